Source: an optimization exercise on an open RTL-to-GDS flow (aim: small area and a short achievable clock period). Production flows keep margins and buffers that such runs may drop. At most, simulation tests tie the RTL to the original design; equivalence was not proved. The runs stand in the order in which they began. Some may have run side by side, so a run need not build on the results above it, and the first need not be the original design. Some runs may be left out. An edit can pass the tests and still lose a function that they never use. Function not checked in runs 4 to 9, 11 to 13, 20, 29, 30, 33, 39, 49 and 50: the RTL went through the layout flow alone. In runs 17 to 50 the design's own scripts or RTL, not TritonCTS, make the clock network. The clock port is modelled as an ideal driver, which makes a skipped or thinned clock tree look cheaper than it is; a real chip needs a root buffer or a tree. Power figures rest on the tool's default switching activity, not on a simulated workload.

<file path="design/flow/design.v">
package core_pkg;
  localparam int chan_w   = 8;
  localparam int rgb_w    = 24;
  localparam int bridge_w = 32;
  localparam int rtc_w    = 65;
  localparam logic [bridge_w-1:0] addr_reset_pulse   = 32'h0000_0050;
  localparam logic [bridge_w-1:0] addr_deadzone      = 32'h0000_010C;
  localparam logic [bridge_w-1:0] addr_square_pixels = 32'h0000_0200;
  localparam logic [bridge_w-1:0] addr_color_corr    = 32'h0000_0208;
  localparam logic [chan_w-1:0] stick_center = 8'd128;
  localparam logic [chan_w-1:0] percent_full = 8'd100;
  localparam logic [9:0] gain_r = 10'd234;
  localparam logic [9:0] gain_g = 10'd258;
  localparam logic [9:0] gain_b = 10'd304;
  typedef struct packed {
    logic [chan_w-1:0] r;
    logic [chan_w-1:0] g;
    logic [chan_w-1:0] b;
  } pixel_view_t;
  typedef struct packed {
    logic [8:0]  pad_hi;
    logic        slot_interlace_odd;
    logic        slot_square;
    logic [12:0] pad_lo;
  } slot_view_t;
  typedef union packed {
    pixel_view_t pixel;
    slot_view_t  slot;
  } video_word_u;
endpackage
module core_settings_regs #(
  parameter int reset_pulse_cycles = 1048576
) (
  input  logic                          clk_74a,
  input  logic                          pll_core_locked,
  input  logic                          bridge_wr,
  input  logic [core_pkg::bridge_w-1:0] bridge_addr,
  input  logic [core_pkg::bridge_w-1:0] bridge_wr_data,
  output logic                          core_reset,
  output logic [core_pkg::chan_w-1:0]   deadzone,
  output logic [core_pkg::chan_w-1:0]   color_corr,
  output logic                          square_pixels
);
  localparam int cnt_w = $clog2(reset_pulse_cycles + 1);
  logic [cnt_w-1:0] pulse_count;
  always_ff @(posedge clk_74a or negedge pll_core_locked) begin
    if (!pll_core_locked) begin
      pulse_count <= '0;
    end else begin
      if (pulse_count != '0) begin
        pulse_count <= pulse_count - cnt_w'(1);
      end
      if (bridge_wr && bridge_addr == core_pkg::addr_reset_pulse) begin
        pulse_count <= cnt_w'(reset_pulse_cycles);
      end
    end
  end
  assign core_reset = !pll_core_locked || (pulse_count != '0);
  always_ff @(posedge clk_74a or negedge pll_core_locked) begin
    if (!pll_core_locked) begin
      deadzone      <= '0;
      color_corr    <= '0;
      square_pixels <= 1'b0;
    end else if (bridge_wr) begin
      case (bridge_addr)
        core_pkg::addr_deadzone: begin
          deadzone <= bridge_wr_data[core_pkg::chan_w-1:0];
        end
        core_pkg::addr_color_corr: begin
          color_corr <= bridge_wr_data[core_pkg::chan_w-1:0];
        end
        core_pkg::addr_square_pixels: begin
          square_pixels <= bridge_wr_data[0];
        end
        default: begin
        end
      endcase
    end
  end
endmodule
module stick_deadzone (
  input  logic                        clk_74a,
  input  logic                        pll_core_locked,
  input  logic [core_pkg::chan_w-1:0] joy_x,
  input  logic [core_pkg::chan_w-1:0] joy_y,
  input  logic [core_pkg::chan_w-1:0] deadzone,
  output logic [core_pkg::chan_w-1:0] stick_x,
  output logic [core_pkg::chan_w-1:0] stick_y
);
  logic [core_pkg::chan_w-1:0] dist_x;
  logic [core_pkg::chan_w-1:0] dist_y;
  logic [core_pkg::chan_w:0]   dist_total;
  logic                        outside;
  function automatic logic [core_pkg::chan_w-1:0] axis_dist(
    input logic [core_pkg::chan_w-1:0] axis
  );
    if (axis[7]) begin
      axis_dist = {1'b0, axis[6:0]};
    end else begin
      axis_dist = 8'd128 - {1'b0, axis[6:0]};
    end
  endfunction
  assign dist_x     = axis_dist(joy_x);
  assign dist_y     = axis_dist(joy_y);
  assign dist_total = {1'b0, dist_x} + {1'b0, dist_y};
  assign outside    = dist_total > {1'b0, deadzone};
  always_ff @(posedge clk_74a or negedge pll_core_locked) begin
    if (!pll_core_locked) begin
      stick_x <= core_pkg::stick_center;
      stick_y <= core_pkg::stick_center;
    end else begin
      stick_x <= outside ? joy_x : core_pkg::stick_center;
      stick_y <= outside ? joy_y : core_pkg::stick_center;
    end
  end
endmodule
module color_correct (
  input  logic                        clk_74a,
  input  logic                        pll_core_locked,
  input  logic [core_pkg::rgb_w-1:0]  rgb_in,
  input  logic                        de_in,
  input  logic                        vs_in,
  input  logic [core_pkg::chan_w-1:0] snap_index,
  input  logic [core_pkg::chan_w-1:0] color_corr,
  input  logic                        square_pixels,
  output core_pkg::video_word_u       video_rgb,
  output logic                        video_de
);
  logic [15:0]                 cc_wide;
  logic [core_pkg::chan_w-1:0] cc;
  logic                        prev_de;
  logic                        prev_vs;
  logic [core_pkg::chan_w-1:0] latched_snap;
  core_pkg::video_word_u       pix_word;
  core_pkg::video_word_u       slot_word;
  function automatic logic [7:0] blend(
    input logic [7:0] c,
    input logic [9:0] gain,
    input logic [7:0] strength
  );
    logic [15:0] keep_term;
    logic [9:0]  scaled;
    logic [17:0] gain_term;
    logic [18:0] sum;
    logic [10:0] result;
    keep_term = 16'(c) * (16'd255 - 16'(strength));
    scaled    = 10'((18'(c) * 18'(gain)) >> 8);
    gain_term = 18'(scaled) * 18'(strength);
    sum       = 19'(keep_term) + 19'(gain_term);
    result    = sum[18:8];
    blend = (result > 11'd255) ? 8'd255 : result[7:0];
  endfunction
  assign cc_wide = (16'(color_corr) * 16'd255) / 16'(core_pkg::percent_full);
  assign cc      = (cc_wide > 16'd255) ? 8'd255 : cc_wide[7:0];
  always_comb begin
    pix_word.pixel.r = blend(rgb_in[23:16], core_pkg::gain_r, cc);
    pix_word.pixel.g = blend(rgb_in[15:8], core_pkg::gain_g, cc);
    pix_word.pixel.b = blend(rgb_in[7:0], core_pkg::gain_b, cc);
  end
  always_comb begin
    slot_word.slot.pad_hi             = '0;
    slot_word.slot.slot_interlace_odd = ~latched_snap[0];
    slot_word.slot.slot_square        = square_pixels;
    slot_word.slot.pad_lo             = '0;
  end
  always_ff @(posedge clk_74a or negedge pll_core_locked) begin
    if (!pll_core_locked) begin
      prev_de      <= 1'b0;
      prev_vs      <= 1'b0;
      latched_snap <= '0;
      video_de     <= 1'b0;
      video_rgb    <= '0;
    end else begin
      prev_de  <= de_in;
      prev_vs  <= vs_in;
      video_de <= de_in;
      if (vs_in && !prev_vs) begin
        latched_snap <= snap_index;
      end
      if (de_in) begin
        video_rgb <= pix_word;
      end else if (prev_de) begin
        video_rgb <= slot_word;
      end
    end
  end
endmodule
module rtc_packer (
  input  logic                          clk_74a,
  input  logic                          pll_core_locked,
  input  logic [core_pkg::bridge_w-1:0] rtc_date,
  input  logic [core_pkg::bridge_w-1:0] rtc_time,
  output logic [core_pkg::rtc_w-1:0]    rtc_word
);
  logic [core_pkg::bridge_w-1:0] prev_time;
  logic                          rtc_changed;
  always_ff @(posedge clk_74a or negedge pll_core_locked) begin
    if (!pll_core_locked) begin
      prev_time   <= '0;
      rtc_changed <= 1'b0;
    end else if (rtc_time != prev_time) begin
      prev_time   <= rtc_time;
      rtc_changed <= ~rtc_changed;
    end
  end
  assign rtc_word = {
    rtc_changed,
    8'h00,
    8'h01,
    rtc_date[23:16],
    rtc_date[15:8],
    rtc_date[7:0],
    rtc_time[23:16],
    rtc_time[15:8],
    rtc_time[7:0]
  };
endmodule
module core_top #(
  parameter int reset_pulse_cycles = 1048576
) (
  input  logic                          clk_74a,
  input  logic                          pll_core_locked,
  input  logic [core_pkg::bridge_w-1:0] bridge_addr,
  input  logic                          bridge_wr,
  input  logic [core_pkg::bridge_w-1:0] bridge_wr_data,
  input  logic [31:0]                   cont1_joy,
  input  logic [core_pkg::bridge_w-1:0] rtc_date,
  input  logic [core_pkg::bridge_w-1:0] rtc_time,
  input  logic [core_pkg::rgb_w-1:0]    rgb_in,
  input  logic                          de_in,
  input  logic                          vs_in,
  input  logic [core_pkg::chan_w-1:0]   snap_index,
  output logic                          core_reset,
  output logic [core_pkg::chan_w-1:0]   stick_x,
  output logic [core_pkg::chan_w-1:0]   stick_y,
  output logic [23:0]                   video_rgb,
  output logic                          video_de,
  output logic [core_pkg::rtc_w-1:0]    rtc_word
);
  logic [core_pkg::chan_w-1:0] deadzone;
  logic [core_pkg::chan_w-1:0] color_corr;
  logic                        square_pixels;
  core_settings_regs #(
    .reset_pulse_cycles(reset_pulse_cycles)
  ) i_settings (
    .clk_74a        (clk_74a),
    .pll_core_locked(pll_core_locked),
    .bridge_wr      (bridge_wr),
    .bridge_addr    (bridge_addr),
    .bridge_wr_data (bridge_wr_data),
    .core_reset     (core_reset),
    .deadzone       (deadzone),
    .color_corr     (color_corr),
    .square_pixels  (square_pixels)
  );
  stick_deadzone i_stick (
    .clk_74a        (clk_74a),
    .pll_core_locked(pll_core_locked),
    .joy_x          (cont1_joy[7:0]),
    .joy_y          (cont1_joy[15:8]),
    .deadzone       (deadzone),
    .stick_x        (stick_x),
    .stick_y        (stick_y)
  );
  color_correct i_color (
    .clk_74a        (clk_74a),
    .pll_core_locked(pll_core_locked),
    .rgb_in         (rgb_in),
    .de_in          (de_in),
    .vs_in          (vs_in),
    .snap_index     (snap_index),
    .color_corr     (color_corr),
    .square_pixels  (square_pixels),
    .video_rgb      (video_rgb),
    .video_de       (video_de)
  );
  rtc_packer i_rtc (
    .clk_74a        (clk_74a),
    .pll_core_locked(pll_core_locked),
    .rtc_date       (rtc_date),
    .rtc_time       (rtc_time),
    .rtc_word       (rtc_word)
  );
endmodule
</file>
<file path="design/flow/run.sh">
#!/bin/bash
# synth_recipe.tcl (not shown) runs the flow's synth.tcl, then flattens the netlist and writes it again
# the make line also repeats each setting of config.mk as NAME=value (left out here)
make -C /OpenROAD-flow-scripts/flow DESIGN_CONFIG=/design/flow/config.mk WORK_HOME=/design/flow/orfs CLKGATE_MAP_FILE= SYNTH_SCRIPT=/design/flow/synth_recipe.tcl finish
</file>
<file path="design/flow/config.mk">
export PLATFORM = sky130hd
export DESIGN_NAME = core_top
export DESIGN_NICKNAME = core_top
export VERILOG_FILES = /design/flow/design.v
export SDC_FILE = /design/flow/constraint.sdc
export NUM_CORES = 4
export LEC_CHECK = 0
export CAP_MARGIN = 20
export CORE_MARGIN = 2
export CORE_UTILIZATION = 40
export SLEW_MARGIN = 20
</file>
<file path="design/flow/constraint.sdc">
create_clock -name core_clock -period 18.0 [get_ports {clk_74a}]
set_input_delay 3.6000 -clock core_clock [delete_from_list [all_inputs] [get_ports {clk_74a}]]
set_output_delay 3.6000 -clock core_clock [all_outputs]
set_load 0.01 [all_outputs]
</file>
==> run_results.csv, run 1 <==
group,metric,value,unit
critical_path,worstReg2RegEnd,"i_color.video_rgb[23]",
timing,fin_crit,17350,ps
synth,synthTopCellsByCount,"inv_1 (497), ha_1 (328), fa_1 (317), nand2_1 (198), nor2_1 (187)",
drt,wire_per_inst,16.8,um
die,dieArea,62800,sq um
timing,setup_tns,0,ps
grt,grt_util_met2,34.3,%
critical_path,worst_ep_required_time,18330,ps
synth,netlist_area,24300,sq um
worst_hold_path,hold_start,"i_rtc.rtc_changed",
placement,portBuffers,184,
timing,clock_skew,12.0,ps
critical_path,critical_path.most_common_cell,"fa_1",
critical_path,worstRegToRegCells,62,
grt,grt_start_max_net_pins,65,
timing,final-setup-viol-count,0,
clocking,holdBufCountCts,0,
clocking,cts_num_sinks,114,
timing,max_freq,0.0576,GHz
grt,use_met3,3.09,%
synth,synth_ff_type,"dfrtp_1",
final_layout,instances_no_fill,3698,
timing,drv_slew,0,
critical_path,slowest_stage,"or4b_2",
synth,yosysTopAreaCell,"fa_1",
synth,seq_area_frac_synth,11.7,%
die,coreArea,60200,sq um
grt,grt_pass1_vias,20273,
drt,detail_route.first_pass.iterations,5,
drt,vias,19167,
clocking,clockRootBuffer,"clkbuf_16",
synth,yosysWarningCount,4,
final_layout,drive_above_1_share,8.54,%
placement,gp_congestion,0.856,
placement,hpwl,50.2,mm
timing,worst_pin_slew,981,ps
synth,async_flop_share,100,%
outcome,outcome,"complete, no violations",
final_layout,fin_util,46.5,%
drt,wl,62.3,mm
synth,yosys.cell_count.top_type,"inv_1",
clocking,clock_path_buffers,2,
critical_path,cp_data_arrival_time,17670,ps
grt,antenna_found_initial,3,
critical_path,crit_fanout,15,
timing,finalCritPeriodShare,96.4,%
critical_path,critPathKind,"flop to flop",
worst_hold_path,whs_path_depth,1,
synth,ys_types,98,
die,num_rows,90,
synth,ys_ff_latch,114,
clocking,cts_buffers,17,
grt,grt_pass1_wl,104,mm
critical_path,r2r_slack,650,ps
synth,synth_cells,2752,
die,start_util,40.4,%
die,fp.dieH,251,um
critical_path,cpPeakStageDelay,670,ps
final_layout,final_nets,3743,
critical_path,timing.rr.start,"i_settings.color_corr[1]",
clocking,clk_latency,430,ps
grt,grtUsageMet1,27.0,%
final_layout,syn_to_final_growth,15.1,%
drt,drc,0,
synth,synth_top_area_share,26.1,%
critical_path,cp-end-kind,"flop",
die,die-width,251,um
grt,grt_overflow,0,
worst_hold_path,hold_end,"i_rtc.rtc_changed",
clocking,path_clk_slew,70,ps
grt,grt_use_total,20.3,%
grt,busiest_layer,"met2",
critical_path,cp-start-kind,"flop",
worst_hold_path,hp-class,"flop to flop",
drt,drt_iter0_drc,1044,
placement,dp_cells,3642,
die,num_io_pins,304,
synth,postSynthAreaPerCell,8.84,sq um
timing,hold_viol_final,0,
timing,relSlewSlack,34.6,%
clocking,cts_tree,"done",
synth,synth_edf_count,0,
drt,vias_per_cell,5.18,
clocking,h-tree-depth,4,
synth,synthTopCellsByArea,"fa_1 (26%), ha_1 (17%), dfrtp_1 (12%)",
run,maxCapViolations,0,
drt,drt.antenna.violating_nets,0,
## flip-flops by register name, indices dropped and copies added (netlist names)
signal / flops
i_color.latched_snap: 1
i_color.prev_de: 1
i_color.prev_vs: 1
i_color.video_rgb: 24
i_rtc.prev_time: 32
i_rtc.rtc_changed: 1
i_settings.color_corr: 8
i_settings.deadzone: 8
i_settings.pulse_count: 21
i_settings.square_pixels: 1
i_stick.stick_x: 8
i_stick.stick_y: 8
## metrics by stage
stage                     instance area, sq um  hold slack (ps)  worst slack, ps
after floorplan                          24400              448             1580
after global placement                   27000              463              178
after detailed placement                 27000              463              147
after CTS                                27600              475              100
after global routing                     28000              502             -112
final                                    28000              472              653
## layer usage
| layer | vias up | wire length, um | part of all wire [%] |
|---|---|---|---|
| li1 | 9139 | - | - |
| met1 | 9424 | 27700 | 45 |
| met2 | 529 | 29900 | 48 |
| met3 | 73 | 3190 | 5.1 |
| met4 | 2 | 1490 | 2.4 |
| met5 | - | 13 | 0.021 |
## repair_timing
action,CTS,global route
endpoints found under the setup margin,0,24
gates resized for setup,0,47
setup buffers,0,21
## worst max path at each step
stage	startpoint	to	slack, ps	cells after the start
3_3_place_gp	i_settings.color_corr[4]	i_color.video_rgb[23]	180	62
5_1_grt	i_settings.color_corr[4]	i_color.video_rgb[7]	-110	67
4_1_cts	i_settings.color_corr[5]	i_color.video_rgb[7]	100	57
6_report	i_settings.color_corr[1]	i_color.video_rgb[23]	650	62
3_5_place_dp	i_settings.color_corr[5]	i_color.video_rgb[7]	150	57
2_1_floorplan	i_settings.color_corr[1]	i_color.video_rgb[15]	1580	61
## worst max-delay path, delay by kind of cell, from the launching register on
family          cells  cell delay [ps]
flops               1              470
buf+inv            11             1310
xor+xnor            1              200
compound gates     25             5390
mux                 1              210
simple gates        9             2610
fa+ha+maj          15             7000
## layout make-up
class,instances,area [sq um]
clock buffer,21,460
antenna,2,5.00
multi-input combinational,1975,18900
inverter,497,1870
clock inverter,11,153
sequential,114,2860
tap,782,978
fill,5683,32200
timing repair buffer,296,2750
## placed cells by master (no fill, tap or decap), types with 10 or more instances in the layout
master,n
inv_1,494
ha_1,326
fa_1,316
nand2_1,198
nor2_1,184
clkdlybuf4s50_1,183
dfrtp_1,109
buf_4,107
a21oi_1,90
xnor2_1,79
xor2_1,73
and2_1,63
nor2b_1,47
nor3_1,44
o21ai_0,41
and3_1,40
nand2b_1,29
a21o_1,28
nand3_1,28
o21bai_1,27
o31ai_1,25
o21a_1,21
o22a_1,21
nor4_1,19
nand4_1,18
clkbuf_16,17
conb_1,16
o211ai_1,15
a211oi_1,11
o21ai_1,11
a31oi_1,11
a21oi_2,10
and4_1,10
## cells by family (layout without fill, tap and decap cells)
family / count (synthesis) / in the layout / share of synthesized area [%]
other: 2 / 18 / 0.0309
AND/OR/NAND/NOR: 739 / 739 / 15.3
flip-flops: 114 / 114 / 11.7
AO/OA/AOI/OAI: 404 / 405 / 11.9
multiplexers: 14 / 14 / 0.643
buffers and inverters: 678 / 825 / 11.7
XOR/XNOR: 155 / 155 / 5.66
adder cells (fa/ha/maj): 646 / 646 / 43.0
Power of run 1 is not shown: default switching activity piles up to over one toggle a cycle in this logic, so the estimate is an artifact.
==> inputs of run 2 (changes only) <==
--- a/design/flow/design.v
+++ b/design/flow/design.v
@@ -39,9 +39,11 @@
   output logic                          core_reset,
   output logic [core_pkg::chan_w-1:0]   deadzone,
-  output logic [core_pkg::chan_w-1:0]   color_corr,
+  output logic [core_pkg::chan_w-1:0]   strength,
   output logic                          square_pixels
 );
   localparam int cnt_w = $clog2(reset_pulse_cycles + 1);
   logic [cnt_w-1:0] pulse_count;
+  logic [19:0]      strength_wide;
+  logic [7:0]       strength_next;
   always_ff @(posedge clk_74a or negedge pll_core_locked) begin
     if (!pll_core_locked) begin
@@ -57,8 +59,10 @@
   end
   assign core_reset = !pll_core_locked || (pulse_count != '0);
+  assign strength_wide = 20'(bridge_wr_data[6:0]) * 20'd5223;
+  assign strength_next = (bridge_wr_data[7:0] >= 8'd100) ? 8'd255 : strength_wide[18:11];
   always_ff @(posedge clk_74a or negedge pll_core_locked) begin
     if (!pll_core_locked) begin
       deadzone      <= '0;
-      color_corr    <= '0;
+      strength      <= '0;
       square_pixels <= 1'b0;
     end else if (bridge_wr) begin
@@ -68,5 +72,5 @@
         end
         core_pkg::addr_color_corr: begin
-          color_corr <= bridge_wr_data[core_pkg::chan_w-1:0];
+          strength <= strength_next;
         end
         core_pkg::addr_square_pixels: begin
@@ -122,43 +126,44 @@
   input  logic                        vs_in,
   input  logic [core_pkg::chan_w-1:0] snap_index,
-  input  logic [core_pkg::chan_w-1:0] color_corr,
+  input  logic [core_pkg::chan_w-1:0] strength,
   input  logic                        square_pixels,
   output core_pkg::video_word_u       video_rgb,
   output logic                        video_de
 );
-  logic [15:0]                 cc_wide;
-  logic [core_pkg::chan_w-1:0] cc;
-  logic                        prev_de;
-  logic                        prev_vs;
-  logic [core_pkg::chan_w-1:0] latched_snap;
-  core_pkg::video_word_u       pix_word;
-  core_pkg::video_word_u       slot_word;
-  function automatic logic [7:0] blend(
-    input logic [7:0] c,
-    input logic [9:0] gain,
-    input logic [7:0] strength
-  );
-    logic [15:0] keep_term;
-    logic [9:0]  scaled;
-    logic [17:0] gain_term;
-    logic [18:0] sum;
-    logic [10:0] result;
-    keep_term = 16'(c) * (16'd255 - 16'(strength));
-    scaled    = 10'((18'(c) * 18'(gain)) >> 8);
-    gain_term = 18'(scaled) * 18'(strength);
-    sum       = 19'(keep_term) + 19'(gain_term);
-    result    = sum[18:8];
-    blend = (result > 11'd255) ? 8'd255 : result[7:0];
-  endfunction
-  assign cc_wide = (16'(color_corr) * 16'd255) / 16'(core_pkg::percent_full);
-  assign cc      = (cc_wide > 16'd255) ? 8'd255 : cc_wide[7:0];
+  logic                  prev_vs;
+  logic                  snap_even;
+  core_pkg::video_word_u pix_word;
+  core_pkg::video_word_u slot_word;
+  function automatic logic [7:0] blend_r(input logic [7:0] c, input logic [7:0] s);
+    logic [12:0] c22;
+    logic [4:0]  e;
+    logic [15:0] sum;
+    c22 = 13'(c) * 13'd22;
+    e   = 5'((c22 + 13'd255) >> 8);
+    sum = {c, 8'd0} - 16'(c) - 16'(s) * 16'(e);
+    blend_r = sum[15:8];
+  endfunction
+  function automatic logic [7:0] blend_g(input logic [7:0] c, input logic [7:0] s);
+    logic [7:0] x;
+    x = c[7] ? s : 8'd0;
+    blend_g = c - 8'(x < c);
+  endfunction
+  function automatic logic [7:0] blend_b(input logic [7:0] c, input logic [7:0] s);
+    logic [9:0]  c3;
+    logic [5:0]  d;
+    logic [16:0] sum;
+    c3  = 10'(c) * 10'd3;
+    d   = c3[9:4];
+    sum = {1'b0, c, 8'd0} - 17'(c) + 17'(s) * 17'(d);
+    blend_b = sum[16] ? 8'd255 : sum[15:8];
+  endfunction
   always_comb begin
-    pix_word.pixel.r = blend(rgb_in[23:16], core_pkg::gain_r, cc);
-    pix_word.pixel.g = blend(rgb_in[15:8], core_pkg::gain_g, cc);
-    pix_word.pixel.b = blend(rgb_in[7:0], core_pkg::gain_b, cc);
+    pix_word.pixel.r = blend_r(rgb_in[23:16], strength);
+    pix_word.pixel.g = blend_g(rgb_in[15:8], strength);
+    pix_word.pixel.b = blend_b(rgb_in[7:0], strength);
   end
   always_comb begin
     slot_word.slot.pad_hi             = '0;
-    slot_word.slot.slot_interlace_odd = ~latched_snap[0];
+    slot_word.slot.slot_interlace_odd = snap_even;
     slot_word.slot.slot_square        = square_pixels;
     slot_word.slot.pad_lo             = '0;
@@ -166,19 +171,17 @@
   always_ff @(posedge clk_74a or negedge pll_core_locked) begin
     if (!pll_core_locked) begin
-      prev_de      <= 1'b0;
-      prev_vs      <= 1'b0;
-      latched_snap <= '0;
-      video_de     <= 1'b0;
-      video_rgb    <= '0;
-    end else begin
-      prev_de  <= de_in;
+      prev_vs   <= 1'b0;
+      snap_even <= 1'b1;
+      video_de  <= 1'b0;
+      video_rgb <= '0;
+    end else begin
       prev_vs  <= vs_in;
       video_de <= de_in;
       if (vs_in && !prev_vs) begin
-        latched_snap <= snap_index;
+        snap_even <= ~snap_index[0];
       end
       if (de_in) begin
         video_rgb <= pix_word;
-      end else if (prev_de) begin
+      end else if (video_de) begin
         video_rgb <= slot_word;
       end
@@ -199,7 +202,7 @@
       prev_time   <= '0;
       rtc_changed <= 1'b0;
-    end else if (rtc_time != prev_time) begin
+    end else begin
       prev_time   <= rtc_time;
-      rtc_changed <= ~rtc_changed;
+      rtc_changed <= rtc_changed ^ (rtc_time != prev_time);
     end
   end
@@ -239,5 +242,5 @@
 );
   logic [core_pkg::chan_w-1:0] deadzone;
-  logic [core_pkg::chan_w-1:0] color_corr;
+  logic [core_pkg::chan_w-1:0] strength;
   logic                        square_pixels;
   core_settings_regs #(
@@ -251,5 +254,5 @@
     .core_reset     (core_reset),
     .deadzone       (deadzone),
-    .color_corr     (color_corr),
+    .strength       (strength),
     .square_pixels  (square_pixels)
   );
@@ -270,5 +273,5 @@
     .vs_in          (vs_in),
     .snap_index     (snap_index),
-    .color_corr     (color_corr),
+    .strength       (strength),
     .square_pixels  (square_pixels),
     .video_rgb      (video_rgb),
==> run 2 against run 1 <==
Still clean. Largest cell class unchanged. Routed wire length is 56% lower. Cell area shrank 49%. Critical path type is now input port to flop. Worst hold slack better by 11 ps.
==> run_results.csv, run 2 <==
group,metric,value,unit
drt,wire_per_inst,14.6,um
clocking,h-tree-depth,4,
placement,dp_cells,1835,
clocking,clk_latency,420,ps
worst_hold_path,hold_end,"i_color.video_rgb[15]",
drt,drt_iter0_drc,351,
critical_path,slowest_stage,"o31ai_1",
timing,fin_crit,12520,ps
critical_path,cp-end-kind,"flop",
drt,route.met3.wl,740,um
die,dieArea,31500,sq um
worst_hold_path,hp-class,"flop to flop",
synth,async_flop_share,100,%
placement,hpwl,21.8,mm
die,fp.dieH,178,um
clocking,holdBufCountCts,0,
timing,clock_skew,15.0,ps
clocking,clockRootBuffer,"clkbuf_16",
clocking,post_cts_buffers,0,
final_layout,instances_no_fill,1866,
final_layout,syn_to_final_growth,19.5,%
worst_hold_path,hold_start,"i_color.video_rgb[15]",
synth,ys_ff_latch,114,
die,num_io_pins,304,
drt,top_layer,"met4",
final_layout,multiInputGateArea,7950,sq um
critical_path,worstReg2RegEnd,"i_color.video_rgb[2]",
final_layout,diodes,0,
final_layout,ff_latch_area,2860,sq um
drt,drt.antenna.violating_nets,0,
grt,grt_pass1_vias,9156,
placement,post-place-ws,5140,ps
drt,detail_route.first_pass.iterations,4,
final_layout,drive_above_1_share,4.00,%
timing,setup_slack,5480,ps
final_layout,layout_common_cells,"ha_1 (203), inv_1 (188), clkdlybuf4s50_1 (183)",
synth,synth_ff_type,"dfrtp_1",
final_layout,largest_reg_flops,32,
drt,vias_per_cell,4.94,
critical_path,critPathKind,"input port to flop",
final_layout,fin_util,48.6,%
timing,hold_viol_final,0,
timing,drv_slew,0,
critical_path,r2r_slack,10940,ps
critical_path,worst_ep_required_time,18290,ps
drt,drc,0,
grt,grt_pass1_wl,45.2,mm
die,num_rows,63,
clocking,clock_path_buffers,2,
clocking,path_clk_slew,60,ps
synth,synth_edf_count,0,
synth,ys_types,68,
final_layout,regMostFlops,"i_rtc.prev_time",
final_layout,final_nets,1924,
critical_path,crit_fanout,8,
synth,synth_top_area_share,23.0,%
placement,portBuffers,184,
synth,synthTopCellsByCount,"ha_1 (203), inv_1 (188), dfrtp_1 (111), nand2_1 (95), a21oi_1 (78)",
drt,vias,9223,
clocking,cts_num_sinks,114,
grt,antenna_found_initial,0,
power_and_ir_drop,ir_drop,0.0545,mV
die,coreArea,29600,sq um
worst_hold_path,whs_path_depth,2,
grt,grt_start_max_net_pins,67,
power_and_ir_drop,p_leak,6.93,nW
final_layout,top_regs,"i_rtc.prev_time: 32 flops, i_color.video_rgb: 24 flops, i_settings.pulse_count: 21 flops",
synth,synth_cells,1333,
clocking,cts_tree,"done",
drt,dr_wl_met2,13.1,mm
synth,seq_area_frac_synth,23.7,%
drt,wl,27.2,mm
timing,finalCritPeriodShare,69.6,%
synth,yosys.cell_count.top_type,"ha_1",
timing,max_freq,0.0799,GHz
synth,postSynthAreaPerCell,9.04,sq um
critical_path,worstRegToRegCells,25,
synth,yosysTopAreaCell,"dfrtp_1",
final_layout,layout_commonest_cell,"ha_1",
grt,grt_use_total,17.8,%
drt,met1_length,13.1,mm
clocking,cts_buffers,17,
die,start_util,40.7,%
run,maxCapViolations,0,
critical_path,cp_data_arrival_time,12820,ps
placement,gp_congestion,0.790,
final_layout,fill_cells,2879,
timing,final-setup-viol-count,0,
synth,netlist_area,12100,sq um
die,die-width,178,um
critical_path,cpPeakStageDelay,610,ps
synth,synthTopCellsByArea,"dfrtp_1 (23%), ha_1 (21%), fa_1 (10%)",
timing,setup_tns,0,ps
critical_path,cp-start-kind,"input port",
critical_path,timing.rr.start,"i_settings.strength[0]",
timing,worst_pin_slew,968,ps
grt,grt_overflow,0,
clocking,cts_resized,0,
outcome,outcome,"complete, no violations",
power_and_ir_drop,total_power,0.000880,W
synth,yosysWarningCount,4,
timing,relSlewSlack,34.9,%
power_and_ir_drop,power_density,61.1,nW/um^2
timing,rsz0062_at_grt,"false",
## run 2: final cells by class
class,instances,share of cell area (%)
Clock buffer,17,2.95
Clock inverter,14,0.730
Inverter,189,4.93
Multi-Input combinational cell,954,55.2
Sequential cell,114,19.8
Tap cell,390,3.39
Timing Repair Buffer,188,13.0
## run 2: metal layers
layer / track usage (%) / vias up
met4: 3.72 / 0
met3: 2.74 / 14
met2: 29.2 / 111
li1: - / 4660
met1: 24.7 / 4438
met5: 0 / -
## run 2: worst max-delay path, delay by kind of cell
kind / cells / cell delay (ps)
and+or+nand+nor: 9 / 1960
adders and majority gates: 9 / 3720
AOI/OAI and AO/OA: 11 / 2450
xor gates and xnor gates: 1 / 490
buffers and inverters: 3 / 600
## run 2: logic make-up after synthesis
logic type | after synthesis | synth area share [%]
xor+xnor | 107 | 7.78
simple gates | 336 | 14.3
buf+inv | 279 | 10.8
flops | 114 | 23.7
compound gates | 226 | 11.8
other cells | 2 | 0.0623
mux | 6 | 0.529
fa+ha+maj | 263 | 31.0
## run 2: report_power, final
group	switching (W)	total, W	internal [W]
Clock	0.000137	0.000314	0.000177
Sequential	0.00000566	0.000274	0.000268
Combinational	0.000160	0.000292	0.000132
Total	0.000303	0.000880	0.000577
## run 2: worst max path at each step
stage | start | endpoint
floorplan | rgb_in[17] | i_color.video_rgb[22]
global placement | rgb_in[17] | i_color.video_rgb[22]
detailed placement | rgb_in[17] | i_color.video_rgb[22]
CTS | rgb_in[17] | i_color.video_rgb[22]
global route | rgb_in[17] | i_color.video_rgb[22]
finish | rgb_in[17] | i_color.video_rgb[22]
## run 2: through the flow
stage               cell area (sq um)  hold slack, ps
floorplan                       12100             448
global placement                13900             462
detailed placement              13900             467
CTS                             14400             480
global route                    14400             505
finish                          14400             483
==> inputs of run 3 (changes only) <==
==> design/flow/flow/run.sh (new file) <==
#!/bin/bash
# Standard layout, but with the smallest buffer on the ports instead of the
# delay buffer buffer_ports picks by itself.
set -o pipefail
export BUFFER_PORTS_ARGS="-buffer_cell sky130_fd_sc_hd__buf_1"
bash standard.sh 2>&1 | tee standard.log
==> design/flow/standard.sh (new file) <==
#!/bin/bash
# synth_recipe.tcl (not shown) runs the flow's synth.tcl, then flattens the netlist and writes it again
# the make line also repeats each setting of config.mk as NAME=value (left out here)
make -C /OpenROAD-flow-scripts/flow DESIGN_CONFIG=/design/flow/config.mk WORK_HOME=/design/flow/orfs CLKGATE_MAP_FILE= SYNTH_SCRIPT=/design/flow/synth_recipe.tcl "${@:-finish}"
removed: design/flow/run.sh
==> run 3 against run 2 <==
Global-route usage fell by 0.87 points. First-iteration DRC count shrank 3.1%. Routed wire length decreased by 4.4%. Cell count hardly changed. Via count is 0.52% lower.
==> run_results.csv, run 3 <==
group,metric,value,unit
critical_path,cp-start-kind,"input port",
drt,drt.antenna.violating_nets,0,
grt,grt_start_max_net_pins,67,
drt,detail_route.first_pass.iterations,4,
critical_path,crit_buf_inv,3,
final_layout,diodes,0,
worst_hold_path,hold_start,"i_rtc.rtc_changed",
power_and_ir_drop,power.internal,0.000627,W
clocking,path_clk_slew,50,ps
power_and_ir_drop,power.switching,0.000294,W
synth,netlist_area,12100,sq um
synth,ys_ff_latch,114,
grt,busiest_layer,"met2",
grt,grt_util_met2,27.7,%
power_and_ir_drop,p_leak,6.51,nW
critical_path,cp_data_arrival_time,12490,ps
timing,rsz0062_at_grt,"false",
die,num_io_pins,304,
grt,grtUsageMet1,23.1,%
synth,synthTopCellsByCount,"ha_1 (203), inv_1 (188), dfrtp_1 (111), nand2_1 (95), a21oi_1 (78)",
final_layout,drive_above_1_share,4.13,%
drt,vias_per_cell,4.91,
synth,synth_edf_count,0,
timing,drv_slew,0,
final_layout,top_regs,"i_rtc.prev_time: 32 flops, i_color.video_rgb: 24 flops, i_settings.pulse_count: 21 flops",
synth,yosysTopAreaCell,"dfrtp_1",
power_and_ir_drop,combPwrFrac,28.8,%
synth,ys_types,68,
final_layout,regMostFlops,"i_rtc.prev_time",
timing,relSlewSlack,32.9,%
die,num_rows,63,
worst_hold_path,whs_path_depth,1,
critical_path,worstReg2RegEnd,"i_color.video_rgb[0]",
synth,yosys.cell_count.top_type,"ha_1",
critical_path,worst_ep_required_time,18310,ps
drt,drt_iter0_drc,340,
worst_hold_path,hold_end,"i_rtc.rtc_changed",
critical_path,worstRegToRegCells,25,
final_layout,largest_reg_flops,32,
die,die-width,178,um
critical_path,crit_start,"rgb_in[17]",
placement,place_area,12700,sq um
synth,synth_ff_type,"dfrtp_1",
critical_path,timing.rr.start,"i_settings.strength[0]",
clocking,clockRootBuffer,"clkbuf_16",
timing,setup_tns,0,ps
critical_path,cp-end-kind,"flop",
critical_path,crit_family,"adder cells",
synth,synthTopCellsByArea,"dfrtp_1 (23%), ha_1 (21%), fa_1 (10%)",
timing,fin_crit,12180,ps
synth,seq_area_frac_synth,23.7,%
die,start_util,40.7,%
die,fp.dieH,178,um
clocking,cts_tree,"done",
timing,clock_skew,11.4,ps
drt,vias,9175,
clocking,cts_resized,0,
power_and_ir_drop,p_sw_share,31.9,%
grt,use_met3,2.61,%
placement,portBuffers,184,
die,coreArea,29600,sq um
drt,wire_per_inst,13.9,um
timing,final-setup-viol-count,0,
drt,wl,26.0,mm
placement,hpwl,21.0,mm
critical_path,cpPeakStageDelay,630,ps
power_and_ir_drop,p_seq_share,29.7,%
die,dieArea,31500,sq um
clocking,h-tree-depth,4,
worst_hold_path,hp-class,"flop to flop",
grt,grt_pass1_vias,8919,
synth,yosysWarningCount,4,
grt,grt_pass1_wl,42.8,mm
power_and_ir_drop,ir_drop,0.0636,mV
placement,gp_congestion,0.837,
power_and_ir_drop,power_density,68.8,nW/um^2
drt,drc,0,
final_layout,layout_common_cells,"ha_1 (203), inv_1 (188), buf_1 (183)",
final_layout,final_nets,1924,
final_layout,design_area,13400,sq um
final_layout,layout_commonest_cell,"ha_1",
synth,async_flop_share,100,%
clocking,cts_num_sinks,114,
critical_path,crit_fanout,8,
synth,synth_top_area_share,23.0,%
synth,postSynthAreaPerCell,9.04,sq um
critical_path,r2r_slack,10840,ps
clocking,post_cts_buffers,0,
timing,worst_pin_slew,998,ps
grt,grt_use_total,16.9,%
timing,finalCritPeriodShare,67.7,%
power_and_ir_drop,pwr-share-clk,41.5,%
clocking,holdBufCountCts,0,
grt,grt_overflow,0,
critical_path,slowest_stage,"o31ai_1",
run,maxCapViolations,0,
timing,hold_viol_final,0,
synth,synth_cells,1333,
critical_path,critPathKind,"input port to flop",
clocking,clk_latency,430,ps
final_layout,syn_to_final_growth,11.1,%
clocking,cts_buffers,17,
final_layout,fin_util,45.2,%
grt,antenna_found_initial,0,
timing,max_freq,0.0821,GHz
clocking,clock_path_buffers,2,
outcome,outcome,"complete, no violations",
==> run 3: layer usage <==
| layer | part of all wire, % | up-vias |
|---|---|---|
| li1 | - | 4641 |
| met1 | 48 | 4380 |
| met2 | 48 | 129 |
| met3 | 3.1 | 25 |
| met4 | 1.3 | 0 |
| met5 | 0 | - |
==> run 3: worst reg2reg max path, stage by stage, from the launching register on <==
cell and delay [ps]:
dfrtp_1 700, nand2_1 180, fa_1 540, fa_1 520, fa_1 540, inv_1 40, ha_1 320, nor2b_1 140
o21ai_0 210, a21boi_0 170, o21ai_0 230, a21boi_0 120, o21a_1 180, o21ai_0 220, a21oi_1 100, a2111oi_0 440
ha_1 320, inv_1 60, ha_1 290, a21o_1 200, a21oi_1 170, inv_1 70, a21oi_1 170, xnor2_1 80
o31ai_1 800, a21oi_1 150
==> run 3: cells by family (layout without fill, tap and decap cells) <==
kind of cell             count (synthesis)  count (layout)  share of synthesized area (%)
AO/OA/AOI/OAI                          226             226                           11.8
XOR/XNOR                               107             107                           7.78
adder cells (fa/ha/maj)                263             263                           31.0
buffers and inverters                  279             409                           10.8
flip-flops                             114             114                           23.7
multiplexers                             6               6                          0.529
other                                    2              16                         0.0623
AND/OR/NAND/NOR                        336             336                           14.3
==> run 3: final cells by class <==
type                       count  area (sq um)
sequential                   114          2860
multi-input combinational    954          7960
timing repair buffer         188           724
clock inverter                12           201
clock buffer                  20           457
fill                        2973         16200
inverter                     189           709
tap                          390           488
==> run 3: per-stage QoR <==
step | hold WS (ps) | worst slack (ps) | power, W | cells
after detailed placement | 467 | 5490 | 0.000546 | 1835
final | 477 | 5820 | 0.000921 | 1867
after global routing | 512 | 5060 | 0.000985 | 1867
after floorplan | 448 | 6600 | 0.000474 | 1347
after CTS | 478 | 5800 | 0.000935 | 1867
after global placement | 462 | 5610 | 0.000541 | 1835
==> run 3: power groups by stage <==
stage | logic, W | registers (W) | clock network, W
6_report | 0.000265 | 0.000274 | 0.000383
3_5_place_dp | 0.000268 | 0.000278 | 0
5_1_grt | 0.000306 | 0.000275 | 0.000404
4_1_cts | 0.000270 | 0.000274 | 0.000391
3_3_place_gp | 0.000263 | 0.000278 | 0
2_1_floorplan | 0.000193 | 0.000281 | 0
==> run 3: worst max path at each step <==
stage | depth (start not counted) | endpoint | slack (ps)
floorplan | 33 | i_color.video_rgb[22] | 6600
global placement | 33 | i_color.video_rgb[22] | 5610
detailed placement | 33 | i_color.video_rgb[22] | 5490
CTS | 33 | i_color.video_rgb[22] | 5800
global route | 33 | i_color.video_rgb[22] | 5060
finish | 33 | i_color.video_rgb[22] | 5820
--- run 4: outline of the changes from run 3 ---
design/flow/design.v: 287 -> 966 lines; modules unchanged: 4
  color_correct: edited, 70 -> 47 lines, not shown
  cc_red: new, 338 lines, not shown
  cc_blue: new, 364 lines, not shown
==> run 4 against run 3 <==
Still clean. Non-clock buffer count is the same. Maximum frequency grew 31%. Total power down 10%. Global-route usage rose by 1.5 points. Routed wire length shrank 2.6%. Count of clock-buffer cells in the layout fell by 1. Die area down 8.1%. First-iteration DRC count up 7.6%. Synthesized area fell by 8.3%.
==> run_results.csv, run 4 <==
group,metric,value,unit
outcome,outcome,"complete, no violations",
synth,yosysWarningCount,6,
worst_hold_path,hold_start,"i_color.video_rgb[8]",
worst_hold_path,whs_path_depth,2,
placement,hpwl,20.0,mm
drt,vias,8481,
critical_path,critPathKind,"input port to flop",
final_layout,fill_cells,2694,
timing,hold_viol_final,0,
power_and_ir_drop,p_leak,5.52,nW
final_layout,layout_common_cells,"buf_1 (183), inv_1 (155), ha_1 (128)",
synth,yosysTopAreaCell,"dfrtp_1",
final_layout,final_nets,1721,
grt,grt_pass1_vias,8534,
critical_path,worst_ep_required_time,18300,ps
synth,synth-compound-area-share,12.6,%
timing,finalCritPeriodShare,51.8,%
synth,synth_top_area_share,25.1,%
power_and_ir_drop,ir_drop,0.0545,mV
clocking,post_cts_buffers,0,
synth,ys_ff_latch,114,
final_layout,regMostFlops,"i_rtc.prev_time",
timing,fin_crit,9320,ps
synth,yosys.cell_count.top_type,"inv_1",
timing,relSlewSlack,26.4,%
timing,worst_pin_slew,1100,ps
synth,postSynthAreaPerCell,9.23,sq um
die,start_util,40.9,%
clocking,holdBufCountCts,0,
timing,drv_slew,0,
drt,detail_route.first_pass.iterations,4,
timing,final-setup-viol-count,0,
timing,setup_tns,0,ps
critical_path,cp-end-kind,"flop",
critical_path,cp-start-kind,"input port",
final_layout,drive_above_1_share,5.01,%
drt,drt.antenna.violating_nets,0,
grt,grt_overflow,0,
die,num_io_pins,304,
final_layout,syn_to_final_growth,10.5,%
die,fp.dieH,170,um
clocking,cts_tree,"done",
final_layout,layout_commonest_cell,"buf_1",
drt,drc,0,
synth,ys_types,77,
critical_path,r2r_slack,12770,ps
die,num_rows,60,
critical_path,worstReg2RegEnd,"i_color.video_rgb[6]",
synth,synthTopCellsByCount,"inv_1 (155), ha_1 (128), dfrtp_1 (111), nand2_1 (97), fa_1 (73)",
clocking,cts_resized,0,
critical_path,timing.rr.start,"i_settings.strength[7]",
synth,synthTopCellsByArea,"dfrtp_1 (25%), ha_1 (14%), fa_1 (13%)",
critical_path,cp_data_arrival_time,9610,ps
placement,portBuffers,184,
synth,seq_area_frac_synth,25.8,%
drt,wl,25.4,mm
grt,grt_pass1_wl,42.4,mm
synth,synthXorXnorAreaFrac,6.97,%
die,die-width,170,um
grt,antenna_found_initial,3,
timing,max_freq,0.107,GHz
synth,synth_fa_ha_area_share,27.7,%
drt,wire_per_inst,15.1,um
worst_hold_path,hold_end,"i_color.video_rgb[8]",
timing,rsz0062_at_grt,"false",
synth,synth_comb_area_leader,"adder cells",
clocking,cts_buffers,17,
synth,async_flop_share,100,%
clocking,clk_latency,410,ps
die,coreArea,27000,sq um
synth,synth_edf_count,0,
clocking,clockRootBuffer,"clkbuf_16",
synth,synth_ff_type,"dfrtp_1",
power_and_ir_drop,power_density,67.8,nW/um^2
final_layout,largest_reg_flops,32,
clocking,clock_path_buffers,2,
clocking,path_clk_slew,60,ps
synth,synth_cells,1198,
synth,muxShareOfSynthArea,0.872,%
grt,grt_use_total,18.4,%
power_and_ir_drop,total_power,0.000828,W
run,maxCapViolations,0,
clocking,h-tree-depth,4,
drt,drt_iter0_drc,366,
clocking,cts_num_sinks,114,
critical_path,worstRegToRegCells,15,
placement,gp_congestion,0.827,
worst_hold_path,hp-class,"flop to flop",
final_layout,top_regs,"i_rtc.prev_time: 32 flops, i_color.video_rgb: 24 flops, i_settings.pulse_count: 21 flops",
timing,clock_skew,12.6,ps
critical_path,crit_fanout,16,
synth,netlist_area,11100,sq um
grt,grt_start_max_net_pins,80,
synth,synth-simple-area-share,15.0,%
die,dieArea,29000,sq um
drt,vias_per_cell,5.05,
## run 4: changes by cell type after synthesis, sizes merged, moves of 4 or more
cell and delta:
inv -33, a21o +6, nor2b -11, nor2 +4
a31oi +5, a211o -4, o21ai -6, fa +13
and3 -10, clkbuf +6, a21boi -6, xnor2 -19
ha -75, a21oi -22
## run 4: layout make-up
cell class / count / area (sq um) / share of cell area (%)
Multi-Input combinational cell: 846 / 7040 / 57.7
Sequential cell: 114 / 2860 / 23.4
Timing Repair Buffer: 188 / 728 / 5.96
Inverter: 156 / 586 / 4.79
Clock buffer: 19 / 443 / 3.63
Tap cell: 341 / 427 / 3.49
Clock inverter: 13 / 128 / 1.04
Antenna cell: 1 / 2.50 / 0.0205
## run 4: worst max-delay path, stage by stage
cell and delay [ps]:
buf_1 590, nor2b_1 170, a22o_1 280, a221oi_2 320, nor3_1 110, xnor2_1 550
nand2_1 130, ha_1 320, inv_1 60, fa_1 450, fa_1 540, inv_1 50
fa_1 390, ha_1 350, a21o_1 170, a21o_1 160, a21o_1 200, nor4b_1 320
o21ai_2 150, a21oi_1 310, nor2_1 90, o31a_1 280
## run 4: logic make-up after synthesis
group                      after synthesis
other                                    2
and+or+nand+nor                        321
buffers and inverters                  252
adders and majority gates              201
AOI/OAI and AO/OA                      211
xor gates and xnor gates                88
muxes                                    9
DFF                                    114
## run 4: worst max path at each step
| stage | from | to | cells after the start |
|---|---|---|---|
| 2_1_floorplan | rgb_in[17] | i_color.video_rgb[21] | 22 |
| 3_3_place_gp | rgb_in[20] | i_color.video_rgb[21] | 22 |
| 3_5_place_dp | rgb_in[20] | i_color.video_rgb[21] | 22 |
| 4_1_cts | rgb_in[20] | i_color.video_rgb[21] | 22 |
| 5_1_grt | rgb_in[20] | i_color.video_rgb[21] | 22 |
| 6_report | rgb_in[20] | i_color.video_rgb[21] | 22 |
## run 4: routing by layer
metal  vias to the layer above  part of all wire [%]  global-route usage [%]
li1                       4197                     -                       -
met1                      4096                    47                    24.6
met2                       168                    48                    31.0
met3                        16                   4.2                    3.70
met4                         4                  0.64                    3.46
met5                         -                 0.091                       0
## run 4: report_power, final
group / internal [W] / switching, W
Sequential: 0.000269 / 0.00000814
Combinational: 0.0000922 / 0.000131
Clock: 0.000196 / 0.000132
## run 4: per-stage QoR
step	instance area (sq um)	hold WS [ps]	cells	utilization, %	setup WS, ps
2_1_floorplan	11100	448	1212	-	9220
3_3_place_gp	11600	463	1645	43.1	8250
3_5_place_dp	11600	469	1645	43.1	8210
4_1_cts	12200	482	1677	45.2	8620
5_1_grt	12200	503	1677	45.2	8260
6_report	12200	478	1678	45.2	8680
--- run 5: outline of the changes from run 4 ---
design/flow/design.v: 966 -> 732 lines; modules unchanged: 5
  cc_red: edited, 338 -> 310 lines, not shown
  cc_blue: edited, 364 -> 158 lines, not shown
==> run 5 against run 4 <==
Synthesized area up 6.6%. First-iteration DRC count up 31%. Synthesized cell count rose by 4.1%. Die area grew 6.4%. Critical endpoint is now i_color.video_rgb[22]. Highest routed layer is now met4.
==> run_results.csv, run 5 <==
group,metric,value,unit
outcome,outcome,"complete, no violations",
clocking,cts_num_sinks,114,
drt,detail_route.first_pass.iterations,5,
grt,antenna_found_initial,0,
power_and_ir_drop,ir_drop,0.0572,mV
clocking,clockRootBuffer,"clkbuf_16",
timing,final-setup-viol-count,0,
die,dieArea,30800,sq um
worst_hold_path,hold_start,"i_rtc.rtc_changed",
clocking,post_cts_buffers,0,
worst_hold_path,whs_path_depth,1,
timing,rsz0062_at_grt,"false",
power_and_ir_drop,total_power,0.00105,W
critical_path,timing.rr.start,"i_settings.strength[0]",
worst_hold_path,hp-class,"flop to flop",
die,die-width,176,um
clocking,path_clk_slew,60,ps
grt,grt_pass1_vias,8973,
critical_path,worstRegToRegCells,25,
clocking,cts_resized,0,
placement,place_area,12400,sq um
critical_path,crit_fanout,17,
final_layout,multiInputGateArea,7800,sq um
grt,grt_pass1_wl,45.0,mm
placement,hpwl,22.0,mm
critical_path,r2r_slack,9370,ps
power_and_ir_drop,pwr-share-clk,32.4,%
worst_hold_path,hold_end,"i_rtc.rtc_changed",
timing,drv_slew,0,
synth,yosysWarningCount,6,
die,start_util,40.8,%
synth,yosysTopAreaCell,"dfrtp_1",
synth,ys_ff_latch,114,
power_and_ir_drop,power.internal,0.000662,W
synth,postSynthAreaPerCell,9.45,sq um
placement,portBuffers,184,
power_and_ir_drop,combPwrFrac,40.4,%
critical_path,cp_data_arrival_time,8970,ps
final_layout,diodes,0,
synth,synth_top_area_share,23.6,%
critical_path,worstReg2RegEnd,"i_color.video_rgb[22]",
synth,synth_edf_count,0,
drt,vias_per_cell,4.96,
critical_path,worst_ep_required_time,18280,ps
synth,async_flop_share,100,%
die,num_io_pins,304,
die,num_rows,62,
synth,synthTopCellsByArea,"dfrtp_1 (24%), fa_1 (18%), ha_1 (15%)",
power_and_ir_drop,p_seq_share,27.1,%
timing,hold_viol_final,0,
power_and_ir_drop,p_sw_share,37.0,%
placement,gp_congestion,0.860,
final_layout,design_area,13000,sq um
timing,setup_tns,0,ps
timing,relSlewSlack,37.6,%
synth,synthTopCellsByCount,"inv_1 (150), ha_1 (143), dfrtp_1 (111), nand2_1 (109), fa_1 (108)",
final_layout,layout_commonest_cell,"buf_1",
drt,drt_iter0_drc,479,
synth,synth_cells,1247,
final_layout,largest_reg_flops,32,
timing,max_freq,0.115,GHz
critical_path,cp-start-kind,"input port",
drt,wire_per_inst,15.2,um
clocking,h-tree-depth,4,
clocking,holdBufCountCts,0,
final_layout,layout_common_cells,"buf_1 (183), inv_1 (150), ha_1 (143)",
drt,vias,8801,
synth,ys_types,70,
timing,finalCritPeriodShare,48.3,%
final_layout,top_regs,"i_rtc.prev_time: 32 flops, i_color.video_rgb: 24 flops, i_settings.pulse_count: 21 flops",
clocking,clock_path_buffers,2,
drt,wl,26.9,mm
die,fp.dieH,176,um
final_layout,drive_above_1_share,4.46,%
synth,synth_ff_type,"dfrtp_1",
synth,netlist_area,11800,sq um
clocking,cts_tree,"done",
final_layout,fill_cells,2861,
timing,clock_skew,6.60,ps
drt,drt.antenna.violating_nets,0,
synth,seq_area_frac_synth,24.3,%
drt,drc,0,
final_layout,syn_to_final_growth,10.6,%
grt,grt_start_max_net_pins,77,
power_and_ir_drop,p_leak,5.97,nW
timing,fin_crit,8690,ps
run,maxCapViolations,0,
grt,grt_use_total,18.1,%
grt,grt_overflow,0,
die,coreArea,28900,sq um
clocking,clk_latency,420,ps
final_layout,final_nets,1824,
timing,worst_pin_slew,936,ps
power_and_ir_drop,power_density,80.6,nW/um^2
power_and_ir_drop,power.switching,0.000389,W
final_layout,regMostFlops,"i_rtc.prev_time",
synth,yosys.cell_count.top_type,"inv_1",
critical_path,critPathKind,"input port to flop",
critical_path,cp-end-kind,"flop",
final_layout,ff_latch_area,2860,sq um
clocking,cts_buffers,17,
-- run 5: routing by layer --
| layer | routed length (um) | GRT usage [%] | vias up |
|---|---|---|---|
| met4 | 282 | 3.79 | 0 |
| met3 | 1120 | 2.86 | 25 |
| met1 | 12900 | 26.0 | 4259 |
| met2 | 12600 | 29.0 | 202 |
| met5 | 0 | 0 | - |
| li1 | - | - | 4315 |
-- run 5: cells by family after synthesis --
logic type,after synthesis,synth area share (%)
simple gates,352,14.6
fa+ha+maj,252,33.6
buf+inv,243,9.97
compound gates,179,9.63
flops,114,24.3
xor+xnor,100,7.44
mux,5,0.457
other cells,2,0.0638
-- run 5: worst max-delay path by stage --
stage	startpoint	endpoint	slack [ps]	cells after the start
final	rgb_in[20]	i_color.video_rgb[22]	9310	18
after global routing	rgb_in[20]	i_color.video_rgb[22]	8850	18
after CTS	rgb_in[20]	i_color.video_rgb[22]	9250	18
after detailed placement	rgb_in[20]	i_color.video_rgb[22]	8830	18
after global placement	rgb_in[20]	i_color.video_rgb[22]	8890	18
after floorplan	rgb_in[18]	i_color.video_rgb[22]	9910	19
-- run 5: through the flow --
stage	util (%)	hold slack (ps)	setup WS, ps	std cells
finish	45.1	478	9310	1773
global route	45.1	494	8850	1773
CTS	45.1	479	9250	1773
detailed placement	43.1	467	8830	1741
global placement	43.1	463	8890	1741
floorplan	-	448	9910	1261
-- run 5: final cells by class --
type                    instances  area share [%]
multi-input cells             904            59.9
clock buffers                  17            3.27
repair buffers                188            5.56
inverters                     151            4.35
flip-flops and latches        114            21.9
well taps                     384            3.69
clock inverters                15            1.32
-- run 5: power by group through the flow --
stage	clock network, W	registers (W)	logic, W
3_3_place_gp	0	0.000289	0.000417
6_report	0.000341	0.000285	0.000425
3_5_place_dp	0	0.000289	0.000427
5_1_grt	0.000359	0.000287	0.000491
2_1_floorplan	0	0.000294	0.000316
4_1_cts	0.000348	0.000285	0.000430
-- run 5: worst max-delay path: stages --
cell       delay, ps
buf_1            580
nor2_1           190
o21ai_0          200
a21oi_1           90
a21oi_1          190
a2bb2oi_1        610
nand2_1          160
fa_1             440
fa_1             460
fa_1             500
ha_1             360
a21oi_1          200
nor2b_1           60
o21a_1           180
or3_1            460
a311oi_2         410
xnor2_1          160
o21ai_0           90
==> inputs of run 6 (changes only) <==
==> design/flow/flow/run.sh (replaced) <==
#!/bin/bash
# Standard layout with the smallest buffer on the ports, and timing repair
# aiming for slack beyond the 18 ns constraint.
set -o pipefail
export BUFFER_PORTS_ARGS="-buffer_cell sky130_fd_sc_hd__buf_1"
export SETUP_SLACK_MARGIN=10.0
bash standard.sh 2>&1 | tee standard.log
==> run 6 against run 5 <==
Sequential power hardly changed. Synthesized area stayed put. Still clean. Register-to-register slack improved by 900 ps. Critical path type is now input port to output port. Global-route usage increased by 0.29 points.
==> run_results.csv, run 6 <==
group,metric,value,unit
synth,synthTopCellsByArea,"dfrtp_1 (24%), fa_1 (18%), ha_1 (15%)",
critical_path,critPathKind,"input port to output port",
clocking,clock_path_buffers,2,
synth,seq_area_frac_synth,24.3,%
synth,async_flop_share,100,%
synth,synthTopCellsByCount,"inv_1 (150), ha_1 (143), dfrtp_1 (111), nand2_1 (109), fa_1 (108)",
clocking,clk_latency,420,ps
synth,yosys.cell_count.top_type,"inv_1",
timing,fin_crit,7880,ps
die,coreArea,28900,sq um
grt,grt_use_total,18.4,%
synth,ys_ff_latch,114,
placement,portBuffers,184,
placement,hpwl,21.9,mm
final_layout,largest_reg_flops,32,
clocking,path_clk_slew,60,ps
die,die-width,176,um
power_and_ir_drop,p_leak,6.04,nW
timing,drv_slew,0,
grt,grt_start_max_net_pins,74,
grt,grt_overflow,0,
grt,grt_pass1_vias,8924,
timing,finalCritPeriodShare,43.8,%
synth,synth_ff_type,"dfrtp_1",
final_layout,fin_util,45.9,%
timing,hold_viol_final,0,
final_layout,top_regs,"i_rtc.prev_time: 32 flops, i_color.video_rgb: 24 flops, i_settings.pulse_count: 21 flops",
die,num_rows,62,
worst_hold_path,hp-class,"flop to flop",
die,dieArea,30800,sq um
critical_path,cp-start-kind,"input port",
power_and_ir_drop,ir_drop,0.0628,mV
final_layout,drive_above_1_share,7.37,%
clocking,holdBufCountCts,0,
clocking,cts_buffers,17,
clocking,cts_num_sinks,114,
final_layout,diodes,0,
synth,synth_top_area_share,23.6,%
drt,wl,27.4,mm
drt,drt_iter0_drc,424,
synth,yosysTopAreaCell,"dfrtp_1",
die,fp.dieH,176,um
drt,vias,8793,
grt,antenna_found_initial,0,
synth,netlist_area,11800,sq um
final_layout,regMostFlops,"i_rtc.prev_time",
final_layout,final_nets,1833,
drt,drc,0,
synth,synth_edf_count,0,
run,maxCapViolations,0,
critical_path,worst_ep_required_time,14400,ps
timing,relSlewSlack,39.7,%
critical_path,cp_data_arrival_time,4280,ps
drt,detail_route.first_pass.iterations,5,
clocking,clockRootBuffer,"clkbuf_16",
timing,setup_tns,0,ps
timing,max_freq,0.127,GHz
synth,yosysWarningCount,6,
timing,clock_skew,12.0,ps
placement,gp_congestion,0.871,
final_layout,syn_to_final_growth,12.4,%
synth,synth_cells,1247,
synth,ys_types,70,
power_and_ir_drop,power_density,80.8,nW/um^2
synth,postSynthAreaPerCell,9.45,sq um
timing,final-setup-viol-count,0,
drt,wire_per_inst,15.4,um
critical_path,cp-end-kind,"output port",
drt,drt.antenna.violating_nets,0,
timing,worst_pin_slew,904,ps
die,num_io_pins,304,
clocking,cts_tree,"done",
final_layout,layout_commonest_cell,"buf_1",
timing,rsz0062_at_grt,"false",
final_layout,layout_common_cells,"buf_1 (172), inv_1 (148), ha_1 (141)",
grt,grt_pass1_wl,45.5,mm
die,start_util,40.8,%
critical_path,crit_fanout,43,
drt,vias_per_cell,4.93,
outcome,outcome,"complete, no violations",
clocking,h-tree-depth,4,
-- run 6: logic make-up after synthesis --
kind of cell,after synthesis,synth area share [%]
simple gates,352,14.6
fa+ha+maj,252,33.6
buf+inv,243,9.97
compound gates,179,9.63
flops,114,24.3
xor+xnor,100,7.44
mux,5,0.457
other cells,2,0.0638
-- run 6: routing by layer --
layer	share of wire [%]	track usage (%)	wire, um
met2	48	30.1	13100
met1	47	26.1	12900
met5	0	0	0
met3	3.6	2.19	997
met4	1.2	4.48	341
-- run 6: path summary, 6_finish.rpt --
kind | start | end | slack, ps | depth (start not counted)
worst max-delay path | pll_core_locked | core_reset | 10120 | 3
worst min-delay path | i_color.snap_even | i_color.snap_even | 470 | 2
worst max register to register | i_settings.strength[1] | i_color.video_rgb[22] | 10270 | 25
worst min register to register | i_color.snap_even | i_color.snap_even | 470 | 2
max in group asynchronous | pll_core_locked | i_color.prev_vs | 13630 | 2
min in group asynchronous | pll_core_locked | i_stick.stick_x[0] | 3120 | 1
-- run 6: what timing repair did --
item                                    CTS  global route
gates resized for setup                  14            27
pin swaps                                 1             4
endpoints found under the setup margin    7            10
setup buffers                             8             2
-- run 6: critical path, cell delays in order --
cell and delay, ps:
clkbuf_8 340, nand2_1 160, buf_1 160
-- run 6: power by group --
part | switching [W] | internal, W
logic | 0.000251 | 0.000190
clock network | 0.000135 | 0.000208
registers | 0.0000108 | 0.000275
-- run 6: layout make-up --
type	count	area, sq um
Inverter	151	571
Clock inverter	15	174
Tap cell	384	480
Clock buffer	17	425
Timing Repair Buffer	197	817
Multi-Input combinational cell	904	7900
Sequential cell	114	2870
Fill cell	2839	15600
-- run 6: per-stage QoR --
stage               std cells  setup slack, ps  hold WS [ps]  power (W)  instance area (sq um)
floorplan                1261            10030           448   0.000610                  11800
global placement         1740             9140           463   0.000707                  12400
detailed placement       1740             9140           469   0.000713                  12400
CTS                      1780            10000           479    0.00107                  13100
global route             1782             9970           507    0.00116                  13200
finish                   1782            10120           474    0.00107                  13200
==> inputs of run 7 (changes only) <==
--- a/design/flow/flow/run.sh
+++ b/design/flow/flow/run.sh
@@ -4,4 +4,4 @@
 set -o pipefail
 export BUFFER_PORTS_ARGS="-buffer_cell sky130_fd_sc_hd__buf_1"
-export SETUP_SLACK_MARGIN=10.0
+export SETUP_SLACK_MARGIN=10.6
 bash standard.sh 2>&1 | tee standard.log
==> run 7 against run 6 <==
Synthesized cell count did not move. Combinational power rose by 22%. Non-clock buffer count rose by 60. Routed wire length rose by 9.6%. Critical path type unchanged. Sequential share of layout area fell by 1.9 points. Cell count rose by 3.5%. Die area did not move. Maximum frequency rose by 4.9%. Critical endpoint unchanged. Total power rose by 8.5%. Sequential power barely moved. First-iteration DRC count fell by 7.8%. Clock power fell by 2%.
==> run_results.csv, run 7 <==
group,metric,value,unit
outcome,outcome,"complete, no violations",
critical_path,cp_data_arrival_time,3910,ps
clocking,cts_num_sinks,114,
critical_path,crit_family,"buffers and inverters",
synth,synthTopCellsByArea,"dfrtp_1 (24%), fa_1 (18%), ha_1 (15%)",
synth,ys_ff_latch,114,
synth,synth_ff_type,"dfrtp_1",
die,coreArea,28900,sq um
final_layout,largest_reg_flops,32,
clocking,h-tree-depth,4,
drt,wl,30.0,mm
synth,yosys.cell_count.top_type,"inv_1",
worst_hold_path,hp-class,"flop to flop",
power_and_ir_drop,power.switching,0.000435,W
timing,worst_pin_slew,852,ps
die,num_io_pins,304,
worst_hold_path,whs_path_depth,2,
power_and_ir_drop,p_leak,6.65,nW
critical_path,cp_cell_sequence,"clkbuf_16, nand2_4, buf_6",
final_layout,instances_no_fill,1844,
timing,rsz0062_at_grt,"true",
die,fp.dieH,176,um
synth,yosysTopAreaCell,"dfrtp_1",
critical_path,cpPeakStageDelay,140,ps
clocking,cts_buffers,17,
clocking,path_clk_slew,60,ps
critical_path,crit_buf_inv,2,
timing,final-setup-viol-count,0,
power_and_ir_drop,p_sw_share,37.5,%
timing,drv_slew,0,
synth,seq_area_frac_synth,24.3,%
clocking,clockRootBuffer,"clkbuf_16",
run,maxCapViolations,0,
timing,setup_tns,0,ps
synth,ys_types,70,
drt,drt_iter0_drc,391,
critical_path,worst_ep_required_time,14400,ps
clocking,clock_path_buffers,2,
synth,netlist_area,11800,sq um
final_layout,final_nets,1893,
timing,fin_crit,7510,ps
worst_hold_path,hold_start,"i_color.video_rgb[16]",
power_and_ir_drop,p_seq_share,24.6,%
die,dieArea,30800,sq um
power_and_ir_drop,ir_drop,0.0450,mV
final_layout,fill_cells,2629,
critical_path,r2r_slack,10590,ps
timing,finalCritPeriodShare,41.7,%
final_layout,layout_common_cells,"inv_1 (140), ha_1 (135), buf_1 (116)",
final_layout,layout_commonest_cell,"inv_1",
die,die-width,176,um
power_and_ir_drop,power.internal,0.000725,W
clocking,clk_latency,420,ps
drt,vias,9286,
synth,synth_edf_count,0,
power_and_ir_drop,power_density,80.1,nW/um^2
critical_path,critPathKind,"input port to output port",
synth,async_flop_share,100,%
critical_path,slowest_stage,"buf_6",
critical_path,timing.rr.start,"i_settings.strength[1]",
placement,dp_cells,1740,
drt,vias_per_cell,5.04,
final_layout,drive_above_1_share,18.4,%
critical_path,cp.depth,3,
final_layout,syn_to_final_growth,23.0,%
synth,postSynthAreaPerCell,9.45,sq um
power_and_ir_drop,combPwrFrac,46.4,%
grt,grt_use_total,19.7,%
synth,synth_top_area_share,23.6,%
timing,clock_skew,8.90,ps
critical_path,worstRegToRegCells,26,
critical_path,crit_fanout,3,
die,num_rows,62,
timing,hold_viol_final,0,
clocking,cts_tree,"done",
drt,drc,0,
grt,grt_overflow,0,
critical_path,cp-start-kind,"input port",
timing,max_freq,0.133,GHz
synth,yosysWarningCount,6,
critical_path,cp-end-kind,"output port",
grt,grt_start_max_net_pins,66,
placement,gp_congestion,0.846,
placement,hpwl,22.0,mm
timing,relSlewSlack,43.2,%
die,start_util,40.8,%
synth,synth_cells,1247,
grt,grt_pass1_vias,9380,
grt,grt_pass1_wl,48.5,mm
synth,synthTopCellsByCount,"inv_1 (150), ha_1 (143), dfrtp_1 (111), nand2_1 (109), fa_1 (108)",
drt,detail_route.first_pass.iterations,5,
power_and_ir_drop,pwr-share-clk,29.1,%
critical_path,crit_start,"pll_core_locked",
final_layout,regMostFlops,"i_rtc.prev_time",
drt,wire_per_inst,16.3,um
final_layout,top_regs,"i_rtc.prev_time: 32 flops, i_color.video_rgb: 24 flops, i_settings.pulse_count: 21 flops",
drt,drt.antenna.violating_nets,0,
placement,portBuffers,184,
grt,antenna_found_initial,2,
[run 7: power by group through the flow]
| stage | registers (W) | clock network [W] | logic [W] |
|---|---|---|---|
| 2_1_floorplan | 0.000294 | 0 | 0.000339 |
| 3_3_place_gp | 0.000289 | 0 | 0.000440 |
| 3_5_place_dp | 0.000289 | 0 | 0.000448 |
| 4_1_cts | 0.000285 | 0.000344 | 0.000499 |
| 5_1_grt | 0.000287 | 0.000358 | 0.000607 |
| 6_report | 0.000285 | 0.000337 | 0.000538 |
[run 7: layout make-up]
cell class	count	area, sq um	share of cell area [%]
Antenna cell	2	5.00	0.0345
Clock buffer	17	425	2.94
Clock inverter	15	158	1.09
Inverter	151	578	3.99
Multi-Input combinational cell	904	8160	56.3
Sequential cell	114	2860	19.8
Tap cell	384	480	3.32
Timing Repair Buffer	257	1820	12.6
[run 7: layer usage]
metal | global-route usage (%) | wire, um
met5 | 0 | 0
met4 | 6.92 | 987
met3 | 3.64 | 1240
met2 | 30.8 | 14000
met1 | 27.5 | 13800
[run 7: repair_timing]
item,in CTS,in global routing
setup endpoints to repair,41,43
hold buffers,0,0
setup buffers,51,17
pin swaps,19,12
resized for setup,224,36
cloned,2,0
[run 7: cell families after synthesis]
kind of cell,after synthesis,synth area share [%]
adder cells (fa/ha/maj),252,33.6
other,2,0.0638
buffers and inverters,243,9.97
XOR/XNOR,100,7.44
multiplexers,5,0.457
AND/OR/NAND/NOR,352,14.6
flip-flops,114,24.3
AO/OA/AOI/OAI,179,9.63
[run 7: final timing paths]
check	to
worst min register to register	i_color.video_rgb[16]
worst max-delay path	core_reset
max in group asynchronous	i_settings.strength[1]
min in group asynchronous	i_rtc.prev_time[19]
worst max register to register	i_color.video_rgb[23]
worst min-delay path	i_color.video_rgb[16]
[run 7: stage by stage]
| stage | area, sq um | util [%] | hold WS, ps | power [W] | setup WS (ps) |
|---|---|---|---|---|---|
| 3_3_place_gp | 12500 | 43.4 | 463 | 0.000730 | 9450 |
| 6_report | 14500 | 50.2 | 482 | 0.00116 | 10490 |
| 4_1_cts | 14200 | 49.2 | 485 | 0.00113 | 10490 |
| 2_1_floorplan | 12000 | - | 448 | 0.000633 | 10390 |
| 3_5_place_dp | 12500 | 43.4 | 471 | 0.000738 | 9410 |
| 5_1_grt | 14500 | 50.2 | 502 | 0.00125 | 10340 |
[run 7: worst min-delay path, stage by stage, from the launching register on]
cell and delay (ps):
dfrtp_1 340, nand2_1 40, o21ai_0 60
==> inputs of run 8 (changes only) <==
==> design/flow/design.v: back to that of run 4 <==
--- a/design/flow/flow/run.sh
+++ b/design/flow/flow/run.sh
@@ -4,4 +4,4 @@
 set -o pipefail
 export BUFFER_PORTS_ARGS="-buffer_cell sky130_fd_sc_hd__buf_1"
-export SETUP_SLACK_MARGIN=10.6
+export SETUP_SLACK_MARGIN=10.0
 bash standard.sh 2>&1 | tee standard.log
==> run 8 against run 7 <==
Still clean. First-iteration DRC count decreased by 2.0%. Cell count is 7.9% lower. Clock skew is 6.8 ps higher. Non-clock buffer count is 50 lower. Die area is 6.0% lower. Sequential power down 3%. Global-route usage is 0.51 points lower. Count of clock-buffer cells in the layout unchanged. Flip-flop and latch count unchanged. Critical path type is now input port to flop.
==> run_results.csv, run 8 <==
group,metric,value,unit
grt,grt_overflow,0,
synth,ys_types,77,
timing,hold_viol_final,0,
timing,clock_skew,15.7,ps
timing,fin_crit,8420,ps
clocking,cts_tree,"done",
grt,antenna_found_initial,4,
timing,worst_pin_slew,925,ps
synth,seq_area_frac_synth,25.8,%
final_layout,layout_common_cells,"buf_1 (172), inv_1 (147), ha_1 (119)",
final_layout,regMostFlops,"i_rtc.prev_time",
clocking,cts_buffers,17,
clocking,clockRootBuffer,"clkbuf_16",
synth,yosys.cell_count.top_type,"inv_1",
run,maxCapViolations,0,
synth,synth_ff_type,"dfrtp_1",
final_layout,syn_to_final_growth,16.5,%
final_layout,layout_commonest_cell,"buf_1",
synth,synthTopCellsByArea,"dfrtp_1 (25%), ha_1 (14%), fa_1 (13%)",
synth,async_flop_share,100,%
timing,setup_slack,9580,ps
placement,hpwl,20.1,mm
final_layout,largest_reg_flops,32,
drt,drt.antenna.violating_nets,0,
grt,grt_start_max_net_pins,71,
die,num_io_pins,304,
power_and_ir_drop,power_density,67.8,nW/um^2
grt,grt_pass1_wl,44.3,mm
synth,ys_ff_latch,114,
synth,synth_top_area_share,25.1,%
placement,place_area,11800,sq um
drt,vias_per_cell,5.03,
grt,grt_use_total,19.2,%
critical_path,cpPeakStageDelay,560,ps
clocking,clk_latency,420,ps
critical_path,crit_fanout,3,
timing,hold_ws,486,ps
critical_path,cp_cell_sequence,"buf_12, or3_4, a22o_1, a221oi_4, nor3_4, xnor2_2, nand2_1, ha_4, inv_2, fa_1, fa_1, inv_2, fa_1, ha_4, a21o_1, a21o_1, a21o_1, nor4b_2, o21ai_2, a21oi_2, buf_4, xnor2_2, o21ai_2",
synth,synthTopCellsByCount,"inv_1 (155), ha_1 (128), dfrtp_1 (111), nand2_1 (97), fa_1 (73)",
synth,synth_edf_count,0,
final_layout,top_regs,"i_rtc.prev_time: 32 flops, i_color.video_rgb: 24 flops, i_settings.pulse_count: 21 flops",
synth,synth_cells,1198,
drt,detail_route.first_pass.iterations,4,
final_layout,drive_above_1_share,11.3,%
die,coreArea,27000,sq um
critical_path,cp-end-kind,"flop",
synth,yosysWarningCount,6,
die,num_rows,60,
worst_hold_path,hp-class,"flop to flop",
final_layout,fill_cells,2592,
timing,rsz0062_at_grt,"true",
drt,wl,26.6,mm
drt,drc,0,
critical_path,crit_buf_inv,4,
drt,drt_iter0_drc,383,
clocking,path_clk_slew,70,ps
clocking,cts_num_sinks,114,
final_layout,multiInputGateArea,7450,sq um
die,dieArea,29000,sq um
critical_path,cp_data_arrival_time,8710,ps
final_layout,ff_latch_area,2860,sq um
critical_path,cp-start-kind,"input port",
die,die-width,170,um
power_and_ir_drop,p_leak,5.78,nW
critical_path,worst_ep_required_time,18290,ps
final_layout,design_area,12900,sq um
die,start_util,40.9,%
critical_path,slowest_stage,"fa_1",
final_layout,final_nets,1740,
timing,max_freq,0.119,GHz
placement,portBuffers,184,
placement,gp_congestion,0.842,
drt,vias,8549,
timing,finalCritPeriodShare,46.8,%
synth,yosysTopAreaCell,"dfrtp_1",
placement,post-place-ws,8430,ps
synth,netlist_area,11100,sq um
outcome,outcome,"complete, no violations",
drt,wire_per_inst,15.7,um
synth,postSynthAreaPerCell,9.23,sq um
clocking,clock_path_buffers,2,
power_and_ir_drop,ir_drop,0.0466,mV
critical_path,crit_family,"adder cells",
grt,grt_pass1_vias,8697,
clocking,h-tree-depth,4,
critical_path,critPathKind,"input port to flop",
timing,final-setup-viol-count,0,
timing,setup_tns,0,ps
timing,relSlewSlack,38.3,%
timing,drv_slew,0,
die,fp.dieH,170,um
==> run 8: changes by cell type after synthesis, sizes merged, moves of 9 or more <==
cell	before	now
ha	143	128
xnor2	47	36
fa	108	73
o21a	8	17
nor2	90	60
nand2	110	97
a21oi	45	56
==> run 8: logic make-up (layout without fill, tap and decap cells) <==
family                   Yosys count  after routing  synth area share (%)
AO/OA/AOI/OAI                    211            211                  12.6
XOR/XNOR                          88             88                  6.97
adder cells (fa/ha/maj)          201            201                  27.7
buffers and inverters            252            395                  10.9
flip-flops                       114            114                  25.8
multiplexers                       9              9                 0.872
other                              2             18                0.0679
AND/OR/NAND/NOR                  321            321                  15.0
==> run 8: what timing repair did <==
action,in CTS,in global routing
setup buffers,14,4
resized for setup,50,25
gates cloned,1,1
pin swaps,32,14
setup endpoints to repair,17,17
hold buffers,0,0
==> run 8: routing by layer <==
| metal | track usage, % | share of wire [%] | vias to the layer above |
|---|---|---|---|
| met5 | 0 | 0.049 | - |
| met4 | 3.57 | 0.69 | 2 |
| met3 | 4.28 | 4.6 | 15 |
| met2 | 32.2 | 49 | 183 |
| met1 | 25.7 | 46 | 4112 |
| li1 | - | - | 4237 |
==> run 8: path summary, 6_finish.rpt <==
path                                        startpoint                    end  slack (ps)  cells past startpoint
worst max-delay path                        rgb_in[16]  i_color.video_rgb[19]        9580                     23
worst min-delay path                 i_rtc.rtc_changed      i_rtc.rtc_changed         490                      1
worst max register to register  i_settings.strength[6]   i_color.video_rgb[7]       13280                     16
worst min register to register       i_rtc.rtc_changed      i_rtc.rtc_changed         490                      1
max in group asynchronous              pll_core_locked   i_color.video_rgb[2]       13900                      2
min in group asynchronous              pll_core_locked    i_rtc.prev_time[19]        2980                      1
==> run 8: final cells by class <==
type,count,area share [%]
sequential,114,22.2
tap,341,3.31
timing repair buffer,207,7.47
multi-input combinational,846,57.8
inverter,156,4.57
clock buffer,17,3.30
clock inverter,15,1.29
antenna,2,0.0389
==> run 8: stage by stage <==
| step | power (W) | instances | util, % |
|---|---|---|---|
| floorplan | 0.000451 | 1212 | - |
| finish | 0.000873 | 1698 | 47.7 |
| CTS | 0.000878 | 1691 | 47.0 |
| detailed placement | 0.000513 | 1644 | 43.6 |
| global route | 0.000927 | 1696 | 47.6 |
| global placement | 0.000509 | 1644 | 43.6 |
==> run 8: power by group <==
part / leakage, nW / switching, W / internal, W
Sequential: 1.34 / 0.00000796 / 0.000269
Combinational: 4.16 / 0.000141 / 0.000109
Clock: 0.282 / 0.000149 / 0.000197
==> run 9: too many edits to list; what changed since run 8 <==
design/flow/design.v: 966 -> 865 lines; modules unchanged: 4
  core_settings_regs: edited, 54 -> 187 lines, not shown
  cc_red: edited, 338 -> 310 lines, not shown
  cc_blue: edited, 364 -> 158 lines, not shown
--- a/design/flow/config.mk
+++ b/design/flow/config.mk
@@ -9,3 +9,6 @@
 export CORE_MARGIN = 2
 export CORE_UTILIZATION = 40
+export CTS_BUF_LIST = sky130_fd_sc_hd__clkbuf_8
+export CTS_CLUSTER_DIAMETER = 100
+export CTS_CLUSTER_SIZE = 30
 export SLEW_MARGIN = 20
==> run 9 against run 8 <==
Total power fell by 16%. Count of clock-buffer cells in the layout did not move. Sequential share of layout area rose by 1.5 points. Critical path depth fell by 19. Critical path type is now input port to output port. Largest power group is now registers.
==> run_results.csv, run 9 <==
group,metric,value,unit
outcome,outcome,"complete, no violations",
power_and_ir_drop,p_leak,5.59,nW
synth,async_flop_share,100,%
grt,antenna_found_initial,4,
final_layout,fill_cells,2721,
synth,synth_top_area_share,25.4,%
final_layout,drive_above_1_share,7.15,%
synth,yosysWarningCount,6,
final_layout,layout_commonest_cell,"buf_1",
final_layout,largest_reg_flops,32,
critical_path,worst_ep_required_time,14400,ps
timing,drv_slew,0,
synth,synthTopCellsByCount,"inv_1 (134), dfrtp_1 (111), nand2_1 (104), fa_1 (100), ha_1 (99)",
timing,rsz0062_at_grt,"true",
die,num_io_pins,304,
clocking,cts_num_sinks,114,
power_and_ir_drop,power_density,60.9,nW/um^2
die,coreArea,26900,sq um
timing,finalCritPeriodShare,43.6,%
clocking,h-tree-depth,4,
timing,max_freq,0.127,GHz
grt,grt_use_total,18.4,%
drt,vias,8215,
power_and_ir_drop,p_sw_share,36.0,%
grt,grt_pass1_wl,41.9,mm
critical_path,critPathKind,"input port to output port",
clocking,cts_buffers,17,
final_layout,top_regs,"i_rtc.prev_time: 32 flops, i_color.video_rgb: 24 flops, i_settings.pulse_lfsr: 21 flops",
drt,drc,0,
placement,dp_cells,1593,
synth,netlist_area,10900,sq um
timing,relSlewSlack,40.7,%
final_layout,syn_to_final_growth,10.8,%
clocking,holdBufCountCts,0,
synth,postSynthAreaPerCell,9.53,sq um
drt,drt_iter0_drc,365,
die,num_rows,60,
timing,fin_crit,7850,ps
drt,wire_per_inst,15.4,um
die,start_util,40.7,%
synth,ys_ff_latch,114,
die,dieArea,28700,sq um
drt,wl,25.4,mm
clocking,clockRootBuffer,"clkbuf_8",
power_and_ir_drop,pwr-share-clk,33.3,%
worst_hold_path,hp-class,"flop to flop",
run,maxCapViolations,0,
placement,portBuffers,184,
synth,ys_types,72,
final_layout,final_nets,1684,
critical_path,cp-start-kind,"input port",
synth,synth_cells,1146,
clocking,clk_latency,440,ps
power_and_ir_drop,p_seq_share,37.2,%
power_and_ir_drop,power.switching,0.000265,W
critical_path,cp_cell_sequence,"clkbuf_16, nor4b_4, nand4_1, buf_1",
power_and_ir_drop,power.internal,0.000472,W
die,fp.dieH,169,um
placement,place_area,11500,sq um
drt,detail_route.first_pass.iterations,5,
synth,seq_area_frac_synth,26.1,%
critical_path,cpPeakStageDelay,190,ps
clocking,path_clk_slew,70,ps
grt,grt_pass1_vias,8301,
power_and_ir_drop,total_power,0.000737,W
synth,yosysTopAreaCell,"dfrtp_1",
timing,final-setup-viol-count,0,
drt,drt.antenna.violating_nets,0,
final_layout,instances_no_fill,1644,
power_and_ir_drop,ir_drop,0.0437,mV
critical_path,crit_family,"buffers and inverters",
timing,worst_pin_slew,882,ps
placement,gp_congestion,0.845,
critical_path,slowest_stage,"nor4b_4",
final_layout,regMostFlops,"i_rtc.prev_time",
clocking,cts_tree,"done",
final_layout,design_area,12100,sq um
clocking,clock_path_buffers,2,
die,die-width,169,um
synth,synthTopCellsByArea,"dfrtp_1 (25%), fa_1 (18%), ha_1 (11%)",
final_layout,layout_common_cells,"buf_1 (179), inv_1 (134), dfrtp_1 (107)",
drt,vias_per_cell,5.00,
critical_path,r2r_slack,10330,ps
power_and_ir_drop,combPwrFrac,29.4,%
critical_path,cp-end-kind,"output port",
critical_path,crit_fanout,16,
grt,grt_start_max_net_pins,56,
synth,yosys.cell_count.top_type,"inv_1",
timing,setup_tns,0,ps
placement,hpwl,20.1,mm
timing,hold_viol_final,0,
synth,synth_edf_count,0,
timing,clock_skew,20.7,ps
critical_path,crit_buf_inv,2,
grt,grt_overflow,0,
synth,synth_ff_type,"dfrtp_1",
critical_path,cp_data_arrival_time,4250,ps
==> run 9: routing by layer <==
layer / track usage, % / routed length, um
met1: 24.0 / 11400
met2: 31.2 / 12500
met3: 4.03 / 1190
met4: 4.12 / 272
met5: 0 / 27
==> run 9: cell type report <==
type,instances,area (sq um),share of cell area (%)
Multi-Input combinational cell,813,7010,57.9
Sequential cell,114,2870,23.7
Timing Repair Buffer,205,885,7.31
Inverter,137,514,4.25
Tap cell,341,427,3.52
Clock buffer,17,234,1.93
Clock inverter,15,159,1.31
Antenna cell,2,5.00,0.0413
==> run 9: logic make-up (layout without fill, tap and decap cells) <==
kind of cell               Yosys count  in the layout  synth area share (%)
xor gates and xnor gates            77             77                  6.17
other                                2             18                0.0687
buffers and inverters              233            374                  10.5
muxes                                8              8                 0.767
AOI/OAI and AO/OA                  189            189                  11.1
DFF                                114            114                  26.1
and+or+nand+nor                    322            322                  15.4
adders and majority gates          201            201                  29.8
==> run 9: final timing paths <==
kind / from / cells past startpoint / to
max: pll_core_locked / 4 / core_reset
min: i_color.snap_even / 2 / i_color.snap_even
max reg2reg: i_settings.strength[0] / 24 / i_color.video_rgb[22]
min reg2reg: i_color.snap_even / 2 / i_color.snap_even
max in group asynchronous: pll_core_locked / 2 / i_settings.strength[2]
min in group asynchronous: pll_core_locked / 1 / i_rtc.prev_time[29]
==> run 9: power groups by stage <==
stage          sequential [W]  combinational (W)  clock (W)
2_1_floorplan        0.000283           0.000155          0
3_3_place_gp         0.000279           0.000211          0
3_5_place_dp         0.000280           0.000214          0
4_1_cts              0.000275           0.000217   0.000254
5_1_grt              0.000276           0.000250   0.000266
6_report             0.000275           0.000217   0.000246
==> run 9: repair_timing <==
action | in CTS | in global routing
setup buffers | 0 | 15
setup endpoints to repair | 6 | 16
hold endpoints to repair | 0 | 0
gates cloned | 1 | 1
resized for setup | 7 | 15
pin swaps | 0 | 0
==> run 9: stage by stage <==
stage / setup WS [ps] / hold slack (ps) / util [%]
after CTS: 9990 / 485 / 44.4
final: 10150 / 481 / 45.0
after global placement: 9340 / 464 / 42.8
after floorplan: 10290 / 448 / -
after global routing: 9960 / 513 / 45.0
after detailed placement: 9350 / 472 / 42.8
==> run 9: tightest hold or removal path: cells and delay by family, from the launching register on <==
family,cells,cell delay (ps)
compound gates,1,70
flops,1,370
simple gates,1,40
==> inputs of run 10 (changes only) <==
--- a/design/flow/design.v
+++ b/design/flow/design.v
@@ -225,21 +225,18 @@
   output logic [core_pkg::chan_w-1:0] stick_y
 );
-  logic [core_pkg::chan_w-1:0] dist_x;
-  logic [core_pkg::chan_w-1:0] dist_y;
-  logic [core_pkg::chan_w:0]   dist_total;
-  logic                        outside;
-  function automatic logic [core_pkg::chan_w-1:0] axis_dist(
-    input logic [core_pkg::chan_w-1:0] axis
-  );
-    if (axis[7]) begin
-      axis_dist = {1'b0, axis[6:0]};
-    end else begin
-      axis_dist = 8'd128 - {1'b0, axis[6:0]};
-    end
-  endfunction
-  assign dist_x     = axis_dist(joy_x);
-  assign dist_y     = axis_dist(joy_y);
-  assign dist_total = {1'b0, dist_x} + {1'b0, dist_y};
-  assign outside    = dist_total > {1'b0, deadzone};
+  logic [6:0] ux;
+  logic [6:0] uy;
+  logic [7:0] sum_s;
+  logic [7:0] sum_c;
+  logic [8:0] total;
+  logic       ny;
+  logic       outside;
+  assign ux = joy_x[6:0] ^ {7{~joy_x[7]}};
+  assign uy = joy_y[6:0] ^ {7{~joy_y[7]}};
+  assign sum_s = {~deadzone[7], ux ^ uy ^ ~deadzone[6:0]};
+  assign sum_c = {(ux & uy) | (ux & ~deadzone[6:0]) | (uy & ~deadzone[6:0]), ~joy_x[7]};
+  assign ny    = ~joy_y[7];
+  assign total = 9'(sum_s) + 9'(sum_c) + 9'(ny);
+  assign outside = total[8];
   always_ff @(posedge clk_74a or negedge pll_core_locked) begin
     if (!pll_core_locked) begin
==> design/flow/flow/run.sh (replaced) <==
#!/bin/bash
# The standard layout (standard.sh), with three changes to how it is made:
# - the ports get the smallest buffer (buf_1) instead of the delay buffer
#   buffer_ports picks by itself;
# - timing repair aims for 10 ns of setup slack, well beyond the 18 ns
#   constraint, so that it shortens the critical paths;
# - clock tree synthesis uses clkbuf_8 and no dummy loads.
# The constraints (constraint.sdc) and everything else are the standard flow's.
set -o pipefail
export BUFFER_PORTS_ARGS="-buffer_cell sky130_fd_sc_hd__buf_1"
export SETUP_SLACK_MARGIN=10.0
export CTS_ARGS="-sink_clustering_enable -repair_clock_nets -buf_list sky130_fd_sc_hd__clkbuf_8 -dont_use_dummy_load"
bash standard.sh 2>&1 | tee standard.log
--- a/design/flow/config.mk
+++ b/design/flow/config.mk
@@ -9,6 +9,3 @@
 export CORE_MARGIN = 2
 export CORE_UTILIZATION = 40
-export CTS_BUF_LIST = sky130_fd_sc_hd__clkbuf_8
-export CTS_CLUSTER_DIAMETER = 100
-export CTS_CLUSTER_SIZE = 30
 export SLEW_MARGIN = 20
==> run 10 against run 9 <==
Still clean on timing, DRC and antenna. Cell area is 3.1% lower. Maximum frequency is 0.20% lower. Sequential share of layout area is 0.74 points higher. Register-to-register slack hardly changed. Non-clock buffer count is 5 higher. Critical path type unchanged. Critical endpoint unchanged. Largest power group unchanged. Highest routed layer is now met4.
==> run_results.csv, run 10 <==
group,metric,value,unit
outcome,outcome,"complete, no violations",
clocking,clockRootBuffer,"clkbuf_8",
timing,worst_pin_slew,825,ps
die,num_io_pins,304,
drt,drt_iter0_drc,329,
timing,fin_crit,7860,ps
synth,netlist_area,10600,sq um
synth,synth_top_area_share,26.3,%
synth,synth-compound-area-share,10.9,%
synth,synth_comb_area_leader,"adder cells",
drt,wl,23.6,mm
die,dieArea,27700,sq um
synth,synth_ff_type,"dfrtp_1",
final_layout,ff_latch_area,2860,sq um
synth,async_flop_share,100,%
clocking,cts_num_sinks,114,
timing,max_freq,0.127,GHz
synth,synth-simple-area-share,14.0,%
critical_path,crit_fanout,17,
die,start_util,40.7,%
timing,relSlewSlack,44.6,%
synth,synth_edf_count,0,
synth,muxShareOfSynthArea,0.604,%
die,die-width,167,um
synth,ys_types,68,
grt,antenna_found_initial,0,
drt,wire_per_inst,15.1,um
timing,hold_ws,470,ps
clocking,h-tree-depth,4,
drt,detail_route.first_pass.iterations,4,
drt,vias_per_cell,5.01,
clocking,clk_latency,430,ps
grt,grt_overflow,0,
placement,gp_congestion,0.809,
run,maxCapViolations,0,
critical_path,cp-start-kind,"input port",
power_and_ir_drop,power_density,51.0,nW/um^2
final_layout,final_nets,1617,
synth,seq_area_frac_synth,27.0,%
placement,hpwl,18.5,mm
synth,synthTopCellsByCount,"inv_1 (124), dfrtp_1 (111), fa_1 (106), nand2_1 (96), ha_1 (89)",
critical_path,cp_data_arrival_time,4260,ps
grt,grt_start_max_net_pins,52,
synth,postSynthAreaPerCell,9.83,sq um
die,fp.dieH,167,um
synth,synth_cells,1075,
timing,clock_skew,35.3,ps
power_and_ir_drop,total_power,0.000598,W
die,coreArea,26000,sq um
critical_path,critPathKind,"input port to output port",
clocking,path_clk_slew,50,ps
grt,grt_pass1_wl,39.2,mm
timing,drv_slew,0,
synth,synthTopCellsByArea,"dfrtp_1 (26%), fa_1 (20%), ha_1 (11%)",
critical_path,cp-end-kind,"output port",
final_layout,diodes,0,
power_and_ir_drop,ir_drop,0.0484,mV
clocking,clock_path_buffers,2,
timing,setup_tns,0,ps
final_layout,multiInputGateArea,6810,sq um
final_layout,drive_above_1_share,7.44,%
timing,finalCritPeriodShare,43.7,%
synth,synth_fa_ha_area_share,30.9,%
drt,drc,0,
final_layout,layout_commonest_cell,"buf_1",
worst_hold_path,hp-class,"flop to flop",
final_layout,top_regs,"i_rtc.prev_time: 32 flops, i_color.video_rgb: 24 flops, i_settings.pulse_lfsr: 21 flops",
die,num_rows,59,
drt,vias,7812,
drt,drt.antenna.violating_nets,0,
synth,yosysTopAreaCell,"dfrtp_1",
final_layout,regMostFlops,"i_rtc.prev_time",
timing,setup_slack,10140,ps
final_layout,largest_reg_flops,32,
timing,rsz0062_at_grt,"true",
synth,synthXorXnorAreaFrac,6.30,%
placement,post-place-ws,9120,ps
grt,grt_pass1_vias,8011,
clocking,cts_buffers,17,
timing,hold_viol_final,0,
final_layout,syn_to_final_growth,10.9,%
clocking,cts_tree,"done",
power_and_ir_drop,p_leak,5.28,nW
final_layout,layout_common_cells,"buf_1 (176), inv_1 (123), dfrtp_1 (107)",
synth,yosysWarningCount,6,
timing,final-setup-viol-count,0,
grt,grt_use_total,17.2,%
placement,portBuffers,184,
synth,ys_ff_latch,114,
critical_path,worst_ep_required_time,14400,ps
synth,yosys.cell_count.top_type,"inv_1",
final_layout,fill_cells,2559,
==> run 10: worst paths after layout <==
kind / from / end / slack [ps] / cells past startpoint
min in group asynchronous: pll_core_locked / i_settings.pulse_lfsr[3] / 3000 / 1
max: pll_core_locked / core_reset / 10140 / 4
max reg2reg: i_settings.strength[1] / i_color.video_rgb[21] / 10320 / 23
min: i_rtc.rtc_changed / i_rtc.rtc_changed / 470 / 1
max in group asynchronous: pll_core_locked / i_settings.strength[0] / 14080 / 2
min reg2reg: i_rtc.rtc_changed / i_rtc.rtc_changed / 470 / 1
==> run 10: worst max-delay path: stages <==
cell and delay, ps:
clkbuf_16 160, nor4b_4 190, nand4_1 140, buf_1 170
==> run 10: metal layers <==
layer / up-vias / share of wire (%) / global-route usage, %
li1: 3765 / - / -
met1: 3836 / 44 / 22.5
met2: 178 / 50 / 29.6
met3: 33 / 4.6 / 2.97
met4: 0 / 1.9 / 4.57
met5: - / 0 / 0
==> run 10: per-stage QoR <==
| stage | util (%) | std cells | cell area (sq um) |
|---|---|---|---|
| 6_report | 45.1 | 1558 | 11700 |
| 5_1_grt | 45.1 | 1558 | 11700 |
| 4_1_cts | 44.1 | 1538 | 11500 |
| 3_5_place_dp | 42.9 | 1518 | 11200 |
| 3_3_place_gp | 42.9 | 1518 | 11100 |
| 2_1_floorplan | - | 1089 | 10600 |
==> run 10: cell families after synthesis <==
family	count (synthesis)
flip-flops	114
multiplexers	5
XOR/XNOR	76
AO/OA/AOI/OAI	169
adder cells (fa/ha/maj)	198
AND/OR/NAND/NOR	293
buffers and inverters	218
other	2
==> run 10: area by class of cell <==
cell class                      count  share of cell area (%)
Inverter                          125                    4.03
Clock buffer                       17                    2.00
Tap cell                          335                    3.57
Sequential cell                   114                    24.4
Timing Repair Buffer              210                    7.90
Multi-Input combinational cell    757                    58.1
==> run 10: timing repair <==
item,4_1_cts,5_1_grt
setup endpoints to repair,7,13
hold buffers,0,0
gates resized for setup,12,25
pin swaps,0,5
cloned,1,1
setup buffers,2,19
==> run 10: report_power, final <==
part           internal [W]  switching, W
logic             0.0000603     0.0000898
clock network     0.0000827     0.0000882
registers          0.000270    0.00000723
--- run 11: outline of the changes from run 10 ---
design/flow/design.v: 862 -> 1101 lines; modules unchanged: 4
  color_correct: edited, 47 -> 52 lines
  cc_rb: new, 702 lines, not shown
  removed: cc_red, cc_blue
==> module color_correct, changes in run 11 <==
@@ -16,6 +16,11 @@
   core_pkg::video_word_u pix_word;
   core_pkg::video_word_u slot_word;
-  cc_red  i_red  (.c(rgb_in[23:16]), .s(strength), .o(pix_word.pixel.r));
-  cc_blue i_blue (.c(rgb_in[7:0]),   .s(strength), .o(pix_word.pixel.b));
+  cc_rb i_rb (
+    .cr (rgb_in[23:16]),
+    .cb (rgb_in[7:0]),
+    .s  (strength),
+    .or_(pix_word.pixel.r),
+    .ob (pix_word.pixel.b)
+  );
   assign out_g            = rgb_in[15:8] - 8'((rgb_in[15] ? strength : 8'd0) < rgb_in[15:8]);
   assign pix_word.pixel.g = out_g;
==> run 11 against run 10 <==
Clock skew decreased by 11 ps. Non-clock buffer count rose by 2. Flip-flop and latch count is the same. First-iteration DRC count shrank 16%. Core utilization rose by 1.4 points. Count of clock-buffer cells in the layout is the same. Combinational power rose by 29%. Sequential share of layout area rose by 0.81 points. Critical path depth rose by 18. Worst setup slack worse by 420 ps. Cell area is 3.5% lower.
==> run_results.csv, run 11 <==
group,metric,value,unit
die,num_rows,57,
critical_path,crit_family,"adder cells",
clocking,cts_tree,"done",
critical_path,cp-start-kind,"input port",
clocking,clock_path_buffers,2,
power_and_ir_drop,p_sw_share,32.2,%
timing,relSlewSlack,34.3,%
synth,synthTopCellsByCount,"inv_1 (129), dfrtp_1 (111), nand2_1 (105), ha_1 (74), fa_1 (71)",
placement,portBuffers,184,
die,dieArea,26000,sq um
critical_path,worst_ep_required_time,18310,ps
timing,rsz0062_at_grt,"true",
synth,ys_types,76,
critical_path,critPathKind,"input port to flop",
drt,detail_route.first_pass.iterations,5,
synth,yosysTopAreaCell,"dfrtp_1",
power_and_ir_drop,combPwrFrac,30.3,%
clocking,path_clk_slew,60,ps
grt,grt_pass1_wl,39.1,mm
die,start_util,40.7,%
power_and_ir_drop,power_density,56.5,nW/um^2
critical_path,cpPeakStageDelay,530,ps
final_layout,syn_to_final_growth,14.5,%
drt,vias_per_cell,4.99,
synth,ys_ff_latch,114,
final_layout,layout_commonest_cell,"buf_1",
drt,drt_iter0_drc,275,
critical_path,cp_cell_sequence,"buf_12, inv_12, o21ai_4, nor2_1, a21o_1, xnor2_4, nand2_2, fa_2, fa_1, inv_2, fa_1, inv_2, fa_1, inv_1, ha_2, a2111oi_4, o21ai_2, a31oi_4, o21bai_4, o211a_1, or4_1, a31o_1",
critical_path,slowest_stage,"fa_1",
synth,postSynthAreaPerCell,9.43,sq um
timing,final-setup-viol-count,0,
power_and_ir_drop,power.switching,0.000206,W
synth,synth_edf_count,0,
die,fp.dieH,161,um
synth,yosys.cell_count.top_type,"inv_1",
drt,wl,23.3,mm
synth,synth_top_area_share,28.1,%
power_and_ir_drop,power.internal,0.000434,W
placement,hpwl,18.0,mm
timing,fin_crit,8290,ps
synth,netlist_area,9890,sq um
final_layout,fill_cells,2380,
power_and_ir_drop,ir_drop,0.0374,mV
final_layout,multiInputGateArea,6250,sq um
critical_path,cp-end-kind,"flop",
critical_path,crit_buf_inv,5,
die,num_io_pins,304,
synth,synthTopCellsByArea,"dfrtp_1 (28%), fa_1 (14%), ha_1 (9.4%)",
final_layout,largest_reg_flops,32,
die,die-width,161,um
final_layout,regMostFlops,"i_rtc.prev_time",
drt,wire_per_inst,15.4,um
critical_path,critical_path.most_common_cell,"fa_1",
drt,drc,0,
grt,grt_overflow,0,
final_layout,final_nets,1534,
run,maxCapViolations,0,
power_and_ir_drop,p_leak,5.07,nW
clocking,cts_num_sinks,114,
critical_path,cp_data_arrival_time,8600,ps
grt,grt_pass1_vias,7815,
final_layout,top_regs,"i_rtc.prev_time: 32 flops, i_color.video_rgb: 24 flops, i_settings.pulse_lfsr: 21 flops",
placement,gp_congestion,0.809,
final_layout,design_area,11300,sq um
final_layout,drive_above_1_share,11.3,%
worst_hold_path,hp-class,"flop to flop",
power_and_ir_drop,p_seq_share,43.5,%
synth,seq_area_frac_synth,28.9,%
grt,grt_start_max_net_pins,64,
clocking,clk_latency,420,ps
timing,drv_slew,0,
drt,vias,7574,
final_layout,ff_latch_area,2860,sq um
synth,synth_ff_type,"dfrtp_1",
synth,yosysWarningCount,5,
clocking,h-tree-depth,4,
timing,worst_pin_slew,982,ps
timing,max_freq,0.121,GHz
outcome,outcome,"complete, no violations",
grt,antenna_found_initial,3,
timing,setup_tns,0,ps
synth,synth_cells,1049,
critical_path,crit_fanout,4,
drt,drt.antenna.violating_nets,0,
timing,hold_viol_final,0,
power_and_ir_drop,pwr-share-clk,26.2,%
clocking,clockRootBuffer,"clkbuf_8",
clocking,cts_buffers,17,
synth,async_flop_share,100,%
placement,place_area,10500,sq um
grt,grt_use_total,18.8,%
timing,clock_skew,24.7,ps
timing,finalCritPeriodShare,46.0,%
die,coreArea,24300,sq um
final_layout,layout_common_cells,"buf_1 (170), inv_1 (120), dfrtp_1 (111)",
==> run 11: kinds of logic (layout without fill, tap and decap cells) <==
kind of cell | Yosys count | in the layout | share of synthesized area (%)
compound gates | 180 | 180 | 13.0
xor+xnor | 76 | 76 | 6.73
fa+ha+maj | 146 | 146 | 23.8
buf+inv | 233 | 360 | 11.7
flops | 114 | 114 | 28.9
mux | 6 | 6 | 0.633
other cells | 2 | 20 | 0.0759
simple gates | 292 | 292 | 15.2
==> run 11: timing repair <==
action | 4_1_cts | 5_1_grt
cloned | 1 | 0
pin swaps | 23 | 14
hold buffers | 0 | 0
gates resized for setup | 62 | 29
endpoints found under the setup margin | 17 | 16
setup buffers | 16 | 7
==> run 11: power groups by stage <==
stage	Clock (W)	Sequential (W)	Combinational (W)
finish	0.000168	0.000278	0.000194
global route	0.000187	0.000280	0.000218
CTS	0.000178	0.000278	0.000190
detailed placement	0	0.000283	0.000176
global placement	0	0.000283	0.000173
floorplan	0	0.000287	0.000123
==> run 11: layout make-up <==
| class | count | area share [%] |
|---|---|---|
| inverter | 131 | 4.51 |
| clock buffer | 17 | 2.07 |
| timing repair buffer | 212 | 9.32 |
| multi-input combinational | 716 | 55.2 |
| antenna | 4 | 0.0884 |
| sequential | 114 | 25.2 |
| tap | 324 | 3.58 |
==> run 11: metal layers <==
| metal | wire, um | GRT usage, % | vias up |
|---|---|---|---|
| li1 | - | - | 3660 |
| met1 | 10500 | 24.7 | 3699 |
| met2 | 11200 | 30.9 | 191 |
| met3 | 1380 | 5.08 | 22 |
| met4 | 221 | 4.71 | 2 |
| met5 | 13 | 0 | - |
==> run 11: worst paths after layout <==
check	startpoint	end	slack (ps)	cells past startpoint
max in group asynchronous	pll_core_locked	i_stick.stick_y[2]	13950	2
min in group asynchronous	pll_core_locked	i_settings.deadzone[1]	3030	1
worst max-delay path	rgb_in[1]	i_color.video_rgb[7]	9710	22
worst min-delay path	i_color.video_rgb[12]	i_color.video_rgb[12]	470	2
worst max register to register	i_settings.strength[6]	i_color.video_rgb[7]	12960	16
worst min register to register	i_color.video_rgb[12]	i_color.video_rgb[12]	470	2
==> run 11: metrics by stage <==
step | power, W | worst slack [ps] | utilization [%] | instances | hold slack, ps
2_1_floorplan | 0.000410 | 9670 | - | 1063 | 448
3_3_place_gp | 0.000456 | 8530 | 43.2 | 1473 | 466
3_5_place_dp | 0.000459 | 8520 | 43.2 | 1473 | 471
4_1_cts | 0.000647 | 9730 | 45.7 | 1507 | 485
5_1_grt | 0.000685 | 9520 | 46.5 | 1514 | 509
6_report | 0.000640 | 9710 | 46.5 | 1518 | 475
## Run 12: large edit since run 11, in outline
design/flow/design.v: 1101 -> 847 lines; modules unchanged: 5
  cc_rb: edited, 702 -> 448 lines, not shown
==> run 12 against run 11 <==
Global-route usage decreased by 0.93 points. First-iteration DRC count is 5.1% higher. Via count up 4.3%. Register-to-register slack got worse by 2700 ps. Maximum frequency up 4.5%. Critical path type is now input port to output port. Flip-flop and latch count unchanged. Total power rose by 28%. Largest cell class unchanged. Still clean. Non-clock buffer count decreased by 12. Worst hold slack about the same. Core utilization decreased by 2.1 points. Cell area up 2.0%.
==> run_results.csv, run 12 <==
group,metric,value,unit
worst_hold_path,hp-class,"flop to flop",
critical_path,cp-end-kind,"output port",
grt,grt_start_max_net_pins,46,
die,die-width,166,um
clocking,clockRootBuffer,"clkbuf_8",
final_layout,fill_cells,2585,
placement,hpwl,19.1,mm
outcome,outcome,"complete, no violations",
synth,yosysWarningCount,5,
placement,portBuffers,184,
critical_path,cp-start-kind,"input port",
die,start_util,40.6,%
critical_path,slowest_stage,"nor4b_2",
clocking,cts_num_sinks,114,
placement,place_area,11100,sq um
clocking,h-tree-depth,4,
critical_path,worstRegToRegCells,25,
power_and_ir_drop,power.switching,0.000308,W
critical_path,crit_family,"simple AND/OR/NAND/NOR gates",
timing,drv_slew,0,
clocking,clk_latency,420,ps
final_layout,design_area,11500,sq um
synth,seq_area_frac_synth,27.1,%
critical_path,crit_fanout,18,
grt,grt_overflow,0,
grt,antenna_found_initial,0,
placement,gp_congestion,0.824,
timing,rsz0062_at_grt,"false",
clocking,clock_path_buffers,2,
die,num_io_pins,304,
final_layout,ff_latch_area,2860,sq um
synth,synth_cells,1106,
critical_path,r2r_slack,10310,ps
timing,finalCritPeriodShare,44.1,%
synth,ys_ff_latch,114,
final_layout,instances_no_fill,1578,
final_layout,multiInputGateArea,6720,sq um
timing,relSlewSlack,34.8,%
final_layout,syn_to_final_growth,9.39,%
drt,drt_iter0_drc,289,
grt,grt_use_total,17.8,%
synth,yosys.cell_count.top_type,"nand2_1",
timing,max_freq,0.126,GHz
critical_path,crit_buf_inv,2,
drt,drt.antenna.violating_nets,0,
timing,final-setup-viol-count,0,
final_layout,top_regs,"i_rtc.prev_time: 32 flops, i_color.video_rgb: 24 flops, i_settings.pulse_lfsr: 21 flops",
grt,grt_pass1_wl,40.4,mm
drt,dr_wl_met2,11.7,mm
synth,synthTopCellsByCount,"nand2_1 (123), inv_1 (122), dfrtp_1 (111), fa_1 (106), ha_1 (89)",
synth,synth_edf_count,0,
synth,synth_top_area_share,26.3,%
critical_path,critPathCapture,"core_reset",
timing,hold_viol_final,0,
drt,wire_per_inst,15.2,um
die,dieArea,27700,sq um
final_layout,diodes,0,
critical_path,cp_data_arrival_time,4330,ps
critical_path,cpPeakStageDelay,210,ps
power_and_ir_drop,p_seq_share,34.8,%
power_and_ir_drop,p_sw_share,37.5,%
drt,wl,24.0,mm
synth,async_flop_share,100,%
final_layout,layout_commonest_cell,"buf_1",
drt,top_layer,"met4",
critical_path,cp_cell_sequence,"clkbuf_16, nor4b_2, nand4b_1, buf_1",
drt,vias_per_cell,5.01,
drt,drc,0,
die,fp.dieH,166,um
timing,worst_pin_slew,976,ps
power_and_ir_drop,power.internal,0.000514,W
critical_path,cp.depth,4,
timing,clock_skew,29.9,ps
power_and_ir_drop,power_density,71.2,nW/um^2
synth,postSynthAreaPerCell,9.55,sq um
synth,synth_ff_type,"dfrtp_1",
clocking,path_clk_slew,50,ps
drt,detail_route.first_pass.iterations,5,
die,num_rows,59,
synth,netlist_area,10600,sq um
drt,vias,7900,
grt,grt_pass1_vias,8205,
final_layout,final_nets,1637,
power_and_ir_drop,total_power,0.000822,W
critical_path,timing.rr.start,"i_settings.strength[1]",
die,coreArea,26000,sq um
power_and_ir_drop,pwr-share-clk,20.6,%
clocking,cts_tree,"done",
critical_path,worstReg2RegEnd,"i_color.video_rgb[22]",
drt,route.met3.wl,1.23,mm
final_layout,layout_common_cells,"buf_1 (172), nand2_1 (123), inv_1 (120)",
final_layout,regMostFlops,"i_rtc.prev_time",
critical_path,crit_start,"pll_core_locked",
synth,yosysTopAreaCell,"dfrtp_1",
power_and_ir_drop,p_leak,5.32,nW
critical_path,worst_ep_required_time,14400,ps
power_and_ir_drop,ir_drop,0.0385,mV
drt,met1_length,10.7,mm
clocking,cts_buffers,17,
critical_path,critPathKind,"input port to output port",
timing,setup_tns,0,ps
worst_hold_path,hold_start,"i_rtc.rtc_changed",
placement,dp_cells,1549,
timing,fin_crit,7930,ps
power_and_ir_drop,combPwrFrac,44.7,%
final_layout,largest_reg_flops,32,
synth,synthTopCellsByArea,"dfrtp_1 (26%), fa_1 (20%), ha_1 (11%)",
final_layout,drive_above_1_share,6.44,%
run,maxCapViolations,0,
synth,ys_types,70,
## run 12: changes by cell type after synthesis, moves of 8 or more
cell,before,now
ha_1,74,89
and2_1,52,39
fa_1,71,106
nand2_1,105,123
o21ai_0,35,56
o21a_1,18,10
nor2_1,30,77
a21oi_1,40,28
## run 12: metal layers
metal,vias to the layer above,track usage (%)
met4,0,4.24
met2,188,30.3
met1,3879,23.6
met3,26,3.40
met5,-,0
li1,3807,-
## run 12: metrics by stage
step	util [%]	setup WS, ps	hold WS [ps]
detailed placement	42.8	9200	465
global route	44.4	9990	503
finish	44.4	10070	474
global placement	42.8	9230	453
floorplan	-	10180	448
CTS	44.1	10000	474
## run 12: timing repair
| action | in CTS | in global routing |
|---|---|---|
| setup endpoints to repair | 7 | 15 |
| hold buffers | 0 | 0 |
| pin swaps | 0 | 5 |
| setup buffers | 6 | 5 |
| gates resized for setup | 11 | 24 |
| gates cloned | 0 | 1 |
## run 12: kinds of logic after synthesis
family,Yosys count,synth area share (%)
AOI/OAI and AO/OA,160,9.71
xor gates and xnor gates,76,6.38
adders and majority gates,196,30.7
buffers and inverters,217,10.3
DFF,114,27.1
muxes,4,0.498
other,2,0.0711
and+or+nand+nor,337,15.3
## run 12: area by class of cell
type | count | area share, %
Timing Repair Buffer | 200 | 7.38
Clock buffer | 17 | 2.03
Inverter | 123 | 4.03
Sequential cell | 114 | 24.8
Tap cell | 335 | 3.63
Multi-Input combinational cell | 789 | 58.2
## run 12: how the worst min path moves through the flow
| stage | endpoint | slack (ps) | cells after the start |
|---|---|---|---|
| 2_1_floorplan | i_rtc.rtc_changed | 450 | 1 |
| 3_3_place_gp | i_color.video_rgb[3] | 450 | 2 |
| 3_5_place_dp | i_color.video_rgb[3] | 460 | 2 |
| 4_1_cts | i_rtc.rtc_changed | 470 | 1 |
| 5_1_grt | i_settings.pulse_lfsr[5] | 500 | 1 |
| 6_report | i_rtc.rtc_changed | 470 | 1 |
## run 12: power groups by stage
stage                     Sequential [W]  Clock, W  Combinational (W)
after floorplan                 0.000296         0           0.000264
after global placement          0.000290         0           0.000355
after detailed placement        0.000290         0           0.000361
after CTS                       0.000286  0.000179           0.000365
after global routing            0.000288  0.000189           0.000424
final                           0.000286  0.000169           0.000367
==> inputs of run 13 (changes only) <==
==> design/flow/flow/run.sh (replaced) <==
#!/bin/bash
# The standard layout (standard.sh), with these changes to how it is made:
# - the ports get the smallest buffer (buf_1) instead of the delay buffer
#   buffer_ports picks by itself;
# - after global placement, the gate that makes core_reset gets its own
#   buffer on pll_core_locked (clone_reset_buf.tcl), apart from the reset tree;
# - timing repair aims for 10 ns of setup slack, well beyond the 18 ns
#   constraint, so that it shortens the critical paths;
# - clock tree synthesis uses clkbuf_8 and no dummy loads.
# The constraints (constraint.sdc) and everything else are the standard flow's.
set -eo pipefail
export BUFFER_PORTS_ARGS="-buffer_cell sky130_fd_sc_hd__buf_1"
export SETUP_SLACK_MARGIN=10.0
export CTS_ARGS="-sink_clustering_enable -repair_clock_nets -buf_list sky130_fd_sc_hd__clkbuf_8 -dont_use_dummy_load"
RES=$PWD/orfs/results/sky130hd/core_top/base
bash standard.sh $RES/3_3_place_gp.odb 2>&1 | tee standard_1.log
CLONE_ODB=$RES/3_3_place_gp.odb openroad -no_init -exit flow/clone_reset_buf.tcl 2>&1 | tee clone.log
bash standard.sh 2>&1 | tee standard_2.log
==> design/flow/flow/clone_reset_buf.tcl (new file) <==
# Give the core_reset gate its own input buffer on pll_core_locked, so that
# the combinational pll_core_locked -> core_reset path does not wait on the
# buffer that also drives the registers' reset tree.
set odb_file $::env(CLONE_ODB)
read_db $odb_file
set block [ord::get_db_block]
set db [ord::get_db]
set pnet [$block findNet pll_core_locked]
set inbuf ""
foreach it [$pnet getITerms] {
  if {[$it isInputSignal]} { set inbuf [$it getInst] }
}
if {$inbuf eq ""} { puts "clone: no input buffer found"; exit 0 }
set bnet [[$inbuf findITerm X] getNet]
# core_reset port -> output buffer -> gate
set onet [$block findNet core_reset]
set obuf ""
foreach it [$onet getITerms] { if {[$it isOutputSignal]} { set obuf [$it getInst] } }
set gnet [[$obuf findITerm A] getNet]
proc driver_inst {net} {
  foreach it [$net getITerms] { if {[$it isOutputSignal]} { return [$it getInst] } }
  return ""
}
# search the fan-in cone of core_reset (a few gates deep) for the input pin
# fed by the pll_core_locked input buffer, directly or through buffers
proc on_inbuf {net bnet} {
  for {set k 0} {$k < 4} {incr k} {
    if {[$net getName] eq [$bnet getName]} { return 1 }
    set d [driver_inst $net]
    if {$d eq "" || ![string match "*buf*" [[$d getMaster] getName]]} { return 0 }
    set net [[$d findITerm A] getNet]
  }
  return 0
}
set gpin ""
set frontier [list $gnet]
for {set lvl 0} {$lvl < 4 && $gpin eq ""} {incr lvl} {
  set next {}
  foreach net $frontier {
    set g [driver_inst $net]
    if {$g eq ""} { continue }
    foreach it [$g getITerms] {
      if {![$it isInputSignal] || [$it getNet] eq "NULL"} { continue }
      if {[on_inbuf [$it getNet] $bnet]} { set gpin $it; set gate $g; break }
      lappend next [$it getNet]
    }
    if {$gpin ne ""} { break }
  }
  set frontier $next
}
if {$gpin eq ""} { puts "clone: core_reset gate not on the input buffer net"; exit 0 }
puts "clone: input buffer [$inbuf getName], output buffer [$obuf getName], gate [$gate getName] pin [[$gpin getMTerm] getName]"
set m [$db findMaster sky130_fd_sc_hd__buf_1]
set ni [odb::dbInst_create $block $m "core_reset_pll_buf"]
set nn [odb::dbNet_create $block "core_reset_pll_net"]
[$ni findITerm A] connect $pnet
[$ni findITerm X] connect $nn
$gpin disconnect
$gpin connect $nn
foreach t [$ni getITerms] { set n [$t getMTerm]; if {[$n getSigType] eq "POWER"} { $t connect [$block findNet VDD] } ; if {[$n getSigType] eq "GROUND"} { $t connect [$block findNet VSS] } }
set loc [$gate getLocation]
$ni setLocation [lindex $loc 0] [lindex $loc 1]
$ni setPlacementStatus PLACED
write_db $odb_file
==> run 13 against run 12 <==
Synthesized area unchanged. Synthesized cell count unchanged. Highest routed layer is now met5. Count of clock-buffer cells in the layout unchanged. Critical path depth unchanged. First-iteration DRC count decreased by 8.0%. Clock power about the same. Non-clock buffer count increased by 1. Still clean. Sequential power about the same. Cell area decreased by 0.22%. Worst hold slack improved by 1.2 ps.
==> run_results.csv, run 13 <==
group,metric,value,unit
outcome,outcome,"complete, no violations",
power_and_ir_drop,total_power,0.000818,W
grt,grt_overflow,0,
run,maxCapViolations,0,
drt,drt_iter0_drc,266,
critical_path,critPathKind,"input port to output port",
synth,synthTopCellsByArea,"dfrtp_1 (26%), fa_1 (20%), ha_1 (11%)",
critical_path,crit_fanout,2,
final_layout,layout_common_cells,"buf_1 (174), nand2_1 (123), inv_1 (120)",
timing,rsz0062_at_grt,"true",
critical_path,worst_ep_required_time,14400,ps
die,start_util,40.6,%
final_layout,fill_cells,2605,
worst_hold_path,hold_start,"i_rtc.rtc_changed",
power_and_ir_drop,ir_drop,0.0466,mV
timing,clock_skew,27.0,ps
clocking,clock_path_buffers,2,
final_layout,drive_above_1_share,6.19,%
critical_path,cp_cell_sequence,"buf_1, nor4b_1, nand4b_1, buf_1",
critical_path,crit_buf_inv,2,
final_layout,syn_to_final_growth,9.15,%
power_and_ir_drop,power_density,71.0,nW/um^2
timing,setup_tns,0,ps
timing,drv_slew,0,
synth,synth_top_area_share,26.3,%
drt,drc,0,
placement,gp_congestion,0.824,
synth,synthTopCellsByCount,"nand2_1 (123), inv_1 (122), dfrtp_1 (111), fa_1 (106), ha_1 (89)",
power_and_ir_drop,pwr-share-clk,20.3,%
timing,setup_slack,10120,ps
synth,synth_edf_count,0,
timing,fin_crit,7880,ps
synth,postSynthAreaPerCell,9.55,sq um
grt,grt_start_max_net_pins,46,
clocking,h-tree-depth,4,
synth,ys_types,70,
critical_path,crit_start,"pll_core_locked",
clocking,holdBufCountCts,0,
drt,vias_per_cell,4.96,
placement,post-place-ws,9170,ps
power_and_ir_drop,p_seq_share,35.0,%
critical_path,critical_path.most_common_cell,"buf_1",
synth,yosysWarningCount,5,
timing,relSlewSlack,34.5,%
worst_hold_path,hp-class,"flop to flop",
synth,yosysTopAreaCell,"dfrtp_1",
critical_path,crit_family,"simple AND/OR/NAND/NOR gates",
power_and_ir_drop,p_sw_share,37.3,%
final_layout,final_nets,1638,
final_layout,top_regs,"i_rtc.prev_time: 32 flops, i_color.video_rgb: 24 flops, i_settings.pulse_lfsr: 21 flops",
final_layout,regMostFlops,"i_rtc.prev_time",
clocking,cts_buffers,17,
clocking,path_clk_slew,60,ps
final_layout,largest_reg_flops,32,
grt,antenna_found_initial,1,
synth,netlist_area,10600,sq um
die,dieArea,27700,sq um
timing,hold_viol_final,0,
die,num_rows,59,
power_and_ir_drop,power.switching,0.000305,W
clocking,clk_latency,420,ps
critical_path,cp-start-kind,"input port",
grt,grt_use_total,17.7,%
final_layout,layout_commonest_cell,"buf_1",
power_and_ir_drop,power.internal,0.000513,W
timing,worst_pin_slew,981,ps
drt,wire_per_inst,14.9,um
critical_path,cp-end-kind,"output port",
timing,final-setup-viol-count,0,
grt,grt_pass1_vias,8084,
critical_path,cpPeakStageDelay,270,ps
critical_path,timing.rr.start,"i_settings.strength[1]",
drt,detail_route.first_pass.iterations,6,
synth,ys_ff_latch,114,
final_layout,diodes,0,
synth,async_flop_share,100,%
drt,wl,23.6,mm
critical_path,slowest_stage,"nor4b_1",
die,coreArea,26000,sq um
synth,synth_cells,1106,
clocking,clockRootBuffer,"clkbuf_8",
die,num_io_pins,304,
clocking,cts_tree,"done",
timing,finalCritPeriodShare,43.8,%
critical_path,cp_data_arrival_time,4280,ps
synth,synth_ff_type,"dfrtp_1",
drt,vias,7827,
die,die-width,166,um
placement,hpwl,19.2,mm
power_and_ir_drop,p_leak,5.31,nW
timing,max_freq,0.127,GHz
grt,grt_pass1_wl,39.8,mm
power_and_ir_drop,combPwrFrac,44.8,%
placement,portBuffers,184,
synth,yosys.cell_count.top_type,"nand2_1",
drt,drt.antenna.violating_nets,0,
synth,seq_area_frac_synth,27.1,%
clocking,cts_num_sinks,114,
die,fp.dieH,166,um
run 13: cell counts after synthesis:
No cell type changed its count.
run 13: final timing paths:
path	to	slack (ps)	cells after the start
worst min-delay path	i_rtc.rtc_changed	480	1
worst min register to register	i_rtc.rtc_changed	480	1
worst max register to register	i_color.video_rgb[21]	10290	25
worst max-delay path	core_reset	10120	4
max in group asynchronous	i_settings.strength[0]	13790	2
min in group asynchronous	i_stick.stick_x[6]	3160	1
run 13: worst reg2reg max path, stage by stage, from the launching register on:
cell       delay, ps
dfrtp_2          430
ha_2             220
nor2_1            70
o21a_1           200
fa_2             580
inv_1             70
fa_1             440
fa_1             430
fa_2             380
fa_2             370
fa_1             520
nand2_1           80
fa_1             520
inv_1             50
fa_1             460
fa_1             500
inv_1             50
fa_1             550
ha_4             230
o211a_1          250
o2111ai_1        110
nor2b_1          100
o41a_1           500
nor3_2           230
nand2b_1         190
a22o_1           140
run 13: power by group through the flow:
stage / combinational [W] / sequential, W / clock, W
floorplan: 0.000264 / 0.000296 / 0
global placement: 0.000355 / 0.000290 / 0
detailed placement: 0.000361 / 0.000290 / 0
CTS: 0.000364 / 0.000286 / 0.000175
global route: 0.000423 / 0.000288 / 0.000185
finish: 0.000366 / 0.000286 / 0.000166
run 13: routing by layer:
layer	GRT usage (%)	vias up	wire length (um)
li1	-	3809	-
met1	23.1	3815	10300
met2	29.9	173	11600
met3	4.13	28	1360
met4	4.24	2	330
met5	0	-	13
run 13: layout make-up:
type | count | area [sq um] | area share, %
repair buffers | 200 | 830 | 7.20
plain buffers | 1 | 3.75 | 0.0326
inverters | 123 | 465 | 4.04
clock buffers | 17 | 234 | 2.03
multi-input cells | 789 | 6710 | 58.2
flip-flops and latches | 114 | 2860 | 24.9
well taps | 335 | 419 | 3.64
run 13: per-stage QoR:
stage / instances / util, % / hold WS (ps) / instance area, sq um
floorplan: 1120 / - / 448 / 10600
global placement: 1549 / 42.8 / 453 / 11100
detailed placement: 1550 / 42.9 / 465 / 11100
CTS: 1574 / 44.0 / 475 / 11400
global route: 1579 / 44.3 / 501 / 11500
finish: 1579 / 44.3 / 476 / 11500
run 13: what timing repair did:
item,in CTS,in global routing
setup buffers,7,5
endpoints found under the setup margin,6,12
pin swaps,0,5
resized for setup,9,21
run 13: logic make-up after synthesis:
group / count (synthesis) / share of synthesized area, %
AOI/OAI and AO/OA: 160 / 9.71
xor gates and xnor gates: 76 / 6.38
adders and majority gates: 196 / 30.7
buffers and inverters: 217 / 10.3
DFF: 114 / 27.1
muxes: 4 / 0.498
other: 2 / 0.0711
and+or+nand+nor: 337 / 15.3
==> inputs of run 14 (changes only) <==
--- a/design/flow/design.v
+++ b/design/flow/design.v
@@ -42,19 +42,27 @@
   output logic                          square_pixels
 );
-  localparam logic [20:0] pulse_start = 21'h000001;
-  localparam logic [20:0] pulse_last  = 21'h1ffc00;
-  logic [20:0] pulse_lfsr;
+  localparam logic [19:0] pulse_start = 20'h00001;
+  localparam logic [19:0] pulse_last  = 20'h80000;
+  logic [19:0] pulse_lfsr;
+  logic        pulse_active;
   always_ff @(posedge clk_74a or negedge pll_core_locked) begin
     if (!pll_core_locked) begin
-      pulse_lfsr <= '0;
+      pulse_lfsr   <= '0;
+      pulse_active <= 1'b0;
     end else if (bridge_wr && bridge_addr == core_pkg::addr_reset_pulse) begin
-      pulse_lfsr <= pulse_start;
-    end else if (pulse_lfsr == pulse_last) begin
-      pulse_lfsr <= '0;
+      pulse_lfsr   <= pulse_start;
+      pulse_active <= 1'b1;
     end else begin
-      pulse_lfsr <= {pulse_lfsr[19:0], pulse_lfsr[20] ^ pulse_lfsr[18]};
+      if (pulse_lfsr == pulse_last) begin
+        pulse_lfsr <= '0;
+      end else begin
+        pulse_lfsr <= {pulse_lfsr[18:0], pulse_lfsr[19] ^ pulse_lfsr[16]};
+      end
+      if (pulse_lfsr == '0) begin
+        pulse_active <= 1'b0;
+      end
     end
   end
-  assign core_reset = !pll_core_locked || (pulse_lfsr != '0);
+  assign core_reset = !pll_core_locked || pulse_active;
   logic [2:0] strength_g;
   logic [7:0] strength_raw;
==> run 14 against run 13 <==
Critical path depth increased by 9. Combinational power decreased by 56%. Die area increased by 0.43%. Synthesized area increased by 0.44%. Worst setup slack improved by 160 ps. Non-clock buffer count decreased by 13. Critical path type is now input port to flop. Still clean on timing, DRC and antenna. Largest power group is now registers.
==> run_results.csv, run 14 <==
group,metric,value,unit
drt,drt.antenna.violating_nets,0,
clocking,clk_latency,430,ps
final_layout,syn_to_final_growth,7.98,%
critical_path,worstReg2RegEnd,"i_color.video_rgb[22]",
drt,wire_per_inst,15.6,um
clocking,holdBufCountCts,0,
final_layout,final_nets,1626,
timing,worst_pin_slew,1070,ps
clocking,clockRootBuffer,"clkbuf_8",
critical_path,cpPeakStageDelay,520,ps
synth,synth_edf_count,0,
clocking,clock_path_buffers,2,
synth,yosys.cell_count.top_type,"inv_1",
critical_path,cp-end-kind,"flop",
synth,async_flop_share,100,%
timing,setup_tns,0,ps
clocking,path_clk_slew,90,ps
drt,vias_per_cell,5.00,
run,maxCapViolations,0,
final_layout,drive_above_1_share,4.79,%
final_layout,top_regs,"i_rtc.prev_time: 32 flops, i_color.video_rgb: 24 flops, i_settings.pulse_lfsr: 20 flops",
critical_path,worst_ep_required_time,18290,ps
timing,hold_ws,466,ps
grt,grt_use_total,18.1,%
timing,drv_slew,0,
power_and_ir_drop,ir_drop,0.0352,mV
grt,grt_overflow,0,
synth,synthTopCellsByCount,"inv_1 (127), nand2_1 (120), dfrtp_1 (111), fa_1 (106), ha_1 (89)",
power_and_ir_drop,power_density,53.9,nW/um^2
critical_path,cp_data_arrival_time,8010,ps
timing,fin_crit,7720,ps
outcome,outcome,"complete, no violations",
final_layout,ff_latch_area,2860,sq um
placement,portBuffers,184,
die,coreArea,26100,sq um
placement,gp_congestion,0.809,
final_layout,diodes,0,
grt,grt_start_max_net_pins,63,
drt,drc,0,
worst_hold_path,hp-class,"flop to flop",
clocking,cts_buffers,17,
critical_path,critPathCapture,"i_color.video_rgb[5]",
final_layout,fin_util,43.9,%
timing,finalCritPeriodShare,42.9,%
die,dieArea,27800,sq um
final_layout,layout_common_cells,"buf_1 (178), inv_1 (127), nand2_1 (120)",
timing,relSlewSlack,28.3,%
final_layout,multiInputGateArea,6720,sq um
timing,hold_viol_final,0,
synth,netlist_area,10600,sq um
critical_path,crit_start,"rgb_in[7]",
placement,hpwl,19.7,mm
drt,detail_route.first_pass.iterations,7,
critical_path,worstRegToRegCells,23,
synth,seq_area_frac_synth,26.9,%
grt,grt_pass1_wl,40.9,mm
final_layout,layout_commonest_cell,"buf_1",
critical_path,timing.rr.start,"i_settings.strength[0]",
die,num_io_pins,304,
critical_path,cp_cell_sequence,"buf_1, fa_1, inv_1, fa_1, fa_1, fa_1, ha_1, a21oi_1, o221ai_1, a21oi_1, o311ai_1, or2_1, o41a_1",
timing,rsz0062_at_grt,"false",
critical_path,critical_path.most_common_cell,"fa_1",
synth,synth_top_area_share,26.2,%
clocking,cts_tree,"done",
timing,clock_skew,28.4,ps
final_layout,fill_cells,2581,
die,start_util,40.7,%
synth,synth_ff_type,"dfrtp_1",
power_and_ir_drop,p_leak,5.15,nW
synth,ys_types,69,
die,num_rows,59,
critical_path,r2r_slack,10380,ps
die,die-width,167,um
critical_path,cp-start-kind,"input port",
synth,postSynthAreaPerCell,9.55,sq um
final_layout,regMostFlops,"i_rtc.prev_time",
grt,antenna_found_initial,0,
critical_path,slowest_stage,"buf_1",
synth,yosysTopAreaCell,"dfrtp_1",
synth,ys_ff_latch,114,
timing,final-setup-viol-count,0,
clocking,cts_num_sinks,114,
final_layout,largest_reg_flops,32,
critical_path,crit_fanout,14,
critical_path,critPathKind,"input port to flop",
synth,yosysWarningCount,5,
drt,drt_iter0_drc,420,
clocking,h-tree-depth,4,
drt,vias,7842,
timing,max_freq,0.130,GHz
grt,grt_pass1_vias,8032,
die,fp.dieH,167,um
synth,synth_cells,1110,
drt,wl,24.5,mm
synth,synthTopCellsByArea,"dfrtp_1 (26%), fa_1 (20%), ha_1 (11%)",
power_and_ir_drop,total_power,0.000617,W
-- run 14: worst min path at each step --
stage                                      endpoint                      start  depth (start not counted)  slack, ps
final                      i_settings.pulse_lfsr[1]   i_settings.pulse_lfsr[0]                          1        470
after global routing      i_settings.pulse_lfsr[14]  i_settings.pulse_lfsr[13]                          1        500
after CTS                  i_settings.pulse_lfsr[1]   i_settings.pulse_lfsr[0]                          1        470
after detailed placement          i_rtc.rtc_changed          i_rtc.rtc_changed                          1        470
after global placement        i_color.video_rgb[15]      i_color.video_rgb[15]                          2        460
after floorplan                   i_rtc.rtc_changed          i_rtc.rtc_changed                          1        450
-- run 14: through the flow --
stage               cells  area [sq um]  setup WS (ps)
finish               1567         11400          10280
global route         1567         11400          10010
CTS                  1567         11400          10080
detailed placement   1550         11200           9220
global placement     1549         11200           9320
floorplan            1124         10700          10340
-- run 14: routing by layer --
metal	global-route usage (%)	share of wire (%)
met5	0	0
met4	2.66	0.63
met3	3.80	4.3
met2	30.3	49
met1	24.8	46
-- run 14: area by class of cell --
type	instances	area share, %
tap	335	3.66
inverter	130	4.26
timing repair buffer	187	6.33
multi-input combinational	783	58.7
buffer	1	0.0328
clock buffer	17	2.04
sequential	114	25.0
-- run 14: worst max-delay path: cells and delay by family --
kind	cells	cell delay [ps]
adders and majority gates	5	2160
AOI/OAI and AO/OA	5	1330
buffers and inverters	2	620
and+or+nand+nor	1	280
-- run 14: power by group --
part | switching (W) | internal, W | total, W
combinational | 0.000102 | 0.0000610 | 0.000162
sequential | 0.00000778 | 0.000273 | 0.000281
clock | 0.0000906 | 0.0000829 | 0.000173
total | 0.000200 | 0.000417 | 0.000617
-- run 14: cell families after synthesis --
logic type / share of synthesized area [%]
and+or+nand+nor: 15.0
buffers and inverters: 10.5
adders and majority gates: 30.6
AOI/OAI and AO/OA: 10.0
DFF: 26.9
xor gates and xnor gates: 6.03
muxes: 0.826
other: 0.0708
-- run 14: repair_timing --
item | in CTS | in global routing
resized for setup | 5 | 14
setup endpoints to repair | 6 | 15
setup buffers | 0 | 0
==> inputs of run 15 (changes only) <==
--- a/design/flow/flow/run.sh
+++ b/design/flow/flow/run.sh
@@ -11,5 +11,5 @@
 set -eo pipefail
 export BUFFER_PORTS_ARGS="-buffer_cell sky130_fd_sc_hd__buf_1"
-export SETUP_SLACK_MARGIN=10.0
+export SETUP_SLACK_MARGIN=10.5
 export CTS_ARGS="-sink_clustering_enable -repair_clock_nets -buf_list sky130_fd_sc_hd__clkbuf_8 -dont_use_dummy_load"
 RES=$PWD/orfs/results/sky130hd/core_top/base
==> run 15 against run 14 <==
Still clean. Synthesized area stayed put. Count of clock-buffer cells in the layout stayed put. Register-to-register slack better by 360 ps. First-iteration DRC count is 17% higher. Non-clock buffer count is 14 higher. Worst setup slack better by 230 ps. Maximum frequency is 3.1% higher. Clock power hardly changed. Cell count is 0.89% higher. Critical path depth is 10 lower. Cell area is 3.1% higher. Largest power group unchanged.
==> run_results.csv, run 15 <==
group,metric,value,unit
drt,vias_per_cell,5.00,
final_layout,diodes,0,
drt,vias,7908,
final_layout,instances_no_fill,1581,
grt,grt_pass1_vias,8007,
final_layout,drive_above_1_share,12.7,%
critical_path,slowest_stage,"buf_1",
final_layout,final_nets,1640,
power_and_ir_drop,power_density,52.7,nW/um^2
timing,fin_crit,7490,ps
power_and_ir_drop,combPwrFrac,26.9,%
die,num_io_pins,304,
timing,clock_skew,22.8,ps
final_layout,layout_commonest_cell,"buf_1",
critical_path,cpPeakStageDelay,150,ps
drt,wl,24.6,mm
synth,netlist_area,10600,sq um
critical_path,cp-start-kind,"input port",
power_and_ir_drop,p_leak,5.38,nW
timing,worst_pin_slew,1060,ps
clocking,cts_num_sinks,114,
power_and_ir_drop,power.switching,0.000201,W
power_and_ir_drop,p_sw_share,32.3,%
die,fp.dieH,167,um
power_and_ir_drop,p_seq_share,45.2,%
drt,drc,0,
final_layout,fin_util,45.3,%
timing,finalCritPeriodShare,41.6,%
synth,synth_top_area_share,26.2,%
timing,setup_tns,0,ps
synth,postSynthAreaPerCell,9.55,sq um
critical_path,cp-end-kind,"output port",
grt,grt_overflow,0,
clocking,clk_latency,430,ps
critical_path,cp_cell_sequence,"buf_1, nand2b_1, buf_1",
final_layout,top_regs,"i_rtc.prev_time: 32 flops, i_color.video_rgb: 24 flops, i_settings.pulse_lfsr: 20 flops",
synth,synthTopCellsByCount,"inv_1 (127), nand2_1 (120), dfrtp_1 (111), fa_1 (106), ha_1 (89)",
grt,grt_pass1_wl,40.7,mm
placement,gp_congestion,0.831,
synth,ys_types,69,
die,start_util,40.7,%
die,die-width,167,um
drt,detail_route.first_pass.iterations,5,
timing,max_freq,0.134,GHz
critical_path,critPathKind,"input port to output port",
die,coreArea,26100,sq um
synth,yosys.cell_count.top_type,"inv_1",
die,dieArea,27800,sq um
run,maxCapViolations,0,
clocking,clockRootBuffer,"clkbuf_8",
placement,hpwl,19.4,mm
clocking,h-tree-depth,4,
grt,grt_use_total,17.9,%
critical_path,cp_data_arrival_time,3890,ps
drt,drt_iter0_drc,493,
grt,grt_start_max_net_pins,59,
final_layout,syn_to_final_growth,11.3,%
synth,yosysTopAreaCell,"dfrtp_1",
worst_hold_path,hp-class,"flop to flop",
clocking,cts_tree,"done",
synth,seq_area_frac_synth,26.9,%
power_and_ir_drop,power.internal,0.000421,W
critical_path,worst_ep_required_time,14400,ps
clocking,clock_path_buffers,2,
critical_path,crit_fanout,2,
timing,hold_viol_final,0,
placement,dp_cells,1550,
drt,wire_per_inst,15.5,um
synth,synth_ff_type,"dfrtp_1",
final_layout,layout_common_cells,"buf_1 (125), inv_1 (123), nand2_1 (119)",
clocking,path_clk_slew,90,ps
drt,drt.antenna.violating_nets,0,
clocking,holdBufCountCts,0,
clocking,cts_buffers,17,
die,num_rows,59,
critical_path,critical_path.most_common_cell,"buf_1",
synth,yosysWarningCount,5,
placement,portBuffers,184,
final_layout,largest_reg_flops,32,
power_and_ir_drop,pwr-share-clk,27.9,%
synth,synth_cells,1110,
power_and_ir_drop,ir_drop,0.0460,mV
synth,ys_ff_latch,114,
final_layout,regMostFlops,"i_rtc.prev_time",
synth,synth_edf_count,0,
outcome,outcome,"complete, no violations",
synth,async_flop_share,100,%
timing,drv_slew,0,
timing,rsz0062_at_grt,"false",
timing,final-setup-viol-count,0,
synth,synthTopCellsByArea,"dfrtp_1 (26%), fa_1 (20%), ha_1 (11%)",
grt,antenna_found_initial,0,
timing,relSlewSlack,29.0,%
[run 15: power by group through the flow]
stage	clock (W)	combinational [W]	sequential [W]
3_3_place_gp	0	0.000159	0.000285
4_1_cts	0.000180	0.000165	0.000281
2_1_floorplan	0	0.000111	0.000290
5_1_grt	0.000191	0.000191	0.000282
3_5_place_dp	0	0.000161	0.000286
6_report	0.000173	0.000168	0.000281
[run 15: what timing repair did]
item | 4_1_cts | 5_1_grt
setup buffers | 6 | 8
hold endpoints to repair | 0 | 0
pin swaps | 0 | 8
endpoints found under the setup margin | 38 | 25
resized for setup | 55 | 59
[run 15: critical path: cells and delay by family]
| kind | cells | cell delay, ps |
|---|---|---|
| AND/OR/NAND/NOR | 1 | 60 |
| buffers and inverters | 2 | 220 |
[run 15: final cells by class]
cell class,instances,area [sq um]
buffer,1,3.75
sequential,114,2860
inverter,130,492
multi-input combinational,783,6890
timing repair buffer,201,906
clock buffer,17,234
fill,2554,14300
tap,335,419
[run 15: metrics by stage]
stage / hold slack (ps) / total power, W / cell area (sq um) / setup WS, ps
2_1_floorplan: 448 / 0.000401 / 10700 / 10490
3_3_place_gp: 460 / 0.000444 / 11200 / 9670
3_5_place_dp: 473 / 0.000447 / 11200 / 9590
4_1_cts: 481 / 0.000626 / 11600 / 10470
5_1_grt: 504 / 0.000664 / 11800 / 10490
6_report: 474 / 0.000622 / 11800 / 10510
[run 15: cells by family after synthesis]
| group | count (synthesis) | share of synthesized area (%) |
|---|---|---|
| XOR/XNOR | 73 | 6.03 |
| adder cells (fa/ha/maj) | 196 | 30.6 |
| flip-flops | 114 | 26.9 |
| other | 2 | 0.0708 |
| AO/OA/AOI/OAI | 170 | 10.0 |
| multiplexers | 8 | 0.826 |
| AND/OR/NAND/NOR | 320 | 15.0 |
| buffers and inverters | 227 | 10.5 |
[run 15: metal layers]
layer  part of all wire (%)  global-route usage [%]
met5                      0                       0
met4                    1.5                    4.24
met3                    4.3                    3.30
met2                     48                    29.6
met1                     46                    24.5
[run 15: path summary, 6_finish.rpt]
kind / from / endpoint / slack (ps) / cells after the start
max: pll_core_locked / core_reset / 10510 / 3
min reg2reg: i_settings.pulse_lfsr[4] / i_settings.pulse_lfsr[5] / 470 / 1
min in group asynchronous: pll_core_locked / i_rtc.prev_time[26] / 3240 / 1
max reg2reg: i_settings.strength[1] / i_color.video_rgb[23] / 10740 / 25
min: i_settings.pulse_lfsr[4] / i_settings.pulse_lfsr[5] / 470 / 1
max in group asynchronous: pll_core_locked / i_settings.strength[0] / 13410 / 2
==> inputs of run 16 (changes only) <==
--- a/design/flow/flow/run.sh
+++ b/design/flow/flow/run.sh
@@ -11,5 +11,5 @@
 set -eo pipefail
 export BUFFER_PORTS_ARGS="-buffer_cell sky130_fd_sc_hd__buf_1"
-export SETUP_SLACK_MARGIN=10.5
+export SETUP_SLACK_MARGIN=10.3
 export CTS_ARGS="-sink_clustering_enable -repair_clock_nets -buf_list sky130_fd_sc_hd__clkbuf_8 -dont_use_dummy_load"
 RES=$PWD/orfs/results/sky130hd/core_top/base
==> run 16 against run 15 <==
Still clean. Sequential share of layout area increased by 0.50 points. First-iteration DRC count down 11%. Synthesized cell count did not move. Combinational power decreased by 3%. Worst setup slack lost 70 ps. Die area is the same. Register-to-register slack got worse by 120 ps.
==> run_results.csv, run 16 <==
group,metric,value,unit
outcome,outcome,"complete, no violations",
clocking,clk_latency,430,ps
placement,gp_congestion,0.809,
power_and_ir_drop,p_seq_share,45.5,%
final_layout,largest_reg_flops,32,
synth,seq_area_frac_synth,26.9,%
power_and_ir_drop,p_leak,5.23,nW
grt,grt_pass1_wl,40.9,mm
run,maxCapViolations,0,
drt,drt.antenna.violating_nets,0,
power_and_ir_drop,power.internal,0.000417,W
power_and_ir_drop,power.switching,0.000200,W
die,num_rows,59,
synth,synth-simple-area-share,15.0,%
synth,synth-compound-area-share,10.0,%
synth,yosys.cell_count.top_type,"inv_1",
synth,synth_edf_count,0,
power_and_ir_drop,power_density,53.4,nW/um^2
worst_hold_path,hp-class,"flop to flop",
final_layout,multiInputGateArea,6740,sq um
synth,postSynthAreaPerCell,9.55,sq um
final_layout,design_area,11600,sq um
critical_path,critPathKind,"input port to output port",
drt,drt_iter0_drc,441,
timing,relSlewSlack,27.2,%
placement,portBuffers,184,
timing,rsz0062_at_grt,"false",
synth,synthTopCellsByArea,"dfrtp_1 (26%), fa_1 (20%), ha_1 (11%)",
drt,detail_route.first_pass.iterations,7,
worst_hold_path,hold_start,"i_rtc.rtc_changed",
final_layout,fin_util,44.4,%
synth,synth_top_area_share,26.2,%
final_layout,top_regs,"i_rtc.prev_time: 32 flops, i_color.video_rgb: 24 flops, i_settings.pulse_lfsr: 20 flops",
power_and_ir_drop,combPwrFrac,26.4,%
final_layout,final_nets,1637,
synth,synth_ff_type,"dfrtp_1",
synth,netlist_area,10600,sq um
final_layout,layout_common_cells,"buf_1 (172), inv_1 (126), nand2_1 (120)",
placement,hpwl,19.7,mm
critical_path,worstReg2RegEnd,"i_color.video_rgb[23]",
timing,hold_viol_final,0,
grt,grt_overflow,0,
grt,grt_pass1_vias,8035,
synth,synth_fa_ha_area_share,30.6,%
critical_path,crit_family,"buffers and inverters",
critical_path,worst_ep_required_time,14400,ps
synth,yosysTopAreaCell,"dfrtp_1",
synth,ys_ff_latch,114,
timing,fin_crit,7560,ps
critical_path,timing.rr.start,"i_settings.strength[1]",
timing,setup_tns,0,ps
clocking,cts_num_sinks,114,
critical_path,crit_buf_inv,2,
timing,finalCritPeriodShare,42.0,%
die,start_util,40.7,%
critical_path,slowest_stage,"buf_1",
clocking,cts_tree,"done",
timing,worst_pin_slew,1090,ps
final_layout,layout_commonest_cell,"buf_1",
power_and_ir_drop,p_sw_share,32.4,%
critical_path,cp_cell_sequence,"buf_1, buf_1",
synth,synth_comb_area_leader,"adder cells",
drt,wl,24.6,mm
die,die-width,167,um
power_and_ir_drop,pwr-share-clk,28.1,%
timing,clock_skew,32.6,ps
die,num_io_pins,304,
critical_path,crit_fanout,3,
drt,drc,0,
clocking,h-tree-depth,4,
power_and_ir_drop,ir_drop,0.0352,mV
grt,grt_start_max_net_pins,63,
timing,max_freq,0.132,GHz
timing,drv_slew,0,
die,fp.dieH,167,um
synth,async_flop_share,100,%
critical_path,cp-start-kind,"input port",
critical_path,worstRegToRegCells,23,
synth,synthTopCellsByCount,"inv_1 (127), nand2_1 (120), dfrtp_1 (111), fa_1 (106), ha_1 (89)",
clocking,path_clk_slew,70,ps
synth,ys_types,69,
final_layout,ff_latch_area,2860,sq um
power_and_ir_drop,total_power,0.000617,W
final_layout,syn_to_final_growth,9.07,%
critical_path,r2r_slack,10620,ps
synth,synth_cells,1110,
synth,synthXorXnorAreaFrac,6.03,%
synth,yosysWarningCount,5,
clocking,cts_buffers,17,
clocking,clockRootBuffer,"clkbuf_8",
die,dieArea,27800,sq um
critical_path,cpPeakStageDelay,180,ps
worst_hold_path,hold_end,"i_rtc.rtc_changed",
die,coreArea,26100,sq um
drt,vias,7858,
critical_path,cp-end-kind,"output port",
placement,place_area,11200,sq um
drt,vias_per_cell,4.98,
synth,muxShareOfSynthArea,0.826,%
final_layout,diodes,0,
worst_hold_path,whs_path_depth,1,
drt,wire_per_inst,15.6,um
timing,hold_ws,466,ps
critical_path,critical_path.most_common_cell,"buf_1",
critical_path,cp_data_arrival_time,3960,ps
final_layout,drive_above_1_share,6.68,%
final_layout,fill_cells,2578,
clocking,holdBufCountCts,0,
final_layout,regMostFlops,"i_rtc.prev_time",
timing,final-setup-viol-count,0,
grt,grt_use_total,18.1,%
clocking,clock_path_buffers,2,
grt,antenna_found_initial,0,
run 16: changes by cell type in the layout (fill, tap and decap cells not counted), sizes merged:
| cell | change |
|---|---|
| clkbuf | -8 |
| clkinv | +1 |
| buf | +5 |
| clkinvlp | -1 |
run 16: area by class of cell:
class | count | share of cell area, %
buffer | 1 | 0.0325
clock buffer | 17 | 2.02
inverter | 130 | 4.22
multi-input combinational | 783 | 58.3
sequential | 114 | 24.8
tap | 335 | 3.62
timing repair buffer | 198 | 7.09
run 16: through the flow:
stage | std cells | setup slack [ps]
2_1_floorplan | 1124 | 10340
3_3_place_gp | 1549 | 9320
3_5_place_dp | 1550 | 9220
4_1_cts | 1567 | 10310
5_1_grt | 1578 | 10300
6_report | 1578 | 10440
run 16: how the worst max path moves through the flow:
stage | start | endpoint | slack [ps] | cells after the start
finish | rtc_time[13] | rtc_word[13] | 10440 | 2
global route | rgb_in[3] | i_color.video_rgb[5] | 10300 | 13
CTS | i_settings.strength[0] | i_color.video_rgb[22] | 10310 | 23
detailed placement | rgb_in[20] | i_color.video_rgb[22] | 9220 | 17
global placement | rgb_in[20] | i_color.video_rgb[22] | 9320 | 17
floorplan | rgb_in[5] | i_color.video_rgb[5] | 10340 | 14
run 16: cells by family after synthesis:
family | Yosys count
xor+xnor | 73
fa+ha+maj | 196
simple gates | 320
buf+inv | 227
mux | 8
compound gates | 170
other cells | 2
flops | 114
run 16: timing repair:
action                     in CTS  in global routing
setup endpoints to repair      14                 15
pin swaps                       0                  2
setup buffers                   0                 11
gates resized for setup        15                 24
run 16: power groups by stage:
stage / Sequential (W) / Clock (W) / Combinational (W)
2_1_floorplan: 0.000290 / 0 / 0.000110
3_3_place_gp: 0.000285 / 0 / 0.000159
3_5_place_dp: 0.000285 / 0 / 0.000162
4_1_cts: 0.000281 / 0.000180 / 0.000164
5_1_grt: 0.000282 / 0.000193 / 0.000187
6_report: 0.000281 / 0.000173 / 0.000163
run 16: routing by layer:
| metal | up-vias | wire length, um | part of all wire (%) | GRT usage [%] |
|---|---|---|---|---|
| met4 | 0 | 155 | 0.63 | 2.66 |
| li1 | 3831 | - | - | - |
| met2 | 194 | 12000 | 49 | 30.3 |
| met3 | 15 | 1120 | 4.6 | 3.78 |
| met5 | - | 0 | 0 | 0 |
| met1 | 3818 | 11400 | 46 | 24.8 |
==> inputs of run 17 (changes only) <==
--- a/design/flow/flow/run.sh
+++ b/design/flow/flow/run.sh
@@ -5,12 +5,18 @@
 # - after global placement, the gate that makes core_reset gets its own
 #   buffer on pll_core_locked (clone_reset_buf.tcl), apart from the reset tree;
+# - after clock tree synthesis, its 17-buffer H-tree is replaced by a root
+#   buffer and 8 leaf buffers over k-means groups of the registers
+#   (post_cts.tcl, manual_cts.tcl);
 # - timing repair aims for 10 ns of setup slack, well beyond the 18 ns
-#   constraint, so that it shortens the critical paths;
-# - clock tree synthesis uses clkbuf_8 and no dummy loads.
+#   constraint, so that it shortens the critical paths.
 # The constraints (constraint.sdc) and everything else are the standard flow's.
 set -eo pipefail
 export BUFFER_PORTS_ARGS="-buffer_cell sky130_fd_sc_hd__buf_1"
-export SETUP_SLACK_MARGIN=10.3
+export SETUP_SLACK_MARGIN=10.0
 export CTS_ARGS="-sink_clustering_enable -repair_clock_nets -buf_list sky130_fd_sc_hd__clkbuf_8 -dont_use_dummy_load"
+export POST_CTS_TCL=$PWD/flow/post_cts.tcl
+export MCTS_LEAVES=8
+export MCTS_LEAF=sky130_fd_sc_hd__clkbuf_8
+export MCTS_ROOT=sky130_fd_sc_hd__clkbuf_8
 RES=$PWD/orfs/results/sky130hd/core_top/base
 bash standard.sh $RES/3_3_place_gp.odb 2>&1 | tee standard_1.log
==> design/flow/flow/manual_cts.tcl (new file) <==
# Manual clock tree: the clock port drives one root buffer, which drives one
# leaf buffer per group of registers; the groups are formed by k-means on the
# register positions. Used instead of TritonCTS's H-tree, which for this small
# design builds 17 buffers.
proc manual_clock_tree {nleaf leaf_master root_master} {
  set block [ord::get_db_block]
  set db [ord::get_db]
  set clknet [$block findNet clk_74a]
  set sinks {}
  foreach it [$clknet getITerms] {
    if {[$it isInputSignal]} { lappend sinks $it }
  }
  set n [llength $sinks]
  # positions
  set xs {}; set ys {}
  foreach it $sinks {
    set b [[$it getInst] getBBox]
    lappend xs [expr {([$b xMin] + [$b xMax]) / 2.0}]
    lappend ys [expr {([$b yMin] + [$b yMax]) / 2.0}]
  }
  # k-means, initial centres spread along x then y
  set idx [lsort -integer -indices [lmap x $xs {expr {int($x)}}]]
  set cx {}; set cy {}
  for {set k 0} {$k < $nleaf} {incr k} {
    set i [lindex $idx [expr {int(($k + 0.5) * $n / $nleaf)}]]
    lappend cx [lindex $xs $i]; lappend cy [lindex $ys $i]
  }
  for {set iter 0} {$iter < 50} {incr iter} {
    set asg {}
    for {set i 0} {$i < $n} {incr i} {
      set best 0; set bd 1e30
      for {set k 0} {$k < $nleaf} {incr k} {
        set d [expr {abs([lindex $xs $i] - [lindex $cx $k]) + abs([lindex $ys $i] - [lindex $cy $k])}]
        if {$d < $bd} { set bd $d; set best $k }
      }
      lappend asg $best
    }
    set ncx {}; set ncy {}
    for {set k 0} {$k < $nleaf} {incr k} {
      set sx 0; set sy 0; set c 0
      for {set i 0} {$i < $n} {incr i} {
        if {[lindex $asg $i] == $k} { set sx [expr {$sx + [lindex $xs $i]}]; set sy [expr {$sy + [lindex $ys $i]}]; incr c }
      }
      if {$c > 0} { lappend ncx [expr {$sx / $c}]; lappend ncy [expr {$sy / $c}] } else { lappend ncx [lindex $cx $k]; lappend ncy [lindex $cy $k] }
    }
    set cx $ncx; set cy $ncy
  }
  set lm [$db findMaster $leaf_master]
  set rm [$db findMaster $root_master]
  set vdd [$block findNet VDD]; set vss [$block findNet VSS]
  proc pg {inst vdd vss} {
    foreach t [$inst getITerms] {
      set s [[$t getMTerm] getSigType]
      if {$s eq "POWER"} { $t connect $vdd }
      if {$s eq "GROUND"} { $t connect $vss }
    }
  }
  # root buffer at the centre of the leaves
  set rx 0; set ry 0
  foreach x $cx y $cy { set rx [expr {$rx + $x}]; set ry [expr {$ry + $y}] }
  set rx [expr {int($rx / $nleaf)}]; set ry [expr {int($ry / $nleaf)}]
  set root [odb::dbInst_create $block $rm "clkroot_buf"]
  set rnet [odb::dbNet_create $block "clkroot_net"]
  $rnet setSigType CLOCK
  [$root findITerm A] connect $clknet
  [$root findITerm X] connect $rnet
  pg $root $vdd $vss
  $root setLocation $rx $ry; $root setPlacementStatus PLACED
  for {set k 0} {$k < $nleaf} {incr k} {
    set lb [odb::dbInst_create $block $lm "clkleaf_buf_$k"]
    set lnet [odb::dbNet_create $block "clkleaf_net_$k"]
    $lnet setSigType CLOCK
    [$lb findITerm A] connect $rnet
    [$lb findITerm X] connect $lnet
    pg $lb $vdd $vss
    $lb setLocation [expr {int([lindex $cx $k])}] [expr {int([lindex $cy $k])}]
    $lb setPlacementStatus PLACED
    for {set i 0} {$i < $n} {incr i} {
      if {[lindex $asg $i] == $k} {
        set it [lindex $sinks $i]
        $it disconnect
        $it connect $lnet
      }
    }
  }
  puts "manual_clock_tree: $n sinks, $nleaf leaves"
}
==> design/flow/flow/post_cts.tcl (new file) <==
# POST_CTS hook: replace TritonCTS's clock tree (an H-tree of 17 buffers for
# this small design) with a two-level tree: the clock port drives one root
# buffer, which drives one leaf buffer per k-means group of registers.
source [file join [file dirname [info script]] manual_cts.tcl]
set block [ord::get_db_block]
set clknet [$block findNet clk_74a]
# registers' clock pins, wherever CTS connected them
set sinks {}
foreach inst [$block getInsts] {
  set ck [$inst findITerm CLK]
  if {$ck ne "NULL" && [$ck getNet] ne "NULL"} { lappend sinks $ck }
}
# remove the CTS buffers and their nets
set removed 0
foreach inst [$block getInsts] {
  set m [[$inst getMaster] getName]
  if {[string match "clkbuf_*" [$inst getName]] || [string match "clkload*" [$inst getName]]} {
    odb::dbInst_destroy $inst; incr removed
  }
}
foreach net [$block getNets] {
  if {[string match "clknet_*" [$net getName]]} { odb::dbNet_destroy $net }
}
foreach ck $sinks { if {[$ck getNet] ne "NULL"} { $ck disconnect }; $ck connect $clknet }
puts "post_cts: removed $removed CTS cells, [llength $sinks] sinks"
manual_clock_tree $::env(MCTS_LEAVES) $::env(MCTS_LEAF) $::env(MCTS_ROOT)
detailed_placement
check_placement -verbose
estimate_parasitics -placement
==> run 17 against run 16 <==
Still clean on timing, DRC and antenna. Cell area shrank 1.9%. Synthesized area is the same. Combinational power is essentially flat. Clock power shrank 29%. Register-to-register slack lost 270 ps. Global-route usage shrank 0.70 points. Worst setup slack lost 160 ps. Critical path depth grew 12. Total power shrank 8.5%. Critical path type is now input port to flop. Largest power group unchanged.
==> run_results.csv, run 17 <==
group,metric,value,unit
final_layout,layout_commonest_cell,"buf_1",
timing,drv_slew,0,
grt,grt_start_max_net_pins,63,
placement,portBuffers,184,
final_layout,drive_above_1_share,4.25,%
grt,grt_pass1_vias,7936,
synth,seq_area_frac_synth,26.9,%
final_layout,fin_util,43.5,%
placement,hpwl,19.7,mm
grt,grt_use_total,17.4,%
drt,drt.antenna.violating_nets,0,
synth,async_flop_share,100,%
final_layout,layout_common_cells,"buf_1 (177), inv_1 (127), nand2_1 (120)",
placement,post-place-ws,9220,ps
synth,synthTopCellsByArea,"dfrtp_1 (26%), fa_1 (20%), ha_1 (11%)",
synth,synth_cells,1110,
grt,grt_pass1_wl,40.3,mm
timing,worst_pin_slew,1070,ps
worst_hold_path,hold_end,"i_rtc.rtc_changed",
worst_hold_path,hold_start,"i_rtc.rtc_changed",
grt,grt_overflow,0,
worst_hold_path,whs_path_depth,1,
die,start_util,40.7,%
drt,vias_per_cell,4.98,
die,dieArea,27800,sq um
critical_path,timing.rr.start,"i_settings.strength[0]",
final_layout,regMostFlops,"i_rtc.prev_time",
critical_path,cp_data_arrival_time,7970,ps
drt,drc,0,
timing,fin_crit,7710,ps
power_and_ir_drop,power_density,49.8,nW/um^2
timing,rsz0062_at_grt,"false",
timing,setup_tns,0,ps
run,maxCapViolations,0,
synth,yosys.cell_count.top_type,"inv_1",
drt,vias,7763,
synth,ys_types,69,
drt,wl,24.3,mm
critical_path,worst_ep_required_time,18260,ps
power_and_ir_drop,p_leak,5.10,nW
drt,drt_iter0_drc,468,
synth,yosysWarningCount,5,
timing,hold_viol_final,0,
placement,place_area,11200,sq um
synth,ys_ff_latch,114,
timing,setup_slack,10290,ps
final_layout,fill_cells,2586,
synth,synth_edf_count,0,
worst_hold_path,hp-class,"flop to flop",
placement,gp_congestion,0.809,
timing,max_freq,0.130,GHz
final_layout,design_area,11300,sq um
final_layout,final_nets,1618,
die,num_io_pins,304,
final_layout,multiInputGateArea,6720,sq um
critical_path,worstReg2RegEnd,"i_color.video_rgb[23]",
timing,relSlewSlack,28.4,%
final_layout,largest_reg_flops,32,
clocking,clk_latency,400,ps
critical_path,cp-start-kind,"input port",
synth,netlist_area,10600,sq um
critical_path,worstRegToRegCells,23,
outcome,outcome,"complete, no violations",
timing,finalCritPeriodShare,42.9,%
clocking,cts_num_sinks,114,
grt,antenna_found_initial,0,
timing,final-setup-viol-count,0,
final_layout,diodes,0,
die,num_rows,59,
die,fp.dieH,167,um
critical_path,critPathKind,"input port to flop",
final_layout,top_regs,"i_rtc.prev_time: 32 flops, i_color.video_rgb: 24 flops, i_settings.pulse_lfsr: 20 flops",
critical_path,cp-end-kind,"flop",
die,coreArea,26100,sq um
drt,detail_route.first_pass.iterations,4,
critical_path,r2r_slack,10350,ps
synth,synth_top_area_share,26.2,%
synth,synth_ff_type,"dfrtp_1",
timing,clock_skew,27.7,ps
clocking,path_clk_slew,90,ps
synth,synthTopCellsByCount,"inv_1 (127), nand2_1 (120), dfrtp_1 (111), fa_1 (106), ha_1 (89)",
drt,wire_per_inst,15.6,um
final_layout,ff_latch_area,2860,sq um
die,die-width,167,um
power_and_ir_drop,ir_drop,0.0530,mV
synth,postSynthAreaPerCell,9.55,sq um
synth,yosysTopAreaCell,"dfrtp_1",
critical_path,crit_fanout,12,
final_layout,syn_to_final_growth,6.95,%
[run 17: cell count changes in the layout (fill, tap and decap cells not counted), moves of 2 or more]
cell | previous run | this run
a21oi_2 | 3 | 1
fa_1 | 104 | 106
clkbuf_8 | 17 | 9
fa_2 | 2 | 0
o21ai_0 | 39 | 42
clkbuf_4 | 3 | 1
buf_4 | 14 | 3
a21oi_1 | 56 | 58
clkbuf_2 | 7 | 5
o21ai_1 | 5 | 2
buf_1 | 172 | 177
[run 17: metrics by stage]
stage                     power (W)  instances  hold slack [ps]
after floorplan            0.000400       1124              448
after global placement     0.000444       1549              463
after detailed placement   0.000447       1550              466
after global routing       0.000606       1559              507
final                      0.000565       1559              469
[run 17: area by class of cell]
| type | instances | share of cell area, % |
|---|---|---|
| sequential | 114 | 25.3 |
| tap | 335 | 3.70 |
| buffer | 10 | 1.13 |
| inverter | 130 | 4.30 |
| timing repair buffer | 187 | 6.40 |
| multi-input combinational | 783 | 59.2 |
[run 17: metal layers]
metal | up-vias | global-route usage, % | part of all wire, %
met5 | - | 0 | 0
met4 | 0 | 1.80 | 0.80
li1 | 3796 | - | -
met2 | 169 | 29.8 | 48
met3 | 18 | 2.31 | 4.7
met1 | 3780 | 24.4 | 46
[run 17: cells by family (layout without fill, tap and decap cells)]
family	count (synthesis)	after routing	synth area share, %
compound gates	170	170	10.0
xor+xnor	73	73	6.03
fa+ha+maj	196	196	30.6
buf+inv	227	327	10.5
flops	114	114	26.9
mux	8	8	0.826
other cells	2	16	0.0708
simple gates	320	320	15.0
[run 17: how the worst max path moves through the flow]
stage	start	to	slack (ps)
2_1_floorplan	rgb_in[5]	i_color.video_rgb[5]	10340
3_3_place_gp	rgb_in[20]	i_color.video_rgb[22]	9320
3_5_place_dp	rgb_in[20]	i_color.video_rgb[22]	9220
5_1_grt	i_settings.strength[0]	i_color.video_rgb[19]	10030
6_report	rgb_in[4]	i_color.video_rgb[5]	10290
[run 17: critical path, stage by stage]
cell,delay [ps]
clkbuf_2,270
nand2_1,120
fa_1,440
fa_1,540
inv_1,50
fa_1,460
fa_1,470
ha_1,400
a21oi_1,300
o221ai_1,240
a21oi_1,220
o311ai_1,150
or2_1,280
o41a_1,420
[run 17: power breakdown]
part / leakage (nW) / internal (W) / total (W) / switching [W]
combinational: 3.60 / 0.0000610 / 0.000162 / 0.000101
clock: 0.0647 / 0.0000451 / 0.000123 / 0.0000776
sequential: 1.43 / 0.000272 / 0.000280 / 0.00000773
==> inputs of run 18 (changes only) <==
--- a/design/flow/flow/run.sh
+++ b/design/flow/flow/run.sh
@@ -8,10 +8,10 @@
 #   buffer and 8 leaf buffers over k-means groups of the registers
 #   (post_cts.tcl, manual_cts.tcl);
-# - timing repair aims for 10 ns of setup slack, well beyond the 18 ns
+# - timing repair aims for 10.3 ns of setup slack, well beyond the 18 ns
 #   constraint, so that it shortens the critical paths.
 # The constraints (constraint.sdc) and everything else are the standard flow's.
 set -eo pipefail
 export BUFFER_PORTS_ARGS="-buffer_cell sky130_fd_sc_hd__buf_1"
-export SETUP_SLACK_MARGIN=10.0
+export SETUP_SLACK_MARGIN=10.3
 export CTS_ARGS="-sink_clustering_enable -repair_clock_nets -buf_list sky130_fd_sc_hd__clkbuf_8 -dont_use_dummy_load"
 export POST_CTS_TCL=$PWD/flow/post_cts.tcl
==> run 18 against run 17 <==
Still clean. Via count is essentially flat. Total power grew 0.26%. Core utilization grew 0.59 points. Synthesized cell count is the same. Highest routed layer unchanged.
==> run_results.csv, run 18 <==
group,metric,value,unit
outcome,outcome,"complete, no violations",
critical_path,cp_data_arrival_time,3960,ps
drt,drc,0,
placement,hpwl,19.7,mm
timing,worst_pin_slew,1070,ps
power_and_ir_drop,ir_drop,0.0531,mV
final_layout,layout_commonest_cell,"buf_1",
die,num_io_pins,304,
critical_path,cp-end-kind,"output port",
run,maxCapViolations,0,
critical_path,critical_path.most_common_cell,"buf_1",
critical_path,cpPeakStageDelay,180,ps
drt,drt_iter0_drc,475,
die,dieArea,27800,sq um
drt,wl,24.4,mm
final_layout,largest_reg_flops,32,
final_layout,top_regs,"i_rtc.prev_time: 32 flops, i_color.video_rgb: 24 flops, i_settings.pulse_lfsr: 20 flops",
synth,synth_top_area_share,26.2,%
synth,synthTopCellsByArea,"dfrtp_1 (26%), fa_1 (20%), ha_1 (11%)",
synth,async_flop_share,100,%
timing,finalCritPeriodShare,42.0,%
critical_path,crit_buf_inv,2,
timing,hold_viol_final,0,
drt,drt.antenna.violating_nets,0,
placement,gp_congestion,0.809,
critical_path,critPathKind,"input port to output port",
synth,synth_cells,1110,
timing,max_freq,0.132,GHz
synth,postSynthAreaPerCell,9.55,sq um
timing,drv_slew,0,
power_and_ir_drop,p_leak,5.19,nW
grt,grt_pass1_wl,40.3,mm
grt,grt_overflow,0,
die,coreArea,26100,sq um
synth,yosysTopAreaCell,"dfrtp_1",
placement,portBuffers,184,
critical_path,worstRegToRegCells,23,
worst_hold_path,whs_path_depth,1,
synth,synth_edf_count,0,
critical_path,crit_fanout,3,
critical_path,slowest_stage,"buf_1",
die,die-width,167,um
final_layout,regMostFlops,"i_rtc.prev_time",
timing,fin_crit,7560,ps
critical_path,cp.depth,2,
timing,relSlewSlack,28.3,%
clocking,clk_latency,400,ps
critical_path,worst_ep_required_time,14400,ps
synth,ys_types,69,
critical_path,cp_cell_sequence,"buf_1, buf_1",
synth,ys_ff_latch,114,
drt,wire_per_inst,15.5,um
worst_hold_path,hp-class,"flop to flop",
final_layout,fill_cells,2577,
clocking,path_clk_slew,90,ps
die,start_util,40.7,%
timing,rsz0062_at_grt,"false",
final_layout,layout_common_cells,"buf_1 (171), inv_1 (126), nand2_1 (120)",
final_layout,drive_above_1_share,6.54,%
clocking,cts_num_sinks,114,
synth,yosysWarningCount,5,
timing,clock_skew,27.6,ps
timing,hold_ws,469,ps
power_and_ir_drop,power_density,49.3,nW/um^2
drt,vias,7770,
grt,grt_use_total,17.4,%
timing,final-setup-viol-count,0,
critical_path,crit_family,"buffers and inverters",
die,fp.dieH,167,um
die,num_rows,59,
grt,grt_start_max_net_pins,63,
final_layout,syn_to_final_growth,8.40,%
drt,vias_per_cell,4.94,
final_layout,diodes,0,
synth,seq_area_frac_synth,26.9,%
synth,synthTopCellsByCount,"inv_1 (127), nand2_1 (120), dfrtp_1 (111), fa_1 (106), ha_1 (89)",
synth,yosys.cell_count.top_type,"inv_1",
grt,grt_pass1_vias,7939,
drt,detail_route.first_pass.iterations,4,
grt,antenna_found_initial,0,
synth,netlist_area,10600,sq um
timing,setup_tns,0,ps
synth,synth_ff_type,"dfrtp_1",
final_layout,final_nets,1632,
critical_path,cp-start-kind,"input port",
## run 18: final cells by class
type                            instances  area, sq um  share of cell area [%]
Tap cell                              335          419                    3.65
Multi-Input combinational cell        783         6750                    58.7
Timing Repair Buffer                  201          843                    7.34
Buffer                                 10          128                    1.11
Sequential cell                       114         2860                    24.9
Inverter                              130          492                    4.28
## run 18: path summary, 6_finish.rpt
| kind | start | end | slack, ps |
|---|---|---|---|
| max in group asynchronous | pll_core_locked | i_settings.strength[0] | 13420 |
| hold reg to reg | i_rtc.rtc_changed | i_rtc.rtc_changed | 470 |
| hold / removal | i_rtc.rtc_changed | i_rtc.rtc_changed | 470 |
| setup / recovery | rtc_time[13] | rtc_word[13] | 10440 |
| min in group asynchronous | pll_core_locked | i_rtc.prev_time[27] | 3320 |
| setup reg to reg | i_settings.strength[1] | i_color.video_rgb[19] | 10600 |
## run 18: per-stage QoR
| step | cell area [sq um] | worst slack, ps | power (W) | utilization, % | std cells |
|---|---|---|---|---|---|
| after floorplan | 10700 | 10340 | 0.000400 | - | 1124 |
| after global placement | 11200 | 9320 | 0.000444 | 42.9 | 1549 |
| after detailed placement | 11200 | 9220 | 0.000447 | 42.9 | 1550 |
| after global routing | 11500 | 10310 | 0.000607 | 44.1 | 1573 |
| final | 11500 | 10440 | 0.000567 | 44.1 | 1573 |
## run 18: per-layer routing
| layer | global-route usage (%) | share of wire (%) | vias up |
|---|---|---|---|
| li1 | - | - | 3816 |
| met5 | 0 | 0 | - |
| met3 | 2.31 | 4.8 | 18 |
| met2 | 29.8 | 49 | 151 |
| met1 | 24.4 | 46 | 3785 |
| met4 | 1.80 | 0.79 | 0 |
## run 18: kinds of logic after synthesis
kind of cell	Yosys count	share of synthesized area, %
buffers and inverters	227	10.5
flip-flops	114	26.9
adder cells (fa/ha/maj)	196	30.6
other	2	0.0708
XOR/XNOR	73	6.03
multiplexers	8	0.826
AO/OA/AOI/OAI	170	10.0
AND/OR/NAND/NOR	320	15.0
## run 18: report_power, final
part / internal [W] / leakage [nW] / switching [W]
registers: 0.000272 / 1.43 / 0.00000771
logic: 0.0000618 / 3.69 / 0.000102
clock network: 0.0000451 / 0.0647 / 0.0000776
==> inputs of run 19 (changes only) <==
--- a/design/flow/flow/run.sh
+++ b/design/flow/flow/run.sh
@@ -3,4 +3,7 @@
 # - the ports get the smallest buffer (buf_1) instead of the delay buffer
 #   buffer_ports picks by itself;
+# - after synthesis, polar.py removes inverters between adder cells by
+#   flipping full adders (a full adder is self-dual), without touching the
+#   registers or changing the logic function;
 # - after global placement, the gate that makes core_reset gets its own
 #   buffer on pll_core_locked (clone_reset_buf.tcl), apart from the reset tree;
@@ -20,4 +23,6 @@
 export MCTS_ROOT=sky130_fd_sc_hd__clkbuf_8
 RES=$PWD/orfs/results/sky130hd/core_top/base
+bash standard.sh $RES/1_2_yosys.v 2>&1 | tee standard_0.log
+python3 flow/polar.py $RES/1_2_yosys.v $RES/1_2_yosys.v 2>&1 | tee polar.log
 bash standard.sh $RES/3_3_place_gp.odb 2>&1 | tee standard_1.log
 CLONE_ODB=$RES/3_3_place_gp.odb openroad -no_init -exit flow/clone_reset_buf.tcl 2>&1 | tee clone.log
==> design/flow/flow/polar.py (new file) <==
#!/usr/bin/env python3
"""Inverter cleanup on a mapped sky130 netlist from yosys.

A full adder is self-dual: FA(~a, ~b, ~c) = (~sum, ~cout). Yosys's extract_fa
leaves inverters between adder cells when neighbouring adders were extracted
in opposite polarity. This pass flips full adders where that removes
inverters, and removes inverter pairs. The logic function is unchanged.
usage: polar.py in.v out.v
"""
import re, sys, collections

INV = "sky130_fd_sc_hd__inv_1"
FA_RE = re.compile(r"sky130_fd_sc_hd__fa_\d+$")

def parse(text):
    # split module into header, cell instances, trailer
    m = re.search(r"(module\s.*?;)(.*)(endmodule)", text, re.S)
    head, body, tail = text[:m.end(1)], m.group(2), text[m.start(3):]
    items = []   # list of ("raw", str) or ("cell", typ, name, [(pin, net)])
    pos = 0
    cell_re = re.compile(r"\s*(sky130_fd_sc_hd__\w+)\s+(\S+)\s*\((.*?)\);", re.S)
    for stmt in re.finditer(r"[^;]*;", body, re.S):
        s = stmt.group(0)
        cm = cell_re.fullmatch(s)
        if cm:
            pins = [(p, n.strip()) for p, n in re.findall(r"\.(\w+)\(([^()]*)\)", cm.group(3))]
            items.append(["cell", cm.group(1), cm.group(2), pins])
        else:
            items.append(["raw", s])
        pos = stmt.end()
    rest = body[pos:]
    return head, items, rest, tail

OUTPINS = {"X", "Y", "Q", "Q_N", "SUM", "COUT", "HI", "LO"}

def run(text):
    head, items, rest, tail = parse(text)
    cells = [it for it in items if it[0] == "cell"]
    newwires = []
    cnt = [0]
    def fresh():
        cnt[0] += 1
        w = f"_polar{cnt[0]}_"
        newwires.append(w)
        return w
    def build():
        drv, loads = {}, collections.defaultdict(list)
        for c in cells:
            if c[0] != "cell": continue
            for i, (p, n) in enumerate(c[3]):
                if p in OUTPINS: drv[n] = (c, p)
                else: loads[n].append((c, i))
        return drv, loads
    protected = set()  # nets that are ports: never remove their drivers' identity
    ports = set(re.findall(r"(?:input|output)\s+(?:\[[^\]]*\]\s*)?([^;\s]+)", head + "".join(x[1] for x in items if x[0] == "raw")))
    changed = True
    rounds = 0
    while changed and rounds < 50:
        changed = False; rounds += 1
        drv, loads = build()
        # 1) inverter pairs: inv(inv(x)) -> x for loads that are not ports
        for c in cells:
            if c[0] != "cell" or c[1] != INV: continue
            a = dict(c[3])["A"]; y = dict(c[3])["Y"]
            d = drv.get(a)
            if d and d[0][1] == INV and y not in ports:
                x = dict(d[0][3])["A"]
                for (lc, i) in loads[y]:
                    lc[3][i] = (lc[3][i][0], x)
                c[0] = "dead"; changed = True
        if changed: 
            cells[:] = [c for c in cells if c[0] == "cell"]
            # drop inverters with no loads
            drv, loads = build()
            for c in cells:
                if c[1] == INV and dict(c[3])["Y"] not in ports and not loads[dict(c[3])["Y"]]:
                    c[0] = "dead"
            cells[:] = [c for c in cells if c[0] == "cell"]
            continue
        # 2) flip a full adder when that saves inverters
        best = None
        for c in cells:
            if not FA_RE.match(c[1]): continue
            pins = dict(c[3])
            ins = [pins["A"], pins["B"], pins["CIN"]]
            outs = [pins["SUM"], pins["COUT"]]
            cost = 0
            for n in ins:
                d = drv.get(n)
                if d and d[0][1] == INV and len(loads[n]) == 1 and n not in ports:
                    cost -= 1          # its inverter goes away
                else:
                    cost += 1          # needs a new inverter
            for n in outs:
                ls = loads[n]
                if n in ports or not ls: cost += 1; continue
                if all(lc[1] == INV for lc, _ in ls):
                    cost -= len(ls)    # each load inverter goes away
                    cost += 0
                else:
                    cost += 1          # new inverter on the output
            if cost < 0 and (best is None or cost < best[0]):
                best = (cost, c)
        if best:
            cost, c = best
            pins = dict(c[3])
            newpins = []
            for p, n in c[3]:
                if p in ("A", "B", "CIN"):
                    d = drv.get(n)
                    if d and d[0][1] == INV and len(loads[n]) == 1 and n not in ports:
                        newpins.append((p, dict(d[0][3])["A"])); d[0][0] = "dead"
                    else:
                        w = fresh(); cells.append(["cell", INV, f"_polar_i{cnt[0]}_", [("A", n), ("Y", w)]])
                        newpins.append((p, w))
                elif p in ("SUM", "COUT"):
                    ls = loads[n]
                    w = fresh()
                    if n not in ports and ls and all(lc[1] == INV for lc, _ in ls):
                        # every load is an inverter: they now see the true value
                        for lc, i in ls:
                            y = dict(lc[3])["Y"]
                            for (llc, j) in loads[y]:
                                llc[3][j] = (llc[3][j][0], w)
                            if y in ports:
                                lc[3] = [("A", w), ("Y", y)]; lc[1] = "sky130_fd_sc_hd__buf_1"
                            else:
                                lc[0] = "dead"
                    else:
                        cells.append(["cell", INV, f"_polar_o{cnt[0]}_", [("A", w), ("Y", n)]])
                    newpins.append((p, w))
                else:
                    newpins.append((p, n))
            c[3] = newpins
            cells[:] = [x for x in cells if x[0] == "cell"]
            changed = True
    # re-emit
    out = [head]
    wires = "".join(f"\n  wire {w};" for w in newwires)
    out.append(wires)
    for it in items:
        if it[0] == "raw": out.append(it[1])
    for c in cells:
        pins = ",\n".join(f"    .{p}({n}{' ' if n.startswith(chr(92)) else ''})" for p, n in c[3])
        out.append(f"\n  {c[1]} {c[2]} (\n{pins}\n  );")
    out.append(rest); out.append("\n" + tail)
    return "".join(out)

if __name__ == "__main__":
    text = open(sys.argv[1]).read()
    res = run(text)
    open(sys.argv[2], "w").write(res)
    b = len(re.findall(INV + r"\s", text)); a = len(re.findall(INV + r"\s", res))
    print(f"polar: inverters {b} -> {a}", file=sys.stderr)
==> run 19 against run 18 <==
Flip-flop and latch count is the same. Core utilization is essentially flat. Routed wire length fell by 3.4%. Total power decreased by 0.16%.
==> run_results.csv, run 19 <==
group,metric,value,unit
critical_path,crit_buf_inv,2,
critical_path,cp_data_arrival_time,3970,ps
critical_path,worstRegToRegCells,22,
drt,drc,0,
placement,gp_congestion,0.838,
die,start_util,40.5,%
synth,synth_cells,1082,
die,coreArea,25900,sq um
final_layout,regMostFlops,"i_rtc.prev_time",
final_layout,final_nets,1607,
die,die-width,166,um
outcome,outcome,"complete, no violations",
critical_path,timing.rr.start,"i_settings.strength[1]",
critical_path,r2r_slack,10670,ps
drt,drt_iter0_drc,392,
timing,fin_crit,7570,ps
grt,grt_pass1_wl,40.0,mm
final_layout,diodes,0,
critical_path,cp-end-kind,"output port",
power_and_ir_drop,power.internal,0.000380,W
drt,wl,23.6,mm
final_layout,layout_commonest_cell,"buf_1",
final_layout,largest_reg_flops,32,
drt,drt.antenna.violating_nets,0,
timing,final-setup-viol-count,0,
clocking,path_clk_slew,110,ps
die,fp.dieH,166,um
worst_hold_path,hold_end,"i_settings.pulse_lfsr[7]",
timing,relSlewSlack,29.7,%
die,dieArea,27600,sq um
synth,postSynthAreaPerCell,9.70,sq um
run,maxCapViolations,0,
placement,hpwl,18.9,mm
placement,portBuffers,184,
power_and_ir_drop,combPwrFrac,29.0,%
final_layout,top_regs,"i_rtc.prev_time: 32 flops, i_color.video_rgb: 24 flops, i_settings.pulse_lfsr: 20 flops",
critical_path,critical_path.most_common_cell,"buf_1",
die,num_rows,59,
worst_hold_path,whs_path_depth,1,
drt,vias,7750,
critical_path,crit_fanout,3,
die,num_io_pins,304,
critical_path,crit_family,"buffers and inverters",
timing,setup_tns,0,ps
timing,drv_slew,0,
timing,rsz0062_at_grt,"false",
final_layout,design_area,11400,sq um
grt,grt_pass1_vias,7887,
critical_path,worstReg2RegEnd,"i_color.video_rgb[23]",
timing,finalCritPeriodShare,42.1,%
final_layout,layout_common_cells,"buf_1 (174), nand2_1 (120), dfrtp_1 (107)",
worst_hold_path,hold_start,"i_settings.pulse_lfsr[6]",
grt,antenna_found_initial,0,
power_and_ir_drop,power.switching,0.000186,W
timing,hold_viol_final,0,
power_and_ir_drop,p_leak,4.96,nW
synth,yosysWarningCount,5,
critical_path,slowest_stage,"buf_1",
critical_path,cpPeakStageDelay,190,ps
critical_path,critPathKind,"input port to output port",
worst_hold_path,hp-class,"flop to flop",
final_layout,syn_to_final_growth,8.76,%
power_and_ir_drop,power_density,49.5,nW/um^2
drt,wire_per_inst,15.2,um
power_and_ir_drop,pwr-share-clk,21.5,%
timing,max_freq,0.132,GHz
clocking,clk_latency,390,ps
synth,netlist_area,10500,sq um
final_layout,drive_above_1_share,6.76,%
power_and_ir_drop,p_sw_share,32.8,%
critical_path,cp_cell_sequence,"buf_1, buf_1",
clocking,cts_num_sinks,114,
power_and_ir_drop,p_seq_share,49.5,%
critical_path,worst_ep_required_time,14400,ps
drt,detail_route.first_pass.iterations,4,
power_and_ir_drop,ir_drop,0.0575,mV
timing,worst_pin_slew,1050,ps
drt,vias_per_cell,5.01,
grt,grt_overflow,0,
grt,grt_start_max_net_pins,81,
critical_path,cp-start-kind,"input port",
placement,place_area,11100,sq um
timing,clock_skew,41.5,ps
grt,grt_use_total,17.3,%
==> run 19: metal layers <==
| metal | GRT usage [%] | wire length (um) |
|---|---|---|
| met1 | 25.4 | 11300 |
| met2 | 28.4 | 11200 |
| met3 | 1.86 | 929 |
| met4 | 2.27 | 226 |
| met5 | 0 | 0 |
==> run 19: worst max-delay path by stage <==
stage / start / to / slack (ps) / depth (start not counted)
after global placement: rgb_in[20] / i_color.video_rgb[22] / 9260 / 17
final: rtc_time[6] / rtc_word[6] / 10430 / 2
after global routing: rgb_in[20] / i_color.video_rgb[22] / 10300 / 18
after floorplan: rgb_in[4] / i_color.video_rgb[5] / 10320 / 14
after detailed placement: rgb_in[20] / i_color.video_rgb[22] / 9130 / 17
==> run 19: cell type report <==
type | instances | area [sq um]
fillers | 2511 | 14500
multi-input cells | 783 | 6760
flip-flops and latches | 114 | 2860
repair buffers | 204 | 863
well taps | 335 | 419
inverters | 102 | 387
plain buffers | 10 | 128
==> run 19: power groups by stage <==
| stage | logic, W | clock network, W | registers, W |
|---|---|---|---|
| floorplan | 0.000110 | 0 | 0.000290 |
| global placement | 0.000158 | 0 | 0.000285 |
| detailed placement | 0.000161 | 0 | 0.000285 |
| global route | 0.000188 | 0.000140 | 0.000282 |
| finish | 0.000164 | 0.000122 | 0.000280 |
==> run 19: stage by stage <==
step	power (W)	setup WS, ps	hold slack, ps	instances	utilization (%)
finish	0.000566	10430	475	1548	44.1
global placement	0.000443	9260	458	1521	42.7
global route	0.000609	10300	478	1548	44.1
floorplan	0.000400	10320	448	1096	-
detailed placement	0.000446	9130	469	1522	42.7
==> run 20: too many edits to list; what changed since run 19 <==
design/flow/design.v: 855 -> 1016 lines; modules unchanged: 5
  cc_rb: edited, 448 -> 609 lines, not shown
==> run 20 against run 19 <==
Sequential power increased by 2%. Core utilization shrank 0.59 points. Synthesized area decreased by 3.5%. First-iteration DRC count up 25%. Routed wire length rose by 2.6%. Cell area fell by 4.7%. Largest cell class unchanged. Still clean on timing, DRC and antenna. Worst hold slack lost 17 ps. Critical path type unchanged. Maximum frequency grew 0.41%. Synthesized cell count grew 2.5%. Global-route usage increased by 0.83 points. Cell count rose by 0.26%.
==> run_results.csv, run 20 <==
group,metric,value,unit
final_layout,ff_latch_area,2860,sq um
worst_hold_path,hp-class,"flop to flop",
critical_path,worst_ep_required_time,14400,ps
final_layout,fill_cells,2480,
timing,relSlewSlack,36.5,%
drt,wire_per_inst,15.6,um
die,num_rows,58,
final_layout,final_nets,1570,
clocking,cts_num_sinks,114,
placement,gp_congestion,0.841,
final_layout,drive_above_1_share,4.09,%
die,die-width,163,um
drt,drt.antenna.violating_nets,0,
final_layout,regMostFlops,"i_rtc.prev_time",
die,start_util,40.5,%
die,num_io_pins,304,
die,fp.dieH,163,um
critical_path,critPathKind,"input port to output port",
timing,drv_slew,0,
grt,antenna_found_initial,0,
final_layout,fin_util,43.5,%
synth,postSynthAreaPerCell,9.13,sq um
power_and_ir_drop,pwr-share-clk,17.8,%
synth,netlist_area,10100,sq um
timing,worst_pin_slew,949,ps
drt,vias_per_cell,5.12,
outcome,outcome,"complete, no violations",
power_and_ir_drop,p_sw_share,36.8,%
critical_path,crit_family,"buffers and inverters",
critical_path,cp_cell_sequence,"buf_1, buf_1",
power_and_ir_drop,ir_drop,0.0442,mV
critical_path,crit_fanout,3,
placement,portBuffers,184,
timing,fin_crit,7540,ps
critical_path,cpPeakStageDelay,180,ps
timing,max_freq,0.133,GHz
drt,wl,24.2,mm
grt,grt_overflow,0,
critical_path,cp_data_arrival_time,3940,ps
power_and_ir_drop,p_seq_share,41.2,%
timing,final-setup-viol-count,0,
power_and_ir_drop,p_leak,4.94,nW
drt,drc,0,
final_layout,layout_common_cells,"buf_1 (184), inv_1 (108), dfrtp_1 (108)",
critical_path,critical_path.most_common_cell,"buf_1",
final_layout,syn_to_final_growth,7.47,%
grt,grt_use_total,18.1,%
timing,hold_viol_final,0,
drt,drt_iter0_drc,491,
timing,setup_tns,0,ps
final_layout,top_regs,"i_rtc.prev_time: 32 flops, i_color.video_rgb: 24 flops, i_settings.pulse_lfsr: 20 flops",
final_layout,diodes,0,
placement,hpwl,19.2,mm
grt,grt_start_max_net_pins,71,
power_and_ir_drop,combPwrFrac,41.0,%
final_layout,multiInputGateArea,6270,sq um
clocking,clk_latency,410,ps
die,coreArea,25000,sq um
power_and_ir_drop,power_density,63.5,nW/um^2
placement,place_area,10700,sq um
timing,rsz0062_at_grt,"false",
grt,grt_pass1_wl,39.4,mm
final_layout,largest_reg_flops,32,
critical_path,cp-end-kind,"output port",
timing,clock_skew,37.9,ps
power_and_ir_drop,power.internal,0.000437,W
critical_path,slowest_stage,"buf_1",
drt,vias,7951,
grt,grt_pass1_vias,7698,
grt,grtUsageMet1,24.5,%
final_layout,design_area,10900,sq um
die,dieArea,26600,sq um
grt,grt_util_met2,30.2,%
power_and_ir_drop,power.switching,0.000255,W
final_layout,layout_commonest_cell,"buf_1",
critical_path,crit_buf_inv,2,
grt,use_met3,3.96,%
critical_path,cp-start-kind,"input port",
timing,hold_ws,457,ps
grt,busiest_layer,"met2",
timing,finalCritPeriodShare,41.9,%
synth,synth_cells,1109,
drt,detail_route.first_pass.iterations,5,
run,maxCapViolations,0,
clocking,path_clk_slew,110,ps
synth,yosysWarningCount,5,
[run 20: per-layer routing]
layer	vias up	share of wire, %	routed length, um
li1	3923	-	-
met1	3806	44	10700
met2	201	48	11500
met3	21	7.0	1710
met4	0	1.2	295
met5	-	0	0
[run 20: power groups by stage]
stage | clock network [W] | logic [W] | registers (W)
3_5_place_dp | 0 | 0.000284 | 0.000290
6_report | 0.000123 | 0.000284 | 0.000285
2_1_floorplan | 0 | 0.000205 | 0.000297
3_3_place_gp | 0 | 0.000281 | 0.000289
5_1_grt | 0.000139 | 0.000325 | 0.000287
[run 20: final timing paths]
path	slack [ps]	depth (start not counted)	start	endpoint
setup / recovery	10460	2	rtc_time[15]	rtc_word[15]
hold / removal	460	2	i_color.prev_vs	i_color.snap_even
setup reg to reg	10680	27	i_settings.strength[0]	i_color.video_rgb[19]
hold reg to reg	460	2	i_color.prev_vs	i_color.snap_even
max in group asynchronous	13380	2	pll_core_locked	i_settings.strength[1]
min in group asynchronous	3220	1	pll_core_locked	i_color.video_rgb[2]
[run 20: tightest hold or removal path, cell delays in order (launching register included)]
cell and delay, ps:
dfrtp_1 310, nand2b_1 110, o21ai_0 80
[run 20: metrics by stage]
stage               worst slack, ps  cells  total power, W
floorplan                     10680   1123        0.000501
global placement               9830   1536        0.000570
detailed placement             9840   1537        0.000574
global route                  10320   1552        0.000750
finish                        10460   1552        0.000692
[run 20: final cells by class]
class | instances | share of cell area [%]
Timing Repair Buffer | 196 | 7.24
Inverter | 111 | 3.90
Tap cell | 330 | 3.79
Sequential cell | 114 | 26.3
Multi-Input combinational cell | 791 | 57.6
Buffer | 10 | 1.17
==> inputs of run 21 (changes only) <==
--- a/design/flow/design.v
+++ b/design/flow/design.v
@@ -237,5 +237,4 @@
   logic [7:0] sum_s;
   logic [7:0] sum_c;
-  logic [8:0] total;
   logic       ny;
   logic       outside;
@@ -245,6 +244,36 @@
   assign sum_c = {(ux & uy) | (ux & ~deadzone[6:0]) | (uy & ~deadzone[6:0]), ~joy_x[7]};
   assign ny    = ~joy_y[7];
-  assign total = 9'(sum_s) + 9'(sum_c) + 9'(ny);
-  assign outside = total[8];
+  wire dz_0 = sum_s[0] & sum_c[0];
+  wire dz_1 = sum_s[0] | sum_c[0];
+  wire dz_2 = sum_s[1] & sum_c[1];
+  wire dz_3 = sum_s[1] | sum_c[1];
+  wire dz_4 = sum_s[2] & sum_c[2];
+  wire dz_5 = sum_s[2] | sum_c[2];
+  wire dz_6 = sum_s[3] & sum_c[3];
+  wire dz_7 = sum_s[3] | sum_c[3];
+  wire dz_8 = sum_s[4] & sum_c[4];
+  wire dz_9 = sum_s[4] | sum_c[4];
+  wire dz_10 = sum_s[5] & sum_c[5];
+  wire dz_11 = sum_s[5] | sum_c[5];
+  wire dz_12 = sum_s[6] & sum_c[6];
+  wire dz_13 = sum_s[6] | sum_c[6];
+  wire dz_14 = sum_s[7] & sum_c[7];
+  wire dz_15 = sum_s[7] | sum_c[7];
+  wire dz_16 = dz_0 | (dz_1 & ny);
+  wire dz_17 = dz_2 | (dz_3 & dz_16);
+  wire dz_18 = dz_3 & dz_1;
+  wire dz_19 = dz_6 | (dz_7 & dz_4);
+  wire dz_20 = dz_7 & dz_5;
+  wire dz_21 = dz_10 | (dz_11 & dz_8);
+  wire dz_22 = dz_11 & dz_9;
+  wire dz_23 = dz_14 | (dz_15 & dz_12);
+  wire dz_24 = dz_15 & dz_13;
+  wire dz_25 = dz_19 | (dz_20 & dz_17);
+  wire dz_26 = dz_20 & dz_18;
+  wire dz_27 = dz_23 | (dz_24 & dz_21);
+  wire dz_28 = dz_24 & dz_22;
+  wire dz_29 = dz_27 | (dz_28 & dz_25);
+  wire dz_30 = dz_28 & dz_26;
+  assign outside = dz_29;
   always_ff @(posedge clk_74a or negedge pll_core_locked) begin
     if (!pll_core_locked) begin
@@ -281,5 +310,39 @@
     .ob (pix_word.pixel.b)
   );
-  assign out_g            = rgb_in[15:8] - 8'((rgb_in[15] ? strength : 8'd0) < rgb_in[15:8]);
+  logic g_lt;
+  logic g_dec;
+  wire gl_0 = rgb_in[8] & ~strength[0];
+  wire gl_1 = rgb_in[8] | ~strength[0];
+  wire gl_2 = rgb_in[9] & ~strength[1];
+  wire gl_3 = rgb_in[9] | ~strength[1];
+  wire gl_4 = rgb_in[10] & ~strength[2];
+  wire gl_5 = rgb_in[10] | ~strength[2];
+  wire gl_6 = rgb_in[11] & ~strength[3];
+  wire gl_7 = rgb_in[11] | ~strength[3];
+  wire gl_8 = rgb_in[12] & ~strength[4];
+  wire gl_9 = rgb_in[12] | ~strength[4];
+  wire gl_10 = rgb_in[13] & ~strength[5];
+  wire gl_11 = rgb_in[13] | ~strength[5];
+  wire gl_12 = rgb_in[14] & ~strength[6];
+  wire gl_13 = rgb_in[14] | ~strength[6];
+  wire gl_14 = rgb_in[15] & ~strength[7];
+  wire gl_15 = rgb_in[15] | ~strength[7];
+  wire gl_16 = gl_2 | (gl_3 & gl_0);
+  wire gl_17 = gl_3 & gl_1;
+  wire gl_18 = gl_6 | (gl_7 & gl_4);
+  wire gl_19 = gl_7 & gl_5;
+  wire gl_20 = gl_10 | (gl_11 & gl_8);
+  wire gl_21 = gl_11 & gl_9;
+  wire gl_22 = gl_14 | (gl_15 & gl_12);
+  wire gl_23 = gl_15 & gl_13;
+  wire gl_24 = gl_18 | (gl_19 & gl_16);
+  wire gl_25 = gl_19 & gl_17;
+  wire gl_26 = gl_22 | (gl_23 & gl_20);
+  wire gl_27 = gl_23 & gl_21;
+  wire gl_28 = gl_26 | (gl_27 & gl_24);
+  wire gl_29 = gl_27 & gl_25;
+  assign g_lt             = gl_28;
+  assign g_dec            = rgb_in[15] ? g_lt : (rgb_in[15:8] != 8'd0);
+  assign out_g            = rgb_in[15:8] - {7'd0, g_dec};
   assign pix_word.pixel.g = out_g;
   always_comb begin
==> run 21 against run 20 <==
Still clean on timing, DRC and antenna. Via count fell by 3.6%. Clock power barely moved. Routed wire length fell by 6.7%. Sequential power barely moved. Clock skew rose by 3.6 ps. Sequential share of layout area rose by 0.36 points. Synthesized area fell by 2.9%. Maximum frequency rose by 0.18%. Worst hold slack improved by 24 ps. First-iteration DRC count fell by 2.2%. Total power fell by 2.6%. Critical path type unchanged. Largest cell class unchanged.
==> run_results.csv, run 21 <==
group,metric,value,unit
grt,antenna_found_initial,0,
drt,wire_per_inst,14.9,um
clocking,path_clk_slew,80,ps
drt,vias_per_cell,5.06,
final_layout,layout_common_cells,"buf_1 (180), dfrtp_1 (107), inv_1 (103)",
critical_path,cp-start-kind,"input port",
critical_path,crit_fanout,3,
placement,hpwl,17.8,mm
grt,grt_pass1_wl,36.8,mm
critical_path,r2r_slack,10600,ps
die,fp.dieH,161,um
drt,wl,22.6,mm
final_layout,syn_to_final_growth,9.37,%
run,maxCapViolations,0,
drt,drt.antenna.violating_nets,0,
critical_path,timing.rr.start,"i_settings.strength[1]",
timing,clock_skew,41.5,ps
timing,fin_crit,7530,ps
critical_path,cp-end-kind,"output port",
die,dieArea,25800,sq um
clocking,cts_num_sinks,114,
final_layout,layout_commonest_cell,"buf_1",
timing,final-setup-viol-count,0,
die,num_io_pins,304,
critical_path,cpPeakStageDelay,170,ps
grt,grt_pass1_vias,7366,
final_layout,diodes,0,
synth,yosysWarningCount,5,
grt,grt_start_max_net_pins,61,
final_layout,drive_above_1_share,6.12,%
critical_path,critical_path.most_common_cell,"buf_1",
drt,detail_route.first_pass.iterations,5,
final_layout,fin_util,44.3,%
final_layout,largest_reg_flops,32,
critical_path,critPathKind,"input port to output port",
timing,setup_tns,0,ps
final_layout,final_nets,1526,
critical_path,worstReg2RegEnd,"i_color.video_rgb[22]",
die,num_rows,57,
timing,hold_ws,481,ps
timing,drv_slew,0,
timing,finalCritPeriodShare,41.8,%
final_layout,regMostFlops,"i_rtc.prev_time",
timing,max_freq,0.133,GHz
synth,postSynthAreaPerCell,9.20,sq um
critical_path,cp_data_arrival_time,3930,ps
final_layout,fill_cells,2414,
die,coreArea,24200,sq um
critical_path,worstRegToRegCells,26,
placement,gp_congestion,0.807,
power_and_ir_drop,p_leak,4.83,nW
outcome,outcome,"complete, no violations",
drt,vias,7668,
worst_hold_path,hold_end,"i_color.video_rgb[16]",
drt,drt_iter0_drc,480,
die,start_util,40.5,%
worst_hold_path,hp-class,"flop to flop",
synth,netlist_area,9830,sq um
timing,hold_viol_final,0,
timing,relSlewSlack,37.7,%
critical_path,crit_buf_inv,2,
critical_path,cp_cell_sequence,"buf_1, buf_1",
clocking,clk_latency,410,ps
timing,worst_pin_slew,931,ps
grt,grt_overflow,0,
critical_path,worst_ep_required_time,14400,ps
power_and_ir_drop,power_density,62.6,nW/um^2
power_and_ir_drop,total_power,0.000673,W
critical_path,crit_family,"buffers and inverters",
grt,grt_use_total,17.2,%
die,die-width,161,um
synth,synth_cells,1069,
timing,rsz0062_at_grt,"true",
placement,portBuffers,184,
drt,drc,0,
worst_hold_path,whs_path_depth,2,
critical_path,slowest_stage,"buf_1",
worst_hold_path,hold_start,"i_color.video_rgb[16]",
final_layout,top_regs,"i_rtc.prev_time: 32 flops, i_color.video_rgb: 24 flops, i_settings.pulse_lfsr: 20 flops",
power_and_ir_drop,ir_drop,0.0553,mV
## run 21: report_power, final
group,internal [W],total [W],leakage (nW),switching [W]
logic,0.000114,0.000266,3.37,0.000152
registers,0.000276,0.000284,1.40,0.00000891
clock network,0.0000451,0.000123,0.0647,0.0000778
## run 21: per-stage QoR
step	instances	area [sq um]	worst slack, ps
2_1_floorplan	1083	9880	10500
3_3_place_gp	1493	10400	9610
3_5_place_dp	1494	10400	9610
5_1_grt	1516	10800	10320
6_report	1516	10800	10470
## run 21: layout make-up
class	count	area, sq um	area share (%)
Multi-Input combinational cell	760	6110	56.8
Sequential cell	114	2870	26.7
Timing Repair Buffer	203	850	7.90
Tap cell	324	405	3.77
Inverter	105	395	3.68
Buffer	10	128	1.19
## run 21: how the worst max path moves through the flow
stage | from | cells past startpoint | slack, ps | to
global placement | i_settings.strength[0] | 26 | 9610 | i_color.video_rgb[22]
global route | rgb_in[18] | 15 | 10320 | i_color.video_rgb[22]
finish | rtc_time[11] | 2 | 10470 | rtc_word[11]
detailed placement | rgb_in[6] | 14 | 9610 | i_color.video_rgb[2]
floorplan | rgb_in[23] | 15 | 10500 | i_color.video_rgb[22]
## run 21: metal layers
layer	vias up	GRT usage, %	routed length (um)
li1	3807	-	-
met1	3642	23.4	10400
met2	206	29.6	10700
met3	13	2.61	1180
met4	0	2.64	241
met5	-	0	0
==> inputs of run 22 (changes only) <==
--- a/design/flow/flow/run.sh
+++ b/design/flow/flow/run.sh
@@ -9,5 +9,6 @@
 #   buffer on pll_core_locked (clone_reset_buf.tcl), apart from the reset tree;
 # - after clock tree synthesis, its 17-buffer H-tree is replaced by a root
-#   buffer and 8 leaf buffers over k-means groups of the registers
+#   buffer and leaf buffers over k-means groups of the registers, as many
+#   groups (from 8) as keep the estimated clock-pin slew under 95 ps
 #   (post_cts.tcl, manual_cts.tcl);
 # - timing repair aims for 10.3 ns of setup slack, well beyond the 18 ns
@@ -20,4 +21,5 @@
 export POST_CTS_TCL=$PWD/flow/post_cts.tcl
 export MCTS_LEAVES=8
+export MCTS_SLEW_TARGET=0.095
 export MCTS_LEAF=sky130_fd_sc_hd__clkbuf_8
 export MCTS_ROOT=sky130_fd_sc_hd__clkbuf_8
==> design/flow/flow/post_cts.tcl (replaced) <==
source [file join [file dirname [info script]] manual_cts.tcl]
set block [ord::get_db_block]
set clknet [$block findNet clk_74a]
set sinks {}
foreach inst [$block getInsts] {
  set ck [$inst findITerm CLK]
  if {$ck ne "NULL" && [$ck getNet] ne "NULL"} { lappend sinks $ck }
}
proc remove_tree {block} {
  set removed 0
  foreach inst [$block getInsts] {
    set n [$inst getName]
    if {[string match "clkbuf_*" $n] || [string match "clkload*" $n] || [string match "clkroot_buf" $n] || [string match "clkleaf_buf_*" $n]} {
      odb::dbInst_destroy $inst; incr removed
    }
  }
  foreach net [$block getNets] {
    set n [$net getName]
    if {[string match "clknet_*" $n] || $n eq "clkroot_net" || [string match "clkleaf_net_*" $n]} { odb::dbNet_destroy $net }
  }
  return $removed
}
proc worst_clk_slew {} {
  estimate_parasitics -placement
  set worst 0
  foreach pin [get_pins -of_objects [all_registers] -filter "name==CLK"] {
    set s [get_property $pin slew_max]
    if {$s > $worst} { set worst $s }
  }
  return $worst
}
set target $::env(MCTS_SLEW_TARGET)
for {set nleaf $::env(MCTS_LEAVES)} {$nleaf <= 20} {incr nleaf} {
  set removed [remove_tree $block]
  foreach ck $sinks { if {[$ck getNet] ne "NULL"} { $ck disconnect }; $ck connect $clknet }
  manual_clock_tree $nleaf $::env(MCTS_LEAF) $::env(MCTS_ROOT)
  set w [worst_clk_slew]
  puts "post_cts: $nleaf leaves, removed $removed cells, worst clock-pin slew $w"
  if {$w <= $target} { break }
}
detailed_placement
check_placement -verbose
set w [worst_clk_slew]
puts "post_cts: after legalizing, worst clock-pin slew $w"
==> run 22 against run 21 <==
Total power grew 3.1%. Combinational power about the same. First-iteration DRC count fell by 5.4%. Clock skew shrank 27 ps. Synthesized cell count is the same. Core utilization is essentially flat. Worst hold slack got worse by 6.1 ps. Die area unchanged. Worst setup slack worse by 5.6 ps. Cell count barely moved. Highest routed layer unchanged.
==> run_results.csv, run 22 <==
group,metric,value,unit
synth,synth_cells,1069,
placement,place_area,10400,sq um
clocking,path_clk_slew,70,ps
clocking,clk_latency,430,ps
final_layout,layout_commonest_cell,"buf_1",
final_layout,largest_reg_flops,32,
timing,finalCritPeriodShare,41.9,%
grt,grt_start_max_net_pins,61,
critical_path,worst_ep_required_time,14400,ps
critical_path,slowest_stage,"buf_1",
placement,hpwl,17.8,mm
power_and_ir_drop,total_power,0.000695,W
final_layout,final_nets,1525,
drt,drt_iter0_drc,454,
timing,clock_skew,14.7,ps
timing,drv_slew,0,
drt,vias,7723,
power_and_ir_drop,power_density,64.7,nW/um^2
die,die-width,161,um
timing,rsz0062_at_grt,"true",
outcome,outcome,"complete, no violations",
grt,grt_pass1_wl,36.9,mm
critical_path,cp-start-kind,"input port",
synth,netlist_area,9830,sq um
final_layout,design_area,10700,sq um
die,fp.dieH,161,um
critical_path,cp_cell_sequence,"buf_1, buf_1",
drt,vias_per_cell,5.10,
final_layout,top_regs,"i_rtc.prev_time: 32 flops, i_color.video_rgb: 24 flops, i_settings.pulse_lfsr: 20 flops",
drt,wire_per_inst,14.9,um
timing,fin_crit,7540,ps
placement,portBuffers,184,
grt,antenna_found_initial,0,
worst_hold_path,hp-class,"flop to flop",
critical_path,cp-end-kind,"output port",
drt,drc,0,
die,num_rows,57,
final_layout,syn_to_final_growth,9.28,%
final_layout,drive_above_1_share,5.71,%
die,coreArea,24200,sq um
timing,worst_pin_slew,938,ps
die,dieArea,25800,sq um
synth,postSynthAreaPerCell,9.20,sq um
grt,grt_pass1_vias,7411,
die,start_util,40.5,%
timing,setup_tns,0,ps
power_and_ir_drop,p_leak,4.84,nW
timing,relSlewSlack,37.3,%
timing,hold_ws,475,ps
placement,gp_congestion,0.807,
critical_path,critPathKind,"input port to output port",
synth,yosysWarningCount,5,
critical_path,crit_fanout,3,
run,maxCapViolations,0,
grt,grt_overflow,0,
final_layout,diodes,0,
placement,post-place-ws,9610,ps
timing,final-setup-viol-count,0,
critical_path,critical_path.most_common_cell,"buf_1",
timing,max_freq,0.133,GHz
drt,detail_route.first_pass.iterations,5,
critical_path,crit_family,"buffers and inverters",
power_and_ir_drop,ir_drop,0.0485,mV
critical_path,cp_data_arrival_time,3940,ps
critical_path,cpPeakStageDelay,170,ps
critical_path,crit_buf_inv,2,
clocking,cts_num_sinks,114,
die,num_io_pins,304,
final_layout,regMostFlops,"i_rtc.prev_time",
drt,drt.antenna.violating_nets,0,
timing,hold_viol_final,0,
timing,setup_slack,10460,ps
drt,wl,22.6,mm
grt,grt_use_total,17.2,%
final_layout,layout_common_cells,"buf_1 (180), dfrtp_1 (107), inv_1 (103)",
-- run 22: cell count changes in the layout (fill, tap and decap cells not counted), sizes merged --
cell / change
buf: -5
clkdlybuf4s15: +1
clkbuf: +4
clkdlybuf4s18: -1
-- run 22: per-stage QoR --
stage          instances  util (%)
6_report            1515      44.3
5_1_grt             1515      44.3
3_5_place_dp        1494      42.9
3_3_place_gp        1493      42.9
2_1_floorplan       1083         -
-- run 22: layer usage --
metal	up-vias	part of all wire [%]	track usage [%]
li1	3806	-	-
met1	3677	46	23.4
met2	222	47	29.7
met3	18	5.3	2.56
met4	0	1.2	3.00
met5	-	0	0
-- run 22: worst paths after layout --
check                                             from                     to  slack [ps]  cells past startpoint
min in group asynchronous              pll_core_locked     i_stick.stick_y[1]        3340                      2
worst max register to register  i_settings.strength[1]  i_color.video_rgb[22]       10500                     26
worst min register to register       i_rtc.rtc_changed      i_rtc.rtc_changed         470                      1
worst min-delay path                 i_rtc.rtc_changed      i_rtc.rtc_changed         470                      1
max in group asynchronous              pll_core_locked    i_rtc.prev_time[15]       13410                      3
worst max-delay path                      rtc_time[11]           rtc_word[11]       10460                      2
-- run 22: final cells by class --
class | instances | area, sq um
fill | 2413 | 13500
multi-input combinational | 760 | 6080
sequential | 114 | 2870
timing repair buffer | 198 | 811
tap | 324 | 405
inverter | 105 | 395
buffer | 14 | 183
-- run 22: power breakdown --
group / switching (W) / leakage (nW) / internal (W) / total [W]
combinational: 0.000152 / 3.35 / 0.000112 / 0.000264
clock: 0.0000821 / 0.0935 / 0.0000637 / 0.000146
sequential: 0.00000901 / 1.40 / 0.000276 / 0.000285
total: 0.000243 / 4.84 / 0.000452 / 0.000695
==> inputs of run 23 (changes only) <==
--- a/design/flow/flow/run.sh
+++ b/design/flow/flow/run.sh
@@ -14,8 +14,11 @@
 # - timing repair aims for 10.3 ns of setup slack, well beyond the 18 ns
 #   constraint, so that it shortens the critical paths.
+# - the constant outputs share the tie cells synthesis made, instead of one
+#   tie cell per output (SKIP_REPAIR_TIE_FANOUT).
 # The constraints (constraint.sdc) and everything else are the standard flow's.
 set -eo pipefail
 export BUFFER_PORTS_ARGS="-buffer_cell sky130_fd_sc_hd__buf_1"
 export SETUP_SLACK_MARGIN=10.3
+export SKIP_REPAIR_TIE_FANOUT=1
 export CTS_ARGS="-sink_clustering_enable -repair_clock_nets -buf_list sky130_fd_sc_hd__clkbuf_8 -dont_use_dummy_load"
 export POST_CTS_TCL=$PWD/flow/post_cts.tcl
--- a/design/flow/config.mk
+++ b/design/flow/config.mk
@@ -6,6 +6,6 @@
 export NUM_CORES = 4
 export LEC_CHECK = 0
-export CAP_MARGIN = 20
+export CAP_MARGIN = 5
 export CORE_MARGIN = 2
 export CORE_UTILIZATION = 40
-export SLEW_MARGIN = 20
+export SLEW_MARGIN = 5
==> run 23 against run 22 <==
Register-to-register slack hardly changed. Maximum frequency fell by 0.24%. Sequential share of layout area grew 0.12 points. Via count is 0.14% lower. Synthesized area stayed put. Critical path depth rose by 13. Routed wire length up 1.4%. Cell count down 0.86%. Worst hold slack better by 7.6 ps.
==> run_results.csv, run 23 <==
group,metric,value,unit
outcome,outcome,"complete, no violations",
timing,finalCritPeriodShare,42.0,%
grt,grt_overflow,0,
power_and_ir_drop,combPwrFrac,38.2,%
placement,portBuffers,184,
placement,post-place-ws,9510,ps
placement,hpwl,17.8,mm
drt,detail_route.first_pass.iterations,5,
worst_hold_path,hp-class,"flop to flop",
timing,fin_crit,7550,ps
power_and_ir_drop,p_seq_share,41.4,%
drt,drt.antenna.violating_nets,0,
final_layout,layout_common_cells,"buf_1 (180), dfrtp_1 (107), inv_1 (103)",
drt,vias,7712,
power_and_ir_drop,p_leak,4.78,nW
synth,netlist_area,9830,sq um
critical_path,critPathKind,"input port to flop",
drt,drt_iter0_drc,500,
clocking,clk_latency,430,ps
final_layout,diodes,0,
placement,gp_congestion,0.805,
final_layout,syn_to_final_growth,8.77,%
grt,grt_pass1_vias,7603,
drt,drc,0,
grt,grt_use_total,17.6,%
die,die-width,161,um
timing,final-setup-viol-count,0,
power_and_ir_drop,pwr-share-clk,20.5,%
timing,worst_pin_slew,1060,ps
power_and_ir_drop,ir_drop,0.0595,mV
final_layout,layout_commonest_cell,"buf_1",
timing,hold_viol_final,0,
clocking,path_clk_slew,80,ps
critical_path,worst_ep_required_time,18320,ps
die,fp.dieH,161,um
synth,yosysWarningCount,5,
synth,postSynthAreaPerCell,9.20,sq um
critical_path,crit_fanout,12,
run,maxCapViolations,0,
timing,clock_skew,30.0,ps
final_layout,regMostFlops,"i_rtc.prev_time",
die,coreArea,24200,sq um
timing,max_freq,0.132,GHz
grt,grt_pass1_wl,37.8,mm
die,num_io_pins,304,
timing,drv_slew,0,
drt,wl,22.9,mm
critical_path,cp-start-kind,"input port",
critical_path,cp-end-kind,"flop",
die,num_rows,57,
critical_path,cp_data_arrival_time,7880,ps
power_and_ir_drop,power.switching,0.000242,W
synth,synth_cells,1069,
drt,vias_per_cell,5.13,
grt,grt_start_max_net_pins,77,
power_and_ir_drop,p_sw_share,35.3,%
timing,rsz0062_at_grt,"true",
final_layout,top_regs,"i_rtc.prev_time: 32 flops, i_color.video_rgb: 24 flops, i_settings.pulse_lfsr: 20 flops",
timing,setup_tns,0,ps
final_layout,final_nets,1512,
timing,relSlewSlack,28.7,%
final_layout,largest_reg_flops,32,
final_layout,drive_above_1_share,6.11,%
power_and_ir_drop,power.internal,0.000445,W
timing,setup_slack,10450,ps
drt,wire_per_inst,15.3,um
die,dieArea,25800,sq um
grt,antenna_found_initial,0,
clocking,cts_num_sinks,114,
power_and_ir_drop,power_density,64.3,nW/um^2
die,start_util,40.5,%
==> run 23: final cells by class <==
| type | count | area [sq um] |
|---|---|---|
| multi-input cells | 746 | 6030 |
| fillers | 2423 | 13600 |
| well taps | 324 | 405 |
| plain buffers | 13 | 169 |
| flip-flops and latches | 114 | 2870 |
| inverters | 105 | 399 |
| repair buffers | 200 | 825 |
==> run 23: final timing paths <==
check / cells after the start / to / startpoint / slack (ps)
max in group asynchronous: 2 / i_settings.strength[1] / pll_core_locked / 13260
worst max-delay path: 15 / i_color.video_rgb[22] / rgb_in[22] / 10450
worst max register to register: 25 / i_color.video_rgb[22] / i_settings.strength[0] / 10500
worst min register to register: 2 / i_color.video_rgb[16] / i_color.video_rgb[16] / 480
worst min-delay path: 2 / i_color.video_rgb[16] / i_color.video_rgb[16] / 480
min in group asynchronous: 1 / i_color.video_rgb[23] / pll_core_locked / 3200
==> run 23: critical path, cell delays in order <==
cell	delay, ps
clkbuf_2	180
inv_1	170
ha_4	240
a222oi_1	360
ha_1	320
fa_1	490
fa_1	540
nand2b_1	130
o221ai_1	130
or4_1	540
nand3b_1	230
a21o_1	260
a211oi_4	300
o21ai_0	120
a32o_1	260
==> run 23: power by group through the flow <==
stage | Combinational (W) | Sequential [W] | Clock [W]
floorplan | 0.000183 | 0.000297 | 0
global placement | 0.000250 | 0.000289 | 0
detailed placement | 0.000255 | 0.000290 | 0
global route | 0.000301 | 0.000287 | 0.000158
finish | 0.000262 | 0.000284 | 0.000141
==> run 23: through the flow <==
stage | instance area [sq um] | total power [W] | instances | hold slack [ps] | utilization, %
after floorplan | 9830 | 0.000480 | 1069 | 448 | -
after global placement | 10300 | 0.000539 | 1478 | 461 | 42.6
after detailed placement | 10300 | 0.000545 | 1479 | 470 | 42.7
after global routing | 10700 | 0.000746 | 1502 | 512 | 44.1
final | 10700 | 0.000687 | 1502 | 483 | 44.1
==> run 23: routing by layer <==
metal  up-vias  share of wire (%)  track usage, %
li1       3802                  -               -
met4         0                1.5            3.45
met1      3684                 47            23.9
met5         -                  0               0
met3        17                5.7            2.84
met2       209                 46            29.9
==> inputs of run 24 (changes only) <==
--- a/design/flow/config.mk
+++ b/design/flow/config.mk
@@ -6,6 +6,7 @@
 export NUM_CORES = 4
 export LEC_CHECK = 0
-export CAP_MARGIN = 5
+export CAP_MARGIN = 20
 export CORE_MARGIN = 2
-export CORE_UTILIZATION = 40
-export SLEW_MARGIN = 5
+export CORE_UTILIZATION = 65
+export PLACE_DENSITY = 0.75
+export SLEW_MARGIN = 20
==> run 24 against run 23 <==
Still clean. Flip-flop and latch count is the same. Sequential power about the same. Clock skew down 7.1 ps. Critical endpoint is now rtc_word[12].
==> run_results.csv, run 24 <==
group,metric,value,unit
critical_path,cp-start-kind,"input port",
final_layout,largest_reg_flops,32,
die,start_util,67.1,%
final_layout,syn_to_final_growth,7.13,%
outcome,outcome,"complete, no violations",
final_layout,drive_above_1_share,6.09,%
synth,yosysWarningCount,5,
synth,netlist_area,9830,sq um
critical_path,cp-end-kind,"output port",
drt,drc,0,
critical_path,cp_data_arrival_time,3950,ps
die,dieArea,16100,sq um
critical_path,critPathKind,"input port to output port",
timing,setup_tns,0,ps
grt,grt_pass1_vias,7683,
grt,grt_pass1_wl,36.2,mm
timing,drv_slew,0,
final_layout,regMostFlops,"i_rtc.prev_time",
die,num_rows,44,
final_layout,diodes,0,
grt,antenna_found_initial,0,
critical_path,cpPeakStageDelay,180,ps
drt,drt_iter0_drc,363,
power_and_ir_drop,power_density,65.4,nW/um^2
worst_hold_path,hp-class,"flop to flop",
final_layout,fill_cells,1158,
power_and_ir_drop,ir_drop,0.0486,mV
placement,dp_cells,1339,
final_layout,top_regs,"i_rtc.prev_time: 32 flops, i_color.video_rgb: 24 flops, i_settings.pulse_lfsr: 20 flops",
final_layout,fin_util,71.9,%
drt,detail_route.first_pass.iterations,6,
placement,place_area,10200,sq um
clocking,clk_latency,440,ps
critical_path,cp_cell_sequence,"buf_1, buf_1",
timing,max_freq,0.132,GHz
critical_path,slowest_stage,"buf_1",
timing,hold_viol_final,0,
critical_path,crit_buf_inv,2,
timing,fin_crit,7550,ps
grt,grt_use_total,27.2,%
die,fp.dieH,127,um
run,maxCapViolations,0,
timing,rsz0062_at_grt,"true",
drt,vias_per_cell,5.77,
die,coreArea,14600,sq um
placement,gp_congestion,0.908,
timing,final-setup-viol-count,0,
critical_path,crit_family,"buffers and inverters",
critical_path,critical_path.most_common_cell,"buf_1",
power_and_ir_drop,p_leak,4.81,nW
final_layout,design_area,10500,sq um
final_layout,instances_no_fill,1367,
timing,relSlewSlack,31.6,%
final_layout,layout_common_cells,"buf_1 (182), dfrtp_1 (107), inv_1 (103)",
placement,hpwl,16.9,mm
grt,grt_overflow,0,
critical_path,worst_ep_required_time,14400,ps
die,die-width,127,um
timing,finalCritPeriodShare,41.9,%
timing,worst_pin_slew,1020,ps
clocking,path_clk_slew,60,ps
die,num_io_pins,304,
drt,wire_per_inst,16.0,um
synth,postSynthAreaPerCell,9.20,sq um
synth,synth_cells,1069,
final_layout,final_nets,1517,
drt,drt.antenna.violating_nets,0,
drt,vias,7894,
placement,portBuffers,184,
clocking,cts_num_sinks,114,
timing,clock_skew,22.8,ps
grt,grt_start_max_net_pins,67,
critical_path,crit_fanout,3,
drt,wl,21.9,mm
final_layout,layout_commonest_cell,"buf_1",
[run 24: changes by cell type in the layout (fill, tap and decap cells not counted), moves of 2 or more]
cell | before | now
fa_1 | 60 | 63
fa_2 | 4 | 1
buf_4 | 16 | 20
buf_1 | 180 | 182
ha_4 | 2 | 0
ha_2 | 2 | 4
clkbuf_2 | 3 | 1
[run 24: final timing paths]
check                                     endpoint  cells past startpoint  slack, ps                    from
max                                   rtc_word[12]                      2      10450            rtc_time[12]
min                          i_color.video_rgb[11]                      2        480   i_color.video_rgb[11]
max reg2reg                  i_color.video_rgb[22]                     26      10470  i_settings.strength[0]
min reg2reg                  i_color.video_rgb[11]                      2        480   i_color.video_rgb[11]
max in group asynchronous     i_color.video_rgb[1]                      2      13440         pll_core_locked
min in group asynchronous  i_settings.pulse_active                      1       3220         pll_core_locked
[run 24: layout make-up]
type	count	area [sq um]	share of cell area, %
multi-input combinational	746	6000	57.0
sequential	114	2870	27.2
timing repair buffer	204	852	8.09
inverter	105	398	3.78
tap	184	230	2.19
buffer	14	183	1.73
[run 24: where the power goes]
group          switching (W)  leakage (nW)  internal [W]  total [W]
registers         0.00000888          1.40      0.000276   0.000285
logic               0.000150          3.31      0.000110   0.000259
clock network      0.0000809        0.0935     0.0000636   0.000144
[run 24: per-layer routing]
layer	track usage, %	routed length, um	vias up
met3	5.15	1490	42
met2	48.1	10700	274
met4	5.24	383	0
met1	35.4	9340	3765
li1	-	-	3813
met5	0	0	-
[run 24: stage by stage]
| stage | setup slack, ps | hold slack, ps | power (W) |
|---|---|---|---|
| floorplan | 10500 | 448 | 0.000480 |
| global placement | 9610 | 463 | 0.000534 |
| detailed placement | 9570 | 469 | 0.000542 |
| global route | 10160 | 495 | 0.000742 |
| finish | 10450 | 483 | 0.000688 |
==> inputs of run 25 (changes only) <==
--- a/design/flow/flow/run.sh
+++ b/design/flow/flow/run.sh
@@ -19,5 +19,5 @@
 set -eo pipefail
 export BUFFER_PORTS_ARGS="-buffer_cell sky130_fd_sc_hd__buf_1"
-export SETUP_SLACK_MARGIN=10.3
+export SETUP_SLACK_MARGIN=10.2
 export SKIP_REPAIR_TIE_FANOUT=1
 export CTS_ARGS="-sink_clustering_enable -repair_clock_nets -buf_list sky130_fd_sc_hd__clkbuf_8 -dont_use_dummy_load"
--- a/design/flow/config.mk
+++ b/design/flow/config.mk
@@ -8,5 +8,4 @@
 export CAP_MARGIN = 20
 export CORE_MARGIN = 2
-export CORE_UTILIZATION = 65
-export PLACE_DENSITY = 0.75
+export CORE_UTILIZATION = 40
 export SLEW_MARGIN = 20
==> run 25 against run 24 <==
Critical path depth is 13 higher. Core utilization decreased by 28 points. Clock power is essentially flat. Largest cell class unchanged.
==> run_results.csv, run 25 <==
group,metric,value,unit
timing,drv_slew,0,
final_layout,drive_above_1_share,6.02,%
synth,yosysWarningCount,5,
outcome,outcome,"complete, no violations",
critical_path,crit_fanout,12,
critical_path,cp_data_arrival_time,7920,ps
final_layout,final_nets,1514,
timing,max_freq,0.132,GHz
placement,dp_cells,1479,
critical_path,cp-start-kind,"input port",
final_layout,diodes,0,
critical_path,cpPeakStageDelay,540,ps
grt,grt_overflow,0,
worst_hold_path,hp-class,"flop to flop",
drt,drt.antenna.violating_nets,0,
drt,drt_iter0_drc,566,
critical_path,cp_cell_sequence,"clkbuf_2, inv_1, ha_2, a222oi_1, ha_1, fa_1, fa_1, nand2b_1, o221ai_1, or4_1, nand3b_1, a21o_1, a211oi_2, o21ai_0, a32o_1",
critical_path,critPathKind,"input port to flop",
placement,gp_congestion,0.805,
grt,grt_start_max_net_pins,77,
placement,portBuffers,184,
timing,hold_viol_final,0,
run,maxCapViolations,0,
placement,hpwl,17.8,mm
critical_path,critical_path.most_common_cell,"fa_1",
final_layout,largest_reg_flops,32,
timing,worst_pin_slew,966,ps
final_layout,layout_commonest_cell,"buf_1",
die,num_rows,57,
timing,finalCritPeriodShare,42.2,%
clocking,cts_num_sinks,114,
clocking,path_clk_slew,80,ps
grt,grt_use_total,17.6,%
synth,synth_cells,1069,
drt,drc,0,
synth,postSynthAreaPerCell,9.20,sq um
critical_path,crit_buf_inv,2,
drt,wl,22.8,mm
grt,antenna_found_initial,0,
timing,fin_crit,7600,ps
power_and_ir_drop,power_density,64.1,nW/um^2
power_and_ir_drop,p_leak,4.79,nW
timing,setup_tns,0,ps
grt,grt_pass1_vias,7586,
critical_path,slowest_stage,"fa_1",
die,die-width,161,um
power_and_ir_drop,total_power,0.000685,W
critical_path,worst_ep_required_time,18320,ps
timing,relSlewSlack,35.6,%
drt,vias_per_cell,5.13,
die,dieArea,25800,sq um
drt,detail_route.first_pass.iterations,6,
final_layout,layout_common_cells,"buf_1 (181), dfrtp_1 (107), inv_1 (103)",
die,num_io_pins,304,
drt,vias,7723,
final_layout,regMostFlops,"i_rtc.prev_time",
clocking,clk_latency,430,ps
critical_path,crit_family,"adder cells",
timing,final-setup-viol-count,0,
final_layout,syn_to_final_growth,8.71,%
drt,wire_per_inst,15.1,um
final_layout,instances_no_fill,1504,
die,coreArea,24200,sq um
timing,rsz0062_at_grt,"true",
timing,clock_skew,30.9,ps
die,fp.dieH,161,um
grt,grt_pass1_wl,37.8,mm
die,start_util,40.5,%
power_and_ir_drop,ir_drop,0.0591,mV
critical_path,cp-end-kind,"flop",
synth,netlist_area,9830,sq um
final_layout,top_regs,"i_rtc.prev_time: 32 flops, i_color.video_rgb: 24 flops, i_settings.pulse_lfsr: 20 flops",
-- run 25: changes by cell type in the layout (fill, tap and decap cells not counted), sizes merged --
cell and delta:
clkinvlp +1, buf -3, inv -1, clkdlybuf4s15 +1, clkdlybuf4s18 -1
-- run 25: layer usage --
metal  wire length [um]  global-route usage (%)  share of wire [%]
met1              10600                    23.9                 47
met4                365                    3.49                1.6
met5                  0                       0                  0
met3               1350                    2.84                5.9
met2              10500                    29.8                 46
-- run 25: area by class of cell --
cell class	instances	area (sq um)
flip-flops and latches	114	2870
plain buffers	13	169
multi-input cells	746	6000
repair buffers	202	840
fillers	2416	13600
inverters	105	402
well taps	324	405
-- run 25: report_power, final --
| group | switching, W | internal (W) | leakage [nW] |
|---|---|---|---|
| clock network | 0.0000819 | 0.0000590 | 0.0863 |
| logic | 0.000150 | 0.000109 | 3.30 |
| registers | 0.00000877 | 0.000276 | 1.40 |
| total | 0.000241 | 0.000444 | 4.79 |
-- run 25: per-stage QoR --
step	cell area, sq um	setup slack [ps]	hold slack [ps]	utilization, %
after global placement	10300	9600	461	42.6
after global routing	10700	10140	512	44.1
final	10700	10400	482	44.1
after floorplan	9830	10500	448	-
after detailed placement	10300	9510	470	42.7
-- run 25: worst paths after layout --
path,cells past startpoint,from,endpoint,slack (ps)
worst min register to register,2,i_color.video_rgb[16],i_color.video_rgb[16],480
worst max-delay path,15,rgb_in[22],i_color.video_rgb[22],10400
worst min-delay path,2,i_color.video_rgb[16],i_color.video_rgb[16],480
max in group asynchronous,2,pll_core_locked,i_settings.strength[1],13270
min in group asynchronous,1,pll_core_locked,i_color.video_de,3190
worst max register to register,26,i_settings.strength[0],i_color.video_rgb[22],10420
-- run 25: worst min-delay path: stages (launching register included) --
cell and delay [ps]:
dfrtp_1 350, nand2_1 40, o21ai_0 60
==> inputs of run 26 (changes only) <==
--- a/design/flow/flow/run.sh
+++ b/design/flow/flow/run.sh
@@ -19,5 +19,5 @@
 set -eo pipefail
 export BUFFER_PORTS_ARGS="-buffer_cell sky130_fd_sc_hd__buf_1"
-export SETUP_SLACK_MARGIN=10.2
+export SETUP_SLACK_MARGIN=10.45
 export SKIP_REPAIR_TIE_FANOUT=1
 export CTS_ARGS="-sink_clustering_enable -repair_clock_nets -buf_list sky130_fd_sc_hd__clkbuf_8 -dont_use_dummy_load"
==> run 26 against run 25 <==
Core utilization up 0.70 points. Worst hold slack got worse by 0.71 ps. Die area did not move. Critical path depth fell by 13. Flip-flop and latch count did not move. Routed wire length grew 1.2%. Clock skew is essentially flat. Global-route usage increased by 0.082 points. Synthesized cell count did not move. Via count increased by 0.66%. Highest routed layer unchanged.
==> run_results.csv, run 26 <==
group,metric,value,unit
critical_path,cpPeakStageDelay,170,ps
grt,grt_pass1_vias,7610,
final_layout,design_area,10900,sq um
final_layout,layout_commonest_cell,"buf_1",
final_layout,drive_above_1_share,8.82,%
grt,grt_pass1_wl,37.9,mm
placement,gp_congestion,0.805,
final_layout,top_regs,"i_rtc.prev_time: 32 flops, i_color.video_rgb: 24 flops, i_settings.pulse_lfsr: 20 flops",
timing,worst_pin_slew,965,ps
die,die-width,161,um
run,maxCapViolations,0,
drt,drt.antenna.violating_nets,0,
grt,antenna_found_initial,0,
die,num_rows,57,
timing,finalCritPeriodShare,41.7,%
die,dieArea,25800,sq um
final_layout,layout_common_cells,"buf_1 (170), dfrtp_1 (107), inv_1 (101)",
drt,vias_per_cell,5.13,
critical_path,critPathCapture,"rtc_word[14]",
timing,setup_slack,10490,ps
timing,clock_skew,31.2,ps
critical_path,crit_buf_inv,2,
synth,yosysWarningCount,5,
die,start_util,40.5,%
placement,post-place-ws,9510,ps
power_and_ir_drop,p_leak,4.88,nW
critical_path,worstRegToRegCells,23,
critical_path,worstReg2RegEnd,"i_color.video_rgb[22]",
final_layout,syn_to_final_growth,10.4,%
power_and_ir_drop,combPwrFrac,39.1,%
power_and_ir_drop,p_seq_share,40.8,%
placement,place_area,10300,sq um
critical_path,cp_cell_sequence,"buf_1, buf_1",
die,fp.dieH,161,um
timing,hold_viol_final,0,
drt,wl,23.0,mm
timing,drv_slew,0,
timing,hold_ws,482,ps
outcome,outcome,"complete, no violations",
power_and_ir_drop,power_density,64.3,nW/um^2
final_layout,multiInputGateArea,6090,sq um
power_and_ir_drop,ir_drop,0.0597,mV
timing,fin_crit,7510,ps
timing,max_freq,0.133,GHz
final_layout,ff_latch_area,2870,sq um
timing,final-setup-viol-count,0,
synth,netlist_area,9830,sq um
drt,drc,0,
grt,grt_start_max_net_pins,77,
clocking,clk_latency,430,ps
placement,portBuffers,184,
synth,synth_cells,1069,
clocking,cts_num_sinks,114,
timing,rsz0062_at_grt,"true",
drt,detail_route.first_pass.iterations,5,
drt,vias,7774,
power_and_ir_drop,p_sw_share,35.1,%
die,coreArea,24200,sq um
power_and_ir_drop,pwr-share-clk,20.1,%
critical_path,cp.depth,2,
critical_path,worst_ep_required_time,14400,ps
critical_path,critPathKind,"input port to output port",
final_layout,fill_cells,2415,
critical_path,r2r_slack,10640,ps
final_layout,fin_util,44.8,%
critical_path,cp-end-kind,"output port",
timing,relSlewSlack,35.7,%
critical_path,timing.rr.start,"i_settings.strength[0]",
power_and_ir_drop,power.internal,0.000453,W
drt,wire_per_inst,15.2,um
grt,grt_use_total,17.6,%
grt,grt_overflow,0,
clocking,path_clk_slew,80,ps
timing,setup_tns,0,ps
die,num_io_pins,304,
final_layout,largest_reg_flops,32,
critical_path,critical_path.most_common_cell,"buf_1",
critical_path,cp-start-kind,"input port",
critical_path,crit_fanout,3,
final_layout,regMostFlops,"i_rtc.prev_time",
synth,postSynthAreaPerCell,9.20,sq um
final_layout,final_nets,1524,
worst_hold_path,hp-class,"flop to flop",
critical_path,slowest_stage,"buf_1",
critical_path,crit_family,"buffers and inverters",
critical_path,crit_start,"rtc_time[14]",
placement,hpwl,17.8,mm
power_and_ir_drop,power.switching,0.000245,W
drt,drt_iter0_drc,495,
critical_path,cp_data_arrival_time,3910,ps
final_layout,diodes,0,
==> run 26: power by group through the flow <==
stage          registers [W]  clock network [W]  logic (W)
6_report            0.000285           0.000140   0.000273
2_1_floorplan       0.000297                  0   0.000183
5_1_grt             0.000287           0.000158   0.000312
3_5_place_dp        0.000290                  0   0.000255
3_3_place_gp        0.000289                  0   0.000250
==> run 26: layer usage <==
metal,vias up,wire length [um],global-route usage (%)
met5,-,0,0
met4,0,383,3.45
met3,19,1210,2.84
met2,206,10700,30.1
met1,3718,10700,23.9
li1,3831,-,-
==> run 26: worst min path at each step <==
| stage | start | to | slack (ps) | cells after the start |
|---|---|---|---|---|
| after global placement | i_rtc.rtc_changed | i_rtc.rtc_changed | 460 | 1 |
| final | i_color.video_rgb[16] | i_color.video_rgb[16] | 480 | 2 |
| after floorplan | i_rtc.rtc_changed | i_rtc.rtc_changed | 450 | 1 |
| after detailed placement | i_color.video_rgb[21] | i_color.video_rgb[21] | 470 | 2 |
| after global routing | i_color.video_rgb[16] | i_color.video_rgb[16] | 510 | 2 |
==> run 26: layout make-up <==
type | instances | share of cell area (%)
Multi-Input combinational cell | 746 | 56.1
Sequential cell | 114 | 26.4
Timing Repair Buffer | 212 | 8.56
Tap cell | 324 | 3.73
Inverter | 105 | 3.68
Buffer | 13 | 1.56
==> run 26: metrics by stage <==
stage | total power (W) | cells
6_report | 0.000698 | 1514
5_1_grt | 0.000757 | 1514
3_5_place_dp | 0.000545 | 1479
3_3_place_gp | 0.000539 | 1478
2_1_floorplan | 0.000480 | 1069
==> run 26: worst reg2reg max path, delay by kind of cell, from the launching register on <==
family	cells	cell delay [ps]
adders and majority gates	10	4100
DFF	1	450
AOI/OAI and AO/OA	7	1550
buffers and inverters	3	250
and+or+nand+nor	3	900
==> inputs of run 27 (changes only) <==
--- a/design/flow/flow/run.sh
+++ b/design/flow/flow/run.sh
@@ -19,5 +19,5 @@
 set -eo pipefail
 export BUFFER_PORTS_ARGS="-buffer_cell sky130_fd_sc_hd__buf_1"
-export SETUP_SLACK_MARGIN=10.45
+export SETUP_SLACK_MARGIN=10.3
 export SKIP_REPAIR_TIE_FANOUT=1
 export CTS_ARGS="-sink_clustering_enable -repair_clock_nets -buf_list sky130_fd_sc_hd__clkbuf_8 -dont_use_dummy_load"
==> run 27 against run 26 <==
Total power decreased by 1.6%. Flip-flop and latch count stayed put. Cell area fell by 1.4%. Clock power hardly changed. First-iteration DRC count up 1.4%.
==> run_results.csv, run 27 <==
group,metric,value,unit
power_and_ir_drop,power_density,64.2,nW/um^2
critical_path,cp-start-kind,"input port",
drt,drt_iter0_drc,502,
placement,hpwl,17.8,mm
clocking,clk_latency,430,ps
drt,wl,22.9,mm
drt,drc,0,
placement,gp_congestion,0.805,
power_and_ir_drop,p_leak,4.79,nW
timing,max_freq,0.132,GHz
final_layout,regMostFlops,"i_rtc.prev_time",
drt,wire_per_inst,15.2,um
final_layout,top_regs,"i_rtc.prev_time: 32 flops, i_color.video_rgb: 24 flops, i_settings.pulse_lfsr: 20 flops",
critical_path,crit_buf_inv,2,
critical_path,worst_ep_required_time,18320,ps
timing,relSlewSlack,35.7,%
power_and_ir_drop,total_power,0.000687,W
power_and_ir_drop,ir_drop,0.0594,mV
clocking,path_clk_slew,80,ps
critical_path,cp_data_arrival_time,7880,ps
final_layout,layout_common_cells,"buf_1 (180), dfrtp_1 (107), inv_1 (103)",
clocking,cts_num_sinks,114,
placement,post-place-ws,9510,ps
placement,portBuffers,184,
grt,grt_use_total,17.6,%
placement,dp_cells,1479,
critical_path,cpPeakStageDelay,540,ps
drt,vias_per_cell,5.14,
critical_path,timing.rr.start,"i_settings.strength[0]",
synth,netlist_area,9830,sq um
critical_path,worstReg2RegEnd,"i_color.video_rgb[22]",
final_layout,fill_cells,2423,
worst_hold_path,hold_end,"i_color.video_rgb[16]",
die,start_util,40.5,%
final_layout,syn_to_final_growth,8.86,%
grt,grt_overflow,0,
synth,yosysWarningCount,5,
drt,detail_route.first_pass.iterations,6,
final_layout,drive_above_1_share,6.11,%
critical_path,cp-end-kind,"flop",
die,coreArea,24200,sq um
critical_path,r2r_slack,10500,ps
die,dieArea,25800,sq um
critical_path,critical_path.most_common_cell,"fa_1",
timing,clock_skew,30.0,ps
grt,antenna_found_initial,0,
timing,fin_crit,7550,ps
die,num_io_pins,304,
drt,drt.antenna.violating_nets,0,
synth,synth_cells,1069,
critical_path,cp_cell_sequence,"clkbuf_2, inv_1, ha_4, a222oi_1, ha_1, fa_1, fa_1, nand2b_1, o221ai_1, or4_1, nand3b_1, a21o_1, a211oi_4, o21ai_0, a32o_1",
timing,hold_viol_final,0,
worst_hold_path,hp-class,"flop to flop",
die,die-width,161,um
worst_hold_path,hold_start,"i_color.video_rgb[16]",
grt,grt_pass1_wl,37.8,mm
critical_path,crit_fanout,12,
timing,hold_ws,482,ps
final_layout,final_nets,1512,
run,maxCapViolations,0,
critical_path,worstRegToRegCells,25,
die,num_rows,57,
timing,final-setup-viol-count,0,
outcome,outcome,"complete, no violations",
critical_path,crit_family,"adder cells",
critical_path,slowest_stage,"fa_1",
final_layout,diodes,0,
final_layout,largest_reg_flops,32,
final_layout,instances_no_fill,1502,
worst_hold_path,whs_path_depth,2,
timing,finalCritPeriodShare,42.0,%
die,fp.dieH,161,um
timing,drv_slew,0,
grt,grt_pass1_vias,7603,
timing,setup_slack,10450,ps
timing,setup_tns,0,ps
synth,postSynthAreaPerCell,9.20,sq um
drt,vias,7717,
grt,grt_start_max_net_pins,77,
timing,worst_pin_slew,965,ps
final_layout,layout_commonest_cell,"buf_1",
critical_path,critPathKind,"input port to flop",
timing,rsz0062_at_grt,"true",
run 27: layout make-up:
type                       count  area (sq um)  area share [%]
timing repair buffer         200           825            7.70
multi-input combinational    746          6040            56.4
tap                          324           405            3.79
buffer                        13           169            1.58
sequential                   114          2870            26.8
inverter                     105           399            3.73
run 27: through the flow:
stage	cell area, sq um	utilization (%)
global route	10700	44.1
detailed placement	10300	42.7
floorplan	9830	-
finish	10700	44.1
global placement	10300	42.6
run 27: per-layer routing:
layer	global-route usage (%)	share of wire (%)	vias to the layer above
li1	-	-	3803
met1	23.9	47	3692
met2	29.9	46	205
met3	2.84	5.8	17
met4	3.45	1.5	0
met5	0	0	-
run 27: worst reg2reg max path, cell delays in order (launching register included):
cell	delay [ps]
dfrtp_4	450
ha_2	220
a211oi_1	110
fa_2	410
fa_1	450
fa_1	480
fa_2	360
inv_1	90
fa_2	270
inv_1	120
fa_1	460
fa_2	540
inv_1	40
a222oi_1	400
fa_1	500
inv_1	70
ha_1	240
fa_1	570
inv_1	60
ha_1	190
a21o_1	190
a21oi_2	200
nor3b_4	300
a211oi_4	120
or3_1	320
a32o_1	250
run 27: power breakdown:
part | leakage [nW] | switching (W) | internal (W)
Sequential | 1.40 | 0.00000878 | 0.000276
Clock | 0.0863 | 0.0000815 | 0.0000590
Combinational | 3.30 | 0.000152 | 0.000110
Total | 4.79 | 0.000242 | 0.000445
run 27: how the worst max path moves through the flow:
stage,startpoint,end,slack (ps),cells past startpoint
finish,rgb_in[22],i_color.video_rgb[22],10450,15
global route,i_settings.strength[0],i_color.video_rgb[22],10250,26
detailed placement,i_settings.strength[0],i_color.video_rgb[22],9510,26
global placement,i_settings.strength[0],i_color.video_rgb[22],9600,26
floorplan,rgb_in[23],i_color.video_rgb[22],10500,15
==> inputs of run 28 (changes only) <==
--- a/design/flow/flow/run.sh
+++ b/design/flow/flow/run.sh
@@ -21,4 +21,5 @@
 export SETUP_SLACK_MARGIN=10.3
 export SKIP_REPAIR_TIE_FANOUT=1
+export REMOVE_ABC_BUFFERS=1
 export CTS_ARGS="-sink_clustering_enable -repair_clock_nets -buf_list sky130_fd_sc_hd__clkbuf_8 -dont_use_dummy_load"
 export POST_CTS_TCL=$PWD/flow/post_cts.tcl
==> run 28 against run 27 <==
Still clean on timing, DRC and antenna. Routed wire length grew 14%. Combinational power about the same. Core utilization increased by 0.24 points. Critical path type unchanged. Highest routed layer is now met5.
==> run_results.csv, run 28 <==
group,metric,value,unit
synth,synth_cells,1069,
final_layout,drive_above_1_share,7.08,%
die,num_rows,57,
power_and_ir_drop,pwr-share-clk,20.9,%
timing,finalCritPeriodShare,42.2,%
final_layout,syn_to_final_growth,9.46,%
final_layout,fill_cells,2464,
synth,postSynthAreaPerCell,9.20,sq um
die,dieArea,25800,sq um
die,num_io_pins,304,
die,fp.dieH,161,um
power_and_ir_drop,power_density,64.7,nW/um^2
power_and_ir_drop,p_seq_share,41.1,%
worst_hold_path,hp-class,"flop to flop",
die,start_util,40.5,%
drt,vias,7905,
power_and_ir_drop,power.switching,0.000246,W
timing,relSlewSlack,51.6,%
placement,portBuffers,184,
timing,rsz0062_at_grt,"true",
timing,hold_viol_final,0,
synth,yosysWarningCount,5,
timing,drv_slew,0,
critical_path,crit_fanout,12,
final_layout,largest_reg_flops,32,
final_layout,final_nets,1520,
drt,drt_iter0_drc,439,
critical_path,critical_path.most_common_cell,"fa_1",
drt,wire_per_inst,17.3,um
clocking,cts_num_sinks,114,
final_layout,diodes,0,
die,coreArea,24200,sq um
timing,final-setup-viol-count,0,
power_and_ir_drop,combPwrFrac,38.0,%
power_and_ir_drop,p_sw_share,35.2,%
critical_path,cp-start-kind,"input port",
power_and_ir_drop,ir_drop,0.0517,mV
power_and_ir_drop,p_leak,4.81,nW
final_layout,regMostFlops,"i_rtc.prev_time",
worst_hold_path,hold_start,"i_rtc.rtc_changed",
critical_path,slowest_stage,"fa_1",
placement,hpwl,20.7,mm
drt,wl,26.2,mm
timing,setup_tns,0,ps
grt,antenna_found_initial,1,
run,maxCapViolations,0,
critical_path,cp_data_arrival_time,7900,ps
clocking,clk_latency,430,ps
grt,grt_pass1_wl,42.2,mm
critical_path,cp-end-kind,"flop",
placement,gp_congestion,0.865,
grt,grt_use_total,20.2,%
critical_path,critPathKind,"input port to flop",
critical_path,crit_start,"rgb_in[22]",
clocking,path_clk_slew,80,ps
die,die-width,161,um
placement,post-place-ws,9540,ps
drt,vias_per_cell,5.24,
final_layout,layout_commonest_cell,"buf_1",
timing,clock_skew,18.1,ps
timing,fin_crit,7600,ps
timing,setup_slack,10400,ps
grt,grt_pass1_vias,7775,
critical_path,timing.rr.start,"i_settings.strength[1]",
drt,drc,0,
critical_path,worst_ep_required_time,18300,ps
final_layout,top_regs,"i_rtc.prev_time: 32 flops, i_color.video_rgb: 24 flops, i_settings.pulse_lfsr: 20 flops",
grt,grt_overflow,0,
power_and_ir_drop,power.internal,0.000451,W
drt,drt.antenna.violating_nets,0,
final_layout,layout_common_cells,"buf_1 (179), dfrtp_1 (107), inv_1 (102)",
timing,max_freq,0.132,GHz
critical_path,cpPeakStageDelay,530,ps
critical_path,cp_cell_sequence,"buf_2, clkinvlp_4, ha_4, a222oi_1, ha_1, fa_1, fa_1, nand2b_1, o221ai_1, or4_1, nand3b_1, a21o_1, a211oi_4, o21ai_0, a32o_1",
drt,detail_route.first_pass.iterations,6,
timing,worst_pin_slew,725,ps
grt,grt_start_max_net_pins,83,
synth,netlist_area,9830,sq um
outcome,outcome,"complete, no violations",
[run 28: layout make-up]
class                      count  area [sq um]  share of cell area (%)
buffer                        14           183                    1.70
timing repair buffer         207           877                    8.15
multi-input combinational    746          6030                    56.0
tap                          324           405                    3.77
inverter                     105           403                    3.74
sequential                   114          2860                    26.6
[run 28: metrics by stage]
stage	total power [W]	cells	instance area (sq um)	hold WS, ps	util [%]
floorplan	0.000461	965	9200	449	-
global placement	0.000542	1482	10400	464	42.8
detailed placement	0.000546	1483	10400	469	42.8
global route	0.000754	1510	10800	507	44.4
finish	0.000697	1510	10800	477	44.4
[run 28: worst max-delay path: cells and delay by family]
| family | cells | cell delay, ps |
|---|---|---|
| buf+inv | 2 | 380 |
| simple gates | 3 | 830 |
| compound gates | 6 | 1490 |
| fa+ha+maj | 4 | 1570 |
[run 28: routing by layer]
layer / up-vias / wire length (um) / global-route usage (%)
met3: 23 / 3200 / 9.68
met2: 274 / 10700 / 28.8
li1: 3817 / - / -
met4: 4 / 239 / 2.23
met5: - / 162 / 3.98
met1: 3787 / 11900 / 28.4
[run 28: worst paths after layout]
check / endpoint / slack, ps / cells past startpoint
max: i_color.video_rgb[22] / 10400 / 15
min: i_rtc.rtc_changed / 480 / 1
max reg2reg: i_color.video_rgb[22] / 10520 / 26
min reg2reg: i_rtc.rtc_changed / 480 / 1
max in group asynchronous: i_settings.strength[1] / 13690 / 2
min in group asynchronous: i_stick.stick_y[1] / 3140 / 1
[run 28: power groups by stage]
| stage | Combinational [W] | Sequential [W] | Clock, W |
|---|---|---|---|
| 2_1_floorplan | 0.000165 | 0.000297 | 0 |
| 3_3_place_gp | 0.000252 | 0.000291 | 0 |
| 3_5_place_dp | 0.000256 | 0.000291 | 0 |
| 5_1_grt | 0.000302 | 0.000289 | 0.000163 |
| 6_report | 0.000265 | 0.000286 | 0.000145 |
--- run 29: outline of the changes from run 28 ---
design/flow/design.v: 1079 -> 1089 lines; modules unchanged: 5
  cc_rb: edited, 609 -> 619 lines, not shown
--- a/design/flow/flow/run.sh
+++ b/design/flow/flow/run.sh
@@ -21,5 +21,4 @@
 export SETUP_SLACK_MARGIN=10.3
 export SKIP_REPAIR_TIE_FANOUT=1
-export REMOVE_ABC_BUFFERS=1
 export CTS_ARGS="-sink_clustering_enable -repair_clock_nets -buf_list sky130_fd_sc_hd__clkbuf_8 -dont_use_dummy_load"
 export POST_CTS_TCL=$PWD/flow/post_cts.tcl
==> run 29 against run 28 <==
Still clean. Total power increased by 2.7%. Sequential power about the same. Worst setup slack improved by 63 ps. Combinational power increased by 9.1%. Clock skew increased by 10 ps. Synthesized cell count decreased by 4.6%. Sequential share of layout area increased by 0.085 points. Register-to-register slack improved by 90 ps. Worst hold slack improved by 2.5 ps. Cell area decreased by 0.23%. Critical path depth decreased by 13.
==> run_results.csv, run 29 <==
group,metric,value,unit
outcome,outcome,"complete, no violations",
drt,wire_per_inst,15.3,um
run,maxCapViolations,0,
clocking,clk_latency,410,ps
grt,grt_util_met2,29.4,%
final_layout,syn_to_final_growth,10.6,%
power_and_ir_drop,combPwrFrac,40.4,%
die,num_rows,57,
final_layout,layout_commonest_cell,"buf_1",
die,fp.dieH,160,um
critical_path,crit_buf_inv,2,
drt,vias,7306,
timing,fin_crit,7530,ps
placement,portBuffers,184,
final_layout,fin_util,44.7,%
critical_path,cp-end-kind,"output port",
clocking,path_clk_slew,50,ps
drt,wl,22.4,mm
grt,busiest_layer,"met2",
critical_path,cp_data_arrival_time,3930,ps
timing,hold_viol_final,0,
synth,netlist_area,9700,sq um
timing,max_freq,0.133,GHz
critical_path,cp-start-kind,"input port",
drt,vias_per_cell,5.00,
die,start_util,40.4,%
timing,hold_ws,479,ps
grt,grt_use_total,17.3,%
power_and_ir_drop,pwr-share-clk,19.4,%
power_and_ir_drop,power.switching,0.000253,W
critical_path,cpPeakStageDelay,170,ps
worst_hold_path,hp-class,"flop to flop",
power_and_ir_drop,p_leak,4.77,nW
critical_path,crit_fanout,3,
final_layout,layout_common_cells,"buf_1 (174), dfrtp_1 (107), inv_1 (97)",
grt,grt_overflow,0,
timing,relSlewSlack,44.1,%
grt,grt_start_max_net_pins,69,
die,dieArea,25500,sq um
power_and_ir_drop,p_sw_share,35.4,%
grt,grtUsageMet1,24.3,%
placement,hpwl,17.6,mm
critical_path,critical_path.most_common_cell,"buf_1",
final_layout,regMostFlops,"i_rtc.prev_time",
drt,drt.antenna.violating_nets,0,
final_layout,drive_above_1_share,8.89,%
placement,post-place-ws,9310,ps
critical_path,worst_ep_required_time,14400,ps
power_and_ir_drop,power_density,66.6,nW/um^2
timing,rsz0062_at_grt,"false",
critical_path,slowest_stage,"buf_1",
grt,antenna_found_initial,1,
timing,worst_pin_slew,839,ps
timing,clock_skew,28.4,ps
grt,grt_pass1_wl,36.9,mm
grt,grt_pass1_vias,7340,
timing,finalCritPeriodShare,41.9,%
placement,gp_congestion,0.830,
synth,postSynthAreaPerCell,9.51,sq um
critical_path,crit_family,"buffers and inverters",
clocking,cts_num_sinks,114,
power_and_ir_drop,ir_drop,0.0553,mV
die,die-width,160,um
final_layout,diodes,0,
timing,final-setup-viol-count,0,
final_layout,top_regs,"i_rtc.prev_time: 32 flops, i_color.video_rgb: 24 flops, i_settings.pulse_lfsr: 20 flops",
synth,synth_cells,1020,
final_layout,final_nets,1465,
power_and_ir_drop,power.internal,0.000462,W
grt,use_met3,2.78,%
drt,drt_iter0_drc,408,
timing,setup_tns,0,ps
power_and_ir_drop,p_seq_share,40.2,%
power_and_ir_drop,total_power,0.000715,W
drt,drc,0,
die,coreArea,24000,sq um
critical_path,cp_cell_sequence,"buf_1, buf_1",
timing,setup_slack,10470,ps
synth,yosysWarningCount,5,
die,num_io_pins,304,
final_layout,largest_reg_flops,32,
critical_path,critPathKind,"input port to output port",
timing,drv_slew,0,
drt,detail_route.first_pass.iterations,6,
## run 29: per-layer routing
layer / share of wire (%) / wire length [um] / up-vias
met5: 0.072 / 16 / -
met4: 1.1 / 235 / 2
met3: 5.0 / 1130 / 20
met2: 47 / 10600 / 183
met1: 46 / 10400 / 3498
li1: - / - / 3603
## run 29: area by class of cell
class | instances | area, sq um
inverters | 97 | 364
repair buffers | 207 | 922
flip-flops and latches | 114 | 2870
multi-input cells | 705 | 6010
plain buffers | 13 | 169
well taps | 324 | 405
fillers | 2385 | 13300
## run 29: worst min-delay path: cells and delay by family, from the launching register on
kind	cells	cell delay [ps]
and+or+nand+nor	1	50
AOI/OAI and AO/OA	1	60
DFF	1	340
## run 29: power groups by stage
stage | registers (W) | logic [W] | clock network (W)
floorplan | 0.000297 | 0.000195 | 0
global placement | 0.000292 | 0.000263 | 0
detailed placement | 0.000292 | 0.000267 | 0
global route | 0.000290 | 0.000328 | 0.000154
finish | 0.000287 | 0.000289 | 0.000139
## run 29: path summary, 6_finish.rpt
check	end	slack, ps	from	cells after the start
worst max-delay path	rtc_word[3]	10470	rtc_time[3]	2
worst min-delay path	i_color.video_rgb[9]	480	i_color.video_rgb[9]	2
worst max register to register	i_color.video_rgb[21]	10610	i_settings.strength[1]	25
worst min register to register	i_color.video_rgb[9]	480	i_color.video_rgb[9]	2
max in group asynchronous	i_settings.strength[1]	13360	pll_core_locked	2
min in group asynchronous	i_stick.stick_y[6]	3220	pll_core_locked	1
## run 29: per-stage QoR
step                cells  cell area, sq um
detailed placement   1430             10200
finish               1460             10700
floorplan            1020              9770
global placement     1429             10200
global route         1460             10700
## Run 30: large edit since run 29, in outline
design/flow/design.v: 1089 -> 1150 lines; modules unchanged: 5
  cc_rb: edited, 619 -> 680 lines, not shown
==> run 30 against run 29 <==
Still clean on timing, DRC and antenna. Maximum frequency fell by 10%. Combinational power fell by about 30%. Cell area fell by 1.2%. Synthesized cell count fell by 2.5%. Sequential power fell by 3%. Critical path type is now input port to flop.
==> run_results.csv, run 30 <==
group,metric,value,unit
outcome,outcome,"complete, no violations",
drt,dr_wl_met2,11.2,mm
clocking,clk_latency,430,ps
worst_hold_path,hp-class,"flop to flop",
critical_path,worst_ep_required_time,18290,ps
final_layout,layout_commonest_cell,"buf_1",
grt,grt_overflow,0,
drt,vias_per_cell,5.13,
drt,detail_route.first_pass.iterations,7,
die,dieArea,24600,sq um
power_and_ir_drop,power_density,59.2,nW/um^2
timing,finalCritPeriodShare,46.7,%
synth,netlist_area,9360,sq um
timing,setup_tns,0,ps
grt,grt_pass1_wl,37.5,mm
placement,gp_congestion,0.831,
final_layout,multiInputGateArea,5730,sq um
final_layout,fill_cells,2210,
critical_path,crit_fanout,8,
critical_path,cp-end-kind,"flop",
clocking,cts_num_sinks,114,
final_layout,syn_to_final_growth,13.3,%
die,fp.dieH,157,um
timing,relSlewSlack,31.9,%
grt,grt_use_total,18.9,%
die,num_rows,55,
drt,drc,0,
synth,postSynthAreaPerCell,9.41,sq um
synth,synth_cells,994,
final_layout,layout_common_cells,"buf_1 (175), dfrtp_1 (110), inv_1 (84)",
placement,portBuffers,184,
drt,met1_length,10.2,mm
die,num_io_pins,304,
timing,max_freq,0.119,GHz
drt,wire_per_inst,16.1,um
worst_hold_path,whs_path_depth,1,
timing,fin_crit,8400,ps
drt,drt_iter0_drc,449,
critical_path,cp-start-kind,"input port",
drt,top_layer,"met4",
placement,place_area,9870,sq um
die,die-width,157,um
final_layout,drive_above_1_share,11.6,%
timing,worst_pin_slew,1020,ps
timing,final-setup-viol-count,0,
final_layout,largest_reg_flops,32,
grt,grt_pass1_vias,7313,
drt,vias,7377,
run,maxCapViolations,0,
final_layout,ff_latch_area,2860,sq um
power_and_ir_drop,ir_drop,0.0454,mV
critical_path,worstRegToRegCells,23,
die,start_util,41.1,%
grt,antenna_found_initial,0,
timing,hold_viol_final,0,
critical_path,cp_data_arrival_time,8680,ps
grt,grt_start_max_net_pins,61,
final_layout,regMostFlops,"i_rtc.prev_time",
timing,drv_slew,0,
critical_path,critPathKind,"input port to flop",
power_and_ir_drop,p_leak,4.64,nW
final_layout,final_nets,1430,
drt,wl,23.1,mm
timing,rsz0062_at_grt,"true",
die,coreArea,22800,sq um
final_layout,top_regs,"i_rtc.prev_time: 32 flops, i_color.video_rgb: 24 flops, i_settings.pulse_lfsr: 20 flops",
synth,yosysWarningCount,5,
placement,hpwl,17.6,mm
drt,route.met3.wl,1.33,mm
drt,drt.antenna.violating_nets,0,
clocking,path_clk_slew,70,ps
timing,clock_skew,25.7,ps
final_layout,design_area,10600,sq um
## run 30: cell types whose count changed in the layout (fill, tap and decap cells not counted), sizes merged, moves of 9 or more
| cell | before | now |
|---|---|---|
| and2 | 12 | 22 |
| inv | 97 | 88 |
| nand2 | 91 | 61 |
| nor2b | 46 | 31 |
| buf | 200 | 219 |
| o22ai | 5 | 15 |
| nor2 | 42 | 64 |
| fa | 69 | 56 |
| ha | 61 | 50 |
## run 30: final timing paths
| kind | slack (ps) | from | endpoint |
|---|---|---|---|
| min | 470 | i_rtc.rtc_changed | i_rtc.rtc_changed |
| min in group asynchronous | 3290 | pll_core_locked | i_stick.stick_x[1] |
| max in group asynchronous | 13440 | pll_core_locked | i_settings.strength[0] |
| max | 9600 | rgb_in[19] | i_color.video_rgb[21] |
| max reg2reg | 10560 | i_settings.strength[1] | i_color.video_rgb[21] |
| min reg2reg | 470 | i_rtc.rtc_changed | i_rtc.rtc_changed |
## run 30: critical path, cell delays in order
cell,delay [ps]
buf_12,110
and3b_1,200
a221o_1,340
a21oi_2,120
a22oi_2,90
buf_6,150
xnor2_4,190
buf_6,160
buf_4,110
nor2_1,30
a21oi_1,130
a22oi_1,90
ha_1,330
fa_1,460
fa_1,530
inv_2,50
a222oi_1,310
buf_4,190
buf_6,80
a22oi_2,90
nor2b_4,150
a211o_1,340
o21ai_4,180
o21ai_2,100
mux2_4,300
a221o_1,250
## run 30: final cells by class
type / count / area share [%]
diodes: 1 / 0.0236
plain buffers: 14 / 1.72
inverters: 89 / 3.19
multi-input cells: 686 / 54.0
flip-flops and latches: 114 / 27.0
well taps: 313 / 3.69
repair buffers: 222 / 10.4
## run 30: power by group
group | leakage [nW] | total, W | internal (W) | switching, W
logic | 3.12 | 0.000203 | 0.0000895 | 0.000114
registers | 1.43 | 0.000278 | 0.000270 | 0.00000753
clock network | 0.0935 | 0.000146 | 0.0000638 | 0.0000827
total | 4.64 | 0.000627 | 0.000423 | 0.000204
## run 30: layer usage
| metal | global-route usage (%) | vias to the layer above |
|---|---|---|
| met1 | 25.9 | 3499 |
| li1 | - | 3608 |
| met2 | 32.1 | 241 |
| met3 | 2.42 | 29 |
| met4 | 4.19 | 0 |
| met5 | 0 | - |
## run 30: stage by stage
stage | setup WS, ps | hold slack, ps | util (%) | instances | power (W)
after floorplan | 9580 | 448 | - | 994 | 0.000409
after global placement | 8300 | 462 | 43.3 | 1392 | 0.000451
after detailed placement | 8300 | 464 | 43.3 | 1393 | 0.000452
after global routing | 9420 | 512 | 46.5 | 1438 | 0.000670
final | 9600 | 469 | 46.5 | 1439 | 0.000627
--- run 31: outline of the changes from run 30 ---
design/flow/design.v: 1150 -> 1063 lines; modules unchanged: 5
  cc_rb: edited, 680 -> 593 lines, not shown
==> run 31 against run 30 <==
Synthesized area up 3.6%. First-iteration DRC count down 24%. Still clean on timing, DRC and antenna. Flip-flop and latch count unchanged.
==> run_results.csv, run 31 <==
group,metric,value,unit
outcome,outcome,"complete, no violations",
final_layout,diodes,0,
timing,rsz0062_at_grt,"false",
clocking,path_clk_slew,70,ps
final_layout,top_regs,"i_rtc.prev_time: 32 flops, i_color.video_rgb: 24 flops, i_settings.pulse_lfsr: 20 flops",
drt,wl,22.9,mm
timing,max_freq,0.132,GHz
final_layout,final_nets,1472,
timing,worst_pin_slew,892,ps
power_and_ir_drop,power.internal,0.000449,W
grt,grt_pass1_vias,7521,
grt,grt_start_max_net_pins,62,
critical_path,cp-end-kind,"output port",
clocking,cts_num_sinks,114,
drt,met1_length,10.7,mm
power_and_ir_drop,p_leak,4.71,nW
power_and_ir_drop,power.switching,0.000246,W
synth,postSynthAreaPerCell,9.30,sq um
timing,relSlewSlack,40.4,%
critical_path,cp.depth,2,
die,num_rows,56,
power_and_ir_drop,p_seq_share,41.3,%
grt,grt_overflow,0,
critical_path,crit_family,"buffers and inverters",
drt,wire_per_inst,15.6,um
drt,drt.antenna.violating_nets,0,
timing,hold_viol_final,0,
worst_hold_path,hold_start,"i_rtc.rtc_changed",
placement,portBuffers,184,
die,dieArea,25500,sq um
critical_path,slowest_stage,"buf_1",
drt,top_layer,"met4",
placement,gp_congestion,0.870,
power_and_ir_drop,total_power,0.000695,W
drt,route.met3.wl,1.38,mm
power_and_ir_drop,p_sw_share,35.4,%
die,die-width,160,um
drt,dr_wl_met2,10.5,mm
die,start_util,41.1,%
worst_hold_path,hp-class,"flop to flop",
timing,drv_slew,0,
grt,grt_pass1_wl,37.7,mm
timing,final-setup-viol-count,0,
final_layout,instances_no_fill,1470,
drt,vias_per_cell,5.17,
die,fp.dieH,160,um
timing,fin_crit,7580,ps
final_layout,regMostFlops,"i_rtc.prev_time",
critical_path,cp-start-kind,"input port",
drt,drc,0,
critical_path,cp_cell_sequence,"buf_1, buf_1",
power_and_ir_drop,power_density,65.6,nW/um^2
final_layout,largest_reg_flops,32,
placement,dp_cells,1450,
critical_path,crit_start,"rtc_time[4]",
grt,antenna_found_initial,0,
final_layout,design_area,10600,sq um
timing,hold_ws,474,ps
final_layout,drive_above_1_share,7.65,%
critical_path,worstRegToRegCells,24,
critical_path,worst_ep_required_time,14400,ps
final_layout,syn_to_final_growth,9.24,%
die,coreArea,23600,sq um
run,maxCapViolations,0,
critical_path,cpPeakStageDelay,200,ps
critical_path,crit_fanout,3,
drt,detail_route.first_pass.iterations,5,
final_layout,layout_common_cells,"buf_1 (179), dfrtp_1 (108), nand2_1 (94)",
final_layout,layout_commonest_cell,"buf_1",
worst_hold_path,whs_path_depth,1,
power_and_ir_drop,combPwrFrac,37.8,%
clocking,clk_latency,430,ps
critical_path,cp_data_arrival_time,3980,ps
critical_path,critical_path.most_common_cell,"buf_1",
timing,setup_tns,0,ps
drt,vias,7602,
synth,synth_cells,1042,
synth,netlist_area,9690,sq um
critical_path,timing.rr.start,"i_settings.strength[2]",
power_and_ir_drop,pwr-share-clk,20.9,%
grt,grt_use_total,17.7,%
synth,yosysWarningCount,5,
placement,hpwl,17.9,mm
die,num_io_pins,304,
placement,place_area,10200,sq um
critical_path,crit_buf_inv,2,
final_layout,fill_cells,2377,
critical_path,critPathKind,"input port to output port",
power_and_ir_drop,ir_drop,0.0441,mV
drt,drt_iter0_drc,339,
timing,finalCritPeriodShare,42.1,%
timing,clock_skew,31.7,ps
run 31: power groups by stage:
stage	Combinational (W)	Clock (W)	Sequential, W
after floorplan	0.000185	0	0.000298
after global placement	0.000253	0	0.000292
after detailed placement	0.000256	0	0.000292
after global routing	0.000299	0.000164	0.000289
final	0.000263	0.000145	0.000287
run 31: cell type report:
class / instances / area, sq um / area share [%]
sequential: 114 / 2860 / 27.0
buffer: 14 / 183 / 1.72
inverter: 93 / 353 / 3.33
tap: 319 / 399 / 3.77
timing repair buffer: 198 / 813 / 7.68
multi-input combinational: 732 / 5980 / 56.5
run 31: path summary, 6_finish.rpt:
check | slack, ps | to
setup / recovery | 10420 | rtc_word[4]
min in group asynchronous | 3250 | i_color.video_rgb[16]
hold / removal | 470 | i_rtc.rtc_changed
hold reg to reg | 470 | i_rtc.rtc_changed
setup reg to reg | 10660 | i_color.video_rgb[21]
max in group asynchronous | 13400 | i_settings.strength[1]
run 31: through the flow:
stage	util, %	setup slack (ps)
finish	44.8	10420
floorplan	-	10350
detailed placement	43.3	9180
global placement	43.3	9170
global route	44.8	10300
run 31: layer usage:
metal / GRT usage (%) / vias to the layer above
li1: - / 3720
met1: 24.8 / 3625
met2: 29.2 / 229
met3: 2.83 / 28
met4: 2.98 / 0
met5: 0 / -
==> inputs of run 32 (changes only) <==
--- a/design/flow/flow/run.sh
+++ b/design/flow/flow/run.sh
@@ -19,5 +19,5 @@
 set -eo pipefail
 export BUFFER_PORTS_ARGS="-buffer_cell sky130_fd_sc_hd__buf_1"
-export SETUP_SLACK_MARGIN=10.3
+export SETUP_SLACK_MARGIN=10.45
 export SKIP_REPAIR_TIE_FANOUT=1
 export CTS_ARGS="-sink_clustering_enable -repair_clock_nets -buf_list sky130_fd_sc_hd__clkbuf_8 -dont_use_dummy_load"
==> run 32 against run 31 <==
Still clean. Synthesized cell count is the same. Cell count rose by 1.7%. Total power is 1.2% higher. Synthesized area unchanged. Via count increased by 1.7%. Highest routed layer unchanged.
==> run_results.csv, run 32 <==
group,metric,value,unit
outcome,outcome,"complete, no violations",
placement,portBuffers,184,
timing,max_freq,0.133,GHz
final_layout,design_area,10900,sq um
critical_path,cp-start-kind,"input port",
timing,drv_slew,0,
critical_path,crit_fanout,3,
grt,grt_use_total,17.6,%
critical_path,crit_family,"buffers and inverters",
drt,wl,23.2,mm
grt,grt_pass1_wl,37.8,mm
critical_path,worst_ep_required_time,14400,ps
placement,dp_cells,1448,
critical_path,slowest_stage,"buf_1",
final_layout,instances_no_fill,1495,
critical_path,critical_path.most_common_cell,"buf_1",
timing,final-setup-viol-count,0,
placement,place_area,10200,sq um
timing,rsz0062_at_grt,"false",
timing,finalCritPeriodShare,41.8,%
critical_path,cp.depth,2,
drt,drt_iter0_drc,381,
synth,synth_cells,1042,
grt,grt_start_max_net_pins,76,
critical_path,cpPeakStageDelay,170,ps
critical_path,cp-end-kind,"output port",
placement,gp_congestion,0.870,
timing,setup_tns,0,ps
die,die-width,160,um
die,fp.dieH,160,um
final_layout,final_nets,1497,
drt,detail_route.first_pass.iterations,5,
critical_path,critPathKind,"input port to output port",
critical_path,crit_buf_inv,2,
final_layout,drive_above_1_share,12.0,%
power_and_ir_drop,power_density,64.5,nW/um^2
timing,relSlewSlack,33.5,%
grt,grt_pass1_vias,7577,
grt,grt_overflow,0,
power_and_ir_drop,ir_drop,0.0420,mV
power_and_ir_drop,total_power,0.000703,W
final_layout,largest_reg_flops,32,
drt,drt.antenna.violating_nets,0,
final_layout,syn_to_final_growth,12.4,%
final_layout,fin_util,46.1,%
drt,vias,7735,
die,start_util,41.1,%
critical_path,cp_cell_sequence,"buf_1, buf_1",
final_layout,layout_commonest_cell,"buf_1",
synth,netlist_area,9690,sq um
grt,antenna_found_initial,0,
final_layout,layout_common_cells,"buf_1 (159), dfrtp_1 (107), nand2_1 (94)",
timing,worst_pin_slew,996,ps
timing,clock_skew,20.7,ps
die,num_rows,56,
die,coreArea,23600,sq um
final_layout,regMostFlops,"i_rtc.prev_time",
worst_hold_path,whs_path_depth,2,
final_layout,fill_cells,2341,
synth,postSynthAreaPerCell,9.30,sq um
clocking,clk_latency,420,ps
die,num_io_pins,304,
drt,drc,0,
final_layout,diodes,0,
final_layout,top_regs,"i_rtc.prev_time: 32 flops, i_color.video_rgb: 24 flops, i_settings.pulse_lfsr: 20 flops",
drt,vias_per_cell,5.17,
drt,wire_per_inst,15.5,um
synth,yosysWarningCount,5,
timing,hold_viol_final,0,
worst_hold_path,hp-class,"flop to flop",
clocking,path_clk_slew,60,ps
critical_path,worstRegToRegCells,24,
timing,fin_crit,7530,ps
critical_path,cp_data_arrival_time,3930,ps
run,maxCapViolations,0,
placement,hpwl,17.7,mm
power_and_ir_drop,p_leak,4.89,nW
die,dieArea,25500,sq um
clocking,cts_num_sinks,114,
==> run 32: stage by stage <==
stage | hold slack (ps) | worst slack [ps]
after floorplan | 448 | 10390
after global placement | 463 | 9350
after detailed placement | 470 | 9310
after global routing | 496 | 10430
final | 474 | 10470
==> run 32: power breakdown <==
group	leakage (nW)	total (W)	switching [W]	internal, W
clock network	0.0863	0.000140	0.0000805	0.0000591
registers	1.40	0.000287	0.0000104	0.000276
logic	3.40	0.000277	0.000158	0.000118
total	4.89	0.000703	0.000249	0.000454
==> run 32: cell type report <==
| type | instances | area, sq um | share of cell area (%) |
|---|---|---|---|
| tap | 319 | 399 | 3.66 |
| inverter | 93 | 363 | 3.33 |
| buffer | 13 | 169 | 1.55 |
| timing repair buffer | 224 | 1090 | 10.0 |
| multi-input combinational | 732 | 6000 | 55.1 |
| sequential | 114 | 2870 | 26.3 |
==> run 32: final timing paths <==
path	endpoint	startpoint	slack, ps
min reg2reg	i_color.snap_even	i_color.snap_even	470
max in group asynchronous	i_settings.strength[1]	pll_core_locked	13360
max reg2reg	i_color.video_rgb[19]	i_settings.strength[0]	10810
min	i_color.snap_even	i_color.snap_even	470
max	rtc_word[17]	rtc_time[17]	10470
min in group asynchronous	i_stick.stick_x[2]	pll_core_locked	3200
==> run 32: tightest hold or removal path, cell delays in order, from the launching register on <==
cell	delay, ps
dfstp_2	370
nand2_1	40
o21ai_0	60
==> run 32: metal layers <==
metal  vias to the layer above  global-route usage (%)  wire [um]
met5                         -                       0          0
met4                         0                    2.31        250
met3                        24                    2.44       1190
met2                       217                    28.7      10600
met1                      3729                    25.6      11100
li1                       3765                       -          -
==> run 33: too many edits to list; what changed since run 32 <==
design/flow/design.v: 1063 -> 1029 lines; modules unchanged: 4
  stick_deadzone: edited, 62 -> 39 lines, not shown
  cc_rb: edited, 593 -> 582 lines, shown in part
==> module cc_rb as of run 33, first 33 of 582 lines <==
module cc_rb (
  input  logic [7:0] cr,
  input  logic [7:0] cb,
  input  logic [7:0] s,
  output logic [7:0] or_,
  output logic [7:0] ob
);
  logic [3:0] r_f;
  always_comb begin
    case (cr[6:0])
      7'd0: r_f = 4'd0;
      7'd1: r_f = 4'd1;
      7'd2: r_f = 4'd1;
      7'd3: r_f = 4'd1;
      7'd4: r_f = 4'd1;
      7'd5: r_f = 4'd1;
      7'd6: r_f = 4'd1;
      7'd7: r_f = 4'd1;
      7'd8: r_f = 4'd1;
      7'd9: r_f = 4'd1;
      7'd10: r_f = 4'd1;
      7'd11: r_f = 4'd1;
      7'd12: r_f = 4'd2;
      7'd13: r_f = 4'd2;
      7'd14: r_f = 4'd2;
      7'd15: r_f = 4'd2;
      7'd16: r_f = 4'd2;
      7'd17: r_f = 4'd2;
      7'd18: r_f = 4'd2;
      7'd19: r_f = 4'd2;
      7'd20: r_f = 4'd2;
      7'd21: r_f = 4'd2;
      7'd22: r_f = 4'd2;
--- a/design/flow/flow/run.sh
+++ b/design/flow/flow/run.sh
@@ -19,5 +19,5 @@
 set -eo pipefail
 export BUFFER_PORTS_ARGS="-buffer_cell sky130_fd_sc_hd__buf_1"
-export SETUP_SLACK_MARGIN=10.45
+export SETUP_SLACK_MARGIN=10.3
 export SKIP_REPAIR_TIE_FANOUT=1
 export CTS_ARGS="-sink_clustering_enable -repair_clock_nets -buf_list sky130_fd_sc_hd__clkbuf_8 -dont_use_dummy_load"
==> run 33 against run 32 <==
Register-to-register slack lost 40 ps. Synthesized cell count shrank 2.6%. Worst hold slack got worse by 2.1 ps. Core utilization shrank 0.87 points. Sequential share of layout area is 0.75 points higher. Critical path depth is the same. Critical path type unchanged.
==> run_results.csv, run 33 <==
group,metric,value,unit
critical_path,cp-end-kind,"output port",
placement,portBuffers,184,
drt,met1_length,9.98,mm
drt,route.met3.wl,911,um
die,dieArea,25000,sq um
drt,top_layer,"met4",
drt,drc,0,
critical_path,crit_fanout,3,
die,coreArea,23400,sq um
worst_hold_path,whs_path_depth,1,
grt,grt_start_max_net_pins,65,
timing,finalCritPeriodShare,42.0,%
placement,gp_congestion,0.848,
final_layout,regMostFlops,"i_rtc.prev_time",
critical_path,crit_buf_inv,2,
critical_path,cp_data_arrival_time,3950,ps
final_layout,drive_above_1_share,8.12,%
clocking,cts_num_sinks,114,
critical_path,cpPeakStageDelay,180,ps
power_and_ir_drop,power_density,67.3,nW/um^2
timing,rsz0062_at_grt,"true",
critical_path,slowest_stage,"buf_1",
critical_path,critPathKind,"input port to output port",
critical_path,critical_path.most_common_cell,"buf_1",
drt,vias_per_cell,5.03,
timing,relSlewSlack,43.3,%
outcome,outcome,"complete, no violations",
drt,dr_wl_met2,11.4,mm
critical_path,worstRegToRegCells,26,
grt,grt_pass1_wl,35.7,mm
grt,antenna_found_initial,0,
run,maxCapViolations,0,
grt,grt_overflow,0,
final_layout,largest_reg_flops,32,
timing,max_freq,0.132,GHz
final_layout,final_nets,1461,
final_layout,top_regs,"i_rtc.prev_time: 32 flops, i_color.video_rgb: 24 flops, i_settings.pulse_lfsr: 20 flops",
final_layout,multiInputGateArea,5860,sq um
critical_path,cp-start-kind,"input port",
synth,yosysWarningCount,5,
drt,wl,22.5,mm
timing,clock_skew,19.3,ps
timing,hold_ws,472,ps
power_and_ir_drop,ir_drop,0.0448,mV
timing,drv_slew,0,
timing,fin_crit,7550,ps
critical_path,cp_cell_sequence,"buf_1, buf_1",
final_layout,ff_latch_area,2870,sq um
drt,drt.antenna.violating_nets,0,
synth,postSynthAreaPerCell,9.37,sq um
final_layout,diodes,0,
clocking,clk_latency,440,ps
worst_hold_path,hp-class,"flop to flop",
die,die-width,158,um
synth,synth_cells,1015,
die,start_util,40.6,%
die,num_io_pins,304,
die,num_rows,56,
timing,setup_tns,0,ps
drt,wire_per_inst,15.4,um
synth,netlist_area,9510,sq um
drt,vias,7375,
die,fp.dieH,158,um
final_layout,layout_common_cells,"buf_1 (175), dfrtp_1 (107), nand2_1 (84)",
placement,hpwl,17.5,mm
final_layout,syn_to_final_growth,11.4,%
critical_path,worst_ep_required_time,14400,ps
grt,grt_use_total,17.7,%
critical_path,crit_family,"buffers and inverters",
timing,worst_pin_slew,851,ps
clocking,path_clk_slew,60,ps
final_layout,fill_cells,2335,
power_and_ir_drop,p_leak,4.73,nW
timing,final-setup-viol-count,0,
timing,hold_viol_final,0,
final_layout,layout_commonest_cell,"buf_1",
critical_path,cp.depth,2,
grt,grt_pass1_vias,7218,
drt,detail_route.first_pass.iterations,5,
drt,drt_iter0_drc,305,
[run 33: worst paths after layout]
path / start / slack (ps) / end
worst max-delay path: rtc_time[1] / 10450 / rtc_word[1]
worst min-delay path: i_settings.pulse_lfsr[1] / 470 / i_settings.pulse_lfsr[2]
worst max register to register: i_settings.strength[1] / 10770 / i_color.video_rgb[21]
worst min register to register: i_settings.pulse_lfsr[1] / 470 / i_settings.pulse_lfsr[2]
max in group asynchronous: pll_core_locked / 13440 / i_settings.strength[1]
min in group asynchronous: pll_core_locked / 3220 / i_rtc.rtc_changed
[run 33: layer usage]
layer  vias up  GRT usage [%]
li1       3645              -
met1      3551           23.9
met2       159           30.8
met3        20           2.27
met4         0           3.09
met5         -              0
[run 33: layout make-up]
class | count | share of cell area, %
Multi-Input combinational cell | 720 | 55.3
Sequential cell | 114 | 27.1
Timing Repair Buffer | 211 | 8.64
Tap cell | 319 | 3.77
Inverter | 83 | 2.98
Buffer | 18 | 2.24
[run 33: where the power goes]
group | internal [W] | leakage (nW) | switching [W]
sequential | 0.000275 | 1.40 | 0.00000878
combinational | 0.000111 | 3.20 | 0.000150
clock | 0.0000822 | 0.122 | 0.0000854
[run 33: through the flow]
step / area, sq um / worst slack (ps) / std cells / util [%] / power [W]
after floorplan: 9550 / 10310 / 1015 / - / 0.000474
after global placement: 10000 / 9160 / 1421 / 42.7 / 0.000534
after detailed placement: 10000 / 9150 / 1422 / 42.8 / 0.000538
after global routing: 10600 / 10260 / 1465 / 45.3 / 0.000766
final: 10600 / 10450 / 1465 / 45.3 / 0.000713
==> inputs of run 34 (changes only) <==
--- a/design/flow/design.v
+++ b/design/flow/design.v
@@ -244,13 +244,36 @@
   assign sum_c = {(ux & uy) | (ux & ~deadzone[6:0]) | (uy & ~deadzone[6:0]), ~joy_x[7]};
   assign ny    = ~joy_y[7];
-  wire dz_0 = (sum_s[0] & sum_c[0]) | ((sum_s[0] | sum_c[0]) & ny);
-  wire dz_1 = (sum_s[1] & sum_c[1]) | ((sum_s[1] | sum_c[1]) & dz_0);
-  wire dz_2 = (sum_s[2] & sum_c[2]) | ((sum_s[2] | sum_c[2]) & dz_1);
-  wire dz_3 = (sum_s[3] & sum_c[3]) | ((sum_s[3] | sum_c[3]) & dz_2);
-  wire dz_4 = (sum_s[4] & sum_c[4]) | ((sum_s[4] | sum_c[4]) & dz_3);
-  wire dz_5 = (sum_s[5] & sum_c[5]) | ((sum_s[5] | sum_c[5]) & dz_4);
-  wire dz_6 = (sum_s[6] & sum_c[6]) | ((sum_s[6] | sum_c[6]) & dz_5);
-  wire dz_7 = (sum_s[7] & sum_c[7]) | ((sum_s[7] | sum_c[7]) & dz_6);
-  assign outside = dz_7;
+  wire dz_0 = sum_s[0] & sum_c[0];
+  wire dz_1 = sum_s[0] | sum_c[0];
+  wire dz_2 = sum_s[1] & sum_c[1];
+  wire dz_3 = sum_s[1] | sum_c[1];
+  wire dz_4 = sum_s[2] & sum_c[2];
+  wire dz_5 = sum_s[2] | sum_c[2];
+  wire dz_6 = sum_s[3] & sum_c[3];
+  wire dz_7 = sum_s[3] | sum_c[3];
+  wire dz_8 = sum_s[4] & sum_c[4];
+  wire dz_9 = sum_s[4] | sum_c[4];
+  wire dz_10 = sum_s[5] & sum_c[5];
+  wire dz_11 = sum_s[5] | sum_c[5];
+  wire dz_12 = sum_s[6] & sum_c[6];
+  wire dz_13 = sum_s[6] | sum_c[6];
+  wire dz_14 = sum_s[7] & sum_c[7];
+  wire dz_15 = sum_s[7] | sum_c[7];
+  wire dz_16 = dz_0 | (dz_1 & ny);
+  wire dz_17 = dz_2 | (dz_3 & dz_16);
+  wire dz_18 = dz_3 & dz_1;
+  wire dz_19 = dz_6 | (dz_7 & dz_4);
+  wire dz_20 = dz_7 & dz_5;
+  wire dz_21 = dz_10 | (dz_11 & dz_8);
+  wire dz_22 = dz_11 & dz_9;
+  wire dz_23 = dz_14 | (dz_15 & dz_12);
+  wire dz_24 = dz_15 & dz_13;
+  wire dz_25 = dz_19 | (dz_20 & dz_17);
+  wire dz_26 = dz_20 & dz_18;
+  wire dz_27 = dz_23 | (dz_24 & dz_21);
+  wire dz_28 = dz_24 & dz_22;
+  wire dz_29 = dz_27 | (dz_28 & dz_25);
+  wire dz_30 = dz_28 & dz_26;
+  assign outside = dz_29;
   always_ff @(posedge clk_74a or negedge pll_core_locked) begin
     if (!pll_core_locked) begin
==> run 34 against run 33 <==
Still clean on timing, DRC and antenna. Cell area decreased by 1.6%. Sequential power is essentially flat. Combinational power rose by 4%. Worst setup slack lost 17 ps. Total power fell by 2.2%. Sequential share of layout area grew 0.41 points. Cell count fell by 0.61%. Synthesized area increased by 0.24%. Worst hold slack better by 8.6 ps. Register-to-register slack got worse by 40 ps. Largest cell class unchanged.
==> run_results.csv, run 34 <==
group,metric,value,unit
drt,vias_per_cell,5.12,
drt,wire_per_inst,16.0,um
timing,setup_tns,0,ps
final_layout,fill_cells,2325,
clocking,path_clk_slew,90,ps
critical_path,cp-start-kind,"input port",
critical_path,slowest_stage,"fa_1",
drt,drt_iter0_drc,410,
die,dieArea,25100,sq um
power_and_ir_drop,power_density,66.9,nW/um^2
final_layout,layout_common_cells,"buf_1 (178), dfrtp_1 (107), nand2_1 (93)",
grt,grt_use_total,18.4,%
die,num_rows,56,
timing,final-setup-viol-count,0,
placement,hpwl,18.3,mm
grt,grt_overflow,0,
grt,grt_pass1_vias,7388,
critical_path,cp_cell_sequence,"buf_2, or3_1, o211ai_1, a32o_2, a31o_4, nor2_4, a22o_1, fa_1, fa_1, nand2b_1, o21ai_0, a2111oi_2, or3_4, o2111ai_4, a311oi_2, xnor2_1, a21oi_1",
final_layout,fin_util,44.5,%
clocking,clk_latency,420,ps
timing,rsz0062_at_grt,"true",
drt,vias,7459,
timing,finalCritPeriodShare,42.1,%
placement,gp_congestion,0.797,
die,fp.dieH,158,um
drt,drt.antenna.violating_nets,0,
die,start_util,40.7,%
final_layout,layout_commonest_cell,"buf_1",
grt,grt_start_max_net_pins,69,
final_layout,final_nets,1452,
power_and_ir_drop,p_leak,4.63,nW
synth,synth_cells,1021,
critical_path,crit_family,"compound AO/OA/AOI/OAI gates",
die,coreArea,23400,sq um
final_layout,regMostFlops,"i_rtc.prev_time",
grt,grtUsageMet1,25.0,%
grt,busiest_layer,"met2",
final_layout,syn_to_final_growth,9.33,%
timing,relSlewSlack,34.7,%
timing,hold_viol_final,0,
timing,worst_pin_slew,979,ps
worst_hold_path,hp-class,"flop to flop",
drt,drc,0,
critical_path,critPathKind,"input port to flop",
grt,antenna_found_initial,0,
drt,detail_route.first_pass.iterations,5,
die,num_io_pins,304,
clocking,cts_num_sinks,114,
critical_path,cp-end-kind,"flop",
timing,max_freq,0.132,GHz
critical_path,crit_buf_inv,1,
placement,portBuffers,184,
critical_path,cp_data_arrival_time,7850,ps
timing,fin_crit,7570,ps
power_and_ir_drop,ir_drop,0.0463,mV
drt,wl,23.3,mm
grt,grt_util_met2,32.0,%
grt,use_met3,2.26,%
synth,yosysWarningCount,5,
final_layout,top_regs,"i_rtc.prev_time: 32 flops, i_color.video_rgb: 24 flops, i_settings.pulse_lfsr: 20 flops",
timing,clock_skew,28.4,ps
final_layout,drive_above_1_share,7.30,%
synth,postSynthAreaPerCell,9.34,sq um
die,die-width,158,um
run,maxCapViolations,0,
final_layout,largest_reg_flops,32,
timing,drv_slew,0,
synth,netlist_area,9530,sq um
critical_path,critical_path.most_common_cell,"fa_1",
final_layout,diodes,0,
grt,grt_pass1_wl,37.4,mm
critical_path,crit_fanout,9,
critical_path,worst_ep_required_time,18280,ps
outcome,outcome,"complete, no violations",
critical_path,cpPeakStageDelay,580,ps
## run 34: report_power, final
part           leakage, nW  switching [W]  internal [W]
clock               0.0863      0.0000797     0.0000591
sequential            1.40      0.0000100      0.000276
combinational         3.14       0.000158      0.000114
## run 34: area by class of cell
class	instances	area (sq um)	share of cell area [%]
Multi-Input combinational cell	719	5820	55.8
Sequential cell	114	2860	27.5
Timing Repair Buffer	201	836	8.02
Tap cell	319	399	3.83
Inverter	90	339	3.25
Buffer	13	169	1.62
## run 34: worst register-to-register path: stages (launching register included)
cell       delay [ps]
dfrtp_4           490
ha_1              210
a211oi_1          120
fa_1              470
fa_1              460
fa_1              460
fa_1              470
fa_2              640
inv_1              90
fa_1              410
inv_1              80
fa_1              220
xnor2_1            80
and2_1            150
ha_1              290
fa_1              500
inv_1              50
fa_1              460
ha_1              360
nand2_1            90
or3b_4            390
o2111ai_4         230
a311oi_2          140
xnor2_1           210
a21oi_1           100
## run 34: stage by stage
step                      total power (W)  cells  worst slack (ps)  hold WS (ps)  instance area [sq um]
after global routing             0.000751   1456             10210           506                  10400
final                            0.000697   1456             10430           481                  10400
after global placement           0.000545   1430              9490           464                  10000
after floorplan                  0.000481   1021             10300           448                   9560
after detailed placement         0.000550   1431              9460           468                  10100
## run 34: routing by layer
metal / vias to the layer above / routed length [um]
met3: 27 / 1050
li1: 3641 / -
met5: - / 0
met2: 175 / 11400
met1: 3616 / 10500
met4: 0 / 340
## run 34: worst paths after layout
| check | startpoint | to | depth (start not counted) | slack [ps] |
|---|---|---|---|---|
| min in group asynchronous | pll_core_locked | i_color.video_rgb[13] | 1 | 3240 |
| worst min register to register | i_color.video_rgb[20] | i_color.video_rgb[20] | 2 | 480 |
| worst max-delay path | rgb_in[18] | i_color.video_rgb[22] | 17 | 10430 |
| max in group asynchronous | pll_core_locked | i_color.video_rgb[15] | 2 | 13440 |
| worst max register to register | i_settings.strength[0] | i_color.video_rgb[22] | 24 | 10730 |
| worst min-delay path | i_color.video_rgb[20] | i_color.video_rgb[20] | 2 | 480 |
==> inputs of run 35 (changes only) <==
--- a/design/flow/design.v
+++ b/design/flow/design.v
@@ -200,5 +200,31 @@
     endcase
   end
-  assign strength_raw  = {bridge_wr_data[6:0], 1'b0} + {2'b0, bridge_wr_data[6:1]} + {5'b0, strength_g};
+  wire st_0 = bridge_wr_data[0] ^ bridge_wr_data[2];
+  wire st_1 = bridge_wr_data[0] & bridge_wr_data[2];
+  wire st_2 = bridge_wr_data[1] ^ bridge_wr_data[3] ^ strength_g[2];
+  wire st_3 = (bridge_wr_data[1] & bridge_wr_data[3]) | (bridge_wr_data[1] & strength_g[2]) | (bridge_wr_data[3] & strength_g[2]);
+  wire st_4 = bridge_wr_data[2] ^ bridge_wr_data[4];
+  wire st_5 = bridge_wr_data[2] & bridge_wr_data[4];
+  wire st_6 = bridge_wr_data[3] ^ bridge_wr_data[5];
+  wire st_7 = bridge_wr_data[3] & bridge_wr_data[5];
+  wire st_8 = bridge_wr_data[4] ^ bridge_wr_data[6];
+  wire st_9 = bridge_wr_data[4] & bridge_wr_data[6];
+  wire st_10 = bridge_wr_data[1] ^ strength_g[0];
+  wire st_11 = bridge_wr_data[1] & strength_g[0];
+  wire st_12 = st_0 ^ strength_g[1] ^ st_11;
+  wire st_13 = (st_0 & strength_g[1]) | (st_0 & st_11) | (strength_g[1] & st_11);
+  wire st_14 = st_1 ^ st_2 ^ st_13;
+  wire st_15 = (st_1 & st_2) | (st_1 & st_13) | (st_2 & st_13);
+  wire st_16 = st_3 ^ st_4 ^ st_15;
+  wire st_17 = (st_3 & st_4) | (st_3 & st_15) | (st_4 & st_15);
+  wire st_18 = st_5 ^ st_6 ^ st_17;
+  wire st_19 = (st_5 & st_6) | (st_5 & st_17) | (st_6 & st_17);
+  wire st_20 = st_7 ^ st_8 ^ st_19;
+  wire st_21 = (st_7 & st_8) | (st_7 & st_19) | (st_8 & st_19);
+  wire st_22 = st_9 ^ bridge_wr_data[5] ^ st_21;
+  wire st_23 = (st_9 & bridge_wr_data[5]) | (st_9 & st_21) | (bridge_wr_data[5] & st_21);
+  wire st_24 = bridge_wr_data[6] ^ 1'b0 ^ st_23;
+  wire st_25 = (bridge_wr_data[6] & 1'b0) | (bridge_wr_data[6] & st_23) | (1'b0 & st_23);
+  assign strength_raw  = {st_24, st_22, st_20, st_18, st_16, st_14, st_12, st_10};
   assign strength_next = strength_raw | {8{bridge_wr_data[7:0] >= 8'd100}};
   always_ff @(posedge clk_74a or negedge pll_core_locked) begin
@@ -244,36 +270,13 @@
   assign sum_c = {(ux & uy) | (ux & ~deadzone[6:0]) | (uy & ~deadzone[6:0]), ~joy_x[7]};
   assign ny    = ~joy_y[7];
-  wire dz_0 = sum_s[0] & sum_c[0];
-  wire dz_1 = sum_s[0] | sum_c[0];
-  wire dz_2 = sum_s[1] & sum_c[1];
-  wire dz_3 = sum_s[1] | sum_c[1];
-  wire dz_4 = sum_s[2] & sum_c[2];
-  wire dz_5 = sum_s[2] | sum_c[2];
-  wire dz_6 = sum_s[3] & sum_c[3];
-  wire dz_7 = sum_s[3] | sum_c[3];
-  wire dz_8 = sum_s[4] & sum_c[4];
-  wire dz_9 = sum_s[4] | sum_c[4];
-  wire dz_10 = sum_s[5] & sum_c[5];
-  wire dz_11 = sum_s[5] | sum_c[5];
-  wire dz_12 = sum_s[6] & sum_c[6];
-  wire dz_13 = sum_s[6] | sum_c[6];
-  wire dz_14 = sum_s[7] & sum_c[7];
-  wire dz_15 = sum_s[7] | sum_c[7];
-  wire dz_16 = dz_0 | (dz_1 & ny);
-  wire dz_17 = dz_2 | (dz_3 & dz_16);
-  wire dz_18 = dz_3 & dz_1;
-  wire dz_19 = dz_6 | (dz_7 & dz_4);
-  wire dz_20 = dz_7 & dz_5;
-  wire dz_21 = dz_10 | (dz_11 & dz_8);
-  wire dz_22 = dz_11 & dz_9;
-  wire dz_23 = dz_14 | (dz_15 & dz_12);
-  wire dz_24 = dz_15 & dz_13;
-  wire dz_25 = dz_19 | (dz_20 & dz_17);
-  wire dz_26 = dz_20 & dz_18;
-  wire dz_27 = dz_23 | (dz_24 & dz_21);
-  wire dz_28 = dz_24 & dz_22;
-  wire dz_29 = dz_27 | (dz_28 & dz_25);
-  wire dz_30 = dz_28 & dz_26;
-  assign outside = dz_29;
+  wire dz_0 = (sum_s[0] & sum_c[0]) | ((sum_s[0] | sum_c[0]) & ny);
+  wire dz_1 = (sum_s[1] & sum_c[1]) | ((sum_s[1] | sum_c[1]) & dz_0);
+  wire dz_2 = (sum_s[2] & sum_c[2]) | ((sum_s[2] | sum_c[2]) & dz_1);
+  wire dz_3 = (sum_s[3] & sum_c[3]) | ((sum_s[3] | sum_c[3]) & dz_2);
+  wire dz_4 = (sum_s[4] & sum_c[4]) | ((sum_s[4] | sum_c[4]) & dz_3);
+  wire dz_5 = (sum_s[5] & sum_c[5]) | ((sum_s[5] | sum_c[5]) & dz_4);
+  wire dz_6 = (sum_s[6] & sum_c[6]) | ((sum_s[6] | sum_c[6]) & dz_5);
+  wire dz_7 = (sum_s[7] & sum_c[7]) | ((sum_s[7] | sum_c[7]) & dz_6);
+  assign outside = dz_7;
   always_ff @(posedge clk_74a or negedge pll_core_locked) begin
     if (!pll_core_locked) begin
@@ -313,34 +316,12 @@
   logic g_dec;
   wire gl_0 = rgb_in[8] & ~strength[0];
-  wire gl_1 = rgb_in[8] | ~strength[0];
-  wire gl_2 = rgb_in[9] & ~strength[1];
-  wire gl_3 = rgb_in[9] | ~strength[1];
-  wire gl_4 = rgb_in[10] & ~strength[2];
-  wire gl_5 = rgb_in[10] | ~strength[2];
-  wire gl_6 = rgb_in[11] & ~strength[3];
-  wire gl_7 = rgb_in[11] | ~strength[3];
-  wire gl_8 = rgb_in[12] & ~strength[4];
-  wire gl_9 = rgb_in[12] | ~strength[4];
-  wire gl_10 = rgb_in[13] & ~strength[5];
-  wire gl_11 = rgb_in[13] | ~strength[5];
-  wire gl_12 = rgb_in[14] & ~strength[6];
-  wire gl_13 = rgb_in[14] | ~strength[6];
-  wire gl_14 = rgb_in[15] & ~strength[7];
-  wire gl_15 = rgb_in[15] | ~strength[7];
-  wire gl_16 = gl_2 | (gl_3 & gl_0);
-  wire gl_17 = gl_3 & gl_1;
-  wire gl_18 = gl_6 | (gl_7 & gl_4);
-  wire gl_19 = gl_7 & gl_5;
-  wire gl_20 = gl_10 | (gl_11 & gl_8);
-  wire gl_21 = gl_11 & gl_9;
-  wire gl_22 = gl_14 | (gl_15 & gl_12);
-  wire gl_23 = gl_15 & gl_13;
-  wire gl_24 = gl_18 | (gl_19 & gl_16);
-  wire gl_25 = gl_19 & gl_17;
-  wire gl_26 = gl_22 | (gl_23 & gl_20);
-  wire gl_27 = gl_23 & gl_21;
-  wire gl_28 = gl_26 | (gl_27 & gl_24);
-  wire gl_29 = gl_27 & gl_25;
-  assign g_lt             = gl_28;
+  wire gl_1 = (rgb_in[9] & ~strength[1]) | ((rgb_in[9] | ~strength[1]) & gl_0);
+  wire gl_2 = (rgb_in[10] & ~strength[2]) | ((rgb_in[10] | ~strength[2]) & gl_1);
+  wire gl_3 = (rgb_in[11] & ~strength[3]) | ((rgb_in[11] | ~strength[3]) & gl_2);
+  wire gl_4 = (rgb_in[12] & ~strength[4]) | ((rgb_in[12] | ~strength[4]) & gl_3);
+  wire gl_5 = (rgb_in[13] & ~strength[5]) | ((rgb_in[13] | ~strength[5]) & gl_4);
+  wire gl_6 = (rgb_in[14] & ~strength[6]) | ((rgb_in[14] | ~strength[6]) & gl_5);
+  wire gl_7 = (rgb_in[15] & ~strength[7]) | ((rgb_in[15] | ~strength[7]) & gl_6);
+  assign g_lt             = gl_7;
   assign g_dec            = rgb_in[15] ? g_lt : (rgb_in[15:8] != 8'd0);
   assign out_g            = rgb_in[15:8] - {7'd0, g_dec};
==> run 35 against run 34 <==
Die area decreased by 2.1%. Synthesized cell count shrank 2.6%. Sequential share of layout area is 0.26 points higher. Sequential power up 2%. Flip-flop and latch count did not move. Combinational power is 5% higher. Clock power is 14% higher. Worst hold slack worse by 1.2 ps. Cell count fell by 2.3%. Worst setup slack improved by 0.90 ps. Synthesized area is 2.1% lower. Critical path type unchanged. Critical endpoint is now i_color.video_rgb[19]. Largest power group unchanged.
==> run_results.csv, run 35 <==
group,metric,value,unit
grt,grtUsageMet1,24.3,%
clocking,clk_latency,440,ps
final_layout,syn_to_final_growth,10.8,%
drt,drc,0,
grt,grt_overflow,0,
critical_path,critical_path.most_common_cell,"a21oi_4",
timing,setup_tns,0,ps
placement,gp_congestion,0.845,
die,coreArea,22800,sq um
critical_path,cp-end-kind,"flop",
power_and_ir_drop,total_power,0.000735,W
grt,use_met3,2.05,%
die,dieArea,24600,sq um
timing,clock_skew,24.3,ps
grt,grt_util_met2,32.1,%
drt,vias,7141,
die,num_rows,55,
placement,portBuffers,184,
critical_path,critPathKind,"input port to flop",
die,num_io_pins,304,
critical_path,timing.rr.start,"i_settings.strength[1]",
grt,grt_use_total,18.3,%
final_layout,final_nets,1424,
timing,finalCritPeriodShare,42.1,%
grt,grt_pass1_wl,36.5,mm
drt,detail_route.first_pass.iterations,5,
critical_path,worstRegToRegCells,25,
die,start_util,41.0,%
power_and_ir_drop,ir_drop,0.0509,mV
placement,dp_cells,1399,
outcome,outcome,"complete, no violations",
synth,netlist_area,9330,sq um
grt,antenna_found_initial,0,
synth,postSynthAreaPerCell,9.39,sq um
timing,max_freq,0.132,GHz
final_layout,instances_no_fill,1423,
final_layout,fin_util,45.4,%
critical_path,cp-start-kind,"input port",
drt,drt_iter0_drc,405,
final_layout,layout_common_cells,"buf_1 (174), dfrtp_1 (107), inv_1 (87)",
worst_hold_path,whs_path_depth,2,
timing,worst_pin_slew,984,ps
critical_path,worstReg2RegEnd,"i_color.video_rgb[21]",
synth,yosysWarningCount,5,
critical_path,crit_fanout,13,
final_layout,regMostFlops,"i_rtc.prev_time",
worst_hold_path,hp-class,"flop to flop",
synth,synth_cells,994,
timing,relSlewSlack,34.4,%
final_layout,fill_cells,2261,
grt,busiest_layer,"met2",
drt,wl,22.4,mm
worst_hold_path,hold_start,"i_color.snap_even",
placement,hpwl,17.2,mm
die,fp.dieH,157,um
final_layout,diodes,0,
timing,rsz0062_at_grt,"false",
timing,fin_crit,7570,ps
die,die-width,157,um
critical_path,slowest_stage,"or4_4",
drt,wire_per_inst,15.7,um
drt,drt.antenna.violating_nets,0,
critical_path,cp_cell_sequence,"clkbuf_4, or4_4, a21oi_4, nor4_2, or3_4, and2_4, nand2_1, o21ai_1, fa_1, inv_1, fa_1, nand2b_4, a21oi_4, nand3_2, a21oi_4, nand3_2, a211o_1, a32o_1",
final_layout,largest_reg_flops,32,
critical_path,cp_data_arrival_time,7910,ps
run,maxCapViolations,0,
drt,vias_per_cell,5.02,
power_and_ir_drop,p_leak,4.53,nW
timing,drv_slew,0,
critical_path,r2r_slack,10600,ps
final_layout,drive_above_1_share,9.01,%
clocking,path_clk_slew,80,ps
final_layout,top_regs,"i_rtc.prev_time: 32 flops, i_color.video_rgb: 24 flops, i_settings.pulse_lfsr: 20 flops",
grt,grt_start_max_net_pins,73,
critical_path,worst_ep_required_time,18340,ps
grt,grt_pass1_vias,7312,
timing,hold_viol_final,0,
worst_hold_path,hold_end,"i_color.snap_even",
clocking,cts_num_sinks,114,
critical_path,cpPeakStageDelay,560,ps
power_and_ir_drop,power_density,71.1,nW/um^2
final_layout,layout_commonest_cell,"buf_1",
timing,final-setup-viol-count,0,
run 35: worst max-delay path by stage:
stage	slack, ps	from	endpoint	cells past startpoint
2_1_floorplan	10310	rgb_in[18]	i_color.video_rgb[21]	21
3_3_place_gp	9400	rgb_in[19]	i_color.video_rgb[21]	21
3_5_place_dp	9420	rgb_in[19]	i_color.video_rgb[21]	20
5_1_grt	10290	rgb_in[21]	i_color.video_rgb[19]	18
6_report	10430	rgb_in[21]	i_color.video_rgb[19]	18
run 35: worst max-delay path, delay by kind of cell:
kind	cells	cell delay [ps]
buffers and inverters	2	230
AO/OA/AOI/OAI	6	1330
AND/OR/NAND/NOR	8	1800
adder cells (fa/ha/maj)	2	940
run 35: per-layer routing:
metal	part of all wire [%]	routed length, um
met5	0	0
met4	1.6	363
met3	4.0	897
met1	45	10100
met2	49	11100
run 35: per-stage QoR:
step	cell area (sq um)	setup slack, ps	hold slack, ps
6_report	10300	10430	479
2_1_floorplan	9430	10310	448
5_1_grt	10300	10290	508
3_5_place_dp	9940	9420	472
3_3_place_gp	9940	9400	462
run 35: area by class of cell:
| cell class | count | area (sq um) | share of cell area, % |
|---|---|---|---|
| Multi-Input combinational cell | 690 | 5690 | 55.0 |
| Sequential cell | 114 | 2870 | 27.7 |
| Timing Repair Buffer | 202 | 845 | 8.17 |
| Tap cell | 313 | 392 | 3.79 |
| Inverter | 88 | 334 | 3.23 |
| Buffer | 16 | 210 | 2.03 |
run 35: where the power goes:
group / switching [W] / total (W) / internal, W
combinational: 0.000167 / 0.000286 / 0.000120
sequential: 0.0000108 / 0.000291 / 0.000280
clock: 0.0000849 / 0.000158 / 0.0000730
total: 0.000262 / 0.000735 / 0.000472
==> inputs of run 36 (changes only) <==
--- a/design/flow/design.v
+++ b/design/flow/design.v
@@ -42,25 +42,45 @@
   output logic                          square_pixels
 );
-  localparam logic [19:0] pulse_start = 20'h00001;
-  localparam logic [19:0] pulse_last  = 20'h80000;
-  logic [19:0] pulse_lfsr;
-  logic        pulse_active;
-  always_ff @(posedge clk_74a or negedge pll_core_locked) begin
-    if (!pll_core_locked) begin
-      pulse_lfsr   <= '0;
-      pulse_active <= 1'b0;
-    end else if (bridge_wr && bridge_addr == core_pkg::addr_reset_pulse) begin
-      pulse_lfsr   <= pulse_start;
-      pulse_active <= 1'b1;
-    end else begin
-      if (pulse_lfsr == pulse_last) begin
+  logic pulse_active;
+  if (reset_pulse_cycles == 1048576) begin : g_lfsr
+    localparam logic [19:0] pulse_start = 20'h00001;
+    localparam logic [19:0] pulse_last  = 20'h80000;
+    logic [19:0] pulse_lfsr;
+    logic        pulse_run;
+    always_ff @(posedge clk_74a or negedge pll_core_locked) begin
+      if (!pll_core_locked) begin
         pulse_lfsr <= '0;
+        pulse_run  <= 1'b0;
+      end else if (bridge_wr && bridge_addr == core_pkg::addr_reset_pulse) begin
+        pulse_lfsr <= pulse_start;
+        pulse_run  <= 1'b1;
       end else begin
-        pulse_lfsr <= {pulse_lfsr[18:0], pulse_lfsr[19] ^ pulse_lfsr[16]};
+        if (pulse_lfsr == pulse_last) begin
+          pulse_lfsr <= '0;
+        end else begin
+          pulse_lfsr <= {pulse_lfsr[18:0], pulse_lfsr[19] ^ pulse_lfsr[16]};
+        end
+        if (pulse_lfsr == '0) begin
+          pulse_run <= 1'b0;
+        end
       end
-      if (pulse_lfsr == '0) begin
-        pulse_active <= 1'b0;
+    end
+    assign pulse_active = pulse_run;
+  end else begin : g_count
+    localparam int cnt_w = $clog2(reset_pulse_cycles + 1);
+    logic [cnt_w-1:0] pulse_count;
+    always_ff @(posedge clk_74a or negedge pll_core_locked) begin
+      if (!pll_core_locked) begin
+        pulse_count <= '0;
+      end else begin
+        if (pulse_count != '0) begin
+          pulse_count <= pulse_count - cnt_w'(1);
+        end
+        if (bridge_wr && bridge_addr == core_pkg::addr_reset_pulse) begin
+          pulse_count <= cnt_w'(reset_pulse_cycles);
+        end
       end
     end
+    assign pulse_active = (pulse_count != '0);
   end
   assign core_reset = !pll_core_locked || pulse_active;
==> run 36 against run 35 <==
Flip-flop and latch count unchanged. Combinational power down 44%. Clock skew grew 6.6 ps. Sequential power decreased by 5%. Cell count rose by 1.3%. Critical path depth shrank 1. Via count rose by 2.9%.
==> run_results.csv, run 36 <==
group,metric,value,unit
synth,netlist_area,9500,sq um
final_layout,final_nets,1437,
timing,finalCritPeriodShare,42.1,%
power_and_ir_drop,power_density,54.8,nW/um^2
clocking,path_clk_slew,70,ps
timing,hold_viol_final,0,
worst_hold_path,hold_start,"i_color.video_rgb[11]",
final_layout,fin_util,44.5,%
clocking,clk_latency,420,ps
die,start_util,40.6,%
critical_path,slowest_stage,"or4_1",
clocking,cts_num_sinks,114,
timing,rsz0062_at_grt,"false",
critical_path,crit_family,"adder cells",
timing,fin_crit,7570,ps
run,maxCapViolations,0,
final_layout,drive_above_1_share,7.75,%
critical_path,cp_data_arrival_time,7860,ps
drt,drt.antenna.violating_nets,0,
timing,worst_pin_slew,908,ps
critical_path,cp-end-kind,"flop",
outcome,outcome,"complete, no violations",
critical_path,cpPeakStageDelay,520,ps
die,num_rows,56,
power_and_ir_drop,power.internal,0.000389,W
placement,hpwl,17.4,mm
drt,wire_per_inst,16.0,um
placement,gp_congestion,0.879,
final_layout,diodes,0,
worst_hold_path,hp-class,"flop to flop",
synth,postSynthAreaPerCell,9.43,sq um
critical_path,crit_fanout,16,
worst_hold_path,whs_path_depth,2,
final_layout,top_regs,"i_rtc.prev_time: 32 flops, i_color.video_rgb: 24 flops, i_settings.g_lfsr.pulse_lfsr: 20 flops",
power_and_ir_drop,power.switching,0.000182,W
drt,vias_per_cell,5.10,
critical_path,worst_ep_required_time,18290,ps
grt,grt_use_total,17.8,%
grt,antenna_found_initial,0,
critical_path,crit_buf_inv,3,
final_layout,largest_reg_flops,32,
power_and_ir_drop,ir_drop,0.0453,mV
timing,max_freq,0.132,GHz
critical_path,r2r_slack,10590,ps
final_layout,regMostFlops,"i_rtc.prev_time",
die,num_io_pins,304,
critical_path,worstRegToRegCells,22,
drt,wl,23.1,mm
die,dieArea,25000,sq um
timing,relSlewSlack,39.2,%
power_and_ir_drop,p_sw_share,31.9,%
power_and_ir_drop,p_seq_share,48.6,%
worst_hold_path,hold_end,"i_color.video_rgb[11]",
final_layout,layout_common_cells,"buf_1 (174), dfrtp_1 (107), inv_1 (92)",
critical_path,worstReg2RegEnd,"i_color.video_rgb[21]",
critical_path,critical_path.most_common_cell,"buf_4",
power_and_ir_drop,p_leak,4.48,nW
die,fp.dieH,158,um
drt,detail_route.first_pass.iterations,5,
critical_path,cp_cell_sequence,"buf_4, or4_1, a21o_1, o211ai_4, nand2_4, buf_4, mux2i_1, o21ai_1, ha_1, fa_1, maj3_2, maj3_2, a211o_1, o21bai_4, buf_4, fa_1, a22o_1",
drt,drc,0,
synth,yosysWarningCount,5,
power_and_ir_drop,combPwrFrac,28.0,%
die,coreArea,23400,sq um
final_layout,layout_commonest_cell,"buf_1",
placement,portBuffers,184,
final_layout,syn_to_final_growth,9.64,%
power_and_ir_drop,pwr-share-clk,23.5,%
timing,drv_slew,0,
drt,vias,7348,
timing,clock_skew,31.0,ps
synth,synth_cells,1008,
die,die-width,158,um
critical_path,timing.rr.start,"i_settings.strength[3]",
grt,grt_pass1_wl,36.2,mm
grt,grt_overflow,0,
critical_path,critPathKind,"input port to flop",
drt,drt_iter0_drc,441,
timing,setup_tns,0,ps
grt,grt_pass1_vias,7147,
critical_path,cp-start-kind,"input port",
timing,final-setup-viol-count,0,
grt,grt_start_max_net_pins,83,
## run 36: worst max path at each step
| stage | from | end | slack [ps] | cells after the start |
|---|---|---|---|---|
| 6_report | rgb_in[21] | i_color.video_rgb[16] | 10430 | 17 |
| 5_1_grt | i_settings.strength[0] | i_color.video_rgb[21] | 10260 | 23 |
| 3_5_place_dp | rgb_in[21] | i_color.video_rgb[20] | 9400 | 17 |
| 3_3_place_gp | rgb_in[21] | i_color.video_rgb[20] | 9470 | 17 |
| 2_1_floorplan | rgb_in[21] | i_color.video_rgb[20] | 10320 | 17 |
## run 36: worst min-delay path: stages, from the launching register on
cell and delay, ps:
dfrtp_1 350, nand2_1 50, o21ai_0 60
## run 36: metrics by stage
| step | worst slack (ps) | power, W | std cells | hold WS [ps] | area (sq um) |
|---|---|---|---|---|---|
| 5_1_grt | 10260 | 0.000608 | 1442 | 495 | 10400 |
| 2_1_floorplan | 10320 | 0.000392 | 1008 | 445 | 9530 |
| 3_5_place_dp | 9400 | 0.000433 | 1409 | 469 | 9980 |
| 6_report | 10430 | 0.000571 | 1442 | 484 | 10400 |
| 3_3_place_gp | 9470 | 0.000432 | 1408 | 464 | 9980 |
## run 36: layer usage
metal / routed length, um / GRT usage, % / vias up / part of all wire (%)
li1: - / - / 3606 / -
met1: 10800 / 26.0 / 3529 / 47
met2: 10800 / 29.0 / 187 / 47
met3: 1010 / 1.92 / 26 / 4.4
met4: 390 / 3.05 / 0 / 1.7
met5: 0 / 0 / - / 0
## run 36: area by class of cell
| type | count | area [sq um] |
|---|---|---|
| Buffer | 12 | 155 |
| Multi-Input combinational cell | 694 | 5720 |
| Inverter | 95 | 360 |
| Timing Repair Buffer | 208 | 918 |
| Sequential cell | 114 | 2870 |
| Tap cell | 319 | 399 |
| Fill cell | 2333 | 13000 |
## run 36: power groups by stage
stage / Combinational [W] / Clock [W] / Sequential [W]
after floorplan: 0.000106 / 0 / 0.000287
after global placement: 0.000150 / 0 / 0.000282
after detailed placement: 0.000151 / 0 / 0.000282
after global routing: 0.000181 / 0.000148 / 0.000279
final: 0.000160 / 0.000134 / 0.000277
==> inputs of run 37 (changes only) <==
--- a/design/flow/design.v
+++ b/design/flow/design.v
@@ -42,30 +42,27 @@
   output logic                          square_pixels
 );
-  logic pulse_active;
-  if (reset_pulse_cycles == 1048576) begin : g_lfsr
-    localparam logic [19:0] pulse_start = 20'h00001;
-    localparam logic [19:0] pulse_last  = 20'h80000;
-    logic [19:0] pulse_lfsr;
-    logic        pulse_run;
-    always_ff @(posedge clk_74a or negedge pll_core_locked) begin
-      if (!pll_core_locked) begin
+  localparam logic [19:0] pulse_start = 20'h00001;
+  localparam logic [19:0] pulse_last  = 20'h80000;
+  logic [19:0] pulse_lfsr;
+  logic        pulse_active;
+  always_ff @(posedge clk_74a or negedge pll_core_locked) begin
+    if (!pll_core_locked) begin
+      pulse_lfsr   <= '0;
+      pulse_active <= 1'b0;
+    end else if (bridge_wr && bridge_addr == core_pkg::addr_reset_pulse) begin
+      pulse_lfsr   <= pulse_start;
+      pulse_active <= 1'b1;
+    end else begin
+      if (pulse_lfsr == pulse_last) begin
         pulse_lfsr <= '0;
-        pulse_run  <= 1'b0;
-      end else if (bridge_wr && bridge_addr == core_pkg::addr_reset_pulse) begin
-        pulse_lfsr <= pulse_start;
-        pulse_run  <= 1'b1;
       end else begin
-        if (pulse_lfsr == pulse_last) begin
-          pulse_lfsr <= '0;
-        end else begin
-          pulse_lfsr <= {pulse_lfsr[18:0], pulse_lfsr[19] ^ pulse_lfsr[16]};
-        end
-        if (pulse_lfsr == '0) begin
-          pulse_run <= 1'b0;
-        end
+        pulse_lfsr <= {pulse_lfsr[18:0], pulse_lfsr[19] ^ pulse_lfsr[16]};
+      end
+      if (pulse_lfsr == '0) begin
+        pulse_active <= 1'b0;
       end
     end
-    assign pulse_active = pulse_run;
-  end else begin : g_count
+  end
+  if (reset_pulse_cycles != 1048576) begin : g_count
     localparam int cnt_w = $clog2(reset_pulse_cycles + 1);
     logic [cnt_w-1:0] pulse_count;
@@ -82,7 +79,8 @@
       end
     end
-    assign pulse_active = (pulse_count != '0);
+    assign core_reset = !pll_core_locked || (pulse_count != '0);
+  end else begin : g_lfsr_out
+    assign core_reset = !pll_core_locked || pulse_active;
   end
-  assign core_reset = !pll_core_locked || pulse_active;
   logic [2:0] strength_g;
   logic [7:0] strength_raw;
==> run 37 against run 36 <==
Still clean. Combinational power increased by 79%. Register-to-register slack about the same. Die area is 1.8% lower. Cell count fell by 1.3%. Global-route usage rose by 0.50 points. Synthesized area shrank 1.8%. Sequential power grew 5%. Routed wire length shrank 2.8%. Worst setup slack gained 1.5 ps.
==> run_results.csv, run 37 <==
group,metric,value,unit
timing,worst_pin_slew,984,ps
critical_path,crit_fanout,13,
critical_path,cp-start-kind,"input port",
critical_path,critical_path.most_common_cell,"a21oi_4",
timing,relSlewSlack,34.4,%
critical_path,cp.depth,18,
drt,vias,7141,
timing,finalCritPeriodShare,42.1,%
placement,hpwl,17.2,mm
drt,drt.antenna.violating_nets,0,
outcome,outcome,"complete, no violations",
clocking,cts_num_sinks,114,
critical_path,cpPeakStageDelay,560,ps
final_layout,diodes,0,
critical_path,cp_data_arrival_time,7910,ps
timing,hold_viol_final,0,
critical_path,cp-end-kind,"flop",
final_layout,layout_commonest_cell,"buf_1",
grt,grt_pass1_vias,7312,
critical_path,worst_ep_required_time,18340,ps
final_layout,drive_above_1_share,9.01,%
timing,final-setup-viol-count,0,
placement,portBuffers,184,
synth,postSynthAreaPerCell,9.39,sq um
clocking,clk_latency,440,ps
die,coreArea,22800,sq um
final_layout,final_nets,1424,
timing,fin_crit,7570,ps
drt,drt_iter0_drc,405,
grt,grt_pass1_wl,36.5,mm
timing,drv_slew,0,
final_layout,syn_to_final_growth,10.8,%
power_and_ir_drop,power_density,71.1,nW/um^2
synth,synth_cells,994,
final_layout,fill_cells,2261,
clocking,path_clk_slew,80,ps
final_layout,largest_reg_flops,32,
critical_path,slowest_stage,"or4_4",
drt,detail_route.first_pass.iterations,5,
die,start_util,41.0,%
critical_path,crit_family,"simple AND/OR/NAND/NOR gates",
timing,rsz0062_at_grt,"false",
die,fp.dieH,157,um
die,num_io_pins,304,
final_layout,top_regs,"i_rtc.prev_time: 32 flops, i_color.video_rgb: 24 flops, i_settings.pulse_lfsr: 20 flops",
critical_path,worstRegToRegCells,25,
synth,yosysWarningCount,5,
final_layout,multiInputGateArea,5690,sq um
final_layout,layout_common_cells,"buf_1 (174), dfrtp_1 (107), inv_1 (87)",
synth,netlist_area,9330,sq um
drt,wl,22.4,mm
critical_path,critPathKind,"input port to flop",
critical_path,crit_start,"rgb_in[21]",
timing,max_freq,0.132,GHz
worst_hold_path,whs_path_depth,2,
die,num_rows,55,
power_and_ir_drop,ir_drop,0.0509,mV
critical_path,timing.rr.start,"i_settings.strength[1]",
grt,grt_start_max_net_pins,73,
timing,clock_skew,24.3,ps
placement,gp_congestion,0.845,
die,dieArea,24600,sq um
timing,setup_tns,0,ps
drt,drc,0,
grt,antenna_found_initial,0,
final_layout,design_area,10300,sq um
critical_path,cp_cell_sequence,"clkbuf_4, or4_4, a21oi_4, nor4_2, or3_4, and2_4, nand2_1, o21ai_1, fa_1, inv_1, fa_1, nand2b_4, a21oi_4, nand3_2, a21oi_4, nand3_2, a211o_1, a32o_1",
drt,vias_per_cell,5.02,
grt,grt_use_total,18.3,%
final_layout,regMostFlops,"i_rtc.prev_time",
final_layout,ff_latch_area,2870,sq um
die,die-width,157,um
power_and_ir_drop,p_leak,4.53,nW
critical_path,r2r_slack,10600,ps
drt,wire_per_inst,15.7,um
placement,place_area,9940,sq um
critical_path,worstReg2RegEnd,"i_color.video_rgb[21]",
critical_path,critPathCapture,"i_color.video_rgb[19]",
run,maxCapViolations,0,
grt,grt_overflow,0,
critical_path,crit_buf_inv,2,
worst_hold_path,hp-class,"flop to flop",
[run 37: routing by layer]
metal	routed length, um	vias to the layer above	GRT usage, %
met2	11100	176	32.1
met3	897	30	2.05
met1	10100	3411	24.3
met5	0	-	0
li1	-	3524	-
met4	363	0	4.06
[run 37: worst min path at each step]
stage,from,to
floorplan,i_rtc.rtc_changed,i_rtc.rtc_changed
detailed placement,i_rtc.rtc_changed,i_rtc.rtc_changed
finish,i_color.snap_even,i_color.snap_even
global route,i_settings.pulse_lfsr[17],i_settings.pulse_lfsr[18]
global placement,i_settings.pulse_lfsr[17],i_settings.pulse_lfsr[18]
[run 37: cell type report]
cell class | count | area share, %
inverter | 88 | 3.23
tap | 313 | 3.79
sequential | 114 | 27.7
timing repair buffer | 202 | 8.17
multi-input combinational | 690 | 55.0
buffer | 16 | 2.03
[run 37: through the flow]
step | utilization [%] | hold WS, ps | cells | total power, W | setup WS, ps
2_1_floorplan | - | 448 | 994 | 0.000500 | 10310
3_3_place_gp | 43.6 | 462 | 1398 | 0.000567 | 9400
3_5_place_dp | 43.6 | 472 | 1399 | 0.000569 | 9420
5_1_grt | 45.4 | 508 | 1423 | 0.000786 | 10290
6_report | 45.4 | 479 | 1423 | 0.000735 | 10430
[run 37: worst reg2reg max path: cells and delay by family, from the launching register on]
kind / cells / cell delay, ps
compound gates: 7 / 1150
xor+xnor: 2 / 290
fa+ha+maj: 12 / 4960
buf+inv: 2 / 160
flops: 1 / 470
simple gates: 2 / 270
[run 37: where the power goes]
group	switching, W	internal (W)	total [W]
sequential	0.0000108	0.000280	0.000291
combinational	0.000167	0.000120	0.000286
clock	0.0000849	0.0000730	0.000158
total	0.000262	0.000472	0.000735
==> inputs of run 38 (changes only) <==
--- a/design/flow/flow/run.sh
+++ b/design/flow/flow/run.sh
@@ -9,5 +9,5 @@
 #   buffer on pll_core_locked (clone_reset_buf.tcl), apart from the reset tree;
 # - after clock tree synthesis, its 17-buffer H-tree is replaced by a root
-#   buffer and leaf buffers over k-means groups of the registers, as many
+#   buffer and leaf buffers over equal-size k-means groups of the registers, as many
 #   groups (from 8) as keep the estimated clock-pin slew under 95 ps
 #   (post_cts.tcl, manual_cts.tcl);
--- a/design/flow/flow/manual_cts.tcl
+++ b/design/flow/flow/manual_cts.tcl
@@ -1,5 +1,7 @@
 # Manual clock tree: the clock port drives one root buffer, which drives one
 # leaf buffer per group of registers; the groups are formed by k-means on the
-# register positions. Used instead of TritonCTS's H-tree, which for this small
+# register positions, with each group limited to an equal share of the
+# registers (assignment of the closest register-centre pairs first).
+# Used instead of TritonCTS's H-tree, which for this small
 # design builds 17 buffers.
 proc manual_clock_tree {nleaf leaf_master root_master} {
@@ -26,13 +28,21 @@
     lappend cx [lindex $xs $i]; lappend cy [lindex $ys $i]
   }
-  for {set iter 0} {$iter < 50} {incr iter} {
-    set asg {}
+  set cap [expr {($n + $nleaf - 1) / $nleaf}]
+  for {set iter 0} {$iter < 30} {incr iter} {
+    # capacity-limited assignment: closest (sink, centre) pairs first
+    set pairs {}
     for {set i 0} {$i < $n} {incr i} {
-      set best 0; set bd 1e30
       for {set k 0} {$k < $nleaf} {incr k} {
-        set d [expr {abs([lindex $xs $i] - [lindex $cx $k]) + abs([lindex $ys $i] - [lindex $cy $k])}]
-        if {$d < $bd} { set bd $d; set best $k }
+        lappend pairs [list [expr {abs([lindex $xs $i] - [lindex $cx $k]) + abs([lindex $ys $i] - [lindex $cy $k])}] $i $k]
       }
-      lappend asg $best
+    }
+    set pairs [lsort -real -index 0 $pairs]
+    set asg [lrepeat $n -1]
+    set cnt [lrepeat $nleaf 0]
+    foreach p $pairs {
+      lassign $p d i k
+      if {[lindex $asg $i] >= 0 || [lindex $cnt $k] >= $cap} { continue }
+      lset asg $i $k
+      lset cnt $k [expr {[lindex $cnt $k] + 1}]
     }
     set ncx {}; set ncy {}
@@ -47,5 +57,5 @@
   }
   set lm [$db findMaster $leaf_master]
-  set rm [$db findMaster $root_master]
+  if {$root_master ne "none"} { set rm [$db findMaster $root_master] }
   set vdd [$block findNet VDD]; set vss [$block findNet VSS]
   proc pg {inst vdd vss} {
@@ -60,11 +70,15 @@
   foreach x $cx y $cy { set rx [expr {$rx + $x}]; set ry [expr {$ry + $y}] }
   set rx [expr {int($rx / $nleaf)}]; set ry [expr {int($ry / $nleaf)}]
-  set root [odb::dbInst_create $block $rm "clkroot_buf"]
-  set rnet [odb::dbNet_create $block "clkroot_net"]
-  $rnet setSigType CLOCK
-  [$root findITerm A] connect $clknet
-  [$root findITerm X] connect $rnet
-  pg $root $vdd $vss
-  $root setLocation $rx $ry; $root setPlacementStatus PLACED
+  if {$root_master eq "none"} {
+    set rnet $clknet
+  } else {
+    set root [odb::dbInst_create $block $rm "clkroot_buf"]
+    set rnet [odb::dbNet_create $block "clkroot_net"]
+    $rnet setSigType CLOCK
+    [$root findITerm A] connect $clknet
+    [$root findITerm X] connect $rnet
+    pg $root $vdd $vss
+    $root setLocation $rx $ry; $root setPlacementStatus PLACED
+  }
   for {set k 0} {$k < $nleaf} {incr k} {
     set lb [odb::dbInst_create $block $lm "clkleaf_buf_$k"]
==> run 38 against run 37 <==
Worst hold slack gained 2.1 ps. Still clean on timing, DRC and antenna. Highest routed layer unchanged. Critical endpoint is now i_color.video_rgb[21]. Cell count shrank 0.14%. Global-route usage barely moved.
==> run_results.csv, run 38 <==
group,metric,value,unit
placement,place_area,9940,sq um
drt,wl,22.3,mm
worst_hold_path,hold_start,"i_color.snap_even",
synth,synth_cells,994,
drt,drt.antenna.violating_nets,0,
timing,hold_viol_final,0,
power_and_ir_drop,total_power,0.000711,W
placement,portBuffers,184,
timing,relSlewSlack,33.6,%
die,dieArea,24600,sq um
drt,vias,7127,
critical_path,cp_data_arrival_time,7870,ps
die,coreArea,22800,sq um
final_layout,top_regs,"i_rtc.prev_time: 32 flops, i_color.video_rgb: 24 flops, i_settings.pulse_lfsr: 20 flops",
power_and_ir_drop,p_leak,4.51,nW
timing,rsz0062_at_grt,"false",
clocking,path_clk_slew,80,ps
final_layout,syn_to_final_growth,10.3,%
critical_path,cp-start-kind,"input port",
final_layout,regMostFlops,"i_rtc.prev_time",
placement,hpwl,17.2,mm
run,maxCapViolations,0,
timing,fin_crit,7580,ps
outcome,outcome,"complete, no violations",
final_layout,diodes,0,
drt,drc,0,
drt,vias_per_cell,5.02,
timing,clock_skew,8.59,ps
final_layout,layout_commonest_cell,"buf_1",
grt,grt_use_total,18.3,%
timing,hold_ws,482,ps
clocking,cts_num_sinks,114,
critical_path,slowest_stage,"or4_4",
final_layout,multiInputGateArea,5690,sq um
critical_path,crit_start,"rgb_in[19]",
die,num_io_pins,304,
die,fp.dieH,157,um
grt,grt_pass1_wl,36.4,mm
critical_path,timing.rr.start,"i_settings.strength[1]",
clocking,clk_latency,400,ps
grt,grt_start_max_net_pins,73,
worst_hold_path,hp-class,"flop to flop",
final_layout,fin_util,45.2,%
grt,grt_overflow,0,
grt,grt_pass1_vias,7253,
timing,finalCritPeriodShare,42.1,%
die,start_util,41.0,%
critical_path,crit_fanout,14,
grt,antenna_found_initial,0,
critical_path,critPathKind,"input port to flop",
critical_path,crit_family,"simple AND/OR/NAND/NOR gates",
die,num_rows,55,
drt,detail_route.first_pass.iterations,5,
critical_path,cpPeakStageDelay,550,ps
final_layout,layout_common_cells,"buf_1 (174), dfrtp_1 (107), inv_1 (87)",
final_layout,drive_above_1_share,8.84,%
timing,final-setup-viol-count,0,
placement,gp_congestion,0.845,
power_and_ir_drop,ir_drop,0.0494,mV
critical_path,worst_ep_required_time,18290,ps
timing,worst_pin_slew,996,ps
timing,drv_slew,0,
critical_path,cp-end-kind,"flop",
critical_path,cp_cell_sequence,"buf_2, or4_4, a21oi_4, nor4_2, or3_4, and2_4, nand2_1, o21ai_0, fa_1, fa_1, nor2b_2, o2111ai_4, a2111oi_4, a21oi_4, a31oi_4, nor3_2, nand2b_1, a22o_1",
critical_path,crit_buf_inv,1,
final_layout,fill_cells,2271,
synth,netlist_area,9330,sq um
synth,postSynthAreaPerCell,9.39,sq um
final_layout,largest_reg_flops,32,
power_and_ir_drop,power_density,69.0,nW/um^2
die,die-width,157,um
drt,wire_per_inst,15.7,um
synth,yosysWarningCount,5,
timing,setup_tns,0,ps
timing,max_freq,0.132,GHz
drt,drt_iter0_drc,406,
final_layout,ff_latch_area,2870,sq um
final_layout,design_area,10300,sq um
final_layout,final_nets,1422,
## run 38: per-layer routing
metal | GRT usage (%) | share of wire, % | vias up
li1 | - | - | 3524
met1 | 24.3 | 45 | 3409
met2 | 31.9 | 49 | 170
met3 | 2.30 | 4.2 | 24
met4 | 3.89 | 1.9 | 0
met5 | 0 | 0 | -
## run 38: stage by stage
step | instances | setup slack, ps
after global routing | 1421 | 10290
final | 1421 | 10420
after global placement | 1398 | 9400
after detailed placement | 1399 | 9420
after floorplan | 994 | 10310
## run 38: final timing paths
kind,endpoint,slack (ps),cells past startpoint
max in group asynchronous,i_rtc.prev_time[7],13450,2
worst max-delay path,i_color.video_rgb[21],10420,18
worst min register to register,i_color.snap_even,480,2
min in group asynchronous,i_stick.stick_x[4],3230,1
worst min-delay path,i_color.snap_even,480,2
worst max register to register,i_color.video_rgb[23],10630,25
## run 38: power by group
group | switching, W | internal, W | total, W
combinational | 0.000166 | 0.000120 | 0.000286
sequential | 0.0000107 | 0.000279 | 0.000290
clock | 0.0000799 | 0.0000545 | 0.000134
## run 38: final cells by class
cell class	count	share of cell area, %
multi-input cells	690	55.2
flip-flops and latches	114	27.9
repair buffers	204	8.35
well taps	313	3.81
inverters	88	3.25
plain buffers	12	1.51
## run 38: worst min-delay path, cell delays in order (launching register included)
cell and delay [ps]:
dfstp_2 370, nand2_1 40, o21ai_0 70
==> inputs of run 39 (changes only) <==
--- a/design/flow/design.v
+++ b/design/flow/design.v
@@ -38,5 +38,5 @@
   input  logic [core_pkg::bridge_w-1:0] bridge_wr_data,
   output logic                          core_reset,
-  output logic [core_pkg::chan_w-1:0]   deadzone,
+  output logic [core_pkg::chan_w-1:0]   deadzone_n,
   output logic [core_pkg::chan_w-1:0]   strength,
   output logic                          square_pixels
@@ -248,5 +248,5 @@
   always_ff @(posedge clk_74a or negedge pll_core_locked) begin
     if (!pll_core_locked) begin
-      deadzone      <= '0;
+      deadzone_n    <= '1;
       strength      <= '0;
       square_pixels <= 1'b0;
@@ -254,5 +254,5 @@
       case (bridge_addr)
         core_pkg::addr_deadzone: begin
-          deadzone <= bridge_wr_data[core_pkg::chan_w-1:0];
+          deadzone_n <= ~bridge_wr_data[core_pkg::chan_w-1:0];
         end
         core_pkg::addr_color_corr: begin
@@ -273,5 +273,5 @@
   input  logic [core_pkg::chan_w-1:0] joy_x,
   input  logic [core_pkg::chan_w-1:0] joy_y,
-  input  logic [core_pkg::chan_w-1:0] deadzone,
+  input  logic [core_pkg::chan_w-1:0] deadzone_n,
   output logic [core_pkg::chan_w-1:0] stick_x,
   output logic [core_pkg::chan_w-1:0] stick_y
@@ -285,6 +285,6 @@
   assign ux = joy_x[6:0] ^ {7{~joy_x[7]}};
   assign uy = joy_y[6:0] ^ {7{~joy_y[7]}};
-  assign sum_s = {~deadzone[7], ux ^ uy ^ ~deadzone[6:0]};
-  assign sum_c = {(ux & uy) | (ux & ~deadzone[6:0]) | (uy & ~deadzone[6:0]), ~joy_x[7]};
+  assign sum_s = {deadzone_n[7], ux ^ uy ^ deadzone_n[6:0]};
+  assign sum_c = {(ux & uy) | (ux & deadzone_n[6:0]) | (uy & deadzone_n[6:0]), ~joy_x[7]};
   assign ny    = ~joy_y[7];
   wire dz_0 = (sum_s[0] & sum_c[0]) | ((sum_s[0] | sum_c[0]) & ny);
@@ -1005,5 +1005,5 @@
   output logic [core_pkg::rtc_w-1:0]    rtc_word
 );
-  logic [core_pkg::chan_w-1:0] deadzone;
+  logic [core_pkg::chan_w-1:0] deadzone_n;
   logic [core_pkg::chan_w-1:0] strength;
   logic                        square_pixels;
@@ -1017,5 +1017,5 @@
     .bridge_wr_data (bridge_wr_data),
     .core_reset     (core_reset),
-    .deadzone       (deadzone),
+    .deadzone_n     (deadzone_n),
     .strength       (strength),
     .square_pixels  (square_pixels)
@@ -1026,5 +1026,5 @@
     .joy_x          (cont1_joy[7:0]),
     .joy_y          (cont1_joy[15:8]),
-    .deadzone       (deadzone),
+    .deadzone_n     (deadzone_n),
     .stick_x        (stick_x),
     .stick_y        (stick_y)
==> run 39 against run 38 <==
Still clean on timing, DRC and antenna. Global-route usage fell by 0.36 points. Synthesized area rose by 2.0%. Worst setup slack improved by 38 ps. Combinational power rose by 5%. Synthesized cell count rose by 0.60%.
==> run_results.csv, run 39 <==
group,metric,value,unit
final_layout,drive_above_1_share,10.5,%
synth,synth_cells,1000,
grt,grt_pass1_vias,7311,
timing,hold_viol_final,0,
timing,max_freq,0.133,GHz
timing,final-setup-viol-count,0,
run,maxCapViolations,0,
timing,finalCritPeriodShare,41.9,%
drt,drt_iter0_drc,392,
timing,rsz0062_at_grt,"false",
power_and_ir_drop,p_seq_share,39.7,%
grt,antenna_found_initial,1,
power_and_ir_drop,power.switching,0.000265,W
die,start_util,40.7,%
final_layout,top_regs,"i_rtc.prev_time: 32 flops, i_color.video_rgb: 24 flops, i_settings.pulse_lfsr: 20 flops",
drt,drc,0,
die,die-width,158,um
final_layout,largest_reg_flops,32,
critical_path,cp_data_arrival_time,7860,ps
timing,relSlewSlack,42.4,%
die,num_io_pins,304,
final_layout,diodes,0,
final_layout,regMostFlops,"i_rtc.prev_time",
power_and_ir_drop,p_sw_share,36.4,%
timing,drv_slew,0,
critical_path,cp-start-kind,"input port",
power_and_ir_drop,pwr-share-clk,18.9,%
clocking,clk_latency,400,ps
worst_hold_path,hp-class,"flop to flop",
clocking,cts_num_sinks,114,
drt,vias,7301,
timing,fin_crit,7550,ps
timing,setup_tns,0,ps
synth,netlist_area,9520,sq um
power_and_ir_drop,power.internal,0.000462,W
drt,wl,22.7,mm
timing,worst_pin_slew,863,ps
grt,grt_start_max_net_pins,69,
die,coreArea,23400,sq um
grt,grt_overflow,0,
power_and_ir_drop,total_power,0.000727,W
grt,grt_use_total,17.9,%
drt,detail_route.first_pass.iterations,5,
critical_path,critPathKind,"input port to flop",
critical_path,crit_fanout,9,
placement,gp_congestion,0.872,
final_layout,final_nets,1428,
critical_path,cp-end-kind,"flop",
final_layout,layout_common_cells,"buf_1 (173), dfrtp_1 (99), inv_1 (78)",
grt,grt_pass1_wl,36.4,mm
clocking,path_clk_slew,80,ps
power_and_ir_drop,ir_drop,0.0563,mV
final_layout,syn_to_final_growth,9.68,%
die,dieArea,25000,sq um
timing,clock_skew,16.7,ps
placement,hpwl,17.6,mm
critical_path,worst_ep_required_time,18320,ps
final_layout,fill_cells,2331,
die,fp.dieH,158,um
drt,vias_per_cell,5.09,
drt,drt.antenna.violating_nets,0,
drt,wire_per_inst,15.8,um
power_and_ir_drop,combPwrFrac,41.4,%
power_and_ir_drop,p_leak,4.50,nW
power_and_ir_drop,power_density,69.6,nW/um^2
final_layout,layout_commonest_cell,"buf_1",
die,num_rows,56,
synth,postSynthAreaPerCell,9.52,sq um
outcome,outcome,"complete, no violations",
synth,yosysWarningCount,5,
placement,portBuffers,184,
[run 39: worst max-delay path, stage by stage]
cell	delay (ps)
clkbuf_2	190
or3b_2	480
o311a_1	160
a221oi_2	320
or2_4	200
and2_4	180
nand2_1	60
o21ai_1	80
inv_1	60
fa_1	470
inv_1	50
fa_2	560
nor2_1	60
o21ai_1	140
nand4_1	160
a32oi_2	290
nand2_2	140
a311oi_4	340
buf_4	170
nand3_1	70
o211ai_1	90
[run 39: power by group through the flow]
stage | Clock, W | Combinational, W | Sequential [W]
2_1_floorplan | 0 | 0.000204 | 0.000301
3_3_place_gp | 0 | 0.000277 | 0.000293
3_5_place_dp | 0 | 0.000281 | 0.000294
5_1_grt | 0.000153 | 0.000340 | 0.000291
6_report | 0.000137 | 0.000301 | 0.000289
[run 39: area by class of cell]
| cell class | count | area, sq um | share of cell area, % |
|---|---|---|---|
| Multi-Input combinational cell | 696 | 5780 | 55.4 |
| Sequential cell | 114 | 2870 | 27.5 |
| Timing Repair Buffer | 207 | 901 | 8.63 |
| Buffer | 12 | 155 | 1.49 |
| Tap cell | 319 | 399 | 3.82 |
| Inverter | 85 | 330 | 3.16 |
[run 39: path summary, 6_finish.rpt]
check | startpoint | to | slack, ps | cells after the start
max in group asynchronous | pll_core_locked | i_settings.strength[0] | 13420 | 2
setup reg to reg | i_settings.strength[0] | i_color.video_rgb[23] | 10690 | 28
hold reg to reg | i_rtc.rtc_changed | i_rtc.rtc_changed | 470 | 1
hold / removal | i_rtc.rtc_changed | i_rtc.rtc_changed | 470 | 1
min in group asynchronous | pll_core_locked | i_stick.stick_y[3] | 3230 | 1
setup / recovery | rgb_in[20] | i_color.video_rgb[23] | 10450 | 21
[run 39: per-stage QoR]
stage	hold slack (ps)	instance area, sq um	setup WS [ps]	util, %	instances
2_1_floorplan	445	9550	10240	-	1000
3_3_place_gp	460	10000	9660	42.8	1404
3_5_place_dp	454	10000	9630	42.8	1405
5_1_grt	486	10400	10260	44.6	1433
6_report	470	10400	10450	44.6	1433
[run 39: routing by layer]
metal	global-route usage, %	wire [um]	up-vias
li1	-	-	3564
met1	23.2	9760	3556
met2	31.9	11400	163
met3	3.54	1260	16
met4	2.23	217	2
met5	0	11	-
==> inputs of run 40 (changes only) <==
--- a/design/flow/design.v
+++ b/design/flow/design.v
@@ -38,5 +38,5 @@
   input  logic [core_pkg::bridge_w-1:0] bridge_wr_data,
   output logic                          core_reset,
-  output logic [core_pkg::chan_w-1:0]   deadzone_n,
+  output logic [core_pkg::chan_w-1:0]   deadzone,
   output logic [core_pkg::chan_w-1:0]   strength,
   output logic                          square_pixels
@@ -248,5 +248,5 @@
   always_ff @(posedge clk_74a or negedge pll_core_locked) begin
     if (!pll_core_locked) begin
-      deadzone_n    <= '1;
+      deadzone      <= '0;
       strength      <= '0;
       square_pixels <= 1'b0;
@@ -254,5 +254,5 @@
       case (bridge_addr)
         core_pkg::addr_deadzone: begin
-          deadzone_n <= ~bridge_wr_data[core_pkg::chan_w-1:0];
+          deadzone <= bridge_wr_data[core_pkg::chan_w-1:0];
         end
         core_pkg::addr_color_corr: begin
@@ -273,5 +273,5 @@
   input  logic [core_pkg::chan_w-1:0] joy_x,
   input  logic [core_pkg::chan_w-1:0] joy_y,
-  input  logic [core_pkg::chan_w-1:0] deadzone_n,
+  input  logic [core_pkg::chan_w-1:0] deadzone,
   output logic [core_pkg::chan_w-1:0] stick_x,
   output logic [core_pkg::chan_w-1:0] stick_y
@@ -285,6 +285,6 @@
   assign ux = joy_x[6:0] ^ {7{~joy_x[7]}};
   assign uy = joy_y[6:0] ^ {7{~joy_y[7]}};
-  assign sum_s = {deadzone_n[7], ux ^ uy ^ deadzone_n[6:0]};
-  assign sum_c = {(ux & uy) | (ux & deadzone_n[6:0]) | (uy & deadzone_n[6:0]), ~joy_x[7]};
+  assign sum_s = {~deadzone[7], ux ^ uy ^ ~deadzone[6:0]};
+  assign sum_c = {(ux & uy) | (ux & ~deadzone[6:0]) | (uy & ~deadzone[6:0]), ~joy_x[7]};
   assign ny    = ~joy_y[7];
   wire dz_0 = (sum_s[0] & sum_c[0]) | ((sum_s[0] | sum_c[0]) & ny);
@@ -1005,5 +1005,5 @@
   output logic [core_pkg::rtc_w-1:0]    rtc_word
 );
-  logic [core_pkg::chan_w-1:0] deadzone_n;
+  logic [core_pkg::chan_w-1:0] deadzone;
   logic [core_pkg::chan_w-1:0] strength;
   logic                        square_pixels;
@@ -1017,5 +1017,5 @@
     .bridge_wr_data (bridge_wr_data),
     .core_reset     (core_reset),
-    .deadzone_n     (deadzone_n),
+    .deadzone       (deadzone),
     .strength       (strength),
     .square_pixels  (square_pixels)
@@ -1026,5 +1026,5 @@
     .joy_x          (cont1_joy[7:0]),
     .joy_y          (cont1_joy[15:8]),
-    .deadzone_n     (deadzone_n),
+    .deadzone       (deadzone),
     .stick_x        (stick_x),
     .stick_y        (stick_y)
--- a/design/flow/config.mk
+++ b/design/flow/config.mk
@@ -8,4 +8,5 @@
 export CAP_MARGIN = 20
 export CORE_MARGIN = 2
-export CORE_UTILIZATION = 40
+export CORE_UTILIZATION = 55
+export PLACE_DENSITY = 0.8
 export SLEW_MARGIN = 20
==> run 40 against run 39 <==
Cell count down 7.5%. Still clean. Clock skew down 2.6 ps. Combinational power down 2%. Synthesized cell count down 0.60%. Maximum frequency down 1.2%. Sequential share of layout area up 0.45 points.
==> run_results.csv, run 40 <==
group,metric,value,unit
power_and_ir_drop,power.internal,0.000458,W
drt,drc,0,
grt,grt_pass1_wl,35.0,mm
grt,grt_pass1_vias,7426,
die,num_io_pins,304,
final_layout,layout_common_cells,"buf_1 (175), dfrtp_1 (107), inv_1 (87)",
worst_hold_path,whs_path_depth,1,
drt,top_layer,"met4",
drt,drt_iter0_drc,477,
final_layout,regMostFlops,"i_rtc.prev_time",
clocking,path_clk_slew,80,ps
final_layout,diodes,0,
die,num_rows,47,
timing,setup_tns,0,ps
timing,drv_slew,0,
critical_path,cp-start-kind,"input port",
final_layout,layout_commonest_cell,"buf_1",
timing,fin_crit,7640,ps
drt,met1_length,9.03,mm
critical_path,worstRegToRegCells,25,
timing,final-setup-viol-count,0,
drt,vias,7390,
power_and_ir_drop,p_leak,4.50,nW
critical_path,cp_cell_sequence,"clkbuf_4, or4_4, a21oi_4, nor4_4, or3_4, and2_4, nand2_2, o21ai_2, fa_1, inv_1, fa_1, nand2b_4, o2111ai_4, a211oi_2, o31ai_2, a31oi_4, nor3_2, nand2b_1, a22o_1",
power_and_ir_drop,pwr-share-clk,18.5,%
drt,route.met3.wl,1.20,mm
drt,wire_per_inst,16.4,um
clocking,clk_latency,400,ps
final_layout,drive_above_1_share,9.58,%
run,maxCapViolations,0,
critical_path,critical_path.most_common_cell,"fa_1",
critical_path,crit_buf_inv,2,
power_and_ir_drop,ir_drop,0.0530,mV
power_and_ir_drop,combPwrFrac,41.1,%
critical_path,worst_ep_required_time,18290,ps
timing,hold_viol_final,0,
grt,grt_start_max_net_pins,69,
timing,hold_ws,481,ps
timing,worst_pin_slew,837,ps
drt,detail_route.first_pass.iterations,5,
clocking,cts_num_sinks,114,
synth,yosysWarningCount,5,
grt,grt_overflow,0,
final_layout,final_nets,1420,
die,die-width,134,um
final_layout,design_area,10200,sq um
final_layout,fill_cells,1422,
power_and_ir_drop,power_density,70.3,nW/um^2
die,start_util,56.3,%
timing,clock_skew,14.0,ps
final_layout,syn_to_final_growth,9.62,%
outcome,outcome,"complete, no violations",
grt,grt_use_total,23.6,%
placement,gp_congestion,0.857,
placement,portBuffers,184,
power_and_ir_drop,p_sw_share,36.3,%
grt,antenna_found_initial,0,
drt,dr_wl_met2,11.0,mm
synth,netlist_area,9330,sq um
worst_hold_path,hp-class,"flop to flop",
critical_path,cp.depth,19,
critical_path,cpPeakStageDelay,560,ps
critical_path,cp-end-kind,"flop",
final_layout,top_regs,"i_rtc.prev_time: 32 flops, i_color.video_rgb: 24 flops, i_settings.pulse_lfsr: 20 flops",
critical_path,slowest_stage,"fa_1",
placement,hpwl,16.5,mm
drt,drt.antenna.violating_nets,0,
timing,finalCritPeriodShare,42.4,%
critical_path,crit_family,"simple AND/OR/NAND/NOR gates",
synth,postSynthAreaPerCell,9.39,sq um
timing,relSlewSlack,44.2,%
drt,wl,21.7,mm
synth,synth_cells,994,
die,fp.dieH,134,um
die,dieArea,18000,sq um
critical_path,cp_data_arrival_time,7930,ps
critical_path,crit_fanout,7,
power_and_ir_drop,p_seq_share,40.4,%
drt,vias_per_cell,5.57,
placement,place_area,9810,sq um
final_layout,largest_reg_flops,32,
power_and_ir_drop,power.switching,0.000261,W
die,coreArea,16600,sq um
timing,max_freq,0.131,GHz
timing,rsz0062_at_grt,"true",
critical_path,critPathKind,"input port to flop",
-- run 40: through the flow --
step                      util (%)  std cells  worst slack, ps  total power [W]
final                         61.7       1326            10360         0.000719
after floorplan                  -        994            10310         0.000500
after global placement        59.1       1303             9550         0.000558
after global routing          61.7       1326            10210         0.000767
after detailed placement      59.1       1304             9480         0.000567
-- run 40: layout make-up --
type                       count  area (sq um)  share of cell area, %
buffer                        12           155                   1.52
inverter                      88           334                   3.27
tap                          220           275                   2.69
sequential                   114          2860                   28.0
timing repair buffer         202           852                   8.33
multi-input combinational    690          5750                   56.2
-- run 40: path summary, 6_finish.rpt --
path                                        start                    end  slack [ps]
hold reg to reg                 i_rtc.rtc_changed      i_rtc.rtc_changed         480
max in group asynchronous         pll_core_locked    i_rtc.prev_time[18]       13490
min in group asynchronous         pll_core_locked   i_color.video_rgb[6]        3230
hold / removal                  i_rtc.rtc_changed      i_rtc.rtc_changed         480
setup / recovery                       rgb_in[17]  i_color.video_rgb[21]       10360
setup reg to reg           i_settings.strength[1]  i_color.video_rgb[23]       10500
-- run 40: per-layer routing --
layer / track usage (%) / vias up
met3: 3.59 / 52
met4: 5.73 / 0
met1: 31.0 / 3580
met2: 41.2 / 238
met5: 0 / -
li1: - / 3520
-- run 40: power groups by stage --
stage	sequential [W]	combinational, W	clock, W
2_1_floorplan	0.000303	0.000197	0
3_3_place_gp	0.000295	0.000263	0
3_5_place_dp	0.000295	0.000271	0
5_1_grt	0.000293	0.000329	0.000145
6_report	0.000291	0.000295	0.000133
==> inputs of run 41 (changes only) <==
--- a/design/flow/config.mk
+++ b/design/flow/config.mk
@@ -8,5 +8,5 @@
 export CAP_MARGIN = 20
 export CORE_MARGIN = 2
-export CORE_UTILIZATION = 55
-export PLACE_DENSITY = 0.8
+export CORE_UTILIZATION = 40
+export GPL_TIMING_DRIVEN = 0
 export SLEW_MARGIN = 20
==> run 41 against run 40 <==
Still clean on timing, DRC and antenna. Worst hold slack better by 6.7 ps. Clock skew is 7.1 ps lower. Via count is 4.6% higher. Critical endpoint is now i_color.video_rgb[16]. Highest routed layer unchanged.
==> run_results.csv, run 41 <==
group,metric,value,unit
drt,detail_route.first_pass.iterations,6,
power_and_ir_drop,ir_drop,0.0531,mV
grt,grt_use_total,19.8,%
die,num_rows,55,
final_layout,regMostFlops,"i_rtc.prev_time",
placement,portBuffers,204,
clocking,cts_num_sinks,114,
power_and_ir_drop,total_power,0.000746,W
worst_hold_path,hp-class,"flop to flop",
timing,max_freq,0.127,GHz
timing,clock_skew,6.88,ps
timing,fin_crit,7870,ps
critical_path,worstRegToRegCells,26,
timing,hold_ws,488,ps
die,dieArea,24600,sq um
final_layout,multiInputGateArea,5750,sq um
power_and_ir_drop,p_leak,5.00,nW
drt,drt_iter0_drc,407,
grt,grt_util_met2,35.3,%
final_layout,largest_reg_flops,32,
final_layout,final_nets,1549,
drt,drc,0,
placement,place_area,10600,sq um
run,maxCapViolations,0,
critical_path,critPathKind,"input port to flop",
clocking,path_clk_slew,80,ps
grt,grt_start_max_net_pins,34,
final_layout,syn_to_final_growth,19.9,%
timing,finalCritPeriodShare,43.7,%
clocking,clk_latency,390,ps
drt,vias_per_cell,4.99,
timing,worst_pin_slew,826,ps
final_layout,ff_latch_area,2860,sq um
grt,grt_pass1_vias,7806,
die,die-width,157,um
timing,hold_viol_final,0,
final_layout,drive_above_1_share,15.1,%
critical_path,timing.rr.start,"i_settings.strength[2]",
grt,grtUsageMet1,25.8,%
final_layout,layout_commonest_cell,"buf_1",
final_layout,design_area,11200,sq um
die,start_util,41.0,%
power_and_ir_drop,power_density,66.7,nW/um^2
final_layout,layout_common_cells,"buf_1 (202), dfrtp_1 (108), buf_4 (88)",
final_layout,top_regs,"i_rtc.prev_time: 32 flops, i_color.video_rgb: 24 flops, i_settings.pulse_lfsr: 20 flops",
timing,relSlewSlack,44.8,%
grt,use_met3,2.49,%
critical_path,cp-start-kind,"input port",
synth,yosysWarningCount,5,
critical_path,cp_data_arrival_time,8150,ps
worst_hold_path,whs_path_depth,1,
drt,wire_per_inst,15.9,um
drt,drt.antenna.violating_nets,0,
critical_path,worst_ep_required_time,18280,ps
outcome,outcome,"complete, no violations",
worst_hold_path,hold_start,"i_rtc.rtc_changed",
timing,setup_tns,0,ps
grt,grt_overflow,0,
drt,wl,24.6,mm
placement,hpwl,19.7,mm
critical_path,crit_fanout,6,
critical_path,cp-end-kind,"flop",
synth,netlist_area,9330,sq um
die,fp.dieH,157,um
timing,rsz0062_at_grt,"true",
final_layout,diodes,0,
synth,synth_cells,994,
grt,busiest_layer,"met2",
final_layout,fill_cells,2251,
synth,postSynthAreaPerCell,9.39,sq um
timing,drv_slew,0,
placement,gp_congestion,0.858,
grt,grt_pass1_wl,39.3,mm
grt,antenna_found_initial,0,
die,coreArea,22800,sq um
die,num_io_pins,304,
critical_path,r2r_slack,10310,ps
critical_path,worstReg2RegEnd,"i_color.video_rgb[21]",
drt,vias,7727,
worst_hold_path,hold_end,"i_rtc.rtc_changed",
timing,final-setup-viol-count,0,
## run 41: area by class of cell
| type | count | area share (%) |
|---|---|---|
| buffer | 113 | 7.40 |
| inverter | 88 | 2.97 |
| multi-input combinational | 690 | 51.4 |
| sequential | 114 | 25.6 |
| tap | 313 | 3.50 |
| timing repair buffer | 230 | 9.12 |
## run 41: critical path, cell delays in order
cell,delay [ps]
buf_8,100
buf_6,110
or4_4,540
a21oi_4,190
nor4_4,50
or3_1,390
buf_6,130
and2_4,130
buf_6,120
buf_4,130
nand2_1,50
o21ai_0,70
inv_1,70
fa_1,410
inv_1,90
fa_1,440
maj3_1,370
nand3_2,110
nor2_1,60
a21oi_1,240
fa_2,510
a22o_1,220
## run 41: worst max path at each step
stage / startpoint / endpoint / slack [ps] / cells after the start
after floorplan: rgb_in[18] / i_color.video_rgb[21] / 10310 / 21
after global placement: pll_core_locked / core_reset / 5780 / 3
after detailed placement: rgb_in[19] / i_color.video_rgb[21] / 9360 / 21
after global routing: rgb_in[18] / i_color.video_rgb[21] / 10000 / 23
final: rgb_in[18] / i_color.video_rgb[16] / 10130 / 22
## run 41: through the flow
| stage | setup WS [ps] | cells | utilization (%) |
|---|---|---|---|
| floorplan | 10310 | 994 | - |
| global placement | 5780 | 1511 | 46.5 |
| detailed placement | 9360 | 1515 | 46.7 |
| global route | 10000 | 1548 | 49.1 |
| finish | 10130 | 1548 | 49.1 |
## run 41: routing by layer
metal,up-vias,wire (um)
met3,30,1390
met2,239,12600
met4,0,444
met5,-,0
li1,3773,-
met1,3685,10200
## run 41: power by group
| part | switching (W) | internal (W) |
|---|---|---|
| Combinational | 0.000181 | 0.000145 |
| Sequential | 0.0000105 | 0.000279 |
| Clock | 0.0000807 | 0.0000499 |
| Total | 0.000272 | 0.000474 |
==> inputs of run 42 (changes only) <==
--- a/design/flow/config.mk
+++ b/design/flow/config.mk
@@ -9,4 +9,4 @@
 export CORE_MARGIN = 2
 export CORE_UTILIZATION = 40
-export GPL_TIMING_DRIVEN = 0
 export SLEW_MARGIN = 20
+export TNS_END_PERCENT = 0
==> run 42 against run 41 <==
Worst setup slack improved by 180 ps. Global-route usage decreased by 1.6 points. Clock power is essentially flat. Via count is 7.9% lower. Die area unchanged. Clock skew up 0.98 ps. Register-to-register slack better by 150 ps. Critical path type unchanged. Critical endpoint is now i_color.video_rgb[21]. Largest cell class unchanged.
==> run_results.csv, run 42 <==
group,metric,value,unit
final_layout,instances_no_fill,1417,
synth,synth_cells,994,
timing,finalCritPeriodShare,42.8,%
power_and_ir_drop,combPwrFrac,39.6,%
critical_path,worstRegToRegCells,25,
final_layout,regMostFlops,"i_rtc.prev_time",
grt,grt_start_max_net_pins,73,
placement,portBuffers,184,
timing,worst_pin_slew,989,ps
final_layout,drive_above_1_share,7.34,%
power_and_ir_drop,ir_drop,0.0494,mV
final_layout,layout_common_cells,"buf_1 (178), dfrtp_1 (107), inv_1 (87)",
power_and_ir_drop,p_sw_share,35.9,%
grt,antenna_found_initial,0,
placement,dp_cells,1399,
critical_path,cp-end-kind,"flop",
drt,vias_per_cell,5.02,
final_layout,design_area,10200,sq um
die,num_io_pins,304,
synth,postSynthAreaPerCell,9.39,sq um
drt,vias,7118,
timing,fin_crit,7700,ps
grt,grt_use_total,18.3,%
power_and_ir_drop,power.switching,0.000252,W
run,maxCapViolations,0,
timing,rsz0062_at_grt,"true",
timing,final-setup-viol-count,0,
placement,gp_congestion,0.845,
timing,relSlewSlack,34.1,%
placement,hpwl,17.2,mm
worst_hold_path,whs_path_depth,2,
timing,max_freq,0.130,GHz
final_layout,layout_commonest_cell,"buf_1",
placement,post-place-ws,9420,ps
final_layout,diodes,0,
final_layout,syn_to_final_growth,9.37,%
critical_path,cp_cell_sequence,"buf_2, or4_4, a21oi_2, nor4_2, or3_4, and2_1, nand2_1, o21ai_0, fa_1, fa_1, nor2b_2, o2111ai_4, a2111oi_4, a21oi_4, a31oi_2, nor3_2, nand2b_1, a22o_1",
final_layout,largest_reg_flops,32,
die,die-width,157,um
grt,grt_pass1_wl,36.4,mm
worst_hold_path,hp-class,"flop to flop",
grt,grt_pass1_vias,7253,
timing,drv_slew,0,
clocking,cts_num_sinks,114,
timing,setup_tns,0,ps
drt,detail_route.first_pass.iterations,5,
critical_path,cp_data_arrival_time,7980,ps
clocking,path_clk_slew,80,ps
critical_path,cpPeakStageDelay,550,ps
drt,wl,22.3,mm
power_and_ir_drop,pwr-share-clk,19.1,%
drt,drt_iter0_drc,389,
critical_path,worst_ep_required_time,18290,ps
die,coreArea,22800,sq um
grt,grt_overflow,0,
drt,drc,0,
power_and_ir_drop,p_seq_share,41.3,%
critical_path,critical_path.most_common_cell,"fa_1",
critical_path,crit_fanout,13,
timing,setup_slack,10300,ps
die,num_rows,55,
power_and_ir_drop,p_leak,4.47,nW
outcome,outcome,"complete, no violations",
final_layout,fill_cells,2274,
timing,clock_skew,7.86,ps
die,start_util,41.0,%
drt,wire_per_inst,15.7,um
power_and_ir_drop,power_density,68.9,nW/um^2
critical_path,slowest_stage,"or4_4",
clocking,clk_latency,400,ps
drt,drt.antenna.violating_nets,0,
final_layout,top_regs,"i_rtc.prev_time: 32 flops, i_color.video_rgb: 24 flops, i_settings.pulse_lfsr: 20 flops",
die,dieArea,24600,sq um
die,fp.dieH,157,um
critical_path,critPathKind,"input port to flop",
placement,place_area,9940,sq um
power_and_ir_drop,power.internal,0.000450,W
critical_path,cp-start-kind,"input port",
final_layout,final_nets,1418,
synth,netlist_area,9330,sq um
synth,yosysWarningCount,5,
timing,hold_viol_final,0,
run 42: changes by cell type in the layout (fill, tap and decap cells not counted), sizes merged:
cell and change:
clkinv -1, clkinvlp +1, clkbuf -23, buf -108
run 42: power groups by stage:
| stage | clock network, W | logic [W] | registers, W |
|---|---|---|---|
| 3_5_place_dp | 0 | 0.000275 | 0.000295 |
| 3_3_place_gp | 0 | 0.000272 | 0.000295 |
| 5_1_grt | 0.000152 | 0.000313 | 0.000293 |
| 2_1_floorplan | 0 | 0.000197 | 0.000303 |
| 6_report | 0.000134 | 0.000278 | 0.000290 |
run 42: worst paths after layout:
check / end / slack (ps) / start
min reg2reg: i_color.snap_even / 480 / i_color.snap_even
max: i_color.video_rgb[21] / 10300 / rgb_in[21]
min in group asynchronous: i_stick.stick_x[4] / 3230 / pll_core_locked
min: i_color.snap_even / 480 / i_color.snap_even
max reg2reg: i_color.video_rgb[23] / 10460 / i_settings.strength[1]
max in group asynchronous: i_rtc.prev_time[7] / 13430 / pll_core_locked
run 42: per-stage QoR:
stage,total power (W),hold slack [ps],utilization [%]
after floorplan,0.000500,448,-
after global placement,0.000567,462,43.6
after detailed placement,0.000569,472,43.6
after global routing,0.000757,511,44.8
final,0.000703,482,44.8
run 42: per-layer routing:
layer  vias up  GRT usage, %  wire length [um]
li1       3508             -                 -
met1      3425          24.3             10100
met2       159          31.9             10900
met3        26          2.30               888
met4         0          3.89               427
met5         -             0                 0
run 42: critical path, delay by kind of cell:
| family | cells | cell delay (ps) |
|---|---|---|
| and+or+nand+nor | 8 | 1820 |
| buffers and inverters | 1 | 180 |
| adders and majority gates | 2 | 960 |
| AOI/OAI and AO/OA | 7 | 1400 |
run 42: cell type report:
cell class	instances	area (sq um)	area share, %
flip-flops and latches	114	2870	28.1
inverters	88	334	3.27
plain buffers	12	155	1.52
well taps	313	392	3.84
repair buffers	200	822	8.06
multi-input cells	690	5630	55.2
==> inputs of run 43 (changes only) <==
--- a/design/flow/config.mk
+++ b/design/flow/config.mk
@@ -10,3 +10,3 @@
 export CORE_UTILIZATION = 40
 export SLEW_MARGIN = 20
-export TNS_END_PERCENT = 0
+export TNS_END_PERCENT = 10
==> run 43 against run 42 <==
Critical path type unchanged. Global-route usage stayed put. Sequential power barely moved. Clock power hardly changed. Critical path depth stayed put. Cell count did not move. Register-to-register slack about the same.
==> run_results.csv, run 43 <==
group,metric,value,unit
grt,use_met3,2.30,%
critical_path,worst_ep_required_time,18290,ps
placement,place_area,9940,sq um
grt,grtUsageMet1,24.3,%
grt,grt_pass1_wl,36.4,mm
final_layout,design_area,10200,sq um
timing,finalCritPeriodShare,42.8,%
critical_path,worstReg2RegEnd,"i_color.video_rgb[23]",
timing,fin_crit,7700,ps
final_layout,diodes,0,
final_layout,multiInputGateArea,5630,sq um
drt,wl,22.3,mm
placement,post-place-ws,9420,ps
die,die-width,157,um
clocking,path_clk_slew,80,ps
final_layout,largest_reg_flops,32,
run,maxCapViolations,0,
clocking,cts_num_sinks,114,
worst_hold_path,hp-class,"flop to flop",
synth,netlist_area,9330,sq um
timing,final-setup-viol-count,0,
drt,drt.antenna.violating_nets,0,
drt,vias_per_cell,5.02,
grt,grt_pass1_vias,7253,
timing,relSlewSlack,34.1,%
die,coreArea,22800,sq um
timing,clock_skew,7.86,ps
timing,hold_ws,482,ps
drt,drt_iter0_drc,389,
timing,rsz0062_at_grt,"true",
critical_path,timing.rr.start,"i_settings.strength[1]",
placement,portBuffers,184,
critical_path,cp-end-kind,"flop",
final_layout,drive_above_1_share,7.34,%
grt,grt_start_max_net_pins,73,
synth,postSynthAreaPerCell,9.39,sq um
grt,grt_use_total,18.3,%
die,num_rows,55,
critical_path,cp_data_arrival_time,7980,ps
final_layout,ff_latch_area,2870,sq um
critical_path,worstRegToRegCells,25,
timing,worst_pin_slew,989,ps
clocking,clk_latency,400,ps
grt,antenna_found_initial,0,
critical_path,slowest_stage,"or4_4",
critical_path,critPathCapture,"i_color.video_rgb[21]",
drt,wire_per_inst,15.7,um
drt,vias,7118,
drt,drc,0,
synth,yosysWarningCount,5,
grt,grt_overflow,0,
power_and_ir_drop,ir_drop,0.0494,mV
placement,hpwl,17.2,mm
critical_path,crit_start,"rgb_in[21]",
critical_path,cp_cell_sequence,"buf_2, or4_4, a21oi_2, nor4_2, or3_4, and2_1, nand2_1, o21ai_0, fa_1, fa_1, nor2b_2, o2111ai_4, a2111oi_4, a21oi_4, a31oi_2, nor3_2, nand2b_1, a22o_1",
placement,gp_congestion,0.845,
grt,busiest_layer,"met2",
die,num_io_pins,304,
critical_path,cp-start-kind,"input port",
final_layout,regMostFlops,"i_rtc.prev_time",
timing,drv_slew,0,
final_layout,layout_common_cells,"buf_1 (178), dfrtp_1 (107), inv_1 (87)",
final_layout,final_nets,1418,
drt,detail_route.first_pass.iterations,5,
final_layout,fill_cells,2274,
timing,hold_viol_final,0,
timing,setup_tns,0,ps
grt,grt_util_met2,31.9,%
critical_path,crit_fanout,13,
outcome,outcome,"complete, no violations",
critical_path,cpPeakStageDelay,550,ps
final_layout,top_regs,"i_rtc.prev_time: 32 flops, i_color.video_rgb: 24 flops, i_settings.pulse_lfsr: 20 flops",
power_and_ir_drop,power_density,68.9,nW/um^2
power_and_ir_drop,p_leak,4.47,nW
critical_path,critPathKind,"input port to flop",
critical_path,critical_path.most_common_cell,"fa_1",
die,start_util,41.0,%
placement,dp_cells,1399,
final_layout,syn_to_final_growth,9.37,%
die,dieArea,24600,sq um
critical_path,r2r_slack,10460,ps
final_layout,layout_commonest_cell,"buf_1",
final_layout,instances_no_fill,1417,
timing,setup_slack,10300,ps
die,fp.dieH,157,um
timing,max_freq,0.130,GHz
synth,synth_cells,994,
==> run 43: worst max-delay path: cells and delay by family <==
kind / cells / cell delay [ps]
buffers and inverters: 1 / 180
AO/OA/AOI/OAI: 7 / 1400
adder cells (fa/ha/maj): 2 / 960
AND/OR/NAND/NOR: 8 / 1820
==> run 43: power by group <==
group / switching [W] / internal (W) / total [W] / leakage [nW]
sequential: 0.0000107 / 0.000279 / 0.000290 / 1.39
combinational: 0.000162 / 0.000117 / 0.000278 / 3.00
clock: 0.0000797 / 0.0000545 / 0.000134 / 0.0791
==> run 43: layout make-up <==
| type | instances | share of cell area [%] |
|---|---|---|
| inverter | 88 | 3.27 |
| sequential | 114 | 28.1 |
| timing repair buffer | 200 | 8.06 |
| multi-input combinational | 690 | 55.2 |
| tap | 313 | 3.84 |
| buffer | 12 | 1.52 |
==> run 43: routing by layer <==
metal  part of all wire (%)  vias to the layer above
met2                     49                      159
met1                     45                     3425
met4                    1.9                        0
li1                       -                     3508
met5                      0                        -
met3                    4.0                       26
==> run 43: how the worst min path moves through the flow <==
stage,slack (ps),cells after the start,end,start
2_1_floorplan,450,1,i_rtc.rtc_changed,i_rtc.rtc_changed
3_3_place_gp,460,1,i_settings.pulse_lfsr[18],i_settings.pulse_lfsr[17]
3_5_place_dp,470,1,i_rtc.rtc_changed,i_rtc.rtc_changed
5_1_grt,510,1,i_settings.pulse_lfsr[18],i_settings.pulse_lfsr[17]
6_report,480,2,i_color.snap_even,i_color.snap_even
==> run 43: per-stage QoR <==
step	total power (W)	utilization, %
6_report	0.000703	44.8
5_1_grt	0.000757	44.8
3_3_place_gp	0.000567	43.6
2_1_floorplan	0.000500	-
3_5_place_dp	0.000569	43.6
==> inputs of run 44 (changes only) <==
--- a/design/flow/flow/run.sh
+++ b/design/flow/flow/run.sh
@@ -19,5 +19,5 @@
 set -eo pipefail
 export BUFFER_PORTS_ARGS="-buffer_cell sky130_fd_sc_hd__buf_1"
-export SETUP_SLACK_MARGIN=10.3
+export SETUP_SLACK_MARGIN=10.5
 export SKIP_REPAIR_TIE_FANOUT=1
 export CTS_ARGS="-sink_clustering_enable -repair_clock_nets -buf_list sky130_fd_sc_hd__clkbuf_8 -dont_use_dummy_load"
--- a/design/flow/config.mk
+++ b/design/flow/config.mk
@@ -10,3 +10,2 @@
 export CORE_UTILIZATION = 40
 export SLEW_MARGIN = 20
-export TNS_END_PERCENT = 10
==> run 44 against run 43 <==
Still clean. Synthesized cell count stayed put. Core utilization grew 2.0 points. Maximum frequency grew 1.3%. Routed wire length up 3.7%. Critical path depth is 1 higher. Combinational power is 12% higher. Total power increased by 3.7%. Register-to-register slack gained 130 ps. Die area did not move. Worst setup slack gained 100 ps. Cell area increased by 4.4%. Sequential share of layout area decreased by 1.2 points. Critical path type unchanged. Largest cell class unchanged.
==> run_results.csv, run 44 <==
group,metric,value,unit
die,num_rows,55,
timing,drv_slew,0,
timing,fin_crit,7600,ps
placement,hpwl,17.3,mm
final_layout,drive_above_1_share,16.7,%
die,start_util,41.0,%
grt,grt_pass1_wl,36.8,mm
critical_path,cp-end-kind,"flop",
timing,final-setup-viol-count,0,
grt,grt_start_max_net_pins,79,
critical_path,worstRegToRegCells,26,
final_layout,final_nets,1437,
synth,synth_cells,994,
grt,grt_pass1_vias,7316,
final_layout,syn_to_final_growth,14.2,%
placement,portBuffers,184,
final_layout,layout_common_cells,"buf_1 (123), dfrtp_1 (107), inv_1 (85)",
critical_path,critPathKind,"input port to flop",
final_layout,regMostFlops,"i_rtc.prev_time",
die,dieArea,24600,sq um
critical_path,cp-start-kind,"input port",
grt,antenna_found_initial,0,
power_and_ir_drop,power_density,68.4,nW/um^2
drt,vias,7343,
synth,netlist_area,9330,sq um
drt,detail_route.first_pass.iterations,5,
drt,drc,0,
critical_path,cpPeakStageDelay,540,ps
final_layout,diodes,0,
power_and_ir_drop,p_leak,4.77,nW
drt,vias_per_cell,5.11,
synth,postSynthAreaPerCell,9.39,sq um
timing,relSlewSlack,43.6,%
timing,finalCritPeriodShare,42.2,%
grt,grt_overflow,0,
final_layout,largest_reg_flops,32,
critical_path,cp.depth,19,
timing,clock_skew,7.01,ps
die,num_io_pins,304,
die,fp.dieH,157,um
worst_hold_path,hp-class,"flop to flop",
grt,grt_use_total,18.5,%
critical_path,cp_cell_sequence,"buf_12, or4_4, a21oi_4, nor4_4, or3_4, buf_4, o21ai_1, inv_1, fa_1, fa_1, nand2b_4, o2111ai_4, buf_6, a2111oi_4, a21oi_4, a31oi_4, nor3_4, nand2b_4, a22o_1",
critical_path,crit_family,"compound AO/OA/AOI/OAI gates",
clocking,clk_latency,390,ps
power_and_ir_drop,ir_drop,0.0551,mV
final_layout,top_regs,"i_rtc.prev_time: 32 flops, i_color.video_rgb: 24 flops, i_settings.pulse_lfsr: 20 flops",
drt,wl,23.2,mm
clocking,cts_num_sinks,114,
outcome,outcome,"complete, no violations",
timing,hold_viol_final,0,
final_layout,layout_commonest_cell,"buf_1",
timing,setup_tns,0,ps
synth,yosysWarningCount,5,
worst_hold_path,whs_path_depth,2,
critical_path,crit_buf_inv,4,
die,die-width,157,um
timing,hold_ws,477,ps
timing,max_freq,0.132,GHz
run,maxCapViolations,0,
clocking,path_clk_slew,80,ps
drt,drt_iter0_drc,355,
timing,worst_pin_slew,845,ps
drt,wire_per_inst,16.1,um
timing,rsz0062_at_grt,"true",
critical_path,slowest_stage,"or4_4",
critical_path,worst_ep_required_time,18280,ps
critical_path,crit_fanout,7,
critical_path,cp_data_arrival_time,7870,ps
drt,drt.antenna.violating_nets,0,
final_layout,fill_cells,2217,
placement,gp_congestion,0.847,
die,coreArea,22800,sq um
## run 44: worst min-delay path: cells and delay by family, from the launching register on
| family | cells | cell delay, ps |
|---|---|---|
| flip-flops | 1 | 340 |
| AO/OA/AOI/OAI | 1 | 60 |
| AND/OR/NAND/NOR | 1 | 40 |
## run 44: final timing paths
check                      slack, ps                    from                endpoint
max in group asynchronous      13640         pll_core_locked       i_color.snap_even
min in group asynchronous       3210         pll_core_locked  i_settings.deadzone[5]
max reg2reg                    10590  i_settings.strength[1]   i_color.video_rgb[23]
max                            10400              rgb_in[21]   i_color.video_rgb[21]
min reg2reg                      480   i_color.video_rgb[15]   i_color.video_rgb[15]
min                              480   i_color.video_rgb[15]   i_color.video_rgb[15]
## run 44: metal layers
layer  up-vias  global-route usage [%]  wire, um  part of all wire [%]
met3        24                    3.21      1480                   6.4
met4         0                    3.41       329                   1.4
met1      3537                    23.7      9690                    42
li1       3554                       -         -                     -
met5         -                       0         0                     0
met2       228                    32.9     11700                    50
## run 44: stage by stage
stage | cells | total power (W) | worst slack [ps] | instance area [sq um] | utilization [%]
6_report | 1436 | 0.000729 | 10400 | 10700 | 46.8
5_1_grt | 1436 | 0.000785 | 10250 | 10700 | 46.8
3_5_place_dp | 1397 | 0.000568 | 9460 | 9930 | 43.6
3_3_place_gp | 1396 | 0.000566 | 9450 | 9930 | 43.6
2_1_floorplan | 994 | 0.000502 | 10320 | 9440 | -
## run 44: power breakdown
group | switching [W] | total [W] | internal (W)
Sequential | 0.0000113 | 0.000290 | 0.000279
Combinational | 0.000173 | 0.000310 | 0.000137
Clock | 0.0000780 | 0.000128 | 0.0000499
Total | 0.000262 | 0.000729 | 0.000466
## run 44: area by class of cell
| type | instances | area [sq um] | area share, % |
|---|---|---|---|
| Tap cell | 313 | 392 | 3.68 |
| Timing Repair Buffer | 220 | 1100 | 10.4 |
| Sequential cell | 114 | 2870 | 26.9 |
| Multi-Input combinational cell | 690 | 5820 | 54.6 |
| Buffer | 11 | 141 | 1.33 |
| Inverter | 88 | 335 | 3.15 |
==> inputs of run 45 (changes only) <==
--- a/design/flow/config.mk
+++ b/design/flow/config.mk
@@ -10,2 +10,3 @@
 export CORE_UTILIZATION = 40
 export SLEW_MARGIN = 20
+export TNS_END_PERCENT = 0
==> run 45 against run 44 <==
Still clean. Clock power is 6% higher. Flip-flop and latch count stayed put. Core utilization is 1.2 points lower. Worst setup slack better by 56 ps. Routed wire length is 4.2% lower. First-iteration DRC count is 1.1% lower. Cell area is 2.6% lower. Sequential power hardly changed. Register-to-register slack better by 170 ps. Maximum frequency is 0.74% higher. Sequential share of layout area is 0.73 points higher. Largest cell class unchanged.
==> run_results.csv, run 45 <==
group,metric,value,unit
outcome,outcome,"complete, no violations",
timing,fin_crit,7540,ps
clocking,path_clk_slew,80,ps
final_layout,layout_common_cells,"buf_1 (173), dfrtp_1 (107), inv_1 (87)",
timing,clock_skew,12.2,ps
placement,dp_cells,1398,
power_and_ir_drop,p_seq_share,40.8,%
final_layout,final_nets,1426,
grt,grt_start_max_net_pins,75,
worst_hold_path,hp-class,"flop to flop",
timing,rsz0062_at_grt,"true",
timing,final-setup-viol-count,0,
drt,drt_iter0_drc,351,
final_layout,layout_commonest_cell,"buf_1",
die,dieArea,24600,sq um
critical_path,worst_ep_required_time,14400,ps
critical_path,critPathKind,"input port to output port",
drt,vias,7148,
drt,drc,0,
critical_path,cp-end-kind,"output port",
grt,grt_pass1_vias,7171,
critical_path,slowest_stage,"buf_1",
power_and_ir_drop,power.internal,0.000455,W
timing,drv_slew,0,
grt,grt_pass1_wl,35.8,mm
die,num_rows,55,
grt,grt_use_total,18.0,%
grt,antenna_found_initial,0,
timing,relSlewSlack,38.9,%
final_layout,regMostFlops,"i_rtc.prev_time",
critical_path,crit_family,"buffers and inverters",
timing,finalCritPeriodShare,41.9,%
die,coreArea,22800,sq um
placement,hpwl,17.1,mm
final_layout,drive_above_1_share,9.89,%
grt,grt_overflow,0,
timing,worst_pin_slew,916,ps
final_layout,multiInputGateArea,5710,sq um
critical_path,crit_buf_inv,2,
timing,setup_tns,0,ps
final_layout,ff_latch_area,2870,sq um
final_layout,diodes,0,
critical_path,crit_fanout,3,
final_layout,instances_no_fill,1425,
power_and_ir_drop,power_density,68.5,nW/um^2
critical_path,cpPeakStageDelay,180,ps
placement,gp_congestion,0.826,
drt,drt.antenna.violating_nets,0,
critical_path,cp_data_arrival_time,3940,ps
power_and_ir_drop,combPwrFrac,40.1,%
critical_path,critical_path.most_common_cell,"buf_1",
placement,portBuffers,184,
die,fp.dieH,157,um
die,num_io_pins,304,
run,maxCapViolations,0,
timing,hold_viol_final,0,
clocking,clk_latency,400,ps
drt,wire_per_inst,15.6,um
synth,synth_cells,994,
power_and_ir_drop,p_leak,4.54,nW
die,start_util,41.0,%
power_and_ir_drop,ir_drop,0.0527,mV
critical_path,cp-start-kind,"input port",
synth,yosysWarningCount,5,
drt,vias_per_cell,5.02,
synth,postSynthAreaPerCell,9.39,sq um
die,die-width,157,um
clocking,cts_num_sinks,114,
synth,netlist_area,9330,sq um
final_layout,fill_cells,2218,
timing,max_freq,0.133,GHz
critical_path,cp_cell_sequence,"buf_1, buf_1",
timing,hold_ws,478,ps
power_and_ir_drop,power.switching,0.000256,W
drt,detail_route.first_pass.iterations,5,
drt,wl,22.2,mm
final_layout,largest_reg_flops,32,
final_layout,top_regs,"i_rtc.prev_time: 32 flops, i_color.video_rgb: 24 flops, i_settings.pulse_lfsr: 20 flops",
final_layout,fin_util,45.5,%
final_layout,syn_to_final_growth,11.2,%
power_and_ir_drop,pwr-share-clk,19.1,%
power_and_ir_drop,p_sw_share,36.0,%
==> run 45: final timing paths <==
check                                  startpoint                     end  slack (ps)  cells past startpoint
max                                  rtc_time[16]            rtc_word[16]       10460                      2
min                             i_rtc.rtc_changed       i_rtc.rtc_changed         480                      1
max reg2reg                i_settings.strength[1]   i_color.video_rgb[21]       10760                     26
min reg2reg                     i_rtc.rtc_changed       i_rtc.rtc_changed         480                      1
max in group asynchronous         pll_core_locked     i_rtc.prev_time[17]       13440                      2
min in group asynchronous         pll_core_locked  i_settings.strength[4]        3220                      1
==> run 45: per-stage QoR <==
step                      area (sq um)  setup slack, ps  power, W
final                            10400            10460  0.000711
after global routing             10400            10400  0.000765
after global placement            9930             9430  0.000565
after detailed placement          9930             9470  0.000567
after floorplan                   9430            10310  0.000500
==> run 45: cell type report <==
type | instances | share of cell area (%)
plain buffers | 12 | 1.50
inverters | 88 | 3.20
multi-input cells | 690 | 55.1
flip-flops and latches | 114 | 27.6
well taps | 313 | 3.78
repair buffers | 208 | 8.83
==> run 45: metal layers <==
layer / up-vias / track usage (%) / wire length (um)
li1: 3531 / - / -
met1: 3412 / 23.7 / 9760
met2: 182 / 32.1 / 11000
met3: 23 / 2.13 / 1090
met4: 0 / 3.23 / 357
met5: - / 0 / 0
==> run 45: power by group through the flow <==
stage	Clock (W)	Sequential [W]	Combinational (W)
after floorplan	0	0.000303	0.000197
after global placement	0	0.000295	0.000270
after detailed placement	0	0.000295	0.000272
after global routing	0.000152	0.000293	0.000320
final	0.000136	0.000290	0.000285
==> inputs of run 46 (changes only) <==
--- a/design/flow/flow/run.sh
+++ b/design/flow/flow/run.sh
@@ -19,5 +19,5 @@
 set -eo pipefail
 export BUFFER_PORTS_ARGS="-buffer_cell sky130_fd_sc_hd__buf_1"
-export SETUP_SLACK_MARGIN=10.5
+export SETUP_SLACK_MARGIN=10.6
 export SKIP_REPAIR_TIE_FANOUT=1
 export CTS_ARGS="-sink_clustering_enable -repair_clock_nets -buf_list sky130_fd_sc_hd__clkbuf_8 -dont_use_dummy_load"
==> run 46 against run 45 <==
Worst hold slack hardly changed. Combinational power hardly changed. Clock skew hardly changed. First-iteration DRC count is 9.1% higher. Total power is 0.12% higher. Critical path type is now input port to flop.
==> run_results.csv, run 46 <==
group,metric,value,unit
clocking,path_clk_slew,80,ps
synth,yosysWarningCount,5,
critical_path,timing.rr.start,"i_settings.strength[1]",
drt,drc,0,
timing,clock_skew,12.2,ps
placement,hpwl,17.1,mm
critical_path,cp_data_arrival_time,7810,ps
die,coreArea,22800,sq um
placement,portBuffers,184,
worst_hold_path,hold_end,"i_rtc.rtc_changed",
timing,relSlewSlack,38.8,%
final_layout,regMostFlops,"i_rtc.prev_time",
final_layout,final_nets,1424,
final_layout,multiInputGateArea,5700,sq um
critical_path,worstReg2RegEnd,"i_color.video_rgb[21]",
timing,worst_pin_slew,918,ps
drt,detail_route.first_pass.iterations,4,
timing,setup_tns,0,ps
synth,synth_cells,994,
outcome,outcome,"complete, no violations",
drt,vias,7164,
worst_hold_path,hold_start,"i_rtc.rtc_changed",
grt,grt_pass1_vias,7193,
synth,netlist_area,9330,sq um
power_and_ir_drop,p_leak,4.57,nW
grt,antenna_found_initial,0,
die,fp.dieH,157,um
timing,finalCritPeriodShare,41.8,%
critical_path,cp-end-kind,"flop",
critical_path,crit_fanout,13,
synth,postSynthAreaPerCell,9.39,sq um
drt,vias_per_cell,5.03,
final_layout,drive_above_1_share,10.6,%
final_layout,syn_to_final_growth,11.0,%
timing,fin_crit,7520,ps
clocking,clk_latency,400,ps
critical_path,worst_ep_required_time,18290,ps
final_layout,layout_common_cells,"buf_1 (160), dfrtp_1 (107), inv_1 (87)",
die,start_util,41.0,%
power_and_ir_drop,ir_drop,0.0527,mV
drt,wl,22.2,mm
final_layout,fill_cells,2220,
die,dieArea,24600,sq um
clocking,cts_num_sinks,114,
power_and_ir_drop,power_density,68.7,nW/um^2
die,num_io_pins,304,
grt,grt_use_total,18.1,%
final_layout,ff_latch_area,2870,sq um
grt,grt_pass1_wl,35.9,mm
die,num_rows,55,
run,maxCapViolations,0,
grt,grt_start_max_net_pins,75,
grt,grt_overflow,0,
timing,hold_ws,478,ps
timing,rsz0062_at_grt,"true",
final_layout,layout_commonest_cell,"buf_1",
timing,hold_viol_final,0,
final_layout,diodes,0,
drt,wire_per_inst,15.6,um
drt,drt.antenna.violating_nets,0,
timing,final-setup-viol-count,0,
critical_path,critPathKind,"input port to flop",
placement,gp_congestion,0.826,
worst_hold_path,whs_path_depth,1,
critical_path,worstRegToRegCells,25,
final_layout,top_regs,"i_rtc.prev_time: 32 flops, i_color.video_rgb: 24 flops, i_settings.pulse_lfsr: 20 flops",
critical_path,cp-start-kind,"input port",
final_layout,largest_reg_flops,32,
critical_path,r2r_slack,10660,ps
timing,drv_slew,0,
die,die-width,157,um
worst_hold_path,hp-class,"flop to flop",
timing,max_freq,0.133,GHz
drt,drt_iter0_drc,383,
-- run 46: worst max-delay path by stage --
stage | startpoint | end | cells past startpoint
after detailed placement | rgb_in[19] | i_color.video_rgb[21] | 20
after global routing | rgb_in[21] | i_color.video_rgb[21] | 19
after global placement | rgb_in[19] | i_color.video_rgb[21] | 21
after floorplan | rgb_in[18] | i_color.video_rgb[21] | 21
final | rgb_in[21] | i_color.video_rgb[21] | 19
-- run 46: power by group --
group | leakage, nW | internal, W | switching (W) | total (W)
combinational | 3.10 | 0.000122 | 0.000164 | 0.000286
sequential | 1.39 | 0.000279 | 0.0000110 | 0.000290
clock | 0.0791 | 0.0000546 | 0.0000811 | 0.000136
total | 4.57 | 0.000456 | 0.000256 | 0.000712
-- run 46: worst max-delay path: stages --
cell,delay [ps]
buf_6,130
or4_4,530
a21oi_2,160
nor4_2,60
or3_4,360
and2_4,170
nand2_1,70
o21ai_2,70
fa_2,520
inv_1,60
fa_2,540
nand2b_4,160
o2111ai_4,150
a2111oi_4,440
a21oi_4,90
a31oi_4,290
nor3_2,80
nand2b_4,140
a22o_1,170
-- run 46: layout make-up --
| cell class | count | share of cell area, % |
|---|---|---|
| buffer | 12 | 1.50 |
| inverter | 88 | 3.20 |
| timing repair buffer | 206 | 8.85 |
| tap | 313 | 3.78 |
| multi-input combinational | 690 | 55.0 |
| sequential | 114 | 27.7 |
-- run 46: per-stage QoR --
stage,utilization [%],instance area [sq um],worst slack (ps),power (W),cells
6_report,45.5,10400,10480,0.000712,1423
5_1_grt,45.5,10400,10350,0.000765,1423
3_5_place_dp,43.6,9930,9470,0.000567,1398
3_3_place_gp,43.6,9930,9430,0.000565,1397
2_1_floorplan,-,9430,10310,0.000500,994
-- run 46: per-layer routing --
layer | global-route usage, % | up-vias | share of wire, % | routed length [um]
met5 | 0 | - | 0 | 0
met4 | 3.23 | 0 | 1.6 | 356
met3 | 2.13 | 23 | 4.7 | 1050
met2 | 32.2 | 181 | 50 | 11000
met1 | 23.7 | 3432 | 44 | 9770
li1 | - | 3528 | - | -
==> inputs of run 47 (changes only) <==
--- a/design/flow/flow/run.sh
+++ b/design/flow/flow/run.sh
@@ -19,5 +19,5 @@
 set -eo pipefail
 export BUFFER_PORTS_ARGS="-buffer_cell sky130_fd_sc_hd__buf_1"
-export SETUP_SLACK_MARGIN=10.6
+export SETUP_SLACK_MARGIN=10.8
 export SKIP_REPAIR_TIE_FANOUT=1
 export CTS_ARGS="-sink_clustering_enable -repair_clock_nets -buf_list sky130_fd_sc_hd__clkbuf_8 -dont_use_dummy_load"
==> run 47 against run 46 <==
Still clean. Routed wire length up 0.26%. Die area unchanged. Sequential share of layout area down 0.093 points. Maximum frequency about the same. Cell count unchanged. Total power up 0.22%. Worst hold slack worse by 0.94 ps.
==> run_results.csv, run 47 <==
group,metric,value,unit
outcome,outcome,"complete, no violations",
grt,grt_overflow,0,
final_layout,regMostFlops,"i_rtc.prev_time",
worst_hold_path,hold_start,"i_rtc.rtc_changed",
final_layout,fin_util,45.6,%
timing,relSlewSlack,38.5,%
run,maxCapViolations,0,
power_and_ir_drop,power_density,68.6,nW/um^2
clocking,cts_num_sinks,114,
drt,drt_iter0_drc,353,
critical_path,critPathKind,"input port to flop",
placement,gp_congestion,0.826,
timing,hold_ws,477,ps
drt,wire_per_inst,15.6,um
critical_path,timing.rr.start,"i_settings.strength[1]",
synth,postSynthAreaPerCell,9.39,sq um
final_layout,top_regs,"i_rtc.prev_time: 32 flops, i_color.video_rgb: 24 flops, i_settings.pulse_lfsr: 20 flops",
synth,synth_cells,994,
worst_hold_path,whs_path_depth,1,
grt,grt_pass1_wl,35.9,mm
timing,clock_skew,12.7,ps
timing,rsz0062_at_grt,"true",
clocking,clk_latency,400,ps
drt,drt.antenna.violating_nets,0,
critical_path,cp-start-kind,"input port",
critical_path,worstReg2RegEnd,"i_color.video_rgb[21]",
die,start_util,41.0,%
placement,hpwl,17.1,mm
power_and_ir_drop,p_leak,4.65,nW
final_layout,layout_common_cells,"buf_1 (134), dfrtp_1 (107), inv_1 (87)",
die,die-width,157,um
critical_path,r2r_slack,10660,ps
grt,grt_use_total,18.0,%
timing,drv_slew,0,
die,coreArea,22800,sq um
timing,hold_viol_final,0,
timing,max_freq,0.133,GHz
grt,grt_pass1_vias,7196,
placement,portBuffers,184,
final_layout,layout_commonest_cell,"buf_1",
worst_hold_path,hold_end,"i_rtc.rtc_changed",
drt,wl,22.2,mm
drt,drc,0,
timing,worst_pin_slew,922,ps
synth,netlist_area,9330,sq um
critical_path,worstRegToRegCells,25,
timing,finalCritPeriodShare,41.8,%
die,dieArea,24600,sq um
power_and_ir_drop,ir_drop,0.0525,mV
clocking,path_clk_slew,80,ps
drt,vias_per_cell,5.05,
drt,detail_route.first_pass.iterations,5,
die,num_io_pins,304,
grt,antenna_found_initial,0,
final_layout,drive_above_1_share,13.1,%
critical_path,cp-end-kind,"flop",
drt,vias,7186,
final_layout,diodes,0,
critical_path,worst_ep_required_time,18290,ps
grt,grt_start_max_net_pins,75,
critical_path,crit_fanout,13,
final_layout,final_nets,1424,
critical_path,cp_data_arrival_time,7810,ps
timing,fin_crit,7520,ps
synth,yosysWarningCount,5,
final_layout,largest_reg_flops,32,
die,num_rows,55,
timing,setup_tns,0,ps
final_layout,syn_to_final_growth,11.4,%
worst_hold_path,hp-class,"flop to flop",
die,fp.dieH,157,um
timing,final-setup-viol-count,0,
==> run 47: worst max-delay path by stage <==
stage / from / end / slack [ps] / cells past startpoint
floorplan: rgb_in[18] / i_color.video_rgb[21] / 10310 / 21
global placement: rgb_in[19] / i_color.video_rgb[21] / 9430 / 21
detailed placement: rgb_in[19] / i_color.video_rgb[21] / 9470 / 20
global route: rgb_in[21] / i_color.video_rgb[21] / 10350 / 19
finish: rgb_in[21] / i_color.video_rgb[21] / 10480 / 19
==> run 47: report_power, final <==
part           switching [W]  leakage (nW)  internal (W)  total (W)
registers          0.0000110          1.39      0.000279   0.000290
clock network      0.0000814        0.0791     0.0000546   0.000136
logic               0.000165          3.17      0.000123   0.000287
==> run 47: cell type report <==
cell class | instances | area [sq um]
repair buffers | 206 | 950
inverters | 88 | 332
plain buffers | 12 | 155
fillers | 2227 | 12400
well taps | 313 | 392
multi-input cells | 690 | 5700
flip-flops and latches | 114 | 2870
==> run 47: worst max-delay path, cell delays in order <==
cell       delay, ps
buf_6            130
or4_4            530
a21oi_2          160
nor4_2            60
or3_4            360
and2_4           170
nand2_1           70
o21ai_2           70
fa_2             520
inv_1             60
fa_2             540
nand2b_4         160
o2111ai_4        150
a2111oi_4        440
a21oi_4           90
a31oi_4          290
nor3_2            80
nand2b_4         150
a22o_1           170
==> run 47: metal layers <==
layer,wire (um),global-route usage [%],vias to the layer above
li1,-,-,3535
met1,9650,23.7,3442
met2,11100,32.3,188
met3,1120,2.13,21
met4,346,3.23,0
met5,0,0,-
==> run 47: per-stage QoR <==
step | cells | setup WS (ps) | total power (W) | area [sq um]
3_3_place_gp | 1397 | 9430 | 0.000565 | 9930
6_report | 1423 | 10480 | 0.000714 | 10400
3_5_place_dp | 1398 | 9470 | 0.000567 | 9930
2_1_floorplan | 994 | 10310 | 0.000500 | 9430
5_1_grt | 1423 | 10350 | 0.000766 | 10400
==> inputs of run 48 (changes only) <==
--- a/design/flow/flow/run.sh
+++ b/design/flow/flow/run.sh
@@ -12,6 +12,4 @@
 #   groups (from 8) as keep the estimated clock-pin slew under 95 ps
 #   (post_cts.tcl, manual_cts.tcl);
-# - timing repair aims for 10.3 ns of setup slack, well beyond the 18 ns
-#   constraint, so that it shortens the critical paths.
 # - the constant outputs share the tie cells synthesis made, instead of one
 #   tie cell per output (SKIP_REPAIR_TIE_FANOUT).
@@ -19,5 +17,5 @@
 set -eo pipefail
 export BUFFER_PORTS_ARGS="-buffer_cell sky130_fd_sc_hd__buf_1"
-export SETUP_SLACK_MARGIN=10.8
+export SETUP_SLACK_MARGIN=10.5
 export SKIP_REPAIR_TIE_FANOUT=1
 export CTS_ARGS="-sink_clustering_enable -repair_clock_nets -buf_list sky130_fd_sc_hd__clkbuf_8 -dont_use_dummy_load"
==> run 48 against run 47 <==
Still clean. Clock power about the same. Cell count increased by 0.14%. Via count decreased by 0.53%. Combinational power about the same.
==> run_results.csv, run 48 <==
group,metric,value,unit
critical_path,cp_data_arrival_time,3940,ps
final_layout,largest_reg_flops,32,
power_and_ir_drop,power_density,68.5,nW/um^2
synth,netlist_area,9330,sq um
die,coreArea,22800,sq um
run,maxCapViolations,0,
critical_path,worst_ep_required_time,14400,ps
die,fp.dieH,157,um
placement,hpwl,17.1,mm
final_layout,layout_commonest_cell,"buf_1",
worst_hold_path,hp-class,"flop to flop",
power_and_ir_drop,ir_drop,0.0527,mV
drt,detail_route.first_pass.iterations,5,
critical_path,critPathCapture,"rtc_word[16]",
timing,setup_tns,0,ps
clocking,path_clk_slew,80,ps
die,dieArea,24600,sq um
timing,hold_viol_final,0,
critical_path,cp_cell_sequence,"buf_1, buf_1",
grt,grt_overflow,0,
placement,place_area,9930,sq um
final_layout,final_nets,1426,
die,num_rows,55,
final_layout,top_regs,"i_rtc.prev_time: 32 flops, i_color.video_rgb: 24 flops, i_settings.pulse_lfsr: 20 flops",
timing,relSlewSlack,38.9,%
grt,grt_use_total,18.0,%
critical_path,crit_family,"buffers and inverters",
final_layout,regMostFlops,"i_rtc.prev_time",
critical_path,r2r_slack,10760,ps
critical_path,timing.rr.start,"i_settings.strength[1]",
clocking,cts_num_sinks,114,
critical_path,crit_buf_inv,2,
timing,worst_pin_slew,916,ps
placement,gp_congestion,0.826,
timing,final-setup-viol-count,0,
synth,postSynthAreaPerCell,9.39,sq um
grt,grt_pass1_vias,7171,
clocking,clk_latency,400,ps
final_layout,ff_latch_area,2870,sq um
placement,dp_cells,1398,
grt,grt_pass1_wl,35.8,mm
final_layout,design_area,10400,sq um
timing,rsz0062_at_grt,"true",
critical_path,slowest_stage,"buf_1",
drt,vias_per_cell,5.02,
timing,drv_slew,0,
critical_path,worstRegToRegCells,26,
timing,fin_crit,7540,ps
die,start_util,41.0,%
critical_path,cp-start-kind,"input port",
final_layout,fill_cells,2218,
critical_path,cp-end-kind,"output port",
timing,finalCritPeriodShare,41.9,%
final_layout,multiInputGateArea,5710,sq um
final_layout,drive_above_1_share,9.89,%
drt,wl,22.2,mm
final_layout,layout_common_cells,"buf_1 (173), dfrtp_1 (107), inv_1 (87)",
critical_path,cp.depth,2,
power_and_ir_drop,p_leak,4.54,nW
grt,grt_start_max_net_pins,75,
critical_path,crit_fanout,3,
power_and_ir_drop,total_power,0.000711,W
final_layout,instances_no_fill,1425,
critical_path,crit_start,"rtc_time[16]",
final_layout,diodes,0,
die,die-width,157,um
drt,vias,7148,
die,num_io_pins,304,
drt,wire_per_inst,15.6,um
grt,antenna_found_initial,0,
outcome,outcome,"complete, no violations",
drt,drt.antenna.violating_nets,0,
synth,yosysWarningCount,5,
critical_path,critPathKind,"input port to output port",
critical_path,worstReg2RegEnd,"i_color.video_rgb[21]",
critical_path,critical_path.most_common_cell,"buf_1",
synth,synth_cells,994,
final_layout,syn_to_final_growth,11.2,%
worst_hold_path,hold_start,"i_rtc.rtc_changed",
timing,clock_skew,12.2,ps
placement,portBuffers,184,
timing,max_freq,0.133,GHz
drt,drt_iter0_drc,351,
critical_path,cpPeakStageDelay,180,ps
drt,drc,0,
run 48: report_power, final:
part	leakage [nW]	internal, W	switching (W)
registers	1.39	0.000279	0.0000110
clock network	0.0791	0.0000546	0.0000812
logic	3.07	0.000121	0.000164
run 48: metal layers:
metal / global-route usage [%] / vias to the layer above / routed length, um
li1: - / 3531 / -
met1: 23.7 / 3412 / 9760
met3: 2.13 / 23 / 1090
met4: 3.23 / 0 / 357
met5: 0 / - / 0
met2: 32.1 / 182 / 11000
run 48: final cells by class:
type                    instances  area share, %
well taps                     313           3.78
inverters                      88           3.20
multi-input cells             690           55.1
repair buffers                208           8.83
flip-flops and latches        114           27.6
plain buffers                  12           1.50
run 48: per-stage QoR:
stage / hold slack, ps / setup slack, ps / utilization [%]
final: 478 / 10460 / 45.5
after global routing: 496 / 10400 / 45.5
after detailed placement: 472 / 9470 / 43.6
after global placement: 464 / 9430 / 43.6
after floorplan: 448 / 10310 / -
run 48: worst min path at each step:
stage,depth (start not counted),slack [ps],to
floorplan,1,450,i_rtc.rtc_changed
global placement,1,460,i_settings.pulse_lfsr[18]
detailed placement,1,470,i_rtc.rtc_changed
global route,1,500,i_rtc.rtc_changed
finish,1,480,i_rtc.rtc_changed
--- run 49: outline of the changes from run 48 ---
design/flow/design.v: 1051 -> 1081 lines; modules unchanged: 5
  cc_rb: edited, 582 -> 612 lines, not shown
==> run 49 against run 48 <==
Routed wire length up 5.8%. Core utilization down 0.87 points. Critical path depth unchanged. Combinational power down 2%. Cell area up 4.4%. Maximum frequency up 0.21%. Synthesized area up 5.4%. Critical path type unchanged. Critical endpoint is now rtc_word[19]. Largest power group unchanged.
==> run_results.csv, run 49 <==
group,metric,value,unit
placement,portBuffers,184,
final_layout,layout_commonest_cell,"buf_1",
final_layout,layout_common_cells,"buf_1 (164), dfrtp_1 (106), inv_1 (103)",
power_and_ir_drop,ir_drop,0.0626,mV
die,num_io_pins,304,
grt,grt_start_max_net_pins,65,
grt,grt_pass1_vias,7620,
die,fp.dieH,161,um
drt,drt_iter0_drc,496,
drt,vias,7562,
drt,vias_per_cell,5.10,
synth,postSynthAreaPerCell,9.39,sq um
final_layout,diodes,0,
synth,synth_cells,1047,
clocking,path_clk_slew,80,ps
timing,hold_viol_final,0,
worst_hold_path,hp-class,"flop to flop",
critical_path,slowest_stage,"buf_1",
critical_path,crit_buf_inv,2,
timing,final-setup-viol-count,0,
timing,relSlewSlack,34.7,%
placement,hpwl,18.0,mm
grt,antenna_found_initial,0,
die,dieArea,25900,sq um
timing,rsz0062_at_grt,"true",
final_layout,top_regs,"i_rtc.prev_time: 32 flops, i_color.video_rgb: 24 flops, i_settings.pulse_lfsr: 20 flops",
power_and_ir_drop,p_leak,4.72,nW
final_layout,final_nets,1492,
critical_path,cp_data_arrival_time,3920,ps
drt,drt.antenna.violating_nets,0,
die,coreArea,24200,sq um
critical_path,cp-end-kind,"output port",
timing,clock_skew,11.4,ps
timing,drv_slew,0,
grt,grt_use_total,18.2,%
drt,drc,0,
placement,gp_congestion,0.862,
critical_path,critPathKind,"input port to output port",
timing,max_freq,0.133,GHz
final_layout,largest_reg_flops,32,
critical_path,cp-start-kind,"input port",
critical_path,cpPeakStageDelay,170,ps
critical_path,cp_cell_sequence,"buf_1, buf_1",
drt,wire_per_inst,15.8,um
critical_path,crit_fanout,3,
die,num_rows,57,
grt,grt_overflow,0,
critical_path,crit_family,"buffers and inverters",
clocking,cts_num_sinks,114,
critical_path,critical_path.most_common_cell,"buf_1",
drt,detail_route.first_pass.iterations,5,
timing,finalCritPeriodShare,41.8,%
critical_path,worst_ep_required_time,14400,ps
final_layout,regMostFlops,"i_rtc.prev_time",
die,die-width,161,um
timing,fin_crit,7520,ps
power_and_ir_drop,power_density,64.7,nW/um^2
timing,worst_pin_slew,974,ps
clocking,clk_latency,410,ps
synth,yosysWarningCount,5,
power_and_ir_drop,total_power,0.000701,W
outcome,outcome,"complete, no violations",
run,maxCapViolations,0,
die,start_util,40.5,%
final_layout,drive_above_1_share,10.0,%
grt,grt_pass1_wl,38.8,mm
drt,wl,23.5,mm
final_layout,fill_cells,2356,
final_layout,syn_to_final_growth,10.2,%
timing,setup_tns,0,ps
synth,netlist_area,9830,sq um
run 49: metrics by stage:
stage | setup WS, ps | hold slack (ps) | utilization (%) | cells | instance area, sq um
3_3_place_gp | 9180 | 466 | 42.7 | 1455 | 10300
5_1_grt | 10460 | 512 | 44.7 | 1483 | 10800
2_1_floorplan | 10550 | 448 | - | 1047 | 9830
6_report | 10480 | 488 | 44.7 | 1483 | 10800
3_5_place_dp | 9120 | 474 | 42.7 | 1456 | 10300
run 49: per-layer routing:
metal,up-vias,part of all wire (%),GRT usage [%]
li1,3736,-,-
met1,3609,49,26.7
met2,193,45,29.1
met3,24,4.8,2.35
met4,0,1.4,3.21
met5,-,0,0
run 49: power by group:
group          total, W  leakage [nW]  internal, W  switching, W
sequential     0.000288          1.40     0.000278     0.0000109
clock          0.000134        0.0791    0.0000544     0.0000800
combinational  0.000278          3.24     0.000120      0.000159
total          0.000701          4.72     0.000451      0.000250
run 49: area by class of cell:
type	count	area, sq um	area share [%]
Multi-Input combinational cell	714	6060	56.0
Sequential cell	114	2870	26.5
Timing Repair Buffer	209	910	8.40
Inverter	110	428	3.95
Tap cell	324	405	3.74
Buffer	12	155	1.43
run 49: worst paths after layout:
path | start | endpoint | slack, ps | cells past startpoint
max | rtc_time[19] | rtc_word[19] | 10480 | 2
min | i_color.video_rgb[15] | i_color.video_rgb[15] | 490 | 2
max reg2reg | i_settings.strength[1] | i_color.video_rgb[23] | 10820 | 27
min reg2reg | i_color.video_rgb[15] | i_color.video_rgb[15] | 490 | 2
max in group asynchronous | pll_core_locked | i_settings.pulse_lfsr[7] | 13510 | 2
min in group asynchronous | pll_core_locked | i_color.video_rgb[1] | 3300 | 1
==> inputs of run 50 (changes only) <==
==> design/flow/design.v: back to that of run 39 <==
==> run 50 against run 49 <==
Largest cell class unchanged. Sequential power is essentially flat. Core utilization grew 0.14 points. Die area shrank 3.1%. Still clean. Cell area shrank 3.2%. Critical endpoint is now i_color.video_rgb[22]. Highest routed layer is now met5.
==> run_results.csv, run 50 <==
group,metric,value,unit
drt,vias,7280,
grt,grt_use_total,18.3,%
clocking,cts_num_sinks,114,
final_layout,drive_above_1_share,11.4,%
critical_path,cpPeakStageDelay,550,ps
critical_path,cp_data_arrival_time,7830,ps
timing,relSlewSlack,36.7,%
drt,detail_route.first_pass.iterations,5,
power_and_ir_drop,ir_drop,0.0528,mV
placement,gp_congestion,0.869,
timing,drv_slew,0,
critical_path,crit_family,"compound AO/OA/AOI/OAI gates",
synth,postSynthAreaPerCell,9.52,sq um
timing,fin_crit,7550,ps
drt,wl,22.8,mm
die,num_rows,56,
worst_hold_path,hold_start,"i_settings.deadzone_n[7]",
grt,use_met3,3.62,%
timing,max_freq,0.132,GHz
critical_path,timing.rr.start,"i_settings.strength[1]",
placement,portBuffers,184,
outcome,outcome,"complete, no violations",
grt,grt_pass1_wl,37.2,mm
final_layout,layout_common_cells,"buf_1 (171), dfrtp_1 (99), inv_1 (77)",
grt,busiest_layer,"met2",
die,num_io_pins,304,
grt,antenna_found_initial,1,
grt,grt_util_met2,31.8,%
die,die-width,158,um
timing,hold_viol_final,0,
critical_path,critPathKind,"input port to flop",
final_layout,fill_cells,2318,
timing,worst_pin_slew,950,ps
final_layout,layout_commonest_cell,"buf_1",
worst_hold_path,hp-class,"flop to flop",
final_layout,largest_reg_flops,32,
critical_path,slowest_stage,"fa_2",
die,start_util,40.7,%
critical_path,cp-start-kind,"input port",
power_and_ir_drop,p_leak,4.52,nW
run,maxCapViolations,0,
drt,drc,0,
grt,grt_overflow,0,
final_layout,top_regs,"i_rtc.prev_time: 32 flops, i_color.video_rgb: 24 flops, i_settings.pulse_lfsr: 20 flops",
timing,rsz0062_at_grt,"true",
critical_path,critical_path.most_common_cell,"o21ai_1",
timing,clock_skew,17.0,ps
final_layout,ff_latch_area,2870,sq um
synth,netlist_area,9520,sq um
drt,vias_per_cell,5.08,
final_layout,syn_to_final_growth,10.2,%
die,coreArea,23400,sq um
grt,grt_pass1_vias,7374,
final_layout,multiInputGateArea,5810,sq um
timing,final-setup-viol-count,0,
clocking,path_clk_slew,80,ps
grt,grtUsageMet1,24.0,%
critical_path,crit_start,"rgb_in[17]",
die,dieArea,25000,sq um
drt,wire_per_inst,15.9,um
grt,grt_start_max_net_pins,76,
final_layout,regMostFlops,"i_rtc.prev_time",
synth,synth_cells,1000,
final_layout,final_nets,1428,
timing,setup_tns,0,ps
critical_path,crit_buf_inv,3,
timing,finalCritPeriodShare,42.0,%
critical_path,worst_ep_required_time,18280,ps
clocking,clk_latency,410,ps
placement,hpwl,17.7,mm
critical_path,cp-end-kind,"flop",
die,fp.dieH,158,um
synth,yosysWarningCount,5,
drt,drt_iter0_drc,337,
critical_path,crit_fanout,9,
power_and_ir_drop,power_density,70.0,nW/um^2
drt,drt.antenna.violating_nets,0,
critical_path,cp_cell_sequence,"buf_12, or3_4, o311a_1, a221oi_2, or2_4, and2_4, nand2_1, o21ai_1, inv_1, fa_1, inv_2, fa_2, o2bb2ai_2, o221ai_2, nand3_2, a32oi_2, nand2_2, a311oi_4, xnor2_1, o21ai_1",
power_and_ir_drop,total_power,0.000734,W
run 50: final timing paths:
check	to	slack, ps	cells after the start
max reg2reg	i_color.video_rgb[22]	10740	27
max	i_color.video_rgb[22]	10450	20
min	i_settings.deadzone_n[7]	470	2
min in group asynchronous	i_settings.pulse_lfsr[12]	3190	1
min reg2reg	i_settings.deadzone_n[7]	470	2
max in group asynchronous	i_rtc.prev_time[4]	13440	2
run 50: layout make-up:
type / count / share of cell area, %
antenna: 1 / 0.0239
buffer: 12 / 1.48
inverter: 85 / 3.08
multi-input combinational: 696 / 55.4
sequential: 114 / 27.4
tap: 319 / 3.81
timing repair buffer: 207 / 8.78
run 50: stage by stage:
step	hold WS (ps)	instances	util [%]	setup slack, ps	cell area, sq um
3_5_place_dp	457	1405	42.8	9510	10000
5_1_grt	492	1433	44.8	10300	10500
2_1_floorplan	445	1000	-	10230	9550
3_3_place_gp	459	1404	42.8	9560	10000
6_report	473	1434	44.8	10450	10500
run 50: worst min-delay path: cells and delay by family, from the launching register on:
family                 cells  cell delay (ps)
flip-flops                 1              370
buffers and inverters      1               40
multiplexers               1               60
run 50: where the power goes:
part	total, W	leakage [nW]	switching, W	internal [W]
clock network	0.000139	0.0791	0.0000843	0.0000546
logic	0.000306	3.06	0.000173	0.000133
registers	0.000289	1.38	0.0000107	0.000278
run 50: layer usage:
layer	part of all wire, %	wire length [um]
met1	44	10000
met5	0.044	10
met2	49	11300
met4	1.4	316
met3	5.2	1180

## re-timing with driven ports
The results above use ideal ports. As a check the final layouts listed here were re-extracted and re-timed, cells and wires unchanged.
Step 1 sets driving cells, clkbuf_16 on the clock port and buf_2 on the other inputs (assumed; they add their load-dependent delay and slew).
Step 2, shift: input delay + t, output delay - t, t = (earliest + latest rising clock arrival at the registers) / 2. This alone moves slack from input paths to output paths.
Slacks: ideal / step 1 / step 2; pairs: ideal / step 1.
run | t (ns) | setup WS [ns] | worst setup path after step 2
run 1 | 0.473 | 0.653 / 0.653 / 0.653 | register to register
run 2 | 0.460 | 5.478 / 5.507 / 5.047 | input to register
run 3 | 0.473 | 5.819 / 5.844 / 5.371 | input to register
run 4 | 0.459 | 8.682 / 8.701 / 8.242 | input to register
run 5 | 0.454 | 9.314 / 9.328 / 8.874 | input to register
run 6 | 0.456 | 10.118 / 10.084 / 9.805 | input to register
run 7 | 0.453 | 10.488 / 10.284 / 10.102 | input to register
run 8 | 0.466 | 9.575 / 9.575 / 9.109 | input to register
run 9 | 0.470 | 10.154 / 9.985 / 9.711 | input to register
run 10 | 0.450 | 10.138 / 9.972 / 9.722 | input to register
run 11 | 0.444 | 9.714 / 9.678 / 9.234 | input to register
run 12 | 0.440 | 10.069 / 9.899 / 9.872 | input to register
run 13 | 0.444 | 10.118 / 10.018 / 9.860 | input to register
run 14 | 0.448 | 10.282 / 10.291 / 9.843 | input to register
run 15 | 0.449 | 10.514 / 10.456 / 10.241 | input to register
run 16 | 0.448 | 10.445 / 10.419 / 10.056 | input to register
run 17 | 0.422 | 10.286 / 10.294 / 9.872 | input to register
run 18 | 0.422 | 10.441 / 10.415 / 10.126 | input to register
run 19 | 0.403 | 10.426 / 10.404 / 10.089 | input to register
run 20 | 0.417 | 10.457 / 10.426 / 10.093 | input to register
run 21 | 0.441 | 10.470 / 10.428 / 10.100 | input to register
run 22 | 0.466 | 10.465 / 10.430 / 10.040 | input to register
run 23 | 0.467 | 10.446 / 10.423 / 10.007 | input to register
run 24 | 0.463 | 10.452 / 10.428 / 9.989 | input to register
run 25 | 0.468 | 10.405 / 10.420 / 9.965 | input to register
run 26 | 0.467 | 10.486 / 10.429 / 10.092 | input to register
run 27 | 0.467 | 10.448 / 10.423 / 10.009 | input to register
run 28 | 0.462 | 10.402 / 10.382 / 9.953 | input to register
run 29 | 0.432 | 10.465 / 10.435 / 10.045 | input to register
run 30 | 0.448 | 9.603 / 9.561 / 9.113 | input to register
run 31 | 0.452 | 10.416 / 10.386 / 10.082 | input to register
run 32 | 0.448 | 10.472 / 10.443 / 10.154 | input to register
run 33 | 0.472 | 10.447 / 10.420 / 10.038 | input to register
run 34 | 0.440 | 10.430 / 10.421 / 9.996 | input to register
run 35 | 0.466 | 10.431 / 10.434 / 9.973 | input to register
run 36 | 0.433 | 10.429 / 10.435 / 10.002 | input to register
run 37 | 0.466 | 10.431 / 10.434 / 9.973 | input to register
run 38 | 0.426 | 10.416 / 10.424 / 9.998 | input to register
run 39 | 0.425 | 10.454 / 10.431 / 10.035 | input to register
run 40 | 0.431 | 10.364 / 10.373 / 9.942 | input to register
run 41 | 0.418 | 10.128 / 10.119 / 9.700 | input to register
run 42 | 0.426 | 10.303 / 10.312 / 9.886 | input to register
run 43 | 0.426 | 10.303 / 10.312 / 9.886 | input to register
run 44 | 0.415 | 10.404 / 10.389 / 9.973 | input to register
run 45 | 0.424 | 10.460 / 10.425 / 10.105 | input to register
run 46 | 0.424 | 10.477 / 10.425 / 10.050 | input to register
run 47 | 0.424 | 10.477 / 10.420 / 10.050 | input to register
run 48 | 0.424 | 10.460 / 10.425 / 10.105 | input to register
run 49 | 0.446 | 10.476 / 10.425 / 10.193 | input to register
run 50 | 0.433 | 10.448 / 10.428 / 9.995 | input to register
After both steps setup and hold are still met in every run listed. For run 30, which loses most, drivers alone change the setup slack by -0.042 ns; drivers and shift together by -0.490 ns.
